Background: an optimization exercise with open tools, aiming at small area, a short achievable clock period and few clock cycles per item. Do not read the settings as production practice.
Where RTL was checked, it was by simulation tests only, not by an equivalence proof against the original.
Runs are listed by start time; runs that overlapped did not see each other's results, and the first one shown may already differ from the original design.
The series may have gaps, and a smaller design here may also do less where the tests do not look.
No functional check of the RTL was part of runs 18 and 27.
Power is estimated from default activity; no workload was simulated.

--- flow/config.mk ---
export PLATFORM = sky130hd
export DESIGN_NAME = yuv_to_rgb_top
export DESIGN_NICKNAME = yuv_to_rgb_top
export VERILOG_FILES = /design/flow/design.v
export SDC_FILE = /design/flow/constraint.sdc
export NUM_CORES = 4
export LEC_CHECK = 0
export CAP_MARGIN = 20
export CORE_MARGIN = 2
export CORE_UTILIZATION = 40
export SLEW_MARGIN = 20
--- flow/run.sh ---
#!/bin/bash
# synth_recipe.tcl (not shown) runs the flow's synth.tcl, then flattens the netlist and writes it again
# the make line also repeats each setting of config.mk as NAME=value (left out here)
make -C /OpenROAD-flow-scripts/flow DESIGN_CONFIG=/design/flow/config.mk WORK_HOME=/design/flow/orfs CLKGATE_MAP_FILE= SYNTH_SCRIPT=/design/flow/synth_recipe.tcl finish
--- flow/constraint.sdc ---
create_clock -name core_clock -period 15.0 [get_ports {Clock_50}]
set_input_delay 3.0000 -clock core_clock [delete_from_list [all_inputs] [get_ports {Clock_50}]]
set_output_delay 3.0000 -clock core_clock [all_outputs]
set_load 0.01 [all_outputs]
--- flow/design.v ---
package csc_pkg;
	typedef logic [17:0] sram_addr_t;
	typedef logic [15:0] sram_word_t;
	typedef logic [7:0] sample_t;
	typedef logic [7:0] channel_t;
	typedef struct packed {
		sram_addr_t address;
		sram_word_t write_data;
		logic       we_n;
	} sram_req_t;
	typedef struct packed {
		sample_t y_even;
		sample_t y_odd;
		sample_t u_even;
		sample_t v_even;
		sample_t u_odd;
		sample_t v_odd;
	} pixel_pair_t;
	typedef struct packed {
		channel_t r_even;
		channel_t g_even;
		channel_t b_even;
		channel_t r_odd;
		channel_t g_odd;
		channel_t b_odd;
	} rgb_pair_t;
	typedef enum logic [3:0] {
		seq_idle,
		seq_lead_in,
		seq_loop_0,
		seq_loop_1,
		seq_loop_2,
		seq_loop_3,
		seq_loop_4,
		seq_loop_5,
		seq_loop_6,
		seq_loop_7,
		seq_lead_out,
		seq_done
	} seq_state_t;
	localparam sram_addr_t y_base = 18'd0;
	localparam sram_addr_t u_base = 18'd38400;
	localparam sram_addr_t v_base = 18'd57600;
	localparam sram_addr_t rgb_base = 18'd146944;
	localparam int row_pixels = 320;
	localparam int row_pairs = row_pixels / 2;
	localparam int chroma_words = row_pairs / 2;
	localparam int rgb_words = 3 * row_pairs;
	localparam int sram_read_latency = 2;
	localparam int lead_in_pushes = 3;
	localparam int y_offset = 16;
	localparam int c_offset = 128;
	localparam int k_y = 76284;
	localparam int k_rv = 104595;
	localparam int k_gu = 25624;
	localparam int k_gv = 53281;
	localparam int k_bu = 132251;
	localparam int tap_outer = 21;
	localparam int tap_mid = 52;
	localparam int tap_inner = 159;
	localparam int fir_round = 128;
	localparam int fir_shift = 8;
	localparam int mat_shift = 16;
endpackage
`timescale 1ns/1ps
module sram_sequencer (
	input  logic                   Clock_50,
	input  logic                   Resetn,
	input  logic                   start,
	input  csc_pkg::sram_word_t    sram_read_data,
	input  logic                   rgb_valid,
	input  csc_pkg::rgb_pair_t     rgb,
	output csc_pkg::sram_req_t     sram_req,
	output logic                   chroma_push,
	output logic                   row_begin,
	output csc_pkg::sample_t       u_sample,
	output csc_pkg::sample_t       v_sample,
	output csc_pkg::sample_t [1:0] y_pair,
	output logic                   y_valid,
	output logic                   done
);
localparam int lead_in_pushes = csc_pkg::lead_in_pushes;
localparam int last_iter = csc_pkg::row_pairs + csc_pkg::lead_in_pushes - 1;
csc_pkg::seq_state_t state;
logic [7:0] iter;
logic byte_sel;
logic fetch_pair;
csc_pkg::sram_addr_t y_addr;
csc_pkg::sram_addr_t u_addr;
csc_pkg::sram_addr_t v_addr;
csc_pkg::sram_addr_t wr_addr;
logic [1:0] wr_left;
csc_pkg::sram_word_t y_word;
csc_pkg::sram_word_t u_word;
csc_pkg::sram_word_t v_word;
csc_pkg::sram_word_t wr_word;
csc_pkg::rgb_pair_t rgb_buf;
csc_pkg::sram_req_t req_next;
logic rd_y;
logic rd_u;
logic rd_v;
logic wr_now;
assign rd_y = (state == csc_pkg::seq_loop_0) && (iter >= 8'(lead_in_pushes));
assign rd_u = (state == csc_pkg::seq_loop_1) && fetch_pair;
assign rd_v = (state == csc_pkg::seq_loop_2) && fetch_pair;
assign wr_now = (wr_left != 2'd0) && !(rd_y || rd_u || rd_v);
always_comb begin
	case (wr_left)
		2'd3: wr_word = {rgb_buf.r_even, rgb_buf.g_even};
		2'd2: wr_word = {rgb_buf.b_even, rgb_buf.r_odd};
		default: wr_word = {rgb_buf.g_odd, rgb_buf.b_odd};
	endcase
end
always_comb begin
	req_next.address = y_addr;
	req_next.write_data = wr_word;
	req_next.we_n = 1'b1;
	if (rd_u) begin
		req_next.address = u_addr;
	end else if (rd_v) begin
		req_next.address = v_addr;
	end else if (wr_now) begin
		req_next.address = wr_addr;
		req_next.we_n = 1'b0;
	end
end
always_ff @(posedge Clock_50 or negedge Resetn) begin
	if (!Resetn) begin
		state <= csc_pkg::seq_idle;
		sram_req.address <= '0;
		sram_req.write_data <= '0;
		sram_req.we_n <= 1'b1;
		iter <= '0;
		byte_sel <= 1'b0;
		fetch_pair <= 1'b0;
		y_addr <= csc_pkg::y_base;
		u_addr <= csc_pkg::u_base;
		v_addr <= csc_pkg::v_base;
		wr_addr <= csc_pkg::rgb_base;
		wr_left <= 2'd0;
		chroma_push <= 1'b0;
		row_begin <= 1'b0;
		y_valid <= 1'b0;
		done <= 1'b0;
	end else begin
		sram_req <= req_next;
		chroma_push <= 1'b0;
		row_begin <= 1'b0;
		y_valid <= 1'b0;
		if (rd_y) y_addr <= y_addr + 1'b1;
		if (rd_u) u_addr <= u_addr + 1'b1;
		if (rd_v) v_addr <= v_addr + 1'b1;
		if (wr_now) wr_addr <= wr_addr + 1'b1;
		if (rgb_valid) wr_left <= 2'd3;
		else if (wr_now) wr_left <= wr_left - 1'b1;
		case (state)
			csc_pkg::seq_idle, csc_pkg::seq_done: begin
				if (start) begin
					done <= 1'b0;
					state <= csc_pkg::seq_lead_in;
				end
			end
			csc_pkg::seq_lead_in: begin
				iter <= '0;
				byte_sel <= 1'b0;
				y_addr <= csc_pkg::y_base;
				u_addr <= csc_pkg::u_base;
				v_addr <= csc_pkg::v_base;
				wr_addr <= csc_pkg::rgb_base;
				state <= csc_pkg::seq_loop_0;
			end
			csc_pkg::seq_loop_0: begin
				fetch_pair <= !byte_sel &&
					(u_addr != csc_pkg::sram_addr_t'(csc_pkg::u_base + csc_pkg::chroma_words));
				state <= csc_pkg::seq_loop_1;
			end
			csc_pkg::seq_loop_1: state <= csc_pkg::seq_loop_2;
			csc_pkg::seq_loop_2: state <= csc_pkg::seq_loop_3;
			csc_pkg::seq_loop_3: state <= csc_pkg::seq_loop_4;
			csc_pkg::seq_loop_4: state <= csc_pkg::seq_loop_5;
			csc_pkg::seq_loop_5: state <= csc_pkg::seq_loop_6;
			csc_pkg::seq_loop_6: begin
				chroma_push <= 1'b1;
				row_begin <= (iter == 8'd0);
				y_valid <= (iter >= 8'(lead_in_pushes));
				byte_sel <= ~byte_sel;
				state <= csc_pkg::seq_loop_7;
			end
			csc_pkg::seq_loop_7: begin
				if (iter == 8'(last_iter)) begin
					state <= csc_pkg::seq_lead_out;
				end else begin
					iter <= iter + 1'b1;
					state <= csc_pkg::seq_loop_0;
				end
			end
			csc_pkg::seq_lead_out: begin
				if (wr_addr == csc_pkg::sram_addr_t'(csc_pkg::rgb_base + csc_pkg::rgb_words)) begin
					done <= 1'b1;
					state <= csc_pkg::seq_done;
				end
			end
			default: state <= csc_pkg::seq_idle;
		endcase
	end
end
always_ff @(posedge Clock_50) begin
	if (state == csc_pkg::seq_loop_3) y_word <= sram_read_data;
	if (state == csc_pkg::seq_loop_4 && fetch_pair) u_word <= sram_read_data;
	if (state == csc_pkg::seq_loop_5 && fetch_pair) v_word <= sram_read_data;
	if (rgb_valid) rgb_buf <= rgb;
	if (state == csc_pkg::seq_loop_6) begin
		y_pair <= y_word;
		if (byte_sel) begin
			u_sample <= u_word[7:0];
			v_sample <= v_word[7:0];
		end else if (fetch_pair) begin
			u_sample <= u_word[15:8];
			v_sample <= v_word[15:8];
		end
	end
end
endmodule
`timescale 1ns/1ps
module chroma_upsampler (
	input  logic                   Clock_50,
	input  logic                   Resetn,
	input  logic                   chroma_push,
	input  logic                   row_begin,
	input  csc_pkg::sample_t       u_sample,
	input  csc_pkg::sample_t       v_sample,
	input  csc_pkg::sample_t [1:0] y_pair,
	input  logic                   y_valid,
	output logic                   pair_valid,
	output csc_pkg::pixel_pair_t   pair
);
csc_pkg::sample_t [5:0] u_win;
csc_pkg::sample_t [5:0] v_win;
csc_pkg::sample_t [1:0] y_hold;
function automatic csc_pkg::sample_t interpolate(input csc_pkg::sample_t [5:0] w);
	int acc;
	acc = csc_pkg::tap_outer * (int'(w[5]) + int'(w[0]))
		- csc_pkg::tap_mid * (int'(w[4]) + int'(w[1]))
		+ csc_pkg::tap_inner * (int'(w[3]) + int'(w[2]))
		+ csc_pkg::fir_round;
	acc = acc >>> csc_pkg::fir_shift;
	if (acc < 0) begin
		interpolate = 8'd0;
	end else if (acc > 255) begin
		interpolate = 8'd255;
	end else begin
		interpolate = acc[7:0];
	end
endfunction
always_ff @(posedge Clock_50) begin
	if (chroma_push) begin
		if (row_begin) begin
			u_win <= {6{u_sample}};
			v_win <= {6{v_sample}};
		end else begin
			u_win <= {u_win[4:0], u_sample};
			v_win <= {v_win[4:0], v_sample};
		end
	end
	if (y_valid) y_hold <= y_pair;
end
always_ff @(posedge Clock_50 or negedge Resetn) begin
	if (!Resetn) begin
		pair_valid <= 1'b0;
	end else begin
		pair_valid <= y_valid;
	end
end
always_comb begin
	pair.y_even = y_hold[1];
	pair.y_odd = y_hold[0];
	pair.u_even = u_win[3];
	pair.v_even = v_win[3];
	pair.u_odd = interpolate(u_win);
	pair.v_odd = interpolate(v_win);
end
endmodule
`timescale 1ns/1ps
module colour_matrix (
	input  logic                 Clock_50,
	input  logic                 Resetn,
	input  logic                 pair_valid,
	input  csc_pkg::pixel_pair_t pair,
	output logic                 rgb_valid,
	output csc_pkg::rgb_pair_t   rgb
);
typedef struct packed {
	logic signed [31:0] y;
	logic signed [31:0] rv;
	logic signed [31:0] gu;
	logic signed [31:0] gv;
	logic signed [31:0] bu;
} terms_t;
terms_t even_q;
terms_t odd_q;
logic stage_valid;
function automatic terms_t products(
	input csc_pkg::sample_t y,
	input csc_pkg::sample_t u,
	input csc_pkg::sample_t v
);
	int ys;
	int us;
	int vs;
	ys = int'(y) - csc_pkg::y_offset;
	us = int'(u) - csc_pkg::c_offset;
	vs = int'(v) - csc_pkg::c_offset;
	products = {csc_pkg::k_y * ys, csc_pkg::k_rv * vs, csc_pkg::k_gu * us,
		csc_pkg::k_gv * vs, csc_pkg::k_bu * us};
endfunction
function automatic csc_pkg::channel_t clip(input int sum);
	int scaled;
	scaled = sum >>> csc_pkg::mat_shift;
	if (scaled < 0) clip = 8'd0;
	else if (scaled > 255) clip = 8'd255;
	else clip = scaled[7:0];
endfunction
function automatic logic [23:0] pixel_rgb(input terms_t t);
	pixel_rgb = {clip(t.y + t.rv), clip(t.y - t.gu - t.gv), clip(t.y + t.bu)};
endfunction
always_ff @(posedge Clock_50) begin
	if (pair_valid) begin
		even_q <= products(pair.y_even, pair.u_even, pair.v_even);
		odd_q <= products(pair.y_odd, pair.u_odd, pair.v_odd);
	end
	if (stage_valid) begin
		{rgb.r_even, rgb.g_even, rgb.b_even} <= pixel_rgb(even_q);
		{rgb.r_odd, rgb.g_odd, rgb.b_odd} <= pixel_rgb(odd_q);
	end
end
always_ff @(posedge Clock_50 or negedge Resetn) begin
	if (!Resetn) begin
		stage_valid <= 1'b0;
		rgb_valid <= 1'b0;
	end else begin
		stage_valid <= pair_valid;
		rgb_valid <= stage_valid;
	end
end
endmodule
`timescale 1ns/1ps
module yuv_to_rgb_top (
	input  logic                Clock_50,
	input  logic                Resetn,
	input  logic                start,
	input  csc_pkg::sram_word_t sram_read_data,
	output csc_pkg::sram_req_t  sram_req,
	output logic                done
);
logic chroma_push;
logic row_begin;
csc_pkg::sample_t u_sample;
csc_pkg::sample_t v_sample;
csc_pkg::sample_t [1:0] y_pair;
logic y_valid;
logic pair_valid;
csc_pkg::pixel_pair_t pair;
logic rgb_valid;
csc_pkg::rgb_pair_t rgb;
sram_sequencer u_sequencer (
	.Clock_50       (Clock_50),
	.Resetn         (Resetn),
	.start          (start),
	.sram_read_data (sram_read_data),
	.rgb_valid      (rgb_valid),
	.rgb            (rgb),
	.sram_req       (sram_req),
	.chroma_push    (chroma_push),
	.row_begin      (row_begin),
	.u_sample       (u_sample),
	.v_sample       (v_sample),
	.y_pair         (y_pair),
	.y_valid        (y_valid),
	.done           (done)
);
chroma_upsampler u_upsampler (
	.Clock_50    (Clock_50),
	.Resetn      (Resetn),
	.chroma_push (chroma_push),
	.row_begin   (row_begin),
	.u_sample    (u_sample),
	.v_sample    (v_sample),
	.y_pair      (y_pair),
	.y_valid     (y_valid),
	.pair_valid  (pair_valid),
	.pair        (pair)
);
colour_matrix u_matrix (
	.Clock_50   (Clock_50),
	.Resetn     (Resetn),
	.pair_valid (pair_valid),
	.pair       (pair),
	.rgb_valid  (rgb_valid),
	.rgb        (rgb)
);
endmodule
==> results of run 1 <==
-- per-stage QoR --
step	area (sq um)	cells	setup WS (ps)
finish	68400	7999	906
global route	68400	7998	34.7
CTS	68400	7998	932
detailed placement	65400	7842	1070
global placement	65400	7842	1240
floorplan	62300	5772	2000
-- worst max-delay path by stage --
stage | endpoint | slack [ps] | from
final | u_matrix.odd_q[123] | 910 | u_upsampler.v_win[8]
after global routing | u_matrix.odd_q[123] | 30 | u_upsampler.v_win[9]
after CTS | u_matrix.odd_q[124] | 930 | u_upsampler.v_win[9]
after detailed placement | u_matrix.odd_q[126] | 1070 | u_upsampler.v_win[9]
after global placement | u_matrix.odd_q[125] | 1240 | u_upsampler.v_win[9]
after floorplan | u_matrix.odd_q[120] | 2000 | u_upsampler.v_win[9]
-- timing repair --
item / in CTS / in global routing
endpoints found under the setup margin: 0 / 1
resized for setup: 0 / 2
setup buffers: 0 / 0
-- metal layers --
| metal | vias to the layer above | track usage | part of all wire | routed length, microns |
|---|---|---|---|---|
| met5 | - | 0 | 0 | 0 |
| met2 | 709 | 0.285 | 0.44 | 63100 |
| met1 | 19900 | 0.266 | 0.50 | 70900 |
| met4 | 0 | 0.0445 | 0.020 | 2810 |
| met3 | 144 | 0.0217 | 0.040 | 5770 |
| li1 | 20300 | - | - | - |
-- critical path, delay by kind of cell (launching register included) --
| family | cells | cell delay, ps |
|---|---|---|
| compound gates | 17 | 3980 |
| simple gates | 8 | 1300 |
| fa+ha+maj | 18 | 6770 |
| xor+xnor | 2 | 610 |
| buf+inv | 10 | 760 |
| flops | 1 | 390 |
-- final cells by class --
cell class | count | area (sq um) | share of cell area
Clock inverter | 56 | 786 | 0.0115
Sequential cell | 718 | 20900 | 0.306
Multi-Input combinational cell | 3983 | 37300 | 0.546
Antenna cell | 1 | 2.50 | 0.0000366
Tap cell | 2044 | 2560 | 0.0374
Clock buffer | 100 | 2180 | 0.0319
Timing Repair Buffer | 78 | 722 | 0.0106
Inverter | 1019 | 3820 | 0.0560
-- logic make-up (layout without fill, tap and decap cells) --
| group | Yosys count | after routing |
|---|---|---|
| adders and majority gates | 1554 | 1554 |
| buffers and inverters | 1071 | 1253 |
| and+or+nand+nor | 1034 | 1034 |
| AOI/OAI and AO/OA | 990 | 990 |
| DFF | 718 | 718 |
| xor gates and xnor gates | 369 | 369 |
| muxes | 36 | 36 |
| other | 0 | 1 |
-- registers in the layout (all words and copies together) (netlist names), 35 cells and up --
name	flops
u_sequencer.sram_req	35
u_matrix.even_q	150
u_matrix.odd_q	150
u_sequencer.rgb_buf	48
u_matrix.rgb	48
u_upsampler.v_win	48
u_upsampler.u_win	48
-- cells in the final DEF, fill, tap and decap left out, types with 15 or more instances in the layout --
| cell type | Yosys | routed |
|---|---|---|
| nand2_1 | 249 | 249 |
| a21oi_1 | 261 | 261 |
| a222oi_1 | 17 | 17 |
| a211o_1 | 16 | 16 |
| o21ai_0 | 229 | 228 |
| ha_1 | 1177 | 1177 |
| a22oi_1 | 18 | 18 |
| nor2_1 | 292 | 292 |
| o21bai_1 | 54 | 54 |
| dfrtp_1 | 115 | 110 |
| nor3_1 | 97 | 96 |
| buf_4 | 0 | 24 |
| xnor2_1 | 228 | 228 |
| o211ai_1 | 16 | 16 |
| or2_2 | 25 | 25 |
| nand4_1 | 38 | 38 |
| mux2i_1 | 15 | 15 |
| nand2b_1 | 40 | 40 |
| a31oi_1 | 32 | 32 |
| mux2_2 | 21 | 21 |
| a21boi_0 | 17 | 17 |
| a211oi_1 | 27 | 27 |
| clkdlybuf4s50_1 | 0 | 53 |
| and3_1 | 35 | 35 |
| nor2b_1 | 34 | 34 |
| or3_1 | 53 | 53 |
| and2_1 | 23 | 22 |
| a21o_1 | 95 | 95 |
| xor2_1 | 141 | 141 |
| nor4_1 | 17 | 17 |
| clkbuf_16 | 0 | 83 |
| o21a_1 | 77 | 77 |
| fa_1 | 377 | 377 |
| inv_1 | 1018 | 1018 |
| nand3_1 | 90 | 90 |
| edfxtp_1 | 588 | 588 |
| dfstp_2 | 15 | 15 |
==> run summary, run 1 <==
- H-tree levels: 3
- XOR/XNOR Fraction of Synth Area: 0.0519
- Slowest cell delay on critical path: 530 ps
- Crit end category: flip-flop
- Fmax: 0.0709 GHz
- Final Cycle Share: 0.940
- Prevailing post-synth register cell: edfxtp_1
- Standard-cell rows: 144
- Count leader, synth: ha_1
- Hold slack: 411 ps
- Hold_buf cts: 0
- Synth unique cells: 88
- CTS sink count: 718
- Grt ovf: 0
- FFs w/ async S/R, synth: 0.181
- Max clock buf depth: 3
- Avg Cell Area, Syn: 10.8 sq um
- Die H: 399 microns
- Nets: 7456
- Main combinational cell family by area after synthesis: adder cells
- Fin Setup TNS: 0 ps
- Final GP Congestion: 0.868
- Critical Path AT: 14590 ps
- Share of cells above drive strength 1: 0.0437
- Die width: 399 microns
- FF-to-FF path depth: 55
- Initial Util: 0.403
- Worst-path clk slew: 60 ps
- CP Max Fanout: 14
- Crit Reg-Reg Endpoint: u_matrix.odd_q[123]
- Status: no timing/DRC/antenna violations
- Post-Synthesis Cells: 5772
- DRT Pass-1 Iters: 7
- Area share of fa/ha/maj cells after synthesis: 0.358
- Complex-gate fraction of the synthesized area: 0.104
- CP Data Required Time: 15490 ps
- Vias per std cell: 5.12
- Area growth from synthesis to layout: 9.74%
- Initial DRC count: 2631
- Worst-skew pair later-pin latency: 730 ps
- Cell Area, Synth: 62300 sq um
- WL final: 143000 microns
- Sequential area share after synthesis: 0.336
- Final Core Density: 0.443
- Synthesis-stage register bit count: 718
- Maxcap violations: 0
- Fillcell total: 14.4k
- Critical path class: flip-flop to flip-flop
- Root Buffer Master: clkbuf_16
- Hold Crit Endpoint: u_sequencer.y_pair[9]
- Largest net degree at the start of global routing: 97
- Via count: 41.0k
- Syn Nets: 7345
- Worst Hold Class: flip-flop to flip-flop
- Avg WL per Cell: 17.8 microns
- Relative slew slack: 0.298
- Yosys warns: 3
- Count of final setup violators: 0
- Slowest stage cell, crit path: fa_1
- Port Buf Inserts: 54
- Post-DP HPWL: 115000 microns
- Antenna Nets Post-Route: 0
- Crit path top cell by count: ha_1
- RSZ-0062 raised after global routing: no
- Reg2reg start: u_upsampler.v_win[8]
- Io pins: 55
- Minimum clock period: 14090 ps
- Die area: 159000 sq um
- Critical Path Source Type: flip-flop
- Share of the synthesized area in the top cell type: 0.283
- CTS tree: done
- Hold depth: 0
- Antenna violations before repair: 0
- Fin. max-slew vios: 0
- First-pass GRT wire length: 226000 microns
- Number of global-route vias before repair: 40.5k
- Hold Fails Final Rpt: 0
- Most area-consuming cells after synthesis: edfxtp_1 28%, ha_1 24%, fa_1 12%
- Core ar.: 154000 sq um
- R2R Setup Slk: 910 ps
- GRT Total Usage: 0.182
- Post-synth top cells: 1177 x ha_1, 1018 x inv_1, 588 x edfxtp_1, 377 x fa_1, 292 x nor2_1
- DRC errors left: 0
- Worst clock skew: 63.5 ps
- CTS Buf Count: 83
- Hold wc startpoint: u_sequencer.y_word[9]
- Post-synth top area cell: edfxtp_1
- Simple-Gate Fraction of Synth Area: 0.0802
- Worst Tran Pin Value: 1050 ps
- Post-synthesis mux area share: 0.00621
- Post-synth EDFFs: 588
Testbench counts, summed over its fixed seeds: cycles 63,024, rows 48.
Power of run 1 is not shown: the default activity estimate is doubtful for this run.
==> run 2: changes to the inputs <==
==> flow/design.v (replaced) <==
package csc_pkg;
	typedef logic [17:0] sram_addr_t;
	typedef logic [15:0] sram_word_t;
	typedef logic [7:0] sample_t;
	typedef logic [7:0] channel_t;
	typedef struct packed {
		sram_addr_t address;
		sram_word_t write_data;
		logic       we_n;
	} sram_req_t;
	localparam sram_addr_t y_base = 18'd0;
	localparam sram_addr_t u_base = 18'd38400;
	localparam sram_addr_t v_base = 18'd57600;
	localparam sram_addr_t rgb_base = 18'd146944;
	localparam int row_pairs = 160;
endpackage
`timescale 1ns/1ps
module sram_sequencer (
	input  logic                Clock_50,
	input  logic                Resetn,
	input  logic                start,
	input  csc_pkg::channel_t   r,
	input  csc_pkg::channel_t   g,
	input  csc_pkg::channel_t   b,
	output logic [34:0]         req,
	output logic                done,
	output logic                push,
	output logic                push_u,
	output logic                push_rd,
	output logic                y_cap,
	output logic                uo_cap,
	output logic                dp_even
);
logic pro;
logic run;
logic [7:0] k;
logic [4:0] ph;
logic [15:0] wdh;
logic [17:0] addr_q;
logic [15:0] wd_q;
logic we_n_q;
logic [17:0] nxt_addr;
logic nxt_we_n;
logic [7:0] kp1;
logic [6:0] cw;
logic [8:0] k3;
logic k_ge6;
assign k_ge6 = (k >= 8'd6);
wire idle = !pro && !run;
wire k_lt156 = (k < 8'd156);
wire k_nz = (k != 8'd0);
wire k_end = (k == 8'd160);
assign push = pro ? (k >= 8'd3) : (run && (ph[0] || ph[1]));
assign push_u = pro ? k[0] : ph[1];
assign push_rd = pro ? !(k == 8'd9 || k == 8'd10 || k == 8'd13) :
	(((ph[1] && !k[0]) || (ph[0] && k[0])) && k_lt156);
assign y_cap = run && ((ph[0] && !k[0]) || (ph[1] && k[0]));
assign uo_cap = ph[1];
assign dp_even = ph[4];
assign req = {addr_q, wd_q, we_n_q};
assign kp1 = k + 8'd1;
assign cw = k[7:1] + (ph[3] ? 7'd3 : 7'd2);
assign k3 = {k, 1'b0} + {1'b0, k};
always_comb begin
	nxt_addr = {10'd0, kp1};
	nxt_we_n = 1'b1;
	if (idle) begin
		nxt_addr = csc_pkg::u_base;
	end else if (pro) begin
		if (k == 8'd11) nxt_addr = csc_pkg::y_base;
		else if (k == 8'd12) nxt_addr = csc_pkg::u_base | 18'd2;
		else nxt_addr = (k[0] ? csc_pkg::v_base : csc_pkg::u_base) | {17'd0, k_ge6};
	end else begin
		if (ph[4]) begin
			nxt_addr = csc_pkg::rgb_base | {9'd0, k3};
			nxt_we_n = 1'b0;
		end else if (ph[0] || ph[1]) begin
			nxt_addr = csc_pkg::rgb_base | {9'd0, addr_q[8:0] + 9'd1};
			nxt_we_n = !k_nz;
		end else if (ph[2] && !k[0]) begin
			nxt_addr = csc_pkg::v_base | {11'd0, cw};
		end else if (ph[3] && k[0]) begin
			nxt_addr = csc_pkg::u_base | {11'd0, cw};
		end
	end
end
always_ff @(posedge Clock_50 or negedge Resetn) begin
	if (!Resetn) begin
		pro <= 1'b0;
		run <= 1'b0;
		done <= 1'b0;
		we_n_q <= 1'b1;
	end else begin
		we_n_q <= nxt_we_n;
		if (idle) begin
			if (start) begin
				pro <= 1'b1;
				done <= 1'b0;
			end
		end else if (pro) begin
			if (k == 8'd13) begin
				pro <= 1'b0;
				run <= 1'b1;
			end
		end else if (ph[2] && k_end) begin
			run <= 1'b0;
			done <= 1'b1;
		end
	end
end
always_ff @(posedge Clock_50) begin
	addr_q <= nxt_addr;
	if (idle) begin
		k <= 8'd1;
	end else if (pro) begin
		if (k == 8'd13) begin
			k <= 8'd0;
			ph <= 5'b00001;
		end else begin
			k <= kp1;
		end
	end else begin
		ph <= {ph[3:0], ph[4]};
		if (ph[4]) k <= kp1;
	end
	if (ph[4]) wd_q <= {r, g};
	else if (ph[0]) wd_q <= {wdh[15:8], r};
	else wd_q <= wdh;
	wdh <= {ph[4] ? b : g, b};
end
endmodule
`timescale 1ns/1ps
module chroma_upsampler (
	input  logic                Clock_50,
	input  csc_pkg::sram_word_t sram_read_data,
	input  logic                push,
	input  logic                push_u,
	input  logic                push_rd,
	input  logic                y_cap,
	input  logic                uo_cap,
	input  logic                dp_even,
	output csc_pkg::sample_t    y,
	output csc_pkg::sample_t    u,
	output csc_pkg::sample_t    v
);
logic [11:0][7:0] w;
logic [7:0] uh;
logic [7:0] vh;
logic [15:0] yh;
logic [7:0] uoh;
logic [7:0] voh;
logic [7:0] pin;
logic [7:0] fir;
assign pin = push_rd ? sram_read_data[15:8] : (push_u ? uh : vh);
fir6 u_fir (
	.a (w[11]),
	.b (w[9]),
	.c (w[7]),
	.d (w[5]),
	.e (w[3]),
	.f (w[1]),
	.o (fir)
);
always_ff @(posedge Clock_50) begin
	if (push) w <= {w[10:0], pin};
	if (push && push_rd && push_u) uh <= sram_read_data[7:0];
	if (push && push_rd && !push_u) vh <= sram_read_data[7:0];
	if (y_cap) yh <= sram_read_data;
	if (uo_cap) uoh <= fir;
	voh <= fir;
end
assign y = dp_even ? yh[15:8] : yh[7:0];
assign u = dp_even ? w[8] : uoh;
assign v = dp_even ? w[7] : voh;
endmodule
module fir6 (
	input  logic [7:0] a,
	input  logic [7:0] b,
	input  logic [7:0] c,
	input  logic [7:0] d,
	input  logic [7:0] e,
	input  logic [7:0] f,
	output logic [7:0] o
);
	wire fs0 = a[0] ^ f[0] ^ ~c[0];
	wire fc1 = (a[0] & f[0]) | (a[0] & ~c[0]) | (f[0] & ~c[0]);
	wire fs2 = 1'b1 ^ a[1] ^ f[1];
	wire fc3 = (1'b1 & a[1]) | (1'b1 & f[1]) | (a[1] & f[1]);
	wire fs4 = ~c[1] ^ ~d[1] ^ fc1;
	wire fc5 = (~c[1] & ~d[1]) | (~c[1] & fc1) | (~d[1] & fc1);
	wire fs6 = a[2] ^ a[0] ^ f[2];
	wire fc7 = (a[2] & a[0]) | (a[2] & f[2]) | (a[0] & f[2]);
	wire fs8 = f[0] ^ ~b[0] ^ ~e[0];
	wire fc9 = (f[0] & ~b[0]) | (f[0] & ~e[0]) | (~b[0] & ~e[0]);
	wire fs10 = ~c[2] ^ ~d[2] ^ fc3;
	wire fc11 = (~c[2] & ~d[2]) | (~c[2] & fc3) | (~d[2] & fc3);
	wire fs12 = fs6 ^ fs8 ^ fc5;
	wire fc13 = (fs6 & fs8) | (fs6 & fc5) | (fs8 & fc5);
	wire fs14 = 1'b1 ^ a[3] ^ a[1];
	wire fc15 = (1'b1 & a[3]) | (1'b1 & a[1]) | (a[3] & a[1]);
	wire fs16 = f[3] ^ f[1] ^ ~b[1];
	wire fc17 = (f[3] & f[1]) | (f[3] & ~b[1]) | (f[1] & ~b[1]);
	wire fs18 = ~e[1] ^ ~c[3] ^ ~d[3];
	wire fc19 = (~e[1] & ~c[3]) | (~e[1] & ~d[3]) | (~c[3] & ~d[3]);
	wire fs20 = fc7 ^ fc9 ^ fs14;
	wire fc21 = (fc7 & fc9) | (fc7 & fs14) | (fc9 & fs14);
	wire fs22 = fs16 ^ fs18 ^ fc11;
	wire fc23 = (fs16 & fs18) | (fs16 & fc11) | (fs18 & fc11);
	wire fs24 = fs20 ^ fc13 ^ fs22;
	wire fc25 = (fs20 & fc13) | (fs20 & fs22) | (fc13 & fs22);
	wire fs26 = a[4] ^ a[2] ^ a[0];
	wire fc27 = (a[4] & a[2]) | (a[4] & a[0]) | (a[2] & a[0]);
	wire fs28 = f[4] ^ f[2] ^ f[0];
	wire fc29 = (f[4] & f[2]) | (f[4] & f[0]) | (f[2] & f[0]);
	wire fs30 = b[0] ^ e[0] ^ ~b[2];
	wire fc31 = (b[0] & e[0]) | (b[0] & ~b[2]) | (e[0] & ~b[2]);
	wire fs32 = ~e[2] ^ ~c[4] ^ ~d[4];
	wire fc33 = (~e[2] & ~c[4]) | (~e[2] & ~d[4]) | (~c[4] & ~d[4]);
	wire fs34 = fc15 ^ fc17 ^ fc19;
	wire fc35 = (fc15 & fc17) | (fc15 & fc19) | (fc17 & fc19);
	wire fs36 = fs26 ^ fs28 ^ fs30;
	wire fc37 = (fs26 & fs28) | (fs26 & fs30) | (fs28 & fs30);
	wire fs38 = fs32 ^ fc21 ^ fs34;
	wire fc39 = (fs32 & fc21) | (fs32 & fs34) | (fc21 & fs34);
	wire fs40 = fs36 ^ fc23 ^ fs38;
	wire fc41 = (fs36 & fc23) | (fs36 & fs38) | (fc23 & fs38);
	wire fs42 = a[5] ^ a[3] ^ a[1];
	wire fc43 = (a[5] & a[3]) | (a[5] & a[1]) | (a[3] & a[1]);
	wire fs44 = f[5] ^ f[3] ^ f[1];
	wire fc45 = (f[5] & f[3]) | (f[5] & f[1]) | (f[3] & f[1]);
	wire fs46 = b[1] ^ e[1] ^ c[0];
	wire fc47 = (b[1] & e[1]) | (b[1] & c[0]) | (e[1] & c[0]);
	wire fs48 = d[0] ^ ~b[3] ^ ~e[3];
	wire fc49 = (d[0] & ~b[3]) | (d[0] & ~e[3]) | (~b[3] & ~e[3]);
	wire fs50 = ~c[5] ^ ~d[5] ^ fc27;
	wire fc51 = (~c[5] & ~d[5]) | (~c[5] & fc27) | (~d[5] & fc27);
	wire fs52 = fc29 ^ fc31 ^ fc33;
	wire fc53 = (fc29 & fc31) | (fc29 & fc33) | (fc31 & fc33);
	wire fs54 = fs42 ^ fs44 ^ fs46;
	wire fc55 = (fs42 & fs44) | (fs42 & fs46) | (fs44 & fs46);
	wire fs56 = fs48 ^ fc35 ^ fs50;
	wire fc57 = (fs48 & fc35) | (fs48 & fs50) | (fc35 & fs50);
	wire fs58 = fc37 ^ fs52 ^ fs54;
	wire fc59 = (fc37 & fs52) | (fc37 & fs54) | (fs52 & fs54);
	wire fs60 = fc39 ^ fs56 ^ fs58;
	wire fc61 = (fc39 & fs56) | (fc39 & fs58) | (fs56 & fs58);
	wire fs62 = a[6] ^ a[4] ^ a[2];
	wire fc63 = (a[6] & a[4]) | (a[6] & a[2]) | (a[4] & a[2]);
	wire fs64 = f[6] ^ f[4] ^ f[2];
	wire fc65 = (f[6] & f[4]) | (f[6] & f[2]) | (f[4] & f[2]);
	wire fs66 = b[2] ^ e[2] ^ c[1];
	wire fc67 = (b[2] & e[2]) | (b[2] & c[1]) | (e[2] & c[1]);
	wire fs68 = d[1] ^ ~b[4] ^ ~b[0];
	wire fc69 = (d[1] & ~b[4]) | (d[1] & ~b[0]) | (~b[4] & ~b[0]);
	wire fs70 = ~e[4] ^ ~e[0] ^ ~c[6];
	wire fc71 = (~e[4] & ~e[0]) | (~e[4] & ~c[6]) | (~e[0] & ~c[6]);
	wire fs72 = ~d[6] ^ fc43 ^ fc45;
	wire fc73 = (~d[6] & fc43) | (~d[6] & fc45) | (fc43 & fc45);
	wire fs74 = fc47 ^ fc49 ^ fs62;
	wire fc75 = (fc47 & fc49) | (fc47 & fs62) | (fc49 & fs62);
	wire fs76 = fs64 ^ fs66 ^ fs68;
	wire fc77 = (fs64 & fs66) | (fs64 & fs68) | (fs66 & fs68);
	wire fs78 = fs70 ^ fc51 ^ fc53;
	wire fc79 = (fs70 & fc51) | (fs70 & fc53) | (fc51 & fc53);
	wire fs80 = fc55 ^ fs72 ^ fs74;
	wire fc81 = (fc55 & fs72) | (fc55 & fs74) | (fs72 & fs74);
	wire fs82 = fs76 ^ fc57 ^ fc59;
	wire fc83 = (fs76 & fc57) | (fs76 & fc59) | (fc57 & fc59);
	wire fs84 = fs78 ^ fs80 ^ fc61;
	wire fc85 = (fs78 & fs80) | (fs78 & fc61) | (fs80 & fc61);
	wire fs86 = a[7] ^ a[5] ^ a[3];
	wire fc87 = (a[7] & a[5]) | (a[7] & a[3]) | (a[5] & a[3]);
	wire fs88 = f[7] ^ f[5] ^ f[3];
	wire fc89 = (f[7] & f[5]) | (f[7] & f[3]) | (f[5] & f[3]);
	wire fs90 = b[3] ^ e[3] ^ c[2];
	wire fc91 = (b[3] & e[3]) | (b[3] & c[2]) | (e[3] & c[2]);
	wire fs92 = c[0] ^ d[2] ^ d[0];
	wire fc93 = (c[0] & d[2]) | (c[0] & d[0]) | (d[2] & d[0]);
	wire fs94 = ~b[5] ^ ~b[1] ^ ~e[5];
	wire fc95 = (~b[5] & ~b[1]) | (~b[5] & ~e[5]) | (~b[1] & ~e[5]);
	wire fs96 = ~e[1] ^ ~c[7] ^ ~d[7];
	wire fc97 = (~e[1] & ~c[7]) | (~e[1] & ~d[7]) | (~c[7] & ~d[7]);
	wire fs98 = fc63 ^ fc65 ^ fc67;
	wire fc99 = (fc63 & fc65) | (fc63 & fc67) | (fc65 & fc67);
	wire fs100 = fc69 ^ fc71 ^ fs86;
	wire fc101 = (fc69 & fc71) | (fc69 & fs86) | (fc71 & fs86);
	wire fs102 = fs88 ^ fs90 ^ fs92;
	wire fc103 = (fs88 & fs90) | (fs88 & fs92) | (fs90 & fs92);
	wire fs104 = fs94 ^ fs96 ^ fc73;
	wire fc105 = (fs94 & fs96) | (fs94 & fc73) | (fs96 & fc73);
	wire fs106 = fc75 ^ fs98 ^ fc77;
	wire fc107 = (fc75 & fs98) | (fc75 & fc77) | (fs98 & fc77);
	wire fs108 = fs100 ^ fs102 ^ fc79;
	wire fc109 = (fs100 & fs102) | (fs100 & fc79) | (fs102 & fc79);
	wire fs110 = fs104 ^ fc81 ^ fs106;
	wire fc111 = (fs104 & fc81) | (fs104 & fs106) | (fc81 & fs106);
	wire fs112 = fs108 ^ fc83 ^ fs110;
	wire fc113 = (fs108 & fc83) | (fs108 & fs110) | (fc83 & fs110);
	wire fs114 = 1'b1 ^ a[6] ^ a[4];
	wire fc115 = (1'b1 & a[6]) | (1'b1 & a[4]) | (a[6] & a[4]);
	wire fs116 = f[6] ^ f[4] ^ b[4];
	wire fc117 = (f[6] & f[4]) | (f[6] & b[4]) | (f[4] & b[4]);
	wire fs118 = e[4] ^ c[3] ^ c[1];
	wire fc119 = (e[4] & c[3]) | (e[4] & c[1]) | (c[3] & c[1]);
	wire fs120 = d[3] ^ d[1] ^ ~b[6];
	wire fc121 = (d[3] & d[1]) | (d[3] & ~b[6]) | (d[1] & ~b[6]);
	wire fs122 = ~b[2] ^ ~e[6] ^ ~e[2];
	wire fc123 = (~b[2] & ~e[6]) | (~b[2] & ~e[2]) | (~e[6] & ~e[2]);
	wire fs124 = fc87 ^ fc89 ^ fc91;
	wire fc125 = (fc87 & fc89) | (fc87 & fc91) | (fc89 & fc91);
	wire fs126 = fc93 ^ fc95 ^ fc97;
	wire fc127 = (fc93 & fc95) | (fc93 & fc97) | (fc95 & fc97);
	wire fs128 = fs114 ^ fs116 ^ fs118;
	wire fc129 = (fs114 & fs116) | (fs114 & fs118) | (fs116 & fs118);
	wire fs130 = fs120 ^ fs122 ^ fc99;
	wire fc131 = (fs120 & fs122) | (fs120 & fc99) | (fs122 & fc99);
	wire fs132 = fc101 ^ fc103 ^ fs124;
	wire fc133 = (fc101 & fc103) | (fc101 & fs124) | (fc103 & fs124);
	wire fs134 = fs126 ^ fs128 ^ fc105;
	wire fc135 = (fs126 & fs128) | (fs126 & fc105) | (fs128 & fc105);
	wire fs136 = fs130 ^ fc107 ^ fs132;
	wire fc137 = (fs130 & fc107) | (fs130 & fs132) | (fc107 & fs132);
	wire fs138 = fc109 ^ fs134 ^ fc111;
	wire fc139 = (fc109 & fs134) | (fc109 & fc111) | (fs134 & fc111);
	wire fs140 = fs136 ^ fc113 ^ fs138;
	wire fc141 = (fs136 & fc113) | (fs136 & fs138) | (fc113 & fs138);
	wire fs142 = 1'b1 ^ a[7] ^ a[5];
	wire fc143 = (1'b1 & a[7]) | (1'b1 & a[5]) | (a[7] & a[5]);
	wire fs144 = f[7] ^ f[5] ^ b[5];
	wire fc145 = (f[7] & f[5]) | (f[7] & b[5]) | (f[5] & b[5]);
	wire fs146 = e[5] ^ c[4] ^ c[2];
	wire fc147 = (e[5] & c[4]) | (e[5] & c[2]) | (c[4] & c[2]);
	wire fs148 = d[4] ^ d[2] ^ ~b[7];
	wire fc149 = (d[4] & d[2]) | (d[4] & ~b[7]) | (d[2] & ~b[7]);
	wire fs150 = ~b[3] ^ ~e[7] ^ ~e[3];
	wire fc151 = (~b[3] & ~e[7]) | (~b[3] & ~e[3]) | (~e[7] & ~e[3]);
	wire fs152 = fc115 ^ fc117 ^ fc119;
	wire fc153 = (fc115 & fc117) | (fc115 & fc119) | (fc117 & fc119);
	wire fs154 = fc121 ^ fc123 ^ fs142;
	wire fc155 = (fc121 & fc123) | (fc121 & fs142) | (fc123 & fs142);
	wire fs156 = fs144 ^ fs146 ^ fs148;
	wire fc157 = (fs144 & fs146) | (fs144 & fs148) | (fs146 & fs148);
	wire fs158 = fs150 ^ fc125 ^ fc127;
	wire fc159 = (fs150 & fc125) | (fs150 & fc127) | (fc125 & fc127);
	wire fs160 = fc129 ^ fs152 ^ fs154;
	wire fc161 = (fc129 & fs152) | (fc129 & fs154) | (fs152 & fs154);
	wire fs162 = fs156 ^ fc131 ^ fc133;
	wire fc163 = (fs156 & fc131) | (fs156 & fc133) | (fc131 & fc133);
	wire fs164 = fs158 ^ fs160 ^ fc135;
	wire fc165 = (fs158 & fs160) | (fs158 & fc135) | (fs160 & fc135);
	wire fs166 = fs162 ^ fc137 ^ fs164;
	wire fc167 = (fs162 & fc137) | (fs162 & fs164) | (fc137 & fs164);
	wire fs168 = fc139 ^ fs166 ^ fc141;
	wire fc169 = (fc139 & fs166) | (fc139 & fc141) | (fs166 & fc141);
	wire fs170 = 1'b1 ^ a[6] ^ f[6];
	wire fc171 = (1'b1 & a[6]) | (1'b1 & f[6]) | (a[6] & f[6]);
	wire fs172 = b[6] ^ e[6] ^ c[5];
	wire fc173 = (b[6] & e[6]) | (b[6] & c[5]) | (e[6] & c[5]);
	wire fs174 = c[3] ^ d[5] ^ d[3];
	wire fc175 = (c[3] & d[5]) | (c[3] & d[3]) | (d[5] & d[3]);
	wire fs176 = ~b[4] ^ ~e[4] ^ fc143;
	wire fc177 = (~b[4] & ~e[4]) | (~b[4] & fc143) | (~e[4] & fc143);
	wire fs178 = fc145 ^ fc147 ^ fc149;
	wire fc179 = (fc145 & fc147) | (fc145 & fc149) | (fc147 & fc149);
	wire fs180 = fc151 ^ fs170 ^ fs172;
	wire fc181 = (fc151 & fs170) | (fc151 & fs172) | (fs170 & fs172);
	wire fs182 = fs174 ^ fc153 ^ fc155;
	wire fc183 = (fs174 & fc153) | (fs174 & fc155) | (fc153 & fc155);
	wire fs184 = fs176 ^ fc157 ^ fs178;
	wire fc185 = (fs176 & fc157) | (fs176 & fs178) | (fc157 & fs178);
	wire fs186 = fs180 ^ fc159 ^ fc161;
	wire fc187 = (fs180 & fc159) | (fs180 & fc161) | (fc159 & fc161);
	wire fs188 = fs182 ^ fs184 ^ fc163;
	wire fc189 = (fs182 & fs184) | (fs182 & fc163) | (fs184 & fc163);
	wire fs190 = fs186 ^ fc165 ^ fs188;
	wire fc191 = (fs186 & fc165) | (fs186 & fs188) | (fc165 & fs188);
	wire fs192 = fc167 ^ fs190 ^ fc169;
	wire fc193 = (fc167 & fs190) | (fc167 & fc169) | (fs190 & fc169);
	wire fs194 = a[7] ^ f[7] ^ b[7];
	wire fc195 = (a[7] & f[7]) | (a[7] & b[7]) | (f[7] & b[7]);
	wire fs196 = e[7] ^ c[6] ^ c[4];
	wire fc197 = (e[7] & c[6]) | (e[7] & c[4]) | (c[6] & c[4]);
	wire fs198 = d[6] ^ d[4] ^ ~b[5];
	wire fc199 = (d[6] & d[4]) | (d[6] & ~b[5]) | (d[4] & ~b[5]);
	wire fs200 = ~e[5] ^ fc171 ^ fc173;
	wire fc201 = (~e[5] & fc171) | (~e[5] & fc173) | (fc171 & fc173);
	wire fs202 = fc175 ^ fs194 ^ fs196;
	wire fc203 = (fc175 & fs194) | (fc175 & fs196) | (fs194 & fs196);
	wire fs204 = fs198 ^ fc177 ^ fc179;
	wire fc205 = (fs198 & fc177) | (fs198 & fc179) | (fc177 & fc179);
	wire fs206 = fc181 ^ fs200 ^ fs202;
	wire fc207 = (fc181 & fs200) | (fc181 & fs202) | (fs200 & fs202);
	wire fs208 = fc183 ^ fc185 ^ fs204;
	wire fc209 = (fc183 & fc185) | (fc183 & fs204) | (fc185 & fs204);
	wire fs210 = fs206 ^ fc187 ^ fs208;
	wire fc211 = (fs206 & fc187) | (fs206 & fs208) | (fc187 & fs208);
	wire fs212 = fc189 ^ fs210 ^ fc191;
	wire fc213 = (fc189 & fs210) | (fc189 & fc191) | (fs210 & fc191);
	wire fs214 = 1'b1 ^ c[7] ^ c[5];
	wire fc215 = (1'b1 & c[7]) | (1'b1 & c[5]) | (c[7] & c[5]);
	wire fs216 = d[7] ^ d[5] ^ ~b[6];
	wire fc217 = (d[7] & d[5]) | (d[7] & ~b[6]) | (d[5] & ~b[6]);
	wire fs218 = ~e[6] ^ fc195 ^ fc197;
	wire fc219 = (~e[6] & fc195) | (~e[6] & fc197) | (fc195 & fc197);
	wire fs220 = fc199 ^ fs214 ^ fs216;
	wire fc221 = (fc199 & fs214) | (fc199 & fs216) | (fs214 & fs216);
	wire fs222 = fc201 ^ fc203 ^ fs218;
	wire fc223 = (fc201 & fc203) | (fc201 & fs218) | (fc203 & fs218);
	wire fs224 = fs220 ^ fc205 ^ fc207;
	wire fc225 = (fs220 & fc205) | (fs220 & fc207) | (fc205 & fc207);
	wire fs226 = fs222 ^ fc209 ^ fs224;
	wire fc227 = (fs222 & fc209) | (fs222 & fs224) | (fc209 & fs224);
	wire fs228 = fc211 ^ fs226 ^ fc213;
	wire fc229 = (fc211 & fs226) | (fc211 & fc213) | (fs226 & fc213);
	wire fs230 = 1'b1 ^ c[6] ^ d[6];
	wire fc231 = (1'b1 & c[6]) | (1'b1 & d[6]) | (c[6] & d[6]);
	wire fs232 = ~b[7] ^ ~e[7] ^ fc215;
	wire fc233 = (~b[7] & ~e[7]) | (~b[7] & fc215) | (~e[7] & fc215);
	wire fs234 = fc217 ^ fs230 ^ fc219;
	wire fc235 = (fc217 & fs230) | (fc217 & fc219) | (fs230 & fc219);
	wire fs236 = fs232 ^ fc221 ^ fc223;
	wire fc237 = (fs232 & fc221) | (fs232 & fc223) | (fc221 & fc223);
	wire fs238 = fs234 ^ fs236 ^ fc225;
	wire fc239 = (fs234 & fs236) | (fs234 & fc225) | (fs236 & fc225);
	wire fs240 = fc227 ^ fs238 ^ fc229;
	wire fc241 = (fc227 & fs238) | (fc227 & fc229) | (fs238 & fc229);
	wire fs242 = 1'b1 ^ c[7] ^ d[7];
	wire fc243 = (1'b1 & c[7]) | (1'b1 & d[7]) | (c[7] & d[7]);
	wire fs244 = fc231 ^ fs242 ^ fc233;
	wire fc245 = (fc231 & fs242) | (fc231 & fc233) | (fs242 & fc233);
	wire fs246 = fc235 ^ fs244 ^ fc237;
	wire fc247 = (fc235 & fs244) | (fc235 & fc237) | (fs244 & fc237);
	wire fs248 = fc239 ^ fs246 ^ fc241;
	wire fc249 = (fc239 & fs246) | (fc239 & fc241) | (fs246 & fc241);
	wire fs250 = fc243 ^ fc245 ^ fc247;
	wire fc251 = (fc243 & fc245) | (fc243 & fc247) | (fc245 & fc247);
	wire fxg252 = ~d[0] & fs0;
	wire fxg253 = fs2 & fs4;
	wire fxg254 = fs10 & fs12;
	wire fxg255 = fs24 & 1'b0;
	wire fxg256 = fc25 & fs40;
	wire fxg257 = fc41 & fs60;
	wire fxg258 = fs82 & fs84;
	wire fxg259 = fc85 & fs112;
	wire fxg260 = fs140 & 1'b0;
	wire fxg261 = fs168 & 1'b0;
	wire fxg262 = fs192 & 1'b0;
	wire fxg263 = fc193 & fs212;
	wire fxg264 = fs228 & 1'b0;
	wire fxg265 = fs240 & 1'b0;
	wire fxg266 = fs248 & 1'b0;
	wire fxg267 = fc249 & fs250;
	wire fxg268 = 1'b1 & fc251;
	wire fxg269 = 1'b1 & 1'b0;
	wire fxp270 = ~d[0] ^ fs0;
	wire fxp271 = fs2 ^ fs4;
	wire fxp272 = fs10 ^ fs12;
	wire fxp273 = fs24 ^ 1'b0;
	wire fxp274 = fc25 ^ fs40;
	wire fxp275 = fc41 ^ fs60;
	wire fxp276 = fs82 ^ fs84;
	wire fxp277 = fc85 ^ fs112;
	wire fxp278 = fs140 ^ 1'b0;
	wire fxp279 = fs168 ^ 1'b0;
	wire fxp280 = fs192 ^ 1'b0;
	wire fxp281 = fc193 ^ fs212;
	wire fxp282 = fs228 ^ 1'b0;
	wire fxp283 = fs240 ^ 1'b0;
	wire fxp284 = fs248 ^ 1'b0;
	wire fxp285 = fc249 ^ fs250;
	wire fxp286 = 1'b1 ^ fc251;
	wire fxp287 = 1'b1 ^ 1'b0;
	wire fxG288 = fxg253 | (fxp271 & fxg252);
	wire fxP289 = fxp271 & fxp270;
	wire fxG290 = fxg255 | (fxp273 & fxg254);
	wire fxP291 = fxp273 & fxp272;
	wire fxG292 = fxg257 | (fxp275 & fxg256);
	wire fxP293 = fxp275 & fxp274;
	wire fxG294 = fxg259 | (fxp277 & fxg258);
	wire fxP295 = fxp277 & fxp276;
	wire fxG296 = fxg261 | (fxp279 & fxg260);
	wire fxP297 = fxp279 & fxp278;
	wire fxG298 = fxg263 | (fxp281 & fxg262);
	wire fxP299 = fxp281 & fxp280;
	wire fxG300 = fxg265 | (fxp283 & fxg264);
	wire fxP301 = fxp283 & fxp282;
	wire fxG302 = fxg267 | (fxp285 & fxg266);
	wire fxP303 = fxp285 & fxp284;
	wire fxG304 = fxg269 | (fxp287 & fxg268);
	wire fxP305 = fxp287 & fxp286;
	wire fxG306 = fxg254 | (fxp272 & fxG288);
	wire fxP307 = fxp272 & fxP289;
	wire fxG308 = fxG290 | (fxP291 & fxG288);
	wire fxP309 = fxP291 & fxP289;
	wire fxG310 = fxg258 | (fxp276 & fxG292);
	wire fxP311 = fxp276 & fxP293;
	wire fxG312 = fxG294 | (fxP295 & fxG292);
	wire fxP313 = fxP295 & fxP293;
	wire fxG314 = fxg262 | (fxp280 & fxG296);
	wire fxP315 = fxp280 & fxP297;
	wire fxG316 = fxG298 | (fxP299 & fxG296);
	wire fxP317 = fxP299 & fxP297;
	wire fxG318 = fxg266 | (fxp284 & fxG300);
	wire fxP319 = fxp284 & fxP301;
	wire fxG320 = fxG302 | (fxP303 & fxG300);
	wire fxP321 = fxP303 & fxP301;
	wire fxG322 = fxg256 | (fxp274 & fxG308);
	wire fxP323 = fxp274 & fxP309;
	wire fxG324 = fxG292 | (fxP293 & fxG308);
	wire fxP325 = fxP293 & fxP309;
	wire fxG326 = fxG310 | (fxP311 & fxG308);
	wire fxP327 = fxP311 & fxP309;
	wire fxG328 = fxG312 | (fxP313 & fxG308);
	wire fxP329 = fxP313 & fxP309;
	wire fxG330 = fxg264 | (fxp282 & fxG316);
	wire fxP331 = fxp282 & fxP317;
	wire fxG332 = fxG300 | (fxP301 & fxG316);
	wire fxP333 = fxP301 & fxP317;
	wire fxG334 = fxG318 | (fxP319 & fxG316);
	wire fxP335 = fxP319 & fxP317;
	wire fxG336 = fxG320 | (fxP321 & fxG316);
	wire fxP337 = fxP321 & fxP317;
	wire fxG338 = fxg260 | (fxp278 & fxG328);
	wire fxP339 = fxp278 & fxP329;
	wire fxG340 = fxG296 | (fxP297 & fxG328);
	wire fxP341 = fxP297 & fxP329;
	wire fxG342 = fxG314 | (fxP315 & fxG328);
	wire fxP343 = fxP315 & fxP329;
	wire fxG344 = fxG316 | (fxP317 & fxG328);
	wire fxP345 = fxP317 & fxP329;
	wire fxG346 = fxG330 | (fxP331 & fxG328);
	wire fxP347 = fxP331 & fxP329;
	wire fxG348 = fxG332 | (fxP333 & fxG328);
	wire fxP349 = fxP333 & fxP329;
	wire fxG350 = fxG334 | (fxP335 & fxG328);
	wire fxP351 = fxP335 & fxP329;
	wire fxG352 = fxG336 | (fxP337 & fxG328);
	wire fxP353 = fxP337 & fxP329;
	wire fxG354 = fxg268 | (fxp286 & fxG352);
	wire fxP355 = fxp286 & fxP353;
	wire fxG356 = fxG304 | (fxP305 & fxG352);
	wire fxP357 = fxP305 & fxP353;
	wire fxo358 = fxp278 ^ fxG328;
	wire fxo359 = fxp279 ^ fxG338;
	wire fxo360 = fxp280 ^ fxG340;
	wire fxo361 = fxp281 ^ fxG342;
	wire fxo362 = fxp282 ^ fxG344;
	wire fxo363 = fxp283 ^ fxG346;
	wire fxo364 = fxp284 ^ fxG348;
	wire fxo365 = fxp285 ^ fxG350;
	wire fxo366 = fxp286 ^ fxG352;
	wire fxo367 = fxp287 ^ fxG354;
	assign o = fxo367 ? 8'd0 : ((fxo366) ? 8'd255 : {fxo365, fxo364, fxo363, fxo362, fxo361, fxo360, fxo359, fxo358});
endmodule
`timescale 1ns/1ps
module pixel_dp (
	input  logic [7:0] y,
	input  logic [7:0] u,
	input  logic [7:0] v,
	output logic [7:0] r,
	output logic [7:0] g,
	output logic [7:0] b
);
	wire rs0 = 1'b1 ^ v[0] ^ ~y[0];
	wire rc1 = (1'b1 & v[0]) | (1'b1 & ~y[0]) | (v[0] & ~y[0]);
	wire rs2 = v[1] ^ ~y[1] ^ ~v[3];
	wire rc3 = (v[1] & ~y[1]) | (v[1] & ~v[3]) | (~y[1] & ~v[3]);
	wire rs4 = v[2] ^ v[0] ^ ~y[2];
	wire rc5 = (v[2] & v[0]) | (v[2] & ~y[2]) | (v[0] & ~y[2]);
	wire rs6 = ~v[4] ^ rc3 ^ rs4;
	wire rc7 = (~v[4] & rc3) | (~v[4] & rs4) | (rc3 & rs4);
	wire rs8 = v[3] ^ v[1] ^ ~y[3];
	wire rc9 = (v[3] & v[1]) | (v[3] & ~y[3]) | (v[1] & ~y[3]);
	wire rs10 = ~v[5] ^ rc5 ^ rs8;
	wire rc11 = (~v[5] & rc5) | (~v[5] & rs8) | (rc5 & rs8);
	wire rs12 = 1'b1 ^ v[4] ^ v[2];
	wire rc13 = (1'b1 & v[4]) | (1'b1 & v[2]) | (v[4] & v[2]);
	wire rs14 = ~y[4] ^ ~v[6] ^ rc9;
	wire rc15 = (~y[4] & ~v[6]) | (~y[4] & rc9) | (~v[6] & rc9);
	wire rs16 = rs12 ^ rc11 ^ rs14;
	wire rc17 = (rs12 & rc11) | (rs12 & rs14) | (rc11 & rs14);
	wire rs18 = 1'b1 ^ v[5] ^ v[3];
	wire rc19 = (1'b1 & v[5]) | (1'b1 & v[3]) | (v[5] & v[3]);
	wire rs20 = v[0] ^ ~y[5] ^ ~v[7];
	wire rc21 = (v[0] & ~y[5]) | (v[0] & ~v[7]) | (~y[5] & ~v[7]);
	wire rs22 = rc13 ^ rs18 ^ rs20;
	wire rc23 = (rc13 & rs18) | (rc13 & rs20) | (rs18 & rs20);
	wire rs24 = rc15 ^ rs22 ^ rc17;
	wire rc25 = (rc15 & rs22) | (rc15 & rc17) | (rs22 & rc17);
	wire rs26 = 1'b1 ^ v[6] ^ v[4];
	wire rc27 = (1'b1 & v[6]) | (1'b1 & v[4]) | (v[6] & v[4]);
	wire rs28 = v[1] ^ ~y[6] ^ rc19;
	wire rc29 = (v[1] & ~y[6]) | (v[1] & rc19) | (~y[6] & rc19);
	wire rs30 = rc21 ^ rs26 ^ rs28;
	wire rc31 = (rc21 & rs26) | (rc21 & rs28) | (rs26 & rs28);
	wire rs32 = rc23 ^ rs30 ^ rc25;
	wire rc33 = (rc23 & rs30) | (rc23 & rc25) | (rs30 & rc25);
	wire rs34 = y[0] ^ v[7] ^ v[5];
	wire rc35 = (y[0] & v[7]) | (y[0] & v[5]) | (v[7] & v[5]);
	wire rs36 = v[2] ^ ~y[7] ^ rc27;
	wire rc37 = (v[2] & ~y[7]) | (v[2] & rc27) | (~y[7] & rc27);
	wire rs38 = rs34 ^ rc29 ^ rs36;
	wire rc39 = (rs34 & rc29) | (rs34 & rs36) | (rc29 & rs36);
	wire rs40 = rc31 ^ rs38 ^ rc33;
	wire rc41 = (rc31 & rs38) | (rc31 & rc33) | (rs38 & rc33);
	wire rs42 = y[1] ^ v[6] ^ v[3];
	wire rc43 = (y[1] & v[6]) | (y[1] & v[3]) | (v[6] & v[3]);
	wire rs44 = rc35 ^ rs42 ^ rc37;
	wire rc45 = (rc35 & rs42) | (rc35 & rc37) | (rs42 & rc37);
	wire rs46 = rc39 ^ rs44 ^ rc41;
	wire rc47 = (rc39 & rs44) | (rc39 & rc41) | (rs44 & rc41);
	wire rs48 = 1'b1 ^ y[2] ^ y[0];
	wire rc49 = (1'b1 & y[2]) | (1'b1 & y[0]) | (y[2] & y[0]);
	wire rs50 = v[7] ^ v[4] ^ ~v[0];
	wire rc51 = (v[7] & v[4]) | (v[7] & ~v[0]) | (v[4] & ~v[0]);
	wire rs52 = rc43 ^ rs48 ^ rs50;
	wire rc53 = (rc43 & rs48) | (rc43 & rs50) | (rs48 & rs50);
	wire rs54 = rs52 ^ rc45 ^ rc47;
	wire rc55 = (rs52 & rc45) | (rs52 & rc47) | (rc45 & rc47);
	wire rs56 = 1'b1 ^ y[3] ^ y[1];
	wire rc57 = (1'b1 & y[3]) | (1'b1 & y[1]) | (y[3] & y[1]);
	wire rs58 = v[5] ^ ~v[1] ^ rc49;
	wire rc59 = (v[5] & ~v[1]) | (v[5] & rc49) | (~v[1] & rc49);
	wire rs60 = rc51 ^ rs56 ^ rs58;
	wire rc61 = (rc51 & rs56) | (rc51 & rs58) | (rs56 & rs58);
	wire rs62 = rc53 ^ rs60 ^ rc55;
	wire rc63 = (rc53 & rs60) | (rc53 & rc55) | (rs60 & rc55);
	wire rs64 = y[4] ^ y[2] ^ y[0];
	wire rc65 = (y[4] & y[2]) | (y[4] & y[0]) | (y[2] & y[0]);
	wire rs66 = v[6] ^ v[0] ^ ~v[2];
	wire rc67 = (v[6] & v[0]) | (v[6] & ~v[2]) | (v[0] & ~v[2]);
	wire rs68 = rc57 ^ rs64 ^ rs66;
	wire rc69 = (rc57 & rs64) | (rc57 & rs66) | (rs64 & rs66);
	wire rs70 = rc59 ^ rs68 ^ rc61;
	wire rc71 = (rc59 & rs68) | (rc59 & rc61) | (rs68 & rc61);
	wire rs72 = y[5] ^ y[3] ^ y[1];
	wire rc73 = (y[5] & y[3]) | (y[5] & y[1]) | (y[3] & y[1]);
	wire rs74 = v[7] ^ v[1] ^ ~v[3];
	wire rc75 = (v[7] & v[1]) | (v[7] & ~v[3]) | (v[1] & ~v[3]);
	wire rs76 = rc65 ^ rc67 ^ rs72;
	wire rc77 = (rc65 & rc67) | (rc65 & rs72) | (rc67 & rs72);
	wire rs78 = rs74 ^ rc69 ^ rs76;
	wire rc79 = (rs74 & rc69) | (rs74 & rs76) | (rc69 & rs76);
	wire rs80 = 1'b1 ^ y[6] ^ y[4];
	wire rc81 = (1'b1 & y[6]) | (1'b1 & y[4]) | (y[6] & y[4]);
	wire rs82 = y[2] ^ v[2] ^ ~v[4];
	wire rc83 = (y[2] & v[2]) | (y[2] & ~v[4]) | (v[2] & ~v[4]);
	wire rs84 = ~v[0] ^ rc73 ^ rc75;
	wire rc85 = (~v[0] & rc73) | (~v[0] & rc75) | (rc73 & rc75);
	wire rs86 = rs80 ^ rs82 ^ rc77;
	wire rc87 = (rs80 & rs82) | (rs80 & rc77) | (rs82 & rc77);
	wire rs88 = rs84 ^ rc79 ^ rs86;
	wire rc89 = (rs84 & rc79) | (rs84 & rs86) | (rc79 & rs86);
	wire rs90 = 1'b1 ^ y[7] ^ y[5];
	wire rc91 = (1'b1 & y[7]) | (1'b1 & y[5]) | (y[7] & y[5]);
	wire rs92 = y[3] ^ y[0] ^ v[3];
	wire rc93 = (y[3] & y[0]) | (y[3] & v[3]) | (y[0] & v[3]);
	wire rs94 = ~v[5] ^ ~v[1] ^ rc81;
	wire rc95 = (~v[5] & ~v[1]) | (~v[5] & rc81) | (~v[1] & rc81);
	wire rs96 = rc83 ^ rs90 ^ rs92;
	wire rc97 = (rc83 & rs90) | (rc83 & rs92) | (rs90 & rs92);
	wire rs98 = rc85 ^ rs94 ^ rs96;
	wire rc99 = (rc85 & rs94) | (rc85 & rs96) | (rs94 & rs96);
	wire rs100 = rc87 ^ rs98 ^ rc89;
	wire rc101 = (rc87 & rs98) | (rc87 & rc89) | (rs98 & rc89);
	wire rs102 = y[6] ^ y[4] ^ y[1];
	wire rc103 = (y[6] & y[4]) | (y[6] & y[1]) | (y[4] & y[1]);
	wire rs104 = v[4] ^ v[0] ^ ~v[6];
	wire rc105 = (v[4] & v[0]) | (v[4] & ~v[6]) | (v[0] & ~v[6]);
	wire rs106 = ~v[2] ^ rc91 ^ rc93;
	wire rc107 = (~v[2] & rc91) | (~v[2] & rc93) | (rc91 & rc93);
	wire rs108 = rs102 ^ rs104 ^ rc95;
	wire rc109 = (rs102 & rs104) | (rs102 & rc95) | (rs104 & rc95);
	wire rs110 = rc97 ^ rs106 ^ rs108;
	wire rc111 = (rc97 & rs106) | (rc97 & rs108) | (rs106 & rs108);
	wire rs112 = rc99 ^ rs110 ^ rc101;
	wire rc113 = (rc99 & rs110) | (rc99 & rc101) | (rs110 & rc101);
	wire rs114 = y[7] ^ y[5] ^ y[2];
	wire rc115 = (y[7] & y[5]) | (y[7] & y[2]) | (y[5] & y[2]);
	wire rs116 = v[5] ^ v[1] ^ ~v[7];
	wire rc117 = (v[5] & v[1]) | (v[5] & ~v[7]) | (v[1] & ~v[7]);
	wire rs118 = ~v[3] ^ rc103 ^ rc105;
	wire rc119 = (~v[3] & rc103) | (~v[3] & rc105) | (rc103 & rc105);
	wire rs120 = rs114 ^ rs116 ^ rc107;
	wire rc121 = (rs114 & rs116) | (rs114 & rc107) | (rs116 & rc107);
	wire rs122 = rs118 ^ rc109 ^ rs120;
	wire rc123 = (rs118 & rc109) | (rs118 & rs120) | (rc109 & rs120);
	wire rs124 = rc111 ^ rs122 ^ rc113;
	wire rc125 = (rc111 & rs122) | (rc111 & rc113) | (rs122 & rc113);
	wire rs126 = 1'b1 ^ y[6] ^ y[3];
	wire rc127 = (1'b1 & y[6]) | (1'b1 & y[3]) | (y[6] & y[3]);
	wire rs128 = v[6] ^ v[2] ^ ~v[4];
	wire rc129 = (v[6] & v[2]) | (v[6] & ~v[4]) | (v[2] & ~v[4]);
	wire rs130 = rc115 ^ rc117 ^ rs126;
	wire rc131 = (rc115 & rc117) | (rc115 & rs126) | (rc117 & rs126);
	wire rs132 = rs128 ^ rc119 ^ rs130;
	wire rc133 = (rs128 & rc119) | (rs128 & rs130) | (rc119 & rs130);
	wire rs134 = rc121 ^ rs132 ^ rc123;
	wire rc135 = (rc121 & rs132) | (rc121 & rc123) | (rs132 & rc123);
	wire rs136 = 1'b1 ^ y[7] ^ y[4];
	wire rc137 = (1'b1 & y[7]) | (1'b1 & y[4]) | (y[7] & y[4]);
	wire rs138 = v[7] ^ v[3] ^ ~v[5];
	wire rc139 = (v[7] & v[3]) | (v[7] & ~v[5]) | (v[3] & ~v[5]);
	wire rs140 = rc127 ^ rc129 ^ rs136;
	wire rc141 = (rc127 & rc129) | (rc127 & rs136) | (rc129 & rs136);
	wire rs142 = rs138 ^ rc131 ^ rs140;
	wire rc143 = (rs138 & rc131) | (rs138 & rs140) | (rc131 & rs140);
	wire rs144 = rc133 ^ rs142 ^ rc135;
	wire rc145 = (rc133 & rs142) | (rc133 & rc135) | (rs142 & rc135);
	wire rs146 = y[5] ^ v[4] ^ ~v[6];
	wire rc147 = (y[5] & v[4]) | (y[5] & ~v[6]) | (v[4] & ~v[6]);
	wire rs148 = rc137 ^ rc139 ^ rs146;
	wire rc149 = (rc137 & rc139) | (rc137 & rs146) | (rc139 & rs146);
	wire rs150 = rc141 ^ rs148 ^ rc143;
	wire rc151 = (rc141 & rs148) | (rc141 & rc143) | (rs148 & rc143);
	wire rs152 = y[6] ^ v[5] ^ ~v[7];
	wire rc153 = (y[6] & v[5]) | (y[6] & ~v[7]) | (v[5] & ~v[7]);
	wire rs154 = rc147 ^ rs152 ^ rc149;
	wire rc155 = (rc147 & rs152) | (rc147 & rc149) | (rs152 & rc149);
	wire rs156 = 1'b1 ^ y[7] ^ v[6];
	wire rc157 = (1'b1 & y[7]) | (1'b1 & v[6]) | (y[7] & v[6]);
	wire rs158 = rc153 ^ rs156 ^ rc155;
	wire rc159 = (rc153 & rs156) | (rc153 & rc155) | (rs156 & rc155);
	wire rs160 = v[7] ^ rc157 ^ rc159;
	wire rc161 = (v[7] & rc157) | (v[7] & rc159) | (rc157 & rc159);
	wire rxg162 = ~v[0] & 1'b1;
	wire rxg163 = ~v[1] & 1'b0;
	wire rxg164 = ~v[2] & rs0;
	wire rxg165 = rc1 & rs2;
	wire rxg166 = rs6 & 1'b0;
	wire rxg167 = rc7 & rs10;
	wire rxg168 = rs16 & 1'b0;
	wire rxg169 = rs24 & 1'b0;
	wire rxg170 = rs32 & 1'b0;
	wire rxg171 = rs40 & 1'b0;
	wire rxg172 = rs46 & 1'b0;
	wire rxg173 = rs54 & 1'b0;
	wire rxg174 = rs62 & 1'b0;
	wire rxg175 = rc63 & rs70;
	wire rxg176 = rc71 & rs78;
	wire rxg177 = rs88 & 1'b0;
	wire rxg178 = rs100 & 1'b0;
	wire rxg179 = rs112 & 1'b0;
	wire rxg180 = rs124 & 1'b0;
	wire rxg181 = rc125 & rs134;
	wire rxg182 = rs144 & 1'b0;
	wire rxg183 = rc145 & rs150;
	wire rxg184 = rc151 & rs154;
	wire rxg185 = rs158 & 1'b0;
	wire rxg186 = rs160 & 1'b0;
	wire rxg187 = 1'b1 & rc161;
	wire rxg188 = 1'b1 & 1'b0;
	wire rxp189 = ~v[0] ^ 1'b1;
	wire rxp190 = ~v[1] ^ 1'b0;
	wire rxp191 = ~v[2] ^ rs0;
	wire rxp192 = rc1 ^ rs2;
	wire rxp193 = rs6 ^ 1'b0;
	wire rxp194 = rc7 ^ rs10;
	wire rxp195 = rs16 ^ 1'b0;
	wire rxp196 = rs24 ^ 1'b0;
	wire rxp197 = rs32 ^ 1'b0;
	wire rxp198 = rs40 ^ 1'b0;
	wire rxp199 = rs46 ^ 1'b0;
	wire rxp200 = rs54 ^ 1'b0;
	wire rxp201 = rs62 ^ 1'b0;
	wire rxp202 = rc63 ^ rs70;
	wire rxp203 = rc71 ^ rs78;
	wire rxp204 = rs88 ^ 1'b0;
	wire rxp205 = rs100 ^ 1'b0;
	wire rxp206 = rs112 ^ 1'b0;
	wire rxp207 = rs124 ^ 1'b0;
	wire rxp208 = rc125 ^ rs134;
	wire rxp209 = rs144 ^ 1'b0;
	wire rxp210 = rc145 ^ rs150;
	wire rxp211 = rc151 ^ rs154;
	wire rxp212 = rs158 ^ 1'b0;
	wire rxp213 = rs160 ^ 1'b0;
	wire rxp214 = 1'b1 ^ rc161;
	wire rxp215 = 1'b1 ^ 1'b0;
	wire rxG216 = rxg163 | (rxp190 & rxg162);
	wire rxP217 = rxp190 & rxp189;
	wire rxG218 = rxg165 | (rxp192 & rxg164);
	wire rxP219 = rxp192 & rxp191;
	wire rxG220 = rxg167 | (rxp194 & rxg166);
	wire rxP221 = rxp194 & rxp193;
	wire rxG222 = rxg169 | (rxp196 & rxg168);
	wire rxP223 = rxp196 & rxp195;
	wire rxG224 = rxg171 | (rxp198 & rxg170);
	wire rxP225 = rxp198 & rxp197;
	wire rxG226 = rxg173 | (rxp200 & rxg172);
	wire rxP227 = rxp200 & rxp199;
	wire rxG228 = rxg175 | (rxp202 & rxg174);
	wire rxP229 = rxp202 & rxp201;
	wire rxG230 = rxg177 | (rxp204 & rxg176);
	wire rxP231 = rxp204 & rxp203;
	wire rxG232 = rxg179 | (rxp206 & rxg178);
	wire rxP233 = rxp206 & rxp205;
	wire rxG234 = rxg181 | (rxp208 & rxg180);
	wire rxP235 = rxp208 & rxp207;
	wire rxG236 = rxg183 | (rxp210 & rxg182);
	wire rxP237 = rxp210 & rxp209;
	wire rxG238 = rxg185 | (rxp212 & rxg184);
	wire rxP239 = rxp212 & rxp211;
	wire rxG240 = rxg187 | (rxp214 & rxg186);
	wire rxP241 = rxp214 & rxp213;
	wire rxG242 = rxg164 | (rxp191 & rxG216);
	wire rxP243 = rxp191 & rxP217;
	wire rxG244 = rxG218 | (rxP219 & rxG216);
	wire rxP245 = rxP219 & rxP217;
	wire rxG246 = rxg168 | (rxp195 & rxG220);
	wire rxP247 = rxp195 & rxP221;
	wire rxG248 = rxG222 | (rxP223 & rxG220);
	wire rxP249 = rxP223 & rxP221;
	wire rxG250 = rxg172 | (rxp199 & rxG224);
	wire rxP251 = rxp199 & rxP225;
	wire rxG252 = rxG226 | (rxP227 & rxG224);
	wire rxP253 = rxP227 & rxP225;
	wire rxG254 = rxg176 | (rxp203 & rxG228);
	wire rxP255 = rxp203 & rxP229;
	wire rxG256 = rxG230 | (rxP231 & rxG228);
	wire rxP257 = rxP231 & rxP229;
	wire rxG258 = rxg180 | (rxp207 & rxG232);
	wire rxP259 = rxp207 & rxP233;
	wire rxG260 = rxG234 | (rxP235 & rxG232);
	wire rxP261 = rxP235 & rxP233;
	wire rxG262 = rxg184 | (rxp211 & rxG236);
	wire rxP263 = rxp211 & rxP237;
	wire rxG264 = rxG238 | (rxP239 & rxG236);
	wire rxP265 = rxP239 & rxP237;
	wire rxG266 = rxg188 | (rxp215 & rxG240);
	wire rxP267 = rxp215 & rxP241;
	wire rxG268 = rxg166 | (rxp193 & rxG244);
	wire rxP269 = rxp193 & rxP245;
	wire rxG270 = rxG220 | (rxP221 & rxG244);
	wire rxP271 = rxP221 & rxP245;
	wire rxG272 = rxG246 | (rxP247 & rxG244);
	wire rxP273 = rxP247 & rxP245;
	wire rxG274 = rxG248 | (rxP249 & rxG244);
	wire rxP275 = rxP249 & rxP245;
	wire rxG276 = rxg174 | (rxp201 & rxG252);
	wire rxP277 = rxp201 & rxP253;
	wire rxG278 = rxG228 | (rxP229 & rxG252);
	wire rxP279 = rxP229 & rxP253;
	wire rxG280 = rxG254 | (rxP255 & rxG252);
	wire rxP281 = rxP255 & rxP253;
	wire rxG282 = rxG256 | (rxP257 & rxG252);
	wire rxP283 = rxP257 & rxP253;
	wire rxG284 = rxg182 | (rxp209 & rxG260);
	wire rxP285 = rxp209 & rxP261;
	wire rxG286 = rxG236 | (rxP237 & rxG260);
	wire rxP287 = rxP237 & rxP261;
	wire rxG288 = rxG262 | (rxP263 & rxG260);
	wire rxP289 = rxP263 & rxP261;
	wire rxG290 = rxG264 | (rxP265 & rxG260);
	wire rxP291 = rxP265 & rxP261;
	wire rxG292 = rxg170 | (rxp197 & rxG274);
	wire rxP293 = rxp197 & rxP275;
	wire rxG294 = rxG224 | (rxP225 & rxG274);
	wire rxP295 = rxP225 & rxP275;
	wire rxG296 = rxG250 | (rxP251 & rxG274);
	wire rxP297 = rxP251 & rxP275;
	wire rxG298 = rxG252 | (rxP253 & rxG274);
	wire rxP299 = rxP253 & rxP275;
	wire rxG300 = rxG276 | (rxP277 & rxG274);
	wire rxP301 = rxP277 & rxP275;
	wire rxG302 = rxG278 | (rxP279 & rxG274);
	wire rxP303 = rxP279 & rxP275;
	wire rxG304 = rxG280 | (rxP281 & rxG274);
	wire rxP305 = rxP281 & rxP275;
	wire rxG306 = rxG282 | (rxP283 & rxG274);
	wire rxP307 = rxP283 & rxP275;
	wire rxG308 = rxg186 | (rxp213 & rxG290);
	wire rxP309 = rxp213 & rxP291;
	wire rxG310 = rxG240 | (rxP241 & rxG290);
	wire rxP311 = rxP241 & rxP291;
	wire rxG312 = rxG266 | (rxP267 & rxG290);
	wire rxP313 = rxP267 & rxP291;
	wire rxG314 = rxg178 | (rxp205 & rxG306);
	wire rxP315 = rxp205 & rxP307;
	wire rxG316 = rxG232 | (rxP233 & rxG306);
	wire rxP317 = rxP233 & rxP307;
	wire rxG318 = rxG258 | (rxP259 & rxG306);
	wire rxP319 = rxP259 & rxP307;
	wire rxG320 = rxG260 | (rxP261 & rxG306);
	wire rxP321 = rxP261 & rxP307;
	wire rxG322 = rxG284 | (rxP285 & rxG306);
	wire rxP323 = rxP285 & rxP307;
	wire rxG324 = rxG286 | (rxP287 & rxG306);
	wire rxP325 = rxP287 & rxP307;
	wire rxG326 = rxG288 | (rxP289 & rxG306);
	wire rxP327 = rxP289 & rxP307;
	wire rxG328 = rxG290 | (rxP291 & rxG306);
	wire rxP329 = rxP291 & rxP307;
	wire rxG330 = rxG308 | (rxP309 & rxG306);
	wire rxP331 = rxP309 & rxP307;
	wire rxG332 = rxG310 | (rxP311 & rxG306);
	wire rxP333 = rxP311 & rxP307;
	wire rxG334 = rxG312 | (rxP313 & rxG306);
	wire rxP335 = rxP313 & rxP307;
	wire rxo336 = rxp205 ^ rxG306;
	wire rxo337 = rxp206 ^ rxG314;
	wire rxo338 = rxp207 ^ rxG316;
	wire rxo339 = rxp208 ^ rxG318;
	wire rxo340 = rxp209 ^ rxG320;
	wire rxo341 = rxp210 ^ rxG322;
	wire rxo342 = rxp211 ^ rxG324;
	wire rxo343 = rxp212 ^ rxG326;
	wire rxo344 = rxp213 ^ rxG328;
	wire rxo345 = rxp214 ^ rxG330;
	wire rxo346 = rxp215 ^ rxG332;
	wire gs347 = 1'b1 ^ ~y[0] ^ ~v[2];
	wire gc348 = (1'b1 & ~y[0]) | (1'b1 & ~v[2]) | (~y[0] & ~v[2]);
	wire gs349 = u[0] ^ ~y[1] ^ ~v[3];
	wire gc350 = (u[0] & ~y[1]) | (u[0] & ~v[3]) | (~y[1] & ~v[3]);
	wire gs351 = u[1] ^ ~y[2] ^ ~v[4];
	wire gc352 = (u[1] & ~y[2]) | (u[1] & ~v[4]) | (~y[2] & ~v[4]);
	wire gs353 = u[2] ^ ~y[3] ^ ~u[0];
	wire gc354 = (u[2] & ~y[3]) | (u[2] & ~u[0]) | (~y[3] & ~u[0]);
	wire gs355 = ~v[5] ^ ~v[0] ^ gc352;
	wire gc356 = (~v[5] & ~v[0]) | (~v[5] & gc352) | (~v[0] & gc352);
	wire gs357 = u[3] ^ ~y[4] ^ ~u[1];
	wire gc358 = (u[3] & ~y[4]) | (u[3] & ~u[1]) | (~y[4] & ~u[1]);
	wire gs359 = ~v[6] ^ ~v[1] ^ gc354;
	wire gc360 = (~v[6] & ~v[1]) | (~v[6] & gc354) | (~v[1] & gc354);
	wire gs361 = gs357 ^ gc356 ^ gs359;
	wire gc362 = (gs357 & gc356) | (gs357 & gs359) | (gc356 & gs359);
	wire gs363 = u[4] ^ ~y[5] ^ ~u[2];
	wire gc364 = (u[4] & ~y[5]) | (u[4] & ~u[2]) | (~y[5] & ~u[2]);
	wire gs365 = ~v[7] ^ ~v[2] ^ gc358;
	wire gc366 = (~v[7] & ~v[2]) | (~v[7] & gc358) | (~v[2] & gc358);
	wire gs367 = gs363 ^ gc360 ^ gs365;
	wire gc368 = (gs363 & gc360) | (gs363 & gs365) | (gc360 & gs365);
	wire gs369 = u[5] ^ ~y[6] ^ ~u[3];
	wire gc370 = (u[5] & ~y[6]) | (u[5] & ~u[3]) | (~y[6] & ~u[3]);
	wire gs371 = ~v[3] ^ gc364 ^ gs369;
	wire gc372 = (~v[3] & gc364) | (~v[3] & gs369) | (gc364 & gs369);
	wire gs373 = gc366 ^ gs371 ^ gc368;
	wire gc374 = (gc366 & gs371) | (gc366 & gc368) | (gs371 & gc368);
	wire gs375 = y[0] ^ u[6] ^ ~y[7];
	wire gc376 = (y[0] & u[6]) | (y[0] & ~y[7]) | (u[6] & ~y[7]);
	wire gs377 = ~u[4] ^ ~v[4] ^ gc370;
	wire gc378 = (~u[4] & ~v[4]) | (~u[4] & gc370) | (~v[4] & gc370);
	wire gs379 = gs375 ^ gc372 ^ gs377;
	wire gc380 = (gs375 & gc372) | (gs375 & gs377) | (gc372 & gs377);
	wire gs381 = 1'b1 ^ y[1] ^ u[7];
	wire gc382 = (1'b1 & y[1]) | (1'b1 & u[7]) | (y[1] & u[7]);
	wire gs383 = ~u[5] ^ ~u[0] ^ ~v[5];
	wire gc384 = (~u[5] & ~u[0]) | (~u[5] & ~v[5]) | (~u[0] & ~v[5]);
	wire gs385 = gc376 ^ gs381 ^ gs383;
	wire gc386 = (gc376 & gs381) | (gc376 & gs383) | (gs381 & gs383);
	wire gs387 = gc378 ^ gs385 ^ gc380;
	wire gc388 = (gc378 & gs385) | (gc378 & gc380) | (gs385 & gc380);
	wire gs389 = 1'b1 ^ y[2] ^ y[0];
	wire gc390 = (1'b1 & y[2]) | (1'b1 & y[0]) | (y[2] & y[0]);
	wire gs391 = ~u[6] ^ ~u[1] ^ ~v[6];
	wire gc392 = (~u[6] & ~u[1]) | (~u[6] & ~v[6]) | (~u[1] & ~v[6]);
	wire gs393 = gc382 ^ gc384 ^ gs389;
	wire gc394 = (gc382 & gc384) | (gc382 & gs389) | (gc384 & gs389);
	wire gs395 = gs391 ^ gc386 ^ gs393;
	wire gc396 = (gs391 & gc386) | (gs391 & gs393) | (gc386 & gs393);
	wire gs397 = y[3] ^ y[1] ^ ~u[7];
	wire gc398 = (y[3] & y[1]) | (y[3] & ~u[7]) | (y[1] & ~u[7]);
	wire gs399 = ~u[2] ^ ~v[7] ^ ~v[0];
	wire gc400 = (~u[2] & ~v[7]) | (~u[2] & ~v[0]) | (~v[7] & ~v[0]);
	wire gs401 = gc390 ^ gc392 ^ gs397;
	wire gc402 = (gc390 & gc392) | (gc390 & gs397) | (gc392 & gs397);
	wire gs403 = gs399 ^ gc394 ^ gs401;
	wire gc404 = (gs399 & gc394) | (gs399 & gs401) | (gc394 & gs401);
	wire gs405 = y[4] ^ y[2] ^ y[0];
	wire gc406 = (y[4] & y[2]) | (y[4] & y[0]) | (y[2] & y[0]);
	wire gs407 = u[0] ^ ~u[3] ^ ~v[1];
	wire gc408 = (u[0] & ~u[3]) | (u[0] & ~v[1]) | (~u[3] & ~v[1]);
	wire gs409 = gc398 ^ gc400 ^ gs405;
	wire gc410 = (gc398 & gc400) | (gc398 & gs405) | (gc400 & gs405);
	wire gs411 = gs407 ^ gc402 ^ gs409;
	wire gc412 = (gs407 & gc402) | (gs407 & gs409) | (gc402 & gs409);
	wire gs413 = 1'b1 ^ y[5] ^ y[3];
	wire gc414 = (1'b1 & y[5]) | (1'b1 & y[3]) | (y[5] & y[3]);
	wire gs415 = y[1] ^ u[1] ^ v[0];
	wire gc416 = (y[1] & u[1]) | (y[1] & v[0]) | (u[1] & v[0]);
	wire gs417 = ~u[4] ^ ~v[2] ^ gc406;
	wire gc418 = (~u[4] & ~v[2]) | (~u[4] & gc406) | (~v[2] & gc406);
	wire gs419 = gc408 ^ gs413 ^ gs415;
	wire gc420 = (gc408 & gs413) | (gc408 & gs415) | (gs413 & gs415);
	wire gs421 = gc410 ^ gs417 ^ gs419;
	wire gc422 = (gc410 & gs417) | (gc410 & gs419) | (gs417 & gs419);
	wire gs423 = 1'b1 ^ y[6] ^ y[4];
	wire gc424 = (1'b1 & y[6]) | (1'b1 & y[4]) | (y[6] & y[4]);
	wire gs425 = y[2] ^ u[2] ^ v[1];
	wire gc426 = (y[2] & u[2]) | (y[2] & v[1]) | (u[2] & v[1]);
	wire gs427 = ~u[5] ^ ~u[0] ^ ~v[3];
	wire gc428 = (~u[5] & ~u[0]) | (~u[5] & ~v[3]) | (~u[0] & ~v[3]);
	wire gs429 = gc414 ^ gc416 ^ gs423;
	wire gc430 = (gc414 & gc416) | (gc414 & gs423) | (gc416 & gs423);
	wire gs431 = gs425 ^ gs427 ^ gc418;
	wire gc432 = (gs425 & gs427) | (gs425 & gc418) | (gs427 & gc418);
	wire gs433 = gc420 ^ gs429 ^ gs431;
	wire gc434 = (gc420 & gs429) | (gc420 & gs431) | (gs429 & gs431);
	wire gs435 = y[7] ^ y[5] ^ y[3];
	wire gc436 = (y[7] & y[5]) | (y[7] & y[3]) | (y[5] & y[3]);
	wire gs437 = y[0] ^ u[3] ^ v[2];
	wire gc438 = (y[0] & u[3]) | (y[0] & v[2]) | (u[3] & v[2]);
	wire gs439 = ~u[6] ^ ~u[1] ^ ~v[4];
	wire gc440 = (~u[6] & ~u[1]) | (~u[6] & ~v[4]) | (~u[1] & ~v[4]);
	wire gs441 = ~v[0] ^ gc424 ^ gc426;
	wire gc442 = (~v[0] & gc424) | (~v[0] & gc426) | (gc424 & gc426);
	wire gs443 = gc428 ^ gs435 ^ gs437;
	wire gc444 = (gc428 & gs435) | (gc428 & gs437) | (gs435 & gs437);
	wire gs445 = gs439 ^ gc430 ^ gs441;
	wire gc446 = (gs439 & gc430) | (gs439 & gs441) | (gc430 & gs441);
	wire gs447 = gs443 ^ gc432 ^ gs445;
	wire gc448 = (gs443 & gc432) | (gs443 & gs445) | (gc432 & gs445);
	wire gs449 = y[6] ^ y[4] ^ y[1];
	wire gc450 = (y[6] & y[4]) | (y[6] & y[1]) | (y[4] & y[1]);
	wire gs451 = u[4] ^ v[3] ^ ~u[7];
	wire gc452 = (u[4] & v[3]) | (u[4] & ~u[7]) | (v[3] & ~u[7]);
	wire gs453 = ~u[2] ^ ~v[5] ^ ~v[1];
	wire gc454 = (~u[2] & ~v[5]) | (~u[2] & ~v[1]) | (~v[5] & ~v[1]);
	wire gs455 = gc436 ^ gc438 ^ gc440;
	wire gc456 = (gc436 & gc438) | (gc436 & gc440) | (gc438 & gc440);
	wire gs457 = gs449 ^ gs451 ^ gs453;
	wire gc458 = (gs449 & gs451) | (gs449 & gs453) | (gs451 & gs453);
	wire gs459 = gc442 ^ gc444 ^ gs455;
	wire gc460 = (gc442 & gc444) | (gc442 & gs455) | (gc444 & gs455);
	wire gs461 = gs457 ^ gc446 ^ gs459;
	wire gc462 = (gs457 & gc446) | (gs457 & gs459) | (gc446 & gs459);
	wire gs463 = 1'b1 ^ y[7] ^ y[5];
	wire gc464 = (1'b1 & y[7]) | (1'b1 & y[5]) | (y[7] & y[5]);
	wire gs465 = y[2] ^ u[5] ^ v[4];
	wire gc466 = (y[2] & u[5]) | (y[2] & v[4]) | (u[5] & v[4]);
	wire gs467 = ~u[3] ^ ~v[6] ^ ~v[2];
	wire gc468 = (~u[3] & ~v[6]) | (~u[3] & ~v[2]) | (~v[6] & ~v[2]);
	wire gs469 = gc450 ^ gc452 ^ gc454;
	wire gc470 = (gc450 & gc452) | (gc450 & gc454) | (gc452 & gc454);
	wire gs471 = gs463 ^ gs465 ^ gs467;
	wire gc472 = (gs463 & gs465) | (gs463 & gs467) | (gs465 & gs467);
	wire gs473 = gc456 ^ gc458 ^ gs469;
	wire gc474 = (gc456 & gc458) | (gc456 & gs469) | (gc458 & gs469);
	wire gs475 = gs471 ^ gc460 ^ gs473;
	wire gc476 = (gs471 & gc460) | (gs471 & gs473) | (gc460 & gs473);
	wire gs477 = y[6] ^ y[3] ^ u[6];
	wire gc478 = (y[6] & y[3]) | (y[6] & u[6]) | (y[3] & u[6]);
	wire gs479 = v[5] ^ ~u[4] ^ ~v[7];
	wire gc480 = (v[5] & ~u[4]) | (v[5] & ~v[7]) | (~u[4] & ~v[7]);
	wire gs481 = ~v[3] ^ gc464 ^ gc466;
	wire gc482 = (~v[3] & gc464) | (~v[3] & gc466) | (gc464 & gc466);
	wire gs483 = gc468 ^ gs477 ^ gs479;
	wire gc484 = (gc468 & gs477) | (gc468 & gs479) | (gs477 & gs479);
	wire gs485 = gc470 ^ gs481 ^ gc472;
	wire gc486 = (gc470 & gs481) | (gc470 & gc472) | (gs481 & gc472);
	wire gs487 = gs483 ^ gc474 ^ gs485;
	wire gc488 = (gs483 & gc474) | (gs483 & gs485) | (gc474 & gs485);
	wire gs489 = 1'b1 ^ y[7] ^ y[4];
	wire gc490 = (1'b1 & y[7]) | (1'b1 & y[4]) | (y[7] & y[4]);
	wire gs491 = u[7] ^ v[6] ^ ~u[5];
	wire gc492 = (u[7] & v[6]) | (u[7] & ~u[5]) | (v[6] & ~u[5]);
	wire gs493 = ~v[4] ^ gc478 ^ gc480;
	wire gc494 = (~v[4] & gc478) | (~v[4] & gc480) | (gc478 & gc480);
	wire gs495 = gs489 ^ gs491 ^ gc482;
	wire gc496 = (gs489 & gs491) | (gs489 & gc482) | (gs491 & gc482);
	wire gs497 = gc484 ^ gs493 ^ gs495;
	wire gc498 = (gc484 & gs493) | (gc484 & gs495) | (gs493 & gs495);
	wire gs499 = gc486 ^ gs497 ^ gc488;
	wire gc500 = (gc486 & gs497) | (gc486 & gc488) | (gs497 & gc488);
	wire gs501 = 1'b1 ^ y[5] ^ v[7];
	wire gc502 = (1'b1 & y[5]) | (1'b1 & v[7]) | (y[5] & v[7]);
	wire gs503 = ~u[6] ^ ~v[5] ^ gc490;
	wire gc504 = (~u[6] & ~v[5]) | (~u[6] & gc490) | (~v[5] & gc490);
	wire gs505 = gc492 ^ gs501 ^ gc494;
	wire gc506 = (gc492 & gs501) | (gc492 & gc494) | (gs501 & gc494);
	wire gs507 = gs503 ^ gc496 ^ gs505;
	wire gc508 = (gs503 & gc496) | (gs503 & gs505) | (gc496 & gs505);
	wire gs509 = gc498 ^ gs507 ^ gc500;
	wire gc510 = (gc498 & gs507) | (gc498 & gc500) | (gs507 & gc500);
	wire gs511 = 1'b1 ^ y[6] ^ ~u[7];
	wire gc512 = (1'b1 & y[6]) | (1'b1 & ~u[7]) | (y[6] & ~u[7]);
	wire gs513 = ~v[6] ^ gc502 ^ gs511;
	wire gc514 = (~v[6] & gc502) | (~v[6] & gs511) | (gc502 & gs511);
	wire gs515 = gc504 ^ gs513 ^ gc506;
	wire gc516 = (gc504 & gs513) | (gc504 & gc506) | (gs513 & gc506);
	wire gs517 = gs515 ^ gc508 ^ gc510;
	wire gc518 = (gs515 & gc508) | (gs515 & gc510) | (gc508 & gc510);
	wire gs519 = 1'b1 ^ y[7] ^ ~v[7];
	wire gc520 = (1'b1 & y[7]) | (1'b1 & ~v[7]) | (y[7] & ~v[7]);
	wire gs521 = gc512 ^ gs519 ^ gc514;
	wire gc522 = (gc512 & gs519) | (gc512 & gc514) | (gs519 & gc514);
	wire gs523 = gs521 ^ gc516 ^ gc518;
	wire gc524 = (gs521 & gc516) | (gs521 & gc518) | (gc516 & gc518);
	wire gs525 = gc520 ^ gc522 ^ gc524;
	wire gc526 = (gc520 & gc522) | (gc520 & gc524) | (gc522 & gc524);
	wire gxg527 = ~v[0] & 1'b1;
	wire gxg528 = ~v[1] & 1'b0;
	wire gxg529 = gs347 & 1'b0;
	wire gxg530 = gc348 & gs349;
	wire gxg531 = gc350 & gs351;
	wire gxg532 = gs353 & gs355;
	wire gxg533 = gs361 & 1'b0;
	wire gxg534 = gc362 & gs367;
	wire gxg535 = gs373 & 1'b0;
	wire gxg536 = gc374 & gs379;
	wire gxg537 = gs387 & 1'b0;
	wire gxg538 = gc388 & gs395;
	wire gxg539 = gc396 & gs403;
	wire gxg540 = gc404 & gs411;
	wire gxg541 = gc412 & gs421;
	wire gxg542 = gc422 & gs433;
	wire gxg543 = gc434 & gs447;
	wire gxg544 = gc448 & gs461;
	wire gxg545 = gc462 & gs475;
	wire gxg546 = gc476 & gs487;
	wire gxg547 = gs499 & 1'b0;
	wire gxg548 = gs509 & 1'b0;
	wire gxg549 = gs517 & 1'b0;
	wire gxg550 = gs523 & 1'b0;
	wire gxg551 = gs525 & 1'b0;
	wire gxg552 = 1'b1 & gc526;
	wire gxg553 = 1'b1 & 1'b0;
	wire gxp554 = ~v[0] ^ 1'b1;
	wire gxp555 = ~v[1] ^ 1'b0;
	wire gxp556 = gs347 ^ 1'b0;
	wire gxp557 = gc348 ^ gs349;
	wire gxp558 = gc350 ^ gs351;
	wire gxp559 = gs353 ^ gs355;
	wire gxp560 = gs361 ^ 1'b0;
	wire gxp561 = gc362 ^ gs367;
	wire gxp562 = gs373 ^ 1'b0;
	wire gxp563 = gc374 ^ gs379;
	wire gxp564 = gs387 ^ 1'b0;
	wire gxp565 = gc388 ^ gs395;
	wire gxp566 = gc396 ^ gs403;
	wire gxp567 = gc404 ^ gs411;
	wire gxp568 = gc412 ^ gs421;
	wire gxp569 = gc422 ^ gs433;
	wire gxp570 = gc434 ^ gs447;
	wire gxp571 = gc448 ^ gs461;
	wire gxp572 = gc462 ^ gs475;
	wire gxp573 = gc476 ^ gs487;
	wire gxp574 = gs499 ^ 1'b0;
	wire gxp575 = gs509 ^ 1'b0;
	wire gxp576 = gs517 ^ 1'b0;
	wire gxp577 = gs523 ^ 1'b0;
	wire gxp578 = gs525 ^ 1'b0;
	wire gxp579 = 1'b1 ^ gc526;
	wire gxp580 = 1'b1 ^ 1'b0;
	wire gxG581 = gxg528 | (gxp555 & gxg527);
	wire gxP582 = gxp555 & gxp554;
	wire gxG583 = gxg530 | (gxp557 & gxg529);
	wire gxP584 = gxp557 & gxp556;
	wire gxG585 = gxg532 | (gxp559 & gxg531);
	wire gxP586 = gxp559 & gxp558;
	wire gxG587 = gxg534 | (gxp561 & gxg533);
	wire gxP588 = gxp561 & gxp560;
	wire gxG589 = gxg536 | (gxp563 & gxg535);
	wire gxP590 = gxp563 & gxp562;
	wire gxG591 = gxg538 | (gxp565 & gxg537);
	wire gxP592 = gxp565 & gxp564;
	wire gxG593 = gxg540 | (gxp567 & gxg539);
	wire gxP594 = gxp567 & gxp566;
	wire gxG595 = gxg542 | (gxp569 & gxg541);
	wire gxP596 = gxp569 & gxp568;
	wire gxG597 = gxg544 | (gxp571 & gxg543);
	wire gxP598 = gxp571 & gxp570;
	wire gxG599 = gxg546 | (gxp573 & gxg545);
	wire gxP600 = gxp573 & gxp572;
	wire gxG601 = gxg548 | (gxp575 & gxg547);
	wire gxP602 = gxp575 & gxp574;
	wire gxG603 = gxg550 | (gxp577 & gxg549);
	wire gxP604 = gxp577 & gxp576;
	wire gxG605 = gxg552 | (gxp579 & gxg551);
	wire gxP606 = gxp579 & gxp578;
	wire gxG607 = gxg529 | (gxp556 & gxG581);
	wire gxP608 = gxp556 & gxP582;
	wire gxG609 = gxG583 | (gxP584 & gxG581);
	wire gxP610 = gxP584 & gxP582;
	wire gxG611 = gxg533 | (gxp560 & gxG585);
	wire gxP612 = gxp560 & gxP586;
	wire gxG613 = gxG587 | (gxP588 & gxG585);
	wire gxP614 = gxP588 & gxP586;
	wire gxG615 = gxg537 | (gxp564 & gxG589);
	wire gxP616 = gxp564 & gxP590;
	wire gxG617 = gxG591 | (gxP592 & gxG589);
	wire gxP618 = gxP592 & gxP590;
	wire gxG619 = gxg541 | (gxp568 & gxG593);
	wire gxP620 = gxp568 & gxP594;
	wire gxG621 = gxG595 | (gxP596 & gxG593);
	wire gxP622 = gxP596 & gxP594;
	wire gxG623 = gxg545 | (gxp572 & gxG597);
	wire gxP624 = gxp572 & gxP598;
	wire gxG625 = gxG599 | (gxP600 & gxG597);
	wire gxP626 = gxP600 & gxP598;
	wire gxG627 = gxg549 | (gxp576 & gxG601);
	wire gxP628 = gxp576 & gxP602;
	wire gxG629 = gxG603 | (gxP604 & gxG601);
	wire gxP630 = gxP604 & gxP602;
	wire gxG631 = gxg553 | (gxp580 & gxG605);
	wire gxP632 = gxp580 & gxP606;
	wire gxG633 = gxg531 | (gxp558 & gxG609);
	wire gxP634 = gxp558 & gxP610;
	wire gxG635 = gxG585 | (gxP586 & gxG609);
	wire gxP636 = gxP586 & gxP610;
	wire gxG637 = gxG611 | (gxP612 & gxG609);
	wire gxP638 = gxP612 & gxP610;
	wire gxG639 = gxG613 | (gxP614 & gxG609);
	wire gxP640 = gxP614 & gxP610;
	wire gxG641 = gxg539 | (gxp566 & gxG617);
	wire gxP642 = gxp566 & gxP618;
	wire gxG643 = gxG593 | (gxP594 & gxG617);
	wire gxP644 = gxP594 & gxP618;
	wire gxG645 = gxG619 | (gxP620 & gxG617);
	wire gxP646 = gxP620 & gxP618;
	wire gxG647 = gxG621 | (gxP622 & gxG617);
	wire gxP648 = gxP622 & gxP618;
	wire gxG649 = gxg547 | (gxp574 & gxG625);
	wire gxP650 = gxp574 & gxP626;
	wire gxG651 = gxG601 | (gxP602 & gxG625);
	wire gxP652 = gxP602 & gxP626;
	wire gxG653 = gxG627 | (gxP628 & gxG625);
	wire gxP654 = gxP628 & gxP626;
	wire gxG655 = gxG629 | (gxP630 & gxG625);
	wire gxP656 = gxP630 & gxP626;
	wire gxG657 = gxg535 | (gxp562 & gxG639);
	wire gxP658 = gxp562 & gxP640;
	wire gxG659 = gxG589 | (gxP590 & gxG639);
	wire gxP660 = gxP590 & gxP640;
	wire gxG661 = gxG615 | (gxP616 & gxG639);
	wire gxP662 = gxP616 & gxP640;
	wire gxG663 = gxG617 | (gxP618 & gxG639);
	wire gxP664 = gxP618 & gxP640;
	wire gxG665 = gxG641 | (gxP642 & gxG639);
	wire gxP666 = gxP642 & gxP640;
	wire gxG667 = gxG643 | (gxP644 & gxG639);
	wire gxP668 = gxP644 & gxP640;
	wire gxG669 = gxG645 | (gxP646 & gxG639);
	wire gxP670 = gxP646 & gxP640;
	wire gxG671 = gxG647 | (gxP648 & gxG639);
	wire gxP672 = gxP648 & gxP640;
	wire gxG673 = gxg551 | (gxp578 & gxG655);
	wire gxP674 = gxp578 & gxP656;
	wire gxG675 = gxG605 | (gxP606 & gxG655);
	wire gxP676 = gxP606 & gxP656;
	wire gxG677 = gxG631 | (gxP632 & gxG655);
	wire gxP678 = gxP632 & gxP656;
	wire gxG679 = gxg543 | (gxp570 & gxG671);
	wire gxP680 = gxp570 & gxP672;
	wire gxG681 = gxG597 | (gxP598 & gxG671);
	wire gxP682 = gxP598 & gxP672;
	wire gxG683 = gxG623 | (gxP624 & gxG671);
	wire gxP684 = gxP624 & gxP672;
	wire gxG685 = gxG625 | (gxP626 & gxG671);
	wire gxP686 = gxP626 & gxP672;
	wire gxG687 = gxG649 | (gxP650 & gxG671);
	wire gxP688 = gxP650 & gxP672;
	wire gxG689 = gxG651 | (gxP652 & gxG671);
	wire gxP690 = gxP652 & gxP672;
	wire gxG691 = gxG653 | (gxP654 & gxG671);
	wire gxP692 = gxP654 & gxP672;
	wire gxG693 = gxG655 | (gxP656 & gxG671);
	wire gxP694 = gxP656 & gxP672;
	wire gxG695 = gxG673 | (gxP674 & gxG671);
	wire gxP696 = gxP674 & gxP672;
	wire gxG697 = gxG675 | (gxP676 & gxG671);
	wire gxP698 = gxP676 & gxP672;
	wire gxG699 = gxG677 | (gxP678 & gxG671);
	wire gxP700 = gxP678 & gxP672;
	wire gxo701 = gxp570 ^ gxG671;
	wire gxo702 = gxp571 ^ gxG679;
	wire gxo703 = gxp572 ^ gxG681;
	wire gxo704 = gxp573 ^ gxG683;
	wire gxo705 = gxp574 ^ gxG685;
	wire gxo706 = gxp575 ^ gxG687;
	wire gxo707 = gxp576 ^ gxG689;
	wire gxo708 = gxp577 ^ gxG691;
	wire gxo709 = gxp578 ^ gxG693;
	wire gxo710 = gxp579 ^ gxG695;
	wire gxo711 = gxp580 ^ gxG697;
	wire bs712 = ~y[0] ^ ~u[2] ^ ~u[0];
	wire bc713 = (~y[0] & ~u[2]) | (~y[0] & ~u[0]) | (~u[2] & ~u[0]);
	wire bs714 = 1'b1 ^ ~y[1] ^ ~u[3];
	wire bc715 = (1'b1 & ~y[1]) | (1'b1 & ~u[3]) | (~y[1] & ~u[3]);
	wire bs716 = ~u[1] ^ bc713 ^ bs714;
	wire bc717 = (~u[1] & bc713) | (~u[1] & bs714) | (bc713 & bs714);
	wire bs718 = ~y[2] ^ ~u[4] ^ ~u[2];
	wire bc719 = (~y[2] & ~u[4]) | (~y[2] & ~u[2]) | (~u[4] & ~u[2]);
	wire bs720 = bc715 ^ bs718 ^ bc717;
	wire bc721 = (bc715 & bs718) | (bc715 & bc717) | (bs718 & bc717);
	wire bs722 = u[0] ^ ~y[3] ^ ~u[5];
	wire bc723 = (u[0] & ~y[3]) | (u[0] & ~u[5]) | (~y[3] & ~u[5]);
	wire bs724 = ~u[3] ^ bc719 ^ bs722;
	wire bc725 = (~u[3] & bc719) | (~u[3] & bs722) | (bc719 & bs722);
	wire bs726 = 1'b1 ^ u[1] ^ ~y[4];
	wire bc727 = (1'b1 & u[1]) | (1'b1 & ~y[4]) | (u[1] & ~y[4]);
	wire bs728 = ~u[6] ^ ~u[4] ^ bc723;
	wire bc729 = (~u[6] & ~u[4]) | (~u[6] & bc723) | (~u[4] & bc723);
	wire bs730 = bs726 ^ bc725 ^ bs728;
	wire bc731 = (bs726 & bc725) | (bs726 & bs728) | (bc725 & bs728);
	wire bs732 = 1'b1 ^ u[2] ^ u[0];
	wire bc733 = (1'b1 & u[2]) | (1'b1 & u[0]) | (u[2] & u[0]);
	wire bs734 = ~y[5] ^ ~u[7] ^ ~u[5];
	wire bc735 = (~y[5] & ~u[7]) | (~y[5] & ~u[5]) | (~u[7] & ~u[5]);
	wire bs736 = bc727 ^ bs732 ^ bs734;
	wire bc737 = (bc727 & bs732) | (bc727 & bs734) | (bs732 & bs734);
	wire bs738 = bc729 ^ bs736 ^ bc731;
	wire bc739 = (bc729 & bs736) | (bc729 & bc731) | (bs736 & bc731);
	wire bs740 = 1'b1 ^ u[3] ^ u[1];
	wire bc741 = (1'b1 & u[3]) | (1'b1 & u[1]) | (u[3] & u[1]);
	wire bs742 = ~y[6] ^ ~u[6] ^ bc733;
	wire bc743 = (~y[6] & ~u[6]) | (~y[6] & bc733) | (~u[6] & bc733);
	wire bs744 = bc735 ^ bs740 ^ bs742;
	wire bc745 = (bc735 & bs740) | (bc735 & bs742) | (bs740 & bs742);
	wire bs746 = bc737 ^ bs744 ^ bc739;
	wire bc747 = (bc737 & bs744) | (bc737 & bc739) | (bs744 & bc739);
	wire bs748 = y[0] ^ u[4] ^ u[2];
	wire bc749 = (y[0] & u[4]) | (y[0] & u[2]) | (u[4] & u[2]);
	wire bs750 = ~y[7] ^ ~u[7] ^ bc741;
	wire bc751 = (~y[7] & ~u[7]) | (~y[7] & bc741) | (~u[7] & bc741);
	wire bs752 = bs748 ^ bc743 ^ bs750;
	wire bc753 = (bs748 & bc743) | (bs748 & bs750) | (bc743 & bs750);
	wire bs754 = bc745 ^ bs752 ^ bc747;
	wire bc755 = (bc745 & bs752) | (bc745 & bc747) | (bs752 & bc747);
	wire bs756 = y[1] ^ u[5] ^ u[3];
	wire bc757 = (y[1] & u[5]) | (y[1] & u[3]) | (u[5] & u[3]);
	wire bs758 = u[0] ^ bc749 ^ bs756;
	wire bc759 = (u[0] & bc749) | (u[0] & bs756) | (bc749 & bs756);
	wire bs760 = bc751 ^ bs758 ^ bc753;
	wire bc761 = (bc751 & bs758) | (bc751 & bc753) | (bs758 & bc753);
	wire bs762 = 1'b1 ^ y[2] ^ y[0];
	wire bc763 = (1'b1 & y[2]) | (1'b1 & y[0]) | (y[2] & y[0]);
	wire bs764 = u[6] ^ u[4] ^ u[1];
	wire bc765 = (u[6] & u[4]) | (u[6] & u[1]) | (u[4] & u[1]);
	wire bs766 = bc757 ^ bs762 ^ bs764;
	wire bc767 = (bc757 & bs762) | (bc757 & bs764) | (bs762 & bs764);
	wire bs768 = bc759 ^ bs766 ^ bc761;
	wire bc769 = (bc759 & bs766) | (bc759 & bc761) | (bs766 & bc761);
	wire bs770 = y[3] ^ y[1] ^ u[7];
	wire bc771 = (y[3] & y[1]) | (y[3] & u[7]) | (y[1] & u[7]);
	wire bs772 = u[5] ^ u[2] ^ bc763;
	wire bc773 = (u[5] & u[2]) | (u[5] & bc763) | (u[2] & bc763);
	wire bs774 = bc765 ^ bs770 ^ bc767;
	wire bc775 = (bc765 & bs770) | (bc765 & bc767) | (bs770 & bc767);
	wire bs776 = bs772 ^ bs774 ^ bc769;
	wire bc777 = (bs772 & bs774) | (bs772 & bc769) | (bs774 & bc769);
	wire bs778 = y[4] ^ y[2] ^ y[0];
	wire bc779 = (y[4] & y[2]) | (y[4] & y[0]) | (y[2] & y[0]);
	wire bs780 = u[6] ^ u[3] ^ bc771;
	wire bc781 = (u[6] & u[3]) | (u[6] & bc771) | (u[3] & bc771);
	wire bs782 = bs778 ^ bc773 ^ bs780;
	wire bc783 = (bs778 & bc773) | (bs778 & bs780) | (bc773 & bs780);
	wire bs784 = bc775 ^ bs782 ^ bc777;
	wire bc785 = (bc775 & bs782) | (bc775 & bc777) | (bs782 & bc777);
	wire bs786 = y[5] ^ y[3] ^ y[1];
	wire bc787 = (y[5] & y[3]) | (y[5] & y[1]) | (y[3] & y[1]);
	wire bs788 = u[7] ^ u[4] ^ bc779;
	wire bc789 = (u[7] & u[4]) | (u[7] & bc779) | (u[4] & bc779);
	wire bs790 = bs786 ^ bc781 ^ bs788;
	wire bc791 = (bs786 & bc781) | (bs786 & bs788) | (bc781 & bs788);
	wire bs792 = bc783 ^ bs790 ^ bc785;
	wire bc793 = (bc783 & bs790) | (bc783 & bc785) | (bs790 & bc785);
	wire bs794 = y[6] ^ y[4] ^ y[2];
	wire bc795 = (y[6] & y[4]) | (y[6] & y[2]) | (y[4] & y[2]);
	wire bs796 = u[5] ^ bc787 ^ bs794;
	wire bc797 = (u[5] & bc787) | (u[5] & bs794) | (bc787 & bs794);
	wire bs798 = bc789 ^ bs796 ^ bc791;
	wire bc799 = (bc789 & bs796) | (bc789 & bc791) | (bs796 & bc791);
	wire bs800 = 1'b1 ^ y[7] ^ y[5];
	wire bc801 = (1'b1 & y[7]) | (1'b1 & y[5]) | (y[7] & y[5]);
	wire bs802 = y[3] ^ y[0] ^ u[6];
	wire bc803 = (y[3] & y[0]) | (y[3] & u[6]) | (y[0] & u[6]);
	wire bs804 = bc795 ^ bs800 ^ bs802;
	wire bc805 = (bc795 & bs800) | (bc795 & bs802) | (bs800 & bs802);
	wire bs806 = bc797 ^ bs804 ^ bc799;
	wire bc807 = (bc797 & bs804) | (bc797 & bc799) | (bs804 & bc799);
	wire bs808 = 1'b1 ^ y[6] ^ y[4];
	wire bc809 = (1'b1 & y[6]) | (1'b1 & y[4]) | (y[6] & y[4]);
	wire bs810 = y[1] ^ u[7] ^ u[0];
	wire bc811 = (y[1] & u[7]) | (y[1] & u[0]) | (u[7] & u[0]);
	wire bs812 = bc801 ^ bc803 ^ bs808;
	wire bc813 = (bc801 & bc803) | (bc801 & bs808) | (bc803 & bs808);
	wire bs814 = bs810 ^ bc805 ^ bs812;
	wire bc815 = (bs810 & bc805) | (bs810 & bs812) | (bc805 & bs812);
	wire bs816 = y[7] ^ y[5] ^ y[2];
	wire bc817 = (y[7] & y[5]) | (y[7] & y[2]) | (y[5] & y[2]);
	wire bs818 = u[1] ^ bc809 ^ bc811;
	wire bc819 = (u[1] & bc809) | (u[1] & bc811) | (bc809 & bc811);
	wire bs820 = bs816 ^ bc813 ^ bs818;
	wire bc821 = (bs816 & bc813) | (bs816 & bs818) | (bc813 & bs818);
	wire bs822 = 1'b1 ^ y[6] ^ y[3];
	wire bc823 = (1'b1 & y[6]) | (1'b1 & y[3]) | (y[6] & y[3]);
	wire bs824 = u[2] ^ bc817 ^ bs822;
	wire bc825 = (u[2] & bc817) | (u[2] & bs822) | (bc817 & bs822);
	wire bs826 = bc819 ^ bs824 ^ bc821;
	wire bc827 = (bc819 & bs824) | (bc819 & bc821) | (bs824 & bc821);
	wire bs828 = y[7] ^ y[4] ^ u[3];
	wire bc829 = (y[7] & y[4]) | (y[7] & u[3]) | (y[4] & u[3]);
	wire bs830 = bc823 ^ bs828 ^ bc825;
	wire bc831 = (bc823 & bs828) | (bc823 & bc825) | (bs828 & bc825);
	wire bs832 = 1'b1 ^ y[5] ^ u[4];
	wire bc833 = (1'b1 & y[5]) | (1'b1 & u[4]) | (y[5] & u[4]);
	wire bs834 = bc829 ^ bs832 ^ bc831;
	wire bc835 = (bc829 & bs832) | (bc829 & bc831) | (bs832 & bc831);
	wire bs836 = 1'b1 ^ y[6] ^ u[5];
	wire bc837 = (1'b1 & y[6]) | (1'b1 & u[5]) | (y[6] & u[5]);
	wire bs838 = bc833 ^ bs836 ^ bc835;
	wire bc839 = (bc833 & bs836) | (bc833 & bc835) | (bs836 & bc835);
	wire bs840 = 1'b1 ^ y[7] ^ u[6];
	wire bc841 = (1'b1 & y[7]) | (1'b1 & u[6]) | (y[7] & u[6]);
	wire bs842 = bc837 ^ bs840 ^ bc839;
	wire bc843 = (bc837 & bs840) | (bc837 & bc839) | (bs840 & bc839);
	wire bs844 = u[7] ^ bc841 ^ bc843;
	wire bc845 = (u[7] & bc841) | (u[7] & bc843) | (bc841 & bc843);
	wire bxg846 = ~u[0] & 1'b1;
	wire bxg847 = ~u[1] & 1'b0;
	wire bxg848 = bs712 & 1'b0;
	wire bxg849 = bs716 & 1'b0;
	wire bxg850 = bs720 & 1'b0;
	wire bxg851 = bc721 & bs724;
	wire bxg852 = bs730 & 1'b0;
	wire bxg853 = bs738 & 1'b0;
	wire bxg854 = bs746 & 1'b0;
	wire bxg855 = bs754 & 1'b0;
	wire bxg856 = bc755 & bs760;
	wire bxg857 = bs768 & 1'b0;
	wire bxg858 = bs776 & 1'b0;
	wire bxg859 = bs784 & 1'b0;
	wire bxg860 = bs792 & 1'b0;
	wire bxg861 = bc793 & bs798;
	wire bxg862 = bs806 & 1'b0;
	wire bxg863 = bc807 & bs814;
	wire bxg864 = bc815 & bs820;
	wire bxg865 = bs826 & 1'b0;
	wire bxg866 = bc827 & bs830;
	wire bxg867 = bs834 & 1'b0;
	wire bxg868 = bs838 & 1'b0;
	wire bxg869 = bs842 & 1'b0;
	wire bxg870 = bs844 & 1'b0;
	wire bxg871 = 1'b1 & bc845;
	wire bxg872 = 1'b1 & 1'b0;
	wire bxp873 = ~u[0] ^ 1'b1;
	wire bxp874 = ~u[1] ^ 1'b0;
	wire bxp875 = bs712 ^ 1'b0;
	wire bxp876 = bs716 ^ 1'b0;
	wire bxp877 = bs720 ^ 1'b0;
	wire bxp878 = bc721 ^ bs724;
	wire bxp879 = bs730 ^ 1'b0;
	wire bxp880 = bs738 ^ 1'b0;
	wire bxp881 = bs746 ^ 1'b0;
	wire bxp882 = bs754 ^ 1'b0;
	wire bxp883 = bc755 ^ bs760;
	wire bxp884 = bs768 ^ 1'b0;
	wire bxp885 = bs776 ^ 1'b0;
	wire bxp886 = bs784 ^ 1'b0;
	wire bxp887 = bs792 ^ 1'b0;
	wire bxp888 = bc793 ^ bs798;
	wire bxp889 = bs806 ^ 1'b0;
	wire bxp890 = bc807 ^ bs814;
	wire bxp891 = bc815 ^ bs820;
	wire bxp892 = bs826 ^ 1'b0;
	wire bxp893 = bc827 ^ bs830;
	wire bxp894 = bs834 ^ 1'b0;
	wire bxp895 = bs838 ^ 1'b0;
	wire bxp896 = bs842 ^ 1'b0;
	wire bxp897 = bs844 ^ 1'b0;
	wire bxp898 = 1'b1 ^ bc845;
	wire bxp899 = 1'b1 ^ 1'b0;
	wire bxG900 = bxg847 | (bxp874 & bxg846);
	wire bxP901 = bxp874 & bxp873;
	wire bxG902 = bxg849 | (bxp876 & bxg848);
	wire bxP903 = bxp876 & bxp875;
	wire bxG904 = bxg851 | (bxp878 & bxg850);
	wire bxP905 = bxp878 & bxp877;
	wire bxG906 = bxg853 | (bxp880 & bxg852);
	wire bxP907 = bxp880 & bxp879;
	wire bxG908 = bxg855 | (bxp882 & bxg854);
	wire bxP909 = bxp882 & bxp881;
	wire bxG910 = bxg857 | (bxp884 & bxg856);
	wire bxP911 = bxp884 & bxp883;
	wire bxG912 = bxg859 | (bxp886 & bxg858);
	wire bxP913 = bxp886 & bxp885;
	wire bxG914 = bxg861 | (bxp888 & bxg860);
	wire bxP915 = bxp888 & bxp887;
	wire bxG916 = bxg863 | (bxp890 & bxg862);
	wire bxP917 = bxp890 & bxp889;
	wire bxG918 = bxg865 | (bxp892 & bxg864);
	wire bxP919 = bxp892 & bxp891;
	wire bxG920 = bxg867 | (bxp894 & bxg866);
	wire bxP921 = bxp894 & bxp893;
	wire bxG922 = bxg869 | (bxp896 & bxg868);
	wire bxP923 = bxp896 & bxp895;
	wire bxG924 = bxg871 | (bxp898 & bxg870);
	wire bxP925 = bxp898 & bxp897;
	wire bxG926 = bxg848 | (bxp875 & bxG900);
	wire bxP927 = bxp875 & bxP901;
	wire bxG928 = bxG902 | (bxP903 & bxG900);
	wire bxP929 = bxP903 & bxP901;
	wire bxG930 = bxg852 | (bxp879 & bxG904);
	wire bxP931 = bxp879 & bxP905;
	wire bxG932 = bxG906 | (bxP907 & bxG904);
	wire bxP933 = bxP907 & bxP905;
	wire bxG934 = bxg856 | (bxp883 & bxG908);
	wire bxP935 = bxp883 & bxP909;
	wire bxG936 = bxG910 | (bxP911 & bxG908);
	wire bxP937 = bxP911 & bxP909;
	wire bxG938 = bxg860 | (bxp887 & bxG912);
	wire bxP939 = bxp887 & bxP913;
	wire bxG940 = bxG914 | (bxP915 & bxG912);
	wire bxP941 = bxP915 & bxP913;
	wire bxG942 = bxg864 | (bxp891 & bxG916);
	wire bxP943 = bxp891 & bxP917;
	wire bxG944 = bxG918 | (bxP919 & bxG916);
	wire bxP945 = bxP919 & bxP917;
	wire bxG946 = bxg868 | (bxp895 & bxG920);
	wire bxP947 = bxp895 & bxP921;
	wire bxG948 = bxG922 | (bxP923 & bxG920);
	wire bxP949 = bxP923 & bxP921;
	wire bxG950 = bxg872 | (bxp899 & bxG924);
	wire bxP951 = bxp899 & bxP925;
	wire bxG952 = bxg850 | (bxp877 & bxG928);
	wire bxP953 = bxp877 & bxP929;
	wire bxG954 = bxG904 | (bxP905 & bxG928);
	wire bxP955 = bxP905 & bxP929;
	wire bxG956 = bxG930 | (bxP931 & bxG928);
	wire bxP957 = bxP931 & bxP929;
	wire bxG958 = bxG932 | (bxP933 & bxG928);
	wire bxP959 = bxP933 & bxP929;
	wire bxG960 = bxg858 | (bxp885 & bxG936);
	wire bxP961 = bxp885 & bxP937;
	wire bxG962 = bxG912 | (bxP913 & bxG936);
	wire bxP963 = bxP913 & bxP937;
	wire bxG964 = bxG938 | (bxP939 & bxG936);
	wire bxP965 = bxP939 & bxP937;
	wire bxG966 = bxG940 | (bxP941 & bxG936);
	wire bxP967 = bxP941 & bxP937;
	wire bxG968 = bxg866 | (bxp893 & bxG944);
	wire bxP969 = bxp893 & bxP945;
	wire bxG970 = bxG920 | (bxP921 & bxG944);
	wire bxP971 = bxP921 & bxP945;
	wire bxG972 = bxG946 | (bxP947 & bxG944);
	wire bxP973 = bxP947 & bxP945;
	wire bxG974 = bxG948 | (bxP949 & bxG944);
	wire bxP975 = bxP949 & bxP945;
	wire bxG976 = bxg854 | (bxp881 & bxG958);
	wire bxP977 = bxp881 & bxP959;
	wire bxG978 = bxG908 | (bxP909 & bxG958);
	wire bxP979 = bxP909 & bxP959;
	wire bxG980 = bxG934 | (bxP935 & bxG958);
	wire bxP981 = bxP935 & bxP959;
	wire bxG982 = bxG936 | (bxP937 & bxG958);
	wire bxP983 = bxP937 & bxP959;
	wire bxG984 = bxG960 | (bxP961 & bxG958);
	wire bxP985 = bxP961 & bxP959;
	wire bxG986 = bxG962 | (bxP963 & bxG958);
	wire bxP987 = bxP963 & bxP959;
	wire bxG988 = bxG964 | (bxP965 & bxG958);
	wire bxP989 = bxP965 & bxP959;
	wire bxG990 = bxG966 | (bxP967 & bxG958);
	wire bxP991 = bxP967 & bxP959;
	wire bxG992 = bxg870 | (bxp897 & bxG974);
	wire bxP993 = bxp897 & bxP975;
	wire bxG994 = bxG924 | (bxP925 & bxG974);
	wire bxP995 = bxP925 & bxP975;
	wire bxG996 = bxG950 | (bxP951 & bxG974);
	wire bxP997 = bxP951 & bxP975;
	wire bxG998 = bxg862 | (bxp889 & bxG990);
	wire bxP999 = bxp889 & bxP991;
	wire bxG1000 = bxG916 | (bxP917 & bxG990);
	wire bxP1001 = bxP917 & bxP991;
	wire bxG1002 = bxG942 | (bxP943 & bxG990);
	wire bxP1003 = bxP943 & bxP991;
	wire bxG1004 = bxG944 | (bxP945 & bxG990);
	wire bxP1005 = bxP945 & bxP991;
	wire bxG1006 = bxG968 | (bxP969 & bxG990);
	wire bxP1007 = bxP969 & bxP991;
	wire bxG1008 = bxG970 | (bxP971 & bxG990);
	wire bxP1009 = bxP971 & bxP991;
	wire bxG1010 = bxG972 | (bxP973 & bxG990);
	wire bxP1011 = bxP973 & bxP991;
	wire bxG1012 = bxG974 | (bxP975 & bxG990);
	wire bxP1013 = bxP975 & bxP991;
	wire bxG1014 = bxG992 | (bxP993 & bxG990);
	wire bxP1015 = bxP993 & bxP991;
	wire bxG1016 = bxG994 | (bxP995 & bxG990);
	wire bxP1017 = bxP995 & bxP991;
	wire bxG1018 = bxG996 | (bxP997 & bxG990);
	wire bxP1019 = bxP997 & bxP991;
	wire bxo1020 = bxp889 ^ bxG990;
	wire bxo1021 = bxp890 ^ bxG998;
	wire bxo1022 = bxp891 ^ bxG1000;
	wire bxo1023 = bxp892 ^ bxG1002;
	wire bxo1024 = bxp893 ^ bxG1004;
	wire bxo1025 = bxp894 ^ bxG1006;
	wire bxo1026 = bxp895 ^ bxG1008;
	wire bxo1027 = bxp896 ^ bxG1010;
	wire bxo1028 = bxp897 ^ bxG1012;
	wire bxo1029 = bxp898 ^ bxG1014;
	wire bxo1030 = bxp899 ^ bxG1016;
	assign r = rxo346 ? 8'd0 : ((rxo344 | rxo345) ? 8'd255 : {rxo343, rxo342, rxo341, rxo340, rxo339, rxo338, rxo337, rxo336});
	assign g = gxo711 ? 8'd0 : ((gxo709 | gxo710) ? 8'd255 : {gxo708, gxo707, gxo706, gxo705, gxo704, gxo703, gxo702, gxo701});
	assign b = bxo1030 ? 8'd0 : ((bxo1028 | bxo1029) ? 8'd255 : {bxo1027, bxo1026, bxo1025, bxo1024, bxo1023, bxo1022, bxo1021, bxo1020});
endmodule
`timescale 1ns/1ps
module yuv_to_rgb_top (
	input  logic                Clock_50,
	input  logic                Resetn,
	input  logic                start,
	input  csc_pkg::sram_word_t sram_read_data,
	output csc_pkg::sram_req_t  sram_req,
	output logic                done
);
logic [34:0] req;
logic push;
logic push_u;
logic push_rd;
logic y_cap;
logic uo_cap;
logic dp_even;
csc_pkg::sample_t y;
csc_pkg::sample_t u;
csc_pkg::sample_t v;
csc_pkg::channel_t r;
csc_pkg::channel_t g;
csc_pkg::channel_t b;
assign sram_req = req;
sram_sequencer u_sequencer (
	.Clock_50 (Clock_50),
	.Resetn   (Resetn),
	.start    (start),
	.r        (r),
	.g        (g),
	.b        (b),
	.req      (req),
	.done     (done),
	.push     (push),
	.push_u   (push_u),
	.push_rd  (push_rd),
	.y_cap    (y_cap),
	.uo_cap   (uo_cap),
	.dp_even  (dp_even)
);
chroma_upsampler u_upsampler (
	.Clock_50       (Clock_50),
	.sram_read_data (sram_read_data),
	.push           (push),
	.push_u         (push_u),
	.push_rd        (push_rd),
	.y_cap          (y_cap),
	.uo_cap         (uo_cap),
	.dp_even        (dp_even),
	.y              (y),
	.u              (u),
	.v              (v)
);
pixel_dp u_matrix (
	.y (y),
	.u (u),
	.v (v),
	.r (r),
	.g (g),
	.b (b)
);
endmodule
==> run 2 against run 1 <==
Against the previous run:
- synthesized cell count down 73%
- via count down 73%
- cell area down 71%
- area after synthesis down 71%
==> run summary, run 2 <==
- Avg WL per Cell: 19.1 microns
- Crit Reg-Reg Endpoint: u_sequencer.wd_q[6]
- Port Buf Inserts: 53
- Hold slack: 417 ps
- Crit-path cells: buf_4 > mux2i_1 > inv_1 > fa_1 > inv_1 > fa_1 > inv_1 > fa_1 > fa_1 > fa_1 > fa_1 > inv_1 > fa_1 > nor4bb_1 > nand4_1 > o32ai_4 > a211oi_1 > a41o_1 > a2111oi_2 > o2bb2ai_1 > mux2_2
- DP Worst Slack: 7590 ps
- Crit end category: flip-flop
- Status: no timing/DRC/antenna violations
- Setup ws final: 7480 ps
- FFs w/ async S/R, synth: 0.0193
- Final GP Congestion: 0.902
- Relative slew slack: 0.249
- Critical path class: flip-flop to flip-flop
- Hold Fails Final Rpt: 0
- Placed Cells: 2209
- # diodes: 0
- Post-synth top cells: 433 x inv_1, 321 x fa_1, 141 x edfxtp_1, 96 x ha_1, 81 x a21oi_1
- Cell family with most CP delay: adder cells
- FF-to-FF path depth: 21
- Antenna violations before repair: 0
- WL final: 42900 microns
- Die area: 47000 sq um
- Fin cells: 2248
- DRC errors left: 0
- Die width: 217 microns
- Initial Util: 0.402
- Commonest non-fill, non-tap cell in the layout: inv_1
- Area growth from synthesis to layout: 11.2%
- Fin. max-slew vios: 0
- Maxcap violations: 0
- Worst clock skew: 13.4 ps
- CP Max Fanout: 25
- Final Cycle Share: 0.501
- Antenna Nets Post-Route: 0
- Most area-consuming cells after synthesis: fa_1 35%, edfxtp_1 23%, inv_1 9.0%
- Post-synth EDFFs: 141
- Core ar.: 45100 sq um
- Yosys warns: 2
- R2R Setup Slk: 7480 ps
- Synthesis-stage register bit count: 207
- Crit path top cell by count: fa_1
- Share of the synthesized area in the top cell type: 0.354
- Fin Setup TNS: 0 ps
- CTS sink count: 207
- Worst-path clk slew: 60 ps
- Worst Tran Pin Value: 1120 ps
- CTS tree: done
- Buf/Inv on CP: 5
- Fillcell total: 4228
- Prevailing post-synth register cell: edfxtp_1
- Via count: 11.1k
- Hold depth: 0
- Vias per std cell: 4.94
- Standard-cell rows: 78
- RSZ-0062 raised after global routing: no
- CP Data Required Time: 15410 ps
- Avg Cell Area, Syn: 11.5 sq um
- Die H: 217 microns
- Number of cells on the critical path: 21
- Critical Path AT: 7930 ps
- Count leader, synth: inv_1
- Hold Crit Endpoint: u_upsampler.w[46]
- Largest net degree at the start of global routing: 55
- Cell Area, Synth: 18100 sq um
- Grt ovf: 0
- Slowest stage cell, crit path: mux2i_1
- CTS Buf Count: 22
- Post-synth top area cell: fa_1
- Max clock buf depth: 3
- Post-Synthesis Cells: 1570
- Worst Hold Class: flip-flop to flip-flop
- Hold_buf cts: 0
- Io pins: 55
- Setup Buffers After CTS: 0
- Commonest non-fill, non-tap cells in the layout: 433 x inv_1, 321 x fa_1, 141 x edfxtp_1
- CTS resizes: 0
- Synth unique cells: 79
- Largest Register: u_upsampler.w
- GRT Total Usage: 0.190
- Nets: 2069
- Critical Path Source Type: flip-flop
- Hold wc startpoint: u_upsampler.w[38]
- Minimum clock period: 7520 ps
- Share of cells above drive strength 1: 0.0522
- Number of global-route vias before repair: 12.0k
- Initial DRC count: 706
- Post-DP HPWL: 35000 microns
- Count of final setup violators: 0
- Worst-skew pair later-pin latency: 530 ps
- DRT Pass-1 Iters: 5
- Syn Nets: 2006
- Fmax: 0.133 GHz
- H-tree levels: 1
- Root Buffer Master: clkbuf_16
- First-pass GRT wire length: 68300 microns
- Sequential area share after synthesis: 0.308
- Reg2reg start: u_sequencer.ph[4]
- Slowest cell delay on critical path: 760 ps
- Max reg flops: 96
==> run 2: cell count changes in the layout (fill, tap and decap cells not counted), moves of 90 or more <==
cell	change
ha_1	-1081
inv_1	-585
a21oi_1	-181
nor2_1	-237
nor3_1	-90
o21ai_0	-201
nand2_1	-214
xor2_1	-129
xnor2_1	-201
edfxtp_1	-447
dfrtp_1	-107
==> run 2: worst max-delay path by stage <==
stage | startpoint | to
floorplan | u_sequencer.ph[4] | u_sequencer.wd_q[6]
global placement | u_sequencer.ph[4] | u_sequencer.wd_q[2]
detailed placement | u_sequencer.ph[4] | u_sequencer.wd_q[6]
CTS | u_sequencer.ph[4] | u_sequencer.wd_q[6]
global route | u_sequencer.ph[4] | u_sequencer.wd_q[1]
finish | u_sequencer.ph[4] | u_sequencer.wd_q[6]
==> run 2: worst register-to-register path: stages, from the launching register on <==
cell	delay (ps)
edfxtp_1	370
buf_4	390
mux2i_1	770
inv_1	460
fa_1	630
inv_1	50
fa_1	480
inv_1	60
fa_1	410
fa_1	390
fa_1	390
fa_1	380
inv_1	80
fa_1	410
nor4bb_1	330
nand4_1	210
o32ai_4	450
a211oi_1	150
a41o_1	250
a2111oi_2	380
o2bb2ai_1	120
mux2_2	260
==> run 2: stage by stage <==
stage	utilization	area, sq um
5_1_grt	0.447	20200
3_5_place_dp	0.431	19400
6_report	0.447	20200
3_3_place_gp	0.431	19400
4_1_cts	0.447	20200
2_1_floorplan	-	18100
==> run 2: final cells by class <==
type                            count  area, sq um  area share
Multi-Input combinational cell    892        10800       0.535
Sequential cell                   207         5580       0.277
Tap cell                          600          751      0.0372
Inverter                          433         1630      0.0806
Timing Repair Buffer               77          711      0.0352
Clock inverter                      7          125     0.00620
Clock buffer                       32          592      0.0293
==> run 2: cell families after synthesis <==
group                      count (synthesis)  synth area share
other                                      1          0.000207
DFF                                      207             0.308
and+or+nand+nor                          188            0.0545
muxes                                     39            0.0223
xor gates and xnor gates                  39            0.0188
AOI/OAI and AO/OA                        208            0.0769
adders and majority gates                417             0.421
buffers and inverters                    471            0.0991
==> run 2: per-layer routing <==
layer / vias to the layer above / wire length, microns / part of all wire / global-route usage
li1: 5063 / - / - / -
met1: 5671 / 18900 / 0.44 / 0.260
met2: 285 / 20600 / 0.48 / 0.309
met3: 82 / 1890 / 0.044 / 0.0287
met4: 0 / 1450 / 0.034 / 0.0687
met5: - / 0 / 0 / 0
Testbench counts for the RTL of run 2, summed over its fixed seeds: cycles 39,216, rows 48.
Power of run 2 is left out: the tool's default activity adds up to more than one toggle a clock period on the data nets, which glitch-free logic cannot reach.
## Run 3: large edit since run 2, in outline
flow/design.v: 1659 -> 1563 lines; modules unchanged: 0
  sram_sequencer: edited, 114 -> 114 lines
  chroma_upsampler: edited, 43 -> 50 lines
  fir9: new, 266 lines, not shown
  colour_matrix: new, 49 lines
  pixel_dp_a: new, 1003 lines, shown in part
  yuv_to_rgb_top: edited, 60 -> 61 lines
  removed: fir6, pixel_dp
==> module sram_sequencer, changes in run 3 <==
@@ -39,6 +39,6 @@
 	(((ph[1] && !k[0]) || (ph[0] && k[0])) && k_lt156);
 assign y_cap = run && ((ph[0] && !k[0]) || (ph[1] && k[0]));
-assign uo_cap = ph[1];
-assign dp_even = ph[4];
+assign uo_cap = ph[2];
+assign dp_even = ph[2];
 assign req = {addr_q, wd_q, we_n_q};
 assign kp1 = k + 8'd1;
==> module chroma_upsampler as of run 3 <==
module chroma_upsampler (
	input  logic                Clock_50,
	input  csc_pkg::sram_word_t sram_read_data,
	input  logic                push,
	input  logic                push_u,
	input  logic                push_rd,
	input  logic                y_cap,
	input  logic                uo_cap,
	input  logic                dp_even,
	output csc_pkg::sample_t    y,
	output csc_pkg::sample_t    u,
	output csc_pkg::sample_t    v
);
logic [11:0][7:0] w;
logic [7:0] uh;
logic [7:0] vh;
logic [15:0] yh;
logic [7:0] uoh;
logic [7:0] pin;
logic [8:0] sum_o;
logic [8:0] sum_m;
logic [8:0] sum_i;
logic [7:0] fir;
assign pin = push_rd ? sram_read_data[15:8] : (push_u ? uh : vh);
fir9 u_fir (
	.p (sum_o),
	.q (sum_m),
	.r (sum_i),
	.o (fir)
);
always_ff @(posedge Clock_50) begin
	if (push) w <= {w[10:0], pin};
	if (push && push_rd && push_u) uh <= sram_read_data[7:0];
	if (push && push_rd && !push_u) vh <= sram_read_data[7:0];
	if (y_cap) yh <= sram_read_data;
	sum_o <= {1'b0, w[11]} + {1'b0, w[1]};
	sum_m <= {1'b0, w[9]} + {1'b0, w[3]};
	sum_i <= {1'b0, w[7]} + {1'b0, w[5]};
	if (uo_cap) uoh <= fir;
	if (dp_even) begin
		y <= yh[15:8];
		u <= w[8];
		v <= w[7];
	end else begin
		y <= yh[7:0];
		u <= uoh;
		v <= fir;
	end
end
endmodule
==> module colour_matrix as of run 3 <==
module colour_matrix (
	input  logic              Clock_50,
	input  csc_pkg::sample_t  y,
	input  csc_pkg::sample_t  u,
	input  csc_pkg::sample_t  v,
	output csc_pkg::channel_t r,
	output csc_pkg::channel_t g,
	output csc_pkg::channel_t b
);
logic [10:0] r_s;
logic [10:0] g_s;
logic [10:0] b_s;
logic r_c;
logic g_c;
logic b_c;
logic [10:0] r_sq;
logic [10:0] g_sq;
logic [10:0] b_sq;
logic r_cq;
logic g_cq;
logic b_cq;
pixel_dp_a u_sums (
	.y   (y),
	.u   (u),
	.v   (v),
	.r_s (r_s),
	.r_c (r_c),
	.g_s (g_s),
	.g_c (g_c),
	.b_s (b_s),
	.b_c (b_c)
);
always_ff @(posedge Clock_50) begin
	r_sq <= r_s;
	g_sq <= g_s;
	b_sq <= b_s;
	r_cq <= r_c;
	g_cq <= g_c;
	b_cq <= b_c;
end
function automatic csc_pkg::channel_t clip(input logic [10:0] s);
	if (s[10]) clip = 8'd0;
	else if (s[9] || s[8]) clip = 8'd255;
	else clip = s[7:0];
endfunction
assign r = clip(r_sq + {10'd0, r_cq});
assign g = clip(g_sq + {10'd0, g_cq});
assign b = clip(b_sq + {10'd0, b_cq});
endmodule
==> module pixel_dp_a as of run 3, first 55 of 1003 lines <==
module pixel_dp_a (
	input  logic [7:0] y,
	input  logic [7:0] u,
	input  logic [7:0] v,
	output logic [10:0] r_s,
	output logic [0:0] r_c,
	output logic [10:0] g_s,
	output logic [0:0] g_c,
	output logic [10:0] b_s,
	output logic [0:0] b_c
);
	wire rh0 = 1'b1 ^ y[6];
	wire rk1 = 1'b1 & y[6];
	wire rs2 = 1'b1 ^ y[7] ^ y[5];
	wire rc3 = (1'b1 & y[7]) | (1'b1 & y[5]) | (y[7] & y[5]);
	wire rh4 = y[3] ^ y[0];
	wire rk5 = y[3] & y[0];
	wire rs6 = y[6] ^ y[4] ^ y[1];
	wire rc7 = (y[6] & y[4]) | (y[6] & y[1]) | (y[4] & y[1]);
	wire rh8 = v[4] ^ v[0];
	wire rk9 = v[4] & v[0];
	wire rs10 = y[7] ^ y[5] ^ y[2];
	wire rc11 = (y[7] & y[5]) | (y[7] & y[2]) | (y[5] & y[2]);
	wire rh12 = v[5] ^ v[1];
	wire rk13 = v[5] & v[1];
	wire rs14 = 1'b1 ^ y[6] ^ y[3];
	wire rc15 = (1'b1 & y[6]) | (1'b1 & y[3]) | (y[6] & y[3]);
	wire rh16 = 1'b1 ^ y[7];
	wire rk17 = 1'b1 & y[7];
	wire rh18 = 1'b1 ^ v[4];
	wire rk19 = 1'b1 & v[4];
	wire rs20 = 1'b1 ^ v[5] ^ v[3];
	wire rc21 = (1'b1 & v[5]) | (1'b1 & v[3]) | (v[5] & v[3]);
	wire rh22 = v[0] ^ ~y[5];
	wire rk23 = v[0] & ~y[5];
	wire rs24 = 1'b1 ^ v[6] ^ v[4];
	wire rc25 = (1'b1 & v[6]) | (1'b1 & v[4]) | (v[6] & v[4]);
	wire rh26 = v[1] ^ ~y[6];
	wire rk27 = v[1] & ~y[6];
	wire rs28 = y[0] ^ v[7] ^ v[5];
	wire rc29 = (y[0] & v[7]) | (y[0] & v[5]) | (v[7] & v[5]);
	wire rh30 = v[2] ^ ~y[7];
	wire rk31 = v[2] & ~y[7];
	wire rh32 = y[1] ^ v[6];
	wire rk33 = y[1] & v[6];
	wire rs34 = 1'b1 ^ y[2] ^ y[0];
	wire rc35 = (1'b1 & y[2]) | (1'b1 & y[0]) | (y[2] & y[0]);
	wire rh36 = v[7] ^ v[4];
	wire rk37 = v[7] & v[4];
	wire rs38 = 1'b1 ^ y[3] ^ y[1];
	wire rc39 = (1'b1 & y[3]) | (1'b1 & y[1]) | (y[3] & y[1]);
	wire rh40 = v[5] ^ ~v[1];
	wire rk41 = v[5] & ~v[1];
	wire rs42 = y[4] ^ y[2] ^ y[0];
	wire rc43 = (y[4] & y[2]) | (y[4] & y[0]) | (y[2] & y[0]);
==> module yuv_to_rgb_top, changes in run 3 <==
@@ -50,5 +50,6 @@
 	.v              (v)
 );
-pixel_dp u_matrix (
+colour_matrix u_matrix (
+	.Clock_50 (Clock_50),
 	.y (y),
 	.u (u),
==> run 3 against run 2 <==
Against the previous run:
- hold slack worse by 2.2 ps
- global-route usage shrank 1.6 points
- first-iteration DRC count rose by 3.7%
- via count rose by 13%
- synthesized cell count increased by 13%
- critical path depth shrank 1
- area after synthesis is 11% higher
- wire length increased by 3.2%
- die area grew 11%
- critical path type unchanged
- highest routed layer unchanged
==> run summary, run 3 <==
- Largest Register: u_upsampler.w
- CP Data Required Time: 15430 ps
- Worst-path clk slew: 60 ps
- Initial DRC count: 732
- Largest net degree at the start of global routing: 62
- Maxcap violations: 0
- Crit end category: flip-flop
- Count leader, synth: inv_1
- Fin cells: 2538
- CP Max Fanout: 12
- Root Buffer Master: clkbuf_16
- First-pass GRT wire length: 72300 microns
- WL final: 44200 microns
- Initial Util: 0.403
- Critical path class: flip-flop to flip-flop
- # diodes: 0
- Grt ovf: 0
- Die H: 228 microns
- Fin. max-slew vios: 0
- Antenna Nets Post-Route: 0
- Minimum clock period: 5800 ps
- RSZ-0062 raised after global routing: no
- Worst Hold Class: flip-flop to flip-flop
- Via count: 12.5k
- DRT Pass-1 Iters: 5
- Worst clock skew: 13.7 ps
- FFs w/ async S/R, synth: 0.0140
- Cell family with most CP delay: adder cells
- CTS tree: done
- Port Buf Inserts: 53
- Critical Path Source Type: flip-flop
- Die width: 228 microns
- Count of final setup violators: 0
- Avg WL per Cell: 17.4 microns
- Setup Buffers After CTS: 0
- Io pins: 55
- Nets: 2305
- Worst Tran Pin Value: 1030 ps
- Crit Reg-Reg Endpoint: u_upsampler.v[7]
- DRC errors left: 0
- Vias per std cell: 4.93
- Hold depth: 0
- Post-synth top area cell: fa_1
- Relative slew slack: 0.291
- Final Core Density: 0.450
- Max reg flops: 96
- Reg2reg start: u_upsampler.sum_o[8]
- Critical Path Source: u_upsampler.sum_o[8]
- Max clock buf depth: 3
- H-tree levels: 1
- Final Cycle Share: 0.386
- Number of global-route vias before repair: 13.5k
- GRT Total Usage: 0.174
- Syn Nets: 2237
- Hold_buf cts: 0
- Slowest cell delay on critical path: 490 ps
- Final GP Congestion: 0.903
- Area growth from synthesis to layout: 11.6%
- Prevailing post-synth register cell: edfxtp_1
- Avg Cell Area, Syn: 11.4 sq um
- Share of the synthesized area in the top cell type: 0.247
- Commonest non-fill, non-tap cell in the layout: inv_1
- Critical Path AT: 6230 ps
- CTS Buf Count: 31
- Yosys warns: 3
- Post-DP HPWL: 35200 microns
- Antenna violations before repair: 0
- Buf/Inv on CP: 4
- FF-to-FF path depth: 20
- Slowest stage cell, crit path: fa_1
- Synthesis-stage register bit count: 286
- Crit-path cells: inv_1 > ha_1 > inv_1 > fa_1 > fa_1 > inv_1 > fa_1 > fa_1 > ha_1 > a21oi_1 > o21ai_0 > or3_1 > o22ai_2 > nor2_1 > a211oi_1 > ha_1 > inv_1 > nor2_1 > nor3b_1 > a311oi_1
- Cell Area, Synth: 20200 sq um
- R2R Setup Slk: 9200 ps
- Status: no timing/DRC/antenna violations
- Most area-consuming cells after synthesis: fa_1 25%, edfxtp_1 21%, dfxtp_1 14%
- Worst-skew pair later-pin latency: 580 ps
- CTS resizes: 0
- Hold wc startpoint: u_upsampler.w[6]
- Post-synth EDFFs: 141
- Die area: 52200 sq um
- Placed Cells: 2482
- CTS sink count: 286
- Sequential area share after synthesis: 0.355
- Share of cells above drive strength 1: 0.0557
- Commonest non-fill, non-tap cells in the layout: 374 x inv_1, 249 x fa_1, 194 x ha_1
- Synth unique cells: 70
- Fin Setup TNS: 0 ps
- Core ar.: 50000 sq um
- Standard-cell rows: 82
- Post-synth top cells: 374 x inv_1, 249 x fa_1, 194 x ha_1, 141 x dfxtp_1, 141 x edfxtp_1
- Fmax: 0.173 GHz
- Post-Synthesis Cells: 1775
- Hold Crit Endpoint: u_upsampler.w[14]
- Hold Fails Final Rpt: 0
-- run 3: worst max-delay path by stage --
stage | to | slack (ps) | cells past startpoint
global route | u_upsampler.v[7] | 8850 | 20
global placement | u_upsampler.v[7] | 9480 | 21
CTS | u_upsampler.v[7] | 9300 | 21
detailed placement | u_upsampler.v[7] | 9320 | 21
floorplan | u_upsampler.uh[0] | 7740 | 8
finish | u_upsampler.v[7] | 9200 | 20
-- run 3: cell families (layout without fill, tap and decap cells) --
family / after synthesis / after routing / synth area share
adder cells (fa/ha/maj): 443 / 443 / 0.368
buffers and inverters: 405 / 496 / 0.0772
flip-flops: 286 / 286 / 0.355
AND/OR/NAND/NOR: 284 / 284 / 0.0662
AO/OA/AOI/OAI: 246 / 246 / 0.0819
XOR/XNOR: 77 / 77 / 0.0338
multiplexers: 33 / 33 / 0.0178
other: 1 / 1 / 0.000186
-- run 3: worst reg2reg max path: cells and delay by family (launching register included) --
| kind | cells | cell delay (ps) |
|---|---|---|
| adders and majority gates | 7 | 2760 |
| and+or+nand+nor | 4 | 1190 |
| AOI/OAI and AO/OA | 5 | 950 |
| buffers and inverters | 4 | 400 |
| DFF | 1 | 370 |
-- run 3: cell type report --
| class | instances | area, sq um |
|---|---|---|
| Clock buffer | 47 | 898 |
| Clock inverter | 9 | 116 |
| Fill cell | 4628 | 27500 |
| Inverter | 376 | 1410 |
| Multi-Input combinational cell | 1084 | 11500 |
| Sequential cell | 286 | 7160 |
| Tap cell | 672 | 841 |
| Timing Repair Buffer | 64 | 613 |
-- run 3: through the flow --
| stage | setup WS, ps | hold WS [ps] | area (sq um) |
|---|---|---|---|
| 6_report | 9200 | 415 | 22500 |
| 5_1_grt | 8850 | 419 | 22500 |
| 3_5_place_dp | 9320 | 405 | 21500 |
| 3_3_place_gp | 9480 | 401 | 21500 |
| 2_1_floorplan | 7740 | 400 | 20200 |
| 4_1_cts | 9300 | 401 | 22500 |
-- run 3: layer usage --
layer | GRT usage | wire length (microns) | vias up
met5 | 0 | 0 | -
met4 | 0.0402 | 824 | 0
met3 | 0.0231 | 2030 | 57
met2 | 0.285 | 20500 | 257
met1 | 0.246 | 20800 | 6285
li1 | - | - | 5917
Testbench counts for the RTL of run 3, summed over its fixed seeds: cycles 39,216, rows 48.
Power of run 3 is left out for the same reason.
==> run 4: changes to the inputs <==
--- a/flow/config.mk
+++ b/flow/config.mk
@@ -6,4 +6,5 @@
 export NUM_CORES = 4
 export LEC_CHECK = 0
+export ABC_CLOCK_PERIOD_IN_PS = 4000
 export CAP_MARGIN = 20
 export CORE_MARGIN = 2
==> run 4 against run 3 <==
Against the previous run:
- worst setup slack did not move
- first-iteration DRC count stayed put
- wire length unchanged
- global-route usage did not move
- fmax unchanged
- cell count unchanged
- via count stayed put
- die area did not move
- clock-buffer cell count is the same
- non-clock buffer count unchanged
- critical endpoint unchanged
==> run summary, run 4 <==
- Status: no timing/DRC/antenna violations
- Nets: 2305
- Crit-path cells: inv_1 > ha_1 > inv_1 > fa_1 > fa_1 > inv_1 > fa_1 > fa_1 > ha_1 > a21oi_1 > o21ai_0 > or3_1 > o22ai_2 > nor2_1 > a211oi_1 > ha_1 > inv_1 > nor2_1 > nor3b_1 > a311oi_1
- Post-DP HPWL: 35200 microns
- Final GP Congestion: 0.903
- Fillcell total: 4628
- First-pass GRT wire length: 72300 microns
- CTS Buf Count: 31
- Worst Hold Class: flip-flop to flip-flop
- Fin. max-slew vios: 0
- Max clock buf depth: 3
- Slowest cell delay on critical path: 490 ps
- Count of final setup violators: 0
- Commonest non-fill, non-tap cell in the layout: inv_1
- Initial Util: 0.403
- RSZ-0062 raised after global routing: no
- CTS tree: done
- Avg Cell Area, Syn: 11.4 sq um
- Most area-consuming cells after synthesis: fa_1 25%, edfxtp_1 21%, dfxtp_1 14%
- Avg WL per Cell: 17.4 microns
- Share of cells above drive strength 1: 0.0557
- Minimum clock period: 5800 ps
- Io pins: 55
- Largest Register: u_upsampler.w
- Critical Path AT: 6230 ps
- Sequential cell area: 7160 sq um
- Count leader, synth: inv_1
- Worst Tran Pin Value: 1030 ps
- Fin Setup TNS: 0 ps
- Prevailing post-synth register cell: edfxtp_1
- Post-synth top area cell: fa_1
- DRC errors left: 0
- Worst-path clk slew: 60 ps
- Die width: 228 microns
- DP Worst Slack: 9320 ps
- DRT Pass-1 Iters: 5
- H-tree levels: 1
- Post-synth top cells: 374 x inv_1, 249 x fa_1, 194 x ha_1, 141 x dfxtp_1, 141 x edfxtp_1
- Fmax: 0.173 GHz
- Commonest non-fill, non-tap cells in the layout: 374 x inv_1, 249 x fa_1, 194 x ha_1
- Relative slew slack: 0.291
- CTS sink count: 286
- Maxcap violations: 0
- Final Core Density: 0.450
- Setup Buffers After CTS: 0
- Sequential area share after synthesis: 0.355
- Hold Fails Final Rpt: 0
- WL final: 44200 microns
- CP Data Required Time: 15430 ps
- Post-synth EDFFs: 141
- Share of the synthesized area in the top cell type: 0.247
- Die H: 228 microns
- Antenna violations before repair: 0
- # diodes: 0
- Synth unique cells: 70
- CP Max Fanout: 12
- Yosys warns: 3
- Critical Path Source Type: flip-flop
- Antenna Nets Post-Route: 0
- Port Buf Inserts: 53
- Worst-skew pair later-pin latency: 580 ps
- Setup ws final: 9200 ps
- GRT Total Usage: 0.174
- Hold_buf cts: 0
- Cell Area, Synth: 20200 sq um
- Slowest stage cell, crit path: fa_1
- FFs w/ async S/R, synth: 0.0140
- Final Cycle Share: 0.386
- Via count: 12.5k
- Syn Nets: 2237
- Standard-cell rows: 82
- Initial DRC count: 732
- Grt ovf: 0
- Crit end category: flip-flop
- Number of global-route vias before repair: 13.5k
- CTS resizes: 0
- Multi-input logic area: 11500 sq um
- Largest net degree at the start of global routing: 62
- Post-Synthesis Cells: 1775
- Vias per std cell: 4.93
- Root Buffer Master: clkbuf_16
- Synthesis-stage register bit count: 286
- Area growth from synthesis to layout: 11.6%
- Worst clock skew: 13.7 ps
- Core ar.: 50000 sq um
- Die area: 52200 sq um
- Critical path class: flip-flop to flip-flop
- Max reg flops: 96
run 4: cell counts in the layout (fill, tap and decap cells not counted):
Identical to the previous run, type by type.
run 4: cell families (layout without fill, tap and decap cells):
| kind of cell | count (synthesis) | in the layout | synth area share |
|---|---|---|---|
| other | 1 | 1 | 0.000186 |
| adders and majority gates | 443 | 443 | 0.368 |
| muxes | 33 | 33 | 0.0178 |
| xor gates and xnor gates | 77 | 77 | 0.0338 |
| and+or+nand+nor | 284 | 284 | 0.0662 |
| AOI/OAI and AO/OA | 246 | 246 | 0.0819 |
| buffers and inverters | 405 | 496 | 0.0772 |
| DFF | 286 | 286 | 0.355 |
run 4: path summary, 6_finish.rpt:
path / start / to / slack [ps] / depth (start not counted)
worst max-delay path: u_upsampler.sum_o[8] / u_upsampler.v[7] / 9200 / 20
worst min-delay path: u_upsampler.w[6] / u_upsampler.w[14] / 420 / 0
worst max register to register: u_upsampler.sum_o[8] / u_upsampler.v[7] / 9200 / 20
worst min register to register: u_upsampler.w[6] / u_upsampler.w[14] / 420 / 0
max in group asynchronous: Resetn / u_sequencer.we_n_q / 12120 / 1
min in group asynchronous: Resetn / u_sequencer.done / 2630 / 1
run 4: per-stage QoR:
stage	cell area, sq um	std cells	hold WS (ps)
6_report	22500	2538	415
2_1_floorplan	20200	1775	400
4_1_cts	22500	2538	401
3_3_place_gp	21500	2482	401
5_1_grt	22500	2538	419
3_5_place_dp	21500	2482	405
run 4: critical path: cells and delay by family (launching register included):
family	cells	cell delay, ps
DFF	1	370
buffers and inverters	4	400
adders and majority gates	7	2760
and+or+nand+nor	4	1190
AOI/OAI and AO/OA	5	950
run 4: routing by layer:
layer / global-route usage / routed length (microns) / up-vias
met5: 0 / 0 / -
met4: 0.0402 / 824 / 0
met3: 0.0231 / 2030 / 57
met2: 0.285 / 20500 / 257
met1: 0.246 / 20800 / 6285
li1: - / - / 5917
run 4: area by class of cell:
cell class / instances / share of cell area
multi-input cells: 1084 / 0.509
flip-flops and latches: 286 / 0.318
inverters: 376 / 0.0627
clock buffers: 47 / 0.0399
repair buffers: 64 / 0.0273
well taps: 672 / 0.0374
clock inverters: 9 / 0.00517
Power of run 4 is left out for the same reason.
==> run 5: changes to the inputs <==
--- a/flow/config.mk
+++ b/flow/config.mk
@@ -6,5 +6,5 @@
 export NUM_CORES = 4
 export LEC_CHECK = 0
-export ABC_CLOCK_PERIOD_IN_PS = 4000
+export ABC_AREA = 1
 export CAP_MARGIN = 20
 export CORE_MARGIN = 2
==> run 5 against run 4 <==
Against the previous run:
- fmax rose by 4.3%
- first-iteration DRC count fell by 3.1%
- synthesized cell count rose by 12%
- wire length rose by 3.7%
- global-route usage rose by 0.56 points
- hold slack improved by 1.5 ps
- cell area rose by 0.55%
- critical path type unchanged
- largest cell class unchanged
- highest routed layer unchanged
==> run summary, run 5 <==
- Hold Fails Final Rpt: 0
- CP Data Required Time: 15430 ps
- Max reg flops: 96
- Die width: 229 microns
- Port Buf Inserts: 53
- Most area-consuming cells after synthesis: fa_1 25%, edfxtp_1 21%, dfxtp_1 14%
- Grt ovf: 0
- Worst Hold Class: flip-flop to flip-flop
- Commonest non-fill, non-tap cell in the layout: inv_1
- DRC errors left: 0
- Relative slew slack: 0.314
- Initial Util: 0.405
- Die area: 52600 sq um
- Largest Register: u_upsampler.w
- Status: no timing/DRC/antenna violations
- Yosys warns: 3
- RSZ-0062 raised after global routing: no
- Synth unique cells: 47
- Initial DRC count: 709
- Post-synth EDFFs: 141
- Post-synth top area cell: fa_1
- Antenna violations before repair: 0
- Post-synth top cells: 462 x inv_1, 276 x nand2_1, 249 x fa_1, 194 x ha_1
- Setup ws final: 9440 ps
- Critical path class: flip-flop to flip-flop
- Number of global-route vias before repair: 14.0k
- Fin. max-slew vios: 0
- Avg Cell Area, Syn: 10.3 sq um
- Maxcap violations: 0
- DP Worst Slack: 9500 ps
- H-tree levels: 1
- CTS resizes: 0
- Max clock buf depth: 3
- CTS sink count: 286
- Syn Nets: 2442
- Synthesis-stage register bit count: 286
- CTS Buf Count: 30
- Count of final setup violators: 0
- Minimum clock period: 5560 ps
- Antenna Nets Post-Route: 0
- Critical Path AT: 5990 ps
- Commonest non-fill, non-tap cells in the layout: 462 x inv_1, 276 x nand2_1, 249 x fa_1
- Area growth from synthesis to layout: 11.4%
- Io pins: 55
- Crit end category: flip-flop
- Largest net degree at the start of global routing: 72
- Setup Buffers After CTS: 0
- Nets: 2505
- Reg2reg start: u_upsampler.y[6]
- CP Max Fanout: 10
- FFs w/ async S/R, synth: 0.0140
- Fin Setup TNS: 0 ps
- Share of cells above drive strength 1: 0.0373
- Vias per std cell: 4.75
- Root Buffer Master: clkbuf_16
- Worst-path clk slew: 60 ps
- Die H: 229 microns
- Avg WL per Cell: 16.8 microns
- Cell Area, Synth: 20300 sq um
- GRT Total Usage: 0.180
- Sequential area share after synthesis: 0.352
- Worst clock skew: 33.5 ps
- Worst Tran Pin Value: 1030 ps
- Hold_buf cts: 0
- Final GP Congestion: 0.946
- Fmax: 0.180 GHz
- Standard-cell rows: 82
- Via count: 13.0k
- # diodes: 0
- WL final: 45900 microns
- Worst-skew pair later-pin latency: 590 ps
- First-pass GRT wire length: 74500 microns
- Share of the synthesized area in the top cell type: 0.245
- Hold wc startpoint: u_upsampler.w[84]
- Critical Path Source: u_upsampler.y[6]
- Count leader, synth: inv_1
- Prevailing post-synth register cell: edfxtp_1
- Post-Synthesis Cells: 1980
- Post-DP HPWL: 37100 microns
- Critical Path Source Type: flip-flop
- DRT Pass-1 Iters: 5
- Final Cycle Share: 0.371
- Core ar.: 50200 sq um
- CTS tree: done
## run 5: stage by stage
step / util / hold slack, ps / cell area [sq um] / instances
2_1_floorplan: - / 400 / 20300 / 1980
3_3_place_gp: 0.431 / 401 / 21600 / 2683
3_5_place_dp: 0.431 / 405 / 21600 / 2683
4_1_cts: 0.451 / 413 / 22600 / 2738
5_1_grt: 0.451 / 419 / 22600 / 2738
6_report: 0.451 / 416 / 22600 / 2738
## run 5: cell type report
cell class,instances,area [sq um]
multi-input combinational,1200,11300
clock inverter,11,91.3
timing repair buffer,61,591
inverter,464,1740
clock buffer,44,913
sequential,286,7160
tap,672,841
fill,4698,27600
## run 5: worst paths after layout
path	slack, ps	end	cells after the start
max in group asynchronous	12020	u_sequencer.we_n_q	1
min in group asynchronous	2670	u_sequencer.pro	1
max	9440	u_matrix.g_sq[8]	14
max reg2reg	9440	u_matrix.g_sq[8]	14
min reg2reg	420	u_upsampler.w[92]	0
min	420	u_upsampler.w[92]	0
## run 5: worst max-delay path, cell delays in order, from the launching register on
cell	delay (ps)
dfxtp_1	770
inv_1	480
ha_1	520
fa_1	510
fa_1	410
fa_1	540
fa_1	460
ha_1	300
nand2_1	40
o21ai_0	380
nand3_1	120
nand2_1	130
a21oi_1	100
o21bai_1	220
fa_1	450
## run 5: cells by family (layout without fill, tap and decap cells)
family	Yosys count	in the layout	synth area share
XOR/XNOR	71	71	0.0315
adder cells (fa/ha/maj)	443	443	0.365
other	1	1	0.000185
buffers and inverters	494	580	0.0928
AND/OR/NAND/NOR	492	492	0.104
flip-flops	286	286	0.352
AO/OA/AOI/OAI	193	193	0.0541
## run 5: routing by layer
layer | track usage | routed length (microns)
met4 | 0.0398 | 929
met2 | 0.307 | 22300
met1 | 0.244 | 21100
met3 | 0.0237 | 1610
met5 | 0 | 0
Power of run 5 is left out for the same reason.
==> run 6: too many edits to list; what changed since run 5 <==
flow/design.v: 1563 -> 1313 lines; modules unchanged: 0
  sram_sequencer: edited, 114 -> 140 lines
  chroma_upsampler: edited, 50 -> 68 lines
  fir9_a: new, 152 lines, not shown
  colour_matrix: edited, 49 -> 61 lines
  pixel_dp_a: edited, 1003 -> 808 lines, shown in part
  yuv_to_rgb_top: edited, 61 -> 64 lines
  removed: fir9
==> module sram_sequencer as of run 6 <==
module sram_sequencer (
	input  logic                Clock_50,
	input  logic                Resetn,
	input  logic                start,
	input  csc_pkg::channel_t   r,
	input  csc_pkg::channel_t   g,
	input  csc_pkg::channel_t   b,
	output logic [34:0]         req,
	output logic                done,
	output logic                push,
	output logic [1:0]          push_src,
	output logic                uh_cap,
	output logic                vh_cap,
	output logic                y_cap,
	output logic                uo_cap,
	output logic                dp_even
);
logic pro;
logic run;
logic [7:0] k;
logic [4:0] ph;
logic [15:0] wdh;
logic [17:0] addr_q;
logic [15:0] wd_q;
logic we_n_q;
logic [17:0] nxt_addr;
logic nxt_we_n;
logic [7:0] kp1;
logic [6:0] cw;
logic [8:0] k3;
logic k_ge7;
logic tail;
logic virt;
logic k_nz;
logic k_end;
logic idle;
assign req = {addr_q, wd_q, we_n_q};
assign idle = !pro && !run;
assign tail = (k >= 8'd155) && (k <= 8'd160);
assign virt = (k == 8'd255);
assign k_nz = (k != 8'd0);
assign k_end = (k == 8'd160);
assign k_ge7 = (k >= 8'd7);
always_comb begin
	push = 1'b0;
	push_src = 2'd0;
	uh_cap = 1'b0;
	vh_cap = 1'b0;
	if (pro) begin
		push = (k >= 8'd3);
		if (k == 8'd9) push_src = 2'd2;
		else if (k == 8'd10) push_src = 2'd3;
		else begin
			uh_cap = k[0];
			vh_cap = !k[0];
		end
	end else if (run) begin
		if (ph[0]) begin
			push = 1'b1;
			push_src = (!k[0] && !tail) ? 2'd1 : 2'd2;
		end
		if (ph[1]) begin
			push = 1'b1;
			push_src = (!k[0] && !tail) ? 2'd0 : 2'd3;
			uh_cap = k[0] && !tail;
			vh_cap = !k[0] && !tail;
		end
	end
end
assign y_cap = ph[0];
assign uo_cap = ph[4];
assign dp_even = ph[2];
assign kp1 = k + 8'd1;
assign cw = k[7:1] + 7'd3;
assign k3 = {k, 1'b0} + {1'b0, k};
always_comb begin
	nxt_addr = {10'd0, kp1};
	nxt_we_n = 1'b1;
	if (idle) begin
		nxt_addr = csc_pkg::u_base;
	end else if (pro) begin
		if (k == 8'd11) nxt_addr = csc_pkg::u_base | 18'd2;
		else nxt_addr = (k[0] ? csc_pkg::v_base : csc_pkg::u_base) | {17'd0, k_ge7};
	end else begin
		if (ph[3]) begin
			nxt_addr = (k[0] ? csc_pkg::v_base : csc_pkg::u_base) | {11'd0, cw};
		end else if (ph[4]) begin
			nxt_addr = csc_pkg::rgb_base | {9'd0, k3};
			nxt_we_n = virt;
		end else if (ph[0] || ph[1]) begin
			nxt_addr = csc_pkg::rgb_base | {9'd0, addr_q[8:0] + 9'd1};
			nxt_we_n = !k_nz || virt;
		end
	end
end
always_ff @(posedge Clock_50 or negedge Resetn) begin
	if (!Resetn) begin
		pro <= 1'b0;
		run <= 1'b0;
		done <= 1'b0;
		we_n_q <= 1'b1;
	end else begin
		we_n_q <= nxt_we_n;
		if (idle) begin
			if (start) begin
				pro <= 1'b1;
				done <= 1'b0;
			end
		end else if (pro) begin
			if (k == 8'd12) begin
				pro <= 1'b0;
				run <= 1'b1;
			end
		end else if (ph[2] && k_end) begin
			run <= 1'b0;
			done <= 1'b1;
		end
	end
end
always_ff @(posedge Clock_50) begin
	addr_q <= nxt_addr;
	if (idle) begin
		k <= 8'd1;
	end else if (pro) begin
		if (k == 8'd12) begin
			k <= 8'd255;
			ph <= 5'b00001;
		end else begin
			k <= kp1;
		end
	end else begin
		ph <= {ph[3:0], ph[4]};
		if (ph[4]) k <= kp1;
	end
	if (ph[4]) wd_q <= {r, g};
	else if (ph[0]) wd_q <= {wdh[15:8], r};
	else wd_q <= wdh;
	wdh <= {ph[4] ? b : g, b};
end
endmodule
==> module chroma_upsampler as of run 6 <==
module chroma_upsampler (
	input  logic                Clock_50,
	input  csc_pkg::sram_word_t sram_read_data,
	input  logic                push,
	input  logic [1:0]          push_src,
	input  logic                uh_cap,
	input  logic                vh_cap,
	input  logic                y_cap,
	input  logic                uo_cap,
	input  logic                dp_even,
	output csc_pkg::sample_t    y,
	output csc_pkg::sample_t    u,
	output csc_pkg::sample_t    v
);
logic [11:0][7:0] w;
logic [15:0] uh;
logic [7:0] vh;
logic [15:0] yh;
logic [7:0] uoh;
logic [7:0] pin;
logic [8:0] sum_o;
logic [8:0] sum_m;
logic [8:0] sum_i;
logic [17:0] s0;
logic [17:0] s1;
logic [17:0] s0_q;
logic [17:0] s1_q;
logic [9:0] acc;
logic [7:0] fir;
always_comb begin
	case (push_src)
		2'd0: pin = sram_read_data[15:8];
		2'd1: pin = uh[15:8];
		2'd2: pin = uh[7:0];
		default: pin = vh;
	endcase
end
fir9_a u_fir (
	.p  (sum_o),
	.q  (sum_m),
	.r  (sum_i),
	.s0 (s0),
	.s1 (s1)
);
assign acc = s0_q[17:8] + s1_q[17:8] + {9'd0, (s0_q[7:0] + s1_q[7:0]) > 9'd255};
assign fir = acc[9] ? 8'd0 : (acc[8] ? 8'd255 : acc[7:0]);
always_ff @(posedge Clock_50) begin
	if (push) w <= {w[10:0], pin};
	if (uh_cap) uh <= sram_read_data;
	if (vh_cap) vh <= sram_read_data[7:0];
	if (y_cap) yh <= sram_read_data;
	sum_o <= {1'b0, w[11]} + {1'b0, w[1]};
	sum_m <= {1'b0, w[9]} + {1'b0, w[3]};
	sum_i <= {1'b0, w[7]} + {1'b0, w[5]};
	s0_q <= s0;
	s1_q <= s1;
	if (uo_cap) uoh <= fir;
	if (dp_even) begin
		y <= yh[15:8];
		u <= w[9];
		v <= w[8];
	end else begin
		y <= yh[7:0];
		u <= uoh;
		v <= fir;
	end
end
endmodule
==> module colour_matrix as of run 6 <==
module colour_matrix (
	input  logic              Clock_50,
	input  csc_pkg::sample_t  y,
	input  csc_pkg::sample_t  u,
	input  csc_pkg::sample_t  v,
	output csc_pkg::channel_t r,
	output csc_pkg::channel_t g,
	output csc_pkg::channel_t b
);
logic [10:0] r_h0;
logic [10:0] r_h1;
logic [10:0] g_h0;
logic [10:0] g_h1;
logic [10:0] b_h0;
logic [10:0] b_h1;
logic r_c;
logic g_c;
logic b_c;
logic [10:0] r_h0q;
logic [10:0] r_h1q;
logic [10:0] g_h0q;
logic [10:0] g_h1q;
logic [10:0] b_h0q;
logic [10:0] b_h1q;
logic r_cq;
logic g_cq;
logic b_cq;
pixel_dp_a u_sums (
	.y    (y),
	.u    (u),
	.v    (v),
	.r_h0 (r_h0),
	.r_h1 (r_h1),
	.r_c  (r_c),
	.g_h0 (g_h0),
	.g_h1 (g_h1),
	.g_c  (g_c),
	.b_h0 (b_h0),
	.b_h1 (b_h1),
	.b_c  (b_c)
);
always_ff @(posedge Clock_50) begin
	r_h0q <= r_h0;
	r_h1q <= r_h1;
	g_h0q <= g_h0;
	g_h1q <= g_h1;
	b_h0q <= b_h0;
	b_h1q <= b_h1;
	r_cq <= r_c;
	g_cq <= g_c;
	b_cq <= b_c;
end
function automatic csc_pkg::channel_t clip(input logic [10:0] s);
	if (s[10]) clip = 8'd0;
	else if (s[9] || s[8]) clip = 8'd255;
	else clip = s[7:0];
endfunction
assign r = clip(r_h0q + r_h1q + {10'd0, r_cq});
assign g = clip(g_h0q + g_h1q + {10'd0, g_cq});
assign b = clip(b_h0q + b_h1q + {10'd0, b_cq});
endmodule
==> module pixel_dp_a, changes in run 6, first 57 of 1275 lines <==
@@ -3,9 +3,12 @@
 	input  logic [7:0] u,
 	input  logic [7:0] v,
-	output logic [10:0] r_s,
+	output logic [10:0] r_h0,
+	output logic [10:0] r_h1,
 	output logic [0:0] r_c,
-	output logic [10:0] g_s,
+	output logic [10:0] g_h0,
+	output logic [10:0] g_h1,
 	output logic [0:0] g_c,
-	output logic [10:0] b_s,
+	output logic [10:0] b_h0,
+	output logic [10:0] b_h1,
 	output logic [0:0] b_c
 );
@@ -274,730 +277,532 @@
 	wire rlo262 = rlp197 ^ rlG258;
 	wire rlo263 = rlg181 | (rlp197 & rlG258);
-	wire rhg264 = rc147 & rs148;
-	wire rhg265 = rc149 & rs150;
-	wire rhg266 = rc151 & rs152;
-	wire rhg267 = rc153 & rs154;
-	wire rhg268 = rc155 & rs156;
-	wire rhg269 = rc157 & rs158;
-	wire rhg270 = rc159 & rs160;
-	wire rhg271 = rc161 & rs162;
-	wire rhg272 = rc163 & rh164;
-	wire rhg273 = rk165 & 1'b1;
-	wire rhg274 = 1'b1 & 1'b0;
-	wire rhp275 = rc147 ^ rs148;
-	wire rhp276 = rc149 ^ rs150;
-	wire rhp277 = rc151 ^ rs152;
-	wire rhp278 = rc153 ^ rs154;
-	wire rhp279 = rc155 ^ rs156;
-	wire rhp280 = rc157 ^ rs158;
-	wire rhp281 = rc159 ^ rs160;
-	wire rhp282 = rc161 ^ rs162;
-	wire rhp283 = rc163 ^ rh164;
-	wire rhp284 = rk165 ^ 1'b1;
-	wire rhp285 = 1'b1 ^ 1'b0;
-	wire rhG286 = rhg265 | (rhp276 & rhg264);
-	wire rhP287 = rhp276 & rhp275;
-	wire rhG288 = rhg267 | (rhp278 & rhg266);
-	wire rhP289 = rhp278 & rhp277;
-	wire rhG290 = rhg269 | (rhp280 & rhg268);
-	wire rhP291 = rhp280 & rhp279;
-	wire rhG292 = rhg271 | (rhp282 & rhg270);
-	wire rhP293 = rhp282 & rhp281;
-	wire rhG294 = rhg273 | (rhp284 & rhg272);
-	wire rhP295 = rhp284 & rhp283;
-	wire rhG296 = rhg266 | (rhp277 & rhG286);
-	wire rhP297 = rhp277 & rhP287;
-	wire rhG298 = rhG288 | (rhP289 & rhG286);
-	wire rhP299 = rhP289 & rhP287;
-	wire rhG300 = rhg270 | (rhp281 & rhG290);
-	wire rhP301 = rhp281 & rhP291;
==> module yuv_to_rgb_top, changes in run 6 <==
@@ -9,6 +9,7 @@
 logic [34:0] req;
 logic push;
-logic push_u;
-logic push_rd;
+logic [1:0] push_src;
+logic uh_cap;
+logic vh_cap;
 logic y_cap;
 logic uo_cap;
@@ -31,6 +32,7 @@
 	.done     (done),
 	.push     (push),
-	.push_u   (push_u),
-	.push_rd  (push_rd),
+	.push_src (push_src),
+	.uh_cap   (uh_cap),
+	.vh_cap   (vh_cap),
 	.y_cap    (y_cap),
 	.uo_cap   (uo_cap),
@@ -41,6 +43,7 @@
 	.sram_read_data (sram_read_data),
 	.push           (push),
-	.push_u         (push_u),
-	.push_rd        (push_rd),
+	.push_src       (push_src),
+	.uh_cap         (uh_cap),
+	.vh_cap         (vh_cap),
 	.y_cap          (y_cap),
 	.uo_cap         (uo_cap),
--- a/flow/config.mk
+++ b/flow/config.mk
@@ -6,5 +6,4 @@
 export NUM_CORES = 4
 export LEC_CHECK = 0
-export ABC_AREA = 1
 export CAP_MARGIN = 20
 export CORE_MARGIN = 2
==> run 6 against run 5 <==
Against the previous run:
- worst setup slack gained 960 ps
- non-clock buffer count grew 1
- cell area grew 7.2%
- critical path type is now flip-flop to output pin
- highest routed layer unchanged
==> run summary, run 6 <==
- Hold_buf cts: 0
- Fillcell total: 4965
- Worst clock skew: 21.1 ps
- Vias per std cell: 5.00
- Die width: 236 microns
- Hold Fails Final Rpt: 0
- Worst-path clk slew: 60 ps
- Commonest non-fill, non-tap cells in the layout: 379 x inv_1, 242 x fa_1, 198 x dfxtp_1
- Share of the synthesized area in the top cell type: 0.224
- Die area: 55900 sq um
- Grt ovf: 0
- Initial DRC count: 872
- Standard-cell rows: 85
- Top Registers: u_upsampler.w (96), u_upsampler.s0_q (17)
- Crit end category: output pin
- GRT Total Usage: 0.176
- Area growth from synthesis to layout: 12.2%
- Hold Crit Endpoint: u_upsampler.s0_q[1]
- Met1 GRT Util: 0.240
- Setup Buffers After CTS: 0
- Number of global-route vias before repair: 14.1k
- Post-Synthesis Cells: 1853
- Minimum clock period: 4600 ps
- CP Max Fanout: 1
- Hold wc startpoint: u_upsampler.sum_o[0]
- Crit Reg-Reg Endpoint: u_upsampler.v[3]
- Initial Util: 0.403
- Maxcap violations: 0
- CP Data Required Time: 12000 ps
- Antenna violations before repair: 0
- # diodes: 0
- RSZ-0062 raised after global routing: no
- Relative slew slack: 0.313
- Prevailing post-synth register cell: dfxtp_1
- Yosys warns: 3
- Most area-consuming cells after synthesis: fa_1 22%, edfxtp_1 21%, dfxtp_1 18%
- FFs w/ async S/R, synth: 0.0114
- Port Buf Inserts: 53
- DP Worst Slack: 10830 ps
- Post-DP HPWL: 36600 microns
- GRT busiest layer: met2
- Die H: 236 microns
- Sequential area share after synthesis: 0.395
- Post-synth EDFFs: 149
- Largest net degree at the start of global routing: 59
- Critical Path AT: 1600 ps
- Commonest non-fill, non-tap cell in the layout: inv_1
- Syn Nets: 2302
- Slowest cell delay on critical path: 530 ps
- WL final: 47300 microns
- Post-synth top area cell: fa_1
- Largest Register: u_upsampler.w
- Crit-path cells: clkdlybuf4s50_1
- Hold depth: 0
- CTS Buf Count: 39
- Critical Path Source Type: flip-flop
- Worst Tran Pin Value: 1030 ps
- Max clock buf depth: 3
- Nets: 2367
- Status: no timing/DRC/antenna violations
- DRT Pass-1 Iters: 7
- First-pass GRT wire length: 76700 microns
- Met2 Track Usage GR: 0.285
- Synthesis-stage register bit count: 351
- CTS sink count: 351
- CTS resizes: 0
- Io pins: 55
- Sequential cell area: 8540 sq um
- Max reg flops: 96
- Via count: 13.2k
- Avg Cell Area, Syn: 11.7 sq um
- Slowest stage cell, crit path: clkdlybuf4s50_1
- Final Cycle Share: 0.307
- Fin. max-slew vios: 0
- Core ar.: 53600 sq um
- Post-synth top cells: 379 x inv_1, 242 x fa_1, 198 x dfxtp_1, 188 x ha_1, 149 x edfxtp_1
- Cell Area, Synth: 21600 sq um
- Worst-skew pair later-pin latency: 570 ps
- Share of cells above drive strength 1: 0.0601
- Fmax: 0.217 GHz
- Synth unique cells: 82
- Count of final setup violators: 0
- Final GP Congestion: 0.888
- DRC errors left: 0
- Buf/Inv on CP: 1
- Root Buffer Master: clkbuf_16
- R2R Setup Slk: 10830 ps
- Fin Setup TNS: 0 ps
- Worst Hold Class: flip-flop to flip-flop
- Antenna Nets Post-Route: 0
- Multi-input logic area: 11500 sq um
- Avg WL per Cell: 17.9 microns
- Critical path class: flip-flop to output pin
- Count leader, synth: inv_1
- Hold slack: 399 ps
- Reg2reg start: u_upsampler.s1_q[0]
- H-tree levels: 2
- Routing usage on met3: 0.0374
- CTS tree: done
- FF-to-FF path depth: 19
- Setup ws final: 10400 ps
- Cell family with most CP delay: buffers and inverters
-- run 6: per-stage QoR --
stage / area [sq um] / utilization / instances
finish: 24200 / 0.452 / 2643
global route: 24200 / 0.452 / 2643
CTS: 24200 / 0.452 / 2643
detailed placement: 22900 / 0.428 / 2573
global placement: 22900 / 0.428 / 2573
floorplan: 21600 / - / 1853
-- run 6: final cells by class --
cell class | instances | share of cell area
Clock inverter | 16 | 0.00939
Tap cell | 696 | 0.0359
Inverter | 380 | 0.0588
Multi-Input combinational cell | 1084 | 0.474
Timing Repair Buffer | 62 | 0.0247
Sequential cell | 351 | 0.352
Clock buffer | 54 | 0.0451
-- run 6: cells by family after synthesis --
family,count (synthesis),synth area share
AND/OR/NAND/NOR,246,0.0539
multiplexers,49,0.0239
buffers and inverters,418,0.0740
XOR/XNOR,64,0.0259
adder cells (fa/ha/maj),430,0.333
other,1,0.000174
AO/OA/AOI/OAI,294,0.0940
flip-flops,351,0.395
-- run 6: worst max path at each step --
stage                              startpoint          endpoint  cells after the start
after floorplan             u_sequencer.ph[0]  u_upsampler.w[0]                      4
after global placement    u_upsampler.s1_q[0]  u_upsampler.v[1]                     19
after detailed placement  u_upsampler.s0_q[0]  u_upsampler.v[0]                     19
after CTS                  u_sequencer.we_n_q       sram_req[0]                      1
after global routing       u_sequencer.we_n_q       sram_req[0]                      1
final                      u_sequencer.we_n_q       sram_req[0]                      1
-- run 6: routing by layer --
metal,share of wire,wire [microns],vias up
li1,-,-,6220
met3,0.057,2720,73
met1,0.46,21600,6615
met5,0,0,-
met4,0.021,991,0
met2,0.47,22000,317
Testbench counts for the RTL of run 6, summed over its fixed seeds: cycles 39,408, rows 48.
Power of run 6 is not shown: the default activity estimate is doubtful for this run.
==> run 7: changes to the inputs <==
--- a/flow/config.mk
+++ b/flow/config.mk
@@ -6,4 +6,5 @@
 export NUM_CORES = 4
 export LEC_CHECK = 0
+export ABC_AREA = 1
 export CAP_MARGIN = 20
 export CORE_MARGIN = 2
==> run 7 against run 6 <==
Against the previous run:
- die area barely moved
- flip-flop and latch count unchanged
- utilization shrank 0.25 points
- hold slack worse by 13 ps
- fmax up 0.44%
- largest cell class unchanged
==> run summary, run 7 <==
- Status: no timing/DRC/antenna violations
- Worst-path clk slew: 60 ps
- DP Worst Slack: 10990 ps
- Worst Hold Class: flip-flop to flip-flop
- Synth unique cells: 51
- Antenna Nets Post-Route: 0
- FFs w/ async S/R, synth: 0.0114
- CTS sink count: 351
- Slowest stage cell, crit path: dfstp_2
- Post-synth EDFFs: 149
- Cell Area, Synth: 21600 sq um
- Hold depth: 0
- Max clock buf depth: 3
- Fmax: 0.218 GHz
- Cell family with most CP delay: flip-flops
- R2R Setup Slk: 11040 ps
- Via count: 13.7k
- Syn Nets: 2512
- Most area-consuming cells after synthesis: fa_1 22%, edfxtp_1 21%, dfxtp_1 18%
- Fin. max-slew vios: 0
- Root Buffer Master: clkbuf_16
- Main combinational cell family by area after synthesis: adder cells
- Simple-Gate Fraction of Synth Area: 0.116
- DRT Pass-1 Iters: 6
- Post-DP HPWL: 37100 microns
- Minimum clock period: 4580 ps
- Initial DRC count: 812
- GRT Total Usage: 0.177
- Share of the synthesized area in the top cell type: 0.224
- Crit Reg-Reg Endpoint: u_matrix.g_cq
- Antenna violations before repair: 2
- Worst clock skew: 23.8 ps
- Area share of fa/ha/maj cells after synthesis: 0.333
- Synthesis-stage register bit count: 351
- Post-synth top area cell: fa_1
- Critical Path Source Type: flip-flop
- Slowest cell delay on critical path: 520 ps
- XOR/XNOR Fraction of Synth Area: 0.0195
- Complex-gate fraction of the synthesized area: 0.0480
- Crit end category: output pin
- Worst Tran Pin Value: 970 ps
- Initial Util: 0.403
- Die width: 236 microns
- Avg WL per Cell: 16.6 microns
- Sequential area share after synthesis: 0.395
- Share of cells above drive strength 1: 0.0458
- CP Data Required Time: 12000 ps
- Final GP Congestion: 0.911
- Final Cycle Share: 0.305
- Count leader, synth: inv_1
- Post-synthesis mux area share: 0.000463
- Setup Buffers After CTS: 0
- Hold Fails Final Rpt: 0
- Standard-cell rows: 85
- Fillcell total: 5040
- Worst-skew pair later-pin latency: 570 ps
- Vias per std cell: 4.80
- Prevailing post-synth register cell: dfxtp_1
- First-pass GRT wire length: 77400 microns
- CTS resizes: 0
- Hold Crit Endpoint: u_upsampler.s0_q[1]
- H-tree levels: 2
- Port Buf Inserts: 53
- Post-synth top cells: 446 x inv_1, 306 x nand2_1, 242 x fa_1, 198 x dfxtp_1, 188 x ha_1
- RSZ-0062 raised after global routing: no
- Commonest non-fill, non-tap cell in the layout: inv_1
- Commonest non-fill, non-tap cells in the layout: 446 x inv_1, 306 x nand2_1, 242 x fa_1
- Crit-path cells: clkdlybuf4s50_1
- Area growth from synthesis to layout: 11.6%
- Die area: 55900 sq um
- FF-to-FF path depth: 12
- Grt ovf: 0
- Die H: 236 microns
- Critical path class: flip-flop to output pin
- CP Max Fanout: 1
- Critical Path AT: 1580 ps
- CTS tree: done
- Count of final setup violators: 0
- Hold_buf cts: 0
- Yosys warns: 3
- Buf/Inv on CP: 1
- Maxcap violations: 0
- Hold wc startpoint: u_upsampler.sum_o[0]
- Avg Cell Area, Syn: 10.5 sq um
- Fin Setup TNS: 0 ps
- CTS Buf Count: 38
- Setup ws final: 10420 ps
- Relative slew slack: 0.352
- Io pins: 55
- Number of global-route vias before repair: 14.5k
- Core ar.: 53600 sq um
- WL final: 47500 microns
- DRC errors left: 0
- Nets: 2583
- # diodes: 0
- Largest Register: u_upsampler.w
- Reg2reg start: u_upsampler.y[1]
- Top Registers: u_upsampler.w (96), u_upsampler.s0_q (17)
- Largest net degree at the start of global routing: 57
- Post-Synthesis Cells: 2063
- Max reg flops: 96
## run 7: logic make-up after synthesis
logic type	count (synthesis)
simple gates	562
other cells	1
compound gates	185
flops	351
fa+ha+maj	430
mux	1
xor+xnor	48
buf+inv	485
## run 7: metrics by stage
stage                     utilization  std cells  cell area (sq um)  hold slack (ps)
after floorplan                     -       2063              21600              355
final                           0.450       2858              24100              387
after global placement          0.427       2790              22900              383
after detailed placement        0.427       2790              22900              378
after global routing            0.450       2858              24100              401
after CTS                       0.450       2858              24100              385
## run 7: worst max-delay path by stage
| stage | slack [ps] | start | cells after the start | endpoint |
|---|---|---|---|---|
| floorplan | 11410 | u_sequencer.we_n_q | 1 | sram_req[0] |
| global placement | 10980 | u_sequencer.we_n_q | 1 | sram_req[0] |
| global route | 10370 | u_sequencer.we_n_q | 1 | sram_req[0] |
| finish | 10420 | u_sequencer.we_n_q | 1 | sram_req[0] |
| detailed placement | 10990 | u_sequencer.we_n_q | 1 | sram_req[0] |
| CTS | 10380 | u_sequencer.we_n_q | 1 | sram_req[0] |
## run 7: cell type report
type / count / area, sq um / share of cell area
clock buffer: 52 / 1040 / 0.0433
clock inverter: 16 / 184 / 0.00763
inverter: 456 / 1710 / 0.0710
multi-input combinational: 1227 / 11200 / 0.464
sequential: 351 / 8540 / 0.354
tap: 696 / 871 / 0.0361
timing repair buffer: 60 / 583 / 0.0242
## run 7: layer usage
layer  vias to the layer above  track usage  part of all wire
met3                        77       0.0304             0.054
li1                       6648            -                 -
met4                         0       0.0491             0.025
met1                      6690        0.244              0.46
met2                       308        0.290              0.46
met5                         -            0                 0
Power of run 7 is not shown: default switching activity piles up to over one toggle a cycle in this logic, so the estimate is an artifact.
==> run 8: changes to the inputs <==
==> flow/flow/run.sh (new file) <==
#!/bin/bash
# The standard layout, with the port buffers that global placement inserts
# made of buf_4 cells instead of the default choice.
set -euo pipefail
bash standard.sh synth > synth.log 2>&1
BUFFER_PORTS_ARGS="-buffer_cell sky130_fd_sc_hd__buf_4" bash standard.sh finish > layout.log 2>&1
==> flow/standard.sh (new file) <==
#!/bin/bash
# synth_recipe.tcl (not shown) runs the flow's synth.tcl, then flattens the netlist and writes it again
# the make line also repeats each setting of config.mk as NAME=value (left out here)
make -C /OpenROAD-flow-scripts/flow DESIGN_CONFIG=/design/flow/config.mk WORK_HOME=/design/flow/orfs CLKGATE_MAP_FILE= SYNTH_SCRIPT=/design/flow/synth_recipe.tcl "${@:-finish}"
removed: flow/run.sh
==> run 8 against run 7 <==
Against the previous run:
- via count grew 0.44%
- wire length is 3.1% higher
- critical path depth is the same
- clock skew down 3.3 ps
- area after synthesis unchanged
- still clean on timing, DRC and antenna
- die area unchanged
- non-clock buffer count is the same
- register-to-register slack improved by 150 ps
- worst setup slack improved by 400 ps
- flip-flop and latch count did not move
- cell count increased by 0.14%
==> run summary, run 8 <==
- Status: no timing/DRC/antenna violations
- WL final: 49000 microns
- Largest Register: u_upsampler.w
- XOR/XNOR Fraction of Synth Area: 0.0195
- Dpl cell area: 22800 sq um
- Synth unique cells: 51
- Via count: 13.8k
- Post-synth top area cell: fa_1
- Commonest non-fill, non-tap cell in the layout: inv_1
- Vias per std cell: 4.82
- CTS sink count: 351
- CP Max Fanout: 1
- Routing usage on met3: 0.0288
- Crit-path cells: buf_4
- Simple-Gate Fraction of Synth Area: 0.116
- RSZ-0062 raised after global routing: no
- Setup Buffers After CTS: 0
- Commonest non-fill, non-tap cells in the layout: 446 x inv_1, 306 x nand2_1, 242 x fa_1
- Initial Util: 0.403
- Top Registers: u_upsampler.w (96), u_upsampler.s0_q (17)
- CP Data Required Time: 12000 ps
- Die H: 236 microns
- Share of the synthesized area in the top cell type: 0.224
- Minimum clock period: 4180 ps
- Root Buffer Master: clkbuf_16
- Avg Cell Area, Syn: 10.5 sq um
- Worst Tran Pin Value: 1030 ps
- Worst clock skew: 20.4 ps
- Hold Fails Final Rpt: 0
- Io pins: 55
- Post-synth EDFFs: 149
- Initial DRC count: 986
- Post-Synthesis Cells: 2063
- Fin. max-slew vios: 0
- Hold slack: 381 ps
- Final GP Congestion: 0.893
- GRT busiest layer: met2
- Met1 GRT Util: 0.253
- Nets: 2584
- Final Cycle Share: 0.278
- R2R Setup Slk: 11190 ps
- Slowest cell delay on critical path: 520 ps
- Syn Nets: 2512
- Antenna Nets Post-Route: 0
- GRT Total Usage: 0.182
- Maxcap violations: 0
- H-tree levels: 2
- FFs w/ async S/R, synth: 0.0114
- DRC errors left: 0
- Max reg flops: 96
- Critical Path AT: 1180 ps
- Max clock buf depth: 3
- Synthesis-stage register bit count: 351
- DRT Pass-1 Iters: 5
- Finished Cell Area: 24100 sq um
- Hold_buf cts: 0
- Largest net degree at the start of global routing: 50
- Slowest stage cell, crit path: dfstp_2
- Post-synth top cells: 446 x inv_1, 306 x nand2_1, 242 x fa_1, 198 x dfxtp_1, 188 x ha_1
- Complex-gate fraction of the synthesized area: 0.0480
- Avg WL per Cell: 17.1 microns
- Share of cells above drive strength 1: 0.0725
- Worst Hold Class: flip-flop to flip-flop
- Main combinational cell family by area after synthesis: adder cells
- Post-DP HPWL: 38500 microns
- Area share of fa/ha/maj cells after synthesis: 0.333
- Most area-consuming cells after synthesis: fa_1 22%, edfxtp_1 21%, dfxtp_1 18%
- Standard-cell rows: 85
- Die width: 236 microns
- Die area: 55900 sq um
- # diodes: 0
- Port Buf Inserts: 53
- Critical path class: flip-flop to output pin
- Count leader, synth: inv_1
- Met2 Track Usage GR: 0.292
- Area growth from synthesis to layout: 11.6%
- Sequential area share after synthesis: 0.395
- Core ar.: 53600 sq um
- Critical Path Source Type: flip-flop
- Yosys warns: 3
- Worst-path clk slew: 70 ps
- Grt ovf: 0
- Worst-skew pair later-pin latency: 560 ps
- Buf/Inv on CP: 1
- CTS Buf Count: 39
- Number of global-route vias before repair: 14.6k
- Prevailing post-synth register cell: dfxtp_1
- Post-synthesis mux area share: 0.000463
- Cell family with most CP delay: flip-flops
- Antenna violations before repair: 0
- CTS tree: done
- Crit end category: output pin
- First-pass GRT wire length: 79500 microns
- Cell Area, Synth: 21600 sq um
- CTS resizes: 0
- Relative slew slack: 0.312
- Count of final setup violators: 0
- Fmax: 0.239 GHz
- Fin Setup TNS: 0 ps
[run 8: changes by cell type in the layout (fill, tap and decap cells not counted), sizes merged]
| cell | change |
|---|---|
| clkinv | +2 |
| bufinv | +3 |
| clkdlybuf4s50 | -53 |
| buf | +53 |
| inv | -2 |
| clkinvlp | +1 |
[run 8: layout make-up]
| type | count | area [sq um] |
|---|---|---|
| clock inverter | 20 | 250 |
| inverter | 456 | 1710 |
| clock buffer | 52 | 1110 |
| multi-input combinational | 1227 | 11200 |
| tap | 696 | 871 |
| fill | 5007 | 29500 |
| sequential | 351 | 8540 |
| timing repair buffer | 60 | 450 |
[run 8: worst reg2reg max path, cell delays in order, from the launching register on]
cell,delay (ps)
dfxtp_1,740
inv_1,470
fa_1,630
inv_1,70
fa_1,390
fa_1,510
inv_1,50
ha_1,290
a21o_1,190
a21oi_1,120
o211ai_1,110
a21o_1,170
[run 8: layer usage]
layer | share of wire | vias to the layer above
li1 | - | 6665
met1 | 0.46 | 6707
met2 | 0.46 | 328
met3 | 0.046 | 84
met4 | 0.027 | 0
met5 | 0 | -
[run 8: cells by family (layout without fill, tap and decap cells)]
logic type	after synthesis	count (layout)
flip-flops	351	351
multiplexers	1	1
XOR/XNOR	48	48
AND/OR/NAND/NOR	562	562
adder cells (fa/ha/maj)	430	430
buffers and inverters	485	588
other	1	1
AO/OA/AOI/OAI	185	185
[run 8: path summary, 6_finish.rpt]
check | start | endpoint | depth (start not counted)
max in group asynchronous | Resetn | u_sequencer.we_n_q | 1
min in group asynchronous | Resetn | u_sequencer.done | 1
worst min-delay path | u_upsampler.sum_o[0] | u_upsampler.s0_q[1] | 0
worst max register to register | u_upsampler.y[1] | u_matrix.g_cq | 11
worst max-delay path | u_sequencer.we_n_q | sram_req[0] | 1
worst min register to register | u_upsampler.sum_o[0] | u_upsampler.s0_q[1] | 0
[run 8: per-stage QoR]
step	instances	setup slack, ps	utilization
5_1_grt	2862	10790	0.450
6_report	2862	10820	0.450
3_3_place_gp	2790	11200	0.424
4_1_cts	2862	10800	0.450
2_1_floorplan	2063	11410	-
3_5_place_dp	2790	11170	0.424
Power of run 8 is left out for the same reason.
==> run 9: changes to the inputs <==
==> flow/run.sh (new file) <==
#!/bin/bash
# synth_recipe.tcl (not shown) runs the flow's synth.tcl, then flattens the netlist and writes it again
# the make line also repeats each setting of config.mk as NAME=value (left out here)
make -C /OpenROAD-flow-scripts/flow DESIGN_CONFIG=/design/flow/config.mk WORK_HOME=/design/flow/orfs CLKGATE_MAP_FILE= SYNTH_SCRIPT=/design/flow/synth_recipe.tcl finish
--- a/flow/config.mk
+++ b/flow/config.mk
@@ -10,3 +10,5 @@
 export CORE_MARGIN = 2
 export CORE_UTILIZATION = 40
+export CTS_BUF_LIST = sky130_fd_sc_hd__clkbuf_4 sky130_fd_sc_hd__clkbuf_8
+export CTS_CLUSTER_SIZE = 30
 export SLEW_MARGIN = 20
removed: flow/flow/run.sh
removed: flow/standard.sh
==> run 9 against run 8 <==
Against the previous run:
- still clean on timing, DRC and antenna
- synthesized cell count stayed put
- hold slack better by 2.8 ps
- first-iteration DRC count down 11%
- largest cell class unchanged
==> run summary, run 9 <==
- Maxcap violations: 0
- Slowest stage cell, crit path: dfstp_2
- Die width: 236 microns
- Root Buffer Master: clkbuf_8
- Top Registers: u_upsampler.w (96), u_upsampler.s0_q (17)
- Area share of fa/ha/maj cells after synthesis: 0.333
- Fin Setup TNS: 0 ps
- Avg WL per Cell: 16.5 microns
- Sequential cell area: 8540 sq um
- Initial DRC count: 873
- Post-DP HPWL: 37100 microns
- CP Max Fanout: 1
- Setup Buffers After CTS: 0
- Port Buf Inserts: 53
- Relative slew slack: 0.326
- Vias per std cell: 4.78
- CTS Buf Count: 57
- Sequential area share after synthesis: 0.395
- Worst clock skew: 19.4 ps
- Core ar.: 53600 sq um
- Most area-consuming cells after synthesis: fa_1 22%, edfxtp_1 21%, dfxtp_1 18%
- Post-synth EDFFs: 149
- Worst Tran Pin Value: 1010 ps
- Hold Fails Final Rpt: 0
- RSZ-0062 raised after global routing: no
- Post-Synthesis Cells: 2063
- Multi-input logic area: 11200 sq um
- DRT Pass-1 Iters: 5
- Buf/Inv on CP: 1
- Max clock buf depth: 3
- Simple-Gate Fraction of Synth Area: 0.116
- FFs w/ async S/R, synth: 0.0114
- Fin cells: 2898
- Count leader, synth: inv_1
- Grt ovf: 0
- Setup ws final: 10330 ps
- Post-synth top area cell: fa_1
- Share of the synthesized area in the top cell type: 0.224
- Io pins: 55
- Commonest non-fill, non-tap cells in the layout: 446 x inv_1, 306 x nand2_1, 242 x fa_1
- Synth unique cells: 51
- Commonest non-fill, non-tap cell in the layout: inv_1
- Hold slack: 384 ps
- Nets: 2602
- Worst Hold Class: flip-flop to flip-flop
- Status: no timing/DRC/antenna violations
- Share of cells above drive strength 1: 0.0632
- Fmax: 0.214 GHz
- Complex-gate fraction of the synthesized area: 0.0480
- Crit end category: output pin
- Syn Nets: 2512
- GRT Total Usage: 0.178
- Fillcell total: 5069
- First-pass GRT wire length: 77700 microns
- Cell Area, Synth: 21600 sq um
- DP Worst Slack: 10990 ps
- Antenna violations before repair: 3
- CTS tree: done
- Antenna Nets Post-Route: 0
- Area growth from synthesis to layout: 11.8%
- Main combinational cell family by area after synthesis: adder cells
- CTS resizes: 0
- Largest Register: u_upsampler.w
- Critical path class: flip-flop to output pin
- Fin. max-slew vios: 0
- Placed Cells: 2790
- Yosys warns: 3
- Number of global-route vias before repair: 14.6k
- Worst-path clk slew: 60 ps
- Critical Path AT: 1670 ps
- Initial Util: 0.403
- Die area: 55900 sq um
- Post-synthesis mux area share: 0.000463
- CTS sink count: 351
- Minimum clock period: 4670 ps
- Cell family with most CP delay: flip-flops
- Crit-path cells: clkdlybuf4s50_1
- Worst-skew pair later-pin latency: 640 ps
- Final Cycle Share: 0.311
- Standard-cell rows: 85
- Die H: 236 microns
- XOR/XNOR Fraction of Synth Area: 0.0195
- WL final: 47800 microns
- Slowest cell delay on critical path: 520 ps
- Avg Cell Area, Syn: 10.5 sq um
- Count of final setup violators: 0
- Synthesis-stage register bit count: 351
- Max reg flops: 96
- Largest net degree at the start of global routing: 57
- Prevailing post-synth register cell: dfxtp_1
- Via count: 13.9k
- Hold_buf cts: 0
- Post-synth top cells: 446 x inv_1, 306 x nand2_1, 242 x fa_1, 198 x dfxtp_1, 188 x ha_1
- Critical Path Source Type: flip-flop
- DRC errors left: 0
- H-tree levels: 2
- Final GP Congestion: 0.911
- CP Data Required Time: 12000 ps
-- run 9: worst paths after layout --
check	start	endpoint	depth (start not counted)	slack, ps
worst max register to register	u_upsampler.y[1]	u_matrix.g_cq	12	11030
worst min register to register	u_upsampler.sum_o[0]	u_upsampler.s0_q[1]	0	380
max in group asynchronous	Resetn	u_sequencer.we_n_q	1	12190
worst min-delay path	u_upsampler.sum_o[0]	u_upsampler.s0_q[1]	0	380
min in group asynchronous	Resetn	u_sequencer.done	1	2570
worst max-delay path	u_sequencer.we_n_q	sram_req[0]	1	10330
-- run 9: cell type report --
class | instances | area share
multi-input cells | 1227 | 0.463
flip-flops and latches | 351 | 0.354
inverters | 456 | 0.0709
clock buffers | 83 | 0.0434
well taps | 696 | 0.0361
repair buffers | 60 | 0.0241
clock inverters | 24 | 0.00865
diodes | 1 | 0.000104
-- run 9: per-stage QoR --
step	util	instance area, sq um
after floorplan	-	21600
after global placement	0.427	22900
after detailed placement	0.427	22900
after CTS	0.450	24100
after global routing	0.450	24100
final	0.450	24100
-- run 9: cell families after synthesis --
family                     Yosys count
AOI/OAI and AO/OA                  185
xor gates and xnor gates            48
adders and majority gates          430
buffers and inverters              485
DFF                                351
muxes                                1
other                                1
and+or+nand+nor                    562
-- run 9: metal layers --
| metal | share of wire | GRT usage |
|---|---|---|
| met3 | 0.052 | 0.0328 |
| met5 | 0 | 0 |
| met1 | 0.46 | 0.243 |
| met4 | 0.024 | 0.0535 |
| met2 | 0.46 | 0.288 |
Power of run 9 is left out for the same reason.
## Run 10: large edit since run 9, in outline
flow/design.v: 1313 -> 1271 lines; modules unchanged: 2
  chroma_upsampler: edited, 68 -> 72 lines
  fir9_a: edited, 152 -> 184 lines
  colour_matrix: edited, 61 -> 85 lines
  pixel_dp_a: edited, 808 -> 706 lines, shown in part
==> module chroma_upsampler, changes in run 10 <==
@@ -22,8 +22,10 @@
 logic [8:0] sum_m;
 logic [8:0] sum_i;
-logic [17:0] s0;
-logic [17:0] s1;
-logic [17:0] s0_q;
-logic [17:0] s1_q;
+logic [9:0] s0;
+logic [9:0] s1;
+logic c8;
+logic [9:0] s0_q;
+logic [9:0] s1_q;
+logic c8_q;
 logic [9:0] acc;
 logic [7:0] fir;
@@ -41,7 +43,8 @@
 	.r  (sum_i),
 	.s0 (s0),
-	.s1 (s1)
+	.s1 (s1),
+	.c8 (c8)
 );
-assign acc = s0_q[17:8] + s1_q[17:8] + {9'd0, (s0_q[7:0] + s1_q[7:0]) > 9'd255};
+assign acc = s0_q + s1_q + {9'd0, c8_q};
 assign fir = acc[9] ? 8'd0 : (acc[8] ? 8'd255 : acc[7:0]);
 always_ff @(posedge Clock_50) begin
@@ -55,4 +58,5 @@
 	s0_q <= s0;
 	s1_q <= s1;
+	c8_q <= c8;
 	if (uo_cap) uoh <= fir;
 	if (dp_even) begin
==> module fir9_a, changes in run 10 <==
@@ -3,6 +3,7 @@
 	input  logic [8:0] q,
 	input  logic [8:0] r,
-	output logic [17:0] s0,
-	output logic [17:0] s1
+	output logic [9:0] s0,
+	output logic [9:0] s1,
+	output logic [0:0] c8
 );
 	wire fh0 = 1'b1 ^ p[7];
@@ -148,5 +149,36 @@
 	wire fs140 = r[8] ^ fk83 ^ fc109;
 	wire fc141 = (r[8] & fk83) | (r[8] & fc109) | (fk83 & fc109);
-	assign s0 = {1'b1, fc141, fc139, fc137, fc135, fc133, fc131, fc129, fc127, fc125, fc123, fc121, fc119, fc117, fc115, fk113, fk111, fh110};
-	assign s1 = {1'b0, 1'b1, fs140, fs138, fs136, fs134, fs132, fs130, fs128, fs126, fs124, fs122, fs120, fs118, fs116, fs114, fh112, ~r[0]};
+	wire flg142 = fh110 & ~r[0];
+	wire flg143 = fk111 & fh112;
+	wire flg144 = fk113 & fs114;
+	wire flg145 = fc115 & fs116;
+	wire flg146 = fc117 & fs118;
+	wire flg147 = fc119 & fs120;
+	wire flg148 = fc121 & fs122;
+	wire flg149 = fc123 & fs124;
+	wire flp150 = fh110 ^ ~r[0];
+	wire flp151 = fk111 ^ fh112;
+	wire flp152 = fk113 ^ fs114;
+	wire flp153 = fc115 ^ fs116;
+	wire flp154 = fc117 ^ fs118;
+	wire flp155 = fc119 ^ fs120;
+	wire flp156 = fc121 ^ fs122;
+	wire flp157 = fc123 ^ fs124;
+	wire flG158 = flg143 | (flp151 & flg142);
+	wire flP159 = flp151 & flp150;
+	wire flG160 = flg145 | (flp153 & flg144);
+	wire flP161 = flp153 & flp152;
+	wire flG162 = flg147 | (flp155 & flg146);
+	wire flP163 = flp155 & flp154;
+	wire flG164 = flg149 | (flp157 & flg148);
+	wire flP165 = flp157 & flp156;
+	wire flG166 = flG160 | (flP161 & flG158);
+	wire flP167 = flP161 & flP159;
+	wire flG168 = flG164 | (flP165 & flG162);
+	wire flP169 = flP165 & flP163;
+	wire flG170 = flG168 | (flP169 & flG166);
+	wire flP171 = flP169 & flP167;
+	assign s0 = {1'b1, fc141, fc139, fc137, fc135, fc133, fc131, fc129, fc127, fc125};
+	assign s1 = {1'b0, 1'b1, fs140, fs138, fs136, fs134, fs132, fs130, fs128, fs126};
+	assign c8 = flG170;
 endmodule
==> module colour_matrix as of run 10 <==
module colour_matrix (
	input  logic              Clock_50,
	input  csc_pkg::sample_t  y,
	input  csc_pkg::sample_t  u,
	input  csc_pkg::sample_t  v,
	output csc_pkg::channel_t r,
	output csc_pkg::channel_t g,
	output csc_pkg::channel_t b
);
logic [10:0] r_h0;
logic [10:0] r_h1;
logic [10:0] g_h0;
logic [10:0] g_h1;
logic [10:0] b_h0;
logic [10:0] b_h1;
logic r_c8;
logic r_g;
logic r_p;
logic g_c8;
logic g_g;
logic g_p;
logic b_c8;
logic b_g;
logic b_p;
logic [10:0] r_h0q;
logic [10:0] r_h1q;
logic [10:0] g_h0q;
logic [10:0] g_h1q;
logic [10:0] b_h0q;
logic [10:0] b_h1q;
logic r_c8q;
logic r_gq;
logic r_pq;
logic g_c8q;
logic g_gq;
logic g_pq;
logic b_c8q;
logic b_gq;
logic b_pq;
pixel_dp_a u_sums (
	.y    (y),
	.u    (u),
	.v    (v),
	.r_h0 (r_h0),
	.r_h1 (r_h1),
	.r_c8 (r_c8),
	.r_g  (r_g),
	.r_p  (r_p),
	.g_h0 (g_h0),
	.g_h1 (g_h1),
	.g_c8 (g_c8),
	.g_g  (g_g),
	.g_p  (g_p),
	.b_h0 (b_h0),
	.b_h1 (b_h1),
	.b_c8 (b_c8),
	.b_g  (b_g),
	.b_p  (b_p)
);
always_ff @(posedge Clock_50) begin
	r_h0q <= r_h0;
	r_h1q <= r_h1;
	g_h0q <= g_h0;
	g_h1q <= g_h1;
	b_h0q <= b_h0;
	b_h1q <= b_h1;
	r_c8q <= r_c8;
	r_gq <= r_g;
	r_pq <= r_p;
	g_c8q <= g_c8;
	g_gq <= g_g;
	g_pq <= g_p;
	b_c8q <= b_c8;
	b_gq <= b_g;
	b_pq <= b_p;
end
function automatic csc_pkg::channel_t clip(input logic [10:0] s);
	if (s[10]) clip = 8'd0;
	else if (s[9] || s[8]) clip = 8'd255;
	else clip = s[7:0];
endfunction
assign r = clip(r_h0q + r_h1q + {10'd0, r_gq | (r_pq & r_c8q)});
assign g = clip(g_h0q + g_h1q + {10'd0, g_gq | (g_pq & g_c8q)});
assign b = clip(b_h0q + b_h1q + {10'd0, b_gq | (b_pq & b_c8q)});
endmodule
==> module pixel_dp_a, changes in run 10, first 59 of 1153 lines <==
@@ -5,11 +5,17 @@
 	output logic [10:0] r_h0,
 	output logic [10:0] r_h1,
-	output logic [0:0] r_c,
+	output logic [0:0] r_c8,
+	output logic [0:0] r_g,
+	output logic [0:0] r_p,
 	output logic [10:0] g_h0,
 	output logic [10:0] g_h1,
-	output logic [0:0] g_c,
+	output logic [0:0] g_c8,
+	output logic [0:0] g_g,
+	output logic [0:0] g_p,
 	output logic [10:0] b_h0,
 	output logic [10:0] b_h1,
-	output logic [0:0] b_c
+	output logic [0:0] b_c8,
+	output logic [0:0] b_g,
+	output logic [0:0] b_p
 );
 	wire rh0 = 1'b1 ^ y[6];
@@ -187,622 +193,514 @@
 	wire rlg172 = rc127 & rs128;
 	wire rlg173 = rc129 & rs130;
-	wire rlg174 = rc131 & rs132;
-	wire rlg175 = rc133 & rs134;
-	wire rlg176 = rc135 & rs136;
-	wire rlg177 = rc137 & rs138;
-	wire rlg178 = rc139 & rs140;
-	wire rlg179 = rc141 & rs142;
-	wire rlg180 = rc143 & rs144;
-	wire rlg181 = rc145 & rs146;
-	wire rlp182 = 1'b1 ^ ~v[0];
-	wire rlp183 = ~v[1] ^ 1'b0;
-	wire rlp184 = rh120 ^ rh76;
-	wire rlp185 = rk121 ^ rs122;
-	wire rlp186 = rc123 ^ rs124;
-	wire rlp187 = rc125 ^ rs126;
-	wire rlp188 = rc127 ^ rs128;
-	wire rlp189 = rc129 ^ rs130;
-	wire rlp190 = rc131 ^ rs132;
-	wire rlp191 = rc133 ^ rs134;
-	wire rlp192 = rc135 ^ rs136;
-	wire rlp193 = rc137 ^ rs138;
-	wire rlp194 = rc139 ^ rs140;
-	wire rlp195 = rc141 ^ rs142;
-	wire rlp196 = rc143 ^ rs144;
-	wire rlp197 = rc145 ^ rs146;
-	wire rlG198 = rlg167 | (rlp183 & rlg166);
-	wire rlP199 = rlp183 & rlp182;
-	wire rlG200 = rlg169 | (rlp185 & rlg168);
-	wire rlP201 = rlp185 & rlp184;
-	wire rlG202 = rlg171 | (rlp187 & rlg170);
-	wire rlP203 = rlp187 & rlp186;
-	wire rlG204 = rlg173 | (rlp189 & rlg172);
-	wire rlP205 = rlp189 & rlp188;
-	wire rlG206 = rlg175 | (rlp191 & rlg174);
-	wire rlP207 = rlp191 & rlp190;
-	wire rlG208 = rlg177 | (rlp193 & rlg176);
removed: flow/run.sh
==> flow/flow/run.sh (new file) <==
#!/bin/bash
# The standard layout, with the port buffers that global placement inserts
# made of buf_4 cells instead of the default choice.
set -euo pipefail
bash standard.sh synth > synth.log 2>&1
BUFFER_PORTS_ARGS="-buffer_cell sky130_fd_sc_hd__buf_4" bash standard.sh finish > layout.log 2>&1
==> flow/standard.sh (new file) <==
#!/bin/bash
# synth_recipe.tcl (not shown) runs the flow's synth.tcl, then flattens the netlist and writes it again
# the make line also repeats each setting of config.mk as NAME=value (left out here)
make -C /OpenROAD-flow-scripts/flow DESIGN_CONFIG=/design/flow/config.mk WORK_HOME=/design/flow/orfs CLKGATE_MAP_FILE= SYNTH_SCRIPT=/design/flow/synth_recipe.tcl "${@:-finish}"
--- a/flow/config.mk
+++ b/flow/config.mk
@@ -10,5 +10,3 @@
 export CORE_MARGIN = 2
 export CORE_UTILIZATION = 40
-export CTS_BUF_LIST = sky130_fd_sc_hd__clkbuf_4 sky130_fd_sc_hd__clkbuf_8
-export CTS_CLUSTER_SIZE = 30
 export SLEW_MARGIN = 20
==> run 10 against run 9 <==
Against the previous run:
- clock-buffer cell count down 29
- sequential share of layout area down 0.35 points
- clock skew down 2.7 ps
- via count down 0.51%
- global-route usage up 0.50 points
- cell count down 2.3%
- critical path depth unchanged
- register-to-register slack better by 200 ps
- first-iteration DRC count up 1.3%
==> run summary, run 10 <==
- Critical Path AT: 1190 ps
- Share of the synthesized area in the top cell type: 0.225
- Reg2reg start: u_upsampler.y[6]
- Critical Path Source Type: flip-flop
- Post-DP HPWL: 38600 microns
- Buf/Inv on CP: 1
- Largest Register: u_upsampler.w
- Die width: 236 microns
- R2R Setup Slk: 11230 ps
- Count leader, synth: inv_1
- Yosys warns: 3
- CTS sink count: 342
- Setup Buffers After CTS: 0
- Worst-skew pair later-pin latency: 570 ps
- Hold slack: 416 ps
- Cell family with most CP delay: flip-flops
- CTS tree: done
- Post-synth top area cell: fa_1
- Vias per std cell: 4.87
- Post-synth EDFFs: 149
- Routing usage on met3: 0.0284
- FFs w/ async S/R, synth: 0.0117
- Final Core Density: 0.453
- CP Max Fanout: 1
- Crit-path cells: buf_4
- Area share of fa/ha/maj cells after synthesis: 0.335
- Post-synthesis mux area share: 0.000467
- Post-Synthesis Cells: 2042
- Share of cells above drive strength 1: 0.0770
- Fin. max-slew vios: 0
- Fmax: 0.239 GHz
- CTS resizes: 0
- Hold_buf cts: 0
- Crit Reg-Reg Endpoint: u_matrix.g_h1q[2]
- Avg Cell Area, Syn: 10.5 sq um
- Critical Path Source: u_sequencer.we_n_q
- Met1 GRT Util: 0.247
- Post-synth top cells: 449 x inv_1, 298 x nand2_1, 241 x fa_1, 189 x dfxtp_1, 188 x ha_1
- Sequential area share after synthesis: 0.390
- Antenna Nets Post-Route: 0
- Fillcell total: 4929
- Critical path class: flip-flop to output pin
- XOR/XNOR Fraction of Synth Area: 0.0196
- GRT busiest layer: met2
- Area growth from synthesis to layout: 11.4%
- Count of final setup violators: 0
- Initial DRC count: 884
- Final Cycle Share: 0.279
- Final GP Congestion: 0.935
- Grt ovf: 0
- Minimum clock period: 4190 ps
- Antenna violations before repair: 1
- Crit end category: output pin
- Worst Tran Pin Value: 1030 ps
- GRT Total Usage: 0.183
- Complex-gate fraction of the synthesized area: 0.0498
- Die area: 55500 sq um
- Slowest stage cell, crit path: dfstp_2
- Worst-path clk slew: 60 ps
- Core ar.: 52800 sq um
- Main combinational cell family by area after synthesis: adder cells
- CTS Buf Count: 38
- Worst Hold Class: flip-flop to flip-flop
- Fin Setup TNS: 0 ps
- WL final: 49000 microns
- Standard-cell rows: 84
- Root Buffer Master: clkbuf_16
- Number of cells on the critical path: 1
- Io pins: 55
- DRC errors left: 0
- Initial Util: 0.406
- Slowest cell delay on critical path: 510 ps
- Commonest non-fill, non-tap cells in the layout: 449 x inv_1, 298 x nand2_1, 241 x fa_1
- Status: no timing/DRC/antenna violations
- Prevailing post-synth register cell: dfxtp_1
- Simple-Gate Fraction of Synth Area: 0.117
- Max clock buf depth: 3
- Met2 Track Usage GR: 0.306
- Die H: 236 microns
- Hold Fails Final Rpt: 0
- Max reg flops: 96
- Syn Nets: 2490
- Number of global-route vias before repair: 14.7k
- Worst clock skew: 16.8 ps
- Relative slew slack: 0.312
- Nets: 2561
- CP Data Required Time: 12000 ps
- Commonest non-fill, non-tap cell in the layout: inv_1
- Worst setup path endpoint: sram_req[0]
- Avg WL per Cell: 17.3 microns
- Synthesis-stage register bit count: 342
- Via count: 13.8k
- Synth unique cells: 55
- FF-to-FF path depth: 8
- Maxcap violations: 0
- Most area-consuming cells after synthesis: fa_1 23%, edfxtp_1 21%, dfxtp_1 18%
- H-tree levels: 2
- First-pass GRT wire length: 79600 microns
- RSZ-0062 raised after global routing: no
- DRT Pass-1 Iters: 5
- Cell Area, Synth: 21400 sq um
- Largest net degree at the start of global routing: 79
- Port Buf Inserts: 53
## run 10: changes by cell type in the layout (fill, tap and decap cells not counted), sizes merged, moves of 4 or more
cell / before / now
clkinv: 17 / 8
buf: 7 / 59
clkdlybuf4s50: 53 / 0
nand3: 121 / 117
o211ai: 5 / 9
a21o: 8 / 2
nor3: 9 / 5
a21oi: 91 / 86
dfxtp: 198 / 189
nand4: 32 / 36
clkbuf: 83 / 54
nand3b: 8 / 4
## run 10: metal layers
| layer | vias up | share of wire |
|---|---|---|
| met2 | 311 | 0.48 |
| met4 | 0 | 0.018 |
| li1 | 6608 | - |
| met1 | 6809 | 0.45 |
| met5 | - | 0 |
| met3 | 62 | 0.050 |
## run 10: cell families after synthesis
family / Yosys count
other: 1
DFF: 342
and+or+nand+nor: 553
AOI/OAI and AO/OA: 185
xor gates and xnor gates: 48
adders and majority gates: 429
buffers and inverters: 483
muxes: 1
## run 10: through the flow
step	worst slack [ps]	area, sq um	cells
2_1_floorplan	11410	21400	2042
3_3_place_gp	11340	22600	2761
3_5_place_dp	11290	22600	2761
4_1_cts	10780	23900	2831
5_1_grt	10780	23900	2831
6_report	10810	23900	2832
## run 10: worst min path at each step
stage	from	depth (start not counted)	end	slack, ps
after floorplan	u_upsampler.w[2]	0	u_upsampler.w[10]	400
after global placement	u_upsampler.w[51]	0	u_upsampler.w[59]	400
after detailed placement	u_upsampler.w[37]	0	u_upsampler.w[45]	400
after CTS	u_upsampler.w[22]	0	u_upsampler.w[30]	410
after global routing	u_upsampler.w[22]	0	u_upsampler.w[30]	410
final	u_upsampler.w[37]	0	u_upsampler.w[45]	420
## run 10: cell type report
class	count	area (sq um)	share of cell area
multi-input combinational	1217	11200	0.469
sequential	342	8360	0.350
inverter	455	1710	0.0716
clock buffer	54	1100	0.0463
tap	688	861	0.0361
timing repair buffer	59	443	0.0186
clock inverter	16	199	0.00833
antenna	1	2.50	0.000105
Testbench counts for the RTL of run 10, summed over its fixed seeds: cycles 39,408, rows 48.
Power of run 10 is left out for the same reason.
==> run 11: changes to the inputs <==
--- a/flow/config.mk
+++ b/flow/config.mk
@@ -10,3 +10,5 @@
 export CORE_MARGIN = 2
 export CORE_UTILIZATION = 40
+export CTS_CLUSTER_DIAMETER = 60
+export CTS_CLUSTER_SIZE = 40
 export SLEW_MARGIN = 20
==> run 11 against run 10 <==
Against the previous run:
- area after synthesis is the same
- flip-flop and latch count is the same
- worst setup slack lost 16 ps
- critical path type unchanged
==> run summary, run 11 <==
- Largest net degree at the start of global routing: 79
- Fin cells: 2815
- Slowest stage cell, crit path: dfstp_2
- Post-synth top cells: 449 x inv_1, 298 x nand2_1, 241 x fa_1, 189 x dfxtp_1, 188 x ha_1
- Worst-path clk slew: 90 ps
- CP Max Fanout: 1
- Number of cells on the critical path: 1
- Worst-skew pair later-pin latency: 600 ps
- Hold_buf cts: 0
- Cell Area, Synth: 21400 sq um
- Initial DRC count: 862
- FF-to-FF path depth: 11
- Setup ws final: 10800 ps
- Most area-consuming cells after synthesis: fa_1 23%, edfxtp_1 21%, dfxtp_1 18%
- Critical Path Source Type: flip-flop
- Sequential area share after synthesis: 0.390
- CTS sink count: 342
- Area growth from synthesis to layout: 10.1%
- Hold Crit Endpoint: u_upsampler.w[15]
- Count leader, synth: inv_1
- Io pins: 55
- Share of the synthesized area in the top cell type: 0.225
- Hold depth: 0
- Critical path class: flip-flop to output pin
- CTS tree: done
- Antenna Nets Post-Route: 0
- Hold wc startpoint: u_upsampler.w[7]
- Post-synth EDFFs: 149
- Fillcell total: 4965
- Fmax: 0.238 GHz
- Fin. max-slew vios: 0
- Yosys warns: 3
- Minimum clock period: 4200 ps
- Post-DP HPWL: 38600 microns
- Standard-cell rows: 84
- DRT Pass-1 Iters: 5
- Max reg flops: 96
- Post-Synthesis Cells: 2042
- Commonest non-fill, non-tap cells in the layout: 449 x inv_1, 298 x nand2_1, 241 x fa_1
- Avg WL per Cell: 17.1 microns
- Vias per std cell: 4.86
- Final GP Congestion: 0.935
- Slowest cell delay on critical path: 510 ps
- Relative slew slack: 0.308
- Crit end category: output pin
- DP Worst Slack: 11290 ps
- DRC errors left: 0
- Maxcap violations: 0
- Commonest non-fill, non-tap cell in the layout: inv_1
- Prevailing post-synth register cell: dfxtp_1
- Finished Cell Area: 23600 sq um
- Worst Tran Pin Value: 1040 ps
- Nets: 2552
- Synthesis-stage register bit count: 342
- Share of cells above drive strength 1: 0.0729
- Worst Hold Class: flip-flop to flip-flop
- Root Buffer Master: clkbuf_16
- Status: no timing/DRC/antenna violations
- Grt ovf: 0
- Synth unique cells: 55
- Buf/Inv on CP: 1
- Via count: 13.7k
- Max clock buf depth: 3
- Antenna violations before repair: 1
- Largest Register: u_upsampler.w
- Setup Buffers After CTS: 0
- Syn Nets: 2490
- Dpl cell area: 22600 sq um
- Avg Cell Area, Syn: 10.5 sq um
- Die area: 55500 sq um
- Placed Cells: 2761
- Die H: 236 microns
- Critical Path AT: 1200 ps
- FFs w/ async S/R, synth: 0.0117
- Cell family with most CP delay: flip-flops
- Post-synth top area cell: fa_1
- # diodes: 0
- Number of global-route vias before repair: 14.5k
- R2R Setup Slk: 11270 ps
- WL final: 48100 microns
- Reg2reg start: u_upsampler.y[7]
- Crit Reg-Reg Endpoint: u_matrix.g_gq
- Fin Setup TNS: 0 ps
- First-pass GRT wire length: 78500 microns
- Port Buf Inserts: 53
- Count of final setup violators: 0
- Worst clock skew: 30.4 ps
- Die width: 236 microns
- Crit-path cells: buf_4
- Core ar.: 52800 sq um
- Final Cycle Share: 0.280
- GRT Total Usage: 0.179
- Hold Fails Final Rpt: 0
- CTS Buf Count: 29
- H-tree levels: 1
- CTS resizes: 0
- CP Data Required Time: 12000 ps
- Initial Util: 0.406
- RSZ-0062 raised after global routing: no
run 11: stage by stage:
stage / hold slack (ps) / utilization
CTS: 420 / 0.447
detailed placement: 405 / 0.428
global placement: 400 / 0.428
global route: 423 / 0.447
finish: 425 / 0.447
floorplan: 400 / -
run 11: worst max-delay path by stage:
stage | from | to | slack [ps]
global placement | u_upsampler.y[5] | u_matrix.g_pq | 11340
detailed placement | u_upsampler.y[6] | u_matrix.g_h1q[2] | 11290
floorplan | u_sequencer.we_n_q | sram_req[0] | 11410
global route | u_sequencer.we_n_q | sram_req[0] | 10760
CTS | u_sequencer.we_n_q | sram_req[0] | 10760
finish | u_sequencer.we_n_q | sram_req[0] | 10800
run 11: cells by family after synthesis:
kind of cell    Yosys count  share of synthesized area
xor+xnor                 48                     0.0196
compound gates          185                     0.0498
other cells               1                   0.000175
mux                       1                   0.000467
buf+inv                 483                     0.0880
fa+ha+maj               429                      0.335
simple gates            553                      0.117
flops                   342                      0.390
run 11: area by class of cell:
class,count,area (sq um),area share
well taps,688,861,0.0365
clock inverters,23,275,0.0117
flip-flops and latches,342,8360,0.354
inverters,455,1710,0.0725
multi-input cells,1217,11200,0.474
clock buffers,31,753,0.0319
repair buffers,59,443,0.0188
run 11: layer usage:
layer | vias to the layer above | GRT usage | wire [microns] | share of wire
met1 | 6742 | 0.243 | 21700 | 0.45
met3 | 57 | 0.0224 | 2360 | 0.049
met2 | 308 | 0.303 | 23100 | 0.48
met4 | 0 | 0.0430 | 897 | 0.019
li1 | 6579 | - | - | -
met5 | - | 0 | 0 | 0
Power of run 11 is left out for the same reason.
==> run 12: changes to the inputs <==
==> flow/design.v (replaced) <==
package csc_pkg;
	typedef logic [17:0] sram_addr_t;
	typedef logic [15:0] sram_word_t;
	typedef logic [7:0] sample_t;
	typedef logic [7:0] channel_t;
	typedef struct packed {
		sram_addr_t address;
		sram_word_t write_data;
		logic       we_n;
	} sram_req_t;
	localparam sram_addr_t y_base = 18'd0;
	localparam sram_addr_t u_base = 18'd38400;
	localparam sram_addr_t v_base = 18'd57600;
	localparam sram_addr_t rgb_base = 18'd146944;
	localparam int row_pairs = 160;
endpackage
`timescale 1ns/1ps
module sram_sequencer (
	input  logic                Clock_50,
	input  logic                Resetn,
	input  logic                start,
	input  csc_pkg::channel_t   x,
	input  csc_pkg::channel_t   g,
	output logic [34:0]         req,
	output logic                done,
	output logic                push,
	output logic [1:0]          push_src,
	output logic                uh_cap,
	output logic                vh_cap,
	output logic                y_cap,
	output logic                uo_cap,
	output logic [4:0]          phase,
	output logic                sr,
	output logic                sb
);
logic pro;
logic run;
logic [7:0] k;
logic [4:0] ph;
logic [7:0] hold_b;
logic [7:0] hold_g;
logic [17:0] addr_q;
logic [15:0] wd_q;
logic we_n_q;
logic [17:0] nxt_addr;
logic nxt_we_n;
logic [7:0] kp1;
logic [6:0] cw;
logic [8:0] k3;
logic k_ge7;
logic tail;
logic virt;
logic k_nz;
logic k_end;
logic idle;
assign req = {addr_q, wd_q, we_n_q};
assign idle = !pro && !run;
assign tail = (k >= 8'd155) && (k <= 8'd160);
assign virt = (k == 8'd255);
assign k_nz = (k != 8'd0);
assign k_end = (k == 8'd160);
assign k_ge7 = (k >= 8'd7);
always_comb begin
	push = 1'b0;
	push_src = 2'd0;
	uh_cap = 1'b0;
	vh_cap = 1'b0;
	if (pro) begin
		push = (k >= 8'd3);
		if (k == 8'd9) push_src = 2'd2;
		else if (k == 8'd10) push_src = 2'd3;
		else begin
			uh_cap = k[0];
			vh_cap = !k[0];
		end
	end else if (run) begin
		if (ph[0]) begin
			push = 1'b1;
			push_src = (!k[0] && !tail) ? 2'd1 : 2'd2;
		end
		if (ph[1]) begin
			push = 1'b1;
			push_src = (!k[0] && !tail) ? 2'd0 : 2'd3;
			uh_cap = k[0] && !tail;
			vh_cap = !k[0] && !tail;
		end
	end
end
assign y_cap = ph[0];
assign uo_cap = ph[4];
assign phase = ph;
assign kp1 = k + 8'd1;
assign cw = k[7:1] + 7'd3;
assign k3 = {k, 1'b0} + {1'b0, k};
always_comb begin
	nxt_addr = {10'd0, kp1};
	nxt_we_n = 1'b1;
	if (idle) begin
		nxt_addr = csc_pkg::u_base;
	end else if (pro) begin
		if (k == 8'd11) nxt_addr = csc_pkg::u_base | 18'd2;
		else nxt_addr = (k[0] ? csc_pkg::v_base : csc_pkg::u_base) | {17'd0, k_ge7};
	end else begin
		if (ph[3]) begin
			nxt_addr = (k[0] ? csc_pkg::v_base : csc_pkg::u_base) | {11'd0, cw};
		end else if (ph[4]) begin
			nxt_addr = csc_pkg::rgb_base | {9'd0, k3};
			nxt_we_n = virt;
		end else if (ph[0] || ph[1]) begin
			nxt_addr = csc_pkg::rgb_base | {9'd0, addr_q[8:0] + 9'd1};
			nxt_we_n = !k_nz || virt;
		end
	end
end
always_ff @(posedge Clock_50 or negedge Resetn) begin
	if (!Resetn) begin
		pro <= 1'b0;
		run <= 1'b0;
		done <= 1'b0;
		we_n_q <= 1'b1;
	end else begin
		we_n_q <= nxt_we_n;
		if (idle) begin
			if (start) begin
				pro <= 1'b1;
				done <= 1'b0;
			end
		end else if (pro) begin
			if (k == 8'd12) begin
				pro <= 1'b0;
				run <= 1'b1;
			end
		end else if (ph[2] && k_end) begin
			run <= 1'b0;
			done <= 1'b1;
		end
	end
end
always_ff @(posedge Clock_50) begin
	addr_q <= nxt_addr;
	if (idle) begin
		k <= 8'd1;
	end else if (pro) begin
		if (k == 8'd12) begin
			k <= 8'd255;
			ph <= 5'b00001;
		end else begin
			k <= kp1;
		end
	end else begin
		ph <= {ph[3:0], ph[4]};
		if (ph[4]) k <= kp1;
	end
	sr <= ph[2] || ph[3];
	sb <= ph[1] || ph[4];
	if (ph[3]) hold_b <= x;
	hold_g <= g;
	if (ph[4]) wd_q <= {x, g};
	else if (ph[0]) wd_q <= {hold_b, x};
	else wd_q <= {hold_g, x};
end
endmodule
`timescale 1ns/1ps
module chroma_upsampler (
	input  logic                Clock_50,
	input  csc_pkg::sram_word_t sram_read_data,
	input  logic                push,
	input  logic [1:0]          push_src,
	input  logic                uh_cap,
	input  logic                vh_cap,
	input  logic                y_cap,
	input  logic                uo_cap,
	input  logic [4:0]          phase,
	output csc_pkg::sample_t    y,
	output csc_pkg::sample_t    u,
	output csc_pkg::sample_t    v,
	output csc_pkg::sample_t    c
);
logic [11:0][7:0] w;
logic [15:0] uh;
logic [7:0] vh;
logic [15:0] yh;
logic [7:0] uoh;
logic [7:0] pin;
logic [8:0] sum_o;
logic [8:0] sum_m;
logic [8:0] sum_i;
logic [9:0] s0;
logic [9:0] s1;
logic c8;
logic [9:0] s0_q;
logic [9:0] s1_q;
logic c8_q;
logic [9:0] acc;
logic [7:0] fir;
always_comb begin
	case (push_src)
		2'd0: pin = sram_read_data[15:8];
		2'd1: pin = uh[15:8];
		2'd2: pin = uh[7:0];
		default: pin = vh;
	endcase
end
fir9_a u_fir (
	.p  (sum_o),
	.q  (sum_m),
	.r  (sum_i),
	.s0 (s0),
	.s1 (s1),
	.c8 (c8)
);
assign acc = s0_q + s1_q + {9'd0, c8_q};
assign fir = acc[9] ? 8'd0 : (acc[8] ? 8'd255 : acc[7:0]);
always_ff @(posedge Clock_50) begin
	if (push) w <= {w[10:0], pin};
	if (uh_cap) uh <= sram_read_data;
	if (vh_cap) vh <= sram_read_data[7:0];
	if (y_cap) yh <= sram_read_data;
	sum_o <= {1'b0, w[11]} + {1'b0, w[1]};
	sum_m <= {1'b0, w[9]} + {1'b0, w[3]};
	sum_i <= {1'b0, w[7]} + {1'b0, w[5]};
	s0_q <= s0;
	s1_q <= s1;
	c8_q <= c8;
	if (uo_cap) uoh <= fir;
	if (phase[2]) begin
		u <= w[9];
		v <= w[8];
	end else begin
		u <= uoh;
		v <= fir;
	end
	if (phase[1] || phase[2]) begin
		y <= yh[15:8];
		c <= w[8];
	end else begin
		y <= yh[7:0];
		c <= phase[3] ? fir : uoh;
	end
end
endmodule
module fir9_a (
	input  logic [8:0] p,
	input  logic [8:0] q,
	input  logic [8:0] r,
	output logic [9:0] s0,
	output logic [9:0] s1,
	output logic [0:0] c8
);
	wire fh0 = 1'b1 ^ p[7];
	wire fk1 = 1'b1 & p[7];
	wire fh2 = p[8] ^ p[6];
	wire fk3 = p[8] & p[6];
	wire fh4 = p[5] ^ p[3];
	wire fk5 = p[5] & p[3];
	wire fs6 = 1'b1 ^ p[6] ^ p[4];
	wire fc7 = (1'b1 & p[6]) | (1'b1 & p[4]) | (p[6] & p[4]);
	wire fs8 = p[2] ^ q[2] ^ r[1];
	wire fc9 = (p[2] & q[2]) | (p[2] & r[1]) | (q[2] & r[1]);
	wire fs10 = p[5] ^ p[3] ^ q[3];
	wire fc11 = (p[5] & p[3]) | (p[5] & q[3]) | (p[3] & q[3]);
	wire fs12 = r[2] ^ r[0] ^ ~q[5];
	wire fc13 = (r[2] & r[0]) | (r[2] & ~q[5]) | (r[0] & ~q[5]);
	wire fh14 = ~q[1] ^ ~r[7];
	wire fk15 = ~q[1] & ~r[7];
	wire fs16 = p[4] ^ q[4] ^ r[3];
	wire fc17 = (p[4] & q[4]) | (p[4] & r[3]) | (q[4] & r[3]);
	wire fs18 = r[1] ^ ~q[6] ^ ~q[2];
	wire fc19 = (r[1] & ~q[6]) | (r[1] & ~q[2]) | (~q[6] & ~q[2]);
	wire fs20 = ~r[8] ^ fk1 ^ fh2;
	wire fc21 = (~r[8] & fk1) | (~r[8] & fh2) | (fk1 & fh2);
	wire fs22 = 1'b1 ^ p[7] ^ p[5];
	wire fc23 = (1'b1 & p[7]) | (1'b1 & p[5]) | (p[7] & p[5]);
	wire fs24 = q[5] ^ r[4] ^ r[2];
	wire fc25 = (q[5] & r[4]) | (q[5] & r[2]) | (r[4] & r[2]);
	wire fs26 = ~q[7] ^ ~q[3] ^ fk3;
	wire fc27 = (~q[7] & ~q[3]) | (~q[7] & fk3) | (~q[3] & fk3);
	wire fs28 = 1'b1 ^ p[8] ^ p[6];
	wire fc29 = (1'b1 & p[8]) | (1'b1 & p[6]) | (p[8] & p[6]);
	wire fs30 = q[6] ^ r[5] ^ r[3];
	wire fc31 = (q[6] & r[5]) | (q[6] & r[3]) | (r[5] & r[3]);
	wire fh32 = ~q[8] ^ ~q[4];
	wire fk33 = ~q[8] & ~q[4];
	wire fs34 = p[7] ^ q[7] ^ r[6];
	wire fc35 = (p[7] & q[7]) | (p[7] & r[6]) | (q[7] & r[6]);
	wire fh36 = 1'b1 ^ p[8];
	wire fk37 = 1'b1 & p[8];
	wire fh38 = 1'b1 ^ p[2];
	wire fk39 = 1'b1 & p[2];
	wire fh40 = p[3] ^ p[1];
	wire fk41 = p[3] & p[1];
	wire fs42 = p[4] ^ p[2] ^ p[0];
	wire fc43 = (p[4] & p[2]) | (p[4] & p[0]) | (p[2] & p[0]);
	wire fh44 = q[0] ^ ~q[2];
	wire fk45 = q[0] & ~q[2];
	wire fs46 = p[1] ^ q[1] ^ r[0];
	wire fc47 = (p[1] & q[1]) | (p[1] & r[0]) | (q[1] & r[0]);
	wire fs48 = ~q[3] ^ ~r[5] ^ fh4;
	wire fc49 = (~q[3] & ~r[5]) | (~q[3] & fh4) | (~r[5] & fh4);
	wire fs50 = ~q[4] ^ ~q[0] ^ ~r[6];
	wire fc51 = (~q[4] & ~q[0]) | (~q[4] & ~r[6]) | (~q[0] & ~r[6]);
	wire fs52 = fk5 ^ fs6 ^ fs8;
	wire fc53 = (fk5 & fs6) | (fk5 & fs8) | (fs6 & fs8);
	wire fs54 = fc7 ^ fc9 ^ fs10;
	wire fc55 = (fc7 & fc9) | (fc7 & fs10) | (fc9 & fs10);
	wire fs56 = fh0 ^ fs12 ^ fh14;
	wire fc57 = (fh0 & fs12) | (fh0 & fh14) | (fs12 & fh14);
	wire fs58 = fc11 ^ fc13 ^ fk15;
	wire fc59 = (fc11 & fc13) | (fc11 & fk15) | (fc13 & fk15);
	wire fs60 = fs16 ^ fs18 ^ fs20;
	wire fc61 = (fs16 & fs18) | (fs16 & fs20) | (fs18 & fs20);
	wire fs62 = fc17 ^ fc19 ^ fs22;
	wire fc63 = (fc17 & fc19) | (fc17 & fs22) | (fc19 & fs22);
	wire fs64 = fs24 ^ fc21 ^ fs26;
	wire fc65 = (fs24 & fc21) | (fs24 & fs26) | (fc21 & fs26);
	wire fs66 = fc23 ^ fc25 ^ fs28;
	wire fc67 = (fc23 & fc25) | (fc23 & fs28) | (fc25 & fs28);
	wire fs68 = fs30 ^ fh32 ^ fc27;
	wire fc69 = (fs30 & fh32) | (fs30 & fc27) | (fh32 & fc27);
	wire fs70 = r[4] ^ ~q[5] ^ fc29;
	wire fc71 = (r[4] & ~q[5]) | (r[4] & fc29) | (~q[5] & fc29);
	wire fs72 = fc31 ^ fk33 ^ fs34;
	wire fc73 = (fc31 & fk33) | (fc31 & fs34) | (fk33 & fs34);
	wire fs74 = q[8] ^ r[7] ^ r[5];
	wire fc75 = (q[8] & r[7]) | (q[8] & r[5]) | (r[7] & r[5]);
	wire fs76 = ~q[6] ^ fc35 ^ fh36;
	wire fc77 = (~q[6] & fc35) | (~q[6] & fh36) | (fc35 & fh36);
	wire fs78 = 1'b1 ^ r[8] ^ r[6];
	wire fc79 = (1'b1 & r[8]) | (1'b1 & r[6]) | (r[8] & r[6]);
	wire fh80 = ~q[7] ^ fk37;
	wire fk81 = ~q[7] & fk37;
	wire fh82 = 1'b1 ^ r[7];
	wire fk83 = 1'b1 & r[7];
	wire fh84 = p[0] ^ ~q[0];
	wire fk85 = p[0] & ~q[0];
	wire fs86 = ~q[1] ^ ~r[3] ^ fk39;
	wire fc87 = (~q[1] & ~r[3]) | (~q[1] & fk39) | (~r[3] & fk39);
	wire fs88 = ~r[4] ^ fk41 ^ fs42;
	wire fc89 = (~r[4] & fk41) | (~r[4] & fs42) | (fk41 & fs42);
	wire fs90 = fc43 ^ fk45 ^ fs46;
	wire fc91 = (fc43 & fk45) | (fc43 & fs46) | (fk45 & fs46);
	wire fs92 = fc47 ^ fs50 ^ fc49;
	wire fc93 = (fc47 & fs50) | (fc47 & fc49) | (fs50 & fc49);
	wire fs94 = fc51 ^ fc53 ^ fs54;
	wire fc95 = (fc51 & fc53) | (fc51 & fs54) | (fc53 & fs54);
	wire fs96 = fc55 ^ fc57 ^ fs58;
	wire fc97 = (fc55 & fc57) | (fc55 & fs58) | (fc57 & fs58);
	wire fs98 = fc59 ^ fs62 ^ fc61;
	wire fc99 = (fc59 & fs62) | (fc59 & fc61) | (fs62 & fc61);
	wire fs100 = fc63 ^ fs66 ^ fc65;
	wire fc101 = (fc63 & fs66) | (fc63 & fc65) | (fs66 & fc65);
	wire fs102 = fc67 ^ fs70 ^ fs72;
	wire fc103 = (fc67 & fs70) | (fc67 & fs72) | (fs70 & fs72);
	wire fs104 = fs74 ^ fc71 ^ fc73;
	wire fc105 = (fs74 & fc71) | (fs74 & fc73) | (fc71 & fc73);
	wire fs106 = fc75 ^ fs78 ^ fc77;
	wire fc107 = (fc75 & fs78) | (fc75 & fc77) | (fs78 & fc77);
	wire fs108 = ~q[8] ^ fc79 ^ fh82;
	wire fc109 = (~q[8] & fc79) | (~q[8] & fh82) | (fc79 & fh82);
	wire fh110 = 1'b1 ^ p[0];
	wire fk111 = 1'b1 & p[0];
	wire fh112 = p[1] ^ ~r[1];
	wire fk113 = p[1] & ~r[1];
	wire fs114 = ~r[2] ^ fh38 ^ fh84;
	wire fc115 = (~r[2] & fh38) | (~r[2] & fh84) | (fh38 & fh84);
	wire fs116 = fk85 ^ fh40 ^ fs86;
	wire fc117 = (fk85 & fh40) | (fk85 & fs86) | (fh40 & fs86);
	wire fs118 = fh44 ^ fc87 ^ fs88;
	wire fc119 = (fh44 & fc87) | (fh44 & fs88) | (fc87 & fs88);
	wire fs120 = fc89 ^ fs90 ^ fs48;
	wire fc121 = (fc89 & fs90) | (fc89 & fs48) | (fs90 & fs48);
	wire fs122 = fc91 ^ fs52 ^ fs92;
	wire fc123 = (fc91 & fs52) | (fc91 & fs92) | (fs52 & fs92);
	wire fs124 = fs56 ^ fc93 ^ fs94;
	wire fc125 = (fs56 & fc93) | (fs56 & fs94) | (fc93 & fs94);
	wire fs126 = fc95 ^ fs96 ^ fs60;
	wire fc127 = (fc95 & fs96) | (fc95 & fs60) | (fs96 & fs60);
	wire fs128 = fc97 ^ fs64 ^ fs98;
	wire fc129 = (fc97 & fs64) | (fc97 & fs98) | (fs64 & fs98);
	wire fs130 = fs68 ^ fs100 ^ fc99;
	wire fc131 = (fs68 & fs100) | (fs68 & fc99) | (fs100 & fc99);
	wire fs132 = fc69 ^ fs102 ^ fc101;
	wire fc133 = (fc69 & fs102) | (fc69 & fc101) | (fs102 & fc101);
	wire fs134 = fs76 ^ fc103 ^ fs104;
	wire fc135 = (fs76 & fc103) | (fs76 & fs104) | (fc103 & fs104);
	wire fs136 = fh80 ^ fc105 ^ fs106;
	wire fc137 = (fh80 & fc105) | (fh80 & fs106) | (fc105 & fs106);
	wire fs138 = fk81 ^ fs108 ^ fc107;
	wire fc139 = (fk81 & fs108) | (fk81 & fc107) | (fs108 & fc107);
	wire fs140 = r[8] ^ fk83 ^ fc109;
	wire fc141 = (r[8] & fk83) | (r[8] & fc109) | (fk83 & fc109);
	wire flg142 = fh110 & ~r[0];
	wire flg143 = fk111 & fh112;
	wire flg144 = fk113 & fs114;
	wire flg145 = fc115 & fs116;
	wire flg146 = fc117 & fs118;
	wire flg147 = fc119 & fs120;
	wire flg148 = fc121 & fs122;
	wire flg149 = fc123 & fs124;
	wire flp150 = fh110 ^ ~r[0];
	wire flp151 = fk111 ^ fh112;
	wire flp152 = fk113 ^ fs114;
	wire flp153 = fc115 ^ fs116;
	wire flp154 = fc117 ^ fs118;
	wire flp155 = fc119 ^ fs120;
	wire flp156 = fc121 ^ fs122;
	wire flp157 = fc123 ^ fs124;
	wire flG158 = flg143 | (flp151 & flg142);
	wire flP159 = flp151 & flp150;
	wire flG160 = flg145 | (flp153 & flg144);
	wire flP161 = flp153 & flp152;
	wire flG162 = flg147 | (flp155 & flg146);
	wire flP163 = flp155 & flp154;
	wire flG164 = flg149 | (flp157 & flg148);
	wire flP165 = flp157 & flp156;
	wire flG166 = flG160 | (flP161 & flG158);
	wire flP167 = flP161 & flP159;
	wire flG168 = flG164 | (flP165 & flG162);
	wire flP169 = flP165 & flP163;
	wire flG170 = flG168 | (flP169 & flG166);
	wire flP171 = flP169 & flP167;
	assign s0 = {1'b1, fc141, fc139, fc137, fc135, fc133, fc131, fc129, fc127, fc125};
	assign s1 = {1'b0, 1'b1, fs140, fs138, fs136, fs134, fs132, fs130, fs128, fs126};
	assign c8 = flG170;
endmodule
`timescale 1ns/1ps
module colour_matrix (
	input  logic              Clock_50,
	input  csc_pkg::sample_t  y,
	input  csc_pkg::sample_t  u,
	input  csc_pkg::sample_t  v,
	input  csc_pkg::sample_t  c,
	input  logic              sr,
	input  logic              sb,
	output csc_pkg::channel_t x,
	output csc_pkg::channel_t g
);
logic [10:0] x_h0;
logic [10:0] x_h1;
logic [10:0] g_h0;
logic [10:0] g_h1;
logic x_c8;
logic x_g;
logic x_p;
logic g_c8;
logic g_g;
logic g_p;
logic [10:0] x_h0q;
logic [10:0] x_h1q;
logic [10:0] g_h0q;
logic [10:0] g_h1q;
logic x_c8q;
logic x_gq;
logic x_pq;
logic g_c8q;
logic g_gq;
logic g_pq;
pixel_x_a u_rb (
	.y    (y),
	.c    (c),
	.sr   (sr),
	.sb   (sb),
	.x_h0 (x_h0),
	.x_h1 (x_h1),
	.x_c8 (x_c8),
	.x_g  (x_g),
	.x_p  (x_p)
);
pixel_g_a u_g (
	.y    (y),
	.u    (u),
	.v    (v),
	.g_h0 (g_h0),
	.g_h1 (g_h1),
	.g_c8 (g_c8),
	.g_g  (g_g),
	.g_p  (g_p)
);
always_ff @(posedge Clock_50) begin
	x_h0q <= x_h0;
	x_h1q <= x_h1;
	x_c8q <= x_c8;
	x_gq <= x_g;
	x_pq <= x_p;
	g_h0q <= g_h0;
	g_h1q <= g_h1;
	g_c8q <= g_c8;
	g_gq <= g_g;
	g_pq <= g_p;
end
function automatic csc_pkg::channel_t clip(input logic [10:0] s);
	if (s[10]) clip = 8'd0;
	else if (s[9] || s[8]) clip = 8'd255;
	else clip = s[7:0];
endfunction
assign x = clip(x_h0q + x_h1q + {10'd0, x_gq | (x_pq & x_c8q)});
assign g = clip(g_h0q + g_h1q + {10'd0, g_gq | (g_pq & g_c8q)});
endmodule
module pixel_x_a (
	input  logic [7:0] y,
	input  logic [7:0] c,
	input  logic [0:0] sr,
	input  logic [0:0] sb,
	output logic [10:0] x_h0,
	output logic [10:0] x_h1,
	output logic [0:0] x_c8,
	output logic [0:0] x_g,
	output logic [0:0] x_p
);
	wire xm0 = ~(c[0] ^ sr);
	wire xm1 = ~(c[1] ^ sr);
	wire xm2 = ~(c[2] ^ sr);
	wire xm3 = ~(c[3] ^ sr);
	wire xm4 = ~(c[4] ^ sr);
	wire xm5 = ~(c[5] ^ sr);
	wire xm6 = ~(c[6] ^ sr);
	wire xm7 = ~(c[7] ^ sr);
	wire xm8 = (sr & c[0]);
	wire xm9 = (sr & c[1]) | (sb & c[0]);
	wire xm10 = (sr & c[2]) | (sb & c[1]);
	wire xm11 = (sr & c[3]) | (sb & c[2]);
	wire xm12 = (sr & c[4]) | (sb & c[3]);
	wire xm13 = (sr & c[5]) | (sb & c[4]);
	wire xm14 = (sr & c[6]) | (sb & c[5]);
	wire xm15 = (sr & c[7]) | (sb & c[6]);
	wire xm16 = (sb & c[7]);
	wire xm17 = (sb & c[0]);
	wire xm18 = ~(sb | c[0]) | (sb & c[1]);
	wire xm19 = ~(sb | c[1]) | (sb & c[2]);
	wire xm20 = ~(sb | c[2]) | (sb & c[3]);
	wire xm21 = ~(sb | c[3]) | (sb & c[4]);
	wire xm22 = ~(sb | c[4]) | (sb & c[5]);
	wire xm23 = ~(sb | c[5]) | (sb & c[6]);
	wire xm24 = ~(sb | c[6]) | (sb & c[7]);
	wire xm25 = ~(sb | c[7]);
	wire xm26 = (sr & c[0]);
	wire xm27 = (sr & c[1]);
	wire xm28 = (sr & c[2]);
	wire xm29 = (sr & c[3]);
	wire xm30 = (sr & c[4]);
	wire xm31 = (sr & c[5]);
	wire xm32 = (sr & c[6]);
	wire xm33 = (sr & c[7]);
	wire xm34 = ~(sb | c[0]);
	wire xm35 = ~(sb | c[1]);
	wire xm36 = ~(sb | c[2]);
	wire xm37 = ~(sb | c[3]);
	wire xm38 = ~(sb | c[4]);
	wire xm39 = ~(sb | c[5]);
	wire xm40 = ~(sb | c[6]);
	wire xm41 = ~(sb | c[7]);
	wire xh42 = y[6] ^ y[4];
	wire xk43 = y[6] & y[4];
	wire xs44 = 1'b1 ^ y[7] ^ y[5];
	wire xc45 = (1'b1 & y[7]) | (1'b1 & y[5]) | (y[7] & y[5]);
	wire xh46 = y[3] ^ y[0];
	wire xk47 = y[3] & y[0];
	wire xs48 = y[6] ^ y[4] ^ y[1];
	wire xc49 = (y[6] & y[4]) | (y[6] & y[1]) | (y[4] & y[1]);
	wire xs50 = c[0] ^ sb ^ xm24;
	wire xc51 = (c[0] & sb) | (c[0] & xm24) | (sb & xm24);
	wire xs52 = y[7] ^ y[5] ^ y[2];
	wire xc53 = (y[7] & y[5]) | (y[7] & y[2]) | (y[5] & y[2]);
	wire xh54 = c[1] ^ xm25;
	wire xk55 = c[1] & xm25;
	wire xs56 = 1'b1 ^ y[6] ^ y[3];
	wire xc57 = (1'b1 & y[6]) | (1'b1 & y[3]) | (y[6] & y[3]);
	wire xh58 = y[7] ^ y[4];
	wire xk59 = y[7] & y[4];
	wire xh60 = 1'b1 ^ xm4;
	wire xk61 = 1'b1 & xm4;
	wire xs62 = 1'b1 ^ xm5 ^ c[0];
	wire xc63 = (1'b1 & xm5) | (1'b1 & c[0]) | (xm5 & c[0]);
	wire xh64 = ~y[5] ^ ~c[7];
	wire xk65 = ~y[5] & ~c[7];
	wire xs66 = 1'b1 ^ xm6 ^ c[1];
	wire xc67 = (1'b1 & xm6) | (1'b1 & c[1]) | (xm6 & c[1]);
	wire xh68 = ~y[6] ^ xm12;
	wire xk69 = ~y[6] & xm12;
	wire xs70 = y[0] ^ xm7 ^ c[2];
	wire xc71 = (y[0] & xm7) | (y[0] & c[2]) | (xm7 & c[2]);
	wire xh72 = ~y[7] ^ xm13;
	wire xk73 = ~y[7] & xm13;
	wire xs74 = y[1] ^ c[3] ^ xm14;
	wire xc75 = (y[1] & c[3]) | (y[1] & xm14) | (c[3] & xm14);
	wire xs76 = 1'b1 ^ y[2] ^ y[0];
	wire xc77 = (1'b1 & y[2]) | (1'b1 & y[0]) | (y[2] & y[0]);
	wire xh78 = c[4] ^ xm15;
	wire xk79 = c[4] & xm15;
	wire xs80 = y[3] ^ y[1] ^ c[5];
	wire xc81 = (y[3] & y[1]) | (y[3] & c[5]) | (y[1] & c[5]);
	wire xs82 = sr ^ xm16 ^ xm19;
	wire xc83 = (sr & xm16) | (sr & xm19) | (xm16 & xm19);
	wire xs84 = y[4] ^ y[2] ^ y[0];
	wire xc85 = (y[4] & y[2]) | (y[4] & y[0]) | (y[2] & y[0]);
	wire xs86 = c[6] ^ xm20 ^ xm26;
	wire xc87 = (c[6] & xm20) | (c[6] & xm26) | (xm20 & xm26);
	wire xs88 = y[5] ^ y[3] ^ y[1];
	wire xc89 = (y[5] & y[3]) | (y[5] & y[1]) | (y[3] & y[1]);
	wire xs90 = c[7] ^ xm21 ^ xm27;
	wire xc91 = (c[7] & xm21) | (c[7] & xm27) | (xm21 & xm27);
	wire xs92 = y[2] ^ sr ^ xm22;
	wire xc93 = (y[2] & sr) | (y[2] & xm22) | (sr & xm22);
	wire xs94 = xm28 ^ xm34 ^ xh42;
	wire xc95 = (xm28 & xm34) | (xm28 & xh42) | (xm34 & xh42);
	wire xs96 = xm23 ^ xm29 ^ xm35;
	wire xc97 = (xm23 & xm29) | (xm23 & xm35) | (xm29 & xm35);
	wire xs98 = xk43 ^ xs44 ^ xh46;
	wire xc99 = (xk43 & xs44) | (xk43 & xh46) | (xs44 & xh46);
	wire xs100 = xm30 ^ xm36 ^ xc45;
	wire xc101 = (xm30 & xm36) | (xm30 & xc45) | (xm36 & xc45);
	wire xs102 = xk47 ^ xs48 ^ xs50;
	wire xc103 = (xk47 & xs48) | (xk47 & xs50) | (xs48 & xs50);
	wire xs104 = xm31 ^ xm37 ^ xc49;
	wire xc105 = (xm31 & xm37) | (xm31 & xc49) | (xm37 & xc49);
	wire xs106 = xs52 ^ xc51 ^ xh54;
	wire xc107 = (xs52 & xc51) | (xs52 & xh54) | (xc51 & xh54);
	wire xs108 = c[2] ^ xm32 ^ xm38;
	wire xc109 = (c[2] & xm32) | (c[2] & xm38) | (xm32 & xm38);
	wire xs110 = xc53 ^ xs56 ^ xk55;
	wire xc111 = (xc53 & xs56) | (xc53 & xk55) | (xs56 & xk55);
	wire xs112 = c[3] ^ sr ^ xm33;
	wire xc113 = (c[3] & sr) | (c[3] & xm33) | (sr & xm33);
	wire xs114 = xm39 ^ xc57 ^ xh58;
	wire xc115 = (xm39 & xc57) | (xm39 & xh58) | (xc57 & xh58);
	wire xs116 = y[5] ^ c[4] ^ sb;
	wire xc117 = (y[5] & c[4]) | (y[5] & sb) | (c[4] & sb);
	wire xh118 = xm40 ^ xk59;
	wire xk119 = xm40 & xk59;
	wire xs120 = y[6] ^ c[5] ^ sb;
	wire xc121 = (y[6] & c[5]) | (y[6] & sb) | (c[5] & sb);
	wire xh122 = xm0 ^ sr;
	wire xk123 = xm0 & sr;
	wire xs124 = xm1 ^ sb ^ ~y[1];
	wire xc125 = (xm1 & sb) | (xm1 & ~y[1]) | (sb & ~y[1]);
	wire xs126 = xm2 ^ ~y[2] ^ ~c[4];
	wire xc127 = (xm2 & ~y[2]) | (xm2 & ~c[4]) | (~y[2] & ~c[4]);
	wire xs128 = xm3 ^ ~y[3] ^ ~c[5];
	wire xc129 = (xm3 & ~y[3]) | (xm3 & ~c[5]) | (~y[3] & ~c[5]);
	wire xs130 = ~y[4] ^ ~c[6] ^ xm10;
	wire xc131 = (~y[4] & ~c[6]) | (~y[4] & xm10) | (~c[6] & xm10);
	wire xs132 = xm11 ^ xk61 ^ xs62;
	wire xc133 = (xm11 & xk61) | (xm11 & xs62) | (xk61 & xs62);
	wire xs134 = xc63 ^ xk65 ^ xs66;
	wire xc135 = (xc63 & xk65) | (xc63 & xs66) | (xk65 & xs66);
	wire xs136 = xc67 ^ xs70 ^ xk69;
	wire xc137 = (xc67 & xs70) | (xc67 & xk69) | (xs70 & xk69);
	wire xs138 = xm17 ^ xc71 ^ xk73;
	wire xc139 = (xm17 & xc71) | (xm17 & xk73) | (xc71 & xk73);
	wire xs140 = xm18 ^ xs76 ^ xc75;
	wire xc141 = (xm18 & xs76) | (xm18 & xc75) | (xs76 & xc75);
	wire xs142 = xc77 ^ xs80 ^ xk79;
	wire xc143 = (xc77 & xs80) | (xc77 & xk79) | (xs80 & xk79);
	wire xs144 = xc81 ^ xs84 ^ xc83;
	wire xc145 = (xc81 & xs84) | (xc81 & xc83) | (xs84 & xc83);
	wire xs146 = xc85 ^ xs88 ^ xc87;
	wire xc147 = (xc85 & xs88) | (xc85 & xc87) | (xs88 & xc87);
	wire xs148 = xc89 ^ xc91 ^ xs92;
	wire xc149 = (xc89 & xc91) | (xc89 & xs92) | (xc91 & xs92);
	wire xs150 = xc93 ^ xs96 ^ xc95;
	wire xc151 = (xc93 & xs96) | (xc93 & xc95) | (xs96 & xc95);
	wire xs152 = xc97 ^ xc99 ^ xs100;
	wire xc153 = (xc97 & xc99) | (xc97 & xs100) | (xc99 & xs100);
	wire xs154 = xc101 ^ xs104 ^ xc103;
	wire xc155 = (xc101 & xs104) | (xc101 & xc103) | (xs104 & xc103);
	wire xs156 = xs108 ^ xc105 ^ xc107;
	wire xc157 = (xs108 & xc105) | (xs108 & xc107) | (xc105 & xc107);
	wire xs158 = xc109 ^ xs112 ^ xs114;
	wire xc159 = (xc109 & xs112) | (xc109 & xs114) | (xs112 & xs114);
	wire xs160 = xs116 ^ xc113 ^ xc115;
	wire xc161 = (xs116 & xc113) | (xs116 & xc115) | (xc113 & xc115);
	wire xs162 = xm41 ^ xc117 ^ xs120;
	wire xc163 = (xm41 & xc117) | (xm41 & xs120) | (xc117 & xs120);
	wire xs164 = 1'b1 ^ y[7] ^ c[6];
	wire xc165 = (1'b1 & y[7]) | (1'b1 & c[6]) | (y[7] & c[6]);
	wire xh166 = ~y[0] ^ ~c[2];
	wire xk167 = ~y[0] & ~c[2];
	wire xs168 = ~c[3] ^ xk123 ^ xs124;
	wire xc169 = (~c[3] & xk123) | (~c[3] & xs124) | (xk123 & xs124);
	wire xs170 = xm8 ^ xc125 ^ xs126;
	wire xc171 = (xm8 & xc125) | (xm8 & xs126) | (xc125 & xs126);
	wire xs172 = xm9 ^ xc127 ^ xs128;
	wire xc173 = (xm9 & xc127) | (xm9 & xs128) | (xc127 & xs128);
	wire xs174 = xc129 ^ xh60 ^ xs130;
	wire xc175 = (xc129 & xh60) | (xc129 & xs130) | (xh60 & xs130);
	wire xs176 = xh64 ^ xc131 ^ xs132;
	wire xc177 = (xh64 & xc131) | (xh64 & xs132) | (xc131 & xs132);
	wire xs178 = xh68 ^ xc133 ^ xs134;
	wire xc179 = (xh68 & xc133) | (xh68 & xs134) | (xc133 & xs134);
	wire xs180 = xh72 ^ xc135 ^ xs136;
	wire xc181 = (xh72 & xc135) | (xh72 & xs136) | (xc135 & xs136);
	wire xs182 = xs74 ^ xc137 ^ xs138;
	wire xc183 = (xs74 & xc137) | (xs74 & xs138) | (xc137 & xs138);
	wire xs184 = xh78 ^ xc139 ^ xs140;
	wire xc185 = (xh78 & xc139) | (xh78 & xs140) | (xc139 & xs140);
	wire xs186 = xs82 ^ xc141 ^ xs142;
	wire xc187 = (xs82 & xc141) | (xs82 & xs142) | (xc141 & xs142);
	wire xs188 = xs86 ^ xc143 ^ xs144;
	wire xc189 = (xs86 & xc143) | (xs86 & xs144) | (xc143 & xs144);
	wire xs190 = xs90 ^ xc145 ^ xs146;
	wire xc191 = (xs90 & xc145) | (xs90 & xs146) | (xc145 & xs146);
	wire xs192 = xs94 ^ xc147 ^ xs148;
	wire xc193 = (xs94 & xc147) | (xs94 & xs148) | (xc147 & xs148);
	wire xs194 = xs98 ^ xc149 ^ xs150;
	wire xc195 = (xs98 & xc149) | (xs98 & xs150) | (xc149 & xs150);
	wire xs196 = xs102 ^ xc151 ^ xs152;
	wire xc197 = (xs102 & xc151) | (xs102 & xs152) | (xc151 & xs152);
	wire xs198 = xs106 ^ xc153 ^ xs154;
	wire xc199 = (xs106 & xc153) | (xs106 & xs154) | (xc153 & xs154);
	wire xs200 = xs110 ^ xc155 ^ xs156;
	wire xc201 = (xs110 & xc155) | (xs110 & xs156) | (xc155 & xs156);
	wire xs202 = xc111 ^ xs158 ^ xc157;
	wire xc203 = (xc111 & xs158) | (xc111 & xc157) | (xs158 & xc157);
	wire xs204 = xh118 ^ xc159 ^ xs160;
	wire xc205 = (xh118 & xc159) | (xh118 & xs160) | (xc159 & xs160);
	wire xs206 = xk119 ^ xs162 ^ xc161;
	wire xc207 = (xk119 & xs162) | (xk119 & xc161) | (xs162 & xc161);
	wire xs208 = xc121 ^ xs164 ^ xc163;
	wire xc209 = (xc121 & xs164) | (xc121 & xc163) | (xs164 & xc163);
	wire xh210 = c[7] ^ xc165;
	wire xk211 = c[7] & xc165;
	wire xlg212 = 1'b1 & ~c[0];
	wire xlg213 = ~c[1] & 1'b0;
	wire xlg214 = xh166 & xh122;
	wire xlg215 = xk167 & xs168;
	wire xlg216 = xc169 & xs170;
	wire xlg217 = xc171 & xs172;
	wire xlg218 = xc173 & xs174;
	wire xlg219 = xc175 & xs176;
	wire xlp220 = 1'b1 ^ ~c[0];
	wire xlp221 = ~c[1] ^ 1'b0;
	wire xlp222 = xh166 ^ xh122;
	wire xlp223 = xk167 ^ xs168;
	wire xlp224 = xc169 ^ xs170;
	wire xlp225 = xc171 ^ xs172;
	wire xlp226 = xc173 ^ xs174;
	wire xlp227 = xc175 ^ xs176;
	wire xlG228 = xlg213 | (xlp221 & xlg212);
	wire xlP229 = xlp221 & xlp220;
	wire xlG230 = xlg215 | (xlp223 & xlg214);
	wire xlP231 = xlp223 & xlp222;
	wire xlG232 = xlg217 | (xlp225 & xlg216);
	wire xlP233 = xlp225 & xlp224;
	wire xlG234 = xlg219 | (xlp227 & xlg218);
	wire xlP235 = xlp227 & xlp226;
	wire xlG236 = xlG230 | (xlP231 & xlG228);
	wire xlP237 = xlP231 & xlP229;
	wire xlG238 = xlG234 | (xlP235 & xlG232);
	wire xlP239 = xlP235 & xlP233;
	wire xlG240 = xlG238 | (xlP239 & xlG236);
	wire xlP241 = xlP239 & xlP237;
	wire xmg242 = xc177 & xs178;
	wire xmg243 = xc179 & xs180;
	wire xmg244 = xc181 & xs182;
	wire xmg245 = xc183 & xs184;
	wire xmg246 = xc185 & xs186;
	wire xmg247 = xc187 & xs188;
	wire xmg248 = xc189 & xs190;
	wire xmg249 = xc191 & xs192;
	wire xmp250 = xc177 ^ xs178;
	wire xmp251 = xc179 ^ xs180;
	wire xmp252 = xc181 ^ xs182;
	wire xmp253 = xc183 ^ xs184;
	wire xmp254 = xc185 ^ xs186;
	wire xmp255 = xc187 ^ xs188;
	wire xmp256 = xc189 ^ xs190;
	wire xmp257 = xc191 ^ xs192;
	wire xmG258 = xmg243 | (xmp251 & xmg242);
	wire xmP259 = xmp251 & xmp250;
	wire xmG260 = xmg245 | (xmp253 & xmg244);
	wire xmP261 = xmp253 & xmp252;
	wire xmG262 = xmg247 | (xmp255 & xmg246);
	wire xmP263 = xmp255 & xmp254;
	wire xmG264 = xmg249 | (xmp257 & xmg248);
	wire xmP265 = xmp257 & xmp256;
	wire xmG266 = xmG260 | (xmP261 & xmG258);
	wire xmP267 = xmP261 & xmP259;
	wire xmG268 = xmG264 | (xmP265 & xmG262);
	wire xmP269 = xmP265 & xmP263;
	wire xmG270 = xmG268 | (xmP269 & xmG266);
	wire xmP271 = xmP269 & xmP267;
	assign x_c8 = xlG240;
	assign x_g = xmG270;
	assign x_p = xmP271;
	assign x_h0 = {1'b1, xk211, xc209, xc207, xc205, xc203, xc201, xc199, xc197, xc195, xc193};
	assign x_h1 = {1'b0, 1'b1, xh210, xs208, xs206, xs204, xs202, xs200, xs198, xs196, xs194};
endmodule
module pixel_g_a (
	input  logic [7:0] y,
	input  logic [7:0] u,
	input  logic [7:0] v,
	output logic [10:0] g_h0,
	output logic [10:0] g_h1,
	output logic [0:0] g_c8,
	output logic [0:0] g_g,
	output logic [0:0] g_p
);
	wire gh0 = y[7] ^ y[5];
	wire gk1 = y[7] & y[5];
	wire gh2 = y[6] ^ y[4];
	wire gk3 = y[6] & y[4];
	wire gh4 = 1'b1 ^ y[7];
	wire gk5 = 1'b1 & y[7];
	wire gs6 = 1'b1 ^ y[5] ^ y[3];
	wire gc7 = (1'b1 & y[5]) | (1'b1 & y[3]) | (y[5] & y[3]);
	wire gs8 = 1'b1 ^ y[6] ^ y[4];
	wire gc9 = (1'b1 & y[6]) | (1'b1 & y[4]) | (y[6] & y[4]);
	wire gs10 = y[2] ^ u[2] ^ v[1];
	wire gc11 = (y[2] & u[2]) | (y[2] & v[1]) | (u[2] & v[1]);
	wire gs12 = y[3] ^ y[0] ^ u[3];
	wire gc13 = (y[3] & y[0]) | (y[3] & u[3]) | (y[0] & u[3]);
	wire gs14 = v[2] ^ ~u[6] ^ ~u[1];
	wire gc15 = (v[2] & ~u[6]) | (v[2] & ~u[1]) | (~u[6] & ~u[1]);
	wire gh16 = ~v[4] ^ ~v[0];
	wire gk17 = ~v[4] & ~v[0];
	wire gs18 = y[1] ^ u[4] ^ v[3];
	wire gc19 = (y[1] & u[4]) | (y[1] & v[3]) | (u[4] & v[3]);
	wire gs20 = ~u[7] ^ ~u[2] ^ ~v[5];
	wire gc21 = (~u[7] & ~u[2]) | (~u[7] & ~v[5]) | (~u[2] & ~v[5]);
	wire gs22 = ~v[1] ^ gk1 ^ gh2;
	wire gc23 = (~v[1] & gk1) | (~v[1] & gh2) | (gk1 & gh2);
	wire gs24 = y[5] ^ y[2] ^ u[5];
	wire gc25 = (y[5] & y[2]) | (y[5] & u[5]) | (y[2] & u[5]);
	wire gs26 = v[4] ^ ~u[3] ^ ~v[6];
	wire gc27 = (v[4] & ~u[3]) | (v[4] & ~v[6]) | (~u[3] & ~v[6]);
	wire gs28 = ~v[2] ^ gk3 ^ gh4;
	wire gc29 = (~v[2] & gk3) | (~v[2] & gh4) | (gk3 & gh4);
	wire gs30 = y[6] ^ y[3] ^ u[6];
	wire gc31 = (y[6] & y[3]) | (y[6] & u[6]) | (y[3] & u[6]);
	wire gs32 = v[5] ^ ~u[4] ^ ~v[7];
	wire gc33 = (v[5] & ~u[4]) | (v[5] & ~v[7]) | (~u[4] & ~v[7]);
	wire gh34 = ~v[3] ^ gk5;
	wire gk35 = ~v[3] & gk5;
	wire gs36 = 1'b1 ^ y[7] ^ y[4];
	wire gc37 = (1'b1 & y[7]) | (1'b1 & y[4]) | (y[7] & y[4]);
	wire gs38 = u[7] ^ v[6] ^ ~u[5];
	wire gc39 = (u[7] & v[6]) | (u[7] & ~u[5]) | (v[6] & ~u[5]);
	wire gh40 = 1'b1 ^ y[5];
	wire gk41 = 1'b1 & y[5];
	wire gh42 = u[2] ^ ~y[3];
	wire gk43 = u[2] & ~y[3];
	wire gs44 = u[3] ^ ~y[4] ^ ~u[1];
	wire gc45 = (u[3] & ~y[4]) | (u[3] & ~u[1]) | (~y[4] & ~u[1]);
	wire gs46 = u[4] ^ ~y[5] ^ ~u[2];
	wire gc47 = (u[4] & ~y[5]) | (u[4] & ~u[2]) | (~y[5] & ~u[2]);
	wire gh48 = u[5] ^ ~y[6];
	wire gk49 = u[5] & ~y[6];
	wire gs50 = y[0] ^ u[6] ^ ~y[7];
	wire gc51 = (y[0] & u[6]) | (y[0] & ~y[7]) | (u[6] & ~y[7]);
	wire gs52 = 1'b1 ^ y[1] ^ u[7];
	wire gc53 = (1'b1 & y[1]) | (1'b1 & u[7]) | (y[1] & u[7]);
	wire gh54 = ~u[5] ^ ~u[0];
	wire gk55 = ~u[5] & ~u[0];
	wire gs56 = 1'b1 ^ y[2] ^ y[0];
	wire gc57 = (1'b1 & y[2]) | (1'b1 & y[0]) | (y[2] & y[0]);
	wire gs58 = ~u[6] ^ ~u[1] ^ ~v[6];
	wire gc59 = (~u[6] & ~u[1]) | (~u[6] & ~v[6]) | (~u[1] & ~v[6]);
	wire gs60 = y[3] ^ y[1] ^ ~u[7];
	wire gc61 = (y[3] & y[1]) | (y[3] & ~u[7]) | (y[1] & ~u[7]);
	wire gs62 = ~u[2] ^ ~v[7] ^ ~v[0];
	wire gc63 = (~u[2] & ~v[7]) | (~u[2] & ~v[0]) | (~v[7] & ~v[0]);
	wire gs64 = y[4] ^ y[2] ^ y[0];
	wire gc65 = (y[4] & y[2]) | (y[4] & y[0]) | (y[2] & y[0]);
	wire gs66 = u[0] ^ ~u[3] ^ ~v[1];
	wire gc67 = (u[0] & ~u[3]) | (u[0] & ~v[1]) | (~u[3] & ~v[1]);
	wire gs68 = y[1] ^ u[1] ^ v[0];
	wire gc69 = (y[1] & u[1]) | (y[1] & v[0]) | (u[1] & v[0]);
	wire gs70 = ~u[4] ^ ~v[2] ^ gs6;
	wire gc71 = (~u[4] & ~v[2]) | (~u[4] & gs6) | (~v[2] & gs6);
	wire gs72 = ~u[5] ^ ~u[0] ^ ~v[3];
	wire gc73 = (~u[5] & ~u[0]) | (~u[5] & ~v[3]) | (~u[0] & ~v[3]);
	wire gs74 = gc7 ^ gs8 ^ gs10;
	wire gc75 = (gc7 & gs8) | (gc7 & gs10) | (gs8 & gs10);
	wire gs76 = gc9 ^ gc11 ^ gs12;
	wire gc77 = (gc9 & gc11) | (gc9 & gs12) | (gc11 & gs12);
	wire gs78 = gh0 ^ gs14 ^ gh16;
	wire gc79 = (gh0 & gs14) | (gh0 & gh16) | (gs14 & gh16);
	wire gs80 = gc13 ^ gc15 ^ gk17;
	wire gc81 = (gc13 & gc15) | (gc13 & gk17) | (gc15 & gk17);
	wire gs82 = gs18 ^ gs20 ^ gs22;
	wire gc83 = (gs18 & gs20) | (gs18 & gs22) | (gs20 & gs22);
	wire gs84 = gc19 ^ gc21 ^ gs24;
	wire gc85 = (gc19 & gc21) | (gc19 & gs24) | (gc21 & gs24);
	wire gs86 = gs26 ^ gc23 ^ gs28;
	wire gc87 = (gs26 & gc23) | (gs26 & gs28) | (gc23 & gs28);
	wire gs88 = gc25 ^ gc27 ^ gs30;
	wire gc89 = (gc25 & gc27) | (gc25 & gs30) | (gc27 & gs30);
	wire gs90 = gs32 ^ gc29 ^ gh34;
	wire gc91 = (gs32 & gc29) | (gs32 & gh34) | (gc29 & gh34);
	wire gs92 = ~v[4] ^ gc31 ^ gc33;
	wire gc93 = (~v[4] & gc31) | (~v[4] & gc33) | (gc31 & gc33);
	wire gs94 = gs36 ^ gs38 ^ gk35;
	wire gc95 = (gs36 & gs38) | (gs36 & gk35) | (gs38 & gk35);
	wire gs96 = v[7] ^ ~u[6] ^ ~v[5];
	wire gc97 = (v[7] & ~u[6]) | (v[7] & ~v[5]) | (~u[6] & ~v[5]);
	wire gs98 = gc37 ^ gc39 ^ gh40;
	wire gc99 = (gc37 & gc39) | (gc37 & gh40) | (gc39 & gh40);
	wire gs100 = 1'b1 ^ y[6] ^ ~u[7];
	wire gc101 = (1'b1 & y[6]) | (1'b1 & ~u[7]) | (y[6] & ~u[7]);
	wire gh102 = ~v[6] ^ gk41;
	wire gk103 = ~v[6] & gk41;
	wire gh104 = 1'b1 ^ y[7];
	wire gk105 = 1'b1 & y[7];
	wire gh106 = ~u[0] ^ ~v[5];
	wire gk107 = ~u[0] & ~v[5];
	wire gs108 = ~v[6] ^ ~v[1] ^ gk43;
	wire gc109 = (~v[6] & ~v[1]) | (~v[6] & gk43) | (~v[1] & gk43);
	wire gs110 = ~v[7] ^ ~v[2] ^ gc45;
	wire gc111 = (~v[7] & ~v[2]) | (~v[7] & gc45) | (~v[2] & gc45);
	wire gs112 = ~u[3] ^ ~v[3] ^ gc47;
	wire gc113 = (~u[3] & ~v[3]) | (~u[3] & gc47) | (~v[3] & gc47);
	wire gs114 = ~u[4] ^ ~v[4] ^ gk49;
	wire gc115 = (~u[4] & ~v[4]) | (~u[4] & gk49) | (~v[4] & gk49);
	wire gs116 = ~v[5] ^ gc51 ^ gs52;
	wire gc117 = (~v[5] & gc51) | (~v[5] & gs52) | (gc51 & gs52);
	wire gs118 = gc53 ^ gk55 ^ gs56;
	wire gc119 = (gc53 & gk55) | (gc53 & gs56) | (gk55 & gs56);
	wire gs120 = gc57 ^ gc59 ^ gs60;
	wire gc121 = (gc57 & gc59) | (gc57 & gs60) | (gc59 & gs60);
	wire gs122 = gc61 ^ gc63 ^ gs64;
	wire gc123 = (gc61 & gc63) | (gc61 & gs64) | (gc63 & gs64);
	wire gs124 = gc65 ^ gc67 ^ gs68;
	wire gc125 = (gc65 & gc67) | (gc65 & gs68) | (gc67 & gs68);
	wire gs126 = gc69 ^ gs72 ^ gc71;
	wire gc127 = (gc69 & gs72) | (gc69 & gc71) | (gs72 & gc71);
	wire gs128 = gc73 ^ gc75 ^ gs76;
	wire gc129 = (gc73 & gc75) | (gc73 & gs76) | (gc75 & gs76);
	wire gs130 = gc77 ^ gc79 ^ gs80;
	wire gc131 = (gc77 & gc79) | (gc77 & gs80) | (gc79 & gs80);
	wire gs132 = gc81 ^ gs84 ^ gc83;
	wire gc133 = (gc81 & gs84) | (gc81 & gc83) | (gs84 & gc83);
	wire gs134 = gc85 ^ gs88 ^ gc87;
	wire gc135 = (gc85 & gs88) | (gc85 & gc87) | (gs88 & gc87);
	wire gs136 = gc89 ^ gs92 ^ gc91;
	wire gc137 = (gc89 & gs92) | (gc89 & gc91) | (gs92 & gc91);
	wire gs138 = gs96 ^ gc93 ^ gs98;
	wire gc139 = (gs96 & gc93) | (gs96 & gs98) | (gc93 & gs98);
	wire gs140 = gc97 ^ gs100 ^ gc99;
	wire gc141 = (gc97 & gs100) | (gc97 & gc99) | (gs100 & gc99);
	wire gs142 = ~v[7] ^ gc101 ^ gh104;
	wire gc143 = (~v[7] & gc101) | (~v[7] & gh104) | (gc101 & gh104);
	wire gh144 = 1'b1 ^ ~y[0];
	wire gk145 = 1'b1 & ~y[0];
	wire gs146 = u[0] ^ ~y[1] ^ ~v[3];
	wire gc147 = (u[0] & ~y[1]) | (u[0] & ~v[3]) | (~y[1] & ~v[3]);
	wire gs148 = u[1] ^ ~y[2] ^ ~v[4];
	wire gc149 = (u[1] & ~y[2]) | (u[1] & ~v[4]) | (~y[2] & ~v[4]);
	wire gs150 = ~v[0] ^ gh106 ^ gh42;
	wire gc151 = (~v[0] & gh106) | (~v[0] & gh42) | (gh106 & gh42);
	wire gs152 = gk107 ^ gs44 ^ gs108;
	wire gc153 = (gk107 & gs44) | (gk107 & gs108) | (gs44 & gs108);
	wire gs154 = gs46 ^ gc109 ^ gs110;
	wire gc155 = (gs46 & gc109) | (gs46 & gs110) | (gc109 & gs110);
	wire gs156 = gh48 ^ gc111 ^ gs112;
	wire gc157 = (gh48 & gc111) | (gh48 & gs112) | (gc111 & gs112);
	wire gs158 = gs50 ^ gc113 ^ gs114;
	wire gc159 = (gs50 & gc113) | (gs50 & gs114) | (gc113 & gs114);
	wire gs160 = gh54 ^ gc115 ^ gs116;
	wire gc161 = (gh54 & gc115) | (gh54 & gs116) | (gc115 & gs116);
	wire gs162 = gs58 ^ gc117 ^ gs118;
	wire gc163 = (gs58 & gc117) | (gs58 & gs118) | (gc117 & gs118);
	wire gs164 = gs62 ^ gc119 ^ gs120;
	wire gc165 = (gs62 & gc119) | (gs62 & gs120) | (gc119 & gs120);
	wire gs166 = gs66 ^ gc121 ^ gs122;
	wire gc167 = (gs66 & gc121) | (gs66 & gs122) | (gc121 & gs122);
	wire gs168 = gc123 ^ gs124 ^ gs70;
	wire gc169 = (gc123 & gs124) | (gc123 & gs70) | (gs124 & gs70);
	wire gs170 = gc125 ^ gs74 ^ gs126;
	wire gc171 = (gc125 & gs74) | (gc125 & gs126) | (gs74 & gs126);
	wire gs172 = gs78 ^ gc127 ^ gs128;
	wire gc173 = (gs78 & gc127) | (gs78 & gs128) | (gc127 & gs128);
	wire gs174 = gc129 ^ gs130 ^ gs82;
	wire gc175 = (gc129 & gs130) | (gc129 & gs82) | (gs130 & gs82);
	wire gs176 = gc131 ^ gs86 ^ gs132;
	wire gc177 = (gc131 & gs86) | (gc131 & gs132) | (gs86 & gs132);
	wire gs178 = gs90 ^ gc133 ^ gs134;
	wire gc179 = (gs90 & gc133) | (gs90 & gs134) | (gc133 & gs134);
	wire gs180 = gs94 ^ gs136 ^ gc135;
	wire gc181 = (gs94 & gs136) | (gs94 & gc135) | (gs136 & gc135);
	wire gs182 = gc95 ^ gs138 ^ gc137;
	wire gc183 = (gc95 & gs138) | (gc95 & gc137) | (gs138 & gc137);
	wire gs184 = gh102 ^ gc139 ^ gs140;
	wire gc185 = (gh102 & gc139) | (gh102 & gs140) | (gc139 & gs140);
	wire gs186 = gk103 ^ gs142 ^ gc141;
	wire gc187 = (gk103 & gs142) | (gk103 & gc141) | (gs142 & gc141);
	wire gh188 = gk105 ^ gc143;
	wire gk189 = gk105 & gc143;
	wire glg190 = 1'b1 & ~v[0];
	wire glg191 = ~v[1] & 1'b0;
	wire glg192 = gh144 & ~v[2];
	wire glg193 = gk145 & gs146;
	wire glg194 = gc147 & gs148;
	wire glg195 = gc149 & gs150;
	wire glg196 = gc151 & gs152;
	wire glg197 = gc153 & gs154;
	wire glp198 = 1'b1 ^ ~v[0];
	wire glp199 = ~v[1] ^ 1'b0;
	wire glp200 = gh144 ^ ~v[2];
	wire glp201 = gk145 ^ gs146;
	wire glp202 = gc147 ^ gs148;
	wire glp203 = gc149 ^ gs150;
	wire glp204 = gc151 ^ gs152;
	wire glp205 = gc153 ^ gs154;
	wire glG206 = glg191 | (glp199 & glg190);
	wire glP207 = glp199 & glp198;
	wire glG208 = glg193 | (glp201 & glg192);
	wire glP209 = glp201 & glp200;
	wire glG210 = glg195 | (glp203 & glg194);
	wire glP211 = glp203 & glp202;
	wire glG212 = glg197 | (glp205 & glg196);
	wire glP213 = glp205 & glp204;
	wire glG214 = glG208 | (glP209 & glG206);
	wire glP215 = glP209 & glP207;
	wire glG216 = glG212 | (glP213 & glG210);
	wire glP217 = glP213 & glP211;
	wire glG218 = glG216 | (glP217 & glG214);
	wire glP219 = glP217 & glP215;
	wire gmg220 = gc155 & gs156;
	wire gmg221 = gc157 & gs158;
	wire gmg222 = gc159 & gs160;
	wire gmg223 = gc161 & gs162;
	wire gmg224 = gc163 & gs164;
	wire gmg225 = gc165 & gs166;
	wire gmg226 = gc167 & gs168;
	wire gmg227 = gc169 & gs170;
	wire gmp228 = gc155 ^ gs156;
	wire gmp229 = gc157 ^ gs158;
	wire gmp230 = gc159 ^ gs160;
	wire gmp231 = gc161 ^ gs162;
	wire gmp232 = gc163 ^ gs164;
	wire gmp233 = gc165 ^ gs166;
	wire gmp234 = gc167 ^ gs168;
	wire gmp235 = gc169 ^ gs170;
	wire gmG236 = gmg221 | (gmp229 & gmg220);
	wire gmP237 = gmp229 & gmp228;
	wire gmG238 = gmg223 | (gmp231 & gmg222);
	wire gmP239 = gmp231 & gmp230;
	wire gmG240 = gmg225 | (gmp233 & gmg224);
	wire gmP241 = gmp233 & gmp232;
	wire gmG242 = gmg227 | (gmp235 & gmg226);
	wire gmP243 = gmp235 & gmp234;
	wire gmG244 = gmG238 | (gmP239 & gmG236);
	wire gmP245 = gmP239 & gmP237;
	wire gmG246 = gmG242 | (gmP243 & gmG240);
	wire gmP247 = gmP243 & gmP241;
	wire gmG248 = gmG246 | (gmP247 & gmG244);
	wire gmP249 = gmP247 & gmP245;
	assign g_c8 = glG218;
	assign g_g = gmG248;
	assign g_p = gmP249;
	assign g_h0 = {1'b1, gk189, gc187, gc185, gc183, gc181, gc179, gc177, gc175, gc173, gc171};
	assign g_h1 = {1'b0, 1'b1, gh188, gs186, gs184, gs182, gs180, gs178, gs176, gs174, gs172};
endmodule
`timescale 1ns/1ps
module yuv_to_rgb_top (
	input  logic                Clock_50,
	input  logic                Resetn,
	input  logic                start,
	input  csc_pkg::sram_word_t sram_read_data,
	output csc_pkg::sram_req_t  sram_req,
	output logic                done
);
logic [34:0] req;
logic push;
logic [1:0] push_src;
logic uh_cap;
logic vh_cap;
logic y_cap;
logic uo_cap;
logic [4:0] phase;
logic sr;
logic sb;
csc_pkg::sample_t y;
csc_pkg::sample_t u;
csc_pkg::sample_t v;
csc_pkg::sample_t c;
csc_pkg::channel_t x;
csc_pkg::channel_t g;
assign sram_req = req;
sram_sequencer u_sequencer (
	.Clock_50 (Clock_50),
	.Resetn   (Resetn),
	.start    (start),
	.x        (x),
	.g        (g),
	.req      (req),
	.done     (done),
	.push     (push),
	.push_src (push_src),
	.uh_cap   (uh_cap),
	.vh_cap   (vh_cap),
	.y_cap    (y_cap),
	.uo_cap   (uo_cap),
	.phase    (phase),
	.sr       (sr),
	.sb       (sb)
);
chroma_upsampler u_upsampler (
	.Clock_50       (Clock_50),
	.sram_read_data (sram_read_data),
	.push           (push),
	.push_src       (push_src),
	.uh_cap         (uh_cap),
	.vh_cap         (vh_cap),
	.y_cap          (y_cap),
	.uo_cap         (uo_cap),
	.phase          (phase),
	.y              (y),
	.u              (u),
	.v              (v),
	.c              (c)
);
colour_matrix u_matrix (
	.Clock_50 (Clock_50),
	.y        (y),
	.u        (u),
	.v        (v),
	.c        (c),
	.sr       (sr),
	.sb       (sb),
	.x        (x),
	.g        (g)
);
endmodule
--- a/flow/config.mk
+++ b/flow/config.mk
@@ -10,5 +10,3 @@
 export CORE_MARGIN = 2
 export CORE_UTILIZATION = 40
-export CTS_CLUSTER_DIAMETER = 60
-export CTS_CLUSTER_SIZE = 40
 export SLEW_MARGIN = 20
==> run 12 against run 11 <==
Against the previous run:
- largest cell class unchanged
- critical endpoint unchanged
- cell area is 6.2% lower
- via count fell by 6.7%
- still clean on timing, DRC and antenna
- sequential share of layout area is 1.6 points higher
- register-to-register slack got worse by 110 ps
- wire length decreased by 9.7%
- flip-flop and latch count down 12
==> run summary, run 12 <==
- Hold Fails Final Rpt: 0
- Avg WL per Cell: 16.3 microns
- Prevailing post-synth register cell: dfxtp_1
- DRC errors left: 0
- First-pass GRT wire length: 70300 microns
- Critical Path Source Type: flip-flop
- Fin. max-slew vios: 0
- CP Max Fanout: 1
- Relative slew slack: 0.255
- Slowest stage cell, crit path: dfstp_2
- Share of cells above drive strength 1: 0.0814
- Commonest non-fill, non-tap cells in the layout: 435 x inv_1, 273 x nand2_1, 202 x fa_1
- Worst clock skew: 19.4 ps
- Fillcell total: 4552
- Share of the synthesized area in the top cell type: 0.237
- CTS sink count: 330
- Critical Path AT: 1170 ps
- WL final: 43400 microns
- Worst-skew pair later-pin latency: 560 ps
- Initial Util: 0.406
- Count of final setup violators: 0
- CTS tree: done
- Via count: 12.8k
- Worst Tran Pin Value: 1120 ps
- Die area: 51500 sq um
- CTS Buf Count: 37
- Cell Area, Synth: 19900 sq um
- Crit Reg-Reg Endpoint: u_matrix.x_gq
- Worst-path clk slew: 60 ps
- H-tree levels: 2
- Minimum clock period: 4170 ps
- Synthesis-stage register bit count: 330
- Reg2reg start: u_sequencer.sb
- Post-Synthesis Cells: 1907
- Largest Register: u_upsampler.w
- Hold slack: 411 ps
- Die H: 227 microns
- # diodes: 0
- Core ar.: 49000 sq um
- Hold depth: 0
- Critical Path Source: u_sequencer.we_n_q
- Slowest cell delay on critical path: 510 ps
- Sequential area share after synthesis: 0.413
- Post-synth EDFFs: 157
- Port Buf Inserts: 53
- CP Data Required Time: 12000 ps
- Max clock buf depth: 3
- Maxcap violations: 0
- Max reg flops: 96
- Commonest non-fill, non-tap cell in the layout: inv_1
- Sequential cell area: 8200 sq um
- Count leader, synth: inv_1
- CTS resizes: 0
- Post-synth top area cell: edfxtp_1
- Worst Hold Class: flip-flop to flip-flop
- Critical path class: flip-flop to output pin
- DRT Pass-1 Iters: 7
- Hold_buf cts: 0
- Hold wc startpoint: u_upsampler.w[35]
- Antenna Nets Post-Route: 0
- Status: no timing/DRC/antenna violations
- Area growth from synthesis to layout: 11.4%
- Most area-consuming cells after synthesis: edfxtp_1 24%, fa_1 20%, dfxtp_1 17%
- Antenna violations before repair: 0
- Number of global-route vias before repair: 13.3k
- Multi-input logic area: 9810 sq um
- Io pins: 55
- Largest net degree at the start of global routing: 56
- Root Buffer Master: clkbuf_16
- R2R Setup Slk: 11160 ps
- GRT Total Usage: 0.177
- Nets: 2354
- Final GP Congestion: 0.910
- Hold Crit Endpoint: u_upsampler.w[43]
- Grt ovf: 0
- Crit-path cells: buf_4
- Fmax: 0.240 GHz
- Standard-cell rows: 81
- Yosys warns: 3
- Cell family with most CP delay: flip-flops
- Avg Cell Area, Syn: 10.4 sq um
- Syn Nets: 2287
- Vias per std cell: 4.79
- Buf/Inv on CP: 1
- RSZ-0062 raised after global routing: no
- Final Cycle Share: 0.278
- Post-synth top cells: 435 x inv_1, 273 x nand2_1, 202 x fa_1, 169 x dfxtp_1, 159 x ha_1
- Crit end category: output pin
- Die width: 227 microns
- Post-DP HPWL: 34100 microns
- FFs w/ async S/R, synth: 0.0121
- Initial DRC count: 700
- FF-to-FF path depth: 13
- Synth unique cells: 50
- Fin Setup TNS: 0 ps
- Setup Buffers After CTS: 0
[run 12: cell types whose count changed in the layout (fill, tap and decap cells not counted), sizes merged, moves of 18 or more]
cell	before	now
nand2	311	288
ha	188	159
fa	241	202
o21ai	55	73
inv	469	446
dfxtp	189	169
[run 12: kinds of logic (layout without fill, tap and decap cells)]
kind of cell / Yosys count / count (layout) / share of synthesized area
and+or+nand+nor: 498 / 498 / 0.114
buffers and inverters: 473 / 569 / 0.0941
adders and majority gates: 361 / 361 / 0.304
DFF: 330 / 330 / 0.413
AOI/OAI and AO/OA: 198 / 198 / 0.0557
xor gates and xnor gates: 45 / 45 / 0.0198
other: 1 / 1 / 0.000189
muxes: 1 / 1 / 0.000504
[run 12: worst max-delay path by stage]
stage	endpoint	slack (ps)	cells after the start
6_report	sram_req[0]	10830	1
5_1_grt	sram_req[0]	10790	1
4_1_cts	sram_req[0]	10800	1
3_5_place_dp	u_matrix.x_gq	11220	13
3_3_place_gp	u_matrix.x_gq	11270	13
2_1_floorplan	sram_req[0]	11410	1
[run 12: per-layer routing]
layer,share of wire,wire length [microns],vias up,track usage
met3,0.046,1990,59,0.0263
met2,0.46,20100,296,0.287
met1,0.47,20500,6248,0.251
met5,0,0,-,0
li1,-,-,6165,-
met4,0.017,753,0,0.0416
[run 12: metrics by stage]
| step | utilization | worst slack (ps) | instances | cell area, sq um |
|---|---|---|---|---|
| floorplan | - | 11410 | 1907 | 19900 |
| global placement | 0.428 | 11270 | 2599 | 20900 |
| detailed placement | 0.428 | 11220 | 2599 | 20900 |
| CTS | 0.452 | 10800 | 2667 | 22100 |
| global route | 0.452 | 10790 | 2667 | 22100 |
| finish | 0.452 | 10830 | 2667 | 22100 |
[run 12: final cells by class]
class	count	area share
Clock inverter	22	0.00927
Timing Repair Buffer	58	0.0197
Multi-Input combinational cell	1104	0.443
Sequential cell	330	0.370
Tap cell	664	0.0375
Clock buffer	46	0.0452
Inverter	443	0.0751
Testbench counts for the RTL of run 12, summed over its fixed seeds: cycles 39,408, rows 48.
Power of run 12 is left out for the same reason.
==> run 13: changes to the inputs <==
--- a/flow/config.mk
+++ b/flow/config.mk
@@ -9,4 +9,6 @@
 export CAP_MARGIN = 20
 export CORE_MARGIN = 2
-export CORE_UTILIZATION = 40
+export CORE_UTILIZATION = 60
+export CTS_CLUSTER_DIAMETER = 60
+export CTS_CLUSTER_SIZE = 40
 export SLEW_MARGIN = 20
==> run 13 against run 12 <==
Against the previous run:
- critical path type unchanged
- fmax fell by 0.87%
- hold slack improved by 11 ps
- worst setup slack got worse by 37 ps
- still clean
- wire length fell by 0.80%
- cell area fell by 1.5%
- critical path depth did not move
==> run summary, run 13 <==
- Max reg flops: 96
- Count of final setup violators: 0
- Crit end category: output pin
- Maxcap violations: 0
- Cell Area, Synth: 19900 sq um
- Synth unique cells: 50
- Largest net degree at the start of global routing: 50
- Yosys warns: 3
- Critical path class: flip-flop to output pin
- Worst clock skew: 26.4 ps
- Antenna violations before repair: 0
- H-tree levels: 1
- Root Buffer Master: clkbuf_16
- Avg WL per Cell: 17.7 microns
- Commonest non-fill, non-tap cells in the layout: 435 x inv_1, 273 x nand2_1, 202 x fa_1
- Met1 GRT Util: 0.396
- First-pass GRT wire length: 69000 microns
- WL final: 43100 microns
- CP Max Fanout: 1
- FF-to-FF path depth: 13
- Minimum clock period: 4210 ps
- Fin Setup TNS: 0 ps
- Crit-path cells: buf_4
- Post-DP HPWL: 33800 microns
- Slowest stage cell, crit path: dfstp_2
- DRT Pass-1 Iters: 5
- Post-Synthesis Cells: 1907
- Io pins: 55
- Share of the synthesized area in the top cell type: 0.237
- CTS sink count: 330
- Worst Hold Class: flip-flop to flip-flop
- Die width: 186 microns
- Share of cells above drive strength 1: 0.0770
- Most area-consuming cells after synthesis: edfxtp_1 24%, fa_1 20%, dfxtp_1 17%
- FFs w/ async S/R, synth: 0.0121
- Synthesis-stage register bit count: 330
- RSZ-0062 raised after global routing: no
- Hold_buf cts: 0
- Worst-path clk slew: 80 ps
- Antenna Nets Post-Route: 0
- Area growth from synthesis to layout: 9.71%
- Fmax: 0.238 GHz
- Fin. max-slew vios: 0
- Critical Path Source Type: flip-flop
- Routing usage on met3: 0.0401
- Count leader, synth: inv_1
- Critical Path AT: 1210 ps
- Max clock buf depth: 3
- Crit Reg-Reg Endpoint: u_matrix.x_gq
- Final Cycle Share: 0.280
- Prevailing post-synth register cell: dfxtp_1
- Via count: 12.7k
- Largest Register: u_upsampler.w
- Hold depth: 0
- Post-synth top area cell: edfxtp_1
- Avg Cell Area, Syn: 10.4 sq um
- CTS resizes: 0
- Worst-skew pair later-pin latency: 590 ps
- Hold slack: 422 ps
- Cell family with most CP delay: flip-flops
- R2R Setup Slk: 11210 ps
- Commonest non-fill, non-tap cell in the layout: inv_1
- GRT Total Usage: 0.263
- Setup Buffers After CTS: 0
- Met2 Track Usage GR: 0.409
- Vias per std cell: 5.22
- Grt ovf: 0
- Initial DRC count: 945
- Worst Tran Pin Value: 1050 ps
- Die area: 34600 sq um
- CTS Buf Count: 28
- CTS tree: done
- Reg2reg start: u_sequencer.sb
- Sequential area share after synthesis: 0.413
- Port Buf Inserts: 53
- Die H: 186 microns
- GRT busiest layer: met2
- DRC errors left: 0
- Number of cells on the critical path: 1
- Status: no timing/DRC/antenna violations
- Relative slew slack: 0.300
- Slowest cell delay on critical path: 530 ps
- Core ar.: 32600 sq um
- Buf/Inv on CP: 1
- Final GP Congestion: 0.945
- Nets: 2345
- Post-synth EDFFs: 157
- Initial Util: 0.609
- Hold Fails Final Rpt: 0
- Post-synth top cells: 435 x inv_1, 273 x nand2_1, 202 x fa_1, 169 x dfxtp_1, 159 x ha_1
- Hold Crit Endpoint: u_upsampler.w[31]
- Hold wc startpoint: u_upsampler.w[23]
- Syn Nets: 2287
- Standard-cell rows: 66
- Number of global-route vias before repair: 13.0k
- CP Data Required Time: 12000 ps
run 13: cell counts after synthesis:
No cell type changed its count.
run 13: per-stage QoR:
step	std cells	util	setup slack, ps	instance area (sq um)
CTS	2429	0.668	10760	21800
floorplan	1907	-	11410	19900
finish	2431	0.668	10790	21800
detailed placement	2377	0.633	11220	20700
global route	2429	0.668	10750	21800
global placement	2377	0.633	11350	20700
run 13: final cells by class:
| cell class | count | area (sq um) |
|---|---|---|
| multi-input cells | 1104 | 9810 |
| flip-flops and latches | 330 | 8200 |
| inverters | 443 | 1660 |
| diodes | 2 | 5.00 |
| clock inverters | 23 | 415 |
| clock buffers | 29 | 726 |
| well taps | 442 | 553 |
| repair buffers | 58 | 435 |
| fillers | 2618 | 10800 |
run 13: per-layer routing:
layer  up-vias  wire length (microns)
met1      6207                  20700
met3        45                   2610
met5         -                      0
li1       6139                      -
met2       294                  18900
met4         0                    804
run 13: cells by family after synthesis:
kind of cell / Yosys count / synth area share
xor gates and xnor gates: 45 / 0.0198
other: 1 / 0.000189
and+or+nand+nor: 498 / 0.114
adders and majority gates: 361 / 0.304
DFF: 330 / 0.413
muxes: 1 / 0.000504
buffers and inverters: 473 / 0.0941
AOI/OAI and AO/OA: 198 / 0.0557
run 13: worst register-to-register path, delay by kind of cell, from the launching register on:
| kind | cells | cell delay, ps |
|---|---|---|
| adders and majority gates | 4 | 1550 |
| DFF | 1 | 640 |
| AOI/OAI and AO/OA | 3 | 500 |
| and+or+nand+nor | 2 | 330 |
| buffers and inverters | 4 | 670 |
run 13: how the worst max path moves through the flow:
| stage | start | end | slack, ps |
|---|---|---|---|
| after floorplan | u_sequencer.we_n_q | sram_req[0] | 11410 |
| after global placement | u_sequencer.sb | u_matrix.x_gq | 11350 |
| after detailed placement | u_sequencer.sb | u_matrix.x_gq | 11220 |
| after CTS | u_sequencer.we_n_q | sram_req[0] | 10760 |
| after global routing | u_sequencer.we_n_q | sram_req[0] | 10750 |
| final | u_sequencer.we_n_q | sram_req[0] | 10790 |
Power of run 13 is left out for the same reason.
==> run 14: changes to the inputs <==
--- a/flow/design.v
+++ b/flow/design.v
@@ -42,5 +42,5 @@
 logic [17:0] addr_q;
 logic [15:0] wd_q;
-logic we_n_q;
+logic we_q;
 logic [17:0] nxt_addr;
 logic nxt_we_n;
@@ -54,5 +54,5 @@
 logic k_end;
 logic idle;
-assign req = {addr_q, wd_q, we_n_q};
+assign req = {addr_q, wd_q, !we_q};
 assign idle = !pro && !run;
 assign tail = (k >= 8'd155) && (k <= 8'd160);
@@ -118,7 +118,7 @@
 		run <= 1'b0;
 		done <= 1'b0;
-		we_n_q <= 1'b1;
+		we_q <= 1'b0;
 	end else begin
-		we_n_q <= nxt_we_n;
+		we_q <= !nxt_we_n;
 		if (idle) begin
 			if (start) begin
--- a/flow/config.mk
+++ b/flow/config.mk
@@ -9,6 +9,4 @@
 export CAP_MARGIN = 20
 export CORE_MARGIN = 2
-export CORE_UTILIZATION = 60
-export CTS_CLUSTER_DIAMETER = 60
-export CTS_CLUSTER_SIZE = 40
+export CORE_UTILIZATION = 40
 export SLEW_MARGIN = 20
==> run 14 against run 13 <==
Against the previous run:
- clock skew is 6.9 ps lower
- cell area grew 1.9%
- hold slack lost 8.2 ps
- highest routed layer unchanged
- cell count increased by 9.6%
- global-route usage fell by 8.3 points
- first-iteration DRC count down 27%
- worst setup slack better by 83 ps
- wire length is 1.4% higher
- clock-buffer cell count increased by 24
- utilization shrank 21 points
- flip-flop and latch count unchanged
- critical path type unchanged
==> run summary, run 14 <==
- GRT Total Usage: 0.180
- Die H: 227 microns
- Avg Cell Area, Syn: 10.4 sq um
- Minimum clock period: 4120 ps
- Count leader, synth: inv_1
- Met2 Track Usage GR: 0.286
- Worst-skew pair later-pin latency: 550 ps
- Routing usage on met3: 0.0253
- Die area: 51400 sq um
- Root Buffer Master: clkbuf_16
- Die width: 227 microns
- Fmax: 0.242 GHz
- DRC errors left: 0
- Synth unique cells: 51
- Sequential area share after synthesis: 0.413
- Hold Fails Final Rpt: 0
- Cell Area, Synth: 19900 sq um
- Worst-path clk slew: 60 ps
- Antenna Nets Post-Route: 0
- Crit end category: output pin
- Post-synth EDFFs: 157
- Status: no timing/DRC/antenna violations
- Fin Setup TNS: 0 ps
- CTS resizes: 0
- Buf/Inv on CP: 1
- Largest Register: u_upsampler.w
- Avg WL per Cell: 16.4 microns
- Io pins: 55
- Final Cycle Share: 0.275
- Met1 GRT Util: 0.255
- Post-DP HPWL: 34500 microns
- Reg2reg start: u_sequencer.sb
- Core ar.: 49000 sq um
- Max reg flops: 96
- Vias per std cell: 4.77
- CTS tree: done
- Syn Nets: 2283
- Initial DRC count: 693
- WL final: 43600 microns
- Fillcell total: 4537
- Slowest cell delay on critical path: 420 ps
- Slowest stage cell, crit path: dfxtp_1
- Antenna violations before repair: 0
- Final GP Congestion: 0.906
- Worst clock skew: 19.5 ps
- Post-synth top cells: 433 x inv_1, 271 x nand2_1, 202 x fa_1, 169 x dfxtp_1, 159 x ha_1
- Crit Reg-Reg Endpoint: u_matrix.x_gq
- Number of cells on the critical path: 1
- GRT busiest layer: met2
- Yosys warns: 3
- Worst Hold Class: flip-flop to flip-flop
- Worst Tran Pin Value: 1050 ps
- Critical Path Source Type: flip-flop
- Hold_buf cts: 0
- Commonest non-fill, non-tap cells in the layout: 433 x inv_1, 271 x nand2_1, 202 x fa_1
- First-pass GRT wire length: 71100 microns
- Worst setup path endpoint: sram_req[23]
- Port Buf Inserts: 53
- Hold wc startpoint: u_upsampler.w[86]
- Relative slew slack: 0.302
- R2R Setup Slk: 11200 ps
- H-tree levels: 2
- Critical Path AT: 1120 ps
- CTS Buf Count: 37
- Synthesis-stage register bit count: 330
- Grt ovf: 0
- Via count: 12.7k
- Max clock buf depth: 3
- CP Max Fanout: 6
- FF-to-FF path depth: 13
- Critical Path Source: u_sequencer.addr_q[6]
- Area growth from synthesis to layout: 11.9%
- Largest net degree at the start of global routing: 85
- DRT Pass-1 Iters: 5
- Number of global-route vias before repair: 13.3k
- Prevailing post-synth register cell: dfxtp_1
- CP Data Required Time: 12000 ps
- Commonest non-fill, non-tap cell in the layout: inv_1
- Post-Synthesis Cells: 1903
- Count of final setup violators: 0
- RSZ-0062 raised after global routing: no
- Post-synth top area cell: edfxtp_1
- Critical path class: flip-flop to output pin
- Standard-cell rows: 81
- Nets: 2352
- Cell family with most CP delay: flip-flops
- Crit-path cells: buf_4
- Initial Util: 0.406
- Maxcap violations: 0
- Share of the synthesized area in the top cell type: 0.237
- # diodes: 0
- Most area-consuming cells after synthesis: edfxtp_1 24%, fa_1 20%, dfxtp_1 17%
- Share of cells above drive strength 1: 0.0755
- CTS sink count: 330
- Fin. max-slew vios: 0
- Setup Buffers After CTS: 0
- FFs w/ async S/R, synth: 0.0121
==> run 14: layer usage <==
metal,share of wire,vias up,wire length [microns]
li1,-,6159,-
met1,0.47,6203,20600
met2,0.46,298,19900
met3,0.051,59,2220
met4,0.021,0,920
met5,0,-,0
==> run 14: how the worst min path moves through the flow <==
stage	to	slack, ps	cells after the start
global placement	u_upsampler.w[61]	400	0
floorplan	u_upsampler.w[10]	400	0
finish	u_upsampler.w[94]	410	0
detailed placement	u_upsampler.w[26]	400	0
CTS	u_upsampler.w[93]	420	0
global route	u_upsampler.w[93]	420	0
==> run 14: area by class of cell <==
cell class                 count  area [sq um]  share of cell area
inverter                     439          1650              0.0743
clock buffer                  53          1080              0.0486
clock inverter                14           175             0.00789
tap                          664           831              0.0374
multi-input combinational   1105          9820               0.442
timing repair buffer          59           450              0.0203
sequential                   330          8200               0.369
==> run 14: kinds of logic (layout without fill, tap and decap cells) <==
logic type               after synthesis  after routing  share of synthesized area
multiplexers                           1              1                   0.000504
adder cells (fa/ha/maj)              361            361                      0.304
flip-flops                           330            330                      0.413
AND/OR/NAND/NOR                      503            503                      0.115
XOR/XNOR                              45             45                     0.0199
other                                  1              1                   0.000189
AO/OA/AOI/OAI                        194            194                     0.0549
buffers and inverters                468            565                     0.0924
==> run 14: stage by stage <==
stage          hold WS (ps)  area (sq um)  setup slack, ps  std cells  utilization
6_report                414         22200            10880       2664        0.454
5_1_grt                 424         22200            10770       2664        0.454
4_1_cts                 416         22200            10840       2663        0.453
3_5_place_dp            405         20900            11250       2596        0.428
3_3_place_gp            401         20900            11250       2596        0.428
2_1_floorplan           400         19900            11490       1903            -
Testbench counts for the RTL of run 14, summed over its fixed seeds: cycles 39,408, rows 48.
Power of run 14 is left out for the same reason.
==> run 15: changes to the inputs <==
--- a/flow/design.v
+++ b/flow/design.v
@@ -174,5 +174,4 @@
 	output csc_pkg::sample_t    y,
 	output csc_pkg::sample_t    u,
-	output csc_pkg::sample_t    v,
 	output csc_pkg::sample_t    c
 );
@@ -224,11 +223,5 @@
 	c8_q <= c8;
 	if (uo_cap) uoh <= fir;
-	if (phase[2]) begin
-		u <= w[9];
-		v <= w[8];
-	end else begin
-		u <= uoh;
-		v <= fir;
-	end
+	u <= phase[2] ? w[9] : uoh;
 	if (phase[1] || phase[2]) begin
 		y <= yh[15:8];
@@ -429,5 +422,4 @@
 	input  csc_pkg::sample_t  y,
 	input  csc_pkg::sample_t  u,
-	input  csc_pkg::sample_t  v,
 	input  csc_pkg::sample_t  c,
 	input  logic              sr,
@@ -470,5 +462,5 @@
 	.y    (y),
 	.u    (u),
-	.v    (v),
+	.v    (c),
 	.g_h0 (g_h0),
 	.g_h1 (g_h1),
@@ -1073,5 +1065,4 @@
 csc_pkg::sample_t y;
 csc_pkg::sample_t u;
-csc_pkg::sample_t v;
 csc_pkg::sample_t c;
 csc_pkg::channel_t x;
@@ -1108,5 +1099,4 @@
 	.y              (y),
 	.u              (u),
-	.v              (v),
 	.c              (c)
 );
@@ -1115,5 +1105,4 @@
 	.y        (y),
 	.u        (u),
-	.v        (v),
 	.c        (c),
 	.sr       (sr),
--- a/flow/config.mk
+++ b/flow/config.mk
@@ -10,3 +10,5 @@
 export CORE_MARGIN = 2
 export CORE_UTILIZATION = 40
+export CTS_CLUSTER_DIAMETER = 80
+export CTS_CLUSTER_SIZE = 25
 export SLEW_MARGIN = 20
==> run 15 against run 14 <==
Against the previous run:
- still clean on timing, DRC and antenna
- die area is 1.6% lower
- non-clock buffer count fell by 1
- clock-buffer cell count shrank 26
- hold slack better by 9.2 ps
- area after synthesis fell by 1.6%
- register-to-register slack improved by 50 ps
==> run summary, run 15 <==
- Final GP Congestion: 0.926
- Final Cycle Share: 0.277
- DRC errors left: 0
- Synth unique cells: 51
- First-pass GRT wire length: 68900 microns
- Fin. max-slew vios: 0
- DRT Pass-1 Iters: 7
- H-tree levels: 1
- Most area-consuming cells after synthesis: edfxtp_1 24%, fa_1 21%, dfxtp_1 16%
- Post-DP HPWL: 33400 microns
- CP Data Required Time: 12000 ps
- Hold Fails Final Rpt: 0
- Hold_buf cts: 0
- Nets: 2297
- Standard-cell rows: 80
- Crit-path cells: buf_4
- Fin Setup TNS: 0 ps
- Fillcell total: 4437
- Buf/Inv on CP: 1
- Cell Area, Synth: 19500 sq um
- Syn Nets: 2244
- Crit end category: output pin
- CTS tree: done
- GRT Total Usage: 0.173
- Grt ovf: 0
- Max clock buf depth: 3
- Post-synth top cells: 421 x inv_1, 262 x nand2_1, 202 x fa_1, 161 x dfxtp_1, 159 x ha_1
- Critical Path AT: 1150 ps
- CTS Buf Count: 21
- Share of cells above drive strength 1: 0.0637
- Worst-path clk slew: 100 ps
- Share of the synthesized area in the top cell type: 0.241
- Commonest non-fill, non-tap cells in the layout: 421 x inv_1, 262 x nand2_1, 202 x fa_1
- Setup Buffers After CTS: 0
- Antenna Nets Post-Route: 0
- Core ar.: 47900 sq um
- Maxcap violations: 0
- Relative slew slack: 0.279
- Minimum clock period: 4150 ps
- Vias per std cell: 4.87
- Worst-skew pair later-pin latency: 560 ps
- Die width: 225 microns
- Post-synth EDFFs: 157
- CTS resizes: 0
- Io pins: 55
- Critical Path Source Type: flip-flop
- Post-synth top area cell: edfxtp_1
- Cell family with most CP delay: flip-flops
- FFs w/ async S/R, synth: 0.0124
- Area growth from synthesis to layout: 9.09%
- CTS sink count: 322
- Largest Register: u_upsampler.w
- Fin cells: 2547
- Post-Synthesis Cells: 1864
- Status: no timing/DRC/antenna violations
- RSZ-0062 raised after global routing: no
- Prevailing post-synth register cell: dfxtp_1
- Die area: 50600 sq um
- Initial DRC count: 796
- Commonest non-fill, non-tap cell in the layout: inv_1
- Initial Util: 0.407
- Die H: 225 microns
- Worst Tran Pin Value: 1080 ps
- WL final: 41900 microns
- Root Buffer Master: clkbuf_16
- Worst clock skew: 36.9 ps
- Count of final setup violators: 0
- Critical path class: flip-flop to output pin
- Fmax: 0.241 GHz
- Slowest cell delay on critical path: 440 ps
- Via count: 12.4k
- Synthesis-stage register bit count: 322
- Sequential cell area: 8040 sq um
- Sequential area share after synthesis: 0.411
- Largest net degree at the start of global routing: 82
- Number of global-route vias before repair: 12.9k
- Avg Cell Area, Syn: 10.5 sq um
- Multi-input logic area: 9730 sq um
- Placed Cells: 2509
- Worst Hold Class: flip-flop to flip-flop
- Yosys warns: 3
- Port Buf Inserts: 53
- Antenna violations before repair: 1
- Max reg flops: 96
- Avg WL per Cell: 16.5 microns
- Slowest stage cell, crit path: dfxtp_1
- Count leader, synth: inv_1
- CP Max Fanout: 6
- # diodes: 0
==> run 15: cell count changes in the layout (fill, tap and decap cells not counted), sizes merged, moves of 3 or more <==
cell	previous run	this run
inv	440	429
nand2	282	272
dfxtp	169	161
nor2	66	70
clkbuf	53	27
o21bai	3	6
bufinv	4	1
o21ai	72	66
nand3	106	100
==> run 15: cell families (layout without fill, tap and decap cells) <==
kind of cell / after synthesis / count (layout) / synth area share
buffers and inverters: 453 / 521 / 0.0907
other: 1 / 1 / 0.000192
XOR/XNOR: 48 / 48 / 0.0215
adder cells (fa/ha/maj): 361 / 361 / 0.309
multiplexers: 1 / 1 / 0.000512
AND/OR/NAND/NOR: 486 / 486 / 0.111
flip-flops: 322 / 322 / 0.411
AO/OA/AOI/OAI: 192 / 192 / 0.0558
==> run 15: final cells by class <==
type / count / area share
tap: 615 / 0.0361
clock buffer: 27 / 0.0257
sequential: 322 / 0.377
timing repair buffer: 58 / 0.0204
inverter: 425 / 0.0750
clock inverter: 11 / 0.00910
multi-input combinational: 1089 / 0.457
==> run 15: path summary, 6_finish.rpt <==
| kind | startpoint | end | slack [ps] | cells after the start |
|---|---|---|---|---|
| min in group asynchronous | Resetn | u_sequencer.done | 2230 | 1 |
| setup reg to reg | u_sequencer.sb | u_matrix.x_gq | 11250 | 13 |
| max in group asynchronous | Resetn | u_sequencer.we_q | 12670 | 1 |
| setup / recovery | u_sequencer.addr_q[4] | sram_req[21] | 10850 | 1 |
| hold reg to reg | u_upsampler.w[37] | u_upsampler.w[45] | 420 | 0 |
| hold / removal | u_upsampler.w[37] | u_upsampler.w[45] | 420 | 0 |
==> run 15: metal layers <==
layer	up-vias	wire, microns	GRT usage
met5	-	0	0
met4	0	964	0.0419
met3	64	2060	0.0270
met2	272	19500	0.284
met1	6072	19500	0.240
li1	5989	-	-
==> run 15: metrics by stage <==
stage | cell area, sq um | hold WS, ps | utilization | setup WS, ps
2_1_floorplan | 19500 | 400 | - | 11490
3_3_place_gp | 20600 | 402 | 0.429 | 11430
3_5_place_dp | 20600 | 405 | 0.429 | 11300
4_1_cts | 21300 | 421 | 0.445 | 10830
5_1_grt | 21300 | 432 | 0.445 | 10790
6_report | 21300 | 423 | 0.445 | 10850
Testbench counts for the RTL of run 15, summed over its fixed seeds: cycles 39,408, rows 48.
Power of run 15 is left out for the same reason.
==> run 16: changes to the inputs <==
--- a/flow/config.mk
+++ b/flow/config.mk
@@ -10,5 +10,3 @@
 export CORE_MARGIN = 2
 export CORE_UTILIZATION = 40
-export CTS_CLUSTER_DIAMETER = 80
-export CTS_CLUSTER_SIZE = 25
 export SLEW_MARGIN = 20
==> run 16 against run 15 <==
Against the previous run:
- via count is 0.90% higher
- still clean on timing, DRC and antenna
- highest routed layer unchanged
- non-clock buffer count stayed put
- clock-buffer cell count up 19
- flip-flop and latch count unchanged
- area after synthesis unchanged
- critical path type unchanged
- cell area up 1.9%
==> run summary, run 16 <==
- Commonest non-fill, non-tap cells in the layout: 421 x inv_1, 262 x nand2_1, 202 x fa_1
- Worst Hold Class: flip-flop to flip-flop
- Root Buffer Master: clkbuf_16
- First-pass GRT wire length: 69700 microns
- CP Data Required Time: 12000 ps
- Crit-path cells: buf_4
- Antenna violations before repair: 1
- Largest Register: u_upsampler.w
- Yosys warns: 3
- Count of final setup violators: 0
- Standard-cell rows: 80
- Worst Tran Pin Value: 1100 ps
- Number of global-route vias before repair: 13.1k
- Fin Setup TNS: 0 ps
- WL final: 42500 microns
- Avg WL per Cell: 16.5 microns
- RSZ-0062 raised after global routing: no
- Grt ovf: 0
- GRT Total Usage: 0.176
- CTS sink count: 322
- Io pins: 55
- Synthesis-stage register bit count: 322
- Relative slew slack: 0.268
- Commonest non-fill, non-tap cell in the layout: inv_1
- Top sig layer: met4
- Hold_buf cts: 0
- Initial Util: 0.407
- Avg Cell Area, Syn: 10.5 sq um
- Max reg flops: 96
- Status: no timing/DRC/antenna violations
- Largest net degree at the start of global routing: 82
- Final GP Congestion: 0.926
- CTS Buf Count: 36
- Core ar.: 47900 sq um
- Post-synth EDFFs: 157
- Die width: 225 microns
- Fin. max-slew vios: 0
- Met2 WL post-DR: 19700 microns
- Post-DP HPWL: 33400 microns
- Syn Nets: 2244
- Cell Area, Synth: 19500 sq um
- Share of the synthesized area in the top cell type: 0.241
- H-tree levels: 2
- DP Worst Slack: 11300 ps
- Maxcap violations: 0
- Nets: 2312
- Slowest stage cell, crit path: dfxtp_1
- CTS resizes: 0
- Final Core Density: 0.453
- Setup Buffers After CTS: 0
- Post-synth top cells: 421 x inv_1, 262 x nand2_1, 202 x fa_1, 161 x dfxtp_1, 159 x ha_1
- Setup ws final: 10870 ps
- Post-Synthesis Cells: 1864
- Die area: 50600 sq um
- CTS tree: done
- Buf/Inv on CP: 1
- FFs w/ async S/R, synth: 0.0124
- Count leader, synth: inv_1
- Slowest cell delay on critical path: 420 ps
- Worst clock skew: 29.9 ps
- Worst-skew pair later-pin latency: 560 ps
- Most area-consuming cells after synthesis: edfxtp_1 24%, fa_1 21%, dfxtp_1 16%
- # diodes: 0
- Sequential area share after synthesis: 0.411
- Critical Path AT: 1130 ps
- Post-synth top area cell: edfxtp_1
- Minimum clock period: 4130 ps
- DRT Pass-1 Iters: 6
- Fmax: 0.242 GHz
- Final Cycle Share: 0.275
- Vias per std cell: 4.86
- Hold Fails Final Rpt: 0
- Crit end category: output pin
- Via count: 12.5k
- Initial DRC count: 786
- Die H: 225 microns
- Area growth from synthesis to layout: 11.1%
- DRC errors left: 0
- Synth unique cells: 51
- Share of cells above drive strength 1: 0.0750
- Met3 WL: 2220 microns
- Antenna Nets Post-Route: 0
- Prevailing post-synth register cell: dfxtp_1
- Critical path class: flip-flop to output pin
- Worst-path clk slew: 60 ps
- CP Max Fanout: 6
- Max clock buf depth: 3
- Cell family with most CP delay: flip-flops
- Critical Path Source Type: flip-flop
- Port Buf Inserts: 53
- Metal-1 WL: 19500 microns
-- run 16: cell counts after synthesis --
No cell type changed its count.
-- run 16: worst paths after layout --
path                                  startpoint                end  slack [ps]  depth (start not counted)
setup / recovery           u_sequencer.addr_q[4]       sram_req[21]       10870                          1
hold / removal                 u_upsampler.w[84]  u_upsampler.w[92]         420                          0
setup reg to reg                  u_sequencer.sb      u_matrix.x_gq       11220                         13
hold reg to reg                u_upsampler.w[84]  u_upsampler.w[92]         420                          0
max in group asynchronous                 Resetn   u_sequencer.done       12670                          1
min in group asynchronous                 Resetn   u_sequencer.we_q        2220                          1
-- run 16: logic make-up after synthesis --
| group | Yosys count | synth area share |
|---|---|---|
| multiplexers | 1 | 0.000512 |
| AO/OA/AOI/OAI | 192 | 0.0558 |
| other | 1 | 0.000192 |
| AND/OR/NAND/NOR | 486 | 0.111 |
| flip-flops | 322 | 0.411 |
| XOR/XNOR | 48 | 0.0215 |
| adder cells (fa/ha/maj) | 361 | 0.309 |
| buffers and inverters | 453 | 0.0907 |
-- run 16: cell type report --
class	count	area [sq um]
clock buffer	46	980
timing repair buffer	58	435
tap	615	769
clock inverter	19	160
sequential	322	8040
fill	4421	26200
inverter	425	1600
multi-input combinational	1089	9730
-- run 16: through the flow --
stage                     cells  cell area, sq um  hold slack, ps
after detailed placement   2509             20600             405
final                      2574             21700             415
after global placement     2509             20600             402
after global routing       2574             21700             422
after floorplan            1864             19500             400
after CTS                  2574             21700             417
-- run 16: metal layers --
metal  GRT usage  vias up
met3      0.0282       66
met5           0        -
met2       0.288      295
met1       0.240     6109
li1            -     6039
met4      0.0579        0
Power of run 16 is left out for the same reason.
==> run 17: changes to the inputs <==
==> flow/flow/run.sh (replaced) <==
#!/bin/bash
# The standard layout, with the port buffers that global placement inserts
# made of buf_4 cells, and clock tree synthesis clustering 25 sinks within
# 80 um per leaf buffer, without dummy loads.
set -euo pipefail
bash standard.sh synth > synth.log 2>&1
export BUFFER_PORTS_ARGS="-buffer_cell sky130_fd_sc_hd__buf_4"
export CTS_ARGS="-sink_clustering_enable -repair_clock_nets -sink_clustering_size 25 -sink_clustering_max_diameter 80 -dont_use_dummy_load"
bash standard.sh finish > layout.log 2>&1
==> run 17 against run 16 <==
Against the previous run:
- worst setup slack improved by 11 ps
- clock-buffer cell count fell by 25
- register-to-register slack about the same
- clock skew grew 51 ps
- utilization is 1.3 points lower
- die area is the same
- cell count down 1.7%
- flip-flop and latch count did not move
- hold slack better by 6.1 ps
- sequential share of layout area rose by 1.1 points
- non-clock buffer count is the same
- critical path type unchanged
- largest cell class unchanged
- highest routed layer unchanged
==> run summary, run 17 <==
- CTS resizes: 0
- Synth unique cells: 51
- Die area: 50600 sq um
- CTS Buf Count: 21
- Final Cycle Share: 0.274
- CTS sink count: 322
- Largest net degree at the start of global routing: 82
- DRC errors left: 0
- Buf/Inv on CP: 1
- Post-Synthesis Cells: 1864
- Worst-path clk slew: 90 ps
- Critical Path Source Type: flip-flop
- Crit-path cells: buf_4
- Area share of fa/ha/maj cells after synthesis: 0.309
- FFs w/ async S/R, synth: 0.0124
- Minimum clock period: 4120 ps
- Final GP Congestion: 0.926
- Slowest cell delay on critical path: 430 ps
- Share of the synthesized area in the top cell type: 0.241
- Sequential area share after synthesis: 0.411
- Initial DRC count: 765
- Core ar.: 47900 sq um
- CTS tree: done
- Vias per std cell: 4.89
- Post-synthesis mux area share: 0.000512
- Slowest stage cell, crit path: dfxtp_1
- Io pins: 55
- Main combinational cell family by area after synthesis: adder cells
- Fin. max-slew vios: 0
- # diodes: 0
- Fin Setup TNS: 0 ps
- Cell Area, Synth: 19500 sq um
- DRT Pass-1 Iters: 7
- XOR/XNOR Fraction of Synth Area: 0.0215
- Complex-gate fraction of the synthesized area: 0.0558
- Worst Tran Pin Value: 1090 ps
- Die H: 225 microns
- WL final: 41800 microns
- Worst-skew pair later-pin latency: 560 ps
- Worst clock skew: 81.3 ps
- Grt ovf: 0
- Hold Fails Final Rpt: 0
- Nets: 2297
- Share of cells above drive strength 1: 0.0585
- Max reg flops: 96
- Synthesis-stage register bit count: 322
- Critical path class: flip-flop to output pin
- Count leader, synth: inv_1
- Status: no timing/DRC/antenna violations
- Most area-consuming cells after synthesis: edfxtp_1 24%, fa_1 21%, dfxtp_1 16%
- Commonest non-fill, non-tap cells in the layout: 421 x inv_1, 262 x nand2_1, 202 x fa_1
- Yosys warns: 3
- RSZ-0062 raised after global routing: no
- Simple-Gate Fraction of Synth Area: 0.111
- Hold_buf cts: 0
- Post-DP HPWL: 33400 microns
- Post-synth top cells: 421 x inv_1, 262 x nand2_1, 202 x fa_1, 161 x dfxtp_1, 159 x ha_1
- Syn Nets: 2244
- Initial Util: 0.407
- Antenna violations before repair: 1
- Critical Path AT: 1120 ps
- CP Data Required Time: 12000 ps
- GRT Total Usage: 0.172
- CP Max Fanout: 6
- Max clock buf depth: 3
- Maxcap violations: 0
- Post-synth top area cell: edfxtp_1
- Cell family with most CP delay: flip-flops
- Largest Register: u_upsampler.w
- First-pass GRT wire length: 68600 microns
- Root Buffer Master: clkbuf_16
- Post-synth EDFFs: 157
- Setup Buffers After CTS: 0
- Via count: 12.4k
- Fmax: 0.243 GHz
- Crit end category: output pin
- Avg WL per Cell: 16.5 microns
- Worst Hold Class: flip-flop to flip-flop
- Prevailing post-synth register cell: dfxtp_1
- Relative slew slack: 0.272
- Antenna Nets Post-Route: 0
- Die width: 225 microns
- Port Buf Inserts: 53
- Avg Cell Area, Syn: 10.5 sq um
- Count of final setup violators: 0
- H-tree levels: 1
- Standard-cell rows: 80
- Commonest non-fill, non-tap cell in the layout: inv_1
- Number of global-route vias before repair: 12.9k
- Area growth from synthesis to layout: 7.98%
run 17: changes by cell type in the layout (fill, tap and decap cells not counted), sizes merged:
| cell | change |
|---|---|
| clkbuf | -25 |
| clkinv | -14 |
| bufinv | -1 |
| clkinvlp | -3 |
| inv | -1 |
run 17: stage by stage:
| step | util | setup WS (ps) | instances | hold WS [ps] | instance area (sq um) |
|---|---|---|---|---|---|
| 6_report | 0.440 | 10880 | 2530 | 421 | 21100 |
| 5_1_grt | 0.440 | 10820 | 2530 | 427 | 21100 |
| 4_1_cts | 0.440 | 10850 | 2530 | 420 | 21100 |
| 3_5_place_dp | 0.429 | 11300 | 2509 | 405 | 20600 |
| 3_3_place_gp | 0.429 | 11430 | 2509 | 402 | 20600 |
| 2_1_floorplan | - | 11490 | 1864 | 400 | 19500 |
run 17: kinds of logic (layout without fill, tap and decap cells):
family	after synthesis	after routing
compound gates	192	192
xor+xnor	48	48
fa+ha+maj	361	361
buf+inv	453	504
flops	322	322
mux	1	1
other cells	1	1
simple gates	486	486
run 17: path summary, 6_finish.rpt:
path                                        from           endpoint  slack [ps]  depth (start not counted)
min in group asynchronous                 Resetn   u_sequencer.done        2250                          1
setup reg to reg                  u_sequencer.sb      u_matrix.x_gq       11230                         13
hold / removal                 u_upsampler.w[52]  u_upsampler.w[60]         420                          0
max in group asynchronous                 Resetn   u_sequencer.we_q       12650                          1
setup / recovery           u_sequencer.addr_q[4]       sram_req[21]       10880                          1
hold reg to reg                u_upsampler.w[52]  u_upsampler.w[60]         420                          0
run 17: final cells by class:
| type | count | area [sq um] |
|---|---|---|
| Clock buffer | 21 | 526 |
| Fill cell | 4456 | 26800 |
| Inverter | 425 | 1600 |
| Multi-Input combinational cell | 1089 | 9730 |
| Sequential cell | 322 | 8040 |
| Tap cell | 615 | 769 |
| Timing Repair Buffer | 58 | 435 |
run 17: routing by layer:
layer / part of all wire / GRT usage / vias up
met1: 0.46 / 0.239 / 6053
met3: 0.052 / 0.0270 / 56
met4: 0.021 / 0.0404 / 0
li1: - / - / 5980
met5: 0 / 0 / -
met2: 0.47 / 0.283 / 282
Power of run 17 is left out for the same reason.
==> run 18: changes to the inputs <==
--- a/flow/design.v
+++ b/flow/design.v
@@ -90,7 +90,13 @@
 assign uo_cap = ph[4];
 assign phase = ph;
-assign kp1 = k + 8'd1;
-assign cw = k[7:1] + 7'd3;
-assign k3 = {k, 1'b0} + {1'b0, k};
+logic [8:0] a_inc;
+logic kp1_co;
+logic cw_co;
+logic k3_co;
+logic a_inc_co;
+ripple_add #(.N(8)) u_kp1 (.a (k), .b (8'd0), .ci (1'b1), .s (kp1), .co (kp1_co));
+ripple_add #(.N(7)) u_cw (.a (k[7:1]), .b (7'd3), .ci (1'b0), .s (cw), .co (cw_co));
+ripple_add #(.N(9)) u_k3 (.a ({k, 1'b0}), .b ({1'b0, k}), .ci (1'b0), .s (k3), .co (k3_co));
+ripple_add #(.N(9)) u_a_inc (.a (addr_q[8:0]), .b (9'd0), .ci (1'b1), .s (a_inc), .co (a_inc_co));
 always_comb begin
 	nxt_addr = {10'd0, kp1};
@@ -108,5 +114,5 @@
 			nxt_we_n = virt;
 		end else if (ph[0] || ph[1]) begin
-			nxt_addr = csc_pkg::rgb_base | {9'd0, addr_q[8:0] + 9'd1};
+			nxt_addr = csc_pkg::rgb_base | {9'd0, a_inc};
 			nxt_we_n = !k_nz || virt;
 		end
@@ -178,5 +184,4 @@
 logic [11:0][7:0] w;
 logic [15:0] uh;
-logic [7:0] vh;
 logic [15:0] yh;
 logic [7:0] uoh;
@@ -192,11 +197,17 @@
 logic c8_q;
 logic [9:0] acc;
+logic acc_co;
+logic [7:0] sum_o_s;
+logic [7:0] sum_m_s;
+logic [7:0] sum_i_s;
+logic sum_o_c;
+logic sum_m_c;
+logic sum_i_c;
 logic [7:0] fir;
 always_comb begin
 	case (push_src)
 		2'd0: pin = sram_read_data[15:8];
-		2'd1: pin = uh[15:8];
 		2'd2: pin = uh[7:0];
-		default: pin = vh;
+		default: pin = uh[15:8];
 	endcase
 end
@@ -209,14 +220,17 @@
 	.c8 (c8)
 );
-assign acc = s0_q + s1_q + {9'd0, c8_q};
+ripple_add #(.N(8)) u_sum_o (.a (w[11]), .b (w[1]), .ci (1'b0), .s (sum_o_s), .co (sum_o_c));
+ripple_add #(.N(8)) u_sum_m (.a (w[9]), .b (w[3]), .ci (1'b0), .s (sum_m_s), .co (sum_m_c));
+ripple_add #(.N(8)) u_sum_i (.a (w[7]), .b (w[5]), .ci (1'b0), .s (sum_i_s), .co (sum_i_c));
+ripple_add #(.N(10)) u_acc (.a (s0_q), .b (s1_q), .ci (c8_q), .s (acc), .co (acc_co));
 assign fir = acc[9] ? 8'd0 : (acc[8] ? 8'd255 : acc[7:0]);
 always_ff @(posedge Clock_50) begin
 	if (push) w <= {w[10:0], pin};
 	if (uh_cap) uh <= sram_read_data;
-	if (vh_cap) vh <= sram_read_data[7:0];
+	else if (vh_cap) uh[15:8] <= sram_read_data[7:0];
 	if (y_cap) yh <= sram_read_data;
-	sum_o <= {1'b0, w[11]} + {1'b0, w[1]};
-	sum_m <= {1'b0, w[9]} + {1'b0, w[3]};
-	sum_i <= {1'b0, w[7]} + {1'b0, w[5]};
+	sum_o <= {sum_o_c, sum_o_s};
+	sum_m <= {sum_m_c, sum_m_s};
+	sum_i <= {sum_i_c, sum_i_s};
 	s0_q <= s0;
 	s1_q <= s1;
@@ -486,6 +500,41 @@
 	else clip = s[7:0];
 endfunction
-assign x = clip(x_h0q + x_h1q + {10'd0, x_gq | (x_pq & x_c8q)});
-assign g = clip(g_h0q + g_h1q + {10'd0, g_gq | (g_pq & g_c8q)});
+logic [10:0] x_s;
+logic [10:0] g_s;
+logic x_co;
+logic g_co;
+ripple_add #(.N(11)) u_x_add (
+	.a  (x_h0q),
+	.b  (x_h1q),
+	.ci (x_gq | (x_pq & x_c8q)),
+	.s  (x_s),
+	.co (x_co)
+);
+ripple_add #(.N(11)) u_g_add (
+	.a  (g_h0q),
+	.b  (g_h1q),
+	.ci (g_gq | (g_pq & g_c8q)),
+	.s  (g_s),
+	.co (g_co)
+);
+assign x = clip(x_s);
+assign g = clip(g_s);
+endmodule
+module ripple_add #(
+	parameter int N = 8
+) (
+	input  logic [N-1:0] a,
+	input  logic [N-1:0] b,
+	input  logic         ci,
+	output logic [N-1:0] s,
+	output logic         co
+);
+logic [N:0] c;
+assign c[0] = ci;
+for (genvar i = 0; i < N; i++) begin : g_bit
+	assign s[i] = a[i] ^ b[i] ^ c[i];
+	assign c[i + 1] = (a[i] & b[i]) | (a[i] & c[i]) | (b[i] & c[i]);
+end
+assign co = c[N];
 endmodule
 module pixel_x_a (
--- a/flow/flow/run.sh
+++ b/flow/flow/run.sh
@@ -6,4 +6,4 @@
 bash standard.sh synth > synth.log 2>&1
 export BUFFER_PORTS_ARGS="-buffer_cell sky130_fd_sc_hd__buf_4"
-export CTS_ARGS="-sink_clustering_enable -repair_clock_nets -sink_clustering_size 25 -sink_clustering_max_diameter 80 -dont_use_dummy_load"
+export CTS_ARGS="-sink_clustering_enable -repair_clock_nets -sink_clustering_size 32 -sink_clustering_max_diameter 100 -dont_use_dummy_load"
 bash standard.sh finish > layout.log 2>&1
==> run 18 against run 17 <==
Against the previous run:
- register-to-register slack got worse by 1400 ps
- cell area decreased by 8.2%
- global-route usage decreased by 0.87 points
- hold slack got worse by 27 ps
- die area decreased by 7.9%
- critical path type is now flip-flop to flip-flop
==> run summary, run 18 <==
- Die H: 216 microns
- Final Core Density: 0.438
- CTS tree: done
- Final GP Congestion: 0.889
- Number of global-route vias before repair: 11.0k
- Count of final setup violators: 0
- Worst Tran Pin Value: 1050 ps
- DRC errors left: 0
- Antenna violations before repair: 0
- Standard-cell rows: 77
- Share of the synthesized area in the top cell type: 0.271
- First-pass GRT wire length: 59600 microns
- Crit end category: flip-flop
- Worst-path clk slew: 120 ps
- CTS resizes: 0
- Critical Path Source Type: flip-flop
- Synthesis-stage register bit count: 314
- Io pins: 55
- Post-synth top cells: 356 x inv_1, 243 x fa_1, 161 x dfxtp_1, 152 x nand2_1, 149 x edfxtp_1
- Commonest non-fill, non-tap cell in the layout: inv_1
- CP Data Required Time: 15240 ps
- Hold Fails Final Rpt: 0
- CP Max Fanout: 8
- Post-synth EDFFs: 149
- DRT Pass-1 Iters: 5
- Initial Util: 0.406
- FF-to-FF path depth: 17
- Sequential area share after synthesis: 0.434
- Status: no timing/DRC/antenna violations
- Worst Hold Class: flip-flop to flip-flop
- Avg WL per Cell: 17.0 microns
- Placed Cells: 2127
- Root Buffer Master: clkbuf_16
- Worst-skew pair later-pin latency: 530 ps
- Die width: 216 microns
- Nets: 1944
- Fin cells: 2141
- WL final: 36500 microns
- Syn Nets: 1895
- Slowest cell delay on critical path: 470 ps
- Synth unique cells: 49
- Share of cells above drive strength 1: 0.0691
- H-tree levels: 1
- Max clock buf depth: 3
- Fillcell total: 4127
- Worst clock skew: 71.6 ps
- Setup Buffers After CTS: 0
- RSZ-0062 raised after global routing: no
- Via count: 10.2k
- Fin. max-slew vios: 0
- Antenna Nets Post-Route: 0
- Yosys warns: 3
- Most area-consuming cells after synthesis: fa_1 27%, edfxtp_1 25%, dfxtp_1 18%
- Minimum clock period: 5190 ps
- Maxcap violations: 0
- Die area: 46600 sq um
- Prevailing post-synth register cell: dfxtp_1
- Final Cycle Share: 0.346
- Hold_buf cts: 0
- CTS sink count: 314
- # diodes: 0
- Relative slew slack: 0.303
- Port Buf Inserts: 53
- Initial DRC count: 670
- Largest Register: u_upsampler.w
- FFs w/ async S/R, synth: 0.0127
- Slowest stage cell, crit path: fa_1
- Area growth from synthesis to layout: 7.81%
- Cell Area, Synth: 18000 sq um
- Avg Cell Area, Syn: 12.0 sq um
- Crit-path cells: a21o_1 > fa_1 > fa_1 > fa_1 > fa_1 > inv_1 > fa_1 > inv_1 > fa_1 > fa_1 > fa_1 > inv_1 > fa_1 > ha_1 > nand2_1 > o21ai_0 > inv_1
- Critical path class: flip-flop to flip-flop
- CTS Buf Count: 14
- Post-DP HPWL: 29200 microns
- Fmax: 0.193 GHz
- Count leader, synth: inv_1
- Post-synth top area cell: fa_1
- Grt ovf: 0
- Post-Synthesis Cells: 1502
- Max reg flops: 96
- Core ar.: 44200 sq um
- GRT Total Usage: 0.163
- Vias per std cell: 4.75
- Fin Setup TNS: 0 ps
- Commonest non-fill, non-tap cells in the layout: 356 x inv_1, 243 x fa_1, 161 x dfxtp_1
- Largest net degree at the start of global routing: 86
- Crit path top cell by count: fa_1
- Hold depth: 0
- Critical Path AT: 5440 ps
[run 18: layout make-up]
class / count / area, sq um / share of cell area
timing repair buffer: 58 / 435 / 0.0225
multi-input combinational: 798 / 8660 / 0.447
clock buffer: 14 / 350 / 0.0181
tap: 592 / 741 / 0.0383
sequential: 314 / 7800 / 0.403
inverter: 365 / 1380 / 0.0710
[run 18: final timing paths]
path / endpoint / from / slack, ps
setup / recovery: u_sequencer.hold_b[7] / u_matrix.x_pq / 9810
hold / removal: u_upsampler.w[25] / u_upsampler.w[17] / 390
setup reg to reg: u_sequencer.hold_b[7] / u_matrix.x_pq / 9810
hold reg to reg: u_upsampler.w[25] / u_upsampler.w[17] / 390
max in group asynchronous: u_sequencer.pro / Resetn / 12650
min in group asynchronous: u_sequencer.we_q / Resetn / 2250
[run 18: metal layers]
metal	vias up	wire length (microns)	track usage
met1	5177	16500	0.221
met4	0	703	0.0331
met5	-	0	0
li1	4749	-	-
met3	48	1330	0.0178
met2	192	17900	0.286
[run 18: cell families (layout without fill, tap and decap cells)]
kind of cell | Yosys count | in the layout | synth area share
adders and majority gates | 374 | 374 | 0.362
and+or+nand+nor | 260 | 260 | 0.0627
muxes | 8 | 8 | 0.00502
buffers and inverters | 390 | 437 | 0.0841
AOI/OAI and AO/OA | 150 | 150 | 0.0492
other | 1 | 1 | 0.000209
DFF | 314 | 314 | 0.434
xor gates and xnor gates | 5 | 5 | 0.00244
[run 18: stage by stage]
stage	instance area (sq um)	setup WS (ps)	hold WS, ps
finish	19400	9810	394
CTS	19400	9790	393
global placement	19000	9850	402
detailed placement	19000	9740	405
floorplan	18000	6720	400
global route	19400	9440	404
[run 18: worst max-delay path: cells and delay by family, from the launching register on]
family,cells,cell delay (ps)
and+or+nand+nor,1,160
AOI/OAI and AO/OA,2,600
adders and majority gates,10,3610
buffers and inverters,4,320
DFF,1,300
Power of run 18 is left out for the same reason.
==> run 19: changes to the inputs <==
--- a/flow/design.v
+++ b/flow/design.v
@@ -197,5 +197,4 @@
 logic c8_q;
 logic [9:0] acc;
-logic acc_co;
 logic [7:0] sum_o_s;
 logic [7:0] sum_m_s;
@@ -223,5 +222,5 @@
 ripple_add #(.N(8)) u_sum_m (.a (w[9]), .b (w[3]), .ci (1'b0), .s (sum_m_s), .co (sum_m_c));
 ripple_add #(.N(8)) u_sum_i (.a (w[7]), .b (w[5]), .ci (1'b0), .s (sum_i_s), .co (sum_i_c));
-ripple_add #(.N(10)) u_acc (.a (s0_q), .b (s1_q), .ci (c8_q), .s (acc), .co (acc_co));
+sk_add10 u_acc (.a (s0_q), .b (s1_q), .ci (c8_q), .s (acc));
 assign fir = acc[9] ? 8'd0 : (acc[8] ? 8'd255 : acc[7:0]);
 always_ff @(posedge Clock_50) begin
@@ -431,4 +430,73 @@
 	assign c8 = flG170;
 endmodule
+module sk_add10 (
+	input  logic [9:0] a,
+	input  logic [9:0] b,
+	input  logic [0:0] ci,
+	output logic [9:0] s
+);
+	wire g0 = a[0] & b[0];
+	wire g1 = a[1] & b[1];
+	wire g2 = a[2] & b[2];
+	wire g3 = a[3] & b[3];
+	wire g4 = a[4] & b[4];
+	wire g5 = a[5] & b[5];
+	wire g6 = a[6] & b[6];
+	wire g7 = a[7] & b[7];
+	wire g8 = a[8] & b[8];
+	wire g9 = a[9] & b[9];
+	wire p10 = a[0] ^ b[0];
+	wire p11 = a[1] ^ b[1];
+	wire p12 = a[2] ^ b[2];
+	wire p13 = a[3] ^ b[3];
+	wire p14 = a[4] ^ b[4];
+	wire p15 = a[5] ^ b[5];
+	wire p16 = a[6] ^ b[6];
+	wire p17 = a[7] ^ b[7];
+	wire p18 = a[8] ^ b[8];
+	wire p19 = a[9] ^ b[9];
+	wire G20 = g0 | (p10 & ci);
+	wire G21 = g1 | (p11 & G20);
+	wire P22 = p11 & p10;
+	wire G23 = g3 | (p13 & g2);
+	wire P24 = p13 & p12;
+	wire G25 = g5 | (p15 & g4);
+	wire P26 = p15 & p14;
+	wire G27 = g7 | (p17 & g6);
+	wire P28 = p17 & p16;
+	wire G29 = g9 | (p19 & g8);
+	wire P30 = p19 & p18;
+	wire G31 = g2 | (p12 & G21);
+	wire P32 = p12 & P22;
+	wire G33 = G23 | (P24 & G21);
+	wire P34 = P24 & P22;
+	wire G35 = g6 | (p16 & G25);
+	wire P36 = p16 & P26;
+	wire G37 = G27 | (P28 & G25);
+	wire P38 = P28 & P26;
+	wire G39 = g4 | (p14 & G33);
+	wire P40 = p14 & P34;
+	wire G41 = G25 | (P26 & G33);
+	wire P42 = P26 & P34;
+	wire G43 = G35 | (P36 & G33);
+	wire P44 = P36 & P34;
+	wire G45 = G37 | (P38 & G33);
+	wire P46 = P38 & P34;
+	wire G47 = g8 | (p18 & G45);
+	wire P48 = p18 & P46;
+	wire G49 = G29 | (P30 & G45);
+	wire P50 = P30 & P46;
+	wire s51 = p10 ^ ci;
+	wire s52 = p11 ^ G20;
+	wire s53 = p12 ^ G21;
+	wire s54 = p13 ^ G31;
+	wire s55 = p14 ^ G33;
+	wire s56 = p15 ^ G39;
+	wire s57 = p16 ^ G41;
+	wire s58 = p17 ^ G43;
+	wire s59 = p18 ^ G45;
+	wire s60 = p19 ^ G47;
+	assign s = {s60, s59, s58, s57, s56, s55, s54, s53, s52, s51};
+endmodule
 `timescale 1ns/1ps
 module colour_matrix (
@@ -502,19 +570,15 @@
 logic [10:0] x_s;
 logic [10:0] g_s;
-logic x_co;
-logic g_co;
-ripple_add #(.N(11)) u_x_add (
+sk_add11 u_x_add (
 	.a  (x_h0q),
 	.b  (x_h1q),
 	.ci (x_gq | (x_pq & x_c8q)),
-	.s  (x_s),
-	.co (x_co)
+	.s  (x_s)
 );
-ripple_add #(.N(11)) u_g_add (
+sk_add11 u_g_add (
 	.a  (g_h0q),
 	.b  (g_h1q),
 	.ci (g_gq | (g_pq & g_c8q)),
-	.s  (g_s),
-	.co (g_co)
+	.s  (g_s)
 );
 assign x = clip(x_s);
@@ -1093,4 +1157,80 @@
 	assign g_h1 = {1'b0, 1'b1, gh188, gs186, gs184, gs182, gs180, gs178, gs176, gs174, gs172};
 endmodule
+module sk_add11 (
+	input  logic [10:0] a,
+	input  logic [10:0] b,
+	input  logic [0:0] ci,
+	output logic [10:0] s
+);
+	wire g0 = a[0] & b[0];
+	wire g1 = a[1] & b[1];
+	wire g2 = a[2] & b[2];
+	wire g3 = a[3] & b[3];
+	wire g4 = a[4] & b[4];
+	wire g5 = a[5] & b[5];
+	wire g6 = a[6] & b[6];
+	wire g7 = a[7] & b[7];
+	wire g8 = a[8] & b[8];
+	wire g9 = a[9] & b[9];
+	wire g10 = a[10] & b[10];
+	wire p11 = a[0] ^ b[0];
+	wire p12 = a[1] ^ b[1];
+	wire p13 = a[2] ^ b[2];
+	wire p14 = a[3] ^ b[3];
+	wire p15 = a[4] ^ b[4];
+	wire p16 = a[5] ^ b[5];
+	wire p17 = a[6] ^ b[6];
+	wire p18 = a[7] ^ b[7];
+	wire p19 = a[8] ^ b[8];
+	wire p20 = a[9] ^ b[9];
+	wire p21 = a[10] ^ b[10];
+	wire G22 = g0 | (p11 & ci);
+	wire G23 = g1 | (p12 & G22);
+	wire P24 = p12 & p11;
+	wire G25 = g3 | (p14 & g2);
+	wire P26 = p14 & p13;
+	wire G27 = g5 | (p16 & g4);
+	wire P28 = p16 & p15;
+	wire G29 = g7 | (p18 & g6);
+	wire P30 = p18 & p17;
+	wire G31 = g9 | (p20 & g8);
+	wire P32 = p20 & p19;
+	wire G33 = g2 | (p13 & G23);
+	wire P34 = p13 & P24;
+	wire G35 = G25 | (P26 & G23);
+	wire P36 = P26 & P24;
+	wire G37 = g6 | (p17 & G27);
+	wire P38 = p17 & P28;
+	wire G39 = G29 | (P30 & G27);
+	wire P40 = P30 & P28;
+	wire G41 = g10 | (p21 & G31);
+	wire P42 = p21 & P32;
+	wire G43 = g4 | (p15 & G35);
+	wire P44 = p15 & P36;
+	wire G45 = G27 | (P28 & G35);
+	wire P46 = P28 & P36;
+	wire G47 = G37 | (P38 & G35);
+	wire P48 = P38 & P36;
+	wire G49 = G39 | (P40 & G35);
+	wire P50 = P40 & P36;
+	wire G51 = g8 | (p19 & G49);
+	wire P52 = p19 & P50;
+	wire G53 = G31 | (P32 & G49);
+	wire P54 = P32 & P50;
+	wire G55 = G41 | (P42 & G49);
+	wire P56 = P42 & P50;
+	wire s57 = p11 ^ ci;
+	wire s58 = p12 ^ G22;
+	wire s59 = p13 ^ G23;
+	wire s60 = p14 ^ G33;
+	wire s61 = p15 ^ G35;
+	wire s62 = p16 ^ G43;
+	wire s63 = p17 ^ G45;
+	wire s64 = p18 ^ G47;
+	wire s65 = p19 ^ G49;
+	wire s66 = p20 ^ G51;
+	wire s67 = p21 ^ G53;
+	assign s = {s67, s66, s65, s64, s63, s62, s61, s60, s59, s58, s57};
+endmodule
 `timescale 1ns/1ps
 module yuv_to_rgb_top (
--- a/flow/flow/run.sh
+++ b/flow/flow/run.sh
@@ -6,4 +6,4 @@
 bash standard.sh synth > synth.log 2>&1
 export BUFFER_PORTS_ARGS="-buffer_cell sky130_fd_sc_hd__buf_4"
-export CTS_ARGS="-sink_clustering_enable -repair_clock_nets -sink_clustering_size 32 -sink_clustering_max_diameter 100 -dont_use_dummy_load"
+export CTS_ARGS="-sink_clustering_enable -repair_clock_nets -sink_clustering_size 25 -sink_clustering_max_diameter 80 -dont_use_dummy_load"
 bash standard.sh finish > layout.log 2>&1
==> run 19 against run 18 <==
Against the previous run:
- utilization up 0.26 points
- critical endpoint is now done
- still clean
- non-clock buffer count down 1
- cell area up 3.4%
- largest cell class unchanged
- cell count up 6.0%
- hold slack better by 6.9 ps
==> run summary, run 19 <==
- Antenna Nets Post-Route: 0
- Initial Util: 0.406
- Fmax: 0.242 GHz
- Cell family with most CP delay: flip-flops
- Final GP Congestion: 0.932
- WL final: 40700 microns
- Most area-consuming cells after synthesis: fa_1 25%, edfxtp_1 24%, dfxtp_1 17%
- CTS resizes: 0
- H-tree levels: 1
- Syn Nets: 2014
- Io pins: 55
- Setup Buffers After CTS: 0
- Antenna violations before repair: 0
- Post-synth EDFFs: 149
- Die width: 219 microns
- Buf/Inv on CP: 1
- Max clock buf depth: 3
- Post-Synthesis Cells: 1615
- Maxcap violations: 0
- Max reg flops: 96
- Count of final setup violators: 0
- Die H: 219 microns
- Post-synth top cells: 352 x inv_1, 231 x fa_1, 211 x nand2_1, 161 x dfxtp_1
- DRC errors left: 0
- Synthesis-stage register bit count: 314
- Port Buf Inserts: 53
- RSZ-0062 raised after global routing: no
- Critical path class: flip-flop to output pin
- Fin Setup TNS: 0 ps
- Core ar.: 45500 sq um
- CTS sink count: 314
- Commonest non-fill, non-tap cells in the layout: 352 x inv_1, 231 x fa_1, 211 x nand2_1
- CP Data Required Time: 12000 ps
- Vias per std cell: 4.84
- Crit end category: output pin
- Count leader, synth: inv_1
- DRT Pass-1 Iters: 6
- Avg Cell Area, Syn: 11.4 sq um
- Worst-path clk slew: 100 ps
- Yosys warns: 3
- Crit-path cells: buf_4
- Die area: 47900 sq um
- First-pass GRT wire length: 65700 microns
- Slowest cell delay on critical path: 410 ps
- Hold slack: 401 ps
- Post-synth top area cell: fa_1
- Cell Area, Synth: 18400 sq um
- Grt ovf: 0
- Status: no timing/DRC/antenna violations
- Worst-skew pair later-pin latency: 560 ps
- Prevailing post-synth register cell: dfxtp_1
- Avg WL per Cell: 17.9 microns
- CP Max Fanout: 2
- CTS Buf Count: 21
- Share of cells above drive strength 1: 0.0695
- Sequential area share after synthesis: 0.423
- Initial DRC count: 647
- Largest net degree at the start of global routing: 74
- Final Cycle Share: 0.275
- Synth unique cells: 53
- Area growth from synthesis to layout: 8.56%
- Worst Hold Class: flip-flop to flip-flop
- Share of the synthesized area in the top cell type: 0.251
- Hold_buf cts: 0
- FFs w/ async S/R, synth: 0.0127
- Fin. max-slew vios: 0
- Critical Path Source Type: flip-flop
- Largest Register: u_upsampler.w
- Number of cells on the critical path: 1
- Commonest non-fill, non-tap cell in the layout: inv_1
- Slowest stage cell, crit path: dfrtp_1
- Number of global-route vias before repair: 11.9k
- Worst Tran Pin Value: 1030 ps
- Critical Path AT: 1130 ps
- GRT Total Usage: 0.180
- Via count: 11.0k
- CTS tree: done
- FF-to-FF path depth: 11
- Hold Fails Final Rpt: 0
- Nets: 2070
- Root Buffer Master: clkbuf_16
- Worst clock skew: 83.0 ps
- Minimum clock period: 4130 ps
- Standard-cell rows: 78
- Hold depth: 0
- # diodes: 0
- Relative slew slack: 0.316
- Post-DP HPWL: 32500 microns
## run 19: cell types whose count changed after synthesis, moves of 8 or more
cell / delta
a22oi_1: -8
ha_1: +18
a31oi_1: -9
mux2_2: -8
nand3_1: +24
a21oi_1: +12
fa_1: -12
nand2_1: +59
## run 19: cell families (layout without fill, tap and decap cells)
kind of cell,Yosys count,after routing,share of synthesized area
compound gates,164,164,0.0541
xor+xnor,10,10,0.00475
fa+ha+maj,380,380,0.352
buf+inv,386,440,0.0815
flops,314,314,0.423
other cells,1,1,0.000203
simple gates,360,360,0.0852
## run 19: through the flow
step / utilization / area (sq um) / setup WS, ps / instances
after floorplan: - / 18400 / 6720 / 1615
after global placement: 0.429 / 19500 / 11290 / 2248
after detailed placement: 0.429 / 19500 / 11220 / 2248
after CTS: 0.440 / 20000 / 10840 / 2269
after global routing: 0.440 / 20000 / 10820 / 2269
final: 0.440 / 20000 / 10870 / 2269
## run 19: final cells by class
type / instances / area, sq um
repair buffers: 57 / 428
clock buffers: 21 / 526
fillers: 4309 / 25500
multi-input cells: 915 / 9160
flip-flops and latches: 314 / 7800
inverters: 362 / 1370
well taps: 600 / 751
## run 19: path summary, 6_finish.rpt
check                                  from                     to  slack, ps
setup / recovery           u_sequencer.done                   done      10870
hold / removal             u_upsampler.w[5]      u_upsampler.w[13]        400
setup reg to reg           u_sequencer.k[0]  u_sequencer.addr_q[7]      11220
hold reg to reg            u_upsampler.w[5]      u_upsampler.w[13]        400
max in group asynchronous            Resetn       u_sequencer.we_q      12610
min in group asynchronous            Resetn        u_sequencer.pro       2230
## run 19: layer usage
layer	wire length, microns	part of all wire	global-route usage	vias to the layer above
li1	-	-	-	5165
met1	17900	0.44	0.239	5490
met3	2020	0.050	0.0306	57
met4	1210	0.030	0.0554	0
met5	0	0	0	-
met2	19500	0.48	0.301	270
Testbench counts for the RTL of run 19, summed over its fixed seeds: cycles 39,408, rows 48.
Power of run 19 is left out for the same reason.
==> run 20: changes to the inputs <==
--- a/flow/design.v
+++ b/flow/design.v
@@ -51,12 +51,12 @@
 logic tail;
 logic virt;
-logic k_nz;
+logic pre;
 logic k_end;
 logic idle;
 assign req = {addr_q, wd_q, !we_q};
 assign idle = !pro && !run;
-assign tail = (k >= 8'd155) && (k <= 8'd160);
+assign tail = (k >= 8'd154) && (k <= 8'd159);
 assign virt = (k == 8'd255);
-assign k_nz = (k != 8'd0);
+assign pre = (k[7:1] == 7'h7f);
 assign k_end = (k == 8'd160);
 assign k_ge7 = (k >= 8'd7);
@@ -77,11 +77,11 @@
 		if (ph[0]) begin
 			push = 1'b1;
-			push_src = (!k[0] && !tail) ? 2'd1 : 2'd2;
+			push_src = (k[0] && !tail) ? 2'd1 : 2'd2;
 		end
 		if (ph[1]) begin
 			push = 1'b1;
-			push_src = (!k[0] && !tail) ? 2'd0 : 2'd3;
-			uh_cap = k[0] && !tail;
-			vh_cap = !k[0] && !tail;
+			push_src = (k[0] && !tail) ? 2'd0 : 2'd3;
+			uh_cap = !k[0] && !tail;
+			vh_cap = k[0] && !tail;
 		end
 	end
@@ -90,13 +90,16 @@
 assign uo_cap = ph[4];
 assign phase = ph;
-logic [8:0] a_inc;
 logic kp1_co;
 logic cw_co;
 logic k3_co;
-logic a_inc_co;
 ripple_add #(.N(8)) u_kp1 (.a (k), .b (8'd0), .ci (1'b1), .s (kp1), .co (kp1_co));
 ripple_add #(.N(7)) u_cw (.a (k[7:1]), .b (7'd3), .ci (1'b0), .s (cw), .co (cw_co));
-ripple_add #(.N(9)) u_k3 (.a ({k, 1'b0}), .b ({1'b0, k}), .ci (1'b0), .s (k3), .co (k3_co));
-ripple_add #(.N(9)) u_a_inc (.a (addr_q[8:0]), .b (9'd0), .ci (1'b1), .s (a_inc), .co (a_inc_co));
+ripple_add #(.N(9)) u_k3 (
+	.a  ({k, ph[0] || ph[1]}),
+	.b  ({1'b0, k}),
+	.ci (ph[1]),
+	.s  (k3),
+	.co (k3_co)
+);
 always_comb begin
 	nxt_addr = {10'd0, kp1};
@@ -114,6 +117,6 @@
 			nxt_we_n = virt;
 		end else if (ph[0] || ph[1]) begin
-			nxt_addr = csc_pkg::rgb_base | {9'd0, a_inc};
-			nxt_we_n = !k_nz || virt;
+			nxt_addr = csc_pkg::rgb_base | {9'd0, k3};
+			nxt_we_n = pre;
 		end
 	end
@@ -149,5 +152,5 @@
 	end else if (pro) begin
 		if (k == 8'd12) begin
-			k <= 8'd255;
+			k <= 8'd254;
 			ph <= 5'b00001;
 		end else begin
@@ -156,5 +159,5 @@
 	end else begin
 		ph <= {ph[3:0], ph[4]};
-		if (ph[4]) k <= kp1;
+		if (ph[1]) k <= kp1;
 	end
 	sr <= ph[2] || ph[3];
==> run 20 against run 19 <==
Against the previous run:
- register-to-register slack lost 1600 ps
- non-clock buffer count did not move
- critical path depth is 12 higher
- synthesized cell count decreased by 2.0%
- global-route usage shrank 1.4 points
- clock skew down 5.2 ps
- highest routed layer unchanged
==> run summary, run 20 <==
- Most area-consuming cells after synthesis: fa_1 26%, edfxtp_1 25%, dfxtp_1 18%
- Crit path top cell by count: fa_1
- Via count: 10.6k
- Dpl cell area: 19300 sq um
- Worst-skew pair later-pin latency: 540 ps
- Placed Cells: 2218
- Fin cells: 2238
- GRT Total Usage: 0.166
- Largest Register: u_upsampler.w
- Final Cycle Share: 0.360
- Prevailing post-synth register cell: dfxtp_1
- Count of final setup violators: 0
- CP Max Fanout: 27
- Cell family with most CP delay: adder cells
- Critical Path Source Type: flip-flop
- Antenna Nets Post-Route: 0
- Root Buffer Master: clkbuf_16
- Core ar.: 45200 sq um
- Slowest stage cell, crit path: edfxtp_1
- Share of cells above drive strength 1: 0.0702
- Fmax: 0.185 GHz
- Vias per std cell: 4.73
- CTS Buf Count: 20
- Sequential area share after synthesis: 0.427
- Hold Fails Final Rpt: 0
- Number of cells on the critical path: 13
- Fillcell total: 4225
- Avg WL per Cell: 16.8 microns
- RSZ-0062 raised after global routing: no
- Standard-cell rows: 78
- Avg Cell Area, Syn: 11.5 sq um
- Yosys warns: 3
- Max reg flops: 96
- Crit Reg-Reg Endpoint: u_sequencer.addr_q[8]
- CTS sink count: 314
- Setup Buffers After CTS: 0
- Hold_buf cts: 0
- Die H: 218 microns
- Post-synth top cells: 359 x inv_1, 235 x fa_1, 186 x nand2_1, 161 x dfxtp_1, 149 x edfxtp_1
- Synth unique cells: 48
- Worst Tran Pin Value: 988 ps
- Top sig layer: met4
- Met2 WL post-DR: 18000 microns
- Fin Setup TNS: 0 ps
- Reg2reg start: u_sequencer.ph[0]
- CTS resizes: 0
- Relative slew slack: 0.342
- Count leader, synth: inv_1
- Synthesis-stage register bit count: 314
- Crit end category: flip-flop
- Commonest non-fill, non-tap cells in the layout: 359 x inv_1, 235 x fa_1, 186 x nand2_1
- Met3 WL: 1660 microns
- # diodes: 0
- Post-synth EDFFs: 149
- CTS tree: done
- Commonest non-fill, non-tap cell in the layout: inv_1
- Final GP Congestion: 0.881
- FF-to-FF path depth: 13
- Post-DP HPWL: 29900 microns
- Post-synth top area cell: fa_1
- Worst setup path endpoint: u_sequencer.addr_q[8]
- Slowest cell delay on critical path: 800 ps
- R2R Setup Slk: 9590 ps
- Initial DRC count: 644
- Nets: 2038
- FFs w/ async S/R, synth: 0.0127
- Worst-path clk slew: 90 ps
- Syn Nets: 1981
- Minimum clock period: 5410 ps
- Area growth from synthesis to layout: 8.53%
- Critical Path Source: u_sequencer.ph[0]
- WL final: 37600 microns
- H-tree levels: 1
- Worst clock skew: 77.9 ps
- Number of global-route vias before repair: 11.4k
- Metal-1 WL: 17300 microns
- Cell Area, Synth: 18300 sq um
- Crit-path cells: nor2_1 > inv_1 > fa_1 > fa_1 > fa_1 > fa_1 > fa_1 > fa_1 > fa_1 > fa_1 > a21oi_1 > o211ai_1 > and2_1
- Initial Util: 0.404
- Antenna violations before repair: 0
- Max clock buf depth: 3
- Largest net degree at the start of global routing: 62
- DRT Pass-1 Iters: 5
- First-pass GRT wire length: 61300 microns
- Die area: 47400 sq um
- Fin. max-slew vios: 0
- Buf/Inv on CP: 1
- Port Buf Inserts: 53
- Critical path class: flip-flop to flip-flop
- Critical Path AT: 5810 ps
- Status: no timing/DRC/antenna violations
- Die width: 218 microns
- CP Data Required Time: 15400 ps
- Worst Hold Class: flip-flop to flip-flop
- Maxcap violations: 0
- Finished Cell Area: 19800 sq um
- Grt ovf: 0
- Share of the synthesized area in the top cell type: 0.258
- DRC errors left: 0
- Io pins: 55
- Post-Synthesis Cells: 1583
-- run 20: changes by cell type after synthesis, sizes merged, moves of 6 or more --
cell and change:
a21boi -9, o211ai -8, a21oi -7, o21ai +15
inv +11, nand2 -28, buf -6
-- run 20: worst min path at each step --
stage                            startpoint                end  slack, ps  depth (start not counted)
after floorplan            u_upsampler.w[2]  u_upsampler.w[10]        400                          0
after global placement    u_upsampler.w[85]  u_upsampler.w[93]        400                          0
after detailed placement  u_upsampler.w[84]  u_upsampler.w[92]        400                          0
after CTS                 u_upsampler.w[84]  u_upsampler.w[92]        420                          0
after global routing      u_upsampler.w[37]  u_upsampler.w[45]        430                          0
final                     u_upsampler.w[49]  u_upsampler.w[57]        420                          0
-- run 20: cell type report --
class / instances / area [sq um] / share of cell area
well taps: 600 / 751 / 0.0379
clock buffers: 20 / 500 / 0.0253
multi-input cells: 874 / 8930 / 0.451
repair buffers: 57 / 428 / 0.0216
inverters: 373 / 1400 / 0.0707
flip-flops and latches: 314 / 7800 / 0.394
-- run 20: stage by stage --
step	hold slack, ps	utilization	setup WS [ps]
after floorplan	400	-	10010
after global placement	402	0.427	9630
after detailed placement	405	0.427	9570
after CTS	425	0.438	9560
after global routing	430	0.438	9260
final	424	0.438	9590
-- run 20: kinds of logic (layout without fill, tap and decap cells) --
family / after synthesis / in the layout / share of synthesized area
AO/OA/AOI/OAI: 154 / 154 / 0.0496
XOR/XNOR: 10 / 10 / 0.00480
adder cells (fa/ha/maj): 379 / 379 / 0.356
buffers and inverters: 395 / 450 / 0.0836
flip-flops: 314 / 314 / 0.427
other: 1 / 1 / 0.000205
AND/OR/NAND/NOR: 330 / 330 / 0.0783
-- run 20: worst register-to-register path, cell delays in order, from the launching register on --
cell and delay [ps]:
edfxtp_1 800, nor2_1 320, inv_1 90, fa_1 450
fa_1 470, fa_1 460, fa_1 460, fa_1 470
fa_1 460, fa_1 460, fa_1 440, a21oi_1 160
o211ai_1 90, and2_1 160
-- run 20: layer usage --
layer,GRT usage,vias up
li1,-,5034
met1,0.233,5300
met2,0.278,215
met3,0.0212,47
met4,0.0358,0
met5,0,-
Testbench counts for the RTL of run 20, summed over its fixed seeds: cycles 39,408, rows 48.
Power of run 20 is left out for the same reason.
==> run 21: changes to the inputs <==
--- a/flow/design.v
+++ b/flow/design.v
@@ -42,5 +42,7 @@
 logic [17:0] addr_q;
 logic [15:0] wd_q;
-logic we_q;
+logic done_q;
+logic done_o;
+logic we_n_o;
 logic [17:0] nxt_addr;
 logic nxt_we_n;
@@ -54,5 +56,6 @@
 logic k_end;
 logic idle;
-assign req = {addr_q, wd_q, !we_q};
+assign req = {addr_q, wd_q, we_n_o};
+assign done = done_o;
 assign idle = !pro && !run;
 assign tail = (k >= 8'd154) && (k <= 8'd159);
@@ -92,13 +95,11 @@
 logic kp1_co;
 logic cw_co;
-logic k3_co;
 ripple_add #(.N(8)) u_kp1 (.a (k), .b (8'd0), .ci (1'b1), .s (kp1), .co (kp1_co));
 ripple_add #(.N(7)) u_cw (.a (k[7:1]), .b (7'd3), .ci (1'b0), .s (cw), .co (cw_co));
-ripple_add #(.N(9)) u_k3 (
+sk_add9 u_k3 (
 	.a  ({k, ph[0] || ph[1]}),
 	.b  ({1'b0, k}),
 	.ci (ph[1]),
-	.s  (k3),
-	.co (k3_co)
+	.s  (k3)
 );
 always_comb begin
@@ -126,12 +127,10 @@
 		pro <= 1'b0;
 		run <= 1'b0;
-		done <= 1'b0;
-		we_q <= 1'b0;
+		done_q <= 1'b0;
 	end else begin
-		we_q <= !nxt_we_n;
 		if (idle) begin
 			if (start) begin
 				pro <= 1'b1;
-				done <= 1'b0;
+				done_q <= 1'b0;
 			end
 		end else if (pro) begin
@@ -142,9 +141,15 @@
 		end else if (ph[2] && k_end) begin
 			run <= 1'b0;
-			done <= 1'b1;
+			done_q <= 1'b1;
 		end
 	end
 end
 always_ff @(posedge Clock_50) begin
+	we_n_o <= nxt_we_n;
+	if (idle && start) done_o <= 1'b0;
+	else if (run && ph[2] && k_end) done_o <= 1'b1;
+	else done_o <= done_q;
+end
+always_ff @(posedge Clock_50) begin
 	addr_q <= nxt_addr;
 	if (idle) begin
@@ -170,4 +175,66 @@
 end
 endmodule
+module sk_add9 (
+	input  logic [8:0] a,
+	input  logic [8:0] b,
+	input  logic [0:0] ci,
+	output logic [8:0] s
+);
+	wire g0 = a[0] & b[0];
+	wire g1 = a[1] & b[1];
+	wire g2 = a[2] & b[2];
+	wire g3 = a[3] & b[3];
+	wire g4 = a[4] & b[4];
+	wire g5 = a[5] & b[5];
+	wire g6 = a[6] & b[6];
+	wire g7 = a[7] & b[7];
+	wire g8 = a[8] & b[8];
+	wire p9 = a[0] ^ b[0];
+	wire p10 = a[1] ^ b[1];
+	wire p11 = a[2] ^ b[2];
+	wire p12 = a[3] ^ b[3];
+	wire p13 = a[4] ^ b[4];
+	wire p14 = a[5] ^ b[5];
+	wire p15 = a[6] ^ b[6];
+	wire p16 = a[7] ^ b[7];
+	wire p17 = a[8] ^ b[8];
+	wire G18 = g0 | (p9 & ci);
+	wire G19 = g1 | (p10 & G18);
+	wire P20 = p10 & p9;
+	wire G21 = g3 | (p12 & g2);
+	wire P22 = p12 & p11;
+	wire G23 = g5 | (p14 & g4);
+	wire P24 = p14 & p13;
+	wire G25 = g7 | (p16 & g6);
+	wire P26 = p16 & p15;
+	wire G27 = g2 | (p11 & G19);
+	wire P28 = p11 & P20;
+	wire G29 = G21 | (P22 & G19);
+	wire P30 = P22 & P20;
+	wire G31 = g6 | (p15 & G23);
+	wire P32 = p15 & P24;
+	wire G33 = G25 | (P26 & G23);
+	wire P34 = P26 & P24;
+	wire G35 = g4 | (p13 & G29);
+	wire P36 = p13 & P30;
+	wire G37 = G23 | (P24 & G29);
+	wire P38 = P24 & P30;
+	wire G39 = G31 | (P32 & G29);
+	wire P40 = P32 & P30;
+	wire G41 = G33 | (P34 & G29);
+	wire P42 = P34 & P30;
+	wire G43 = g8 | (p17 & G41);
+	wire P44 = p17 & P42;
+	wire s45 = p9 ^ ci;
+	wire s46 = p10 ^ G18;
+	wire s47 = p11 ^ G19;
+	wire s48 = p12 ^ G27;
+	wire s49 = p13 ^ G29;
+	wire s50 = p14 ^ G35;
+	wire s51 = p15 ^ G37;
+	wire s52 = p16 ^ G39;
+	wire s53 = p17 ^ G41;
+	assign s = {s53, s52, s51, s50, s49, s48, s47, s46, s45};
+endmodule
 `timescale 1ns/1ps
 module chroma_upsampler (
==> run 21 against run 20 <==
Against the previous run:
- non-clock buffer count down 1
- fmax increased by 35%
- clock skew decreased by 39 ps
- sequential share of layout area is 0.13 points higher
- die area grew 0.21%
- first-iteration DRC count is 11% higher
- flip-flop and latch count increased by 1
- global-route usage up 0.66 points
- cell area fell by 0.13%
- synthesized cell count is 1.4% higher
- utilization fell by 0.15 points
- highest routed layer unchanged
==> run summary, run 21 <==
- Critical Path Source Type: flip-flop
- Avg WL per Cell: 17.1 microns
- Setup Buffers After CTS: 0
- Post-DP HPWL: 30700 microns
- Hold slack: 424 ps
- Max clock buf depth: 3
- Crit Reg-Reg Endpoint: u_sequencer.hold_b[7]
- Largest net degree at the start of global routing: 91
- Number of global-route vias before repair: 11.6k
- Commonest non-fill, non-tap cell in the layout: inv_1
- Worst-skew pair later-pin latency: 510 ps
- Cell family with most CP delay: flip-flops
- CTS sink count: 315
- Vias per std cell: 4.77
- Die area: 47500 sq um
- Routing usage on met3: 0.0240
- Initial Util: 0.404
- DP Worst Slack: 11020 ps
- Fin. max-slew vios: 0
- Crit end category: output pin
- First-pass GRT wire length: 63500 microns
- Met1 GRT Util: 0.248
- Area growth from synthesis to layout: 8.15%
- Fin cells: 2253
- Post-synth top cells: 361 x inv_1, 231 x fa_1, 193 x nand2_1, 163 x dfxtp_1, 149 x edfxtp_1
- Buf/Inv on CP: 1
- Final GP Congestion: 0.896
- Hold Fails Final Rpt: 0
- DRT Pass-1 Iters: 5
- Post-synth top area cell: fa_1
- Worst-path clk slew: 100 ps
- Die H: 218 microns
- Multi-input logic area: 8970 sq um
- Worst Tran Pin Value: 1140 ps
- Met2 Track Usage GR: 0.284
- CP Max Fanout: 1
- Standard-cell rows: 78
- Commonest non-fill, non-tap cells in the layout: 361 x inv_1, 231 x fa_1, 193 x nand2_1
- Count leader, synth: inv_1
- Fin Setup TNS: 0 ps
- DRC errors left: 0
- Root Buffer Master: clkbuf_16
- Core ar.: 45300 sq um
- Critical Path AT: 1000 ps
- Max reg flops: 96
- Grt ovf: 0
- WL final: 38600 microns
- CTS Buf Count: 18
- Share of cells above drive strength 1: 0.0605
- Worst clock skew: 38.6 ps
- Fillcell total: 4330
- Hold depth: 0
- Count of final setup violators: 0
- Slowest cell delay on critical path: 360 ps
- Yosys warns: 3
- Initial DRC count: 714
- Worst Hold Class: flip-flop to flip-flop
- Minimum clock period: 4000 ps
- Maxcap violations: 0
- GRT busiest layer: met2
- Most area-consuming cells after synthesis: fa_1 25%, edfxtp_1 24%, dfxtp_1 18%
- Hold Crit Endpoint: u_upsampler.w[56]
- R2R Setup Slk: 11050 ps
- CTS tree: done
- Avg Cell Area, Syn: 11.4 sq um
- FFs w/ async S/R, synth: 0.00952
- Reg2reg start: u_matrix.x_pq
- Critical Path Source: u_sequencer.wd_q[7]
- Slowest stage cell, crit path: dfxtp_1
- H-tree levels: 1
- RSZ-0062 raised after global routing: no
- Antenna Nets Post-Route: 0
- Status: no timing/DRC/antenna violations
- Synth unique cells: 45
- Fmax: 0.250 GHz
- Io pins: 55
- Antenna violations before repair: 0
- Nets: 2049
- Hold_buf cts: 0
- Placed Cells: 2235
- Cell Area, Synth: 18300 sq um
- Syn Nets: 1999
- Sequential cell area: 7810 sq um
- Setup ws final: 11000 ps
- Critical path class: flip-flop to output pin
- GRT Total Usage: 0.173
- Via count: 10.7k
- # diodes: 0
- CP Data Required Time: 12000 ps
- Post-Synthesis Cells: 1605
- Largest Register: u_upsampler.w
- Post-synth EDFFs: 149
- Crit-path cells: buf_4
- Port Buf Inserts: 53
- Final Cycle Share: 0.267
- Share of the synthesized area in the top cell type: 0.253
- Sequential area share after synthesis: 0.427
- Hold wc startpoint: u_upsampler.w[48]
- Relative slew slack: 0.239
- Prevailing post-synth register cell: dfxtp_1
- CTS resizes: 0
- Die width: 218 microns
- Synthesis-stage register bit count: 315
- FF-to-FF path depth: 14
[run 21: cell families after synthesis]
| logic type | synth area share |
|---|---|
| buffers and inverters | 0.0828 |
| adder cells (fa/ha/maj) | 0.351 |
| AND/OR/NAND/NOR | 0.0828 |
| flip-flops | 0.427 |
| AO/OA/AOI/OAI | 0.0497 |
| XOR/XNOR | 0.00622 |
| other | 0.000205 |
[run 21: worst max-delay path by stage]
stage	end	cells past startpoint	slack, ps
3_3_place_gp	u_sequencer.hold_b[7]	14	11050
3_5_place_dp	u_sequencer.hold_b[7]	14	11020
4_1_cts	sram_req[8]	1	10980
2_1_floorplan	sram_req[27]	1	11490
5_1_grt	u_matrix.x_gq	13	10770
6_report	sram_req[8]	1	11000
[run 21: area by class of cell]
class / instances / share of cell area
tap: 600 / 0.0379
clock buffer: 18 / 0.0228
sequential: 315 / 0.395
timing repair buffer: 56 / 0.0214
inverter: 367 / 0.0696
multi-input combinational: 897 / 0.453
[run 21: through the flow]
stage | instance area, sq um | util
floorplan | 18300 | -
global placement | 19300 | 0.427
detailed placement | 19300 | 0.427
CTS | 19800 | 0.437
global route | 19800 | 0.437
finish | 19800 | 0.437
[run 21: worst register-to-register path, stage by stage (launching register included)]
cell     delay [ps]
dfxtp_1         290
a21o_1          200
fa_1            450
fa_1            520
nand3_1         110
nand3_1         100
nand3_1         100
nand2_1          70
a21o_1          190
fa_1            440
xnor2_1         140
nor2_1          730
nand3_1         200
nand2_1         150
inv_1            50
[run 21: per-layer routing]
metal  share of wire  up-vias
li1                -     5106
met1            0.46     5398
met2            0.48      206
met3           0.048       34
met4           0.015        0
met5               0        -
Testbench counts for the RTL of run 21, summed over its fixed seeds: cycles 39,408, rows 48.
Power of run 21 is not shown: the default activity estimate is doubtful for this run.
==> run 22: changes to the inputs <==
--- a/flow/design.v
+++ b/flow/design.v
@@ -52,5 +52,4 @@
 logic k_ge7;
 logic tail;
-logic virt;
 logic pre;
 logic k_end;
@@ -60,6 +59,5 @@
 assign idle = !pro && !run;
 assign tail = (k >= 8'd154) && (k <= 8'd159);
-assign virt = (k == 8'd255);
-assign pre = (k[7:1] == 7'h7f);
+assign pre = (k == 8'd255);
 assign k_end = (k == 8'd160);
 assign k_ge7 = (k >= 8'd7);
@@ -71,7 +69,10 @@
 	if (pro) begin
 		push = (k >= 8'd3);
-		if (k == 8'd9) push_src = 2'd2;
-		else if (k == 8'd10) push_src = 2'd3;
-		else begin
+		if (k == 8'd9 || k == 8'd13) begin
+			push_src = 2'd2;
+		end else if (k == 8'd10 || k == 8'd14) begin
+			push_src = 2'd3;
+			uh_cap = (k == 8'd14);
+		end else begin
 			uh_cap = k[0];
 			vh_cap = !k[0];
@@ -91,5 +92,5 @@
 end
 assign y_cap = ph[0];
-assign uo_cap = ph[4];
+assign uo_cap = ph[4] || (ph[2] && k == 8'd0);
 assign phase = ph;
 logic kp1_co;
@@ -110,4 +111,6 @@
 	end else if (pro) begin
 		if (k == 8'd11) nxt_addr = csc_pkg::u_base | 18'd2;
+		else if (k == 8'd12) nxt_addr = csc_pkg::y_base;
+		else if (k == 8'd13) nxt_addr = csc_pkg::v_base | 18'd2;
 		else nxt_addr = (k[0] ? csc_pkg::v_base : csc_pkg::u_base) | {17'd0, k_ge7};
 	end else begin
@@ -116,5 +119,5 @@
 		end else if (ph[4]) begin
 			nxt_addr = csc_pkg::rgb_base | {9'd0, k3};
-			nxt_we_n = virt;
+			nxt_we_n = 1'b0;
 		end else if (ph[0] || ph[1]) begin
 			nxt_addr = csc_pkg::rgb_base | {9'd0, k3};
@@ -135,5 +138,5 @@
 			end
 		end else if (pro) begin
-			if (k == 8'd12) begin
+			if (k == 8'd14) begin
 				pro <= 1'b0;
 				run <= 1'b1;
@@ -156,6 +159,6 @@
 		k <= 8'd1;
 	end else if (pro) begin
-		if (k == 8'd12) begin
-			k <= 8'd254;
+		if (k == 8'd14) begin
+			k <= 8'd255;
 			ph <= 5'b00001;
 		end else begin
==> run 22 against run 21 <==
Against the previous run:
- still clean on timing, DRC and antenna
- via count up 1.3%
- clock-buffer cell count up 1
- worst setup slack worse by 11 ps
- synthesized cell count up 1.4%
- cell count up 1.2%
- first-iteration DRC count down 21%
- flip-flop and latch count unchanged
- clock skew about the same
- sequential share of layout area down 0.35 points
- global-route usage down 0.16 points
- utilization up 0.20 points
- die area up 0.75%
- critical endpoint is now sram_req[26]
==> run summary, run 22 <==
- Top sig layer: met4
- Hold_buf cts: 0
- Vias per std cell: 4.77
- Worst clock skew: 39.0 ps
- Setup Buffers After CTS: 0
- Port Buf Inserts: 53
- Post-DP HPWL: 30700 microns
- Synthesis-stage register bit count: 315
- Post-synth top area cell: fa_1
- Most area-consuming cells after synthesis: fa_1 25%, edfxtp_1 24%, dfxtp_1 18%
- Die width: 219 microns
- Io pins: 55
- DRC errors left: 0
- Number of global-route vias before repair: 11.8k
- CP Data Required Time: 12000 ps
- Avg WL per Cell: 16.9 microns
- Multi-input logic area: 9090 sq um
- Post-synth EDFFs: 149
- Worst Hold Class: flip-flop to flip-flop
- Cell family with most CP delay: flip-flops
- Max reg flops: 96
- Fmax: 0.249 GHz
- Commonest non-fill, non-tap cells in the layout: 361 x inv_1, 231 x fa_1, 202 x nand2_1
- Final GP Congestion: 0.890
- Synth unique cells: 45
- Slowest cell delay on critical path: 370 ps
- Antenna violations before repair: 0
- CTS Buf Count: 19
- Post-synth top cells: 361 x inv_1, 231 x fa_1, 202 x nand2_1, 163 x dfxtp_1, 149 x edfxtp_1
- Initial Util: 0.405
- Sequential cell area: 7810 sq um
- Die area: 47800 sq um
- Status: no timing/DRC/antenna violations
- # diodes: 0
- Fin Setup TNS: 0 ps
- Area growth from synthesis to layout: 8.29%
- FFs w/ async S/R, synth: 0.00952
- Commonest non-fill, non-tap cell in the layout: inv_1
- Share of the synthesized area in the top cell type: 0.251
- DRT Pass-1 Iters: 6
- Count leader, synth: inv_1
- Buf/Inv on CP: 1
- Avg Cell Area, Syn: 11.3 sq um
- Met2 WL post-DR: 18400 microns
- CP Max Fanout: 3
- CTS sink count: 315
- Grt ovf: 0
- Sequential area share after synthesis: 0.424
- Final Core Density: 0.439
- Met3 WL: 1960 microns
- Critical Path AT: 1010 ps
- H-tree levels: 1
- Minimum clock period: 4010 ps
- Standard-cell rows: 78
- Metal-1 WL: 17500 microns
- Count of final setup violators: 0
- Relative slew slack: 0.316
- Largest net degree at the start of global routing: 54
- Cell Area, Synth: 18400 sq um
- Root Buffer Master: clkbuf_16
- Yosys warns: 3
- First-pass GRT wire length: 63300 microns
- Fillcell total: 4320
- Nets: 2076
- Share of cells above drive strength 1: 0.0702
- Antenna Nets Post-Route: 0
- GRT Total Usage: 0.171
- WL final: 38600 microns
- Worst-skew pair later-pin latency: 530 ps
- RSZ-0062 raised after global routing: no
- Max clock buf depth: 3
- CTS tree: done
- Maxcap violations: 0
- Hold Fails Final Rpt: 0
- Crit-path cells: buf_4
- Fin. max-slew vios: 0
- Largest Register: u_upsampler.w
- Worst Tran Pin Value: 1020 ps
- Prevailing post-synth register cell: dfxtp_1
- Final Cycle Share: 0.267
- Via count: 10.9k
- Die H: 219 microns
- Worst-path clk slew: 90 ps
- Initial DRC count: 561
- CTS resizes: 0
- Crit end category: output pin
- Slowest stage cell, crit path: dfxtp_1
- Post-Synthesis Cells: 1628
- Critical path class: flip-flop to output pin
- Syn Nets: 2022
- Critical Path Source Type: flip-flop
- Core ar.: 45500 sq um
[run 22: metal layers]
metal / vias up / global-route usage
met4: 0 / 0.0394
met1: 5435 / 0.231
met5: - / 0
li1: 5172 / -
met3: 42 / 0.0283
met2: 234 / 0.289
[run 22: final timing paths]
check | from | to | slack (ps) | depth (start not counted)
worst max-delay path | u_sequencer.addr_q[12] | sram_req[26] | 10990 | 1
worst min-delay path | u_upsampler.w[48] | u_upsampler.w[56] | 380 | 0
worst max register to register | u_matrix.x_pq | u_sequencer.hold_b[7] | 11290 | 15
worst min register to register | u_upsampler.w[48] | u_upsampler.w[56] | 380 | 0
max in group asynchronous | Resetn | u_sequencer.pro | 12630 | 1
min in group asynchronous | Resetn | u_sequencer.done_q | 2270 | 1
[run 22: metrics by stage]
step	hold slack [ps]	worst slack, ps	std cells	cell area [sq um]
floorplan	400	6690	1628	18400
global placement	401	11300	2261	19500
detailed placement	405	11270	2261	19500
CTS	382	10960	2280	20000
global route	392	10930	2280	20000
finish	383	10990	2280	20000
[run 22: cells by family after synthesis]
logic type | count (synthesis) | synth area share
other | 1 | 0.000203
flip-flops | 315 | 0.424
AO/OA/AOI/OAI | 159 | 0.0479
buffers and inverters | 396 | 0.0834
adder cells (fa/ha/maj) | 375 | 0.349
XOR/XNOR | 15 | 0.00713
AND/OR/NAND/NOR | 367 | 0.0889
[run 22: layout make-up]
type	count	share of cell area
inverter	371	0.0698
multi-input combinational	917	0.456
tap	600	0.0376
clock buffer	19	0.0238
sequential	315	0.391
timing repair buffer	58	0.0218
Testbench counts for the RTL of run 22, summed over its fixed seeds: cycles 39,264, rows 48.
Power of run 22 is not shown: the default activity estimate is doubtful for this run.
==> run 23: changes to the inputs <==
--- a/flow/flow/run.sh
+++ b/flow/flow/run.sh
@@ -7,3 +7,4 @@
 export BUFFER_PORTS_ARGS="-buffer_cell sky130_fd_sc_hd__buf_4"
 export CTS_ARGS="-sink_clustering_enable -repair_clock_nets -sink_clustering_size 25 -sink_clustering_max_diameter 80 -dont_use_dummy_load"
+export SETUP_SLACK_MARGIN=11.2
 bash standard.sh finish > layout.log 2>&1
==> run 23 against run 22 <==
Against the previous run:
- still clean on timing, DRC and antenna
- sequential share of layout area fell by 0.36 points
- wire length rose by 0.35%
- area after synthesis did not move
- via count rose by 0.46%
- worst setup slack better by 48 ps
- clock skew grew 29 ps
- critical path depth is the same
- cell area is 1.4% higher
- clock-buffer cell count is 2 higher
- utilization increased by 0.63 points
- die area stayed put
==> run summary, run 23 <==
- Status: no timing/DRC/antenna violations
- Simple-Gate Fraction of Synth Area: 0.0889
- Die area: 47800 sq um
- Final Core Density: 0.445
- Buf/Inv on CP: 1
- Cell family with most CP delay: flip-flops
- Final GP Congestion: 0.879
- Area growth from synthesis to layout: 9.84%
- Vias per std cell: 4.77
- Crit Reg-Reg Endpoint: u_upsampler.sum_o[7]
- Root Buffer Master: clkbuf_16
- Avg WL per Cell: 16.9 microns
- Max clock buf depth: 3
- Worst-path clk slew: 90 ps
- # diodes: 0
- Port Buf Inserts: 53
- Hold Crit Endpoint: u_upsampler.y[4]
- Complex-gate fraction of the synthesized area: 0.0479
- Avg Cell Area, Syn: 11.3 sq um
- Core ar.: 45500 sq um
- Most area-consuming cells after synthesis: fa_1 25%, edfxtp_1 24%, dfxtp_1 18%
- Standard-cell rows: 78
- Hold slack: 413 ps
- Fin. max-slew vios: 0
- Post-Synthesis Cells: 1628
- Sequential cell area: 7850 sq um
- Post-DP HPWL: 30900 microns
- Worst Tran Pin Value: 991 ps
- Minimum clock period: 3960 ps
- Fillcell total: 4317
- Antenna violations before repair: 0
- Initial Util: 0.405
- Antenna Nets Post-Route: 0
- Worst clock skew: 67.9 ps
- Yosys warns: 3
- Hold depth: 2
- Hold_buf cts: 0
- Main combinational cell family by area after synthesis: adder cells
- First-pass GRT wire length: 63100 microns
- Relative slew slack: 0.337
- Die width: 219 microns
- Fmax: 0.252 GHz
- Reg2reg start: u_upsampler.w[8]
- Commonest non-fill, non-tap cells in the layout: 361 x inv_1, 230 x fa_1, 202 x nand2_1
- CTS sink count: 315
- R2R Setup Slk: 11380 ps
- GRT Total Usage: 0.171
- Area share of fa/ha/maj cells after synthesis: 0.349
- CP Data Required Time: 12000 ps
- Initial DRC count: 650
- Max reg flops: 96
- CP Max Fanout: 3
- Count of final setup violators: 0
- FFs w/ async S/R, synth: 0.00952
- DRC errors left: 0
- Critical Path Source Type: flip-flop
- Largest Register: u_upsampler.w
- Synthesis-stage register bit count: 315
- Synth unique cells: 45
- Multi-input logic area: 9100 sq um
- Post-synth EDFFs: 149
- WL final: 38700 microns
- Commonest non-fill, non-tap cell in the layout: inv_1
- Share of cells above drive strength 1: 0.0959
- Grt ovf: 0
- Post-synthesis mux area share: 0
- Cell Area, Synth: 18400 sq um
- Io pins: 55
- Largest net degree at the start of global routing: 77
- CTS Buf Count: 21
- Share of the synthesized area in the top cell type: 0.251
- FF-to-FF path depth: 10
- H-tree levels: 1
- Count leader, synth: inv_1
- Crit-path cells: buf_4
- Syn Nets: 2022
- Via count: 10.9k
- Critical Path AT: 960 ps
- CTS tree: done
- Sequential area share after synthesis: 0.424
- Worst-skew pair later-pin latency: 550 ps
- Hold Fails Final Rpt: 0
- Critical path class: flip-flop to output pin
- DRT Pass-1 Iters: 5
- Hold wc startpoint: u_upsampler.yh[12]
- Crit end category: output pin
- Final Cycle Share: 0.264
- Nets: 2086
- Worst Hold Class: flip-flop to flip-flop
- Post-synth top cells: 361 x inv_1, 231 x fa_1, 202 x nand2_1, 163 x dfxtp_1, 149 x edfxtp_1
- Post-synth top area cell: fa_1
- XOR/XNOR Fraction of Synth Area: 0.00713
- Slowest cell delay on critical path: 330 ps
- Number of global-route vias before repair: 11.7k
- Slowest stage cell, crit path: dfxtp_2
- RSZ-0062 raised after global routing: yes
- Fin Setup TNS: 0 ps
- Die H: 219 microns
- Prevailing post-synth register cell: dfxtp_1
- Maxcap violations: 0
-- run 23: worst reg2reg max path, stage by stage (launching register included) --
cell and delay (ps):
edfxtp_1 420, ha_1 210, fa_1 380, fa_1 400, fa_1 400, fa_1 410
fa_1 410, fa_1 370, inv_1 80, fa_1 420, inv_1 60
-- run 23: cells by family after synthesis --
kind of cell / after synthesis
simple gates: 367
fa+ha+maj: 375
xor+xnor: 15
flops: 315
other cells: 1
compound gates: 159
buf+inv: 396
-- run 23: timing repair --
| action | CTS | global route |
|---|---|---|
| endpoints found under the setup margin | 35 | 62 |
| gates cloned | 0 | 0 |
| pin swaps | 0 | 1 |
| resized for setup | 53 | 15 |
| setup buffers | 0 | 10 |
-- run 23: final cells by class --
cell class / count / share of cell area
Timing Repair Buffer: 66 / 0.0306
Clock buffer: 21 / 0.0260
Sequential cell: 315 / 0.388
Tap cell: 600 / 0.0371
Multi-Input combinational cell: 917 / 0.450
Inverter: 371 / 0.0690
-- run 23: worst max path at each step --
stage,from,to,slack (ps),cells after the start
floorplan,u_sequencer.addr_q[12],sram_req[27],11490,1
global placement,u_matrix.x_pq,u_sequencer.hold_b[7],11240,15
detailed placement,u_matrix.x_pq,u_sequencer.hold_b[7],11230,15
CTS,u_sequencer.addr_q[11],sram_req[34],11010,1
global route,u_sequencer.addr_q[12],sram_req[27],11000,1
finish,u_sequencer.addr_q[12],sram_req[27],11040,1
-- run 23: layer usage --
metal | global-route usage | vias up | wire (microns)
met5 | 0 | - | 0
met4 | 0.0457 | 0 | 895
met3 | 0.0221 | 51 | 1510
met2 | 0.286 | 197 | 18600
met1 | 0.235 | 5483 | 17700
li1 | - | 5202 | -
-- run 23: per-stage QoR --
step                instance area [sq um]  std cells  worst slack (ps)
detailed placement                  19500       2259             11230
finish                              20200       2290             11040
CTS                                 20100       2280             11010
global route                        20200       2290             11000
global placement                    19500       2259             11240
floorplan                           18400       1628             11490
Power of run 23 is not shown: the default activity estimate is doubtful for this run.
==> run 24: changes to the inputs <==
--- a/flow/design.v
+++ b/flow/design.v
@@ -257,5 +257,5 @@
 logic [11:0][7:0] w;
 logic [15:0] uh;
-logic [15:0] yh;
+logic [7:0] ylo;
 logic [7:0] uoh;
 logic [7:0] pin;
@@ -301,5 +301,10 @@
 	if (uh_cap) uh <= sram_read_data;
 	else if (vh_cap) uh[15:8] <= sram_read_data[7:0];
-	if (y_cap) yh <= sram_read_data;
+	if (y_cap) begin
+		y <= sram_read_data[15:8];
+		ylo <= sram_read_data[7:0];
+	end else if (phase[3]) begin
+		y <= ylo;
+	end
 	sum_o <= {sum_o_c, sum_o_s};
 	sum_m <= {sum_m_c, sum_m_s};
@@ -310,11 +315,6 @@
 	if (uo_cap) uoh <= fir;
 	u <= phase[2] ? w[9] : uoh;
-	if (phase[1] || phase[2]) begin
-		y <= yh[15:8];
-		c <= w[8];
-	end else begin
-		y <= yh[7:0];
-		c <= phase[3] ? fir : uoh;
-	end
+	if (phase[1] || phase[2]) c <= w[8];
+	else c <= phase[3] ? fir : uoh;
 end
 endmodule
--- a/flow/flow/run.sh
+++ b/flow/flow/run.sh
@@ -7,4 +7,3 @@
 export BUFFER_PORTS_ARGS="-buffer_cell sky130_fd_sc_hd__buf_4"
 export CTS_ARGS="-sink_clustering_enable -repair_clock_nets -sink_clustering_size 25 -sink_clustering_max_diameter 80 -dont_use_dummy_load"
-export SETUP_SLACK_MARGIN=11.2
 bash standard.sh finish > layout.log 2>&1
==> run 24 against run 23 <==
Against the previous run:
- critical path type unchanged
- utilization shrank 0.73 points
- largest cell class unchanged
- cell count down 1.1%
- first-iteration DRC count is 1.2% lower
- sequential share of layout area decreased by 0.19 points
- register-to-register slack lost 100 ps
- cell area shrank 2.1%
- non-clock buffer count down 6
- clock skew fell by 15 ps
- still clean
- global-route usage grew 0.13 points
==> run summary, run 24 <==
- H-tree levels: 1
- Fin Setup TNS: 0 ps
- Port Buf Inserts: 53
- Critical Path Source Type: flip-flop
- Top Registers: u_upsampler.w (96), u_sequencer.wd_q (16), u_upsampler.uh (16)
- Fmax: 0.248 GHz
- Antenna Nets Post-Route: 0
- Hold Fails Final Rpt: 0
- Commonest non-fill, non-tap cells in the layout: 361 x inv_1, 231 x fa_1, 202 x nand2_1
- Cell Area, Synth: 18300 sq um
- Post-DP HPWL: 31500 microns
- Minimum clock period: 4040 ps
- Count of final setup violators: 0
- Root Buffer Master: clkbuf_16
- Worst Tran Pin Value: 917 ps
- Maxcap violations: 0
- Initial DRC count: 642
- Met3 WL: 2230 microns
- Synthesis-stage register bit count: 307
- DP Worst Slack: 11240 ps
- Hold_buf cts: 0
- FFs w/ async S/R, synth: 0.00977
- Count leader, synth: inv_1
- Worst-skew pair later-pin latency: 520 ps
- Share of the synthesized area in the top cell type: 0.253
- Max clock buf depth: 3
- Number of global-route vias before repair: 11.5k
- Standard-cell rows: 78
- Final GP Congestion: 0.878
- RSZ-0062 raised after global routing: no
- Io pins: 55
- Post-Synthesis Cells: 1610
- First-pass GRT wire length: 62900 microns
- Antenna violations before repair: 1
- Post-synth top area cell: fa_1
- Crit end category: output pin
- CTS tree: done
- Initial Util: 0.404
- Worst-path clk slew: 100 ps
- CTS resizes: 0
- Setup Buffers After CTS: 0
- Via count: 10.8k
- Grt ovf: 0
- Yosys warns: 3
- Die area: 47500 sq um
- Synth unique cells: 48
- Die H: 218 microns
- Most area-consuming cells after synthesis: fa_1 25%, edfxtp_1 24%, dfxtp_1 17%
- Crit-path cells: buf_4
- WL final: 39400 microns
- R2R Setup Slk: 11280 ps
- Largest net degree at the start of global routing: 62
- Post-synth EDFFs: 149
- Max reg flops: 96
- Cell family with most CP delay: flip-flops
- Met2 WL post-DR: 18500 microns
- Die width: 218 microns
- Largest Register: u_upsampler.w
- GRT Total Usage: 0.172
- Prevailing post-synth register cell: dfxtp_1
- Avg Cell Area, Syn: 11.4 sq um
- Setup ws final: 10960 ps
- CP Data Required Time: 12000 ps
- Critical Path AT: 1040 ps
- Final Cycle Share: 0.269
- CTS sink count: 307
- Metal-1 WL: 17800 microns
- Top sig layer: met4
- Hold slack: 414 ps
- Worst Hold Class: flip-flop to flip-flop
- Fillcell total: 4262
- CP Max Fanout: 1
- Slowest cell delay on critical path: 370 ps
- Slowest stage cell, crit path: dfxtp_1
- Fin. max-slew vios: 0
- CTS Buf Count: 18
- Worst clock skew: 52.7 ps
- Nets: 2060
- Sequential area share after synthesis: 0.418
- Syn Nets: 2004
- Post-synth top cells: 361 x inv_1, 231 x fa_1, 202 x nand2_1, 155 x dfxtp_1, 149 x edfxtp_1
- Area growth from synthesis to layout: 8.34%
- Vias per std cell: 4.77
- Avg WL per Cell: 17.4 microns
- Commonest non-fill, non-tap cell in the layout: inv_1
- Status: no timing/DRC/antenna violations
- DRC errors left: 0
- Critical path class: flip-flop to output pin
- Buf/Inv on CP: 1
- DRT Pass-1 Iters: 5
- Core ar.: 45300 sq um
- Share of cells above drive strength 1: 0.0781
- Relative slew slack: 0.389
## run 24: changes by cell type after synthesis, sizes merged, moves of 3 or more
cell / delta
o21ai: -4
nand3: -4
clkbuf: -3
dfxtp: -8
a21oi: +3
nand2: +3
nor2: -11
## run 24: path summary, 6_finish.rpt
| check | depth (start not counted) | to | from |
|---|---|---|---|
| max in group asynchronous | 1 | u_sequencer.pro | Resetn |
| max | 1 | sram_req[16] | u_sequencer.wd_q[15] |
| min | 0 | u_upsampler.w[59] | u_upsampler.w[51] |
| min in group asynchronous | 1 | u_sequencer.done_q | Resetn |
| max reg2reg | 15 | u_sequencer.hold_b[7] | u_matrix.x_pq |
| min reg2reg | 0 | u_upsampler.w[59] | u_upsampler.w[51] |
## run 24: cell families (layout without fill, tap and decap cells)
family	after synthesis	count (layout)	synth area share
AO/OA/AOI/OAI	159	159	0.0491
XOR/XNOR	17	17	0.00813
adder cells (fa/ha/maj)	375	375	0.351
buffers and inverters	395	449	0.0839
flip-flops	307	307	0.418
other	1	2	0.000205
AND/OR/NAND/NOR	356	356	0.0895
## run 24: layout make-up
cell class,instances,area [sq um],area share
diodes,1,2.50,0.000126
clock buffers,18,450,0.0227
repair buffers,60,450,0.0227
multi-input cells,908,9130,0.460
well taps,600,751,0.0379
flip-flops and latches,307,7650,0.386
inverters,371,1400,0.0705
## run 24: layer usage
| metal | track usage | up-vias |
|---|---|---|
| met5 | 0 | - |
| met4 | 0.0440 | 0 |
| met3 | 0.0271 | 60 |
| met2 | 0.282 | 280 |
| met1 | 0.240 | 5339 |
| li1 | - | 5120 |
## run 24: metrics by stage
step                      area, sq um  cells   util
after floorplan                 18300   1610      -
after global placement          19400   2246  0.428
after detailed placement        19400   2246  0.428
after CTS                       19800   2264  0.438
after global routing            19800   2264  0.438
final                           19800   2265  0.438
Testbench counts for the RTL of run 24, summed over its fixed seeds: cycles 39,264, rows 48.
Power of run 24 is not shown: the default activity estimate is doubtful for this run.
==> run 25: changes to the inputs <==
--- a/flow/config.mk
+++ b/flow/config.mk
@@ -6,5 +6,4 @@
 export NUM_CORES = 4
 export LEC_CHECK = 0
-export ABC_AREA = 1
 export CAP_MARGIN = 20
 export CORE_MARGIN = 2
==> run 25 against run 24 <==
Against the previous run:
- utilization unchanged
- synthesized cell count down 7.5%
- via count down 4.0%
- cell count down 5.7%
- die area up 0.17%
- highest routed layer unchanged
==> run summary, run 25 <==
- Worst-skew pair later-pin latency: 540 ps
- Commonest non-fill, non-tap cell in the layout: inv_1
- Share of the synthesized area in the top cell type: 0.252
- Fmax: 0.250 GHz
- Port Buf Inserts: 53
- Initial Util: 0.405
- Antenna violations before repair: 0
- Post-DP HPWL: 31000 microns
- Post-synth EDFFs: 149
- Synth unique cells: 76
- DRC errors left: 0
- Avg WL per Cell: 18.5 microns
- Fin Setup TNS: 0 ps
- Maxcap violations: 0
- Largest Register: u_upsampler.w
- Critical path class: flip-flop to output pin
- Yosys warns: 3
- GRT busiest layer: met2
- Synthesis-stage register bit count: 307
- Cell family with most CP delay: flip-flops
- Setup ws final: 10990 ps
- Post-synth top area cell: fa_1
- Nets: 1931
- RSZ-0062 raised after global routing: no
- Routing usage on met3: 0.0234
- CTS tree: done
- Met2 Track Usage GR: 0.295
- Antenna Nets Post-Route: 0
- Initial DRC count: 767
- Number of global-route vias before repair: 11.3k
- Fin. max-slew vios: 0
- Critical Path Source Type: flip-flop
- DRT Pass-1 Iters: 5
- Top Registers: u_upsampler.w (96), u_sequencer.wd_q (16), u_upsampler.uh (16)
- Worst Tran Pin Value: 1040 ps
- Count leader, synth: inv_1
- Commonest non-fill, non-tap cells in the layout: 325 x inv_1, 231 x fa_1, 155 x dfxtp_1
- GRT Total Usage: 0.176
- Die H: 218 microns
- Status: no timing/DRC/antenna violations
- Post-synth top cells: 325 x inv_1, 231 x fa_1, 155 x dfxtp_1, 149 x edfxtp_1, 144 x ha_1
- Worst clock skew: 56.1 ps
- Post-Synthesis Cells: 1490
- Max reg flops: 96
- First-pass GRT wire length: 63900 microns
- DP Worst Slack: 11060 ps
- Dpl cell area: 19400 sq um
- Cell Area, Synth: 18300 sq um
- WL final: 39500 microns
- Worst Hold Class: flip-flop to flip-flop
- Via count: 10.4k
- H-tree levels: 1
- Share of cells above drive strength 1: 0.0834
- Grt ovf: 0
- Most area-consuming cells after synthesis: fa_1 25%, edfxtp_1 24%, dfxtp_1 17%
- Finished Cell Area: 19800 sq um
- Sequential area share after synthesis: 0.417
- Prevailing post-synth register cell: dfxtp_1
- CTS Buf Count: 18
- Root Buffer Master: clkbuf_16
- Hold Fails Final Rpt: 0
- Io pins: 55
- CTS sink count: 307
- Avg Cell Area, Syn: 12.3 sq um
- Final GP Congestion: 0.904
- Slowest stage cell, crit path: dfxtp_1
- Standard-cell rows: 78
- Setup Buffers After CTS: 0
- Final Cycle Share: 0.267
- Crit-path cells: buf_4
- Slowest cell delay on critical path: 370 ps
- Minimum clock period: 4010 ps
- Largest net degree at the start of global routing: 75
- Count of final setup violators: 0
- FFs w/ async S/R, synth: 0.00977
- # diodes: 0
- Max clock buf depth: 3
- CTS resizes: 0
- Crit end category: output pin
- Met1 GRT Util: 0.242
- CP Data Required Time: 12000 ps
- Core ar.: 45300 sq um
- CP Max Fanout: 1
- Relative slew slack: 0.304
- Hold slack: 419 ps
- Vias per std cell: 4.86
- Area growth from synthesis to layout: 8.15%
- Syn Nets: 1884
- Hold_buf cts: 0
- Critical Path AT: 1010 ps
- Worst-path clk slew: 90 ps
- Buf/Inv on CP: 1
- Die width: 218 microns
- Die area: 47600 sq um
-- run 25: cell types whose count changed after synthesis, moves of 9 or more --
cell     delta
nand4_1    -13
nor2_1     +15
nand2_2     -9
mux2i_1    +14
nand3_1    -31
inv_1      -36
a21o_1     +16
nand2_1   -155
o21ai_0    -16
mux2_2     +22
-- run 25: path summary, 6_finish.rpt --
check | startpoint | to | slack [ps] | depth (start not counted)
setup / recovery | u_sequencer.wd_q[5] | sram_req[6] | 10990 | 1
hold / removal | u_upsampler.w[34] | u_upsampler.w[42] | 420 | 0
setup reg to reg | u_matrix.x_pq | u_sequencer.wd_q[15] | 11090 | 12
hold reg to reg | u_upsampler.w[34] | u_upsampler.w[42] | 420 | 0
max in group asynchronous | Resetn | u_sequencer.run | 12650 | 1
min in group asynchronous | Resetn | u_sequencer.pro | 2240 | 1
-- run 25: kinds of logic (layout without fill, tap and decap cells) --
| family | Yosys count | count (layout) | share of synthesized area |
|---|---|---|---|
| adder cells (fa/ha/maj) | 375 | 375 | 0.350 |
| buffers and inverters | 356 | 401 | 0.0747 |
| other | 1 | 1 | 0.000204 |
| XOR/XNOR | 14 | 14 | 0.00669 |
| AO/OA/AOI/OAI | 204 | 204 | 0.0724 |
| AND/OR/NAND/NOR | 189 | 189 | 0.0506 |
| multiplexers | 44 | 44 | 0.0277 |
| flip-flops | 307 | 307 | 0.417 |
-- run 25: area by class of cell --
class	count	area, sq um
Multi-Input combinational cell	827	9330
Timing Repair Buffer	57	428
Tap cell	600	751
Clock buffer	18	450
Fill cell	4170	25500
Sequential cell	307	7650
Inverter	326	1220
-- run 25: layer usage --
| metal | vias to the layer above | routed length (microns) |
|---|---|---|
| met3 | 41 | 1660 |
| met5 | - | 0 |
| li1 | 4889 | - |
| met4 | 0 | 775 |
| met1 | 5220 | 18200 |
| met2 | 216 | 18900 |
-- run 25: metrics by stage --
stage          instances  utilization
2_1_floorplan       1490            -
3_3_place_gp        2117        0.428
3_5_place_dp        2117        0.428
4_1_cts             2135        0.438
5_1_grt             2135        0.438
6_report            2135        0.438
Power of run 25 is left out: the tool's default activity adds up to more than one toggle a clock period on the data nets, which glitch-free logic cannot reach.
==> run 26: changes to the inputs <==
--- a/flow/config.mk
+++ b/flow/config.mk
@@ -6,6 +6,7 @@
 export NUM_CORES = 4
 export LEC_CHECK = 0
+export ABC_AREA = 1
 export CAP_MARGIN = 20
 export CORE_MARGIN = 2
-export CORE_UTILIZATION = 40
+export CORE_UTILIZATION = 55
 export SLEW_MARGIN = 20
==> run 26 against run 25 <==
Against the previous run:
- still clean
- register-to-register slack improved by 220 ps
- via count rose by 5.2%
- sequential share of layout area rose by 0.39 points
- non-clock buffer count rose by 3
- critical endpoint is now sram_req[29]
==> run summary, run 26 <==
- Setup Buffers After CTS: 0
- Relative slew slack: 0.343
- Most area-consuming cells after synthesis: fa_1 25%, edfxtp_1 24%, dfxtp_1 17%
- Commonest non-fill, non-tap cell in the layout: inv_1
- Placed Cells: 2088
- Post-synth top cells: 361 x inv_1, 231 x fa_1, 202 x nand2_1, 155 x dfxtp_1, 149 x edfxtp_1
- Root Buffer Master: clkbuf_16
- WL final: 38700 microns
- Multi-input logic area: 9130 sq um
- Critical path class: flip-flop to output pin
- Crit end category: output pin
- Fillcell total: 2730
- CP Data Required Time: 12000 ps
- Max reg flops: 96
- Synth unique cells: 48
- Antenna Nets Post-Route: 0
- Count leader, synth: inv_1
- Sequential cell area: 7650 sq um
- H-tree levels: 1
- Worst clock skew: 73.9 ps
- Largest net degree at the start of global routing: 69
- Post-Synthesis Cells: 1610
- Die area: 34800 sq um
- Final Cycle Share: 0.266
- Core ar.: 32600 sq um
- Cell Area, Synth: 18300 sq um
- Post-synth EDFFs: 149
- DP Worst Slack: 11320 ps
- CTS resizes: 0
- Fmax: 0.250 GHz
- Post-synth top area cell: fa_1
- CP Max Fanout: 3
- Top Registers: u_upsampler.w (96), u_sequencer.wd_q (16), u_upsampler.uh (16)
- DRC errors left: 0
- Sequential area share after synthesis: 0.418
- Commonest non-fill, non-tap cells in the layout: 361 x inv_1, 231 x fa_1, 202 x nand2_1
- Via count: 10.9k
- Maxcap violations: 0
- Io pins: 55
- Critical Path Source Type: flip-flop
- Minimum clock period: 3990 ps
- RSZ-0062 raised after global routing: no
- Vias per std cell: 5.18
- Syn Nets: 2004
- Prevailing post-synth register cell: dfxtp_1
- Fin cells: 2106
- Fin Setup TNS: 0 ps
- R2R Setup Slk: 11310 ps
- Port Buf Inserts: 53
- Grt ovf: 0
- Hold_buf cts: 0
- Avg WL per Cell: 18.4 microns
- Avg Cell Area, Syn: 11.4 sq um
- Die width: 186 microns
- # diodes: 0
- Hold slack: 397 ps
- Fin. max-slew vios: 0
- Count of final setup violators: 0
- Synthesis-stage register bit count: 307
- Largest Register: u_upsampler.w
- Standard-cell rows: 66
- First-pass GRT wire length: 62700 microns
- FFs w/ async S/R, synth: 0.00977
- Crit-path cells: buf_4
- Nets: 2060
- Yosys warns: 3
- CTS sink count: 307
- Antenna violations before repair: 2
- Number of global-route vias before repair: 11.3k
- Share of the synthesized area in the top cell type: 0.253
- Critical Path AT: 990 ps
- Max clock buf depth: 3
- GRT Total Usage: 0.232
- Worst Hold Class: flip-flop to flip-flop
- Worst-skew pair later-pin latency: 530 ps
- Cell family with most CP delay: flip-flops
- Worst Tran Pin Value: 981 ps
- Share of cells above drive strength 1: 0.0781
- Status: no timing/DRC/antenna violations
- Initial Util: 0.561
- Area growth from synthesis to layout: 7.25%
- Slowest cell delay on critical path: 370 ps
- Die H: 186 microns
- Initial DRC count: 720
- Final GP Congestion: 0.904
- CTS Buf Count: 18
- CTS tree: done
- Buf/Inv on CP: 1
- Post-DP HPWL: 31000 microns
- Worst-path clk slew: 90 ps
- DRT Pass-1 Iters: 5
- Hold Fails Final Rpt: 0
- Setup ws final: 11010 ps
- Slowest stage cell, crit path: dfxtp_1
-- run 26: final timing paths --
kind	to	from	cells after the start
min	u_upsampler.w[64]	u_upsampler.w[56]	0
max reg2reg	u_sequencer.hold_b[7]	u_matrix.x_pq	15
max in group asynchronous	u_sequencer.pro	Resetn	1
max	sram_req[29]	u_sequencer.addr_q[12]	1
min reg2reg	u_upsampler.w[64]	u_upsampler.w[56]	0
min in group asynchronous	u_sequencer.done_q	Resetn	1
-- run 26: kinds of logic (layout without fill, tap and decap cells) --
kind of cell,count (synthesis),after routing,share of synthesized area
xor gates and xnor gates,17,17,0.00813
adders and majority gates,375,375,0.351
and+or+nand+nor,356,356,0.0895
other,1,1,0.000205
DFF,307,307,0.418
buffers and inverters,395,449,0.0839
AOI/OAI and AO/OA,159,159,0.0491
-- run 26: final cells by class --
cell class | instances | area share
Tap cell | 442 | 0.0282
Timing Repair Buffer | 60 | 0.0229
Sequential cell | 307 | 0.390
Clock buffer | 18 | 0.0229
Multi-Input combinational cell | 908 | 0.465
Inverter | 371 | 0.0712
-- run 26: stage by stage --
step	area [sq um]	util
floorplan	18300	-
global placement	19200	0.588
detailed placement	19200	0.588
CTS	19600	0.602
global route	19600	0.602
finish	19600	0.602
-- run 26: per-layer routing --
metal,GRT usage,vias to the layer above,part of all wire
met4,0.0449,0,0.018
li1,-,5127,-
met1,0.346,5469,0.47
met5,0,-,0
met3,0.0374,53,0.054
met2,0.364,256,0.46
Power of run 26 is not shown: the default activity estimate is doubtful for this run.
==> run 27: changes to the inputs <==
--- a/flow/design.v
+++ b/flow/design.v
@@ -730,8 +730,8 @@
 	wire xh42 = y[6] ^ y[4];
 	wire xk43 = y[6] & y[4];
-	wire xs44 = 1'b1 ^ y[7] ^ y[5];
-	wire xc45 = (1'b1 & y[7]) | (1'b1 & y[5]) | (y[7] & y[5]);
-	wire xh46 = y[3] ^ y[0];
-	wire xk47 = y[3] & y[0];
+	wire xs44 = y[7] ^ y[5] ^ y[3];
+	wire xc45 = (y[7] & y[5]) | (y[7] & y[3]) | (y[5] & y[3]);
+	wire xh46 = 1'b1 ^ y[0];
+	wire xk47 = 1'b1 & y[0];
 	wire xs48 = y[6] ^ y[4] ^ y[1];
 	wire xc49 = (y[6] & y[4]) | (y[6] & y[1]) | (y[4] & y[1]);
@@ -742,18 +742,18 @@
 	wire xh54 = c[1] ^ xm25;
 	wire xk55 = c[1] & xm25;
-	wire xs56 = 1'b1 ^ y[6] ^ y[3];
-	wire xc57 = (1'b1 & y[6]) | (1'b1 & y[3]) | (y[6] & y[3]);
+	wire xs56 = y[6] ^ y[3] ^ c[2];
+	wire xc57 = (y[6] & y[3]) | (y[6] & c[2]) | (y[3] & c[2]);
 	wire xh58 = y[7] ^ y[4];
 	wire xk59 = y[7] & y[4];
 	wire xh60 = 1'b1 ^ xm4;
 	wire xk61 = 1'b1 & xm4;
-	wire xs62 = 1'b1 ^ xm5 ^ c[0];
-	wire xc63 = (1'b1 & xm5) | (1'b1 & c[0]) | (xm5 & c[0]);
-	wire xh64 = ~y[5] ^ ~c[7];
-	wire xk65 = ~y[5] & ~c[7];
-	wire xs66 = 1'b1 ^ xm6 ^ c[1];
-	wire xc67 = (1'b1 & xm6) | (1'b1 & c[1]) | (xm6 & c[1]);
-	wire xh68 = ~y[6] ^ xm12;
-	wire xk69 = ~y[6] & xm12;
+	wire xs62 = xm5 ^ c[0] ^ xm11;
+	wire xc63 = (xm5 & c[0]) | (xm5 & xm11) | (c[0] & xm11);
+	wire xh64 = 1'b1 ^ ~y[5];
+	wire xk65 = 1'b1 & ~y[5];
+	wire xs66 = xm6 ^ c[1] ^ xm12;
+	wire xc67 = (xm6 & c[1]) | (xm6 & xm12) | (c[1] & xm12);
+	wire xh68 = 1'b1 ^ ~y[6];
+	wire xk69 = 1'b1 & ~y[6];
 	wire xs70 = y[0] ^ xm7 ^ c[2];
 	wire xc71 = (y[0] & xm7) | (y[0] & c[2]) | (xm7 & c[2]);
@@ -762,8 +762,8 @@
 	wire xs74 = y[1] ^ c[3] ^ xm14;
 	wire xc75 = (y[1] & c[3]) | (y[1] & xm14) | (c[3] & xm14);
-	wire xs76 = 1'b1 ^ y[2] ^ y[0];
-	wire xc77 = (1'b1 & y[2]) | (1'b1 & y[0]) | (y[2] & y[0]);
-	wire xh78 = c[4] ^ xm15;
-	wire xk79 = c[4] & xm15;
+	wire xs76 = y[2] ^ y[0] ^ c[4];
+	wire xc77 = (y[2] & y[0]) | (y[2] & c[4]) | (y[0] & c[4]);
+	wire xh78 = 1'b1 ^ xm15;
+	wire xk79 = 1'b1 & xm15;
 	wire xs80 = y[3] ^ y[1] ^ c[5];
 	wire xc81 = (y[3] & y[1]) | (y[3] & c[5]) | (y[1] & c[5]);
@@ -794,8 +794,8 @@
 	wire xs106 = xs52 ^ xc51 ^ xh54;
 	wire xc107 = (xs52 & xc51) | (xs52 & xh54) | (xc51 & xh54);
-	wire xs108 = c[2] ^ xm32 ^ xm38;
-	wire xc109 = (c[2] & xm32) | (c[2] & xm38) | (xm32 & xm38);
-	wire xs110 = xc53 ^ xs56 ^ xk55;
-	wire xc111 = (xc53 & xs56) | (xc53 & xk55) | (xs56 & xk55);
+	wire xs108 = xm32 ^ xm38 ^ xc53;
+	wire xc109 = (xm32 & xm38) | (xm32 & xc53) | (xm38 & xc53);
+	wire xs110 = 1'b1 ^ xs56 ^ xk55;
+	wire xc111 = (1'b1 & xs56) | (1'b1 & xk55) | (xs56 & xk55);
 	wire xs112 = c[3] ^ sr ^ xm33;
 	wire xc113 = (c[3] & sr) | (c[3] & xm33) | (sr & xm33);
@@ -812,16 +812,16 @@
 	wire xs124 = xm1 ^ sb ^ ~y[1];
 	wire xc125 = (xm1 & sb) | (xm1 & ~y[1]) | (sb & ~y[1]);
-	wire xs126 = xm2 ^ ~y[2] ^ ~c[4];
-	wire xc127 = (xm2 & ~y[2]) | (xm2 & ~c[4]) | (~y[2] & ~c[4]);
-	wire xs128 = xm3 ^ ~y[3] ^ ~c[5];
-	wire xc129 = (xm3 & ~y[3]) | (xm3 & ~c[5]) | (~y[3] & ~c[5]);
-	wire xs130 = ~y[4] ^ ~c[6] ^ xm10;
-	wire xc131 = (~y[4] & ~c[6]) | (~y[4] & xm10) | (~c[6] & xm10);
-	wire xs132 = xm11 ^ xk61 ^ xs62;
-	wire xc133 = (xm11 & xk61) | (xm11 & xs62) | (xk61 & xs62);
-	wire xs134 = xc63 ^ xk65 ^ xs66;
-	wire xc135 = (xc63 & xk65) | (xc63 & xs66) | (xk65 & xs66);
-	wire xs136 = xc67 ^ xs70 ^ xk69;
-	wire xc137 = (xc67 & xs70) | (xc67 & xk69) | (xs70 & xk69);
+	wire xs126 = ~xm2 ^ y[2] ^ c[4];
+	wire xc127 = (~xm2 & y[2]) | (~xm2 & c[4]) | (y[2] & c[4]);
+	wire xs128 = ~xm3 ^ y[3] ^ c[5];
+	wire xc129 = (~xm3 & y[3]) | (~xm3 & c[5]) | (y[3] & c[5]);
+	wire xs130 = y[4] ^ c[6] ^ ~xm10;
+	wire xc131 = (y[4] & c[6]) | (y[4] & ~xm10) | (c[6] & ~xm10);
+	wire xs132 = xk61 ^ xh64 ^ xs62;
+	wire xc133 = (xk61 & xh64) | (xk61 & xs62) | (xh64 & xs62);
+	wire xs134 = xk65 ^ xh68 ^ xc63;
+	wire xc135 = (xk65 & xh68) | (xk65 & xc63) | (xh68 & xc63);
+	wire xs136 = xk69 ^ xs70 ^ xc67;
+	wire xc137 = (xk69 & xs70) | (xk69 & xc67) | (xs70 & xc67);
 	wire xs138 = xm17 ^ xc71 ^ xk73;
 	wire xc139 = (xm17 & xc71) | (xm17 & xk73) | (xc71 & xk73);
@@ -842,28 +842,28 @@
 	wire xs154 = xc101 ^ xs104 ^ xc103;
 	wire xc155 = (xc101 & xs104) | (xc101 & xc103) | (xs104 & xc103);
-	wire xs156 = xs108 ^ xc105 ^ xc107;
-	wire xc157 = (xs108 & xc105) | (xs108 & xc107) | (xc105 & xc107);
-	wire xs158 = xc109 ^ xs112 ^ xs114;
-	wire xc159 = (xc109 & xs112) | (xc109 & xs114) | (xs112 & xs114);
+	wire xs156 = xc105 ^ xs108 ^ xc107;
+	wire xc157 = (xc105 & xs108) | (xc105 & xc107) | (xs108 & xc107);
+	wire xs158 = xs112 ^ xc109 ^ xs114;
+	wire xc159 = (xs112 & xc109) | (xs112 & xs114) | (xc109 & xs114);
 	wire xs160 = xs116 ^ xc113 ^ xc115;
 	wire xc161 = (xs116 & xc113) | (xs116 & xc115) | (xc113 & xc115);
 	wire xs162 = xm41 ^ xc117 ^ xs120;
 	wire xc163 = (xm41 & xc117) | (xm41 & xs120) | (xc117 & xs120);
-	wire xs164 = 1'b1 ^ y[7] ^ c[6];
-	wire xc165 = (1'b1 & y[7]) | (1'b1 & c[6]) | (y[7] & c[6]);
+	wire xs164 = y[7] ^ c[6] ^ xc121;
+	wire xc165 = (y[7] & c[6]) | (y[7] & xc121) | (c[6] & xc121);
 	wire xh166 = ~y[0] ^ ~c[2];
 	wire xk167 = ~y[0] & ~c[2];
 	wire xs168 = ~c[3] ^ xk123 ^ xs124;
 	wire xc169 = (~c[3] & xk123) | (~c[3] & xs124) | (xk123 & xs124);
-	wire xs170 = xm8 ^ xc125 ^ xs126;
-	wire xc171 = (xm8 & xc125) | (xm8 & xs126) | (xc125 & xs126);
-	wire xs172 = xm9 ^ xc127 ^ xs128;
-	wire xc173 = (xm9 & xc127) | (xm9 & xs128) | (xc127 & xs128);
-	wire xs174 = xc129 ^ xh60 ^ xs130;
-	wire xc175 = (xc129 & xh60) | (xc129 & xs130) | (xh60 & xs130);
-	wire xs176 = xh64 ^ xc131 ^ xs132;
-	wire xc177 = (xh64 & xc131) | (xh64 & xs132) | (xc131 & xs132);
-	wire xs178 = xh68 ^ xc133 ^ xs134;
-	wire xc179 = (xh68 & xc133) | (xh68 & xs134) | (xc133 & xs134);
+	wire xs170 = xm8 ^ xc125 ^ ~xs126;
+	wire xc171 = (xm8 & xc125) | (xm8 & ~xs126) | (xc125 & ~xs126);
+	wire xs172 = ~xm9 ^ xc127 ^ xs128;
+	wire xc173 = (~xm9 & xc127) | (~xm9 & xs128) | (xc127 & xs128);
+	wire xs174 = xc129 ^ ~xh60 ^ xs130;
+	wire xc175 = (xc129 & ~xh60) | (xc129 & xs130) | (~xh60 & xs130);
+	wire xs176 = c[7] ^ xc131 ^ ~xs132;
+	wire xc177 = (c[7] & xc131) | (c[7] & ~xs132) | (xc131 & ~xs132);
+	wire xs178 = xs66 ^ xc133 ^ xs134;
+	wire xc179 = (xs66 & xc133) | (xs66 & xs134) | (xc133 & xs134);
 	wire xs180 = xh72 ^ xc135 ^ xs136;
 	wire xc181 = (xh72 & xc135) | (xh72 & xs136) | (xc135 & xs136);
@@ -894,6 +894,6 @@
 	wire xs206 = xk119 ^ xs162 ^ xc161;
 	wire xc207 = (xk119 & xs162) | (xk119 & xc161) | (xs162 & xc161);
-	wire xs208 = xc121 ^ xs164 ^ xc163;
-	wire xc209 = (xc121 & xs164) | (xc121 & xc163) | (xs164 & xc163);
+	wire xs208 = 1'b1 ^ xc163 ^ xs164;
+	wire xc209 = (1'b1 & xc163) | (1'b1 & xs164) | (xc163 & xs164);
 	wire xh210 = c[7] ^ xc165;
 	wire xk211 = c[7] & xc165;
@@ -903,7 +903,7 @@
 	wire xlg215 = xk167 & xs168;
 	wire xlg216 = xc169 & xs170;
-	wire xlg217 = xc171 & xs172;
-	wire xlg218 = xc173 & xs174;
-	wire xlg219 = xc175 & xs176;
+	wire xlg217 = xc171 & ~xs172;
+	wire xlg218 = ~xc173 & ~xs174;
+	wire xlg219 = ~xc175 & ~xs176;
 	wire xlp220 = 1'b1 ^ ~c[0];
 	wire xlp221 = ~c[1] ^ 1'b0;
@@ -911,7 +911,7 @@
 	wire xlp223 = xk167 ^ xs168;
 	wire xlp224 = xc169 ^ xs170;
-	wire xlp225 = xc171 ^ xs172;
-	wire xlp226 = xc173 ^ xs174;
-	wire xlp227 = xc175 ^ xs176;
+	wire xlp225 = xc171 ^ ~xs172;
+	wire xlp226 = ~xc173 ^ ~xs174;
+	wire xlp227 = ~xc175 ^ ~xs176;
 	wire xlG228 = xlg213 | (xlp221 & xlg212);
 	wire xlP229 = xlp221 & xlp220;
@@ -928,5 +928,5 @@
 	wire xlG240 = xlG238 | (xlP239 & xlG236);
 	wire xlP241 = xlP239 & xlP237;
-	wire xmg242 = xc177 & xs178;
+	wire xmg242 = ~xc177 & xs178;
 	wire xmg243 = xc179 & xs180;
 	wire xmg244 = xc181 & xs182;
@@ -936,5 +936,5 @@
 	wire xmg248 = xc189 & xs190;
 	wire xmg249 = xc191 & xs192;
-	wire xmp250 = xc177 ^ xs178;
+	wire xmp250 = ~xc177 ^ xs178;
 	wire xmp251 = xc179 ^ xs180;
 	wire xmp252 = xc181 ^ xs182;
@@ -980,98 +980,98 @@
 	wire gh4 = 1'b1 ^ y[7];
 	wire gk5 = 1'b1 & y[7];
-	wire gs6 = 1'b1 ^ y[5] ^ y[3];
-	wire gc7 = (1'b1 & y[5]) | (1'b1 & y[3]) | (y[5] & y[3]);
-	wire gs8 = 1'b1 ^ y[6] ^ y[4];
-	wire gc9 = (1'b1 & y[6]) | (1'b1 & y[4]) | (y[6] & y[4]);
-	wire gs10 = y[2] ^ u[2] ^ v[1];
-	wire gc11 = (y[2] & u[2]) | (y[2] & v[1]) | (u[2] & v[1]);
+	wire gs6 = y[5] ^ y[3] ^ y[1];
+	wire gc7 = (y[5] & y[3]) | (y[5] & y[1]) | (y[3] & y[1]);
+	wire gs8 = y[6] ^ y[4] ^ y[2];
+	wire gc9 = (y[6] & y[4]) | (y[6] & y[2]) | (y[4] & y[2]);
+	wire gs10 = u[5] ^ u[0] ^ v[3];
+	wire gc11 = (u[5] & u[0]) | (u[5] & v[3]) | (u[0] & v[3]);
 	wire gs12 = y[3] ^ y[0] ^ u[3];
 	wire gc13 = (y[3] & y[0]) | (y[3] & u[3]) | (y[0] & u[3]);
-	wire gs14 = v[2] ^ ~u[6] ^ ~u[1];
-	wire gc15 = (v[2] & ~u[6]) | (v[2] & ~u[1]) | (~u[6] & ~u[1]);
-	wire gh16 = ~v[4] ^ ~v[0];
-	wire gk17 = ~v[4] & ~v[0];
+	wire gs14 = u[6] ^ u[1] ^ v[4];
+	wire gc15 = (u[6] & u[1]) | (u[6] & v[4]) | (u[1] & v[4]);
+	wire gh16 = v[2] ^ ~v[0];
+	wire gk17 = v[2] & ~v[0];
 	wire gs18 = y[1] ^ u[4] ^ v[3];
 	wire gc19 = (y[1] & u[4]) | (y[1] & v[3]) | (u[4] & v[3]);
-	wire gs20 = ~u[7] ^ ~u[2] ^ ~v[5];
-	wire gc21 = (~u[7] & ~u[2]) | (~u[7] & ~v[5]) | (~u[2] & ~v[5]);
+	wire gs20 = u[7] ^ u[2] ^ v[5];
+	wire gc21 = (u[7] & u[2]) | (u[7] & v[5]) | (u[2] & v[5]);
 	wire gs22 = ~v[1] ^ gk1 ^ gh2;
 	wire gc23 = (~v[1] & gk1) | (~v[1] & gh2) | (gk1 & gh2);
 	wire gs24 = y[5] ^ y[2] ^ u[5];
 	wire gc25 = (y[5] & y[2]) | (y[5] & u[5]) | (y[2] & u[5]);
-	wire gs26 = v[4] ^ ~u[3] ^ ~v[6];
-	wire gc27 = (v[4] & ~u[3]) | (v[4] & ~v[6]) | (~u[3] & ~v[6]);
-	wire gs28 = ~v[2] ^ gk3 ^ gh4;
-	wire gc29 = (~v[2] & gk3) | (~v[2] & gh4) | (gk3 & gh4);
+	wire gs26 = u[3] ^ v[6] ^ v[2];
+	wire gc27 = (u[3] & v[6]) | (u[3] & v[2]) | (v[6] & v[2]);
+	wire gs28 = v[4] ^ gk3 ^ gh4;
+	wire gc29 = (v[4] & gk3) | (v[4] & gh4) | (gk3 & gh4);
 	wire gs30 = y[6] ^ y[3] ^ u[6];
 	wire gc31 = (y[6] & y[3]) | (y[6] & u[6]) | (y[3] & u[6]);
-	wire gs32 = v[5] ^ ~u[4] ^ ~v[7];
-	wire gc33 = (v[5] & ~u[4]) | (v[5] & ~v[7]) | (~u[4] & ~v[7]);
-	wire gh34 = ~v[3] ^ gk5;
-	wire gk35 = ~v[3] & gk5;
-	wire gs36 = 1'b1 ^ y[7] ^ y[4];
-	wire gc37 = (1'b1 & y[7]) | (1'b1 & y[4]) | (y[7] & y[4]);
-	wire gs38 = u[7] ^ v[6] ^ ~u[5];
-	wire gc39 = (u[7] & v[6]) | (u[7] & ~u[5]) | (v[6] & ~u[5]);
+	wire gs32 = u[4] ^ v[7] ^ v[3];
+	wire gc33 = (u[4] & v[7]) | (u[4] & v[3]) | (v[7] & v[3]);
+	wire gh34 = v[5] ^ gk5;
+	wire gk35 = v[5] & gk5;
+	wire gs36 = y[7] ^ y[4] ^ u[7];
+	wire gc37 = (y[7] & y[4]) | (y[7] & u[7]) | (y[4] & u[7]);
+	wire gs38 = 1'b1 ^ v[6] ^ ~u[5];
+	wire gc39 = (1'b1 & v[6]) | (1'b1 & ~u[5]) | (v[6] & ~u[5]);
 	wire gh40 = 1'b1 ^ y[5];
 	wire gk41 = 1'b1 & y[5];
 	wire gh42 = u[2] ^ ~y[3];
 	wire gk43 = u[2] & ~y[3];
-	wire gs44 = u[3] ^ ~y[4] ^ ~u[1];
-	wire gc45 = (u[3] & ~y[4]) | (u[3] & ~u[1]) | (~y[4] & ~u[1]);
-	wire gs46 = u[4] ^ ~y[5] ^ ~u[2];
-	wire gc47 = (u[4] & ~y[5]) | (u[4] & ~u[2]) | (~y[5] & ~u[2]);
+	wire gs44 = y[4] ^ u[1] ^ v[6];
+	wire gc45 = (y[4] & u[1]) | (y[4] & v[6]) | (u[1] & v[6]);
+	wire gs46 = y[5] ^ u[2] ^ v[7];
+	wire gc47 = (y[5] & u[2]) | (y[5] & v[7]) | (u[2] & v[7]);
 	wire gh48 = u[5] ^ ~y[6];
 	wire gk49 = u[5] & ~y[6];
-	wire gs50 = y[0] ^ u[6] ^ ~y[7];
-	wire gc51 = (y[0] & u[6]) | (y[0] & ~y[7]) | (u[6] & ~y[7]);
-	wire gs52 = 1'b1 ^ y[1] ^ u[7];
-	wire gc53 = (1'b1 & y[1]) | (1'b1 & u[7]) | (y[1] & u[7]);
-	wire gh54 = ~u[5] ^ ~u[0];
-	wire gk55 = ~u[5] & ~u[0];
-	wire gs56 = 1'b1 ^ y[2] ^ y[0];
-	wire gc57 = (1'b1 & y[2]) | (1'b1 & y[0]) | (y[2] & y[0]);
-	wire gs58 = ~u[6] ^ ~u[1] ^ ~v[6];
-	wire gc59 = (~u[6] & ~u[1]) | (~u[6] & ~v[6]) | (~u[1] & ~v[6]);
-	wire gs60 = y[3] ^ y[1] ^ ~u[7];
-	wire gc61 = (y[3] & y[1]) | (y[3] & ~u[7]) | (y[1] & ~u[7]);
-	wire gs62 = ~u[2] ^ ~v[7] ^ ~v[0];
-	wire gc63 = (~u[2] & ~v[7]) | (~u[2] & ~v[0]) | (~v[7] & ~v[0]);
+	wire gs50 = y[7] ^ u[4] ^ v[4];
+	wire gc51 = (y[7] & u[4]) | (y[7] & v[4]) | (u[4] & v[4]);
+	wire gs52 = u[5] ^ u[0] ^ v[5];
+	wire gc53 = (u[5] & u[0]) | (u[5] & v[5]) | (u[0] & v[5]);
+	wire gh54 = 1'b1 ^ y[1];
+	wire gk55 = 1'b1 & y[1];
+	wire gs56 = u[6] ^ u[1] ^ v[6];
+	wire gc57 = (u[6] & u[1]) | (u[6] & v[6]) | (u[1] & v[6]);
+	wire gs58 = 1'b1 ^ y[2] ^ y[0];
+	wire gc59 = (1'b1 & y[2]) | (1'b1 & y[0]) | (y[2] & y[0]);
+	wire gs60 = u[7] ^ u[2] ^ v[7];
+	wire gc61 = (u[7] & u[2]) | (u[7] & v[7]) | (u[2] & v[7]);
+	wire gs62 = y[3] ^ y[1] ^ ~v[0];
+	wire gc63 = (y[3] & y[1]) | (y[3] & ~v[0]) | (y[1] & ~v[0]);
 	wire gs64 = y[4] ^ y[2] ^ y[0];
 	wire gc65 = (y[4] & y[2]) | (y[4] & y[0]) | (y[2] & y[0]);
-	wire gs66 = u[0] ^ ~u[3] ^ ~v[1];
-	wire gc67 = (u[0] & ~u[3]) | (u[0] & ~v[1]) | (~u[3] & ~v[1]);
-	wire gs68 = y[1] ^ u[1] ^ v[0];
-	wire gc69 = (y[1] & u[1]) | (y[1] & v[0]) | (u[1] & v[0]);
-	wire gs70 = ~u[4] ^ ~v[2] ^ gs6;
-	wire gc71 = (~u[4] & ~v[2]) | (~u[4] & gs6) | (~v[2] & gs6);
-	wire gs72 = ~u[5] ^ ~u[0] ^ ~v[3];
-	wire gc73 = (~u[5] & ~u[0]) | (~u[5] & ~v[3]) | (~u[0] & ~v[3]);
-	wire gs74 = gc7 ^ gs8 ^ gs10;
-	wire gc75 = (gc7 & gs8) | (gc7 & gs10) | (gs8 & gs10);
-	wire gs76 = gc9 ^ gc11 ^ gs12;
-	wire gc77 = (gc9 & gc11) | (gc9 & gs12) | (gc11 & gs12);
-	wire gs78 = gh0 ^ gs14 ^ gh16;
-	wire gc79 = (gh0 & gs14) | (gh0 & gh16) | (gs14 & gh16);
-	wire gs80 = gc13 ^ gc15 ^ gk17;
-	wire gc81 = (gc13 & gc15) | (gc13 & gk17) | (gc15 & gk17);
-	wire gs82 = gs18 ^ gs20 ^ gs22;
-	wire gc83 = (gs18 & gs20) | (gs18 & gs22) | (gs20 & gs22);
-	wire gs84 = gc19 ^ gc21 ^ gs24;
-	wire gc85 = (gc19 & gc21) | (gc19 & gs24) | (gc21 & gs24);
-	wire gs86 = gs26 ^ gc23 ^ gs28;
-	wire gc87 = (gs26 & gc23) | (gs26 & gs28) | (gc23 & gs28);
-	wire gs88 = gc25 ^ gc27 ^ gs30;
-	wire gc89 = (gc25 & gc27) | (gc25 & gs30) | (gc27 & gs30);
-	wire gs90 = gs32 ^ gc29 ^ gh34;
-	wire gc91 = (gs32 & gc29) | (gs32 & gh34) | (gc29 & gh34);
-	wire gs92 = ~v[4] ^ gc31 ^ gc33;
-	wire gc93 = (~v[4] & gc31) | (~v[4] & gc33) | (gc31 & gc33);
-	wire gs94 = gs36 ^ gs38 ^ gk35;
-	wire gc95 = (gs36 & gs38) | (gs36 & gk35) | (gs38 & gk35);
-	wire gs96 = v[7] ^ ~u[6] ^ ~v[5];
-	wire gc97 = (v[7] & ~u[6]) | (v[7] & ~v[5]) | (~u[6] & ~v[5]);
-	wire gs98 = gc37 ^ gc39 ^ gh40;
-	wire gc99 = (gc37 & gc39) | (gc37 & gh40) | (gc39 & gh40);
+	wire gs66 = ~u[0] ^ u[3] ^ v[1];
+	wire gc67 = (~u[0] & u[3]) | (~u[0] & v[1]) | (u[3] & v[1]);
+	wire gs68 = u[1] ^ v[0] ^ gs6;
+	wire gc69 = (u[1] & v[0]) | (u[1] & gs6) | (v[0] & gs6);
+	wire gs70 = ~1'b1 ^ u[4] ^ v[2];
+	wire gc71 = (~1'b1 & u[4]) | (~1'b1 & v[2]) | (u[4] & v[2]);
+	wire gs72 = u[2] ^ v[1] ^ gc7;
+	wire gc73 = (u[2] & v[1]) | (u[2] & gc7) | (v[1] & gc7);
+	wire gs74 = 1'b1 ^ gs8 ^ ~gs10;
+	wire gc75 = (1'b1 & gs8) | (1'b1 & ~gs10) | (gs8 & ~gs10);
+	wire gs76 = gc9 ^ gs12 ^ gh0;
+	wire gc77 = (gc9 & gs12) | (gc9 & gh0) | (gs12 & gh0);
+	wire gs78 = gc11 ^ gs14 ^ ~gh16;
+	wire gc79 = (gc11 & gs14) | (gc11 & ~gh16) | (gs14 & ~gh16);
+	wire gs80 = gc13 ^ gk17 ^ gs18;
+	wire gc81 = (gc13 & gk17) | (gc13 & gs18) | (gk17 & gs18);
+	wire gs82 = gc15 ^ gs20 ^ ~gs22;
+	wire gc83 = (gc15 & gs20) | (gc15 & ~gs22) | (gs20 & ~gs22);
+	wire gs84 = gc19 ^ gs24 ^ gc23;
+	wire gc85 = (gc19 & gs24) | (gc19 & gc23) | (gs24 & gc23);
+	wire gs86 = gc21 ^ gs26 ^ ~gs28;
+	wire gc87 = (gc21 & gs26) | (gc21 & ~gs28) | (gs26 & ~gs28);
+	wire gs88 = gc25 ^ gs30 ^ gc29;
+	wire gc89 = (gc25 & gs30) | (gc25 & gc29) | (gs30 & gc29);
+	wire gs90 = gc27 ^ gs32 ^ ~gh34;
+	wire gc91 = (gc27 & gs32) | (gc27 & ~gh34) | (gs32 & ~gh34);
+	wire gs92 = gc31 ^ gs36 ^ gs38;
+	wire gc93 = (gc31 & gs36) | (gc31 & gs38) | (gs36 & gs38);
+	wire gs94 = v[4] ^ gc33 ^ ~gk35;
+	wire gc95 = (v[4] & gc33) | (v[4] & ~gk35) | (gc33 & ~gk35);
+	wire gs96 = v[7] ^ gc37 ^ gc39;
+	wire gc97 = (v[7] & gc37) | (v[7] & gc39) | (gc37 & gc39);
+	wire gs98 = u[6] ^ v[5] ^ ~gh40;
+	wire gc99 = (u[6] & v[5]) | (u[6] & ~gh40) | (v[5] & ~gh40);
 	wire gs100 = 1'b1 ^ y[6] ^ ~u[7];
 	wire gc101 = (1'b1 & y[6]) | (1'b1 & ~u[7]) | (y[6] & ~u[7]);
@@ -1082,84 +1082,84 @@
 	wire gh106 = ~u[0] ^ ~v[5];
 	wire gk107 = ~u[0] & ~v[5];
-	wire gs108 = ~v[6] ^ ~v[1] ^ gk43;
-	wire gc109 = (~v[6] & ~v[1]) | (~v[6] & gk43) | (~v[1] & gk43);
-	wire gs110 = ~v[7] ^ ~v[2] ^ gc45;
-	wire gc111 = (~v[7] & ~v[2]) | (~v[7] & gc45) | (~v[2] & gc45);
-	wire gs112 = ~u[3] ^ ~v[3] ^ gc47;
-	wire gc113 = (~u[3] & ~v[3]) | (~u[3] & gc47) | (~v[3] & gc47);
-	wire gs114 = ~u[4] ^ ~v[4] ^ gk49;
-	wire gc115 = (~u[4] & ~v[4]) | (~u[4] & gk49) | (~v[4] & gk49);
-	wire gs116 = ~v[5] ^ gc51 ^ gs52;
-	wire gc117 = (~v[5] & gc51) | (~v[5] & gs52) | (gc51 & gs52);
-	wire gs118 = gc53 ^ gk55 ^ gs56;
-	wire gc119 = (gc53 & gk55) | (gc53 & gs56) | (gk55 & gs56);
-	wire gs120 = gc57 ^ gc59 ^ gs60;
-	wire gc121 = (gc57 & gc59) | (gc57 & gs60) | (gc59 & gs60);
-	wire gs122 = gc61 ^ gc63 ^ gs64;
-	wire gc123 = (gc61 & gc63) | (gc61 & gs64) | (gc63 & gs64);
-	wire gs124 = gc65 ^ gc67 ^ gs68;
-	wire gc125 = (gc65 & gc67) | (gc65 & gs68) | (gc67 & gs68);
-	wire gs126 = gc69 ^ gs72 ^ gc71;
-	wire gc127 = (gc69 & gs72) | (gc69 & gc71) | (gs72 & gc71);
+	wire gs108 = u[3] ^ ~v[1] ^ gk43;
+	wire gc109 = (u[3] & ~v[1]) | (u[3] & gk43) | (~v[1] & gk43);
+	wire gs110 = v[2] ^ gc45 ^ gs46;
+	wire gc111 = (v[2] & gc45) | (v[2] & gs46) | (gc45 & gs46);
+	wire gs112 = u[3] ^ v[3] ^ gc47;
+	wire gc113 = (u[3] & v[3]) | (u[3] & gc47) | (v[3] & gc47);
+	wire gs114 = y[0] ^ u[6] ^ gk49;
+	wire gc115 = (y[0] & u[6]) | (y[0] & gk49) | (u[6] & gk49);
+	wire gs116 = u[7] ^ ~gc51 ^ gh54;
+	wire gc117 = (u[7] & ~gc51) | (u[7] & gh54) | (~gc51 & gh54);
+	wire gs118 = gk55 ^ ~gc53 ^ gs58;
+	wire gc119 = (gk55 & ~gc53) | (gk55 & gs58) | (~gc53 & gs58);
+	wire gs120 = ~gc59 ^ gc57 ^ gs60;
+	wire gc121 = (~gc59 & gc57) | (~gc59 & gs60) | (gc57 & gs60);
+	wire gs122 = ~gc61 ^ gc63 ^ gs64;
+	wire gc123 = (~gc61 & gc63) | (~gc61 & gs64) | (gc63 & gs64);
+	wire gs124 = ~gc65 ^ gc67 ^ gs70;
+	wire gc125 = (~gc65 & gc67) | (~gc65 & gs70) | (gc67 & gs70);
+	wire gs126 = gc69 ^ gs72 ^ gs74;
+	wire gc127 = (gc69 & gs72) | (gc69 & gs74) | (gs72 & gs74);
 	wire gs128 = gc73 ^ gc75 ^ gs76;
 	wire gc129 = (gc73 & gc75) | (gc73 & gs76) | (gc75 & gs76);
-	wire gs130 = gc77 ^ gc79 ^ gs80;
-	wire gc131 = (gc77 & gc79) | (gc77 & gs80) | (gc79 & gs80);
-	wire gs132 = gc81 ^ gs84 ^ gc83;
-	wire gc133 = (gc81 & gs84) | (gc81 & gc83) | (gs84 & gc83);
-	wire gs134 = gc85 ^ gs88 ^ gc87;
-	wire gc135 = (gc85 & gs88) | (gc85 & gc87) | (gs88 & gc87);
-	wire gs136 = gc89 ^ gs92 ^ gc91;
-	wire gc137 = (gc89 & gs92) | (gc89 & gc91) | (gs92 & gc91);
-	wire gs138 = gs96 ^ gc93 ^ gs98;
-	wire gc139 = (gs96 & gc93) | (gs96 & gs98) | (gc93 & gs98);
-	wire gs140 = gc97 ^ gs100 ^ gc99;
-	wire gc141 = (gc97 & gs100) | (gc97 & gc99) | (gs100 & gc99);
-	wire gs142 = ~v[7] ^ gc101 ^ gh104;
-	wire gc143 = (~v[7] & gc101) | (~v[7] & gh104) | (gc101 & gh104);
+	wire gs130 = gc77 ^ ~gc79 ^ gs80;
+	wire gc131 = (gc77 & ~gc79) | (gc77 & gs80) | (~gc79 & gs80);
+	wire gs132 = gc81 ^ ~gc83 ^ gs84;
+	wire gc133 = (gc81 & ~gc83) | (gc81 & gs84) | (~gc83 & gs84);
+	wire gs134 = gc85 ^ ~gc87 ^ gs88;
+	wire gc135 = (gc85 & ~gc87) | (gc85 & gs88) | (~gc87 & gs88);
+	wire gs136 = gs92 ^ gc89 ^ ~gc91;
+	wire gc137 = (gs92 & gc89) | (gs92 & ~gc91) | (gc89 & ~gc91);
+	wire gs138 = gc93 ^ gs96 ^ ~gs98;
+	wire gc139 = (gc93 & gs96) | (gc93 & ~gs98) | (gs96 & ~gs98);
+	wire gs140 = gs100 ^ gc97 ^ gh102;
+	wire gc141 = (gs100 & gc97) | (gs100 & gh102) | (gc97 & gh102);
+	wire gs142 = gc101 ^ gh104 ^ gk103;
+	wire gc143 = (gc101 & gh104) | (gc101 & gk103) | (gh104 & gk103);
 	wire gh144 = 1'b1 ^ ~y[0];
 	wire gk145 = 1'b1 & ~y[0];
-	wire gs146 = u[0] ^ ~y[1] ^ ~v[3];
-	wire gc147 = (u[0] & ~y[1]) | (u[0] & ~v[3]) | (~y[1] & ~v[3]);
-	wire gs148 = u[1] ^ ~y[2] ^ ~v[4];
-	wire gc149 = (u[1] & ~y[2]) | (u[1] & ~v[4]) | (~y[2] & ~v[4]);
+	wire gs146 = ~u[0] ^ y[1] ^ v[3];
+	wire gc147 = (~u[0] & y[1]) | (~u[0] & v[3]) | (y[1] & v[3]);
+	wire gs148 = ~u[1] ^ y[2] ^ v[4];
+	wire gc149 = (~u[1] & y[2]) | (~u[1] & v[4]) | (y[2] & v[4]);
 	wire gs150 = ~v[0] ^ gh106 ^ gh42;
 	wire gc151 = (~v[0] & gh106) | (~v[0] & gh42) | (gh106 & gh42);
-	wire gs152 = gk107 ^ gs44 ^ gs108;
-	wire gc153 = (gk107 & gs44) | (gk107 & gs108) | (gs44 & gs108);
-	wire gs154 = gs46 ^ gc109 ^ gs110;
-	wire gc155 = (gs46 & gc109) | (gs46 & gs110) | (gc109 & gs110);
-	wire gs156 = gh48 ^ gc111 ^ gs112;
-	wire gc157 = (gh48 & gc111) | (gh48 & gs112) | (gc111 & gs112);
-	wire gs158 = gs50 ^ gc113 ^ gs114;
-	wire gc159 = (gs50 & gc113) | (gs50 & gs114) | (gc113 & gs114);
-	wire gs160 = gh54 ^ gc115 ^ gs116;
-	wire gc161 = (gh54 & gc115) | (gh54 & gs116) | (gc115 & gs116);
-	wire gs162 = gs58 ^ gc117 ^ gs118;
-	wire gc163 = (gs58 & gc117) | (gs58 & gs118) | (gc117 & gs118);
-	wire gs164 = gs62 ^ gc119 ^ gs120;
-	wire gc165 = (gs62 & gc119) | (gs62 & gs120) | (gc119 & gs120);
-	wire gs166 = gs66 ^ gc121 ^ gs122;
-	wire gc167 = (gs66 & gc121) | (gs66 & gs122) | (gc121 & gs122);
-	wire gs168 = gc123 ^ gs124 ^ gs70;
-	wire gc169 = (gc123 & gs124) | (gc123 & gs70) | (gs124 & gs70);
-	wire gs170 = gc125 ^ gs74 ^ gs126;
-	wire gc171 = (gc125 & gs74) | (gc125 & gs126) | (gs74 & gs126);
-	wire gs172 = gs78 ^ gc127 ^ gs128;
-	wire gc173 = (gs78 & gc127) | (gs78 & gs128) | (gc127 & gs128);
-	wire gs174 = gc129 ^ gs130 ^ gs82;
-	wire gc175 = (gc129 & gs130) | (gc129 & gs82) | (gs130 & gs82);
-	wire gs176 = gc131 ^ gs86 ^ gs132;
-	wire gc177 = (gc131 & gs86) | (gc131 & gs132) | (gs86 & gs132);
-	wire gs178 = gs90 ^ gc133 ^ gs134;
-	wire gc179 = (gs90 & gc133) | (gs90 & gs134) | (gc133 & gs134);
-	wire gs180 = gs94 ^ gs136 ^ gc135;
-	wire gc181 = (gs94 & gs136) | (gs94 & gc135) | (gs136 & gc135);
-	wire gs182 = gc95 ^ gs138 ^ gc137;
-	wire gc183 = (gc95 & gs138) | (gc95 & gc137) | (gs138 & gc137);
-	wire gs184 = gh102 ^ gc139 ^ gs140;
-	wire gc185 = (gh102 & gc139) | (gh102 & gs140) | (gc139 & gs140);
-	wire gs186 = gk103 ^ gs142 ^ gc141;
-	wire gc187 = (gk103 & gs142) | (gk103 & gc141) | (gs142 & gc141);
+	wire gs152 = gk107 ^ ~gs44 ^ gs108;
+	wire gc153 = (gk107 & ~gs44) | (gk107 & gs108) | (~gs44 & gs108);
+	wire gs154 = u[4] ^ gc109 ^ ~gs110;
+	wire gc155 = (u[4] & gc109) | (u[4] & ~gs110) | (gc109 & ~gs110);
+	wire gs156 = ~gh48 ^ gc111 ^ gs112;
+	wire gc157 = (~gh48 & gc111) | (~gh48 & gs112) | (gc111 & gs112);
+	wire gs158 = gs50 ^ gc113 ^ ~gs114;
+	wire gc159 = (gs50 & gc113) | (gs50 & ~gs114) | (gc113 & ~gs114);
+	wire gs160 = ~gs52 ^ gc115 ^ gs116;
+	wire gc161 = (~gs52 & gc115) | (~gs52 & gs116) | (gc115 & gs116);
+	wire gs162 = ~gs56 ^ gc117 ^ gs118;
+	wire gc163 = (~gs56 & gc117) | (~gs56 & gs118) | (gc117 & gs118);
+	wire gs164 = gs62 ^ gc119 ^ ~gs120;
+	wire gc165 = (gs62 & gc119) | (gs62 & ~gs120) | (gc119 & ~gs120);
+	wire gs166 = gs66 ^ gc121 ^ ~gs122;
+	wire gc167 = (gs66 & gc121) | (gs66 & ~gs122) | (gc121 & ~gs122);
+	wire gs168 = gc123 ^ gs68 ^ ~gs124;
+	wire gc169 = (gc123 & gs68) | (gc123 & ~gs124) | (gs68 & ~gs124);
+	wire gs170 = gc71 ^ gc125 ^ ~gs126;
+	wire gc171 = (gc71 & gc125) | (gc71 & ~gs126) | (gc125 & ~gs126);
+	wire gs172 = ~gs78 ^ gc127 ^ gs128;
+	wire gc173 = (~gs78 & gc127) | (~gs78 & gs128) | (gc127 & gs128);
+	wire gs174 = gc129 ^ gs130 ^ ~gs82;
+	wire gc175 = (gc129 & gs130) | (gc129 & ~gs82) | (gs130 & ~gs82);
+	wire gs176 = gc131 ^ ~gs86 ^ gs132;
+	wire gc177 = (gc131 & ~gs86) | (gc131 & gs132) | (~gs86 & gs132);
+	wire gs178 = ~gs90 ^ gc133 ^ gs134;
+	wire gc179 = (~gs90 & gc133) | (~gs90 & gs134) | (gc133 & gs134);
+	wire gs180 = ~gs94 ^ gs136 ^ gc135;
+	wire gc181 = (~gs94 & gs136) | (~gs94 & gc135) | (gs136 & gc135);
+	wire gs182 = ~gc95 ^ gs138 ^ gc137;
+	wire gc183 = (~gc95 & gs138) | (~gc95 & gc137) | (gs138 & gc137);
+	wire gs184 = ~gc99 ^ gc139 ^ gs140;
+	wire gc185 = (~gc99 & gc139) | (~gc99 & gs140) | (gc139 & gs140);
+	wire gs186 = ~v[7] ^ gc141 ^ gs142;
+	wire gc187 = (~v[7] & gc141) | (~v[7] & gs142) | (gc141 & gs142);
 	wire gh188 = gk105 ^ gc143;
 	wire gk189 = gk105 & gc143;
@@ -1167,7 +1167,7 @@
 	wire glg191 = ~v[1] & 1'b0;
 	wire glg192 = gh144 & ~v[2];
-	wire glg193 = gk145 & gs146;
-	wire glg194 = gc147 & gs148;
-	wire glg195 = gc149 & gs150;
+	wire glg193 = gk145 & ~gs146;
+	wire glg194 = ~gc147 & ~gs148;
+	wire glg195 = ~gc149 & gs150;
 	wire glg196 = gc151 & gs152;
 	wire glg197 = gc153 & gs154;
@@ -1175,7 +1175,7 @@
 	wire glp199 = ~v[1] ^ 1'b0;
 	wire glp200 = gh144 ^ ~v[2];
-	wire glp201 = gk145 ^ gs146;
-	wire glp202 = gc147 ^ gs148;
-	wire glp203 = gc149 ^ gs150;
+	wire glp201 = gk145 ^ ~gs146;
+	wire glp202 = ~gc147 ^ ~gs148;
+	wire glp203 = ~gc149 ^ gs150;
 	wire glp204 = gc151 ^ gs152;
 	wire glp205 = gc153 ^ gs154;
@@ -1194,20 +1194,20 @@
 	wire glG218 = glG216 | (glP217 & glG214);
 	wire glP219 = glP217 & glP215;
-	wire gmg220 = gc155 & gs156;
-	wire gmg221 = gc157 & gs158;
-	wire gmg222 = gc159 & gs160;
+	wire gmg220 = gc155 & ~gs156;
+	wire gmg221 = ~gc157 & ~gs158;
+	wire gmg222 = ~gc159 & gs160;
 	wire gmg223 = gc161 & gs162;
 	wire gmg224 = gc163 & gs164;
-	wire gmg225 = gc165 & gs166;
-	wire gmg226 = gc167 & gs168;
-	wire gmg227 = gc169 & gs170;
-	wire gmp228 = gc155 ^ gs156;
-	wire gmp229 = gc157 ^ gs158;
-	wire gmp230 = gc159 ^ gs160;
+	wire gmg225 = gc165 & ~gs166;
+	wire gmg226 = ~gc167 & gs168;
+	wire gmg227 = gc169 & ~gs170;
+	wire gmp228 = gc155 ^ ~gs156;
+	wire gmp229 = ~gc157 ^ ~gs158;
+	wire gmp230 = ~gc159 ^ gs160;
 	wire gmp231 = gc161 ^ gs162;
 	wire gmp232 = gc163 ^ gs164;
-	wire gmp233 = gc165 ^ gs166;
-	wire gmp234 = gc167 ^ gs168;
-	wire gmp235 = gc169 ^ gs170;
+	wire gmp233 = gc165 ^ ~gs166;
+	wire gmp234 = ~gc167 ^ gs168;
+	wire gmp235 = gc169 ^ ~gs170;
 	wire gmG236 = gmg221 | (gmp229 & gmg220);
 	wire gmP237 = gmp229 & gmp228;
@@ -1227,5 +1227,5 @@
 	assign g_g = gmG248;
 	assign g_p = gmP249;
-	assign g_h0 = {1'b1, gk189, gc187, gc185, gc183, gc181, gc179, gc177, gc175, gc173, gc171};
+	assign g_h0 = {1'b1, gk189, gc187, gc185, gc183, gc181, gc179, gc177, gc175, gc173, ~gc171};
 	assign g_h1 = {1'b0, 1'b1, gh188, gs186, gs184, gs182, gs180, gs178, gs176, gs174, gs172};
 endmodule
==> run 27 against run 26 <==
Against the previous run:
- hold slack improved by 21 ps
- still clean
- area after synthesis rose by 0.14%
- non-clock buffer count rose by 1
- flip-flop and latch count did not move
- clock skew fell by 32 ps
- die area rose by 0.14%
- fmax fell by 0.57%
- highest routed layer unchanged
==> run summary, run 27 <==
- Crit-path cells: buf_4
- Critical Path Source: u_sequencer.wd_q[8]
- CP Data Required Time: 12000 ps
- Routing usage on met3: 0.0284
- Area growth from synthesis to layout: 7.51%
- Hold wc startpoint: u_upsampler.w[32]
- CP Max Fanout: 1
- First-pass GRT wire length: 63000 microns
- Core ar.: 32700 sq um
- Fmax: 0.249 GHz
- DRC errors left: 0
- Power Density: 71.8 nW/um^2
- Share of the synthesized area in the top cell type: 0.257
- Critical Path Source Type: flip-flop
- Prevailing post-synth register cell: dfxtp_1
- Final GP Congestion: 0.908
- Die width: 187 microns
- DRT Pass-1 Iters: 5
- Sequential area share after synthesis: 0.417
- Setup Buffers After CTS: 0
- Initial DRC count: 741
- Crit end category: output pin
- Port Buf Inserts: 53
- # diodes: 0
- Leakage power: 0.00924 uW
- Worst-skew pair later-pin latency: 520 ps
- Count of final setup violators: 0
- Met2 Track Usage GR: 0.369
- Met1 GRT Util: 0.351
- Largest Register: u_upsampler.w
- GRT Total Usage: 0.232
- H-tree levels: 1
- Share of power burned in registers: 0.633
- Clock power frac: 0.341
- Standard-cell rows: 66
- CTS sink count: 307
- Buf/Inv on CP: 1
- RSZ-0062 raised after global routing: no
- Post-DP HPWL: 30900 microns
- Share of power burned in combinational logic: 0.026
- Max reg flops: 96
- Commonest non-fill, non-tap cells in the layout: 388 x inv_1, 235 x fa_1, 206 x nand2_1
- Root Buffer Master: clkbuf_16
- Slowest cell delay on critical path: 360 ps
- Worst Tran Pin Value: 921 ps
- Worst clock skew: 41.9 ps
- Max IR drop VDD: 83.9 uV
- Top Registers: u_upsampler.w (96), u_sequencer.wd_q (16), u_upsampler.uh (16)
- Reg2reg start: u_matrix.x_pq
- Share of cells above drive strength 1: 0.0756
- Post-synth top area cell: fa_1
- Cell family with most CP delay: flip-flops
- WL final: 38800 microns
- Post-synth top cells: 388 x inv_1, 235 x fa_1, 206 x nand2_1, 155 x dfxtp_1, 149 x edfxtp_1
- Sw Pwr: 281 uW
- Fin Setup TNS: 0 ps
- Antenna violations before repair: 1
- Largest net degree at the start of global routing: 65
- Via count: 11.0k
- Most area-consuming cells after synthesis: fa_1 26%, edfxtp_1 24%, dfxtp_1 17%
- Critical path class: flip-flop to output pin
- Relative slew slack: 0.383
- Fin. max-slew vios: 0
- Critical Path AT: 1020 ps
- Syn Nets: 2027
- Final Cycle Share: 0.268
- Io pins: 55
- Avg Cell Area, Syn: 11.2 sq um
- Grt ovf: 0
- Antenna Nets Post-Route: 0
- Hold Fails Final Rpt: 0
- Die H: 187 microns
- Post-synth EDFFs: 149
- Status: no timing/DRC/antenna violations
- Cell Area, Synth: 18300 sq um
- GRT busiest layer: met2
- Synthesis-stage register bit count: 307
- Commonest non-fill, non-tap cell in the layout: inv_1
- Worst-path clk slew: 100 ps
- Initial Util: 0.561
- Fillcell total: 2791
- CTS resizes: 0
- Slowest stage cell, crit path: dfxtp_1
- Max clock buf depth: 3
- Worst Hold Class: flip-flop to flip-flop
- Hold_buf cts: 0
- CTS Buf Count: 19
- Final Core Density: 0.603
- Avg WL per Cell: 18.2 microns
- Minimum clock period: 4020 ps
- Number of global-route vias before repair: 11.4k
- Die area: 34800 sq um
- Post-Synthesis Cells: 1638
- FFs w/ async S/R, synth: 0.00977
- CTS tree: done
- Synth unique cells: 45
- Count leader, synth: inv_1
- Yosys warns: 3
- Switching Share: 0.198
- Vias per std cell: 5.14
- Maxcap violations: 0
- P_int: 1140 uW
- Nets: 2085
==> run 27: changes by cell type after synthesis, moves of 4 or more <==
cell | before | now
nand2_1 | 202 | 206
a21o_1 | 9 | 5
nor2_1 | 50 | 57
fa_1 | 231 | 235
ha_1 | 144 | 135
inv_1 | 361 | 388
==> run 27: cells by family (layout without fill, tap and decap cells) <==
family	count (synthesis)	count (layout)	share of synthesized area
simple gates	364	364	0.0891
other cells	1	1	0.000205
fa+ha+maj	370	370	0.349
compound gates	156	156	0.0472
xor+xnor	16	16	0.00764
flops	307	307	0.417
buf+inv	424	480	0.0897
==> run 27: worst paths after layout <==
check	endpoint	slack [ps]	cells after the start
worst max-delay path	sram_req[9]	10980	1
worst min-delay path	u_upsampler.w[40]	420	0
worst max register to register	u_sequencer.hold_b[7]	11230	15
worst min register to register	u_upsampler.w[40]	420	0
max in group asynchronous	u_sequencer.pro	12610	1
min in group asynchronous	u_sequencer.done_q	2300	1
==> run 27: power groups by stage <==
| stage | Sequential [uW] | Clock [uW] | Combinational, uW |
|---|---|---|---|
| floorplan | 917 | 0 | 13.1 |
| global placement | 916 | 0 | 36.8 |
| detailed placement | 916 | 0 | 37.6 |
| CTS | 896 | 501 | 37.8 |
| global route | 897 | 529 | 42.0 |
| finish | 896 | 482 | 37.2 |
==> run 27: cell type report <==
class / instances / area (sq um) / area share
inverter: 400 / 1500 / 0.0763
timing repair buffer: 61 / 478 / 0.0243
tap: 442 / 553 / 0.0281
clock buffer: 19 / 475 / 0.0241
multi-input combinational: 907 / 9050 / 0.459
sequential: 307 / 7650 / 0.388
==> run 27: stage by stage <==
step | cell area (sq um) | hold WS (ps) | worst slack, ps | std cells | total power, uW
4_1_cts | 19700 | 417 | 10940 | 2135 | 1440
2_1_floorplan | 18300 | 400 | 6730 | 1638 | 930
3_5_place_dp | 19200 | 405 | 11210 | 2116 | 953
6_report | 19700 | 418 | 10980 | 2136 | 1420
5_1_grt | 19700 | 436 | 10920 | 2136 | 1470
3_3_place_gp | 19200 | 400 | 11230 | 2116 | 953
==> run 27: layer usage <==
layer	part of all wire	vias up	routed length, microns
li1	-	5177	-
met1	0.47	5534	18200
met2	0.47	245	18100
met3	0.053	30	2070
met4	0.013	0	488
met5	0	-	0
==> run 28: changes to the inputs <==
==> flow/design.v: back to that of run 24 <==
--- a/flow/flow/run.sh
+++ b/flow/flow/run.sh
@@ -6,4 +6,4 @@
 bash standard.sh synth > synth.log 2>&1
 export BUFFER_PORTS_ARGS="-buffer_cell sky130_fd_sc_hd__buf_4"
-export CTS_ARGS="-sink_clustering_enable -repair_clock_nets -sink_clustering_size 25 -sink_clustering_max_diameter 80 -dont_use_dummy_load"
+export CTS_ARGS="-sink_clustering_enable -repair_clock_nets -sink_clustering_size 16 -sink_clustering_max_diameter 60 -dont_use_dummy_load -buf_list sky130_fd_sc_hd__clkbuf_8"
 bash standard.sh finish > layout.log 2>&1
==> run 28 against run 27 <==
Against the previous run:
- clock-buffer cell count rose by 9
- fmax fell by 1.8%
- critical path depth stayed put
- synthesized cell count shrank 1.7%
- worst setup slack worse by 73 ps
- wire length decreased by 0.31%
- cell count is 0.89% lower
- clock skew is 41 ps higher
- cell area fell by 0.71%
- die area decreased by 0.14%
- critical endpoint is now sram_req[29]
==> run summary, run 28 <==
- Status: no timing/DRC/antenna violations
- Share of the synthesized area in the top cell type: 0.253
- Number of global-route vias before repair: 11.4k
- Final GP Congestion: 0.904
- WL final: 38700 microns
- Hold wc startpoint: u_upsampler.w[37]
- Critical Path Source Type: flip-flop
- DRT Pass-1 Iters: 5
- CP Max Fanout: 3
- Slowest stage cell, crit path: dfxtp_1
- Area share of fa/ha/maj cells after synthesis: 0.351
- Avg WL per Cell: 18.3 microns
- Worst Hold Class: flip-flop to flip-flop
- Worst-path clk slew: 100 ps
- Most area-consuming cells after synthesis: fa_1 25%, edfxtp_1 24%, dfxtp_1 17%
- Hold Crit Endpoint: u_upsampler.w[45]
- Cell Area, Synth: 18300 sq um
- Dpl cell area: 19200 sq um
- Synthesis-stage register bit count: 307
- Yosys warns: 3
- Buf/Inv on CP: 1
- Count of final setup violators: 0
- Post-synth top area cell: fa_1
- First-pass GRT wire length: 62500 microns
- R2R Setup Slk: 11340 ps
- Crit-path cells: buf_4
- XOR/XNOR Fraction of Synth Area: 0.00813
- Final Core Density: 0.600
- Grt ovf: 0
- Hold Fails Final Rpt: 0
- Critical path class: flip-flop to output pin
- Crit Reg-Reg Endpoint: u_sequencer.hold_b[7]
- Synth unique cells: 48
- Critical Path AT: 1090 ps
- Area growth from synthesis to layout: 6.90%
- GRT Total Usage: 0.233
- Antenna violations before repair: 3
- Complex-gate fraction of the synthesized area: 0.0491
- FF-to-FF path depth: 15
- Hold_buf cts: 0
- Avg Cell Area, Syn: 11.4 sq um
- Worst Tran Pin Value: 949 ps
- Setup Buffers After CTS: 0
- Reg2reg start: u_matrix.x_pq
- Syn Nets: 2004
- Post-synth top cells: 361 x inv_1, 231 x fa_1, 202 x nand2_1, 155 x dfxtp_1, 149 x edfxtp_1
- DRC errors left: 0
- Fmax: 0.245 GHz
- CTS resizes: 0
- Finished Cell Area: 19600 sq um
- Standard-cell rows: 66
- Count leader, synth: inv_1
- Minimum clock period: 4090 ps
- Critical Path Source: u_sequencer.addr_q[12]
- Sequential area share after synthesis: 0.418
- Initial Util: 0.561
- Simple-Gate Fraction of Synth Area: 0.0895
- CTS sink count: 307
- Antenna Nets Post-Route: 0
- Core ar.: 32600 sq um
- Fin. max-slew vios: 0
- CTS tree: done
- Root Buffer Master: clkbuf_8
- Nets: 2070
- Port Buf Inserts: 53
- Relative slew slack: 0.365
- Initial DRC count: 666
- RSZ-0062 raised after global routing: no
- Worst-skew pair later-pin latency: 610 ps
- Post-Synthesis Cells: 1610
- Post-DP HPWL: 31000 microns
- Post-synth EDFFs: 149
- Die H: 186 microns
- Largest Register: u_upsampler.w
- Worst clock skew: 82.9 ps
- Slowest cell delay on critical path: 380 ps
- Vias per std cell: 5.15
- Die width: 186 microns
- Share of cells above drive strength 1: 0.0836
- Prevailing post-synth register cell: dfxtp_1
- CTS Buf Count: 28
- Io pins: 55
- Post-synthesis mux area share: 0
- Final Cycle Share: 0.273
- H-tree levels: 1
- Fillcell total: 2741
- Commonest non-fill, non-tap cell in the layout: inv_1
- Die area: 34800 sq um
- Commonest non-fill, non-tap cells in the layout: 361 x inv_1, 231 x fa_1, 202 x nand2_1
- Max clock buf depth: 3
- Max reg flops: 96
- Maxcap violations: 0
- Main combinational cell family by area after synthesis: adder cells
- CP Data Required Time: 12000 ps
- Crit end category: output pin
- Cell family with most CP delay: flip-flops
- FFs w/ async S/R, synth: 0.00977
- Top Registers: u_upsampler.w (96), u_sequencer.wd_q (16), u_upsampler.uh (16)
- Largest net degree at the start of global routing: 69
- Hold depth: 0
- Fin Setup TNS: 0 ps
- Via count: 10.9k
[run 28: worst max path at each step]
stage          slack [ps]  cells past startpoint               endpoint
3_3_place_gp        11380                      3       u_upsampler.y[5]
5_1_grt             10850                      1           sram_req[29]
3_5_place_dp        11320                     15  u_sequencer.hold_b[7]
2_1_floorplan        6750                      3       u_upsampler.w[0]
4_1_cts             10860                      1           sram_req[29]
6_report            10910                      1           sram_req[29]
[run 28: logic make-up (layout without fill, tap and decap cells)]
family | count (synthesis) | after routing
flops | 307 | 307
compound gates | 159 | 159
simple gates | 356 | 356
buf+inv | 395 | 459
fa+ha+maj | 375 | 375
xor+xnor | 17 | 17
other cells | 1 | 2
[run 28: through the flow]
stage / hold slack [ps] / instances / setup WS, ps
after floorplan: 400 / 1610 / 6750
after global placement: 400 / 2088 / 11380
after detailed placement: 405 / 2088 / 11320
after CTS: 420 / 2116 / 10860
after global routing: 426 / 2116 / 10850
final: 418 / 2117 / 10910
[run 28: area by class of cell]
cell class,count,area [sq um],share of cell area
Multi-Input combinational cell,908,9130,0.466
Timing Repair Buffer,60,450,0.0230
Tap cell,442,553,0.0283
Inverter,371,1400,0.0714
Sequential cell,307,7650,0.391
Antenna cell,1,2.50,0.000128
Clock buffer,28,385,0.0197
[run 28: layer usage]
layer,track usage,vias up,share of wire
li1,-,5140,-
met3,0.0487,57,0.065
met1,0.340,5446,0.46
met5,0,-,0
met4,0.0622,0,0.022
met2,0.357,269,0.45
Testbench counts for the RTL of run 28, summed over its fixed seeds: cycles 39,264, rows 48.
Power of run 28 is not shown: the default activity estimate is doubtful for this run.

[static timing again, ports no longer ideal]
The results above use ideal ports. As a check the final layouts listed here were re-extracted and re-timed, cells and wires unchanged. Step 1 (the two cells are an assumption about what drives the block):
set clk [get_ports {Clock_50}]
set_driving_cell -lib_cell sky130_fd_sc_hd__clkbuf_16 $clk
set_driving_cell -lib_cell sky130_fd_sc_hd__buf_2 [delete_from_list [all_inputs] $clk]
Step 2 moves the port delays by t, midway between the first and last clock arrival at a register: inputs arrive t later, outputs are due t later. That takes back most of the time a late clock gives input paths. a / b / c = no drivers / after step 1 / after step 2; a / b = the first two.
run | t (ns) | slack for setup (ns) | hold slack, ns | worst setup path at the end | slew at the worst register clock pin (ns)
run 1 | 0.774 | 0.906 / 0.906 / 0.906 | 0.411 / 0.411 / 0.411 | register to register | 0.07 / 0.07
run 2 | 0.569 | 7.483 / 7.483 / 7.483 | 0.417 / 0.417 / 0.417 | register to register | 0.06 / 0.06
run 3 | 0.633 | 9.204 / 9.204 / 9.204 | 0.415 / 0.415 / 0.415 | register to register | 0.06 / 0.06
run 4 | 0.633 | 9.204 / 9.204 / 9.204 | 0.415 / 0.415 / 0.415 | register to register | 0.06 / 0.06
run 5 | 0.622 | 9.442 / 9.442 / 9.442 | 0.416 / 0.416 / 0.416 | register to register | 0.07 / 0.07
run 6 | 0.617 | 10.399 / 10.338 / 10.833 | 0.399 / 0.399 / 0.399 | register to register | 0.07 / 0.07
run 7 | 0.615 | 10.420 / 10.360 / 10.975 | 0.387 / 0.387 / 0.387 | register to output | 0.07 / 0.07
run 8 | 0.611 | 10.825 / 10.761 / 11.185 | 0.381 / 0.381 / 0.381 | register to register | 0.07 / 0.07
run 9 | 0.686 | 10.333 / 10.277 / 10.963 | 0.384 / 0.384 / 0.384 | register to output | 0.07 / 0.07
run 10 | 0.613 | 10.814 / 10.762 / 11.231 | 0.416 / 0.416 / 0.416 | register to register | 0.06 / 0.06
run 11 | 0.629 | 10.797 / 10.745 / 11.269 | 0.425 / 0.425 / 0.425 | register to register | 0.09 / 0.09
run 12 | 0.603 | 10.830 / 10.777 / 11.162 | 0.411 / 0.411 / 0.411 | register to register | 0.07 / 0.07
run 13 | 0.629 | 10.793 / 10.737 / 11.208 | 0.422 / 0.422 / 0.422 | register to register | 0.09 / 0.09
run 14 | 0.597 | 10.876 / 10.823 / 11.196 | 0.414 / 0.414 / 0.414 | register to register | 0.06 / 0.06
run 15 | 0.599 | 10.851 / 10.796 / 11.254 | 0.423 / 0.423 / 0.423 | register to register | 0.10 / 0.10
run 16 | 0.601 | 10.872 / 10.820 / 11.223 | 0.415 / 0.415 / 0.415 | register to register | 0.06 / 0.06
run 17 | 0.570 | 10.883 / 10.829 / 11.232 | 0.421 / 0.421 / 0.421 | register to register | 0.10 / 0.10
run 18 | 0.544 | 9.805 / 9.805 / 9.805 | 0.394 / 0.394 / 0.394 | register to register | 0.12 / 0.12
run 19 | 0.580 | 10.871 / 10.813 / 11.224 | 0.401 / 0.401 / 0.401 | register to register | 0.10 / 0.10
run 20 | 0.557 | 9.595 / 9.595 / 9.595 | 0.424 / 0.424 / 0.424 | register to register | 0.09 / 0.09
run 21 | 0.547 | 11.001 / 10.944 / 11.046 | 0.424 / 0.424 / 0.424 | register to register | 0.10 / 0.10
run 22 | 0.566 | 10.990 / 10.931 / 11.285 | 0.383 / 0.383 / 0.383 | register to register | 0.10 / 0.10
run 23 | 0.569 | 11.038 / 10.983 / 11.378 | 0.413 / 0.413 / 0.413 | register to register | 0.09 / 0.09
run 24 | 0.547 | 10.961 / 10.909 / 11.284 | 0.414 / 0.414 / 0.414 | register to register | 0.10 / 0.10
run 25 | 0.558 | 10.993 / 10.941 / 11.087 | 0.419 / 0.419 / 0.419 | register to register | 0.11 / 0.11
run 26 | 0.548 | 11.008 / 10.957 / 11.309 | 0.397 / 0.397 / 0.397 | register to register | 0.10 / 0.10
run 27 | 0.551 | 10.985 / 10.932 / 11.229 | 0.418 / 0.418 / 0.418 | register to register | 0.10 / 0.10
run 28 | 0.613 | 10.912 / 10.865 / 11.344 | 0.418 / 0.418 / 0.418 | register to register | 0.10 / 0.10
After both steps every run listed still meets setup and hold.
